Context: an optimization exercise on an open-source flow, tuned for small area, a short achievable clock period and few clock cycles per item. The choices shown serve that exercise and are no tape-out recipe. Where RTL was checked, it was by simulation tests only, not by an equivalence proof against the original. Runs are listed by start time; runs that overlapped did not see each other's results, and the first one shown may already differ from the original design. Not every run is shown, and edits may drop behaviour that the tests do not exercise. Function not checked in runs 2, 3, 5, 7, 9 to 12, 14 to 16, 18 and 22 to 24: the RTL went through the layout flow alone.

==> design/flow/design.v <==
`timescale 1ns / 1ps
`default_nettype none
package fta_pkg;
   typedef enum logic [1:0] {
      FUNC_ADD = 2'd0,
      FUNC_SUB = 2'd1,
      FUNC_MUL = 2'd2,
      FUNC_DIV = 2'd3
   } func_type;
   localparam int EXP_BIAS    = 127;
   localparam int MANT_W      = 24;    
   localparam int DIV_BITS    = 3;     
   localparam int DIV_STAGES  = MANT_W / DIV_BITS;
   localparam int DIV_LAT     = DIV_STAGES + 1;
   localparam int AM_LAT      = 3;
   localparam int PAD_LAT     = DIV_LAT - AM_LAT;
   typedef struct packed {
      logic        sign;
      logic [7:0]  exponent;
      logic [22:0] mantissa;
      logic        oor;
   } res_type;
   function automatic res_type make_res(input logic sign, input logic signed [9:0] e,
                                        input logic [22:0] mant);
      make_res = {sign, e[7:0], mant, e[9] | e[8]};
   endfunction
endpackage
`default_nettype wire
`timescale 1ns / 1ps
`default_nettype none
import fta_pkg::*;
module fta_addsub
(
   input  wire logic        clock,
   input  wire logic        en,
   input  wire logic        a_sign,
   input  wire logic [7:0]  a_exponent,
   input  wire logic [22:0] a_mantissa,
   input  wire logic        b_sign,
   input  wire logic [7:0]  b_exponent,
   input  wire logic [22:0] b_mantissa,
   output logic [32:0]      res
);
   logic [7:0]  exp1_ff, exp1_in;
   logic [23:0] big1_ff, big1_in, sml1_ff, sml1_in;
   logic        bs1_ff, bs1_in, ss1_ff, ss1_in;
   logic [7:0]  diff;
   logic [23:0] sml_raw;
   always_comb begin
      if (a_exponent > b_exponent) begin
         diff    = a_exponent - b_exponent;
         exp1_in = a_exponent;
         big1_in = {1'b1, a_mantissa};
         bs1_in  = a_sign;
         sml_raw = {1'b1, b_mantissa};
         ss1_in  = b_sign;
      end else begin
         diff    = b_exponent - a_exponent;
         exp1_in = b_exponent;
         big1_in = {1'b1, b_mantissa};
         bs1_in  = b_sign;
         sml_raw = {1'b1, a_mantissa};
         ss1_in  = a_sign;
      end
      sml1_in = (diff >= 8'd24) ? '0 : (sml_raw >> diff[4:0]);
   end
   always_ff @(posedge clock) begin
      if (en) begin
         exp1_ff <= exp1_in;
         big1_ff <= big1_in;
         sml1_ff <= sml1_in;
         bs1_ff  <= bs1_in;
         ss1_ff  <= ss1_in;
      end
   end
   logic [7:0]  exp2_ff;
   logic [24:0] mag2_ff, mag2_in;
   logic        sg2_ff, sg2_in;
   always_comb begin
      if (bs1_ff == ss1_ff) begin
         mag2_in = {1'b0, big1_ff} + {1'b0, sml1_ff};
         sg2_in  = bs1_ff;
      end else if (big1_ff >= sml1_ff) begin
         mag2_in = {1'b0, big1_ff - sml1_ff};
         sg2_in  = bs1_ff;
      end else begin
         mag2_in = {1'b0, sml1_ff - big1_ff};
         sg2_in  = ss1_ff;
      end
   end
   always_ff @(posedge clock) begin
      if (en) begin
         exp2_ff <= exp1_ff;
         mag2_ff <= mag2_in;
         sg2_ff  <= sg2_in;
      end
   end
   fta_pkg::res_type      res_ff, res_in;
   logic [4:0]   lz;
   logic [23:0]  shifted;
   logic signed [9:0] e;
   always_comb begin
      lz = 5'd0;
      e  = '0;
      for (int i = 0; i < 24; i++) begin
         if (mag2_ff[i]) lz = 5'(23 - i);
      end
      shifted = mag2_ff[23:0] << lz;
      if (mag2_ff == '0) begin
         res_in = '0;
      end else if (mag2_ff[24]) begin
         e      = $signed({2'b00, exp2_ff}) + 10'sd1;
         res_in = fta_pkg::make_res(sg2_ff, e, mag2_ff[23:1]);
      end else begin
         e      = $signed({2'b00, exp2_ff}) - $signed({5'd0, lz});
         res_in = fta_pkg::make_res(sg2_ff, e, shifted[22:0]);
      end
   end
   always_ff @(posedge clock) begin
      if (en) res_ff <= res_in;
   end
   assign res = res_ff;
endmodule
`default_nettype wire
`timescale 1ns / 1ps
`default_nettype none
import fta_pkg::*;
module fta_mul
(
   input  wire logic        clock,
   input  wire logic        en,
   input  wire logic        a_sign,
   input  wire logic [7:0]  a_exponent,
   input  wire logic [22:0] a_mantissa,
   input  wire logic        b_sign,
   input  wire logic [7:0]  b_exponent,
   input  wire logic [22:0] b_mantissa,
   output logic [32:0]      res
);
   logic [47:0]       prod_ff;
   logic signed [9:0] exp1_ff, exp2_ff;
   logic              sg1_ff, sg2_ff;
   logic [22:0]       mant2_ff;
   fta_pkg::res_type           res_ff;
   always_ff @(posedge clock) begin
      if (en) begin
         prod_ff <= {1'b1, a_mantissa} * {1'b1, b_mantissa};
         exp1_ff <= $signed({2'b00, a_exponent}) + $signed({2'b00, b_exponent})
                    - 10'(EXP_BIAS);
         sg1_ff  <= a_sign ^ b_sign;
      end
   end
   always_ff @(posedge clock) begin
      if (en) begin
         sg2_ff <= sg1_ff;
         if (prod_ff[47]) begin
            mant2_ff <= prod_ff[46:24];
            exp2_ff  <= exp1_ff + 10'sd1;
         end else begin
            mant2_ff <= prod_ff[45:23];
            exp2_ff  <= exp1_ff;
         end
      end
   end
   always_ff @(posedge clock) begin
      if (en) res_ff <= fta_pkg::make_res(sg2_ff, exp2_ff, mant2_ff);
   end
   assign res = res_ff;
endmodule
`default_nettype wire
`timescale 1ns / 1ps
`default_nettype none
import fta_pkg::*;
module fta_div
(
   input  wire logic        clock,
   input  wire logic        en,
   input  wire logic        a_sign,
   input  wire logic [7:0]  a_exponent,
   input  wire logic [22:0] a_mantissa,
   input  wire logic        b_sign,
   input  wire logic [7:0]  b_exponent,
   input  wire logic [22:0] b_mantissa,
   output logic [32:0]      res
);
   logic [24:0]       rem_ff  [DIV_STAGES];
   logic [23:0]       quo_ff  [DIV_STAGES];
   logic [23:0]       dvs_ff  [DIV_STAGES];
   logic signed [9:0] exp_ff  [DIV_STAGES];
   logic              sg_ff   [DIV_STAGES];
   for (genvar k = 0; k < DIV_STAGES; k++) begin : g_stage
      logic [24:0]       rem_src;
      logic [23:0]       quo_src, dvs_src;
      logic signed [9:0] exp_src;
      logic              sg_src;
      logic [24:0]       rem_in;
      logic [23:0]       quo_in;
      if (k == 0) begin : g_seed
         assign rem_src = {2'b01, a_mantissa};
         assign quo_src = '0;
         assign dvs_src = {1'b1, b_mantissa};
         assign exp_src = $signed({2'b00, a_exponent}) - $signed({2'b00, b_exponent})
                          + 10'(EXP_BIAS);
         assign sg_src  = a_sign ^ b_sign;
      end else begin : g_chain
         assign rem_src = rem_ff[k-1];
         assign quo_src = quo_ff[k-1];
         assign dvs_src = dvs_ff[k-1];
         assign exp_src = exp_ff[k-1];
         assign sg_src  = sg_ff[k-1];
      end
      always_comb begin
         rem_in = rem_src;
         quo_in = quo_src;
         for (int j = 0; j < DIV_BITS; j++) begin
            if (rem_in >= {1'b0, dvs_src}) begin
               rem_in = rem_in - {1'b0, dvs_src};
               quo_in = {quo_in[22:0], 1'b1};
            end else begin
               quo_in = {quo_in[22:0], 1'b0};
            end
            rem_in = {rem_in[23:0], 1'b0};
         end
      end
      always_ff @(posedge clock) begin
         if (en) begin
            rem_ff[k] <= rem_in;
            quo_ff[k] <= quo_in;
            dvs_ff[k] <= dvs_src;
            exp_ff[k] <= exp_src;
            sg_ff[k]  <= sg_src;
         end
      end
   end
   fta_pkg::res_type res_ff;
   logic [23:0]       q;
   logic signed [9:0] qe;
   assign q  = quo_ff[DIV_STAGES-1];
   assign qe = exp_ff[DIV_STAGES-1];
   always_ff @(posedge clock) begin
      if (en) begin
         if (q[23]) begin
            res_ff <= fta_pkg::make_res(sg_ff[DIV_STAGES-1], qe, q[22:0]);
         end else begin
            res_ff <= fta_pkg::make_res(sg_ff[DIV_STAGES-1], qe - 10'sd1, {q[21:0], 1'b0});
         end
      end
   end
   assign res = res_ff;
endmodule
`default_nettype wire
`timescale 1ns / 1ps
`default_nettype none
import fta_pkg::*;
module fp32_truncating_alu_top
(
   input  wire logic        clock,
   input  wire logic        reset,
   input  wire logic        req_tvalid,
   output logic             req_tready,
   input  wire logic [71:0] req_tdata,
   output logic             rsp_tvalid,
   input  wire logic        rsp_tready,
   output logic [39:0]      rsp_tdata
);
   logic        en;
   fta_pkg::func_type    func;
   logic        a_sign, b_sign, b_sign_eff;
   logic [7:0]  a_exponent, b_exponent;
   logic [22:0] a_mantissa, b_mantissa;
   assign func       = fta_pkg::func_type'(req_tdata[1:0]);
   assign a_sign     = req_tdata[2];
   assign a_exponent = req_tdata[10:3];
   assign a_mantissa = req_tdata[33:11];
   assign b_sign     = req_tdata[34];
   assign b_exponent = req_tdata[42:35];
   assign b_mantissa = req_tdata[65:43];
   assign b_sign_eff = b_sign ^ (func == FUNC_SUB);
   logic     vld_ff [DIV_LAT];
   fta_pkg::func_type fn_ff  [DIV_LAT];
   assign en         = !vld_ff[DIV_LAT-1] || rsp_tready;
   assign req_tready = en;
   always_ff @(posedge clock) begin
      if (reset) begin
         for (int i = 0; i < DIV_LAT; i++) vld_ff[i] <= 1'b0;
      end else if (en) begin
         vld_ff[0] <= req_tvalid;
         for (int i = 1; i < DIV_LAT; i++) vld_ff[i] <= vld_ff[i-1];
      end
   end
   always_ff @(posedge clock) begin
      if (en) begin
         fn_ff[0] <= func;
         for (int i = 1; i < DIV_LAT; i++) fn_ff[i] <= fn_ff[i-1];
      end
   end
   logic [32:0] add_res, mul_res, div_res;
   fta_addsub u_add (
      .clock(clock), .en(en),
      .a_sign(a_sign), .a_exponent(a_exponent), .a_mantissa(a_mantissa),
      .b_sign(b_sign_eff), .b_exponent(b_exponent), .b_mantissa(b_mantissa),
      .res(add_res)
   );
   fta_mul u_mul (
      .clock(clock), .en(en),
      .a_sign(a_sign), .a_exponent(a_exponent), .a_mantissa(a_mantissa),
      .b_sign(b_sign), .b_exponent(b_exponent), .b_mantissa(b_mantissa),
      .res(mul_res)
   );
   fta_div u_div (
      .clock(clock), .en(en),
      .a_sign(a_sign), .a_exponent(a_exponent), .a_mantissa(a_mantissa),
      .b_sign(b_sign), .b_exponent(b_exponent), .b_mantissa(b_mantissa),
      .res(div_res)
   );
   logic [32:0] add_dly_ff [PAD_LAT];
   logic [32:0] mul_dly_ff [PAD_LAT];
   always_ff @(posedge clock) begin
      if (en) begin
         add_dly_ff[0] <= add_res;
         mul_dly_ff[0] <= mul_res;
         for (int i = 1; i < PAD_LAT; i++) begin
            add_dly_ff[i] <= add_dly_ff[i-1];
            mul_dly_ff[i] <= mul_dly_ff[i-1];
         end
      end
   end
   fta_pkg::res_type out_res;
   always_comb begin
      case (fn_ff[DIV_LAT-1])
         FUNC_ADD, FUNC_SUB: out_res = add_dly_ff[PAD_LAT-1];
         FUNC_MUL:           out_res = mul_dly_ff[PAD_LAT-1];
         FUNC_DIV:           out_res = div_res;
         default:            out_res = div_res;
      endcase
   end
   assign rsp_tvalid = vld_ff[DIV_LAT-1];
   assign rsp_tdata  = {7'd0, out_res.oor, out_res.mantissa, out_res.exponent,
                        out_res.sign};
endmodule
`default_nettype wire
==> design/flow/run.sh <==
#!/bin/bash
# synth_recipe.tcl (not shown) runs the flow's synth.tcl, then flattens the netlist and writes it again
# the make line also repeats each setting of config.mk as NAME=value (left out here)
make -C /OpenROAD-flow-scripts/flow DESIGN_CONFIG=/design/flow/config.mk WORK_HOME=/design/flow/orfs CLKGATE_MAP_FILE= SYNTH_SCRIPT=/design/flow/synth_recipe.tcl finish
==> design/flow/config.mk <==
export PLATFORM = sky130hd
export DESIGN_NAME = fp32_truncating_alu_top
export DESIGN_NICKNAME = fp32_truncating_alu_top
export VERILOG_FILES = /design/flow/design.v
export SDC_FILE = /design/flow/constraint.sdc
export NUM_CORES = 4
export LEC_CHECK = 0
export CAP_MARGIN = 20
export CORE_MARGIN = 2
export CORE_UTILIZATION = 40
export SLEW_MARGIN = 20
==> design/flow/constraint.sdc <==
create_clock -name core_clock -period 12.0 [get_ports {clock}]
set_input_delay 2.4000 -clock core_clock [delete_from_list [all_inputs] [get_ports {clock}]]
set_output_delay 2.4000 -clock core_clock [all_outputs]
set_load 0.01 [all_outputs]
==> impl_metrics.env, run 1 <==
export IMPL_post_drt_wl_per_cell_um=20.0
export IMPL_gp_congestion=0.944
export IMPL_clockBufferDepth=3
export IMPL_cts_htree_levels=3
export IMPL_ys_seq_elements=1198
export IMPL_critPathSlowestCell="clkdlybuf4s50_1"
export IMPL_rr_worst_depth=34
export IMPL_drc=0
export IMPL_crit_start="req_tdata[19]"
export IMPL_first_pass_iters=6
export IMPL_setup_viol=0
export IMPL_ys_seq_area_share_pct=37.8
export IMPL_hpwl_um=200000
export IMPL_route_vias_total=67972
export IMPL_drive_gt1_share_pct=8.30
export IMPL_cts_hold_buf=0
export IMPL_n_fill_cell=22146
export IMPL_vias_per_cell=5.40
export IMPL_cts_num_sinks=1198
export IMPL_post_synth_top_count_cell="edfxtp_1"
export IMPL_core_area_um2=236000
export IMPL_min_delay_start="add_dly_ff[0][4]"
export IMPL_finClkSkew_ns=0.0859
export IMPL_numCtsBuffers=120
export IMPL_ys_warn_count=13
export IMPL_yosys_cell_types_count=102
export IMPL_worstSetupStartpointType="input port"
export IMPL_worstPathRequired_ns=12.50
export IMPL_cts_resized=0
export IMPL_hold_class="reg -> reg"
export IMPL_critPathKind="in -> reg"
export IMPL_report_final_slew_viol_count=0
export IMPL_rows=178
export IMPL_die_area_um2=241000
export IMPL_cts_tree="built"
export IMPL_min_period_ns=10.80
export IMPL_outcome="finished clean"
export IMPL_async_flop_share_pct=0
export IMPL_clk_latency_ns=0.78
export IMPL_post_cts_buffers=0
export IMPL_die_h_um=491
export IMPL_grt_pass1_vias=68437
export IMPL_whs_path_depth=0
export IMPL_crit_arrival_ns=11.29
export IMPL_grt_setup_unrepaired="false"
export IMPL_critPathMaxFanout=16
export IMPL_initial_utilization_pct=40.3
export IMPL_critPathCaptureType="flop"
export IMPL_fmax_ghz=0.0926
export IMPL_finalCritPeriodShare_pct=90.0
export IMPL_cts_root_buf="clkbuf_16"
export IMPL_clkSlewWorstSetupHoldPaths_ns=0.06
export IMPL_drt_wl_total_um=252000
export IMPL_overflow=0
export IMPL_synthTopCellsByCount="edfxtp_1 (1,189), inv_1 (1,017), ha_1 (829)"
export IMPL_setup_tns_final_ns=0
export IMPL_finalNetCount=10733
export IMPL_grt_pass1_wl_um=390000
export IMPL_drt_initial_drc_count=4210
export IMPL_synth_edf_count=1189
export IMPL_crit_top_cell="buf_4"
export IMPL_synth_cells=9151
export IMPL_slowest_delay_ns=0.92
export IMPL_ys_flop_type="edfxtp_1"
export IMPL_min_to="add_dly_ff[1][4]"
export IMPL_timing_hold_violations_final=0
export IMPL_synth_area_leaders="edfxtp_1 (38%), ha_1 (11%), fa_1 (10%), inv_1 (4.0%), xnor2_1 (3.4%)"
export IMPL_tightest_slew_ns=1.09
export IMPL_grt_antenna_before_repair=9
export IMPL_fp_dieW_um=491
export IMPL_syn_to_final_growth_pct=10.4
export IMPL_seq_area_um2=35900
export IMPL_io_pins=118
export IMPL_ant_nets=0
export IMPL_grt_max_degree=216
export IMPL_r2r_end="u_div.rem_ff[2][17]"
export IMPL_cap_violations=0
export IMPL_multiInputGateArea_um2=54200
export IMPL_reg2reg_slack_ns=1.51
export IMPL_slew_headroom_pct=26.8
export IMPL_rr_startpoint="u_div.dvs_ff[1][1]"
export IMPL_syn_avg_cell_area_um2=10.4
export IMPL_synthDominantCellAreaShare_pct=37.6
export IMPL_numPortBuffers=104
export IMPL_synth_area_leader_cell="edfxtp_1"
export IMPL_grt_usage_pct=20.5
export IMPL_syn_area_um2=95000
worst max-delay path by stage:
stage | endpoint | slack [ns] | cells after the start
floorplan | u_div.rem_ff[0][12] | 0.59 | 42
global placement | u_div.rem_ff[0][21] | 0.63 | 38
detailed placement | u_div.rem_ff[0][21] | 0.56 | 38
CTS | u_div.rem_ff[0][21] | 1.34 | 38
global route | u_div.rem_ff[2][17] | 0.86 | 34
finish | u_div.rem_ff[0][21] | 1.20 | 36
stage by stage:
stage / setup slack, ns / utilization (%) / cell area [um^2] / hold WS (ns) / cells
2_1_floorplan: 0.587 / - / 95000 / 0.400 / 9157
3_3_place_gp: 0.631 / 42.7 / 101000 / 0.401 / 12359
3_5_place_dp: 0.555 / 42.7 / 101000 / 0.405 / 12359
4_1_cts: 1.34 / 44.5 / 105000 / 0.359 / 12587
5_1_grt: 0.856 / 44.5 / 105000 / 0.365 / 12588
6_report: 1.20 / 44.5 / 105000 / 0.368 / 12592
state kept, by name, indices dropped and copies added, names as in the netlist, 9 cells and up:
register,count
fn_ff,18
u_add.res_ff,33
u_div.quo_ff,108
u_mul.prod_ff,25
vld_ff,9
u_div.dvs_ff,161
u_div.exp_ff,79
mul_dly_ff,198
u_div.res_ff,32
u_mul.exp2_ff,10
u_mul.res_ff,33
u_add.mag2_ff,25
add_dly_ff,198
u_add.big1_ff,23
u_div.rem_ff,168
u_add.sml1_ff,24
u_mul.mant2_ff,23
u_mul.exp1_ff,10
cells in the final DEF, fill, tap and decap left out, types with 134 or more instances in the layout:
| master | n |
|---|---|
| a21o_1 | 277 |
| nor2_1 | 619 |
| nand2_1 | 806 |
| buf_4 | 221 |
| o21ai_0 | 365 |
| xnor2_1 | 369 |
| inv_1 | 1017 |
| and2_1 | 179 |
| ha_1 | 829 |
| mux2i_1 | 134 |
| edfxtp_1 | 1189 |
| a21oi_1 | 637 |
| xor2_1 | 172 |
| mux2_2 | 225 |
| fa_1 | 497 |
worst max-delay path: cells and delay by family:
| family | cells | cell delay [ns] |
|---|---|---|
| and+or+nand+nor | 2 | 0.24 |
| buffers and inverters | 7 | 1.80 |
| adders and majority gates | 3 | 1.25 |
| AOI/OAI and AO/OA | 21 | 4.88 |
| muxes | 2 | 0.55 |
| xor gates and xnor gates | 1 | 0.15 |
cell type report:
type,count,area share (%)
Multi-Input combinational cell,6655,51.7
Sequential cell,1198,34.2
Tap cell,3150,3.76
Inverter,1025,3.69
Clock buffer,136,2.92
Timing Repair Buffer,331,2.68
Clock inverter,92,1.03
Antenna cell,5,0.0119
logic make-up after synthesis:
kind of cell / after synthesis / synth area share (%)
AOI/OAI and AO/OA: 2005 / 13.5
xor gates and xnor gates: 542 / 5.00
adders and majority gates: 1326 / 21.4
buffers and inverters: 1304 / 5.26
DFF: 1198 / 37.8
muxes: 475 / 5.85
other: 1 / 0.00395
and+or+nand+nor: 2300 / 11.2
routing by layer:
| metal | vias up | wire (um) | global-route usage (%) |
|---|---|---|---|
| li1 | 32622 | - | - |
| met1 | 33267 | 110000 | 26.8 |
| met2 | 1679 | 122000 | 35.3 |
| met3 | 404 | 11200 | 2.06 |
| met4 | 0 | 8820 | 6.90 |
| met5 | - | 0 | 0 |
Testbench counts, summed over its fixed seeds: cycles 16,072, items 16,000.
Power of run 1 is left out: the tool's default activity adds up to more than one toggle a clock period on the data nets, which glitch-free logic cannot reach.
## Run 2: large edit since run 1, in outline
design/flow/design.v: 341 -> 1989 lines; modules unchanged: 0
  fta_add_align: new, 28 lines
  fta_add_sum: new, 19 lines
  fta_add_norm: new, 30 lines
  fta_mul_tree: new, 1382 lines, shown in part
  fta_div_init: new, 14 lines
  fta_div_qsel: new, 33 lines
  fta_div_csa: new, 22 lines
  fta_div_fin: new, 15 lines
  fp32_truncating_alu_top: edited, 86 -> 424 lines, not shown
  removed: fta_addsub, fta_mul, fta_div
  code outside the modules changed too, not shown
==> module fta_add_align as of run 2 <==
module fta_add_align
(
   input  wire logic        a_sign,
   input  wire logic [7:0]  a_exponent,
   input  wire logic [22:0] a_mantissa,
   input  wire logic        b_sign,
   input  wire logic [7:0]  b_exponent,
   input  wire logic [22:0] b_mantissa,
   output logic [22:0]      big,       
   output logic [23:0]      sml,       
   output logic [7:0]       e_big,
   output logic             sg_big,
   output logic             eff_sub
);
   logic        a_big;
   logic [7:0]  d_ab, d_ba, diff;
   logic [23:0] sml_raw;
   assign a_big   = {a_exponent, a_mantissa} > {b_exponent, b_mantissa};
   assign d_ab    = a_exponent - b_exponent;
   assign d_ba    = b_exponent - a_exponent;
   assign diff    = a_big ? d_ab : d_ba;
   assign big     = a_big ? a_mantissa : b_mantissa;
   assign e_big   = a_big ? a_exponent : b_exponent;
   assign sg_big  = a_big ? a_sign : b_sign;
   assign sml_raw = a_big ? {1'b1, b_mantissa} : {1'b1, a_mantissa};
   assign eff_sub = a_sign ^ b_sign;
   assign sml     = (diff >= 8'd24) ? 24'd0 : (sml_raw >> diff[4:0]);
endmodule
==> module fta_add_sum as of run 2 <==
module fta_add_sum
(
   input  wire logic [22:0] big,
   input  wire logic [23:0] sml,
   input  wire logic        eff_sub,
   output logic [24:0]      mag,
   output logic [4:0]       lz
);
   always_comb begin
      if (eff_sub) mag = {2'b01, big} - {1'b0, sml};
      else         mag = {2'b01, big} + {1'b0, sml};
   end
   always_comb begin
      lz = 5'd0;
      for (int i = 0; i < 24; i++) begin
         if (mag[i]) lz = 5'(23 - i);
      end
   end
endmodule
==> module fta_add_norm as of run 2 <==
module fta_add_norm
(
   input  wire logic [24:0] mag,
   input  wire logic [4:0]  lz,
   input  wire logic [7:0]  e_big,
   input  wire logic        sg_big,
   output logic [22:0]      mant,
   output logic [9:0]       e,
   output logic             sg
);
   logic [23:0] shifted;
   logic        zero;
   assign shifted = mag[23:0] << lz;
   assign zero    = (mag == 25'd0);
   always_comb begin
      if (zero) begin
         mant = 23'd0;
         e    = 10'd0;
         sg   = 1'b0;
      end else if (mag[24]) begin
         mant = mag[23:1];
         e    = {2'b00, e_big} + 10'd1;
         sg   = sg_big;
      end else begin
         mant = shifted[22:0];
         e    = {2'b00, e_big} - {5'd0, lz};
         sg   = sg_big;
      end
   end
endmodule
==> module fta_mul_tree as of run 2, first 87 of 1382 lines <==
module fta_mul_tree (
   input  wire logic [23:0] a,    
   input  wire logic [23:0] b,    
   output logic      [24:0] row0,  
   output logic      [24:0] row1,
   output logic             cin   
);
   logic one0, two0, neg0;
   logic [24:0] pp0;
   logic nn0;
   logic one1, two1, neg1;
   logic [24:0] pp1;
   logic nn1;
   logic one2, two2, neg2;
   logic [24:0] pp2;
   logic nn2;
   logic one3, two3, neg3;
   logic [24:0] pp3;
   logic nn3;
   logic one4, two4, neg4;
   logic [24:0] pp4;
   logic nn4;
   logic one5, two5, neg5;
   logic [24:0] pp5;
   logic nn5;
   logic one6, two6, neg6;
   logic [24:0] pp6;
   logic nn6;
   logic one7, two7, neg7;
   logic [24:0] pp7;
   logic nn7;
   logic one8, two8, neg8;
   logic [24:0] pp8;
   logic nn8;
   logic one9, two9, neg9;
   logic [24:0] pp9;
   logic nn9;
   logic one10, two10, neg10;
   logic [24:0] pp10;
   logic nn10;
   logic one11, two11, neg11;
   logic [24:0] pp11;
   logic nn11;
   logic s1, c2;
   logic s3, c4;
   logic s5, c6;
   logic s7, c8;
   logic s9, c10;
   logic s11, c12;
   logic s13, c14;
   logic s15, c16;
   logic s17, c18;
   logic s19, c20;
   logic s21, c22;
   logic s23, c24;
   logic s25, c26;
   logic s27, c28;
   logic s29, c30;
   logic s31, c32;
   logic s33, c34;
   logic s35, c36;
   logic s37, c38;
   logic s39, c40;
   logic s41, c42;
   logic s43, c44;
   logic s45, c46;
   logic s47, c48;
   logic s49, c50;
   logic s51, c52;
   logic s53, c54;
   logic s55, c56;
   logic s57, c58;
   logic s59, c60;
   logic s61, c62;
   logic s63, c64;
   logic s65, c66;
   logic s67, c68;
   logic s69, c70;
   logic s71, c72;
   logic s73, c74;
   logic s75, c76;
   logic s77, c78;
   logic s79, c80;
   logic s81, c82;
   logic s83, c84;
   logic s85, c86;
   logic s87, c88;
==> module fta_div_init as of run 2 <==
module fta_div_init
(
   input  wire logic [22:0] a_mantissa,
   input  wire logic [22:0] b_mantissa,
   output logic             ge,
   output logic [27:0]      s,
   output logic [27:0]      c
);
   logic [24:0] ap;
   assign ge = a_mantissa >= b_mantissa;
   assign ap = ge ? {2'b01, a_mantissa} : {1'b1, a_mantissa, 1'b0};
   assign s  = {1'b0, ap, 2'b01};
   assign c  = ~{1'b0, 1'b1, b_mantissa, 3'b000};
endmodule
==> module fta_div_qsel as of run 2 <==
module fta_div_qsel
(
   input  wire logic [6:0] s_top,    
   input  wire logic [6:0] c_top,    
   input  wire logic [2:0] d3,       
   output logic            pos,
   output logic            one,
   output logic            two
);
   logic signed [6:0] est;
   logic signed [6:0] t_m1, t_z, t_p1, t_p2;
   assign est = s_top + c_top;
   always_comb begin
      case (d3)
         3'd0:    begin t_m1 = -7'sd13; t_z = -7'sd4; t_p1 = 7'sd4; t_p2 = 7'sd12; end
         3'd1:    begin t_m1 = -7'sd15; t_z = -7'sd5; t_p1 = 7'sd5; t_p2 = 7'sd14; end
         3'd2:    begin t_m1 = -7'sd16; t_z = -7'sd5; t_p1 = 7'sd5; t_p2 = 7'sd15; end
         3'd3:    begin t_m1 = -7'sd17; t_z = -7'sd5; t_p1 = 7'sd6; t_p2 = 7'sd17; end
         3'd4:    begin t_m1 = -7'sd19; t_z = -7'sd6; t_p1 = 7'sd7; t_p2 = 7'sd19; end
         3'd5:    begin t_m1 = -7'sd20; t_z = -7'sd6; t_p1 = 7'sd7; t_p2 = 7'sd20; end
         3'd6:    begin t_m1 = -7'sd21; t_z = -7'sd7; t_p1 = 7'sd8; t_p2 = 7'sd22; end
         default: begin t_m1 = -7'sd23; t_z = -7'sd7; t_p1 = 7'sd8; t_p2 = 7'sd24; end
      endcase
   end
   always_comb begin
      pos = 1'b0; one = 1'b0; two = 1'b0;
      if (est >= t_p2)      begin pos = 1'b1; two = 1'b1; end
      else if (est >= t_p1) begin pos = 1'b1; one = 1'b1; end
      else if (est >= t_z)  begin end
      else if (est >= t_m1) begin one = 1'b1; end
      else                  begin two = 1'b1; end
   end
endmodule
==> module fta_div_csa as of run 2 <==
module fta_div_csa
(
   input  wire logic [27:0] s,
   input  wire logic [27:0] c,
   input  wire logic [22:0] b_mantissa,
   input  wire logic        pos,
   input  wire logic        one,
   input  wire logic        two,
   output logic [27:0]      s_o,
   output logic [27:0]      c_o
);
   logic [29:0] ys, yc, sel, x, sm, mj;
   assign ys  = {s, 2'b00};
   assign yc  = {c, 2'b00};
   assign sel = ({30{one}} & {3'b000, 1'b1, b_mantissa, 3'b000})
              | ({30{two}} & {2'b00, 1'b1, b_mantissa, 4'b0000});
   assign x   = sel ^ {30{pos}};
   assign sm  = ys ^ yc ^ x;
   assign mj  = (ys & yc) | (ys & x) | (yc & x);
   assign s_o = sm[27:0];
   assign c_o = {mj[26:0], pos};
endmodule
==> module fta_div_fin as of run 2 <==
module fta_div_fin
(
   input  wire logic [27:0] s,
   input  wire logic [27:0] c,
   input  wire logic [23:0] qp,      
   input  wire logic [23:0] qn,      
   input  wire logic        ge,
   output logic [22:0]      mant
);
   logic [27:0] w;
   logic [25:0] q;
   assign w    = s + c;
   assign q    = {2'b01, qp} - {2'b00, qn} - {25'd0, w[27]};
   assign mant = {q[22:1], q[0] & ge};
endmodule
==> impl_metrics.env, run 2 <==
export IMPL_outcome="finished clean"
export IMPL_clockBufferDepth=3
export IMPL_finalCritPeriodShare_pct=77.7
export IMPL_fmax_ghz=0.107
export IMPL_cts_tree="built"
export IMPL_grt_antenna_before_repair=7
export IMPL_syn_to_final_growth_pct=9.33
export IMPL_report_final_slew_viol_count=0
export IMPL_synth_area_leaders="edfxtp_1 (35%), fa_1 (14%), ha_1 (8.3%), a22oi_1 (4.3%), xnor2_1 (3.8%)"
export IMPL_min_period_ns=9.33
export IMPL_slew_headroom_pct=25.5
export IMPL_vias_per_cell=5.69
export IMPL_grt_max_degree=179
export IMPL_die_h_um=447
export IMPL_finalNetCount=8587
export IMPL_synthTopCellsByCount="edfxtp_1 (923), inv_1 (783), fa_1 (538)"
export IMPL_overflow=0
export IMPL_synth_comb_area_leader="adder cells"
export IMPL_initial_utilization_pct=40.3
export IMPL_ys_flop_type="edfxtp_1"
export IMPL_post_drt_wl_per_cell_um=21.9
export IMPL_setup_viol=0
export IMPL_cts_root_buf="clkbuf_16"
export IMPL_synth_xor_area_share_pct=5.93
export IMPL_crit_arrival_ns=9.83
export IMPL_yosys_cell_types_count=105
export IMPL_ys_seq_area_share_pct=36.4
export IMPL_critPathSlowestCell="edfxtp_1"
export IMPL_drive_gt1_share_pct=6.04
export IMPL_rows=162
export IMPL_synth_fa_ha_area_share_pct=22.1
export IMPL_clk_latency_ns=0.78
export IMPL_worstPathRequired_ns=12.50
export IMPL_numCtsBuffers=114
export IMPL_synth_area_leader_cell="edfxtp_1"
export IMPL_preCtsSetupSlack_ns=2.66
export IMPL_drt_wl_total_um=223000
export IMPL_drt_met1_wl_um=89100
export IMPL_synth_edf_count=923
export IMPL_grt_usage_pct=22.1
export IMPL_ys_seq_elements=967
export IMPL_synth_cells=7622
export IMPL_synth_compound_area_share_pct=18.3
export IMPL_worstSetupStartpointType="flop"
export IMPL_wl_met2_um=109000
export IMPL_drc=0
export IMPL_crit_top_cell="a21o_1"
export IMPL_tightest_slew_ns=1.12
export IMPL_synthSimpleGateAreaFrac_pct=7.82
export IMPL_finClkSkew_ns=0.0783
export IMPL_final_cell_mix="edfxtp_1 (923), inv_1 (781), fa_1 (538), ha_1 (524), a21oi_1 (508)"
export IMPL_syn_area_um2=78500
export IMPL_grt_setup_unrepaired="false"
export IMPL_grt_pass1_vias=58355
export IMPL_hold_class="reg -> reg"
export IMPL_slowest_delay_ns=0.63
export IMPL_synth_area_mux_share_pct=2.78
export IMPL_dp_cells=9955
export IMPL_cap_violations=0
export IMPL_async_flop_share_pct=0
export IMPL_post_cts_buffers=0
export IMPL_reg_largest_list="out_r: 33 flops, skid_r: 33 flops, q8: 30 flops"
export IMPL_hold_ws_ns=0.367
export IMPL_syn_avg_cell_area_um2=10.3
export IMPL_n_fill_cell=18432
export IMPL_grt_pass1_wl_um=344000
export IMPL_final_common_cell="edfxtp_1"
export IMPL_cts_resized=0
export IMPL_critPathMaxFanout=18
export IMPL_die_area_um2=200000
export IMPL_ant_nets=0
export IMPL_dr_max_layer_used="met5"
export IMPL_synthDominantCellAreaShare_pct=35.3
export IMPL_io_pins=118
export IMPL_route_vias_total=57936
export IMPL_post_synth_top_count_cell="edfxtp_1"
export IMPL_cts_htree_levels=3
export IMPL_drt_initial_drc_count=5342
export IMPL_critPathCaptureType="flop"
export IMPL_setup_ws_ns=2.67
export IMPL_setup_tns_final_ns=0
export IMPL_critPathKind="reg -> reg"
export IMPL_fp_dieW_um=447
export IMPL_clkSlewWorstSetupHoldPaths_ns=0.06
export IMPL_core_area_um2=195000
export IMPL_gp_congestion=0.927
export IMPL_hpwl_um=163000
export IMPL_numPortBuffers=104
export IMPL_cts_num_sinks=967
export IMPL_first_pass_iters=9
export IMPL_ys_warn_count=4
export IMPL_instances_no_fill=10174
export IMPL_cts_hold_buf=0
export IMPL_timing_hold_violations_final=0
export IMPL_dr_wl_met3_um=14200
run 2: routing by layer:
metal,up-vias,GRT usage (%)
li1,26817,-
met1,28439,27.2
met2,2149,38.2
met3,525,3.50
met4,6,9.27
met5,-,0
run 2: worst max-delay path: cells and delay by family, from the launching register on:
family          cells  cell delay [ns]
xor+xnor            3             0.57
compound gates     19             4.31
simple gates        6             1.93
fa+ha+maj           4             1.32
buf+inv             1             0.28
flops               1             0.63
run 2: cell families after synthesis:
logic type                 Yosys count
AOI/OAI and AO/OA                 2197
and+or+nand+nor                   1332
other                                1
DFF                                967
xor gates and xnor gates           527
muxes                              177
buffers and inverters             1352
adders and majority gates         1069
run 2: final cells by class:
class / instances / area (um^2) / share of cell area, %
Antenna cell: 3 / 7.51 / 0.00874
Clock buffer: 139 / 2990 / 3.48
Clock inverter: 75 / 850 / 0.989
Inverter: 799 / 3020 / 3.51
Multi-Input combinational cell: 5309 / 44900 / 52.3
Sequential cell: 967 / 28600 / 33.3
Tap cell: 2624 / 3280 / 3.82
Timing Repair Buffer: 258 / 2250 / 2.62
run 2: path summary, 6_finish.rpt:
| kind | from | end | slack (ns) | cells after the start |
|---|---|---|---|---|
| worst max-delay path | d8[22] | out_r[30] | 2.67 | 33 |
| worst min-delay path | e4[0] | e5[0] | 0.37 | 0 |
| worst max register to register | d8[22] | out_r[30] | 2.67 | 33 |
| worst min register to register | e4[0] | e5[0] | 0.37 | 0 |
run 2: stage by stage:
| step | util [%] | cell area [um^2] |
|---|---|---|
| global placement | 42.0 | 82000 |
| CTS | 44.0 | 85800 |
| floorplan | - | 78600 |
| detailed placement | 42.1 | 82000 |
| global route | 44.0 | 85900 |
| finish | 44.0 | 85900 |
Power of run 2 is left out for the same reason.
==> run 3, diff against run 2 <==
--- a/design/flow/design.v
+++ b/design/flow/design.v
@@ -91,10 +91,8 @@
 `timescale 1ns / 1ps
 `default_nettype none
-module fta_mul_tree (
+module fta_mul_pp (
    input  wire logic [23:0] a,    
    input  wire logic [23:0] b,    
-   output logic      [24:0] row0,  
-   output logic      [24:0] row1,
-   output logic             cin   
+   output logic [138:0] v      
 );
    logic one0, two0, neg0;
@@ -384,51 +382,4 @@
    logic s497, c498;
    logic s499, c500;
-   logic s501, c502;
-   logic s503, c504;
-   logic s505, c506;
-   logic s507, c508;
-   logic s509, c510;
-   logic s511, c512;
-   logic s513, c514;
-   logic s515, c516;
-   logic s517, c518;
-   logic s519, c520;
-   logic s521, c522;
-   logic s523, c524;
-   logic s525, c526;
-   logic s527, c528;
-   logic s529, c530;
-   logic s531, c532;
-   logic s533, c534;
-   logic s535, c536;
-   logic s537, c538;
-   logic s539, c540;
-   logic s541, c542;
-   logic s543, c544;
-   logic s545, c546;
-   logic s547, c548;
-   logic s549, c550;
-   logic s551, c552;
-   logic s553, c554;
-   logic s555, c556;
-   logic s557, c558;
-   logic s559, c560;
-   logic s561, c562;
-   logic s563, c564;
-   logic s565, c566;
-   logic s567, c568;
-   logic s569, c570;
-   logic s571, c572;
-   logic s573, c574;
-   logic s575, c576;
-   logic s577, c578;
-   logic s579, c580;
-   logic s581, c582;
-   logic s583, c584;
-   logic s585, c586;
-   logic s587, c588;
-   logic s589, c590;
-   logic s591, c592;
-   logic [47:0] r0, r1;
    assign one0 = b[0] ^ 1'b0;
    assign two0 = (b[1] & ~b[0] & ~1'b0) | (~b[1] & b[0] & 1'b0);
@@ -1279,101 +1230,294 @@
    assign s499 = pp11[24] ^ a[22];
    assign c500 = pp11[24] & a[22];
-   assign s501 = pp0[2] ^ pp1[0];
-   assign c502 = pp0[2] & pp1[0];
-   assign s503 = pp0[3] ^ pp1[1];
-   assign c504 = pp0[3] & pp1[1];
-   assign s505 = pp2[0] ^ neg2 ^ s415;
-   assign c506 = (pp2[0] & neg2) | (pp2[0] & s415) | (neg2 & s415);
-   assign s507 = pp2[1] ^ s417 ^ c416;
-   assign c508 = (pp2[1] & s417) | (pp2[1] & c416) | (s417 & c416);
-   assign s509 = s267 ^ s419 ^ c418;
-   assign c510 = (s267 & s419) | (s267 & c418) | (s419 & c418);
-   assign s511 = c268 ^ s421 ^ c420;
-   assign c512 = (c268 & s421) | (c268 & c420) | (s421 & c420);
-   assign s513 = c270 ^ s423 ^ c422;
-   assign c514 = (c270 & s423) | (c270 & c422) | (s423 & c422);
-   assign s515 = c274 ^ s425 ^ c424;
-   assign c516 = (c274 & s425) | (c274 & c424) | (s425 & c424);
-   assign s517 = c278 ^ s427 ^ c426;
-   assign c518 = (c278 & s427) | (c278 & c426) | (s427 & c426);
-   assign s519 = c282 ^ s429 ^ c428;
-   assign c520 = (c282 & s429) | (c282 & c428) | (s429 & c428);
-   assign s521 = c286 ^ s431 ^ c430;
-   assign c522 = (c286 & s431) | (c286 & c430) | (s431 & c430);
-   assign s523 = c290 ^ s433 ^ c432;
-   assign c524 = (c290 & s433) | (c290 & c432) | (s433 & c432);
-   assign s525 = c294 ^ s435 ^ c434;
-   assign c526 = (c294 & s435) | (c294 & c434) | (s435 & c434);
-   assign s527 = c298 ^ s437 ^ c436;
-   assign c528 = (c298 & s437) | (c298 & c436) | (s437 & c436);
-   assign s529 = c302 ^ s439 ^ c438;
-   assign c530 = (c302 & s439) | (c302 & c438) | (s439 & c438);
-   assign s531 = c306 ^ s441 ^ c440;
-   assign c532 = (c306 & s441) | (c306 & c440) | (s441 & c440);
-   assign s533 = c310 ^ s443 ^ c442;
-   assign c534 = (c310 & s443) | (c310 & c442) | (s443 & c442);
-   assign s535 = c314 ^ s445 ^ c444;
-   assign c536 = (c314 & s445) | (c314 & c444) | (s445 & c444);
-   assign s537 = c318 ^ s447 ^ c446;
-   assign c538 = (c318 & s447) | (c318 & c446) | (s447 & c446);
-   assign s539 = c322 ^ s449 ^ c448;
-   assign c540 = (c322 & s449) | (c322 & c448) | (s449 & c448);
-   assign s541 = c326 ^ s451 ^ c450;
-   assign c542 = (c326 & s451) | (c326 & c450) | (s451 & c450);
-   assign s543 = c330 ^ s453 ^ c452;
-   assign c544 = (c330 & s453) | (c330 & c452) | (s453 & c452);
-   assign s545 = c334 ^ s455 ^ c454;
-   assign c546 = (c334 & s455) | (c334 & c454) | (s455 & c454);
-   assign s547 = c338 ^ s457 ^ c456;
-   assign c548 = (c338 & s457) | (c338 & c456) | (s457 & c456);
-   assign s549 = c342 ^ s459 ^ c458;
-   assign c550 = (c342 & s459) | (c342 & c458) | (s459 & c458);
-   assign s551 = c346 ^ s461 ^ c460;
-   assign c552 = (c346 & s461) | (c346 & c460) | (s461 & c460);
-   assign s553 = c350 ^ s463 ^ c462;
-   assign c554 = (c350 & s463) | (c350 & c462) | (s463 & c462);
-   assign s555 = c354 ^ s465 ^ c464;
-   assign c556 = (c354 & s465) | (c354 & c464) | (s465 & c464);
-   assign s557 = c358 ^ s467 ^ c466;
-   assign c558 = (c358 & s467) | (c358 & c466) | (s467 & c466);
-   assign s559 = c362 ^ s469 ^ c468;
-   assign c560 = (c362 & s469) | (c362 & c468) | (s469 & c468);
-   assign s561 = c366 ^ s471 ^ c470;
-   assign c562 = (c366 & s471) | (c366 & c470) | (s471 & c470);
-   assign s563 = c370 ^ s473 ^ c472;
-   assign c564 = (c370 & s473) | (c370 & c472) | (s473 & c472);
-   assign s565 = c374 ^ s475 ^ c474;
-   assign c566 = (c374 & s475) | (c374 & c474) | (s475 & c474);
-   assign s567 = c378 ^ s477 ^ c476;
-   assign c568 = (c378 & s477) | (c378 & c476) | (s477 & c476);
-   assign s569 = c382 ^ s479 ^ c478;
-   assign c570 = (c382 & s479) | (c382 & c478) | (s479 & c478);
-   assign s571 = c386 ^ s481 ^ c480;
-   assign c572 = (c386 & s481) | (c386 & c480) | (s481 & c480);
-   assign s573 = c390 ^ s483 ^ c482;
-   assign c574 = (c390 & s483) | (c390 & c482) | (s483 & c482);
-   assign s575 = c394 ^ s485 ^ c484;
-   assign c576 = (c394 & s485) | (c394 & c484) | (s485 & c484);
-   assign s577 = c398 ^ s487 ^ c486;
-   assign c578 = (c398 & s487) | (c398 & c486) | (s487 & c486);
-   assign s579 = c402 ^ s489 ^ c488;
-   assign c580 = (c402 & s489) | (c402 & c488) | (s489 & c488);
-   assign s581 = c406 ^ s491 ^ c490;
-   assign c582 = (c406 & s491) | (c406 & c490) | (s491 & c490);
-   assign s583 = c410 ^ s493 ^ c492;
-   assign c584 = (c410 & s493) | (c410 & c492) | (s493 & c492);
-   assign s585 = c412 ^ s495 ^ c494;
-   assign c586 = (c412 & s495) | (c412 & c494) | (s495 & c494);
-   assign s587 = c414 ^ s497 ^ c496;
-   assign c588 = (c414 & s497) | (c414 & c496) | (s497 & c496);
-   assign s589 = 1'b1 ^ s499 ^ c498;
-   assign c590 = (1'b1 & s499) | (1'b1 & c498) | (s499 & c498);
-   assign s591 = nn11 ^ a[23] ^ c500;
-   assign c592 = (nn11 & a[23]) | (nn11 & c500) | (a[23] & c500);
-   assign r0[0] = pp0[0];
-   assign r1[0] = neg0;
-   assign r0[1] = pp0[1];
+   assign v[0] = pp0[0];
+   assign v[1] = neg0;
+   assign v[2] = pp0[1];
+   assign v[3] = pp0[2];
+   assign v[4] = pp1[0];
+   assign v[5] = neg1;
+   assign v[6] = pp0[3];
+   assign v[7] = pp1[1];
+   assign v[8] = pp2[0];
+   assign v[9] = neg2;
+   assign v[10] = s415;
+   assign v[11] = pp2[1];
+   assign v[12] = s417;
+   assign v[13] = c416;
+   assign v[14] = s267;
+   assign v[15] = s419;
+   assign v[16] = c418;
+   assign v[17] = c268;
+   assign v[18] = s421;
+   assign v[19] = c420;
+   assign v[20] = c270;
+   assign v[21] = s423;
+   assign v[22] = c422;
+   assign v[23] = c274;
+   assign v[24] = s425;
+   assign v[25] = c424;
+   assign v[26] = c278;
+   assign v[27] = s427;
+   assign v[28] = c426;
+   assign v[29] = c282;
+   assign v[30] = s429;
+   assign v[31] = c428;
+   assign v[32] = c286;
+   assign v[33] = s431;
+   assign v[34] = c430;
+   assign v[35] = c290;
+   assign v[36] = s433;
+   assign v[37] = c432;
+   assign v[38] = c294;
+   assign v[39] = s435;
+   assign v[40] = c434;
+   assign v[41] = c298;
+   assign v[42] = s437;
+   assign v[43] = c436;
+   assign v[44] = c302;
+   assign v[45] = s439;
+   assign v[46] = c438;
+   assign v[47] = c306;
+   assign v[48] = s441;
+   assign v[49] = c440;
+   assign v[50] = c310;
+   assign v[51] = s443;
+   assign v[52] = c442;
+   assign v[53] = c314;
+   assign v[54] = s445;
+   assign v[55] = c444;
+   assign v[56] = c318;
+   assign v[57] = s447;
+   assign v[58] = c446;
+   assign v[59] = c322;
+   assign v[60] = s449;
+   assign v[61] = c448;
+   assign v[62] = c326;
+   assign v[63] = s451;
+   assign v[64] = c450;
+   assign v[65] = c330;
+   assign v[66] = s453;
+   assign v[67] = c452;
+   assign v[68] = c334;
+   assign v[69] = s455;
+   assign v[70] = c454;
+   assign v[71] = c338;
+   assign v[72] = s457;
+   assign v[73] = c456;
+   assign v[74] = c342;
+   assign v[75] = s459;
+   assign v[76] = c458;
+   assign v[77] = c346;
+   assign v[78] = s461;
+   assign v[79] = c460;
+   assign v[80] = c350;
+   assign v[81] = s463;
+   assign v[82] = c462;
+   assign v[83] = c354;
+   assign v[84] = s465;
+   assign v[85] = c464;
+   assign v[86] = c358;
+   assign v[87] = s467;
+   assign v[88] = c466;
+   assign v[89] = c362;
+   assign v[90] = s469;
+   assign v[91] = c468;
+   assign v[92] = c366;
+   assign v[93] = s471;
+   assign v[94] = c470;
+   assign v[95] = c370;
+   assign v[96] = s473;
+   assign v[97] = c472;
+   assign v[98] = c374;
+   assign v[99] = s475;
+   assign v[100] = c474;
+   assign v[101] = c378;
+   assign v[102] = s477;
+   assign v[103] = c476;
+   assign v[104] = c382;
+   assign v[105] = s479;
+   assign v[106] = c478;
+   assign v[107] = c386;
+   assign v[108] = s481;
+   assign v[109] = c480;
+   assign v[110] = c390;
+   assign v[111] = s483;
+   assign v[112] = c482;
+   assign v[113] = c394;
+   assign v[114] = s485;
+   assign v[115] = c484;
+   assign v[116] = c398;
+   assign v[117] = s487;
+   assign v[118] = c486;
+   assign v[119] = c402;
+   assign v[120] = s489;
+   assign v[121] = c488;
+   assign v[122] = c406;
+   assign v[123] = s491;
+   assign v[124] = c490;
+   assign v[125] = c410;
+   assign v[126] = s493;
+   assign v[127] = c492;
+   assign v[128] = c412;
+   assign v[129] = s495;
+   assign v[130] = c494;
+   assign v[131] = c414;
+   assign v[132] = s497;
+   assign v[133] = c496;
+   assign v[134] = s499;
+   assign v[135] = c498;
+   assign v[136] = nn11;
+   assign v[137] = a[23];
+   assign v[138] = c500;
+endmodule
+module fta_mul_red (
+   input  wire logic [138:0] v,
+   output logic      [24:0] row0,  
+   output logic      [24:0] row1,
+   output logic             cin    
+);
+   logic s501, c502;
+   logic s503, c504;
+   logic s505, c506;
+   logic s507, c508;
+   logic s509, c510;
+   logic s511, c512;
+   logic s513, c514;
+   logic s515, c516;
+   logic s517, c518;
+   logic s519, c520;
+   logic s521, c522;
+   logic s523, c524;
+   logic s525, c526;
+   logic s527, c528;
+   logic s529, c530;
+   logic s531, c532;
+   logic s533, c534;
+   logic s535, c536;
+   logic s537, c538;
+   logic s539, c540;
+   logic s541, c542;
+   logic s543, c544;
+   logic s545, c546;
+   logic s547, c548;
+   logic s549, c550;
+   logic s551, c552;
+   logic s553, c554;
+   logic s555, c556;
+   logic s557, c558;
+   logic s559, c560;
+   logic s561, c562;
+   logic s563, c564;
+   logic s565, c566;
+   logic s567, c568;
+   logic s569, c570;
+   logic s571, c572;
+   logic s573, c574;
+   logic s575, c576;
+   logic s577, c578;
+   logic s579, c580;
+   logic s581, c582;
+   logic s583, c584;
+   logic s585, c586;
+   logic s587, c588;
+   logic s589, c590;
+   logic s591, c592;
+   logic [47:0] r0, r1;
+   assign s501 = v[3] ^ v[4];
+   assign c502 = v[3] & v[4];
+   assign s503 = v[6] ^ v[7];
+   assign c504 = v[6] & v[7];
+   assign s505 = v[8] ^ v[9] ^ v[10];
+   assign c506 = (v[8] & v[9]) | (v[8] & v[10]) | (v[9] & v[10]);
+   assign s507 = v[11] ^ v[12] ^ v[13];
+   assign c508 = (v[11] & v[12]) | (v[11] & v[13]) | (v[12] & v[13]);
+   assign s509 = v[14] ^ v[15] ^ v[16];
+   assign c510 = (v[14] & v[15]) | (v[14] & v[16]) | (v[15] & v[16]);
+   assign s511 = v[17] ^ v[18] ^ v[19];
+   assign c512 = (v[17] & v[18]) | (v[17] & v[19]) | (v[18] & v[19]);
+   assign s513 = v[20] ^ v[21] ^ v[22];
+   assign c514 = (v[20] & v[21]) | (v[20] & v[22]) | (v[21] & v[22]);
+   assign s515 = v[23] ^ v[24] ^ v[25];
+   assign c516 = (v[23] & v[24]) | (v[23] & v[25]) | (v[24] & v[25]);
+   assign s517 = v[26] ^ v[27] ^ v[28];
+   assign c518 = (v[26] & v[27]) | (v[26] & v[28]) | (v[27] & v[28]);
+   assign s519 = v[29] ^ v[30] ^ v[31];
+   assign c520 = (v[29] & v[30]) | (v[29] & v[31]) | (v[30] & v[31]);
+   assign s521 = v[32] ^ v[33] ^ v[34];
+   assign c522 = (v[32] & v[33]) | (v[32] & v[34]) | (v[33] & v[34]);
+   assign s523 = v[35] ^ v[36] ^ v[37];
+   assign c524 = (v[35] & v[36]) | (v[35] & v[37]) | (v[36] & v[37]);
+   assign s525 = v[38] ^ v[39] ^ v[40];
+   assign c526 = (v[38] & v[39]) | (v[38] & v[40]) | (v[39] & v[40]);
+   assign s527 = v[41] ^ v[42] ^ v[43];
+   assign c528 = (v[41] & v[42]) | (v[41] & v[43]) | (v[42] & v[43]);
+   assign s529 = v[44] ^ v[45] ^ v[46];
+   assign c530 = (v[44] & v[45]) | (v[44] & v[46]) | (v[45] & v[46]);
+   assign s531 = v[47] ^ v[48] ^ v[49];
+   assign c532 = (v[47] & v[48]) | (v[47] & v[49]) | (v[48] & v[49]);
+   assign s533 = v[50] ^ v[51] ^ v[52];
+   assign c534 = (v[50] & v[51]) | (v[50] & v[52]) | (v[51] & v[52]);
+   assign s535 = v[53] ^ v[54] ^ v[55];
+   assign c536 = (v[53] & v[54]) | (v[53] & v[55]) | (v[54] & v[55]);
+   assign s537 = v[56] ^ v[57] ^ v[58];
+   assign c538 = (v[56] & v[57]) | (v[56] & v[58]) | (v[57] & v[58]);
+   assign s539 = v[59] ^ v[60] ^ v[61];
+   assign c540 = (v[59] & v[60]) | (v[59] & v[61]) | (v[60] & v[61]);
+   assign s541 = v[62] ^ v[63] ^ v[64];
+   assign c542 = (v[62] & v[63]) | (v[62] & v[64]) | (v[63] & v[64]);
+   assign s543 = v[65] ^ v[66] ^ v[67];
+   assign c544 = (v[65] & v[66]) | (v[65] & v[67]) | (v[66] & v[67]);
+   assign s545 = v[68] ^ v[69] ^ v[70];
+   assign c546 = (v[68] & v[69]) | (v[68] & v[70]) | (v[69] & v[70]);
+   assign s547 = v[71] ^ v[72] ^ v[73];
+   assign c548 = (v[71] & v[72]) | (v[71] & v[73]) | (v[72] & v[73]);
+   assign s549 = v[74] ^ v[75] ^ v[76];
+   assign c550 = (v[74] & v[75]) | (v[74] & v[76]) | (v[75] & v[76]);
+   assign s551 = v[77] ^ v[78] ^ v[79];
+   assign c552 = (v[77] & v[78]) | (v[77] & v[79]) | (v[78] & v[79]);
+   assign s553 = v[80] ^ v[81] ^ v[82];
+   assign c554 = (v[80] & v[81]) | (v[80] & v[82]) | (v[81] & v[82]);
+   assign s555 = v[83] ^ v[84] ^ v[85];
+   assign c556 = (v[83] & v[84]) | (v[83] & v[85]) | (v[84] & v[85]);
+   assign s557 = v[86] ^ v[87] ^ v[88];
+   assign c558 = (v[86] & v[87]) | (v[86] & v[88]) | (v[87] & v[88]);
+   assign s559 = v[89] ^ v[90] ^ v[91];
+   assign c560 = (v[89] & v[90]) | (v[89] & v[91]) | (v[90] & v[91]);
+   assign s561 = v[92] ^ v[93] ^ v[94];
+   assign c562 = (v[92] & v[93]) | (v[92] & v[94]) | (v[93] & v[94]);
+   assign s563 = v[95] ^ v[96] ^ v[97];
+   assign c564 = (v[95] & v[96]) | (v[95] & v[97]) | (v[96] & v[97]);
+   assign s565 = v[98] ^ v[99] ^ v[100];
+   assign c566 = (v[98] & v[99]) | (v[98] & v[100]) | (v[99] & v[100]);
+   assign s567 = v[101] ^ v[102] ^ v[103];
+   assign c568 = (v[101] & v[102]) | (v[101] & v[103]) | (v[102] & v[103]);
+   assign s569 = v[104] ^ v[105] ^ v[106];
+   assign c570 = (v[104] & v[105]) | (v[104] & v[106]) | (v[105] & v[106]);
+   assign s571 = v[107] ^ v[108] ^ v[109];
+   assign c572 = (v[107] & v[108]) | (v[107] & v[109]) | (v[108] & v[109]);
+   assign s573 = v[110] ^ v[111] ^ v[112];
+   assign c574 = (v[110] & v[111]) | (v[110] & v[112]) | (v[111] & v[112]);
+   assign s575 = v[113] ^ v[114] ^ v[115];
+   assign c576 = (v[113] & v[114]) | (v[113] & v[115]) | (v[114] & v[115]);
+   assign s577 = v[116] ^ v[117] ^ v[118];
+   assign c578 = (v[116] & v[117]) | (v[116] & v[118]) | (v[117] & v[118]);
+   assign s579 = v[119] ^ v[120] ^ v[121];
+   assign c580 = (v[119] & v[120]) | (v[119] & v[121]) | (v[120] & v[121]);
+   assign s581 = v[122] ^ v[123] ^ v[124];
+   assign c582 = (v[122] & v[123]) | (v[122] & v[124]) | (v[123] & v[124]);
+   assign s583 = v[125] ^ v[126] ^ v[127];
+   assign c584 = (v[125] & v[126]) | (v[125] & v[127]) | (v[126] & v[127]);
+   assign s585 = v[128] ^ v[129] ^ v[130];
+   assign c586 = (v[128] & v[129]) | (v[128] & v[130]) | (v[129] & v[130]);
+   assign s587 = v[131] ^ v[132] ^ v[133];
+   assign c588 = (v[131] & v[132]) | (v[131] & v[133]) | (v[132] & v[133]);
+   assign s589 = 1'b1 ^ v[134] ^ v[135];
+   assign c590 = (1'b1 & v[134]) | (1'b1 & v[135]) | (v[134] & v[135]);
+   assign s591 = v[136] ^ v[137] ^ v[138];
+   assign c592 = (v[136] & v[137]) | (v[136] & v[138]) | (v[137] & v[138]);
+   assign r0[0] = v[0];
+   assign r1[0] = v[1];
+   assign r0[1] = v[2];
    assign r1[1] = 1'b0;
-   assign r0[2] = neg1;
+   assign r0[2] = v[5];
    assign r1[2] = s501;
    assign r0[3] = s503;
@@ -1480,13 +1624,10 @@
    input  wire logic [22:0] a_mantissa,
    input  wire logic [22:0] b_mantissa,
-   output logic             ge,
-   output logic [27:0]      s,
-   output logic [27:0]      c
+   input  wire logic        ge,
+   output logic [25:0]      s,
+   output logic [25:0]      c
 );
-   logic [24:0] ap;
-   assign ge = a_mantissa >= b_mantissa;
-   assign ap = ge ? {2'b01, a_mantissa} : {1'b1, a_mantissa, 1'b0};
-   assign s  = {1'b0, ap, 2'b01};
-   assign c  = ~{1'b0, 1'b1, b_mantissa, 3'b000};
+   assign s = ge ? {3'b001, a_mantissa} : {2'b01, a_mantissa, 1'b0};
+   assign c = 26'd0 - {2'b01, b_mantissa, 1'b0};
 endmodule
 module fta_div_qsel
@@ -1499,7 +1640,31 @@
    output logic            two
 );
+   logic [6:0] g0, p0, g1, p1, g2, p2, g3;
    logic signed [6:0] est;
    logic signed [6:0] t_m1, t_z, t_p1, t_p2;
-   assign est = s_top + c_top;
+   assign g0 = s_top & c_top;
+   assign p0 = s_top ^ c_top;
+   for (genvar i = 0; i < 7; i++) begin : g_pfx
+      if (i % 2 == 1) begin : g_l1
+         assign g1[i] = g0[i] | (p0[i] & g0[i-1]);
+         assign p1[i] = p0[i] & p0[i-1];
+      end else begin : g_l1c
+         assign g1[i] = g0[i];
+         assign p1[i] = p0[i];
+      end
+      if (i % 4 >= 2) begin : g_l2
+         assign g2[i] = g1[i] | (p1[i] & g1[(i/4)*4+1]);
+         assign p2[i] = p1[i] & p1[(i/4)*4+1];
+      end else begin : g_l2c
+         assign g2[i] = g1[i];
+         assign p2[i] = p1[i];
+      end
+      if (i >= 4) begin : g_l3
+         assign g3[i] = g2[i] | (p2[i] & g2[3]);
+      end else begin : g_l3c
+         assign g3[i] = g2[i];
+      end
+   end
+   assign est = p0 ^ {g3[5:0], 1'b0};
    always_comb begin
       case (d3)
@@ -1514,48 +1679,61 @@
       endcase
    end
-   always_comb begin
-      pos = 1'b0; one = 1'b0; two = 1'b0;
-      if (est >= t_p2)      begin pos = 1'b1; two = 1'b1; end
-      else if (est >= t_p1) begin pos = 1'b1; one = 1'b1; end
-      else if (est >= t_z)  begin end
-      else if (est >= t_m1) begin one = 1'b1; end
-      else                  begin two = 1'b1; end
-   end
+   logic ge_m1, ge_z, ge_p1, ge_p2;
+   assign ge_m1 = est >= t_m1;
+   assign ge_z  = est >= t_z;
+   assign ge_p1 = est >= t_p1;
+   assign ge_p2 = est >= t_p2;
+   assign pos = ge_p1;
+   assign two = ge_p2 | ~ge_m1;
+   assign one = (ge_p1 & ~ge_p2) | (ge_m1 & ~ge_z);
 endmodule
 module fta_div_csa
 (
-   input  wire logic [27:0] s,
-   input  wire logic [27:0] c,
+   input  wire logic [25:0] s,
+   input  wire logic [25:0] c,
    input  wire logic [22:0] b_mantissa,
    input  wire logic        pos,
    input  wire logic        one,
    input  wire logic        two,
-   output logic [27:0]      s_o,
-   output logic [27:0]      c_o
+   output logic [25:0]      s_o,
+   output logic [25:0]      c_o
 );
-   logic [29:0] ys, yc, sel, x, sm, mj;
+   logic [27:0] ys, yc, sel, x, sm, mj;
    assign ys  = {s, 2'b00};
    assign yc  = {c, 2'b00};
-   assign sel = ({30{one}} & {3'b000, 1'b1, b_mantissa, 3'b000})
-              | ({30{two}} & {2'b00, 1'b1, b_mantissa, 4'b0000});
-   assign x   = sel ^ {30{pos}};
+   assign sel = ({28{one}} & {3'b000, 1'b1, b_mantissa, 1'b0})
+              | ({28{two}} & {2'b00, 1'b1, b_mantissa, 2'b00});
+   assign x   = sel ^ {28{pos}};
    assign sm  = ys ^ yc ^ x;
    assign mj  = (ys & yc) | (ys & x) | (yc & x);
-   assign s_o = sm[27:0];
-   assign c_o = {mj[26:0], pos};
+   assign s_o = sm[25:0];
+   assign c_o = {mj[24:0], pos};
 endmodule
-module fta_div_fin
+module fta_div_prep
 (
-   input  wire logic [27:0] s,
-   input  wire logic [27:0] c,
    input  wire logic [23:0] qp,      
    input  wire logic [23:0] qn,      
+   output logic [22:0]      t,
+   output logic [22:0]      tm
+);
+   logic [25:0] q, qm;
+   assign q  = {2'b01, qp} - {2'b00, qn};
+   assign qm = {2'b01, qp} + {2'b11, ~qn};
+   assign t  = q[22:0];
+   assign tm = qm[22:0];
+endmodule
+module fta_div_fin
+(
+   input  wire logic [25:0] s,
+   input  wire logic [25:0] c,
+   input  wire logic [22:0] t,
+   input  wire logic [22:0] tm,
    input  wire logic        ge,
    output logic [22:0]      mant
 );
-   logic [27:0] w;
-   logic [25:0] q;
+   logic [25:0] w;
+   logic [22:0] q;
    assign w    = s + c;
-   assign q    = {2'b01, qp} - {2'b00, qn} - {25'd0, w[27]};
+   assign q    = w[25] ? tm : t;
    assign mant = {q[22:1], q[0] & ge};
 endmodule
@@ -1586,4 +1764,5 @@
    logic [7:0] ae0, be0;
    logic [22:0] am0, bm0;
+   logic       ge0;      
    always_ff @(posedge clock) begin
       if (reset) v0 <= 1'b0;
@@ -1599,4 +1778,5 @@
          be0 <= req_tdata[42:35];
          bm0 <= req_tdata[65:43];
+         ge0 <= req_tdata[33:11] >= req_tdata[65:43];
       end
    end
@@ -1605,15 +1785,13 @@
    assign ismul0 = (op0 == 2'd2);
    assign isadd0 = ~op0[1];
-   logic        ge_i;
-   logic [27:0] s_i, c_i;
-   fta_div_init u_init (.a_mantissa(am0), .b_mantissa(bm0), .ge(ge_i), .s(s_i), .c(c_i));
+   logic [25:0] s_i, c_i;
+   fta_div_init u_init (.a_mantissa(am0), .b_mantissa(bm0), .ge(ge0), .s(s_i), .c(c_i));
    logic [9:0]  e_div;
-   assign e_div = {2'b00, ae0} - {2'b00, be0} + 10'd127 - {9'd0, ~ge_i};
+   assign e_div = {2'b00, ae0} - {2'b00, be0} + 10'd127 - {9'd0, ~ge0};
    logic st1_p2, st1_o2, st1_t2;
-   fta_div_qsel u_qsel2 (.s_top(s_i[27:21]), .c_top(c_i[27:21]), .d3(bm0[22:20]),
-                       .pos(st1_p2), .one(st1_o2), .two(st1_t2));
-   logic [24:0] m_row0, m_row1;
-   logic        m_cin;
-   fta_mul_tree u_mul (.a({1'b1, am0}), .b({1'b1, bm0}), .row0(m_row0), .row1(m_row1), .cin(m_cin));
+   fta_div_qsel u_qsel2 (.s_top(s_i[25:19]), .c_top(c_i[25:19]), .d3(bm0[22:20]),
+                        .pos(st1_p2), .one(st1_o2), .two(st1_t2));
+   logic [138:0] m_v;
+   fta_mul_pp u_mul_pp (.a({1'b1, am0}), .b({1'b1, bm0}), .v(m_v));
    logic [9:0]  e_mul;
    assign e_mul = {2'b00, ae0} + {2'b00, be0} - 10'd127;
@@ -1627,9 +1805,10 @@
    logic        v1;
    logic [1:0]  op1;
-   logic [27:0] s1, c1;
-   logic [22:0] d1;
    logic [9:0]  e1;
+   logic [25:0] s1, c1;
+   logic [22:0] d1;
    logic        g1, ge1;
    logic [2:0] q1;    
+   logic [63:0] mx1;    
    always_ff @(posedge clock) begin
       if (reset) v1 <= 1'b0;
@@ -1639,49 +1818,37 @@
       if (en) begin
          op1 <= op0;
-         s1  <= isdiv0 ? s_i : ismul0 ? {2'b00, m_cin, m_row0} : {a_sub, 4'd0, a_big};
-         c1  <= isdiv0 ? c_i : ismul0 ? {3'b000, m_row1} : {4'd0, a_sml};
-         d1  <= bm0;
+         s1  <= isdiv0 ? s_i : ismul0 ? m_v[25:0] : {a_sub, 2'd0, a_big};
+         c1  <= isdiv0 ? c_i : ismul0 ? m_v[51:26] : {2'd0, a_sml};
+         d1  <= ismul0 ? m_v[74:52] : bm0;
          e1  <= isdiv0 ? e_div : ismul0 ? e_mul : {2'b00, a_e};
          g1  <= isadd0 ? a_sg : (as0 ^ bs0);
-         ge1 <= ge_i;
+         ge1 <= ge0;
          q1  <= {st1_p2, st1_o2, st1_t2};
+         mx1 <= m_v[138:75];
       end
    end
-   logic [24:0] m_p;
-   logic [22:0] m_mant;
-   logic [9:0]  m_e;
-   assign m_p    = s1[24:0] + c1[24:0] + {24'd0, s1[25]};
-   assign m_mant = m_p[24] ? m_p[23:1] : m_p[22:0];
-   assign m_e    = e1 + {9'd0, m_p[24]};
+   logic [24:0] m_row0, m_row1;
+   logic        m_cin;
+   fta_mul_red u_mul_red (.v({mx1, d1, c1, s1}), .row0(m_row0), .row1(m_row1), .cin(m_cin));
    logic [24:0] a_mag;
    logic [4:0]  a_lz;
-   fta_add_sum u_sum (.big(s1[22:0]), .sml(c1[23:0]), .eff_sub(s1[27]), .mag(a_mag), .lz(a_lz));
-   logic [27:0] st2_s2, st2_c2;
-   logic [2:0]  st2_qd2;
-   logic [2:0] qv_2_1_119;
-   assign qv_2_1_119 = q1;
-   assign st2_qd2 = qv_2_1_119[2:0];
-   fta_div_csa u_csa2 (.s(s1), .c(c1), .b_mantissa(d1),
-                      .pos(st2_qd2[2]), .one(st2_qd2[1]), .two(st2_qd2[0]),
-                      .s_o(st2_s2), .c_o(st2_c2));
-   logic st2_p3, st2_o3, st2_t3;
-   fta_div_qsel u_qsel3 (.s_top(st2_s2[27:21]), .c_top(st2_c2[27:21]), .d3(d1[22:20]),
-                       .pos(st2_p3), .one(st2_o3), .two(st2_t3));
-   logic [27:0] st2_s3, st2_c3;
-   logic [2:0]  st2_qd3;
-   logic [5:0] qv_3_2_130;
-   assign qv_3_2_130 = {q1, {st2_p3, st2_o3, st2_t3}};
-   assign st2_qd3 = qv_3_2_130[2:0];
-   fta_div_csa u_csa3 (.s(st2_s2), .c(st2_c2), .b_mantissa(d1),
-                      .pos(st2_qd3[2]), .one(st2_qd3[1]), .two(st2_qd3[0]),
-                      .s_o(st2_s3), .c_o(st2_c3));
+   fta_add_sum u_sum (.big(s1[22:0]), .sml(c1[23:0]), .eff_sub(s1[25]), .mag(a_mag), .lz(a_lz));
    logic isdiv1, ismul1;
    assign isdiv1 = (op1 == 2'd3);
    assign ismul1 = (op1 == 2'd2);
+   logic [2:0] st2_qv2;
+   assign st2_qv2 = q1;
+   logic [25:0] st2_s2, st2_c2;
+   fta_div_csa u_csa2 (.s(s1), .c(c1), .b_mantissa(d1),
+                      .pos(st2_qv2[2]), .one(st2_qv2[1]), .two(st2_qv2[0]),
+                      .s_o(st2_s2), .c_o(st2_c2));
+   logic st2_p3, st2_o3, st2_t3;
+   fta_div_qsel u_qsel3 (.s_top(st2_s2[25:19]), .c_top(st2_c2[25:19]), .d3(d1[22:20]),
+                        .pos(st2_p3), .one(st2_o3), .two(st2_t3));
    logic        v2;
    logic [1:0]  op2;
-   logic [27:0] s2, c2;
-   logic [22:0] d2;
    logic [9:0]  e2;
+   logic [25:0] s2, c2;
+   logic [22:0] d2;
    logic        g2, ge2;
    logic [5:0] q2;    
@@ -1693,8 +1860,8 @@
       if (en) begin
          op2 <= op1;
-         s2  <= isdiv1 ? st2_s3 : {3'b000, a_mag};
-         c2  <= isdiv1 ? st2_c3 : {23'd0, a_lz};
-         d2  <= ismul1 ? m_mant : d1;
-         e2  <= ismul1 ? m_e : e1;
+         s2  <= isdiv1 ? st2_s2 : ismul1 ? {m_cin, m_row0} : {1'b0, a_mag};
+         c2  <= isdiv1 ? st2_c2 : ismul1 ? {1'b0, m_row1} : {21'd0, a_lz};
+         d2  <= d1;
+         e2  <= e1;
          g2  <= g1;
          ge2 <= ge1;
@@ -1702,4 +1869,10 @@
       end
    end
+   logic [24:0] m_p;
+   logic [22:0] m_mant;
+   logic [9:0]  m_e;
+   assign m_p    = s2[24:0] + c2[24:0] + {24'd0, s2[25]};
+   assign m_mant = m_p[24] ? m_p[23:1] : m_p[22:0];
+   assign m_e    = e2 + {9'd0, m_p[24]};
    logic [22:0] a_mant;
    logic [9:0]  a_eo;
@@ -1707,27 +1880,25 @@
    fta_add_norm u_norm (.mag(s2[24:0]), .lz(c2[4:0]), .e_big(e2[7:0]), .sg_big(g2),
                         .mant(a_mant), .e(a_eo), .sg(a_sgo));
-   logic isadd2;
-   assign isadd2 = ~op2[1];
+   logic isdiv2, ismul2;
+   assign isdiv2 = (op2 == 2'd3);
+   assign ismul2 = (op2 == 2'd2);
+   logic [5:0] st3_qv3;
+   assign st3_qv3 = q2;
+   logic [25:0] st3_s3, st3_c3;
+   fta_div_csa u_csa3 (.s(s2), .c(c2), .b_mantissa(d2),
+                      .pos(st3_qv3[2]), .one(st3_qv3[1]), .two(st3_qv3[0]),
+                      .s_o(st3_s3), .c_o(st3_c3));
    logic st3_p4, st3_o4, st3_t4;
-   fta_div_qsel u_qsel4 (.s_top(s2[27:21]), .c_top(c2[27:21]), .d3(d2[22:20]),
-                       .pos(st3_p4), .one(st3_o4), .two(st3_t4));
-   logic [27:0] st3_s4, st3_c4;
-   logic [2:0]  st3_qd4;
-   logic [8:0] qv_4_3_176;
-   assign qv_4_3_176 = {q2, {st3_p4, st3_o4, st3_t4}};
-   assign st3_qd4 = qv_4_3_176[2:0];
-   fta_div_csa u_csa4 (.s(s2), .c(c2), .b_mantissa(d2),
-                      .pos(st3_qd4[2]), .one(st3_qd4[1]), .two(st3_qd4[0]),
-                      .s_o(st3_s4), .c_o(st3_c4));
-   logic st3_p5, st3_o5, st3_t5;
-   fta_div_qsel u_qsel5 (.s_top(st3_s4[27:21]), .c_top(st3_c4[27:21]), .d3(d2[22:20]),
-                       .pos(st3_p5), .one(st3_o5), .two(st3_t5));
+   fta_div_qsel u_qsel4 (.s_top(st3_s3[25:19]), .c_top(st3_c3[25:19]), .d3(d2[22:20]),
+                        .pos(st3_p4), .one(st3_o4), .two(st3_t4));
    logic        v3;
-   logic [1:0]  op3;
-   logic [27:0] s3, c3;
+   logic        dv3;     
+   logic [8:0]  e3;      
+   logic [25:0] s3, c3;
    logic [22:0] d3;
-   logic [9:0]  e3;
    logic        g3, ge3;
-   logic [11:0] q3;    
+   logic [8:0] q3;    
+   logic [9:0]  e3_in;
+   assign e3_in = isdiv2 ? e2 : ismul2 ? m_e : a_eo;
    always_ff @(posedge clock) begin
       if (reset) v3 <= 1'b0;
@@ -1736,40 +1907,30 @@
    always_ff @(posedge clock) begin
       if (en) begin
-         op3 <= op2;
-         s3  <= st3_s4;
-         c3  <= st3_c4;
-         d3  <= isadd2 ? a_mant : d2;
-         e3  <= isadd2 ? a_eo : e2;
-         g3  <= isadd2 ? a_sgo : g2;
+         dv3 <= (op2 == 2'd3);
+         s3  <= st3_s3;
+         c3  <= st3_c3;
+         d3  <= isdiv2 ? d2 : ismul2 ? m_mant : a_mant;
+         e3  <= {e3_in[9] | e3_in[8], e3_in[7:0]};
+         g3  <= (isdiv2 | ismul2) ? g2 : a_sgo;
          ge3 <= ge2;
-         q3  <= {{q2, {st3_p4, st3_o4, st3_t4}}, {st3_p5, st3_o5, st3_t5}};
+         q3  <= {q2, {st3_p4, st3_o4, st3_t4}};
       end
    end
-   logic [27:0] st4_s5, st4_c5;
-   logic [2:0]  st4_qd5;
-   logic [11:0] qv_5_4_212;
-   assign qv_5_4_212 = q3;
-   assign st4_qd5 = qv_5_4_212[2:0];
-   fta_div_csa u_csa5 (.s(s3), .c(c3), .b_mantissa(d3),
-                      .pos(st4_qd5[2]), .one(st4_qd5[1]), .two(st4_qd5[0]),
-                      .s_o(st4_s5), .c_o(st4_c5));
-   logic st4_p6, st4_o6, st4_t6;
-   fta_div_qsel u_qsel6 (.s_top(st4_s5[27:21]), .c_top(st4_c5[27:21]), .d3(d3[22:20]),
-                       .pos(st4_p6), .one(st4_o6), .two(st4_t6));
-   logic [27:0] st4_s6, st4_c6;
-   logic [2:0]  st4_qd6;
-   logic [14:0] qv_6_5_223;
-   assign qv_6_5_223 = {q3, {st4_p6, st4_o6, st4_t6}};
-   assign st4_qd6 = qv_6_5_223[2:0];
-   fta_div_csa u_csa6 (.s(st4_s5), .c(st4_c5), .b_mantissa(d3),
-                      .pos(st4_qd6[2]), .one(st4_qd6[1]), .two(st4_qd6[0]),
-                      .s_o(st4_s6), .c_o(st4_c6));
+   logic [8:0] st4_qv4;
+   assign st4_qv4 = q3;
+   logic [25:0] st4_s4, st4_c4;
+   fta_div_csa u_csa4 (.s(s3), .c(c3), .b_mantissa(d3),
+                      .pos(st4_qv4[2]), .one(st4_qv4[1]), .two(st4_qv4[0]),
+                      .s_o(st4_s4), .c_o(st4_c4));
+   logic st4_p5, st4_o5, st4_t5;
+   fta_div_qsel u_qsel5 (.s_top(st4_s4[25:19]), .c_top(st4_c4[25:19]), .d3(d3[22:20]),
+                        .pos(st4_p5), .one(st4_o5), .two(st4_t5));
    logic        v4;
-   logic [1:0]  op4;
-   logic [27:0] s4, c4;
+   logic        dv4;     
+   logic [8:0]  e4;      
+   logic [25:0] s4, c4;
    logic [22:0] d4;
-   logic [9:0]  e4;
    logic        g4, ge4;
-   logic [14:0] q4;    
+   logic [11:0] q4;    
    always_ff @(posedge clock) begin
       if (reset) v4 <= 1'b0;
@@ -1778,35 +1939,30 @@
    always_ff @(posedge clock) begin
       if (en) begin
-         op4 <= op3;
-         s4  <= st4_s6;
-         c4  <= st4_c6;
+         dv4 <= dv3;
+         s4  <= st4_s4;
+         c4  <= st4_c4;
          d4  <= d3;
          e4  <= e3;
          g4  <= g3;
          ge4 <= ge3;
-         q4  <= {q3, {st4_p6, st4_o6, st4_t6}};
+         q4  <= {q3, {st4_p5, st4_o5, st4_t5}};
       end
    end
-   logic st5_p7, st5_o7, st5_t7;
-   fta_div_qsel u_qsel7 (.s_top(s4[27:21]), .c_top(c4[27:21]), .d3(d4[22:20]),
-                       .pos(st5_p7), .one(st5_o7), .two(st5_t7));
-   logic [27:0] st5_s7, st5_c7;
-   logic [2:0]  st5_qd7;
-   logic [17:0] qv_7_6_259;
-   assign qv_7_6_259 = {q4, {st5_p7, st5_o7, st5_t7}};
-   assign st5_qd7 = qv_7_6_259[2:0];
-   fta_div_csa u_csa7 (.s(s4), .c(c4), .b_mantissa(d4),
-                      .pos(st5_qd7[2]), .one(st5_qd7[1]), .two(st5_qd7[0]),
-                      .s_o(st5_s7), .c_o(st5_c7));
-   logic st5_p8, st5_o8, st5_t8;
-   fta_div_qsel u_qsel8 (.s_top(st5_s7[27:21]), .c_top(st5_c7[27:21]), .d3(d4[22:20]),
-                       .pos(st5_p8), .one(st5_o8), .two(st5_t8));
+   logic [11:0] st5_qv5;
+   assign st5_qv5 = q4;
+   logic [25:0] st5_s5, st5_c5;
+   fta_div_csa u_csa5 (.s(s4), .c(c4), .b_mantissa(d4),
+                      .pos(st5_qv5[2]), .one(st5_qv5[1]), .two(st5_qv5[0]),
+                      .s_o(st5_s5), .c_o(st5_c5));
+   logic st5_p6, st5_o6, st5_t6;
+   fta_div_qsel u_qsel6 (.s_top(st5_s5[25:19]), .c_top(st5_c5[25:19]), .d3(d4[22:20]),
+                        .pos(st5_p6), .one(st5_o6), .two(st5_t6));
    logic        v5;
-   logic [1:0]  op5;
-   logic [27:0] s5, c5;
+   logic        dv5;     
+   logic [8:0]  e5;      
+   logic [25:0] s5, c5;
    logic [22:0] d5;
-   logic [9:0]  e5;
    logic        g5, ge5;
-   logic [20:0] q5;    
+   logic [14:0] q5;    
    always_ff @(posedge clock) begin
       if (reset) v5 <= 1'b0;
@@ -1815,40 +1971,30 @@
    always_ff @(posedge clock) begin
       if (en) begin
-         op5 <= op4;
-         s5  <= st5_s7;
-         c5  <= st5_c7;
+         dv5 <= dv4;
+         s5  <= st5_s5;
+         c5  <= st5_c5;
          d5  <= d4;
          e5  <= e4;
          g5  <= g4;
          ge5 <= ge4;
-         q5  <= {{q4, {st5_p7, st5_o7, st5_t7}}, {st5_p8, st5_o8, st5_t8}};
+         q5  <= {q4, {st5_p6, st5_o6, st5_t6}};
       end
    end
-   logic [27:0] st6_s8, st6_c8;
-   logic [2:0]  st6_qd8;
-   logic [20:0] qv_8_7_295;
-   assign qv_8_7_295 = q5;
-   assign st6_qd8 = qv_8_7_295[2:0];
-   fta_div_csa u_csa8 (.s(s5), .c(c5), .b_mantissa(d5),
-                      .pos(st6_qd8[2]), .one(st6_qd8[1]), .two(st6_qd8[0]),
-                      .s_o(st6_s8), .c_o(st6_c8));
-   logic st6_p9, st6_o9, st6_t9;
-   fta_div_qsel u_qsel9 (.s_top(st6_s8[27:21]), .c_top(st6_c8[27:21]), .d3(d5[22:20]),
-                       .pos(st6_p9), .one(st6_o9), .two(st6_t9));
-   logic [27:0] st6_s9, st6_c9;
-   logic [2:0]  st6_qd9;
-   logic [23:0] qv_9_8_306;
-   assign qv_9_8_306 = {q5, {st6_p9, st6_o9, st6_t9}};
-   assign st6_qd9 = qv_9_8_306[2:0];
-   fta_div_csa u_csa9 (.s(st6_s8), .c(st6_c8), .b_mantissa(d5),
-                      .pos(st6_qd9[2]), .one(st6_qd9[1]), .two(st6_qd9[0]),
-                      .s_o(st6_s9), .c_o(st6_c9));
+   logic [14:0] st6_qv6;
+   assign st6_qv6 = q5;
+   logic [25:0] st6_s6, st6_c6;
+   fta_div_csa u_csa6 (.s(s5), .c(c5), .b_mantissa(d5),
+                      .pos(st6_qv6[2]), .one(st6_qv6[1]), .two(st6_qv6[0]),
+                      .s_o(st6_s6), .c_o(st6_c6));
+   logic st6_p7, st6_o7, st6_t7;
+   fta_div_qsel u_qsel7 (.s_top(st6_s6[25:19]), .c_top(st6_c6[25:19]), .d3(d5[22:20]),
+                        .pos(st6_p7), .one(st6_o7), .two(st6_t7));
    logic        v6;
-   logic [1:0]  op6;
-   logic [27:0] s6, c6;
+   logic        dv6;     
+   logic [8:0]  e6;      
+   logic [25:0] s6, c6;
    logic [22:0] d6;
-   logic [9:0]  e6;
    logic        g6, ge6;
-   logic [23:0] q6;    
+   logic [17:0] q6;    
    always_ff @(posedge clock) begin
       if (reset) v6 <= 1'b0;
@@ -1857,35 +2003,30 @@
    always_ff @(posedge clock) begin
       if (en) begin
-         op6 <= op5;
-         s6  <= st6_s9;
-         c6  <= st6_c9;
+         dv6 <= dv5;
+         s6  <= st6_s6;
+         c6  <= st6_c6;
          d6  <= d5;
          e6  <= e5;
          g6  <= g5;
          ge6 <= ge5;
-         q6  <= {q5, {st6_p9, st6_o9, st6_t9}};
+         q6  <= {q5, {st6_p7, st6_o7, st6_t7}};
       end
    end
-   logic st7_p10, st7_o10, st7_t10;
-   fta_div_qsel u_qsel10 (.s_top(s6[27:21]), .c_top(c6[27:21]), .d3(d6[22:20]),
-                       .pos(st7_p10), .one(st7_o10), .two(st7_t10));
-   logic [27:0] st7_s10, st7_c10;
-   logic [2:0]  st7_qd10;
-   logic [26:0] qv_10_9_342;
-   assign qv_10_9_342 = {q6, {st7_p10, st7_o10, st7_t10}};
-   assign st7_qd10 = qv_10_9_342[2:0];
-   fta_div_csa u_csa10 (.s(s6), .c(c6), .b_mantissa(d6),
-                      .pos(st7_qd10[2]), .one(st7_qd10[1]), .two(st7_qd10[0]),
-                      .s_o(st7_s10), .c_o(st7_c10));
-   logic st7_p11, st7_o11, st7_t11;
-   fta_div_qsel u_qsel11 (.s_top(st7_s10[27:21]), .c_top(st7_c10[27:21]), .d3(d6[22:20]),
-                       .pos(st7_p11), .one(st7_o11), .two(st7_t11));
+   logic [17:0] st7_qv7;
+   assign st7_qv7 = q6;
+   logic [25:0] st7_s7, st7_c7;
+   fta_div_csa u_csa7 (.s(s6), .c(c6), .b_mantissa(d6),
+                      .pos(st7_qv7[2]), .one(st7_qv7[1]), .two(st7_qv7[0]),
+                      .s_o(st7_s7), .c_o(st7_c7));
+   logic st7_p8, st7_o8, st7_t8;
+   fta_div_qsel u_qsel8 (.s_top(st7_s7[25:19]), .c_top(st7_c7[25:19]), .d3(d6[22:20]),
+                        .pos(st7_p8), .one(st7_o8), .two(st7_t8));
    logic        v7;
-   logic [1:0]  op7;
-   logic [27:0] s7, c7;
+   logic        dv7;     
+   logic [8:0]  e7;      
+   logic [25:0] s7, c7;
    logic [22:0] d7;
-   logic [9:0]  e7;
    logic        g7, ge7;
-   logic [29:0] q7;    
+   logic [20:0] q7;    
    always_ff @(posedge clock) begin
       if (reset) v7 <= 1'b0;
@@ -1894,40 +2035,30 @@
    always_ff @(posedge clock) begin
       if (en) begin
-         op7 <= op6;
-         s7  <= st7_s10;
-         c7  <= st7_c10;
+         dv7 <= dv6;
+         s7  <= st7_s7;
+         c7  <= st7_c7;
          d7  <= d6;
          e7  <= e6;
          g7  <= g6;
          ge7 <= ge6;
-         q7  <= {{q6, {st7_p10, st7_o10, st7_t10}}, {st7_p11, st7_o11, st7_t11}};
+         q7  <= {q6, {st7_p8, st7_o8, st7_t8}};
       end
    end
-   logic [27:0] st8_s11, st8_c11;
-   logic [2:0]  st8_qd11;
-   logic [29:0] qv_11_10_378;
-   assign qv_11_10_378 = q7;
-   assign st8_qd11 = qv_11_10_378[2:0];
-   fta_div_csa u_csa11 (.s(s7), .c(c7), .b_mantissa(d7),
-                      .pos(st8_qd11[2]), .one(st8_qd11[1]), .two(st8_qd11[0]),
-                      .s_o(st8_s11), .c_o(st8_c11));
-   logic st8_p12, st8_o12, st8_t12;
-   fta_div_qsel u_qsel12 (.s_top(st8_s11[27:21]), .c_top(st8_c11[27:21]), .d3(d7[22:20]),
-                       .pos(st8_p12), .one(st8_o12), .two(st8_t12));
-   logic [27:0] st8_s12, st8_c12;
-   logic [2:0]  st8_qd12;
-   logic [32:0] qv_12_11_389;
-   assign qv_12_11_389 = {q7, {st8_p12, st8_o12, st8_t12}};
-   assign st8_qd12 = qv_12_11_389[2:0];
-   fta_div_csa u_csa12 (.s(st8_s11), .c(st8_c11), .b_mantissa(d7),
-                      .pos(st8_qd12[2]), .one(st8_qd12[1]), .two(st8_qd12[0]),
-                      .s_o(st8_s12), .c_o(st8_c12));
+   logic [20:0] st8_qv8;
+   assign st8_qv8 = q7;
+   logic [25:0] st8_s8, st8_c8;
+   fta_div_csa u_csa8 (.s(s7), .c(c7), .b_mantissa(d7),
+                      .pos(st8_qv8[2]), .one(st8_qv8[1]), .two(st8_qv8[0]),
+                      .s_o(st8_s8), .c_o(st8_c8));
+   logic st8_p9, st8_o9, st8_t9;
+   fta_div_qsel u_qsel9 (.s_top(st8_s8[25:19]), .c_top(st8_c8[25:19]), .d3(d7[22:20]),
+                        .pos(st8_p9), .one(st8_o9), .two(st8_t9));
    logic        v8;
-   logic [1:0]  op8;
-   logic [27:0] s8, c8;
+   logic        dv8;     
+   logic [8:0]  e8;      
+   logic [25:0] s8, c8;
    logic [22:0] d8;
-   logic [9:0]  e8;
    logic        g8, ge8;
-   logic [32:0] q8;    
+   logic [23:0] q8;    
    always_ff @(posedge clock) begin
       if (reset) v8 <= 1'b0;
@@ -1936,27 +2067,150 @@
    always_ff @(posedge clock) begin
       if (en) begin
-         op8 <= op7;
-         s8  <= st8_s12;
-         c8  <= st8_c12;
+         dv8 <= dv7;
+         s8  <= st8_s8;
+         c8  <= st8_c8;
          d8  <= d7;
          e8  <= e7;
          g8  <= g7;
          ge8 <= ge7;
-         q8  <= {q7, {st8_p12, st8_o12, st8_t12}};
+         q8  <= {q7, {st8_p9, st8_o9, st8_t9}};
       end
    end
-   logic st9_p13, st9_o13, st9_t13;
-   fta_div_qsel u_qsel13 (.s_top(s8[27:21]), .c_top(c8[27:21]), .d3(d8[22:20]),
-                       .pos(st9_p13), .one(st9_o13), .two(st9_t13));
-   logic [27:0] st9_s13, st9_c13;
-   logic [2:0]  st9_qd13;
-   logic [35:0] qv_13_12_425;
-   assign qv_13_12_425 = {q8, {st9_p13, st9_o13, st9_t13}};
-   assign st9_qd13 = qv_13_12_425[2:0];
-   fta_div_csa u_csa13 (.s(s8), .c(c8), .b_mantissa(d8),
-                      .pos(st9_qd13[2]), .one(st9_qd13[1]), .two(st9_qd13[0]),
-                      .s_o(st9_s13), .c_o(st9_c13));
+   logic [23:0] st9_qv9;
+   assign st9_qv9 = q8;
+   logic [25:0] st9_s9, st9_c9;
+   fta_div_csa u_csa9 (.s(s8), .c(c8), .b_mantissa(d8),
+                      .pos(st9_qv9[2]), .one(st9_qv9[1]), .two(st9_qv9[0]),
+                      .s_o(st9_s9), .c_o(st9_c9));
+   logic st9_p10, st9_o10, st9_t10;
+   fta_div_qsel u_qsel10 (.s_top(st9_s9[25:19]), .c_top(st9_c9[25:19]), .d3(d8[22:20]),
+                        .pos(st9_p10), .one(st9_o10), .two(st9_t10));
+   logic        v9;
+   logic        dv9;     
+   logic [8:0]  e9;      
+   logic [25:0] s9, c9;
+   logic [22:0] d9;
+   logic        g9, ge9;
+   logic [26:0] q9;    
+   always_ff @(posedge clock) begin
+      if (reset) v9 <= 1'b0;
+      else if (en) v9 <= v8;
+   end
+   always_ff @(posedge clock) begin
+      if (en) begin
+         dv9 <= dv8;
+         s9  <= st9_s9;
+         c9  <= st9_c9;
+         d9  <= d8;
+         e9  <= e8;
+         g9  <= g8;
+         ge9 <= ge8;
+         q9  <= {q8, {st9_p10, st9_o10, st9_t10}};
+      end
+   end
+   logic [26:0] st10_qv10;
+   assign st10_qv10 = q9;
+   logic [25:0] st10_s10, st10_c10;
+   fta_div_csa u_csa10 (.s(s9), .c(c9), .b_mantissa(d9),
+                      .pos(st10_qv10[2]), .one(st10_qv10[1]), .two(st10_qv10[0]),
+                      .s_o(st10_s10), .c_o(st10_c10));
+   logic st10_p11, st10_o11, st10_t11;
+   fta_div_qsel u_qsel11 (.s_top(st10_s10[25:19]), .c_top(st10_c10[25:19]), .d3(d9[22:20]),
+                        .pos(st10_p11), .one(st10_o11), .two(st10_t11));
+   logic        v10;
+   logic        dv10;     
+   logic [8:0]  e10;      
+   logic [25:0] s10, c10;
+   logic [22:0] d10;
+   logic        g10, ge10;
+   logic [29:0] q10;    
+   always_ff @(posedge clock) begin
+      if (reset) v10 <= 1'b0;
+      else if (en) v10 <= v9;
+   end
+   always_ff @(posedge clock) begin
+      if (en) begin
+         dv10 <= dv9;
+         s10  <= st10_s10;
+         c10  <= st10_c10;
+         d10  <= d9;
+         e10  <= e9;
+         g10  <= g9;
+         ge10 <= ge9;
+         q10  <= {q9, {st10_p11, st10_o11, st10_t11}};
+      end
+   end
+   logic [29:0] st11_qv11;
+   assign st11_qv11 = q10;
+   logic [25:0] st11_s11, st11_c11;
+   fta_div_csa u_csa11 (.s(s10), .c(c10), .b_mantissa(d10),
+                      .pos(st11_qv11[2]), .one(st11_qv11[1]), .two(st11_qv11[0]),
+                      .s_o(st11_s11), .c_o(st11_c11));
+   logic st11_p12, st11_o12, st11_t12;
+   fta_div_qsel u_qsel12 (.s_top(st11_s11[25:19]), .c_top(st11_c11[25:19]), .d3(d10[22:20]),
+                        .pos(st11_p12), .one(st11_o12), .two(st11_t12));
+   logic        v11;
+   logic        dv11;     
+   logic [8:0]  e11;      
+   logic [25:0] s11, c11;
+   logic [22:0] d11;
+   logic        g11, ge11;
+   logic [32:0] q11;    
+   always_ff @(posedge clock) begin
+      if (reset) v11 <= 1'b0;
+      else if (en) v11 <= v10;
+   end
+   always_ff @(posedge clock) begin
+      if (en) begin
+         dv11 <= dv10;
+         s11  <= st11_s11;
+         c11  <= st11_c11;
+         d11  <= d10;
+         e11  <= e10;
+         g11  <= g10;
+         ge11 <= ge10;
+         q11  <= {q10, {st11_p12, st11_o12, st11_t12}};
+      end
+   end
+   logic [32:0] st12_qv12;
+   assign st12_qv12 = q11;
+   logic [25:0] st12_s12, st12_c12;
+   fta_div_csa u_csa12 (.s(s11), .c(c11), .b_mantissa(d11),
+                      .pos(st12_qv12[2]), .one(st12_qv12[1]), .two(st12_qv12[0]),
+                      .s_o(st12_s12), .c_o(st12_c12));
+   logic st12_p13, st12_o13, st12_t13;
+   fta_div_qsel u_qsel13 (.s_top(st12_s12[25:19]), .c_top(st12_c12[25:19]), .d3(d11[22:20]),
+                        .pos(st12_p13), .one(st12_o13), .two(st12_t13));
+   logic        v12;
+   logic        dv12;     
+   logic [8:0]  e12;      
+   logic [25:0] s12, c12;
+   logic [22:0] d12;
+   logic        g12, ge12;
+   logic [35:0] q12;    
+   always_ff @(posedge clock) begin
+      if (reset) v12 <= 1'b0;
+      else if (en) v12 <= v11;
+   end
+   always_ff @(posedge clock) begin
+      if (en) begin
+         dv12 <= dv11;
+         s12  <= st12_s12;
+         c12  <= st12_c12;
+         d12  <= d11;
+         e12  <= e11;
+         g12  <= g11;
+         ge12 <= ge11;
+         q12  <= {q11, {st12_p13, st12_o13, st12_t13}};
+      end
+   end
+   logic [35:0] st13_qv13;
+   assign st13_qv13 = q12;
+   logic [25:0] st13_s13, st13_c13;
+   fta_div_csa u_csa13 (.s(s12), .c(c12), .b_mantissa(d12),
+                      .pos(st13_qv13[2]), .one(st13_qv13[1]), .two(st13_qv13[0]),
+                      .s_o(st13_s13), .c_o(st13_c13));
    logic [35:0] qall;
-   assign qall = {q8, {st9_p13, st9_o13, st9_t13}};
+   assign qall = q12;
    logic [23:0] qp, qn;
    always_comb begin
@@ -1966,8 +2220,34 @@
       end
    end
+   logic [22:0] qt, qtm;
+   fta_div_prep u_prep (.qp(qp), .qn(qn), .t(qt), .tm(qtm));
+   logic        v13;
+   logic        dv13;     
+   logic [8:0]  e13;      
+   logic [25:0] s13, c13;
+   logic [22:0] d13;
+   logic        g13, ge13;
+   logic [22:0] t13, tm13;
+   always_ff @(posedge clock) begin
+      if (reset) v13 <= 1'b0;
+      else if (en) v13 <= v12;
+   end
+   always_ff @(posedge clock) begin
+      if (en) begin
+         dv13 <= dv12;
+         s13  <= st13_s13;
+         c13  <= st13_c13;
+         d13  <= d12;
+         e13  <= e12;
+         g13  <= g12;
+         ge13 <= ge12;
+         t13  <= qt;
+         tm13 <= qtm;
+      end
+   end
    logic [22:0] dv_mant;
-   fta_div_fin u_fin (.s(st9_s13), .c(st9_c13), .qp(qp), .qn(qn), .ge(ge8), .mant(dv_mant));
+   fta_div_fin u_fin (.s(s13), .c(c13), .t(t13), .tm(tm13), .ge(ge13), .mant(dv_mant));
    logic [32:0] res;
-   assign res = {e8[9] | e8[8], (op8 == 2'd3) ? dv_mant : d8, e8[7:0], g8};
+   assign res = {e13[8], dv13 ? dv_mant : d13, e13[7:0], g13};
    logic pop;
    assign pop = out_v & rsp_tready;
@@ -1977,7 +2257,7 @@
          skid_v <= 1'b0;
       end else begin
-         if (~out_v | pop) out_v <= skid_v | (en & v8);
+         if (~out_v | pop) out_v <= skid_v | (en & v13);
          if (skid_v) skid_v <= ~pop;
-         else        skid_v <= en & v8 & out_v & ~pop;
+         else        skid_v <= en & v13 & out_v & ~pop;
       end
    end
--- a/design/flow/config.mk
+++ b/design/flow/config.mk
@@ -6,4 +6,5 @@
 export NUM_CORES = 4
 export LEC_CHECK = 0
+export ABC_AREA = 1
 export CAP_MARGIN = 20
 export CORE_MARGIN = 2
==> impl_metrics.env, run 3 <==
export IMPL_top_register="mx1"
export IMPL_die_h_um=493
export IMPL_yosys_cell_types_count=70
export IMPL_setup_tns_final_ns=0
export IMPL_hold_class="reg -> reg"
export IMPL_grt_max_degree=169
export IMPL_cts_num_sinks=1520
export IMPL_outcome="finished clean"
export IMPL_synthDominantCellAreaShare_pct=46.2
export IMPL_ys_warn_count=4
export IMPL_n_fill_cell=22432
export IMPL_cts_tree="built"
export IMPL_timing_hold_violations_final=0
export IMPL_hpwl_um=209000
export IMPL_rows=179
export IMPL_final_cell_mix="inv_1 (1,920), edfxtp_1 (1,471), nand2_1 (1,023), xor2_1 (693), o22ai_1 (548)"
export IMPL_synth_area_leader_cell="edfxtp_1"
export IMPL_ys_seq_elements=1520
export IMPL_numPortBuffers=104
export IMPL_slew_headroom_pct=27.9
export IMPL_fmax_ghz=0.154
export IMPL_initial_utilization_pct=40.2
export IMPL_finalNetCount=10343
export IMPL_post_drt_wl_per_cell_um=22.3
export IMPL_drt_initial_drc_count=5261
export IMPL_grt_antenna_before_repair=4
export IMPL_finalCritPeriodShare_pct=54.0
export IMPL_crit_arrival_ns=7.04
export IMPL_cts_resized=0
export IMPL_report_final_slew_viol_count=0
export IMPL_grt_setup_unrepaired="false"
export IMPL_first_pass_iters=19
export IMPL_grt_pass1_wl_um=418000
export IMPL_vias_per_cell=5.23
export IMPL_ant_nets=0
export IMPL_cts_root_buf="clkbuf_16"
export IMPL_cap_violations=0
export IMPL_numCtsBuffers=169
export IMPL_clockBufferDepth=3
export IMPL_cts_htree_levels=4
export IMPL_preCtsSetupSlack_ns=5.74
export IMPL_critPathCaptureType="flop"
export IMPL_synthTopCellsByCount="inv_1 (1,923), edfxtp_1 (1,471), nand2_1 (1,023)"
export IMPL_largest_reg_flops=62
export IMPL_fp_dieW_um=493
export IMPL_critPathMaxFanout=60
export IMPL_overflow=0
export IMPL_drc=0
export IMPL_placed_area_um2=100000
export IMPL_route_vias_total=65370
export IMPL_core_area_um2=238000
export IMPL_syn_avg_cell_area_um2=10.5
export IMPL_ys_flop_type="edfxtp_1"
export IMPL_io_pins=118
export IMPL_drt_wl_total_um=279000
export IMPL_synth_area_leaders="edfxtp_1 (46%), fa_1 (11%), inv_1 (7.5%), ha_1 (7.0%), xor2_1 (6.3%)"
export IMPL_fin_area_um2=106000
export IMPL_grt_usage_pct=22.8
export IMPL_async_flop_share_pct=0
export IMPL_clk_latency_ns=0.83
export IMPL_worstSetupStartpointType="flop"
export IMPL_synth_cells=9150
export IMPL_hold_ws_ns=0.398
export IMPL_tightest_slew_ns=1.08
export IMPL_min_period_ns=6.48
export IMPL_synth_edf_count=1471
export IMPL_drive_gt1_share_pct=5.02
export IMPL_seq_area_um2=45200
export IMPL_setup_ws_ns=5.52
export IMPL_worstPathRequired_ns=12.56
export IMPL_finClkSkew_ns=0.0390
export IMPL_final_common_cell="inv_1"
export IMPL_critPathKind="reg -> reg"
export IMPL_cts_hold_buf=0
export IMPL_post_cts_buffers=0
export IMPL_multiInputGateArea_um2=41700
export IMPL_grt_pass1_vias=67332
export IMPL_ys_seq_area_share_pct=47.2
export IMPL_setup_viol=0
export IMPL_gp_congestion=0.953
export IMPL_post_synth_top_count_cell="inv_1"
export IMPL_die_area_um2=243000
export IMPL_syn_area_um2=95700
export IMPL_syn_to_final_growth_pct=10.9
export IMPL_clkSlewWorstSetupHoldPaths_ns=0.06
run 3: cell types whose count changed in the layout (fill, tap and decap cells not counted), sizes merged, moves of 141 or more:
cell	delta
xnor2	-273
a21o	-141
nand3	+188
a22oi	-416
inv	+1157
edfxtp	+548
a21oi	-142
o22ai	+463
nand2	+620
xor2	+507
run 3: through the flow:
stage               utilization, %  cells
detailed placement            42.1  12193
global placement              42.1  12193
floorplan                        -   9156
finish                        44.6  12510
global route                  44.6  12506
CTS                           44.6  12505
run 3: cell families after synthesis:
| family | share of synthesized area [%] |
|---|---|
| buffers and inverters | 9.29 |
| and+or+nand+nor | 7.71 |
| AOI/OAI and AO/OA | 10.5 |
| DFF | 47.2 |
| adders and majority gates | 18.2 |
| xor gates and xnor gates | 6.96 |
| muxes | 0.0968 |
| other | 0.00392 |
run 3: area by class of cell:
type | count | share of cell area (%)
sequential | 1520 | 42.6
multi-input combinational | 5303 | 39.3
inverter | 1975 | 7.00
clock buffer | 199 | 4.19
tap | 3167 | 3.74
timing repair buffer | 228 | 1.89
clock inverter | 113 | 1.31
antenna | 5 | 0.0118
run 3: per-layer routing:
layer  track usage [%]  share of wire [%]  wire (um)
met4              12.6                6.3      17500
met2              39.9                 50     139000
met1              26.9                 39     107000
met5                 0             0.0065         18
met3              3.27                5.4      15200
run 3: path summary, 6_finish.rpt:
kind	start	to	slack, ns	cells after the start
max	bm0[21]	c1[7]	5.52	19
min	e3[1]	e4[1]	0.40	0
max reg2reg	bm0[21]	c1[7]	5.52	19
min reg2reg	e3[1]	e4[1]	0.40	0
run 3: worst max-delay path: stages, from the launching register on:
cell,delay [ns]
edfxtp_1,0.32
buf_4,0.56
inv_2,0.50
ha_1,0.44
nand2_1,0.07
nor2_1,0.18
nand4_1,0.33
nor2_1,0.19
nand4_1,0.79
nand2_4,0.59
buf_4,0.69
nand2_1,0.14
o21ai_2,0.42
nand3_1,0.24
nand3_1,0.16
nand3_1,0.11
nand2_1,0.10
nand2_1,0.09
nand2_1,0.17
a21oi_1,0.08
Power of run 3 is left out for the same reason.
==> run 4, diff against run 3 <==
--- a/design/flow/design.v
+++ b/design/flow/design.v
@@ -94,4 +94,6 @@
    input  wire logic [23:0] a,    
    input  wire logic [23:0] b,    
+   input  wire logic [11:0] bone,  
+   input  wire logic [11:0] btwo,  
    output logic [138:0] v      
 );
@@ -382,6 +384,6 @@
    logic s497, c498;
    logic s499, c500;
-   assign one0 = b[0] ^ 1'b0;
-   assign two0 = (b[1] & ~b[0] & ~1'b0) | (~b[1] & b[0] & 1'b0);
+   assign one0 = bone[0];
+   assign two0 = btwo[0];
    assign neg0 = b[1];
    assign pp0[0] = ((one0 & a[0])) ^ neg0;
@@ -411,6 +413,6 @@
    assign pp0[24] = ((two0 & a[23])) ^ neg0;
    assign nn0 = ~neg0;
-   assign one1 = b[2] ^ b[1];
-   assign two1 = (b[3] & ~b[2] & ~b[1]) | (~b[3] & b[2] & b[1]);
+   assign one1 = bone[1];
+   assign two1 = btwo[1];
    assign neg1 = b[3];
    assign pp1[0] = ((one1 & a[0])) ^ neg1;
@@ -440,6 +442,6 @@
    assign pp1[24] = ((two1 & a[23])) ^ neg1;
    assign nn1 = ~neg1;
-   assign one2 = b[4] ^ b[3];
-   assign two2 = (b[5] & ~b[4] & ~b[3]) | (~b[5] & b[4] & b[3]);
+   assign one2 = bone[2];
+   assign two2 = btwo[2];
    assign neg2 = b[5];
    assign pp2[0] = ((one2 & a[0])) ^ neg2;
@@ -469,6 +471,6 @@
    assign pp2[24] = ((two2 & a[23])) ^ neg2;
    assign nn2 = ~neg2;
-   assign one3 = b[6] ^ b[5];
-   assign two3 = (b[7] & ~b[6] & ~b[5]) | (~b[7] & b[6] & b[5]);
+   assign one3 = bone[3];
+   assign two3 = btwo[3];
    assign neg3 = b[7];
    assign pp3[0] = ((one3 & a[0])) ^ neg3;
@@ -498,6 +500,6 @@
    assign pp3[24] = ((two3 & a[23])) ^ neg3;
    assign nn3 = ~neg3;
-   assign one4 = b[8] ^ b[7];
-   assign two4 = (b[9] & ~b[8] & ~b[7]) | (~b[9] & b[8] & b[7]);
+   assign one4 = bone[4];
+   assign two4 = btwo[4];
    assign neg4 = b[9];
    assign pp4[0] = ((one4 & a[0])) ^ neg4;
@@ -527,6 +529,6 @@
    assign pp4[24] = ((two4 & a[23])) ^ neg4;
    assign nn4 = ~neg4;
-   assign one5 = b[10] ^ b[9];
-   assign two5 = (b[11] & ~b[10] & ~b[9]) | (~b[11] & b[10] & b[9]);
+   assign one5 = bone[5];
+   assign two5 = btwo[5];
    assign neg5 = b[11];
    assign pp5[0] = ((one5 & a[0])) ^ neg5;
@@ -556,6 +558,6 @@
    assign pp5[24] = ((two5 & a[23])) ^ neg5;
    assign nn5 = ~neg5;
-   assign one6 = b[12] ^ b[11];
-   assign two6 = (b[13] & ~b[12] & ~b[11]) | (~b[13] & b[12] & b[11]);
+   assign one6 = bone[6];
+   assign two6 = btwo[6];
    assign neg6 = b[13];
    assign pp6[0] = ((one6 & a[0])) ^ neg6;
@@ -585,6 +587,6 @@
    assign pp6[24] = ((two6 & a[23])) ^ neg6;
    assign nn6 = ~neg6;
-   assign one7 = b[14] ^ b[13];
-   assign two7 = (b[15] & ~b[14] & ~b[13]) | (~b[15] & b[14] & b[13]);
+   assign one7 = bone[7];
+   assign two7 = btwo[7];
    assign neg7 = b[15];
    assign pp7[0] = ((one7 & a[0])) ^ neg7;
@@ -614,6 +616,6 @@
    assign pp7[24] = ((two7 & a[23])) ^ neg7;
    assign nn7 = ~neg7;
-   assign one8 = b[16] ^ b[15];
-   assign two8 = (b[17] & ~b[16] & ~b[15]) | (~b[17] & b[16] & b[15]);
+   assign one8 = bone[8];
+   assign two8 = btwo[8];
    assign neg8 = b[17];
    assign pp8[0] = ((one8 & a[0])) ^ neg8;
@@ -643,6 +645,6 @@
    assign pp8[24] = ((two8 & a[23])) ^ neg8;
    assign nn8 = ~neg8;
-   assign one9 = b[18] ^ b[17];
-   assign two9 = (b[19] & ~b[18] & ~b[17]) | (~b[19] & b[18] & b[17]);
+   assign one9 = bone[9];
+   assign two9 = btwo[9];
    assign neg9 = b[19];
    assign pp9[0] = ((one9 & a[0])) ^ neg9;
@@ -672,6 +674,6 @@
    assign pp9[24] = ((two9 & a[23])) ^ neg9;
    assign nn9 = ~neg9;
-   assign one10 = b[20] ^ b[19];
-   assign two10 = (b[21] & ~b[20] & ~b[19]) | (~b[21] & b[20] & b[19]);
+   assign one10 = bone[10];
+   assign two10 = btwo[10];
    assign neg10 = b[21];
    assign pp10[0] = ((one10 & a[0])) ^ neg10;
@@ -701,6 +703,6 @@
    assign pp10[24] = ((two10 & a[23])) ^ neg10;
    assign nn10 = ~neg10;
-   assign one11 = b[22] ^ b[21];
-   assign two11 = (b[23] & ~b[22] & ~b[21]) | (~b[23] & b[22] & b[21]);
+   assign one11 = bone[11];
+   assign two11 = btwo[11];
    assign neg11 = b[23];
    assign pp11[0] = ((one11 & a[0])) ^ neg11;
@@ -1370,4 +1372,34 @@
    assign v[138] = c500;
 endmodule
+module fta_booth_enc (
+   input  wire logic [23:0] b,
+   output logic      [11:0] bone,
+   output logic      [11:0] btwo
+);
+   assign bone[0] = b[0] ^ 1'b0;
+   assign btwo[0] = (b[1] & ~b[0] & ~1'b0) | (~b[1] & b[0] & 1'b0);
+   assign bone[1] = b[2] ^ b[1];
+   assign btwo[1] = (b[3] & ~b[2] & ~b[1]) | (~b[3] & b[2] & b[1]);
+   assign bone[2] = b[4] ^ b[3];
+   assign btwo[2] = (b[5] & ~b[4] & ~b[3]) | (~b[5] & b[4] & b[3]);
+   assign bone[3] = b[6] ^ b[5];
+   assign btwo[3] = (b[7] & ~b[6] & ~b[5]) | (~b[7] & b[6] & b[5]);
+   assign bone[4] = b[8] ^ b[7];
+   assign btwo[4] = (b[9] & ~b[8] & ~b[7]) | (~b[9] & b[8] & b[7]);
+   assign bone[5] = b[10] ^ b[9];
+   assign btwo[5] = (b[11] & ~b[10] & ~b[9]) | (~b[11] & b[10] & b[9]);
+   assign bone[6] = b[12] ^ b[11];
+   assign btwo[6] = (b[13] & ~b[12] & ~b[11]) | (~b[13] & b[12] & b[11]);
+   assign bone[7] = b[14] ^ b[13];
+   assign btwo[7] = (b[15] & ~b[14] & ~b[13]) | (~b[15] & b[14] & b[13]);
+   assign bone[8] = b[16] ^ b[15];
+   assign btwo[8] = (b[17] & ~b[16] & ~b[15]) | (~b[17] & b[16] & b[15]);
+   assign bone[9] = b[18] ^ b[17];
+   assign btwo[9] = (b[19] & ~b[18] & ~b[17]) | (~b[19] & b[18] & b[17]);
+   assign bone[10] = b[20] ^ b[19];
+   assign btwo[10] = (b[21] & ~b[20] & ~b[19]) | (~b[21] & b[20] & b[19]);
+   assign bone[11] = b[22] ^ b[21];
+   assign btwo[11] = (b[23] & ~b[22] & ~b[21]) | (~b[23] & b[22] & b[21]);
+endmodule
 module fta_mul_red (
    input  wire logic [138:0] v,
@@ -1625,9 +1657,9 @@
    input  wire logic [22:0] b_mantissa,
    input  wire logic        ge,
-   output logic [25:0]      s,
-   output logic [25:0]      c
+   output logic [26:0]      s,
+   output logic [26:0]      c
 );
-   assign s = ge ? {3'b001, a_mantissa} : {2'b01, a_mantissa, 1'b0};
-   assign c = 26'd0 - {2'b01, b_mantissa, 1'b0};
+   assign s = ge ? {3'b001, a_mantissa, 1'b1} : {2'b01, a_mantissa, 2'b01};
+   assign c = ~{2'b01, b_mantissa, 2'b00};
 endmodule
 module fta_div_qsel
@@ -1690,23 +1722,23 @@
 module fta_div_csa
 (
-   input  wire logic [25:0] s,
-   input  wire logic [25:0] c,
+   input  wire logic [26:0] s,
+   input  wire logic [26:0] c,
    input  wire logic [22:0] b_mantissa,
    input  wire logic        pos,
    input  wire logic        one,
    input  wire logic        two,
-   output logic [25:0]      s_o,
-   output logic [25:0]      c_o
+   output logic [26:0]      s_o,
+   output logic [26:0]      c_o
 );
-   logic [27:0] ys, yc, sel, x, sm, mj;
+   logic [28:0] ys, yc, sel, x, sm, mj;
    assign ys  = {s, 2'b00};
    assign yc  = {c, 2'b00};
-   assign sel = ({28{one}} & {3'b000, 1'b1, b_mantissa, 1'b0})
-              | ({28{two}} & {2'b00, 1'b1, b_mantissa, 2'b00});
-   assign x   = sel ^ {28{pos}};
+   assign sel = ({29{one}} & {3'b000, 1'b1, b_mantissa, 2'b00})
+              | ({29{two}} & {2'b00, 1'b1, b_mantissa, 3'b000});
+   assign x   = sel ^ {29{pos}};
    assign sm  = ys ^ yc ^ x;
    assign mj  = (ys & yc) | (ys & x) | (yc & x);
-   assign s_o = sm[25:0];
-   assign c_o = {mj[24:0], pos};
+   assign s_o = sm[26:0];
+   assign c_o = {mj[25:0], pos};
 endmodule
 module fta_div_prep
@@ -1725,6 +1757,6 @@
 module fta_div_fin
 (
-   input  wire logic [25:0] s,
-   input  wire logic [25:0] c,
+   input  wire logic [26:0] s,
+   input  wire logic [26:0] c,
    input  wire logic [22:0] t,
    input  wire logic [22:0] tm,
@@ -1732,8 +1764,8 @@
    output logic [22:0]      mant
 );
-   logic [25:0] w;
+   logic [26:0] w;
    logic [22:0] q;
    assign w    = s + c;
-   assign q    = w[25] ? tm : t;
+   assign q    = w[26] ? tm : t;
    assign mant = {q[22:1], q[0] & ge};
 endmodule
@@ -1765,4 +1797,6 @@
    logic [22:0] am0, bm0;
    logic       ge0;      
+   logic [11:0] bone0, btwo0, bone_i, btwo_i;    
+   fta_booth_enc u_benc (.b({1'b1, req_tdata[65:43]}), .bone(bone_i), .btwo(btwo_i));
    always_ff @(posedge clock) begin
       if (reset) v0 <= 1'b0;
@@ -1779,4 +1813,6 @@
          bm0 <= req_tdata[65:43];
          ge0 <= req_tdata[33:11] >= req_tdata[65:43];
+         bone0 <= bone_i;
+         btwo0 <= btwo_i;
       end
    end
@@ -1785,13 +1821,13 @@
    assign ismul0 = (op0 == 2'd2);
    assign isadd0 = ~op0[1];
-   logic [25:0] s_i, c_i;
+   logic [26:0] s_i, c_i;
    fta_div_init u_init (.a_mantissa(am0), .b_mantissa(bm0), .ge(ge0), .s(s_i), .c(c_i));
    logic [9:0]  e_div;
    assign e_div = {2'b00, ae0} - {2'b00, be0} + 10'd127 - {9'd0, ~ge0};
    logic st1_p2, st1_o2, st1_t2;
-   fta_div_qsel u_qsel2 (.s_top(s_i[25:19]), .c_top(c_i[25:19]), .d3(bm0[22:20]),
+   fta_div_qsel u_qsel2 (.s_top(s_i[26:20]), .c_top(c_i[26:20]), .d3(bm0[22:20]),
                         .pos(st1_p2), .one(st1_o2), .two(st1_t2));
    logic [138:0] m_v;
-   fta_mul_pp u_mul_pp (.a({1'b1, am0}), .b({1'b1, bm0}), .v(m_v));
+   fta_mul_pp u_mul_pp (.a({1'b1, am0}), .b({1'b1, bm0}), .bone(bone0), .btwo(btwo0), .v(m_v));
    logic [9:0]  e_mul;
    assign e_mul = {2'b00, ae0} + {2'b00, be0} - 10'd127;
@@ -1806,9 +1842,9 @@
    logic [1:0]  op1;
    logic [9:0]  e1;
-   logic [25:0] s1, c1;
+   logic [26:0] s1, c1;
    logic [22:0] d1;
    logic        g1, ge1;
    logic [2:0] q1;    
-   logic [63:0] mx1;    
+   logic [61:0] mx1;    
    always_ff @(posedge clock) begin
       if (reset) v1 <= 1'b0;
@@ -1818,12 +1854,12 @@
       if (en) begin
          op1 <= op0;
-         s1  <= isdiv0 ? s_i : ismul0 ? m_v[25:0] : {a_sub, 2'd0, a_big};
-         c1  <= isdiv0 ? c_i : ismul0 ? m_v[51:26] : {2'd0, a_sml};
-         d1  <= ismul0 ? m_v[74:52] : bm0;
+         s1  <= isdiv0 ? s_i : ismul0 ? m_v[26:0] : {a_sub, 3'd0, a_big};
+         c1  <= isdiv0 ? c_i : ismul0 ? m_v[53:27] : {3'd0, a_sml};
+         d1  <= ismul0 ? m_v[76:54] : bm0;
          e1  <= isdiv0 ? e_div : ismul0 ? e_mul : {2'b00, a_e};
          g1  <= isadd0 ? a_sg : (as0 ^ bs0);
          ge1 <= ge0;
          q1  <= {st1_p2, st1_o2, st1_t2};
-         mx1 <= m_v[138:75];
+         mx1 <= m_v[138:77];
       end
    end
@@ -1833,5 +1869,5 @@
    logic [24:0] a_mag;
    logic [4:0]  a_lz;
-   fta_add_sum u_sum (.big(s1[22:0]), .sml(c1[23:0]), .eff_sub(s1[25]), .mag(a_mag), .lz(a_lz));
+   fta_add_sum u_sum (.big(s1[22:0]), .sml(c1[23:0]), .eff_sub(s1[26]), .mag(a_mag), .lz(a_lz));
    logic isdiv1, ismul1;
    assign isdiv1 = (op1 == 2'd3);
@@ -1839,15 +1875,15 @@
    logic [2:0] st2_qv2;
    assign st2_qv2 = q1;
-   logic [25:0] st2_s2, st2_c2;
+   logic [26:0] st2_s2, st2_c2;
    fta_div_csa u_csa2 (.s(s1), .c(c1), .b_mantissa(d1),
                       .pos(st2_qv2[2]), .one(st2_qv2[1]), .two(st2_qv2[0]),
                       .s_o(st2_s2), .c_o(st2_c2));
    logic st2_p3, st2_o3, st2_t3;
-   fta_div_qsel u_qsel3 (.s_top(st2_s2[25:19]), .c_top(st2_c2[25:19]), .d3(d1[22:20]),
+   fta_div_qsel u_qsel3 (.s_top(st2_s2[26:20]), .c_top(st2_c2[26:20]), .d3(d1[22:20]),
                         .pos(st2_p3), .one(st2_o3), .two(st2_t3));
    logic        v2;
    logic [1:0]  op2;
    logic [9:0]  e2;
-   logic [25:0] s2, c2;
+   logic [26:0] s2, c2;
    logic [22:0] d2;
    logic        g2, ge2;
@@ -1860,6 +1896,6 @@
       if (en) begin
          op2 <= op1;
-         s2  <= isdiv1 ? st2_s2 : ismul1 ? {m_cin, m_row0} : {1'b0, a_mag};
-         c2  <= isdiv1 ? st2_c2 : ismul1 ? {1'b0, m_row1} : {21'd0, a_lz};
+         s2  <= isdiv1 ? st2_s2 : ismul1 ? {1'b0, m_cin, m_row0} : {2'b0, a_mag};
+         c2  <= isdiv1 ? st2_c2 : ismul1 ? {2'b0, m_row1} : {22'd0, a_lz};
          d2  <= d1;
          e2  <= e1;
@@ -1885,15 +1921,15 @@
    logic [5:0] st3_qv3;
    assign st3_qv3 = q2;
-   logic [25:0] st3_s3, st3_c3;
+   logic [26:0] st3_s3, st3_c3;
    fta_div_csa u_csa3 (.s(s2), .c(c2), .b_mantissa(d2),
                       .pos(st3_qv3[2]), .one(st3_qv3[1]), .two(st3_qv3[0]),
                       .s_o(st3_s3), .c_o(st3_c3));
    logic st3_p4, st3_o4, st3_t4;
-   fta_div_qsel u_qsel4 (.s_top(st3_s3[25:19]), .c_top(st3_c3[25:19]), .d3(d2[22:20]),
+   fta_div_qsel u_qsel4 (.s_top(st3_s3[26:20]), .c_top(st3_c3[26:20]), .d3(d2[22:20]),
                         .pos(st3_p4), .one(st3_o4), .two(st3_t4));
    logic        v3;
    logic        dv3;     
    logic [8:0]  e3;      
-   logic [25:0] s3, c3;
+   logic [26:0] s3, c3;
    logic [22:0] d3;
    logic        g3, ge3;
@@ -1919,15 +1955,15 @@
    logic [8:0] st4_qv4;
    assign st4_qv4 = q3;
-   logic [25:0] st4_s4, st4_c4;
+   logic [26:0] st4_s4, st4_c4;
    fta_div_csa u_csa4 (.s(s3), .c(c3), .b_mantissa(d3),
                       .pos(st4_qv4[2]), .one(st4_qv4[1]), .two(st4_qv4[0]),
                       .s_o(st4_s4), .c_o(st4_c4));
    logic st4_p5, st4_o5, st4_t5;
-   fta_div_qsel u_qsel5 (.s_top(st4_s4[25:19]), .c_top(st4_c4[25:19]), .d3(d3[22:20]),
+   fta_div_qsel u_qsel5 (.s_top(st4_s4[26:20]), .c_top(st4_c4[26:20]), .d3(d3[22:20]),
                         .pos(st4_p5), .one(st4_o5), .two(st4_t5));
    logic        v4;
    logic        dv4;     
    logic [8:0]  e4;      
-   logic [25:0] s4, c4;
+   logic [26:0] s4, c4;
    logic [22:0] d4;
    logic        g4, ge4;
@@ -1951,15 +1987,15 @@
    logic [11:0] st5_qv5;
    assign st5_qv5 = q4;
-   logic [25:0] st5_s5, st5_c5;
+   logic [26:0] st5_s5, st5_c5;
    fta_div_csa u_csa5 (.s(s4), .c(c4), .b_mantissa(d4),
                       .pos(st5_qv5[2]), .one(st5_qv5[1]), .two(st5_qv5[0]),
                       .s_o(st5_s5), .c_o(st5_c5));
    logic st5_p6, st5_o6, st5_t6;
-   fta_div_qsel u_qsel6 (.s_top(st5_s5[25:19]), .c_top(st5_c5[25:19]), .d3(d4[22:20]),
+   fta_div_qsel u_qsel6 (.s_top(st5_s5[26:20]), .c_top(st5_c5[26:20]), .d3(d4[22:20]),
                         .pos(st5_p6), .one(st5_o6), .two(st5_t6));
    logic        v5;
    logic        dv5;     
    logic [8:0]  e5;      
-   logic [25:0] s5, c5;
+   logic [26:0] s5, c5;
    logic [22:0] d5;
    logic        g5, ge5;
@@ -1983,15 +2019,15 @@
    logic [14:0] st6_qv6;
    assign st6_qv6 = q5;
-   logic [25:0] st6_s6, st6_c6;
+   logic [26:0] st6_s6, st6_c6;
    fta_div_csa u_csa6 (.s(s5), .c(c5), .b_mantissa(d5),
                       .pos(st6_qv6[2]), .one(st6_qv6[1]), .two(st6_qv6[0]),
                       .s_o(st6_s6), .c_o(st6_c6));
    logic st6_p7, st6_o7, st6_t7;
-   fta_div_qsel u_qsel7 (.s_top(st6_s6[25:19]), .c_top(st6_c6[25:19]), .d3(d5[22:20]),
+   fta_div_qsel u_qsel7 (.s_top(st6_s6[26:20]), .c_top(st6_c6[26:20]), .d3(d5[22:20]),
                         .pos(st6_p7), .one(st6_o7), .two(st6_t7));
    logic        v6;
    logic        dv6;     
    logic [8:0]  e6;      
-   logic [25:0] s6, c6;
+   logic [26:0] s6, c6;
    logic [22:0] d6;
    logic        g6, ge6;
@@ -2015,15 +2051,15 @@
    logic [17:0] st7_qv7;
    assign st7_qv7 = q6;
-   logic [25:0] st7_s7, st7_c7;
+   logic [26:0] st7_s7, st7_c7;
    fta_div_csa u_csa7 (.s(s6), .c(c6), .b_mantissa(d6),
                       .pos(st7_qv7[2]), .one(st7_qv7[1]), .two(st7_qv7[0]),
                       .s_o(st7_s7), .c_o(st7_c7));
    logic st7_p8, st7_o8, st7_t8;
-   fta_div_qsel u_qsel8 (.s_top(st7_s7[25:19]), .c_top(st7_c7[25:19]), .d3(d6[22:20]),
+   fta_div_qsel u_qsel8 (.s_top(st7_s7[26:20]), .c_top(st7_c7[26:20]), .d3(d6[22:20]),
                         .pos(st7_p8), .one(st7_o8), .two(st7_t8));
    logic        v7;
    logic        dv7;     
    logic [8:0]  e7;      
-   logic [25:0] s7, c7;
+   logic [26:0] s7, c7;
    logic [22:0] d7;
    logic        g7, ge7;
@@ -2047,15 +2083,15 @@
    logic [20:0] st8_qv8;
    assign st8_qv8 = q7;
-   logic [25:0] st8_s8, st8_c8;
+   logic [26:0] st8_s8, st8_c8;
    fta_div_csa u_csa8 (.s(s7), .c(c7), .b_mantissa(d7),
                       .pos(st8_qv8[2]), .one(st8_qv8[1]), .two(st8_qv8[0]),
                       .s_o(st8_s8), .c_o(st8_c8));
    logic st8_p9, st8_o9, st8_t9;
-   fta_div_qsel u_qsel9 (.s_top(st8_s8[25:19]), .c_top(st8_c8[25:19]), .d3(d7[22:20]),
+   fta_div_qsel u_qsel9 (.s_top(st8_s8[26:20]), .c_top(st8_c8[26:20]), .d3(d7[22:20]),
                         .pos(st8_p9), .one(st8_o9), .two(st8_t9));
    logic        v8;
    logic        dv8;     
    logic [8:0]  e8;      
-   logic [25:0] s8, c8;
+   logic [26:0] s8, c8;
    logic [22:0] d8;
    logic        g8, ge8;
@@ -2079,15 +2115,15 @@
    logic [23:0] st9_qv9;
    assign st9_qv9 = q8;
-   logic [25:0] st9_s9, st9_c9;
+   logic [26:0] st9_s9, st9_c9;
    fta_div_csa u_csa9 (.s(s8), .c(c8), .b_mantissa(d8),
                       .pos(st9_qv9[2]), .one(st9_qv9[1]), .two(st9_qv9[0]),
                       .s_o(st9_s9), .c_o(st9_c9));
    logic st9_p10, st9_o10, st9_t10;
-   fta_div_qsel u_qsel10 (.s_top(st9_s9[25:19]), .c_top(st9_c9[25:19]), .d3(d8[22:20]),
+   fta_div_qsel u_qsel10 (.s_top(st9_s9[26:20]), .c_top(st9_c9[26:20]), .d3(d8[22:20]),
                         .pos(st9_p10), .one(st9_o10), .two(st9_t10));
    logic        v9;
    logic        dv9;     
    logic [8:0]  e9;      
-   logic [25:0] s9, c9;
+   logic [26:0] s9, c9;
    logic [22:0] d9;
    logic        g9, ge9;
@@ -2111,15 +2147,15 @@
    logic [26:0] st10_qv10;
    assign st10_qv10 = q9;
-   logic [25:0] st10_s10, st10_c10;
+   logic [26:0] st10_s10, st10_c10;
    fta_div_csa u_csa10 (.s(s9), .c(c9), .b_mantissa(d9),
                       .pos(st10_qv10[2]), .one(st10_qv10[1]), .two(st10_qv10[0]),
                       .s_o(st10_s10), .c_o(st10_c10));
    logic st10_p11, st10_o11, st10_t11;
-   fta_div_qsel u_qsel11 (.s_top(st10_s10[25:19]), .c_top(st10_c10[25:19]), .d3(d9[22:20]),
+   fta_div_qsel u_qsel11 (.s_top(st10_s10[26:20]), .c_top(st10_c10[26:20]), .d3(d9[22:20]),
                         .pos(st10_p11), .one(st10_o11), .two(st10_t11));
    logic        v10;
    logic        dv10;     
    logic [8:0]  e10;      
-   logic [25:0] s10, c10;
+   logic [26:0] s10, c10;
    logic [22:0] d10;
    logic        g10, ge10;
@@ -2143,15 +2179,15 @@
    logic [29:0] st11_qv11;
    assign st11_qv11 = q10;
-   logic [25:0] st11_s11, st11_c11;
+   logic [26:0] st11_s11, st11_c11;
    fta_div_csa u_csa11 (.s(s10), .c(c10), .b_mantissa(d10),
                       .pos(st11_qv11[2]), .one(st11_qv11[1]), .two(st11_qv11[0]),
                       .s_o(st11_s11), .c_o(st11_c11));
    logic st11_p12, st11_o12, st11_t12;
-   fta_div_qsel u_qsel12 (.s_top(st11_s11[25:19]), .c_top(st11_c11[25:19]), .d3(d10[22:20]),
+   fta_div_qsel u_qsel12 (.s_top(st11_s11[26:20]), .c_top(st11_c11[26:20]), .d3(d10[22:20]),
                         .pos(st11_p12), .one(st11_o12), .two(st11_t12));
    logic        v11;
    logic        dv11;     
    logic [8:0]  e11;      
-   logic [25:0] s11, c11;
+   logic [26:0] s11, c11;
    logic [22:0] d11;
    logic        g11, ge11;
@@ -2175,15 +2211,15 @@
    logic [32:0] st12_qv12;
    assign st12_qv12 = q11;
-   logic [25:0] st12_s12, st12_c12;
+   logic [26:0] st12_s12, st12_c12;
    fta_div_csa u_csa12 (.s(s11), .c(c11), .b_mantissa(d11),
                       .pos(st12_qv12[2]), .one(st12_qv12[1]), .two(st12_qv12[0]),
                       .s_o(st12_s12), .c_o(st12_c12));
    logic st12_p13, st12_o13, st12_t13;
-   fta_div_qsel u_qsel13 (.s_top(st12_s12[25:19]), .c_top(st12_c12[25:19]), .d3(d11[22:20]),
+   fta_div_qsel u_qsel13 (.s_top(st12_s12[26:20]), .c_top(st12_c12[26:20]), .d3(d11[22:20]),
                         .pos(st12_p13), .one(st12_o13), .two(st12_t13));
    logic        v12;
    logic        dv12;     
    logic [8:0]  e12;      
-   logic [25:0] s12, c12;
+   logic [26:0] s12, c12;
    logic [22:0] d12;
    logic        g12, ge12;
@@ -2207,5 +2243,5 @@
    logic [35:0] st13_qv13;
    assign st13_qv13 = q12;
-   logic [25:0] st13_s13, st13_c13;
+   logic [26:0] st13_s13, st13_c13;
    fta_div_csa u_csa13 (.s(s12), .c(c12), .b_mantissa(d12),
                       .pos(st13_qv13[2]), .one(st13_qv13[1]), .two(st13_qv13[0]),
@@ -2225,5 +2261,5 @@
    logic        dv13;     
    logic [8:0]  e13;      
-   logic [25:0] s13, c13;
+   logic [26:0] s13, c13;
    logic [22:0] d13;
    logic        g13, ge13;
==> impl_metrics.env, run 4 <==
export IMPL_ys_warn_count=4
export IMPL_synth_comb_area_leader="adder cells"
export IMPL_timing_hold_violations_final=0
export IMPL_finClkSkew_ns=0.0867
export IMPL_die_h_um=496
export IMPL_route_vias_total=64602
export IMPL_reg2reg_slack_ns=5.55
export IMPL_synth_edf_count=1505
export IMPL_whs_path_depth=0
export IMPL_synthDominantCellAreaShare_pct=46.7
export IMPL_critPathMaxFanout=43
export IMPL_top_register="mx1"
export IMPL_grt_usage_pct=22.2
export IMPL_r2r_end="e3[8]"
export IMPL_post_route_util_pct=44.5
export IMPL_overflow=0
export IMPL_synth_xor_area_share_pct=6.84
export IMPL_ys_seq_area_share_pct=47.7
export IMPL_initial_utilization_pct=40.2
export IMPL_setup_tns_final_ns=0
export IMPL_clk_latency_ns=0.86
export IMPL_report_final_slew_viol_count=0
export IMPL_slew_headroom_pct=21.3
export IMPL_ant_nets=0
export IMPL_fmax_ghz=0.155
export IMPL_finalCritPeriodShare_pct=53.8
export IMPL_cts_hold_buf=0
export IMPL_syn_to_final_growth_pct=10.6
export IMPL_first_pass_iters=5
export IMPL_synthSimpleGateAreaFrac_pct=7.38
export IMPL_critPathCaptureType="flop"
export IMPL_grt_pass1_wl_um=407000
export IMPL_preCtsSetupSlack_ns=5.61
export IMPL_ys_seq_elements=1554
export IMPL_drc=0
export IMPL_rr_startpoint="c2[0]"
export IMPL_synth_fa_ha_area_share_pct=18.2
export IMPL_synth_area_mux_share_pct=0.127
export IMPL_cts_tree="built"
export IMPL_syn_avg_cell_area_um2=10.6
export IMPL_grt_setup_unrepaired="false"
export IMPL_crit_arrival_ns=6.97
export IMPL_drt_wl_total_um=275000
export IMPL_min_delay_start="e4[7]"
export IMPL_final_common_cell="inv_1"
export IMPL_vias_per_cell=5.17
export IMPL_die_area_um2=246000
export IMPL_synth_cells=9139
export IMPL_synth_compound_area_share_pct=10.4
export IMPL_critPathKind="reg -> reg"
export IMPL_grt_antenna_before_repair=5
export IMPL_rr_worst_depth=25
export IMPL_ys_flop_type="edfxtp_1"
export IMPL_cap_violations=0
export IMPL_post_synth_top_count_cell="inv_1"
export IMPL_cts_resized=0
export IMPL_worstSetupStartpointType="flop"
export IMPL_hold_class="reg -> reg"
export IMPL_outcome="finished clean"
export IMPL_grt_max_degree=191
export IMPL_post_drt_wl_per_cell_um=22.0
export IMPL_drive_gt1_share_pct=5.24
export IMPL_min_period_ns=6.45
export IMPL_final_cell_mix="inv_1 (1,975), edfxtp_1 (1,505), nand2_1 (947), xor2_1 (684), o22ai_1 (560)"
export IMPL_rows=180
export IMPL_io_pins=118
export IMPL_finalNetCount=10326
export IMPL_synth_area_leaders="edfxtp_1 (47%), fa_1 (11%), inv_1 (7.7%), ha_1 (6.8%), xor2_1 (6.2%)"
export IMPL_largest_reg_flops=60
export IMPL_setup_viol=0
export IMPL_gp_congestion=0.971
export IMPL_clkSlewWorstSetupHoldPaths_ns=0.06
export IMPL_synth_area_leader_cell="edfxtp_1"
export IMPL_yosys_cell_types_count=70
export IMPL_clockBufferDepth=3
export IMPL_numCtsBuffers=168
export IMPL_async_flop_share_pct=0
export IMPL_hpwl_um=211000
export IMPL_worstPathRequired_ns=12.52
export IMPL_drt_initial_drc_count=4209
export IMPL_fp_dieW_um=496
export IMPL_numPortBuffers=104
export IMPL_setup_ws_ns=5.55
export IMPL_cts_htree_levels=4
export IMPL_post_cts_buffers=0
export IMPL_min_to="e5[7]"
export IMPL_grt_pass1_vias=66011
export IMPL_synthTopCellsByCount="inv_1 (1,976), edfxtp_1 (1,505), nand2_1 (949)"
export IMPL_syn_area_um2=96800
export IMPL_tightest_slew_ns=1.17
export IMPL_cts_num_sinks=1554
export IMPL_core_area_um2=241000
export IMPL_cts_root_buf="clkbuf_16"
==> run 4: cell type report <==
class	instances	area, um^2
fill	22522	134000
clock buffer	206	4400
antenna	3	7.51
inverter	2030	7630
timing repair buffer	212	1910
multi-input combinational	5210	41600
sequential	1554	46200
clock inverter	107	1310
tap	3185	3990
==> run 4: worst max-delay path by stage <==
stage / cells after the start / slack (ns) / to / from
after floorplan: 4 / 2.84 / req_tready / skid_v
after global placement: 25 / 5.58 / e3[8] / c2[0]
after detailed placement: 25 / 5.61 / e3[8] / c2[0]
after CTS: 25 / 5.61 / e3[8] / c2[0]
after global routing: 24 / 5.14 / e3[6] / c2[0]
final: 25 / 5.55 / e3[8] / c2[0]
==> run 4: metal layers <==
layer  global-route usage (%)  share of wire, %  vias to the layer above
met4                     14.2               7.3                        0
li1                         -                 -                    30474
met3                     3.07               4.4                      640
met5                        0                 0                        -
met2                     40.7                52                     1804
met1                     24.0                36                    31684
==> run 4: critical path, stage by stage, from the launching register on <==
cell,delay (ns)
edfxtp_1,0.32
buf_4,0.40
inv_1,0.29
fa_1,0.42
inv_1,0.10
fa_1,0.21
nand2_1,0.06
nand2_1,0.12
a21oi_1,0.12
o21ai_0,0.59
nand4_1,0.18
nand3_1,0.28
nand3_1,0.15
nand3_1,0.10
nand2_1,0.53
inv_1,0.97
ha_1,0.33
inv_1,0.07
nor2_1,0.16
inv_1,0.08
nor2_1,0.18
nand3_1,0.11
xor2_1,0.15
o211ai_1,0.10
nand2_1,0.07
a21oi_1,0.08
==> run 4: kinds of logic (layout without fill, tap and decap cells) <==
group                      count (synthesis)  count (layout)
xor gates and xnor gates                 756             756
other                                      1              10
buffers and inverters                   2381            2555
and+or+nand+nor                         1700            1700
adders and majority gates               1074            1074
DFF                                     1554            1554
muxes                                     12              12
AOI/OAI and AO/OA                       1661            1661
==> run 4: metrics by stage <==
step | hold slack, ns | std cells | cell area, um^2
2_1_floorplan | 0.400 | 9145 | 96800
3_3_place_gp | 0.400 | 12191 | 101000
3_5_place_dp | 0.405 | 12191 | 101000
4_1_cts | 0.353 | 12504 | 107000
5_1_grt | 0.359 | 12505 | 107000
6_report | 0.358 | 12507 | 107000
Testbench counts for the RTL of run 4, summed over its fixed seeds: cycles 16,120, items 16,000.
Power of run 4 is left out for the same reason.
==> run 5, diff against run 4 <==
--- a/design/flow/design.v
+++ b/design/flow/design.v
@@ -1652,4 +1652,13 @@
 `timescale 1ns / 1ps
 `default_nettype none
+module fta_div_sel
+(
+   input  wire logic [3:0] est,
+   output logic            pos,
+   output logic            neg
+);
+   assign pos = ~est[3];
+   assign neg = est[3] & ~(&est[2:0]);
+endmodule
 module fta_div_init
 (
@@ -1658,67 +1667,13 @@
    input  wire logic        ge,
    output logic [26:0]      s,
-   output logic [26:0]      c
+   output logic [26:0]      c,
+   output logic             pos,
+   output logic             neg
 );
    assign s = ge ? {3'b001, a_mantissa, 1'b1} : {2'b01, a_mantissa, 2'b01};
-   assign c = ~{2'b01, b_mantissa, 2'b00};
-endmodule
-module fta_div_qsel
-(
-   input  wire logic [6:0] s_top,    
-   input  wire logic [6:0] c_top,    
-   input  wire logic [2:0] d3,       
-   output logic            pos,
-   output logic            one,
-   output logic            two
-);
-   logic [6:0] g0, p0, g1, p1, g2, p2, g3;
-   logic signed [6:0] est;
-   logic signed [6:0] t_m1, t_z, t_p1, t_p2;
-   assign g0 = s_top & c_top;
-   assign p0 = s_top ^ c_top;
-   for (genvar i = 0; i < 7; i++) begin : g_pfx
-      if (i % 2 == 1) begin : g_l1
-         assign g1[i] = g0[i] | (p0[i] & g0[i-1]);
-         assign p1[i] = p0[i] & p0[i-1];
-      end else begin : g_l1c
-         assign g1[i] = g0[i];
-         assign p1[i] = p0[i];
-      end
-      if (i % 4 >= 2) begin : g_l2
-         assign g2[i] = g1[i] | (p1[i] & g1[(i/4)*4+1]);
-         assign p2[i] = p1[i] & p1[(i/4)*4+1];
-      end else begin : g_l2c
-         assign g2[i] = g1[i];
-         assign p2[i] = p1[i];
-      end
-      if (i >= 4) begin : g_l3
-         assign g3[i] = g2[i] | (p2[i] & g2[3]);
-      end else begin : g_l3c
-         assign g3[i] = g2[i];
-      end
-   end
-   assign est = p0 ^ {g3[5:0], 1'b0};
-   always_comb begin
-      case (d3)
-         3'd0:    begin t_m1 = -7'sd13; t_z = -7'sd4; t_p1 = 7'sd4; t_p2 = 7'sd12; end
-         3'd1:    begin t_m1 = -7'sd15; t_z = -7'sd5; t_p1 = 7'sd5; t_p2 = 7'sd14; end
-         3'd2:    begin t_m1 = -7'sd16; t_z = -7'sd5; t_p1 = 7'sd5; t_p2 = 7'sd15; end
-         3'd3:    begin t_m1 = -7'sd17; t_z = -7'sd5; t_p1 = 7'sd6; t_p2 = 7'sd17; end
-         3'd4:    begin t_m1 = -7'sd19; t_z = -7'sd6; t_p1 = 7'sd7; t_p2 = 7'sd19; end
-         3'd5:    begin t_m1 = -7'sd20; t_z = -7'sd6; t_p1 = 7'sd7; t_p2 = 7'sd20; end
-         3'd6:    begin t_m1 = -7'sd21; t_z = -7'sd7; t_p1 = 7'sd8; t_p2 = 7'sd22; end
-         default: begin t_m1 = -7'sd23; t_z = -7'sd7; t_p1 = 7'sd8; t_p2 = 7'sd24; end
-      endcase
-   end
-   logic ge_m1, ge_z, ge_p1, ge_p2;
-   assign ge_m1 = est >= t_m1;
-   assign ge_z  = est >= t_z;
-   assign ge_p1 = est >= t_p1;
-   assign ge_p2 = est >= t_p2;
-   assign pos = ge_p1;
-   assign two = ge_p2 | ~ge_m1;
-   assign one = (ge_p1 & ~ge_p2) | (ge_m1 & ~ge_z);
+   assign c = ~{3'b001, b_mantissa, 1'b0};
+   fta_div_sel u_sel (.est(s[26:23] + c[26:23]), .pos(pos), .neg(neg));
 endmodule
-module fta_div_csa
+module fta_div_row
 (
    input  wire logic [26:0] s,
@@ -1726,32 +1681,34 @@
    input  wire logic [22:0] b_mantissa,
    input  wire logic        pos,
-   input  wire logic        one,
-   input  wire logic        two,
+   input  wire logic        neg,
    output logic [26:0]      s_o,
-   output logic [26:0]      c_o
+   output logic [26:0]      c_o,
+   output logic             npos,
+   output logic             nneg
 );
-   logic [28:0] ys, yc, sel, x, sm, mj;
-   assign ys  = {s, 2'b00};
-   assign yc  = {c, 2'b00};
-   assign sel = ({29{one}} & {3'b000, 1'b1, b_mantissa, 2'b00})
-              | ({29{two}} & {2'b00, 1'b1, b_mantissa, 3'b000});
-   assign x   = sel ^ {29{pos}};
+   logic [27:0] ys, yc, x, sm, mj;
+   assign ys  = {s, 1'b0};
+   assign yc  = {c, 1'b0};
+   assign x   = ({28{pos}} & ~{4'b0001, b_mantissa, 1'b0})
+              | ({28{neg}} &  {4'b0001, b_mantissa, 1'b0});
    assign sm  = ys ^ yc ^ x;
    assign mj  = (ys & yc) | (ys & x) | (yc & x);
    assign s_o = sm[26:0];
    assign c_o = {mj[25:0], pos};
-endmodule
-module fta_div_prep
-(
-   input  wire logic [23:0] qp,      
-   input  wire logic [23:0] qn,      
-   output logic [22:0]      t,
-   output logic [22:0]      tm
-);
-   logic [25:0] q, qm;
-   assign q  = {2'b01, qp} - {2'b00, qn};
-   assign qm = {2'b01, qp} + {2'b11, ~qn};
-   assign t  = q[22:0];
-   assign tm = qm[22:0];
+   logic [3:0] t, e_p, e_z, e_n;
+   logic       m_p, m_z, m_n;
+   logic       p_p, n_p, p_z, n_z, p_n, n_n;
+   assign t   = s[25:22] + c[25:22];
+   assign m_p = (s[21] & c[21]) | ((s[21] | c[21]) & ~b_mantissa[21]);
+   assign m_z = s[21] & c[21];
+   assign m_n = (s[21] & c[21]) | ((s[21] | c[21]) & b_mantissa[21]);
+   assign e_p = t + {3'b110, ~b_mantissa[22]} + {3'd0, m_p};
+   assign e_z = t + {3'd0, m_z};
+   assign e_n = t + {3'b001, b_mantissa[22]} + {3'd0, m_n};
+   fta_div_sel u_sp (.est(e_p), .pos(p_p), .neg(n_p));
+   fta_div_sel u_sz (.est(e_z), .pos(p_z), .neg(n_z));
+   fta_div_sel u_sn (.est(e_n), .pos(p_n), .neg(n_n));
+   assign npos = pos ? p_p : neg ? p_n : p_z;
+   assign nneg = pos ? n_p : neg ? n_n : n_z;
 endmodule
 module fta_div_fin
@@ -1759,13 +1716,16 @@
    input  wire logic [26:0] s,
    input  wire logic [26:0] c,
-   input  wire logic [22:0] t,
-   input  wire logic [22:0] tm,
+   input  wire logic [22:0] qp,      
+   input  wire logic [22:0] qn,      
    input  wire logic        ge,
    output logic [22:0]      mant
 );
    logic [26:0] w;
+   logic [23:0] t, tm;
    logic [22:0] q;
    assign w    = s + c;
-   assign q    = w[26] ? tm : t;
+   assign t    = {1'b1, qp} - {1'b0, qn};
+   assign tm   = {1'b1, qp} + {1'b1, ~qn};
+   assign q    = w[26] ? tm[22:0] : t[22:0];
    assign mant = {q[22:1], q[0] & ge};
 endmodule
@@ -1822,10 +1782,16 @@
    assign isadd0 = ~op0[1];
    logic [26:0] s_i, c_i;
-   fta_div_init u_init (.a_mantissa(am0), .b_mantissa(bm0), .ge(ge0), .s(s_i), .c(c_i));
+   logic        qp_i, qn_i;
+   fta_div_init u_init (.a_mantissa(am0), .b_mantissa(bm0), .ge(ge0), .s(s_i), .c(c_i), .pos(qp_i), .neg(qn_i));
    logic [9:0]  e_div;
    assign e_div = {2'b00, ae0} - {2'b00, be0} + 10'd127 - {9'd0, ~ge0};
-   logic st1_p2, st1_o2, st1_t2;
-   fta_div_qsel u_qsel2 (.s_top(s_i[26:20]), .c_top(c_i[26:20]), .d3(bm0[22:20]),
-                        .pos(st1_p2), .one(st1_o2), .two(st1_t2));
+   logic [26:0] st1_s2, st1_c2;
+   logic        st1_p3, st1_n3;
+   fta_div_row u_row2 (.s(s_i), .c(c_i), .b_mantissa(bm0), .pos(qp_i), .neg(qn_i),
+                      .s_o(st1_s2), .c_o(st1_c2), .npos(st1_p3), .nneg(st1_n3));
+   logic [26:0] st1_s3, st1_c3;
+   logic        st1_p4, st1_n4;
+   fta_div_row u_row3 (.s(st1_s2), .c(st1_c2), .b_mantissa(bm0), .pos(st1_p3), .neg(st1_n3),
+                      .s_o(st1_s3), .c_o(st1_c3), .npos(st1_p4), .nneg(st1_n4));
    logic [138:0] m_v;
    fta_mul_pp u_mul_pp (.a({1'b1, am0}), .b({1'b1, bm0}), .bone(bone0), .btwo(btwo0), .v(m_v));
@@ -1845,5 +1811,6 @@
    logic [22:0] d1;
    logic        g1, ge1;
-   logic [2:0] q1;    
+   logic        qp1, qn1;    
+   logic [3:0] dg1;    
    logic [61:0] mx1;    
    always_ff @(posedge clock) begin
@@ -1854,11 +1821,13 @@
       if (en) begin
          op1 <= op0;
-         s1  <= isdiv0 ? s_i : ismul0 ? m_v[26:0] : {a_sub, 3'd0, a_big};
-         c1  <= isdiv0 ? c_i : ismul0 ? m_v[53:27] : {3'd0, a_sml};
+         s1  <= isdiv0 ? st1_s3 : ismul0 ? m_v[26:0] : {a_sub, 3'd0, a_big};
+         c1  <= isdiv0 ? st1_c3 : ismul0 ? m_v[53:27] : {3'd0, a_sml};
          d1  <= ismul0 ? m_v[76:54] : bm0;
          e1  <= isdiv0 ? e_div : ismul0 ? e_mul : {2'b00, a_e};
          g1  <= isadd0 ? a_sg : (as0 ^ bs0);
          ge1 <= ge0;
-         q1  <= {st1_p2, st1_o2, st1_t2};
+         qp1 <= st1_p4;
+         qn1 <= st1_n4;
+         dg1 <= {{qp_i, qn_i}, st1_p3, st1_n3};
          mx1 <= m_v[138:77];
       end
@@ -1873,13 +1842,16 @@
    assign isdiv1 = (op1 == 2'd3);
    assign ismul1 = (op1 == 2'd2);
-   logic [2:0] st2_qv2;
-   assign st2_qv2 = q1;
-   logic [26:0] st2_s2, st2_c2;
-   fta_div_csa u_csa2 (.s(s1), .c(c1), .b_mantissa(d1),
-                      .pos(st2_qv2[2]), .one(st2_qv2[1]), .two(st2_qv2[0]),
-                      .s_o(st2_s2), .c_o(st2_c2));
-   logic st2_p3, st2_o3, st2_t3;
-   fta_div_qsel u_qsel3 (.s_top(st2_s2[26:20]), .c_top(st2_c2[26:20]), .d3(d1[22:20]),
-                        .pos(st2_p3), .one(st2_o3), .two(st2_t3));
+   logic [26:0] st2_s4, st2_c4;
+   logic        st2_p5, st2_n5;
+   fta_div_row u_row4 (.s(s1), .c(c1), .b_mantissa(d1), .pos(qp1), .neg(qn1),
+                      .s_o(st2_s4), .c_o(st2_c4), .npos(st2_p5), .nneg(st2_n5));
+   logic [26:0] st2_s5, st2_c5;
+   logic        st2_p6, st2_n6;
+   fta_div_row u_row5 (.s(st2_s4), .c(st2_c4), .b_mantissa(d1), .pos(st2_p5), .neg(st2_n5),
+                      .s_o(st2_s5), .c_o(st2_c5), .npos(st2_p6), .nneg(st2_n6));
+   logic [26:0] st2_s6, st2_c6;
+   logic        st2_p7, st2_n7;
+   fta_div_row u_row6 (.s(st2_s5), .c(st2_c5), .b_mantissa(d1), .pos(st2_p6), .neg(st2_n6),
+                      .s_o(st2_s6), .c_o(st2_c6), .npos(st2_p7), .nneg(st2_n7));
    logic        v2;
    logic [1:0]  op2;
@@ -1888,5 +1860,6 @@
    logic [22:0] d2;
    logic        g2, ge2;
-   logic [5:0] q2;    
+   logic        qp2, qn2;    
+   logic [9:0] dg2;    
    always_ff @(posedge clock) begin
       if (reset) v2 <= 1'b0;
@@ -1896,11 +1869,13 @@
       if (en) begin
          op2 <= op1;
-         s2  <= isdiv1 ? st2_s2 : ismul1 ? {1'b0, m_cin, m_row0} : {2'b0, a_mag};
-         c2  <= isdiv1 ? st2_c2 : ismul1 ? {2'b0, m_row1} : {22'd0, a_lz};
+         s2  <= isdiv1 ? st2_s6 : ismul1 ? {1'b0, m_cin, m_row0} : {2'b0, a_mag};
+         c2  <= isdiv1 ? st2_c6 : ismul1 ? {2'b0, m_row1} : {22'd0, a_lz};
          d2  <= d1;
          e2  <= e1;
          g2  <= g1;
          ge2 <= ge1;
-         q2  <= {q1, {st2_p3, st2_o3, st2_t3}};
+         qp2 <= st2_p7;
+         qn2 <= st2_n7;
+         dg2 <= {{{dg1, qp1, qn1}, st2_p5, st2_n5}, st2_p6, st2_n6};
       end
    end
@@ -1919,13 +1894,16 @@
    assign isdiv2 = (op2 == 2'd3);
    assign ismul2 = (op2 == 2'd2);
-   logic [5:0] st3_qv3;
-   assign st3_qv3 = q2;
-   logic [26:0] st3_s3, st3_c3;
-   fta_div_csa u_csa3 (.s(s2), .c(c2), .b_mantissa(d2),
-                      .pos(st3_qv3[2]), .one(st3_qv3[1]), .two(st3_qv3[0]),
-                      .s_o(st3_s3), .c_o(st3_c3));
-   logic st3_p4, st3_o4, st3_t4;
-   fta_div_qsel u_qsel4 (.s_top(st3_s3[26:20]), .c_top(st3_c3[26:20]), .d3(d2[22:20]),
-                        .pos(st3_p4), .one(st3_o4), .two(st3_t4));
+   logic [26:0] st3_s7, st3_c7;
+   logic        st3_p8, st3_n8;
+   fta_div_row u_row7 (.s(s2), .c(c2), .b_mantissa(d2), .pos(qp2), .neg(qn2),
+                      .s_o(st3_s7), .c_o(st3_c7), .npos(st3_p8), .nneg(st3_n8));
+   logic [26:0] st3_s8, st3_c8;
+   logic        st3_p9, st3_n9;
+   fta_div_row u_row8 (.s(st3_s7), .c(st3_c7), .b_mantissa(d2), .pos(st3_p8), .neg(st3_n8),
+                      .s_o(st3_s8), .c_o(st3_c8), .npos(st3_p9), .nneg(st3_n9));
+   logic [26:0] st3_s9, st3_c9;
+   logic        st3_p10, st3_n10;
+   fta_div_row u_row9 (.s(st3_s8), .c(st3_c8), .b_mantissa(d2), .pos(st3_p9), .neg(st3_n9),
+                      .s_o(st3_s9), .c_o(st3_c9), .npos(st3_p10), .nneg(st3_n10));
    logic        v3;
    logic        dv3;     
@@ -1934,5 +1912,6 @@
    logic [22:0] d3;
    logic        g3, ge3;
-   logic [8:0] q3;    
+   logic        qp3, qn3;    
+   logic [15:0] dg3;    
    logic [9:0]  e3_in;
    assign e3_in = isdiv2 ? e2 : ismul2 ? m_e : a_eo;
@@ -1944,22 +1923,27 @@
       if (en) begin
          dv3 <= (op2 == 2'd3);
-         s3  <= st3_s3;
-         c3  <= st3_c3;
+         s3  <= st3_s9;
+         c3  <= st3_c9;
          d3  <= isdiv2 ? d2 : ismul2 ? m_mant : a_mant;
          e3  <= {e3_in[9] | e3_in[8], e3_in[7:0]};
          g3  <= (isdiv2 | ismul2) ? g2 : a_sgo;
          ge3 <= ge2;
-         q3  <= {q2, {st3_p4, st3_o4, st3_t4}};
-      end
-   end
-   logic [8:0] st4_qv4;
-   assign st4_qv4 = q3;
-   logic [26:0] st4_s4, st4_c4;
-   fta_div_csa u_csa4 (.s(s3), .c(c3), .b_mantissa(d3),
-                      .pos(st4_qv4[2]), .one(st4_qv4[1]), .two(st4_qv4[0]),
-                      .s_o(st4_s4), .c_o(st4_c4));
-   logic st4_p5, st4_o5, st4_t5;
-   fta_div_qsel u_qsel5 (.s_top(st4_s4[26:20]), .c_top(st4_c4[26:20]), .d3(d3[22:20]),
-                        .pos(st4_p5), .one(st4_o5), .two(st4_t5));
+         qp3 <= st3_p10;
+         qn3 <= st3_n10;
+         dg3 <= {{{dg2, qp2, qn2}, st3_p8, st3_n8}, st3_p9, st3_n9};
+      end
+   end
+   logic [26:0] st4_s10, st4_c10;
+   logic        st4_p11, st4_n11;
+   fta_div_row u_row10 (.s(s3), .c(c3), .b_mantissa(d3), .pos(qp3), .neg(qn3),
+                      .s_o(st4_s10), .c_o(st4_c10), .npos(st4_p11), .nneg(st4_n11));
+   logic [26:0] st4_s11, st4_c11;
+   logic        st4_p12, st4_n12;
+   fta_div_row u_row11 (.s(st4_s10), .c(st4_c10), .b_mantissa(d3), .pos(st4_p11), .neg(st4_n11),
+                      .s_o(st4_s11), .c_o(st4_c11), .npos(st4_p12), .nneg(st4_n12));
+   logic [26:0] st4_s12, st4_c12;
+   logic        st4_p13, st4_n13;
+   fta_div_row u_row12 (.s(st4_s11), .c(st4_c11), .b_mantissa(d3), .pos(st4_p12), .neg(st4_n12),
+                      .s_o(st4_s12), .c_o(st4_c12), .npos(st4_p13), .nneg(st4_n13));
    logic        v4;
    logic        dv4;     
@@ -1968,5 +1952,6 @@
    logic [22:0] d4;
    logic        g4, ge4;
-   logic [11:0] q4;    
+   logic        qp4, qn4;    
+   logic [21:0] dg4;    
    always_ff @(posedge clock) begin
       if (reset) v4 <= 1'b0;
@@ -1976,22 +1961,27 @@
       if (en) begin
          dv4 <= dv3;
-         s4  <= st4_s4;
-         c4  <= st4_c4;
+         s4  <= st4_s12;
+         c4  <= st4_c12;
          d4  <= d3;
          e4  <= e3;
          g4  <= g3;
          ge4 <= ge3;
-         q4  <= {q3, {st4_p5, st4_o5, st4_t5}};
-      end
-   end
-   logic [11:0] st5_qv5;
-   assign st5_qv5 = q4;
-   logic [26:0] st5_s5, st5_c5;
-   fta_div_csa u_csa5 (.s(s4), .c(c4), .b_mantissa(d4),
-                      .pos(st5_qv5[2]), .one(st5_qv5[1]), .two(st5_qv5[0]),
-                      .s_o(st5_s5), .c_o(st5_c5));
-   logic st5_p6, st5_o6, st5_t6;
-   fta_div_qsel u_qsel6 (.s_top(st5_s5[26:20]), .c_top(st5_c5[26:20]), .d3(d4[22:20]),
-                        .pos(st5_p6), .one(st5_o6), .two(st5_t6));
+         qp4 <= st4_p13;
+         qn4 <= st4_n13;
+         dg4 <= {{{dg3, qp3, qn3}, st4_p11, st4_n11}, st4_p12, st4_n12};
+      end
+   end
+   logic [26:0] st5_s13, st5_c13;
+   logic        st5_p14, st5_n14;
+   fta_div_row u_row13 (.s(s4), .c(c4), .b_mantissa(d4), .pos(qp4), .neg(qn4),
+                      .s_o(st5_s13), .c_o(st5_c13), .npos(st5_p14), .nneg(st5_n14));
+   logic [26:0] st5_s14, st5_c14;
+   logic        st5_p15, st5_n15;
+   fta_div_row u_row14 (.s(st5_s13), .c(st5_c13), .b_mantissa(d4), .pos(st5_p14), .neg(st5_n14),
+                      .s_o(st5_s14), .c_o(st5_c14), .npos(st5_p15), .nneg(st5_n15));
+   logic [26:0] st5_s15, st5_c15;
+   logic        st5_p16, st5_n16;
+   fta_div_row u_row15 (.s(st5_s14), .c(st5_c14), .b_mantissa(d4), .pos(st5_p15), .neg(st5_n15),
+                      .s_o(st5_s15), .c_o(st5_c15), .npos(st5_p16), .nneg(st5_n16));
    logic        v5;
    logic        dv5;     
@@ -2000,5 +1990,6 @@
    logic [22:0] d5;
    logic        g5, ge5;
-   logic [14:0] q5;    
+   logic        qp5, qn5;    
+   logic [27:0] dg5;    
    always_ff @(posedge clock) begin
       if (reset) v5 <= 1'b0;
@@ -2008,22 +1999,27 @@
       if (en) begin
          dv5 <= dv4;
-         s5  <= st5_s5;
-         c5  <= st5_c5;
+         s5  <= st5_s15;
+         c5  <= st5_c15;
          d5  <= d4;
          e5  <= e4;
          g5  <= g4;
          ge5 <= ge4;
-         q5  <= {q4, {st5_p6, st5_o6, st5_t6}};
-      end
-   end
-   logic [14:0] st6_qv6;
-   assign st6_qv6 = q5;
-   logic [26:0] st6_s6, st6_c6;
-   fta_div_csa u_csa6 (.s(s5), .c(c5), .b_mantissa(d5),
-                      .pos(st6_qv6[2]), .one(st6_qv6[1]), .two(st6_qv6[0]),
-                      .s_o(st6_s6), .c_o(st6_c6));
-   logic st6_p7, st6_o7, st6_t7;
-   fta_div_qsel u_qsel7 (.s_top(st6_s6[26:20]), .c_top(st6_c6[26:20]), .d3(d5[22:20]),
-                        .pos(st6_p7), .one(st6_o7), .two(st6_t7));
+         qp5 <= st5_p16;
+         qn5 <= st5_n16;
+         dg5 <= {{{dg4, qp4, qn4}, st5_p14, st5_n14}, st5_p15, st5_n15};
+      end
+   end
+   logic [26:0] st6_s16, st6_c16;
+   logic        st6_p17, st6_n17;
+   fta_div_row u_row16 (.s(s5), .c(c5), .b_mantissa(d5), .pos(qp5), .neg(qn5),
+                      .s_o(st6_s16), .c_o(st6_c16), .npos(st6_p17), .nneg(st6_n17));
+   logic [26:0] st6_s17, st6_c17;
+   logic        st6_p18, st6_n18;
+   fta_div_row u_row17 (.s(st6_s16), .c(st6_c16), .b_mantissa(d5), .pos(st6_p17), .neg(st6_n17),
+                      .s_o(st6_s17), .c_o(st6_c17), .npos(st6_p18), .nneg(st6_n18));
+   logic [26:0] st6_s18, st6_c18;
+   logic        st6_p19, st6_n19;
+   fta_div_row u_row18 (.s(st6_s17), .c(st6_c17), .b_mantissa(d5), .pos(st6_p18), .neg(st6_n18),
+                      .s_o(st6_s18), .c_o(st6_c18), .npos(st6_p19), .nneg(st6_n19));
    logic        v6;
    logic        dv6;     
@@ -2032,5 +2028,6 @@
    logic [22:0] d6;
    logic        g6, ge6;
-   logic [17:0] q6;    
+   logic        qp6, qn6;    
+   logic [33:0] dg6;    
    always_ff @(posedge clock) begin
       if (reset) v6 <= 1'b0;
@@ -2040,22 +2037,27 @@
       if (en) begin
          dv6 <= dv5;
-         s6  <= st6_s6;
-         c6  <= st6_c6;
+         s6  <= st6_s18;
+         c6  <= st6_c18;
          d6  <= d5;
          e6  <= e5;
          g6  <= g5;
          ge6 <= ge5;
-         q6  <= {q5, {st6_p7, st6_o7, st6_t7}};
-      end
-   end
-   logic [17:0] st7_qv7;
-   assign st7_qv7 = q6;
-   logic [26:0] st7_s7, st7_c7;
-   fta_div_csa u_csa7 (.s(s6), .c(c6), .b_mantissa(d6),
-                      .pos(st7_qv7[2]), .one(st7_qv7[1]), .two(st7_qv7[0]),
-                      .s_o(st7_s7), .c_o(st7_c7));
-   logic st7_p8, st7_o8, st7_t8;
-   fta_div_qsel u_qsel8 (.s_top(st7_s7[26:20]), .c_top(st7_c7[26:20]), .d3(d6[22:20]),
-                        .pos(st7_p8), .one(st7_o8), .two(st7_t8));
+         qp6 <= st6_p19;
+         qn6 <= st6_n19;
+         dg6 <= {{{dg5, qp5, qn5}, st6_p17, st6_n17}, st6_p18, st6_n18};
+      end
+   end
+   logic [26:0] st7_s19, st7_c19;
+   logic        st7_p20, st7_n20;
+   fta_div_row u_row19 (.s(s6), .c(c6), .b_mantissa(d6), .pos(qp6), .neg(qn6),
+                      .s_o(st7_s19), .c_o(st7_c19), .npos(st7_p20), .nneg(st7_n20));
+   logic [26:0] st7_s20, st7_c20;
+   logic        st7_p21, st7_n21;
+   fta_div_row u_row20 (.s(st7_s19), .c(st7_c19), .b_mantissa(d6), .pos(st7_p20), .neg(st7_n20),
+                      .s_o(st7_s20), .c_o(st7_c20), .npos(st7_p21), .nneg(st7_n21));
+   logic [26:0] st7_s21, st7_c21;
+   logic        st7_p22, st7_n22;
+   fta_div_row u_row21 (.s(st7_s20), .c(st7_c20), .b_mantissa(d6), .pos(st7_p21), .neg(st7_n21),
+                      .s_o(st7_s21), .c_o(st7_c21), .npos(st7_p22), .nneg(st7_n22));
    logic        v7;
    logic        dv7;     
@@ -2064,5 +2066,6 @@
    logic [22:0] d7;
    logic        g7, ge7;
-   logic [20:0] q7;    
+   logic        qp7, qn7;    
+   logic [39:0] dg7;    
    always_ff @(posedge clock) begin
       if (reset) v7 <= 1'b0;
@@ -2072,22 +2075,27 @@
       if (en) begin
          dv7 <= dv6;
-         s7  <= st7_s7;
-         c7  <= st7_c7;
+         s7  <= st7_s21;
+         c7  <= st7_c21;
          d7  <= d6;
          e7  <= e6;
          g7  <= g6;
          ge7 <= ge6;
-         q7  <= {q6, {st7_p8, st7_o8, st7_t8}};
-      end
-   end
-   logic [20:0] st8_qv8;
-   assign st8_qv8 = q7;
-   logic [26:0] st8_s8, st8_c8;
-   fta_div_csa u_csa8 (.s(s7), .c(c7), .b_mantissa(d7),
-                      .pos(st8_qv8[2]), .one(st8_qv8[1]), .two(st8_qv8[0]),
-                      .s_o(st8_s8), .c_o(st8_c8));
-   logic st8_p9, st8_o9, st8_t9;
-   fta_div_qsel u_qsel9 (.s_top(st8_s8[26:20]), .c_top(st8_c8[26:20]), .d3(d7[22:20]),
-                        .pos(st8_p9), .one(st8_o9), .two(st8_t9));
+         qp7 <= st7_p22;
+         qn7 <= st7_n22;
+         dg7 <= {{{dg6, qp6, qn6}, st7_p20, st7_n20}, st7_p21, st7_n21};
+      end
+   end
+   logic [26:0] st8_s22, st8_c22;
+   logic        st8_p23, st8_n23;
+   fta_div_row u_row22 (.s(s7), .c(c7), .b_mantissa(d7), .pos(qp7), .neg(qn7),
+                      .s_o(st8_s22), .c_o(st8_c22), .npos(st8_p23), .nneg(st8_n23));
+   logic [26:0] st8_s23, st8_c23;
+   logic        st8_p24, st8_n24;
+   fta_div_row u_row23 (.s(st8_s22), .c(st8_c22), .b_mantissa(d7), .pos(st8_p23), .neg(st8_n23),
+                      .s_o(st8_s23), .c_o(st8_c23), .npos(st8_p24), .nneg(st8_n24));
+   logic [26:0] st8_s24, st8_c24;
+   logic        st8_p25, st8_n25;
+   fta_div_row u_row24 (.s(st8_s23), .c(st8_c23), .b_mantissa(d7), .pos(st8_p24), .neg(st8_n24),
+                      .s_o(st8_s24), .c_o(st8_c24), .npos(st8_p25), .nneg(st8_n25));
    logic        v8;
    logic        dv8;     
@@ -2096,5 +2104,6 @@
    logic [22:0] d8;
    logic        g8, ge8;
-   logic [23:0] q8;    
+   logic        qp8, qn8;    
+   logic [45:0] dg8;    
    always_ff @(posedge clock) begin
       if (reset) v8 <= 1'b0;
@@ -2104,186 +2113,26 @@
       if (en) begin
          dv8 <= dv7;
-         s8  <= st8_s8;
-         c8  <= st8_c8;
+         s8  <= st8_s24;
+         c8  <= st8_c24;
          d8  <= d7;
          e8  <= e7;
          g8  <= g7;
          ge8 <= ge7;
-         q8  <= {q7, {st8_p9, st8_o9, st8_t9}};
+         qp8 <= st8_p25;
+         qn8 <= st8_n25;
+         dg8 <= {{{dg7, qp7, qn7}, st8_p23, st8_n23}, st8_p24, st8_n24};
       end
    end
-   logic [23:0] st9_qv9;
-   assign st9_qv9 = q8;
-   logic [26:0] st9_s9, st9_c9;
-   fta_div_csa u_csa9 (.s(s8), .c(c8), .b_mantissa(d8),
-                      .pos(st9_qv9[2]), .one(st9_qv9[1]), .two(st9_qv9[0]),
-                      .s_o(st9_s9), .c_o(st9_c9));
-   logic st9_p10, st9_o10, st9_t10;
-   fta_div_qsel u_qsel10 (.s_top(st9_s9[26:20]), .c_top(st9_c9[26:20]), .d3(d8[22:20]),
-                        .pos(st9_p10), .one(st9_o10), .two(st9_t10));
-   logic        v9;
-   logic        dv9;     
-   logic [8:0]  e9;      
-   logic [26:0] s9, c9;
-   logic [22:0] d9;
-   logic        g9, ge9;
-   logic [26:0] q9;    
-   always_ff @(posedge clock) begin
-      if (reset) v9 <= 1'b0;
-      else if (en) v9 <= v8;
-   end
-   always_ff @(posedge clock) begin
-      if (en) begin
-         dv9 <= dv8;
-         s9  <= st9_s9;
-         c9  <= st9_c9;
-         d9  <= d8;
-         e9  <= e8;
-         g9  <= g8;
-         ge9 <= ge8;
-         q9  <= {q8, {st9_p10, st9_o10, st9_t10}};
-      end
-   end
-   logic [26:0] st10_qv10;
-   assign st10_qv10 = q9;
-   logic [26:0] st10_s10, st10_c10;
-   fta_div_csa u_csa10 (.s(s9), .c(c9), .b_mantissa(d9),
-                      .pos(st10_qv10[2]), .one(st10_qv10[1]), .two(st10_qv10[0]),
-                      .s_o(st10_s10), .c_o(st10_c10));
-   logic st10_p11, st10_o11, st10_t11;
-   fta_div_qsel u_qsel11 (.s_top(st10_s10[26:20]), .c_top(st10_c10[26:20]), .d3(d9[22:20]),
-                        .pos(st10_p11), .one(st10_o11), .two(st10_t11));
-   logic        v10;
-   logic        dv10;     
-   logic [8:0]  e10;      
-   logic [26:0] s10, c10;
-   logic [22:0] d10;
-   logic        g10, ge10;
-   logic [29:0] q10;    
-   always_ff @(posedge clock) begin
-      if (reset) v10 <= 1'b0;
-      else if (en) v10 <= v9;
-   end
-   always_ff @(posedge clock) begin
-      if (en) begin
-         dv10 <= dv9;
-         s10  <= st10_s10;
-         c10  <= st10_c10;
-         d10  <= d9;
-         e10  <= e9;
-         g10  <= g9;
-         ge10 <= ge9;
-         q10  <= {q9, {st10_p11, st10_o11, st10_t11}};
-      end
-   end
-   logic [29:0] st11_qv11;
-   assign st11_qv11 = q10;
-   logic [26:0] st11_s11, st11_c11;
-   fta_div_csa u_csa11 (.s(s10), .c(c10), .b_mantissa(d10),
-                      .pos(st11_qv11[2]), .one(st11_qv11[1]), .two(st11_qv11[0]),
-                      .s_o(st11_s11), .c_o(st11_c11));
-   logic st11_p12, st11_o12, st11_t12;
-   fta_div_qsel u_qsel12 (.s_top(st11_s11[26:20]), .c_top(st11_c11[26:20]), .d3(d10[22:20]),
-                        .pos(st11_p12), .one(st11_o12), .two(st11_t12));
-   logic        v11;
-   logic        dv11;     
-   logic [8:0]  e11;      
-   logic [26:0] s11, c11;
-   logic [22:0] d11;
-   logic        g11, ge11;
-   logic [32:0] q11;    
-   always_ff @(posedge clock) begin
-      if (reset) v11 <= 1'b0;
-      else if (en) v11 <= v10;
-   end
-   always_ff @(posedge clock) begin
-      if (en) begin
-         dv11 <= dv10;
-         s11  <= st11_s11;
-         c11  <= st11_c11;
-         d11  <= d10;
-         e11  <= e10;
-         g11  <= g10;
-         ge11 <= ge10;
-         q11  <= {q10, {st11_p12, st11_o12, st11_t12}};
-      end
-   end
-   logic [32:0] st12_qv12;
-   assign st12_qv12 = q11;
-   logic [26:0] st12_s12, st12_c12;
-   fta_div_csa u_csa12 (.s(s11), .c(c11), .b_mantissa(d11),
-                      .pos(st12_qv12[2]), .one(st12_qv12[1]), .two(st12_qv12[0]),
-                      .s_o(st12_s12), .c_o(st12_c12));
-   logic st12_p13, st12_o13, st12_t13;
-   fta_div_qsel u_qsel13 (.s_top(st12_s12[26:20]), .c_top(st12_c12[26:20]), .d3(d11[22:20]),
-                        .pos(st12_p13), .one(st12_o13), .two(st12_t13));
-   logic        v12;
-   logic        dv12;     
-   logic [8:0]  e12;      
-   logic [26:0] s12, c12;
-   logic [22:0] d12;
-   logic        g12, ge12;
-   logic [35:0] q12;    
-   always_ff @(posedge clock) begin
-      if (reset) v12 <= 1'b0;
-      else if (en) v12 <= v11;
-   end
-   always_ff @(posedge clock) begin
-      if (en) begin
-         dv12 <= dv11;
-         s12  <= st12_s12;
-         c12  <= st12_c12;
-         d12  <= d11;
-         e12  <= e11;
-         g12  <= g11;
-         ge12 <= ge11;
-         q12  <= {q11, {st12_p13, st12_o13, st12_t13}};
-      end
-   end
-   logic [35:0] st13_qv13;
-   assign st13_qv13 = q12;
-   logic [26:0] st13_s13, st13_c13;
-   fta_div_csa u_csa13 (.s(s12), .c(c12), .b_mantissa(d12),
-                      .pos(st13_qv13[2]), .one(st13_qv13[1]), .two(st13_qv13[0]),
-                      .s_o(st13_s13), .c_o(st13_c13));
-   logic [35:0] qall;
-   assign qall = q12;
-   logic [23:0] qp, qn;
+   logic [22:0] qpv, qnv;
    always_comb begin
-      for (int i = 0; i < 12; i++) begin
-         qp[2*i+:2] = qall[3*i+2] ? {qall[3*i], qall[3*i+1]} : 2'b00;
-         qn[2*i+:2] = qall[3*i+2] ? 2'b00 : {qall[3*i], qall[3*i+1]};
-      end
-   end
-   logic [22:0] qt, qtm;
-   fta_div_prep u_prep (.qp(qp), .qn(qn), .t(qt), .tm(qtm));
-   logic        v13;
-   logic        dv13;     
-   logic [8:0]  e13;      
-   logic [26:0] s13, c13;
-   logic [22:0] d13;
-   logic        g13, ge13;
-   logic [22:0] t13, tm13;
-   always_ff @(posedge clock) begin
-      if (reset) v13 <= 1'b0;
-      else if (en) v13 <= v12;
-   end
-   always_ff @(posedge clock) begin
-      if (en) begin
-         dv13 <= dv12;
-         s13  <= st13_s13;
-         c13  <= st13_c13;
-         d13  <= d12;
-         e13  <= e12;
-         g13  <= g12;
-         ge13 <= ge12;
-         t13  <= qt;
-         tm13 <= qtm;
+      for (int i = 0; i < 23; i++) begin
+         qpv[i] = dg8[2*i+1];
+         qnv[i] = dg8[2*i];
       end
    end
    logic [22:0] dv_mant;
-   fta_div_fin u_fin (.s(s13), .c(c13), .t(t13), .tm(tm13), .ge(ge13), .mant(dv_mant));
+   fta_div_fin u_fin (.s(s8), .c(c8), .qp(qpv), .qn(qnv), .ge(ge8), .mant(dv_mant));
    logic [32:0] res;
-   assign res = {e13[8], dv13 ? dv_mant : d13, e13[7:0], g13};
+   assign res = {e8[8], dv8 ? dv_mant : d8, e8[7:0], g8};
    logic pop;
    assign pop = out_v & rsp_tready;
@@ -2293,7 +2142,7 @@
          skid_v <= 1'b0;
       end else begin
-         if (~out_v | pop) out_v <= skid_v | (en & v13);
+         if (~out_v | pop) out_v <= skid_v | (en & v8);
          if (skid_v) skid_v <= ~pop;
-         else        skid_v <= en & v13 & out_v & ~pop;
+         else        skid_v <= en & v8 & out_v & ~pop;
       end
    end
==> impl_metrics.env, run 5 <==
export IMPL_gp_congestion=0.975
export IMPL_post_cts_buffers=0
export IMPL_post_drt_wl_per_cell_um=23.2
export IMPL_async_flop_share_pct=0
export IMPL_cts_num_sinks=1121
export IMPL_ant_nets=0
export IMPL_cp_top_family="simple AND/OR/NAND/NOR gates"
export IMPL_clkSlewWorstSetupHoldPaths_ns=0.06
export IMPL_setup_tns_final_ns=0
export IMPL_seq_area_um2=33200
export IMPL_cts_root_buf="clkbuf_16"
export IMPL_grt_antenna_before_repair=8
export IMPL_ys_seq_elements=1121
export IMPL_drt_initial_drc_count=6056
export IMPL_largest_reg_flops=60
export IMPL_n_fill_cell=20645
export IMPL_cap_violations=0
export IMPL_hold_ws_ns=0.381
export IMPL_drive_gt1_share_pct=4.82
export IMPL_overflow=0
export IMPL_reg_largest_list="mx1: 60 flops, dg8: 45 flops, dg7: 39 flops"
export IMPL_path_buf_inv=3
export IMPL_crit_chain="buf_4, inv_2, ha_1, nand2_1, nor4_1, nand3_1, nand2_4, o21ai_2, inv_2, nand4_1, a21oi_1, nand2_1, a21oi_1"
export IMPL_multiInputGateArea_um2=47100
export IMPL_critPathKind="reg -> reg"
export IMPL_die_h_um=471
export IMPL_dr_max_layer_used="met5"
export IMPL_fmax_ghz=0.163
export IMPL_worstPathRequired_ns=12.58
export IMPL_core_area_um2=217000
export IMPL_rr_worst_depth=13
export IMPL_finClkSkew_ns=0.0601
export IMPL_syn_to_final_growth_pct=10.2
export IMPL_tightest_slew_ns=1.07
export IMPL_route_vias_total=64966
export IMPL_post_synth_top_count_cell="nand2_1"
export IMPL_die_area_um2=222000
export IMPL_synth_edf_count=1077
export IMPL_grt_setup_unrepaired="false"
export IMPL_syn_area_um2=87300
export IMPL_clk_latency_ns=0.84
export IMPL_syn_avg_cell_area_um2=9.75
export IMPL_timing_hold_violations_final=0
export IMPL_synth_cells=8951
export IMPL_grt_pass1_wl_um=414000
export IMPL_worstSetupStartpointType="flop"
export IMPL_ys_seq_area_share_pct=38.1
export IMPL_grt_max_degree=169
export IMPL_synthTopCellsByCount="nand2_1 (1,461), inv_1 (1,413), edfxtp_1 (1,077)"
export IMPL_dr_wl_met3_um=18800
export IMPL_setup_viol=0
export IMPL_ys_warn_count=3
export IMPL_outcome="finished clean"
export IMPL_vias_per_cell=5.45
export IMPL_whs_path_depth=0
export IMPL_finalCritPeriodShare_pct=51.2
export IMPL_drt_wl_total_um=276000
export IMPL_crit_arrival_ns=6.72
export IMPL_cts_resized=0
export IMPL_yosys_cell_types_count=70
export IMPL_top_register="mx1"
export IMPL_critPathMaxFanout=88
export IMPL_first_pass_iters=8
export IMPL_cts_htree_levels=4
export IMPL_cp_depth=13
export IMPL_fp_dieW_um=471
export IMPL_synth_area_leaders="edfxtp_1 (37%), fa_1 (19%), ha_1 (6.9%), nand2_1 (6.3%), inv_1 (6.1%)"
export IMPL_instances_no_fill=11914
export IMPL_rows=171
export IMPL_io_pins=118
export IMPL_grt_pass1_vias=65510
export IMPL_initial_utilization_pct=40.2
export IMPL_wl_met2_um=130000
export IMPL_final_common_cell="nand2_1"
export IMPL_final_cell_mix="nand2_1 (1,458), inv_1 (1,413), edfxtp_1 (1,077), fa_1 (831), o21ai_0 (803)"
export IMPL_slowest_delay_ns=1.08
export IMPL_drc=0
export IMPL_cts_hold_buf=0
export IMPL_report_final_slew_viol_count=0
export IMPL_dp_cells=11662
export IMPL_hold_class="reg -> reg"
export IMPL_numCtsBuffers=135
export IMPL_cts_tree="built"
export IMPL_hpwl_um=207000
export IMPL_slew_headroom_pct=28.6
export IMPL_numPortBuffers=104
export IMPL_critPathCaptureType="flop"
export IMPL_finalNetCount=10332
export IMPL_critPathSlowestCell="nand2_4"
export IMPL_min_period_ns=6.15
export IMPL_clockBufferDepth=3
export IMPL_synthDominantCellAreaShare_pct=37.1
export IMPL_synth_area_leader_cell="edfxtp_1"
export IMPL_grt_usage_pct=24.8
export IMPL_drt_met1_wl_um=111000
export IMPL_ys_flop_type="edfxtp_1"
[run 5: changes by cell type in the layout (fill, tap and decap cells not counted), moves of 19 or more]
cell       delta
a21oi_1      +35
o22ai_1     -278
nand2_1     +511
xnor2_1      +22
nor2_1       +79
ha_1         -44
nand3_1      +91
fa_1        +280
clkbuf_16    -28
edfxtp_1    -428
a22oi_1      -19
o21ai_0     +440
xor2_1      -282
inv_1       -562
[run 5: worst register-to-register path, delay by kind of cell (launching register included)]
kind                     cells  cell delay (ns)
AO/OA/AOI/OAI                3             1.02
buffers and inverters        3             1.59
AND/OR/NAND/NOR              6             2.53
flip-flops                   1             0.33
adder cells (fa/ha/maj)      1             0.46
[run 5: logic make-up (layout without fill, tap and decap cells)]
| logic type | after synthesis | count (layout) | synth area share [%] |
|---|---|---|---|
| muxes | 16 | 16 | 0.186 |
| xor gates and xnor gates | 498 | 498 | 5.02 |
| other | 1 | 10 | 0.00430 |
| adders and majority gates | 1310 | 1310 | 25.9 |
| buffers and inverters | 1825 | 1925 | 7.99 |
| AOI/OAI and AO/OA | 1778 | 1778 | 11.5 |
| and+or+nand+nor | 2402 | 2402 | 11.3 |
| DFF | 1121 | 1121 | 38.1 |
[run 5: cell type report]
cell class	instances	area share, %
clock inverters	80	1.18
inverters	1462	5.72
diodes	3	0.00781
well taps	2854	3.71
repair buffers	215	1.99
clock buffers	168	3.84
multi-input cells	6011	49.0
flip-flops and latches	1121	34.5
[run 5: metal layers]
layer,vias to the layer above,track usage (%)
li1,29633,-
met1,32011,32.0
met2,2632,40.4
met3,688,3.81
met4,2,12.5
met5,-,0
[run 5: through the flow]
stage	utilization (%)	area [um^2]	setup WS, ns
4_1_cts	44.3	96100	5.81
5_1_grt	44.3	96200	5.35
2_1_floorplan	-	87300	1.75
6_report	44.3	96200	5.85
3_3_place_gp	42.1	91300	5.98
3_5_place_dp	42.1	91300	5.84
[run 5: worst paths after layout]
path,start,to,slack (ns)
worst max-delay path,bm0[21],c1[6],5.85
worst min-delay path,dg3[11],dg4[17],0.38
worst max register to register,bm0[21],c1[6],5.85
worst min register to register,dg3[11],dg4[17],0.38
Power of run 5 is left out for the same reason.
==> run 6, diff against run 5 <==
==> design/flow/design.v: back to that of run 4 <==
==> design/flow/flow/run.sh (new file) <==
#!/bin/bash
# Standard layout, with timing repair aiming below the clock period: repair
# works on every path with less than SETUP_SLACK_MARGIN ns of slack.
set -euo pipefail
bash standard.sh SETUP_SLACK_MARGIN=6.5 finish > standard_flow.log 2>&1
==> design/flow/standard.sh (new file) <==
#!/bin/bash
# synth_recipe.tcl (not shown) runs the flow's synth.tcl, then flattens the netlist and writes it again
# the make line also repeats each setting of config.mk as NAME=value (left out here)
make -C /OpenROAD-flow-scripts/flow DESIGN_CONFIG=/design/flow/config.mk WORK_HOME=/design/flow/orfs CLKGATE_MAP_FILE= SYNTH_SCRIPT=/design/flow/synth_recipe.tcl "${@:-finish}"
removed: design/flow/run.sh
==> impl_metrics.env, run 6 <==
export IMPL_outcome="finished clean"
export IMPL_drive_gt1_share_pct=5.14
export IMPL_synth_cells=9139
export IMPL_clockBufferDepth=3
export IMPL_grt_pass1_vias=66367
export IMPL_dp_cells=12195
export IMPL_clkSlewWorstSetupHoldPaths_ns=0.06
export IMPL_drt_initial_drc_count=4620
export IMPL_top_register="mx1"
export IMPL_grt_antenna_before_repair=5
export IMPL_preCtsSetupSlack_ns=5.95
export IMPL_drt_wl_total_um=271000
export IMPL_die_h_um=496
export IMPL_fmax_ghz=0.191
export IMPL_report_final_slew_viol_count=0
export IMPL_final_cell_mix="inv_1 (1,972), edfxtp_1 (1,505), nand2_1 (947), xor2_1 (684), o22ai_1 (560)"
export IMPL_grt_setup_unrepaired="false"
export IMPL_async_flop_share_pct=0
export IMPL_gp_congestion=0.955
export IMPL_syn_area_um2=96800
export IMPL_grt_pass1_wl_um=404000
export IMPL_yosys_cell_types_count=70
export IMPL_finClkSkew_ns=0.0489
export IMPL_ant_nets=0
export IMPL_synthTopCellsByCount="inv_1 (1,976), edfxtp_1 (1,505), nand2_1 (949)"
export IMPL_finalCritPeriodShare_pct=43.6
export IMPL_wl_met2_um=139000
export IMPL_setup_viol=0
export IMPL_die_area_um2=246000
export IMPL_post_drt_wl_per_cell_um=21.6
export IMPL_core_area_um2=241000
export IMPL_min_period_ns=5.24
export IMPL_critPathCaptureType="flop"
export IMPL_first_pass_iters=8
export IMPL_initial_utilization_pct=40.2
export IMPL_dr_wl_met3_um=13600
export IMPL_ys_seq_elements=1554
export IMPL_hold_class="reg -> reg"
export IMPL_cts_tree="built"
export IMPL_worstPathRequired_ns=12.52
export IMPL_syn_to_final_growth_pct=10.3
export IMPL_crit_arrival_ns=5.75
export IMPL_synth_area_leaders="edfxtp_1 (47%), fa_1 (11%), inv_1 (7.7%), ha_1 (6.8%), xor2_1 (6.2%)"
export IMPL_finalNetCount=10328
export IMPL_worstSetupStartpointType="flop"
export IMPL_numCtsBuffers=163
export IMPL_ys_seq_area_share_pct=47.7
export IMPL_largest_reg_flops=60
export IMPL_fp_dieW_um=496
export IMPL_post_synth_top_count_cell="inv_1"
export IMPL_cap_violations=0
export IMPL_io_pins=118
export IMPL_dr_max_layer_used="met4"
export IMPL_setup_tns_final_ns=0
export IMPL_cts_htree_levels=4
export IMPL_ys_warn_count=4
export IMPL_post_route_util_pct=44.4
export IMPL_grt_usage_pct=21.9
export IMPL_final_common_cell="inv_1"
export IMPL_synth_area_leader_cell="edfxtp_1"
export IMPL_clk_latency_ns=0.83
export IMPL_drc=0
export IMPL_tightest_slew_ns=1.15
export IMPL_grt_max_degree=124
export IMPL_route_vias_total=64450
export IMPL_reg2reg_slack_ns=6.76
export IMPL_critPathMaxFanout=48
export IMPL_ys_flop_type="edfxtp_1"
export IMPL_cts_hold_buf=0
export IMPL_slew_headroom_pct=23.0
export IMPL_critPathKind="reg -> reg"
export IMPL_drt_met1_wl_um=98100
export IMPL_vias_per_cell=5.15
export IMPL_timing_hold_violations_final=0
export IMPL_hpwl_um=205000
export IMPL_rows=180
export IMPL_synthDominantCellAreaShare_pct=46.7
export IMPL_cts_num_sinks=1554
export IMPL_syn_avg_cell_area_um2=10.6
export IMPL_numPortBuffers=104
export IMPL_overflow=0
export IMPL_setup_ws_ns=6.76
export IMPL_cts_root_buf="clkbuf_16"
export IMPL_synth_edf_count=1505
export IMPL_instances_no_fill=12504
[run 6: cell count changes after synthesis, sizes merged, moves of 23 or more]
| cell | change |
|---|---|
| edfxtp | +428 |
| nand3 | -93 |
| o22ai | +278 |
| nor2 | -76 |
| xnor2 | -23 |
| inv | +580 |
| nand2 | -519 |
| ha | +44 |
| fa | -280 |
| xor2 | +281 |
| o21ai | -441 |
| a21oi | -34 |
[run 6: path summary, 6_finish.rpt]
path,end,start,cells past startpoint
worst max-delay path,c1[12],bm0[1],19
worst min-delay path,q5[10],q4[7],0
worst max register to register,c1[12],bm0[1],19
worst min register to register,q5[10],q4[7],0
[run 6: final cells by class]
cell class | count | area (um^2)
tap | 3185 | 3990
inverter | 2030 | 7640
multi-input combinational | 5211 | 41600
fill | 22577 | 134000
sequential | 1554 | 46200
clock buffer | 188 | 4190
clock inverter | 114 | 1240
antenna | 4 | 10.0
timing repair buffer | 218 | 1920
[run 6: stage by stage]
stage                     hold WS [ns]  area [um^2]
after floorplan                  0.400        96800
after global placement           0.400       101000
after detailed placement         0.405       101000
after CTS                        0.364       107000
after global routing             0.360       107000
final                            0.371       107000
[run 6: cells by family after synthesis]
family                     share of synthesized area, %
buffers and inverters                              9.38
and+or+nand+nor                                    7.38
AOI/OAI and AO/OA                                  10.4
DFF                                                47.7
adders and majority gates                          18.2
xor gates and xnor gates                           6.84
muxes                                             0.127
other                                           0.00388
[run 6: metal layers]
layer	GRT usage, %	up-vias
met4	13.8	0
li1	-	30449
met5	0	-
met1	23.8	31352
met2	39.9	1976
met3	3.20	673
[run 6: repair_timing]
item,in CTS,in global routing
cloned,1,0
endpoints found under the setup margin,83,85
pin swaps,1,0
setup buffers,2,0
gates resized for setup,6,6
[run 6: worst max-delay path, cell delays in order (launching register included)]
cell,delay [ns]
edfxtp_1,0.32
buf_4,0.41
clkinvlp_4,0.19
ha_1,0.29
nand2_1,0.18
o21ai_0,0.33
nand2_1,0.08
nand2_1,0.08
nand2_1,0.05
nand2_1,0.17
nand3_1,0.09
nand2_1,0.47
nand2_8,0.33
buf_6,0.36
o21ai_4,0.48
inv_2,0.35
nand2_1,0.19
inv_1,0.09
o211ai_1,0.28
o211ai_1,0.14
Testbench counts for the RTL of run 6, summed over its fixed seeds: cycles 16,120, items 16,000.
Power of run 6 is left out for the same reason.
==> run 7, diff against run 6 <==
--- a/design/flow/design.v
+++ b/design/flow/design.v
@@ -1652,4 +1652,34 @@
 `timescale 1ns / 1ps
 `default_nettype none
+module fta_div_sel
+(
+   input  wire logic [3:0] a,
+   input  wire logic [3:0] b,
+   output logic            pos,
+   output logic            neg
+);
+   logic [3:0] p, g;
+   logic       c3, e3;
+   assign p   = a ^ b;
+   assign g   = a & b;
+   assign c3  = g[2] | (p[2] & g[1]) | (p[2] & p[1] & g[0]);
+   assign e3  = p[3] ^ c3;
+   assign pos = ~e3;
+   assign neg = e3 & ~(&p);
+endmodule
+module fta_div_sel3
+(
+   input  wire logic [3:0] a,
+   input  wire logic [3:0] b,
+   input  wire logic [3:0] v,
+   input  wire logic       ci,
+   output logic            pos,
+   output logic            neg
+);
+   logic [3:0] x, y;
+   assign x = a ^ b ^ v;
+   assign y = {(a[2:0] & b[2:0]) | (a[2:0] & v[2:0]) | (b[2:0] & v[2:0]), ci};
+   fta_div_sel u_sel (.a(x), .b(y), .pos(pos), .neg(neg));
+endmodule
 module fta_div_init
 (
@@ -1658,67 +1688,13 @@
    input  wire logic        ge,
    output logic [26:0]      s,
-   output logic [26:0]      c
+   output logic [26:0]      c,
+   output logic             pos,
+   output logic             neg
 );
    assign s = ge ? {3'b001, a_mantissa, 1'b1} : {2'b01, a_mantissa, 2'b01};
-   assign c = ~{2'b01, b_mantissa, 2'b00};
-endmodule
-module fta_div_qsel
-(
-   input  wire logic [6:0] s_top,    
-   input  wire logic [6:0] c_top,    
-   input  wire logic [2:0] d3,       
-   output logic            pos,
-   output logic            one,
-   output logic            two
-);
-   logic [6:0] g0, p0, g1, p1, g2, p2, g3;
-   logic signed [6:0] est;
-   logic signed [6:0] t_m1, t_z, t_p1, t_p2;
-   assign g0 = s_top & c_top;
-   assign p0 = s_top ^ c_top;
-   for (genvar i = 0; i < 7; i++) begin : g_pfx
-      if (i % 2 == 1) begin : g_l1
-         assign g1[i] = g0[i] | (p0[i] & g0[i-1]);
-         assign p1[i] = p0[i] & p0[i-1];
-      end else begin : g_l1c
-         assign g1[i] = g0[i];
-         assign p1[i] = p0[i];
-      end
-      if (i % 4 >= 2) begin : g_l2
-         assign g2[i] = g1[i] | (p1[i] & g1[(i/4)*4+1]);
-         assign p2[i] = p1[i] & p1[(i/4)*4+1];
-      end else begin : g_l2c
-         assign g2[i] = g1[i];
-         assign p2[i] = p1[i];
-      end
-      if (i >= 4) begin : g_l3
-         assign g3[i] = g2[i] | (p2[i] & g2[3]);
-      end else begin : g_l3c
-         assign g3[i] = g2[i];
-      end
-   end
-   assign est = p0 ^ {g3[5:0], 1'b0};
-   always_comb begin
-      case (d3)
-         3'd0:    begin t_m1 = -7'sd13; t_z = -7'sd4; t_p1 = 7'sd4; t_p2 = 7'sd12; end
-         3'd1:    begin t_m1 = -7'sd15; t_z = -7'sd5; t_p1 = 7'sd5; t_p2 = 7'sd14; end
-         3'd2:    begin t_m1 = -7'sd16; t_z = -7'sd5; t_p1 = 7'sd5; t_p2 = 7'sd15; end
-         3'd3:    begin t_m1 = -7'sd17; t_z = -7'sd5; t_p1 = 7'sd6; t_p2 = 7'sd17; end
-         3'd4:    begin t_m1 = -7'sd19; t_z = -7'sd6; t_p1 = 7'sd7; t_p2 = 7'sd19; end
-         3'd5:    begin t_m1 = -7'sd20; t_z = -7'sd6; t_p1 = 7'sd7; t_p2 = 7'sd20; end
-         3'd6:    begin t_m1 = -7'sd21; t_z = -7'sd7; t_p1 = 7'sd8; t_p2 = 7'sd22; end
-         default: begin t_m1 = -7'sd23; t_z = -7'sd7; t_p1 = 7'sd8; t_p2 = 7'sd24; end
-      endcase
-   end
-   logic ge_m1, ge_z, ge_p1, ge_p2;
-   assign ge_m1 = est >= t_m1;
-   assign ge_z  = est >= t_z;
-   assign ge_p1 = est >= t_p1;
-   assign ge_p2 = est >= t_p2;
-   assign pos = ge_p1;
-   assign two = ge_p2 | ~ge_m1;
-   assign one = (ge_p1 & ~ge_p2) | (ge_m1 & ~ge_z);
+   assign c = ~{3'b001, b_mantissa, 1'b0};
+   fta_div_sel u_sel (.a(s[26:23]), .b(c[26:23]), .pos(pos), .neg(neg));
 endmodule
-module fta_div_csa
+module fta_div_row
 (
    input  wire logic [26:0] s,
@@ -1726,32 +1702,31 @@
    input  wire logic [22:0] b_mantissa,
    input  wire logic        pos,
-   input  wire logic        one,
-   input  wire logic        two,
+   input  wire logic        neg,
    output logic [26:0]      s_o,
-   output logic [26:0]      c_o
+   output logic [26:0]      c_o,
+   output logic             npos,
+   output logic             nneg
 );
-   logic [28:0] ys, yc, sel, x, sm, mj;
-   assign ys  = {s, 2'b00};
-   assign yc  = {c, 2'b00};
-   assign sel = ({29{one}} & {3'b000, 1'b1, b_mantissa, 2'b00})
-              | ({29{two}} & {2'b00, 1'b1, b_mantissa, 3'b000});
-   assign x   = sel ^ {29{pos}};
+   logic [27:0] ys, yc, x, sm, mj;
+   assign ys  = {s, 1'b0};
+   assign yc  = {c, 1'b0};
+   assign x   = ({28{pos}} & ~{4'b0001, b_mantissa, 1'b0})
+              | ({28{neg}} &  {4'b0001, b_mantissa, 1'b0});
    assign sm  = ys ^ yc ^ x;
    assign mj  = (ys & yc) | (ys & x) | (yc & x);
    assign s_o = sm[26:0];
    assign c_o = {mj[25:0], pos};
-endmodule
-module fta_div_prep
-(
-   input  wire logic [23:0] qp,      
-   input  wire logic [23:0] qn,      
-   output logic [22:0]      t,
-   output logic [22:0]      tm
-);
-   logic [25:0] q, qm;
-   assign q  = {2'b01, qp} - {2'b00, qn};
-   assign qm = {2'b01, qp} + {2'b11, ~qn};
-   assign t  = q[22:0];
-   assign tm = qm[22:0];
+   logic m_p, m_z, m_n;
+   logic p_p, n_p, p_z, n_z, p_n, n_n;
+   assign m_p = (s[21] & c[21]) | ((s[21] | c[21]) & ~b_mantissa[21]);
+   assign m_z = s[21] & c[21];
+   assign m_n = (s[21] & c[21]) | ((s[21] | c[21]) & b_mantissa[21]);
+   fta_div_sel3 u_sp (.a(s[25:22]), .b(c[25:22]), .v({3'b110, ~b_mantissa[22]}), .ci(m_p),
+                      .pos(p_p), .neg(n_p));
+   fta_div_sel3 u_sz (.a(s[25:22]), .b(c[25:22]), .v(4'b0000), .ci(m_z), .pos(p_z), .neg(n_z));
+   fta_div_sel3 u_sn (.a(s[25:22]), .b(c[25:22]), .v({3'b001, b_mantissa[22]}), .ci(m_n),
+                      .pos(p_n), .neg(n_n));
+   assign npos = pos ? p_p : neg ? p_n : p_z;
+   assign nneg = pos ? n_p : neg ? n_n : n_z;
 endmodule
 module fta_div_fin
@@ -1759,13 +1734,16 @@
    input  wire logic [26:0] s,
    input  wire logic [26:0] c,
-   input  wire logic [22:0] t,
-   input  wire logic [22:0] tm,
+   input  wire logic [22:0] qp,      
+   input  wire logic [22:0] qn,      
    input  wire logic        ge,
    output logic [22:0]      mant
 );
    logic [26:0] w;
+   logic [23:0] t, tm;
    logic [22:0] q;
    assign w    = s + c;
-   assign q    = w[26] ? tm : t;
+   assign t    = {1'b1, qp} - {1'b0, qn};
+   assign tm   = {1'b1, qp} + {1'b1, ~qn};
+   assign q    = (t[22:0] & {23{~w[26]}}) | (tm[22:0] & {23{w[26]}});
    assign mant = {q[22:1], q[0] & ge};
 endmodule
@@ -1822,10 +1800,16 @@
    assign isadd0 = ~op0[1];
    logic [26:0] s_i, c_i;
-   fta_div_init u_init (.a_mantissa(am0), .b_mantissa(bm0), .ge(ge0), .s(s_i), .c(c_i));
+   logic        qp_i, qn_i;
+   fta_div_init u_init (.a_mantissa(am0), .b_mantissa(bm0), .ge(ge0), .s(s_i), .c(c_i), .pos(qp_i), .neg(qn_i));
    logic [9:0]  e_div;
    assign e_div = {2'b00, ae0} - {2'b00, be0} + 10'd127 - {9'd0, ~ge0};
-   logic st1_p2, st1_o2, st1_t2;
-   fta_div_qsel u_qsel2 (.s_top(s_i[26:20]), .c_top(c_i[26:20]), .d3(bm0[22:20]),
-                        .pos(st1_p2), .one(st1_o2), .two(st1_t2));
+   logic [26:0] st1_s2, st1_c2;
+   logic        st1_p3, st1_n3;
+   fta_div_row u_row2 (.s(s_i), .c(c_i), .b_mantissa(bm0), .pos(qp_i), .neg(qn_i),
+                      .s_o(st1_s2), .c_o(st1_c2), .npos(st1_p3), .nneg(st1_n3));
+   logic [26:0] st1_s3, st1_c3;
+   logic        st1_p4, st1_n4;
+   fta_div_row u_row3 (.s(st1_s2), .c(st1_c2), .b_mantissa(bm0), .pos(st1_p3), .neg(st1_n3),
+                      .s_o(st1_s3), .c_o(st1_c3), .npos(st1_p4), .nneg(st1_n4));
    logic [138:0] m_v;
    fta_mul_pp u_mul_pp (.a({1'b1, am0}), .b({1'b1, bm0}), .bone(bone0), .btwo(btwo0), .v(m_v));
@@ -1845,5 +1829,6 @@
    logic [22:0] d1;
    logic        g1, ge1;
-   logic [2:0] q1;    
+   logic        qp1, qn1;    
+   logic [3:0] dg1;    
    logic [61:0] mx1;    
    always_ff @(posedge clock) begin
@@ -1854,11 +1839,13 @@
       if (en) begin
          op1 <= op0;
-         s1  <= isdiv0 ? s_i : ismul0 ? m_v[26:0] : {a_sub, 3'd0, a_big};
-         c1  <= isdiv0 ? c_i : ismul0 ? m_v[53:27] : {3'd0, a_sml};
+         s1  <= isdiv0 ? st1_s3 : ismul0 ? m_v[26:0] : {a_sub, 3'd0, a_big};
+         c1  <= isdiv0 ? st1_c3 : ismul0 ? m_v[53:27] : {3'd0, a_sml};
          d1  <= ismul0 ? m_v[76:54] : bm0;
          e1  <= isdiv0 ? e_div : ismul0 ? e_mul : {2'b00, a_e};
          g1  <= isadd0 ? a_sg : (as0 ^ bs0);
          ge1 <= ge0;
-         q1  <= {st1_p2, st1_o2, st1_t2};
+         qp1 <= st1_p4;
+         qn1 <= st1_n4;
+         dg1 <= {{qp_i, qn_i}, st1_p3, st1_n3};
          mx1 <= m_v[138:77];
       end
@@ -1873,13 +1860,16 @@
    assign isdiv1 = (op1 == 2'd3);
    assign ismul1 = (op1 == 2'd2);
-   logic [2:0] st2_qv2;
-   assign st2_qv2 = q1;
-   logic [26:0] st2_s2, st2_c2;
-   fta_div_csa u_csa2 (.s(s1), .c(c1), .b_mantissa(d1),
-                      .pos(st2_qv2[2]), .one(st2_qv2[1]), .two(st2_qv2[0]),
-                      .s_o(st2_s2), .c_o(st2_c2));
-   logic st2_p3, st2_o3, st2_t3;
-   fta_div_qsel u_qsel3 (.s_top(st2_s2[26:20]), .c_top(st2_c2[26:20]), .d3(d1[22:20]),
-                        .pos(st2_p3), .one(st2_o3), .two(st2_t3));
+   logic [26:0] st2_s4, st2_c4;
+   logic        st2_p5, st2_n5;
+   fta_div_row u_row4 (.s(s1), .c(c1), .b_mantissa(d1), .pos(qp1), .neg(qn1),
+                      .s_o(st2_s4), .c_o(st2_c4), .npos(st2_p5), .nneg(st2_n5));
+   logic [26:0] st2_s5, st2_c5;
+   logic        st2_p6, st2_n6;
+   fta_div_row u_row5 (.s(st2_s4), .c(st2_c4), .b_mantissa(d1), .pos(st2_p5), .neg(st2_n5),
+                      .s_o(st2_s5), .c_o(st2_c5), .npos(st2_p6), .nneg(st2_n6));
+   logic [26:0] st2_s6, st2_c6;
+   logic        st2_p7, st2_n7;
+   fta_div_row u_row6 (.s(st2_s5), .c(st2_c5), .b_mantissa(d1), .pos(st2_p6), .neg(st2_n6),
+                      .s_o(st2_s6), .c_o(st2_c6), .npos(st2_p7), .nneg(st2_n7));
    logic        v2;
    logic [1:0]  op2;
@@ -1888,5 +1878,6 @@
    logic [22:0] d2;
    logic        g2, ge2;
-   logic [5:0] q2;    
+   logic        qp2, qn2;    
+   logic [9:0] dg2;    
    always_ff @(posedge clock) begin
       if (reset) v2 <= 1'b0;
@@ -1896,11 +1887,13 @@
       if (en) begin
          op2 <= op1;
-         s2  <= isdiv1 ? st2_s2 : ismul1 ? {1'b0, m_cin, m_row0} : {2'b0, a_mag};
-         c2  <= isdiv1 ? st2_c2 : ismul1 ? {2'b0, m_row1} : {22'd0, a_lz};
+         s2  <= isdiv1 ? st2_s6 : ismul1 ? {1'b0, m_cin, m_row0} : {2'b0, a_mag};
+         c2  <= isdiv1 ? st2_c6 : ismul1 ? {2'b0, m_row1} : {22'd0, a_lz};
          d2  <= d1;
          e2  <= e1;
          g2  <= g1;
          ge2 <= ge1;
-         q2  <= {q1, {st2_p3, st2_o3, st2_t3}};
+         qp2 <= st2_p7;
+         qn2 <= st2_n7;
+         dg2 <= {{{dg1, qp1, qn1}, st2_p5, st2_n5}, st2_p6, st2_n6};
       end
    end
@@ -1919,13 +1912,16 @@
    assign isdiv2 = (op2 == 2'd3);
    assign ismul2 = (op2 == 2'd2);
-   logic [5:0] st3_qv3;
-   assign st3_qv3 = q2;
-   logic [26:0] st3_s3, st3_c3;
-   fta_div_csa u_csa3 (.s(s2), .c(c2), .b_mantissa(d2),
-                      .pos(st3_qv3[2]), .one(st3_qv3[1]), .two(st3_qv3[0]),
-                      .s_o(st3_s3), .c_o(st3_c3));
-   logic st3_p4, st3_o4, st3_t4;
-   fta_div_qsel u_qsel4 (.s_top(st3_s3[26:20]), .c_top(st3_c3[26:20]), .d3(d2[22:20]),
-                        .pos(st3_p4), .one(st3_o4), .two(st3_t4));
+   logic [26:0] st3_s7, st3_c7;
+   logic        st3_p8, st3_n8;
+   fta_div_row u_row7 (.s(s2), .c(c2), .b_mantissa(d2), .pos(qp2), .neg(qn2),
+                      .s_o(st3_s7), .c_o(st3_c7), .npos(st3_p8), .nneg(st3_n8));
+   logic [26:0] st3_s8, st3_c8;
+   logic        st3_p9, st3_n9;
+   fta_div_row u_row8 (.s(st3_s7), .c(st3_c7), .b_mantissa(d2), .pos(st3_p8), .neg(st3_n8),
+                      .s_o(st3_s8), .c_o(st3_c8), .npos(st3_p9), .nneg(st3_n9));
+   logic [26:0] st3_s9, st3_c9;
+   logic        st3_p10, st3_n10;
+   fta_div_row u_row9 (.s(st3_s8), .c(st3_c8), .b_mantissa(d2), .pos(st3_p9), .neg(st3_n9),
+                      .s_o(st3_s9), .c_o(st3_c9), .npos(st3_p10), .nneg(st3_n10));
    logic        v3;
    logic        dv3;     
@@ -1934,5 +1930,6 @@
    logic [22:0] d3;
    logic        g3, ge3;
-   logic [8:0] q3;    
+   logic        qp3, qn3;    
+   logic [15:0] dg3;    
    logic [9:0]  e3_in;
    assign e3_in = isdiv2 ? e2 : ismul2 ? m_e : a_eo;
@@ -1944,22 +1941,27 @@
       if (en) begin
          dv3 <= (op2 == 2'd3);
-         s3  <= st3_s3;
-         c3  <= st3_c3;
+         s3  <= st3_s9;
+         c3  <= st3_c9;
          d3  <= isdiv2 ? d2 : ismul2 ? m_mant : a_mant;
          e3  <= {e3_in[9] | e3_in[8], e3_in[7:0]};
          g3  <= (isdiv2 | ismul2) ? g2 : a_sgo;
          ge3 <= ge2;
-         q3  <= {q2, {st3_p4, st3_o4, st3_t4}};
-      end
-   end
-   logic [8:0] st4_qv4;
-   assign st4_qv4 = q3;
-   logic [26:0] st4_s4, st4_c4;
-   fta_div_csa u_csa4 (.s(s3), .c(c3), .b_mantissa(d3),
-                      .pos(st4_qv4[2]), .one(st4_qv4[1]), .two(st4_qv4[0]),
-                      .s_o(st4_s4), .c_o(st4_c4));
-   logic st4_p5, st4_o5, st4_t5;
-   fta_div_qsel u_qsel5 (.s_top(st4_s4[26:20]), .c_top(st4_c4[26:20]), .d3(d3[22:20]),
-                        .pos(st4_p5), .one(st4_o5), .two(st4_t5));
+         qp3 <= st3_p10;
+         qn3 <= st3_n10;
+         dg3 <= {{{dg2, qp2, qn2}, st3_p8, st3_n8}, st3_p9, st3_n9};
+      end
+   end
+   logic [26:0] st4_s10, st4_c10;
+   logic        st4_p11, st4_n11;
+   fta_div_row u_row10 (.s(s3), .c(c3), .b_mantissa(d3), .pos(qp3), .neg(qn3),
+                      .s_o(st4_s10), .c_o(st4_c10), .npos(st4_p11), .nneg(st4_n11));
+   logic [26:0] st4_s11, st4_c11;
+   logic        st4_p12, st4_n12;
+   fta_div_row u_row11 (.s(st4_s10), .c(st4_c10), .b_mantissa(d3), .pos(st4_p11), .neg(st4_n11),
+                      .s_o(st4_s11), .c_o(st4_c11), .npos(st4_p12), .nneg(st4_n12));
+   logic [26:0] st4_s12, st4_c12;
+   logic        st4_p13, st4_n13;
+   fta_div_row u_row12 (.s(st4_s11), .c(st4_c11), .b_mantissa(d3), .pos(st4_p12), .neg(st4_n12),
+                      .s_o(st4_s12), .c_o(st4_c12), .npos(st4_p13), .nneg(st4_n13));
    logic        v4;
    logic        dv4;     
@@ -1968,5 +1970,6 @@
    logic [22:0] d4;
    logic        g4, ge4;
-   logic [11:0] q4;    
+   logic        qp4, qn4;    
+   logic [21:0] dg4;    
    always_ff @(posedge clock) begin
       if (reset) v4 <= 1'b0;
@@ -1976,22 +1979,27 @@
       if (en) begin
          dv4 <= dv3;
-         s4  <= st4_s4;
-         c4  <= st4_c4;
+         s4  <= st4_s12;
+         c4  <= st4_c12;
          d4  <= d3;
          e4  <= e3;
          g4  <= g3;
          ge4 <= ge3;
-         q4  <= {q3, {st4_p5, st4_o5, st4_t5}};
-      end
-   end
-   logic [11:0] st5_qv5;
-   assign st5_qv5 = q4;
-   logic [26:0] st5_s5, st5_c5;
-   fta_div_csa u_csa5 (.s(s4), .c(c4), .b_mantissa(d4),
-                      .pos(st5_qv5[2]), .one(st5_qv5[1]), .two(st5_qv5[0]),
-                      .s_o(st5_s5), .c_o(st5_c5));
-   logic st5_p6, st5_o6, st5_t6;
-   fta_div_qsel u_qsel6 (.s_top(st5_s5[26:20]), .c_top(st5_c5[26:20]), .d3(d4[22:20]),
-                        .pos(st5_p6), .one(st5_o6), .two(st5_t6));
+         qp4 <= st4_p13;
+         qn4 <= st4_n13;
+         dg4 <= {{{dg3, qp3, qn3}, st4_p11, st4_n11}, st4_p12, st4_n12};
+      end
+   end
+   logic [26:0] st5_s13, st5_c13;
+   logic        st5_p14, st5_n14;
+   fta_div_row u_row13 (.s(s4), .c(c4), .b_mantissa(d4), .pos(qp4), .neg(qn4),
+                      .s_o(st5_s13), .c_o(st5_c13), .npos(st5_p14), .nneg(st5_n14));
+   logic [26:0] st5_s14, st5_c14;
+   logic        st5_p15, st5_n15;
+   fta_div_row u_row14 (.s(st5_s13), .c(st5_c13), .b_mantissa(d4), .pos(st5_p14), .neg(st5_n14),
+                      .s_o(st5_s14), .c_o(st5_c14), .npos(st5_p15), .nneg(st5_n15));
+   logic [26:0] st5_s15, st5_c15;
+   logic        st5_p16, st5_n16;
+   fta_div_row u_row15 (.s(st5_s14), .c(st5_c14), .b_mantissa(d4), .pos(st5_p15), .neg(st5_n15),
+                      .s_o(st5_s15), .c_o(st5_c15), .npos(st5_p16), .nneg(st5_n16));
    logic        v5;
    logic        dv5;     
@@ -2000,5 +2008,6 @@
    logic [22:0] d5;
    logic        g5, ge5;
-   logic [14:0] q5;    
+   logic        qp5, qn5;    
+   logic [27:0] dg5;    
    always_ff @(posedge clock) begin
       if (reset) v5 <= 1'b0;
@@ -2008,22 +2017,27 @@
       if (en) begin
          dv5 <= dv4;
-         s5  <= st5_s5;
-         c5  <= st5_c5;
+         s5  <= st5_s15;
+         c5  <= st5_c15;
          d5  <= d4;
          e5  <= e4;
          g5  <= g4;
          ge5 <= ge4;
-         q5  <= {q4, {st5_p6, st5_o6, st5_t6}};
-      end
-   end
-   logic [14:0] st6_qv6;
-   assign st6_qv6 = q5;
-   logic [26:0] st6_s6, st6_c6;
-   fta_div_csa u_csa6 (.s(s5), .c(c5), .b_mantissa(d5),
-                      .pos(st6_qv6[2]), .one(st6_qv6[1]), .two(st6_qv6[0]),
-                      .s_o(st6_s6), .c_o(st6_c6));
-   logic st6_p7, st6_o7, st6_t7;
-   fta_div_qsel u_qsel7 (.s_top(st6_s6[26:20]), .c_top(st6_c6[26:20]), .d3(d5[22:20]),
-                        .pos(st6_p7), .one(st6_o7), .two(st6_t7));
+         qp5 <= st5_p16;
+         qn5 <= st5_n16;
+         dg5 <= {{{dg4, qp4, qn4}, st5_p14, st5_n14}, st5_p15, st5_n15};
+      end
+   end
+   logic [26:0] st6_s16, st6_c16;
+   logic        st6_p17, st6_n17;
+   fta_div_row u_row16 (.s(s5), .c(c5), .b_mantissa(d5), .pos(qp5), .neg(qn5),
+                      .s_o(st6_s16), .c_o(st6_c16), .npos(st6_p17), .nneg(st6_n17));
+   logic [26:0] st6_s17, st6_c17;
+   logic        st6_p18, st6_n18;
+   fta_div_row u_row17 (.s(st6_s16), .c(st6_c16), .b_mantissa(d5), .pos(st6_p17), .neg(st6_n17),
+                      .s_o(st6_s17), .c_o(st6_c17), .npos(st6_p18), .nneg(st6_n18));
+   logic [26:0] st6_s18, st6_c18;
+   logic        st6_p19, st6_n19;
+   fta_div_row u_row18 (.s(st6_s17), .c(st6_c17), .b_mantissa(d5), .pos(st6_p18), .neg(st6_n18),
+                      .s_o(st6_s18), .c_o(st6_c18), .npos(st6_p19), .nneg(st6_n19));
    logic        v6;
    logic        dv6;     
@@ -2032,5 +2046,6 @@
    logic [22:0] d6;
    logic        g6, ge6;
-   logic [17:0] q6;    
+   logic        qp6, qn6;    
+   logic [33:0] dg6;    
    always_ff @(posedge clock) begin
       if (reset) v6 <= 1'b0;
@@ -2040,22 +2055,27 @@
       if (en) begin
          dv6 <= dv5;
-         s6  <= st6_s6;
-         c6  <= st6_c6;
+         s6  <= st6_s18;
+         c6  <= st6_c18;
          d6  <= d5;
          e6  <= e5;
          g6  <= g5;
          ge6 <= ge5;
-         q6  <= {q5, {st6_p7, st6_o7, st6_t7}};
-      end
-   end
-   logic [17:0] st7_qv7;
-   assign st7_qv7 = q6;
-   logic [26:0] st7_s7, st7_c7;
-   fta_div_csa u_csa7 (.s(s6), .c(c6), .b_mantissa(d6),
-                      .pos(st7_qv7[2]), .one(st7_qv7[1]), .two(st7_qv7[0]),
-                      .s_o(st7_s7), .c_o(st7_c7));
-   logic st7_p8, st7_o8, st7_t8;
-   fta_div_qsel u_qsel8 (.s_top(st7_s7[26:20]), .c_top(st7_c7[26:20]), .d3(d6[22:20]),
-                        .pos(st7_p8), .one(st7_o8), .two(st7_t8));
+         qp6 <= st6_p19;
+         qn6 <= st6_n19;
+         dg6 <= {{{dg5, qp5, qn5}, st6_p17, st6_n17}, st6_p18, st6_n18};
+      end
+   end
+   logic [26:0] st7_s19, st7_c19;
+   logic        st7_p20, st7_n20;
+   fta_div_row u_row19 (.s(s6), .c(c6), .b_mantissa(d6), .pos(qp6), .neg(qn6),
+                      .s_o(st7_s19), .c_o(st7_c19), .npos(st7_p20), .nneg(st7_n20));
+   logic [26:0] st7_s20, st7_c20;
+   logic        st7_p21, st7_n21;
+   fta_div_row u_row20 (.s(st7_s19), .c(st7_c19), .b_mantissa(d6), .pos(st7_p20), .neg(st7_n20),
+                      .s_o(st7_s20), .c_o(st7_c20), .npos(st7_p21), .nneg(st7_n21));
+   logic [26:0] st7_s21, st7_c21;
+   logic        st7_p22, st7_n22;
+   fta_div_row u_row21 (.s(st7_s20), .c(st7_c20), .b_mantissa(d6), .pos(st7_p21), .neg(st7_n21),
+                      .s_o(st7_s21), .c_o(st7_c21), .npos(st7_p22), .nneg(st7_n22));
    logic        v7;
    logic        dv7;     
@@ -2064,5 +2084,6 @@
    logic [22:0] d7;
    logic        g7, ge7;
-   logic [20:0] q7;    
+   logic        qp7, qn7;    
+   logic [39:0] dg7;    
    always_ff @(posedge clock) begin
       if (reset) v7 <= 1'b0;
@@ -2072,22 +2093,27 @@
       if (en) begin
          dv7 <= dv6;
-         s7  <= st7_s7;
-         c7  <= st7_c7;
+         s7  <= st7_s21;
+         c7  <= st7_c21;
          d7  <= d6;
          e7  <= e6;
          g7  <= g6;
          ge7 <= ge6;
-         q7  <= {q6, {st7_p8, st7_o8, st7_t8}};
-      end
-   end
-   logic [20:0] st8_qv8;
-   assign st8_qv8 = q7;
-   logic [26:0] st8_s8, st8_c8;
-   fta_div_csa u_csa8 (.s(s7), .c(c7), .b_mantissa(d7),
-                      .pos(st8_qv8[2]), .one(st8_qv8[1]), .two(st8_qv8[0]),
-                      .s_o(st8_s8), .c_o(st8_c8));
-   logic st8_p9, st8_o9, st8_t9;
-   fta_div_qsel u_qsel9 (.s_top(st8_s8[26:20]), .c_top(st8_c8[26:20]), .d3(d7[22:20]),
-                        .pos(st8_p9), .one(st8_o9), .two(st8_t9));
+         qp7 <= st7_p22;
+         qn7 <= st7_n22;
+         dg7 <= {{{dg6, qp6, qn6}, st7_p20, st7_n20}, st7_p21, st7_n21};
+      end
+   end
+   logic [26:0] st8_s22, st8_c22;
+   logic        st8_p23, st8_n23;
+   fta_div_row u_row22 (.s(s7), .c(c7), .b_mantissa(d7), .pos(qp7), .neg(qn7),
+                      .s_o(st8_s22), .c_o(st8_c22), .npos(st8_p23), .nneg(st8_n23));
+   logic [26:0] st8_s23, st8_c23;
+   logic        st8_p24, st8_n24;
+   fta_div_row u_row23 (.s(st8_s22), .c(st8_c22), .b_mantissa(d7), .pos(st8_p23), .neg(st8_n23),
+                      .s_o(st8_s23), .c_o(st8_c23), .npos(st8_p24), .nneg(st8_n24));
+   logic [26:0] st8_s24, st8_c24;
+   logic        st8_p25, st8_n25;
+   fta_div_row u_row24 (.s(st8_s23), .c(st8_c23), .b_mantissa(d7), .pos(st8_p24), .neg(st8_n24),
+                      .s_o(st8_s24), .c_o(st8_c24), .npos(st8_p25), .nneg(st8_n25));
    logic        v8;
    logic        dv8;     
@@ -2096,5 +2122,6 @@
    logic [22:0] d8;
    logic        g8, ge8;
-   logic [23:0] q8;    
+   logic        qp8, qn8;    
+   logic [45:0] dg8;    
    always_ff @(posedge clock) begin
       if (reset) v8 <= 1'b0;
@@ -2104,186 +2131,26 @@
       if (en) begin
          dv8 <= dv7;
-         s8  <= st8_s8;
-         c8  <= st8_c8;
+         s8  <= st8_s24;
+         c8  <= st8_c24;
          d8  <= d7;
          e8  <= e7;
          g8  <= g7;
          ge8 <= ge7;
-         q8  <= {q7, {st8_p9, st8_o9, st8_t9}};
+         qp8 <= st8_p25;
+         qn8 <= st8_n25;
+         dg8 <= {{{dg7, qp7, qn7}, st8_p23, st8_n23}, st8_p24, st8_n24};
       end
    end
-   logic [23:0] st9_qv9;
-   assign st9_qv9 = q8;
-   logic [26:0] st9_s9, st9_c9;
-   fta_div_csa u_csa9 (.s(s8), .c(c8), .b_mantissa(d8),
-                      .pos(st9_qv9[2]), .one(st9_qv9[1]), .two(st9_qv9[0]),
-                      .s_o(st9_s9), .c_o(st9_c9));
-   logic st9_p10, st9_o10, st9_t10;
-   fta_div_qsel u_qsel10 (.s_top(st9_s9[26:20]), .c_top(st9_c9[26:20]), .d3(d8[22:20]),
-                        .pos(st9_p10), .one(st9_o10), .two(st9_t10));
-   logic        v9;
-   logic        dv9;     
-   logic [8:0]  e9;      
-   logic [26:0] s9, c9;
-   logic [22:0] d9;
-   logic        g9, ge9;
-   logic [26:0] q9;    
-   always_ff @(posedge clock) begin
-      if (reset) v9 <= 1'b0;
-      else if (en) v9 <= v8;
-   end
-   always_ff @(posedge clock) begin
-      if (en) begin
-         dv9 <= dv8;
-         s9  <= st9_s9;
-         c9  <= st9_c9;
-         d9  <= d8;
-         e9  <= e8;
-         g9  <= g8;
-         ge9 <= ge8;
-         q9  <= {q8, {st9_p10, st9_o10, st9_t10}};
-      end
-   end
-   logic [26:0] st10_qv10;
-   assign st10_qv10 = q9;
-   logic [26:0] st10_s10, st10_c10;
-   fta_div_csa u_csa10 (.s(s9), .c(c9), .b_mantissa(d9),
-                      .pos(st10_qv10[2]), .one(st10_qv10[1]), .two(st10_qv10[0]),
-                      .s_o(st10_s10), .c_o(st10_c10));
-   logic st10_p11, st10_o11, st10_t11;
-   fta_div_qsel u_qsel11 (.s_top(st10_s10[26:20]), .c_top(st10_c10[26:20]), .d3(d9[22:20]),
-                        .pos(st10_p11), .one(st10_o11), .two(st10_t11));
-   logic        v10;
-   logic        dv10;     
-   logic [8:0]  e10;      
-   logic [26:0] s10, c10;
-   logic [22:0] d10;
-   logic        g10, ge10;
-   logic [29:0] q10;    
-   always_ff @(posedge clock) begin
-      if (reset) v10 <= 1'b0;
-      else if (en) v10 <= v9;
-   end
-   always_ff @(posedge clock) begin
-      if (en) begin
-         dv10 <= dv9;
-         s10  <= st10_s10;
-         c10  <= st10_c10;
-         d10  <= d9;
-         e10  <= e9;
-         g10  <= g9;
-         ge10 <= ge9;
-         q10  <= {q9, {st10_p11, st10_o11, st10_t11}};
-      end
-   end
-   logic [29:0] st11_qv11;
-   assign st11_qv11 = q10;
-   logic [26:0] st11_s11, st11_c11;
-   fta_div_csa u_csa11 (.s(s10), .c(c10), .b_mantissa(d10),
-                      .pos(st11_qv11[2]), .one(st11_qv11[1]), .two(st11_qv11[0]),
-                      .s_o(st11_s11), .c_o(st11_c11));
-   logic st11_p12, st11_o12, st11_t12;
-   fta_div_qsel u_qsel12 (.s_top(st11_s11[26:20]), .c_top(st11_c11[26:20]), .d3(d10[22:20]),
-                        .pos(st11_p12), .one(st11_o12), .two(st11_t12));
-   logic        v11;
-   logic        dv11;     
-   logic [8:0]  e11;      
-   logic [26:0] s11, c11;
-   logic [22:0] d11;
-   logic        g11, ge11;
-   logic [32:0] q11;    
-   always_ff @(posedge clock) begin
-      if (reset) v11 <= 1'b0;
-      else if (en) v11 <= v10;
-   end
-   always_ff @(posedge clock) begin
-      if (en) begin
-         dv11 <= dv10;
-         s11  <= st11_s11;
-         c11  <= st11_c11;
-         d11  <= d10;
-         e11  <= e10;
-         g11  <= g10;
-         ge11 <= ge10;
-         q11  <= {q10, {st11_p12, st11_o12, st11_t12}};
-      end
-   end
-   logic [32:0] st12_qv12;
-   assign st12_qv12 = q11;
-   logic [26:0] st12_s12, st12_c12;
-   fta_div_csa u_csa12 (.s(s11), .c(c11), .b_mantissa(d11),
-                      .pos(st12_qv12[2]), .one(st12_qv12[1]), .two(st12_qv12[0]),
-                      .s_o(st12_s12), .c_o(st12_c12));
-   logic st12_p13, st12_o13, st12_t13;
-   fta_div_qsel u_qsel13 (.s_top(st12_s12[26:20]), .c_top(st12_c12[26:20]), .d3(d11[22:20]),
-                        .pos(st12_p13), .one(st12_o13), .two(st12_t13));
-   logic        v12;
-   logic        dv12;     
-   logic [8:0]  e12;      
-   logic [26:0] s12, c12;
-   logic [22:0] d12;
-   logic        g12, ge12;
-   logic [35:0] q12;    
-   always_ff @(posedge clock) begin
-      if (reset) v12 <= 1'b0;
-      else if (en) v12 <= v11;
-   end
-   always_ff @(posedge clock) begin
-      if (en) begin
-         dv12 <= dv11;
-         s12  <= st12_s12;
-         c12  <= st12_c12;
-         d12  <= d11;
-         e12  <= e11;
-         g12  <= g11;
-         ge12 <= ge11;
-         q12  <= {q11, {st12_p13, st12_o13, st12_t13}};
-      end
-   end
-   logic [35:0] st13_qv13;
-   assign st13_qv13 = q12;
-   logic [26:0] st13_s13, st13_c13;
-   fta_div_csa u_csa13 (.s(s12), .c(c12), .b_mantissa(d12),
-                      .pos(st13_qv13[2]), .one(st13_qv13[1]), .two(st13_qv13[0]),
-                      .s_o(st13_s13), .c_o(st13_c13));
-   logic [35:0] qall;
-   assign qall = q12;
-   logic [23:0] qp, qn;
+   logic [22:0] qpv, qnv;
    always_comb begin
-      for (int i = 0; i < 12; i++) begin
-         qp[2*i+:2] = qall[3*i+2] ? {qall[3*i], qall[3*i+1]} : 2'b00;
-         qn[2*i+:2] = qall[3*i+2] ? 2'b00 : {qall[3*i], qall[3*i+1]};
-      end
-   end
-   logic [22:0] qt, qtm;
-   fta_div_prep u_prep (.qp(qp), .qn(qn), .t(qt), .tm(qtm));
-   logic        v13;
-   logic        dv13;     
-   logic [8:0]  e13;      
-   logic [26:0] s13, c13;
-   logic [22:0] d13;
-   logic        g13, ge13;
-   logic [22:0] t13, tm13;
-   always_ff @(posedge clock) begin
-      if (reset) v13 <= 1'b0;
-      else if (en) v13 <= v12;
-   end
-   always_ff @(posedge clock) begin
-      if (en) begin
-         dv13 <= dv12;
-         s13  <= st13_s13;
-         c13  <= st13_c13;
-         d13  <= d12;
-         e13  <= e12;
-         g13  <= g12;
-         ge13 <= ge12;
-         t13  <= qt;
-         tm13 <= qtm;
+      for (int i = 0; i < 23; i++) begin
+         qpv[i] = dg8[2*i+1];
+         qnv[i] = dg8[2*i];
       end
    end
    logic [22:0] dv_mant;
-   fta_div_fin u_fin (.s(s13), .c(c13), .t(t13), .tm(tm13), .ge(ge13), .mant(dv_mant));
+   fta_div_fin u_fin (.s(s8), .c(c8), .qp(qpv), .qn(qnv), .ge(ge8), .mant(dv_mant));
    logic [32:0] res;
-   assign res = {e13[8], dv13 ? dv_mant : d13, e13[7:0], g13};
+   assign res = {e8[8], dv8 ? dv_mant : d8, e8[7:0], g8};
    logic pop;
    assign pop = out_v & rsp_tready;
@@ -2293,7 +2160,7 @@
          skid_v <= 1'b0;
       end else begin
-         if (~out_v | pop) out_v <= skid_v | (en & v13);
+         if (~out_v | pop) out_v <= skid_v | (en & v8);
          if (skid_v) skid_v <= ~pop;
-         else        skid_v <= en & v13 & out_v & ~pop;
+         else        skid_v <= en & v8 & out_v & ~pop;
       end
    end
==> design/flow/flow/run.sh (replaced) <==
#!/bin/bash
# Standard layout, with timing repair aiming below the clock period: repair
# works on every path with less than SETUP_SLACK_MARGIN ns of slack.
set -euo pipefail
bash standard.sh SETUP_SLACK_MARGIN=7 finish > standard_flow.log 2>&1
==> impl_metrics.env, run 7 <==
export IMPL_ys_seq_elements=1121
export IMPL_min_period_ns=4.99
export IMPL_setup_viol=0
export IMPL_grt_antenna_before_repair=9
export IMPL_initial_utilization_pct=40.1
export IMPL_ys_warn_count=3
export IMPL_rr_startpoint="am0[15]"
export IMPL_route_vias_total=67360
export IMPL_ys_seq_area_share_pct=36.9
export IMPL_clockBufferDepth=3
export IMPL_reg_largest_list="mx1: 60 flops, dg8: 45 flops, dg7: 39 flops"
export IMPL_setup_tns_final_ns=0
export IMPL_first_pass_iters=7
export IMPL_synth_edf_count=1077
export IMPL_top_register="mx1"
export IMPL_reg2reg_slack_ns=7.01
export IMPL_critPathCapture="c1[24]"
export IMPL_critPathKind="reg -> reg"
export IMPL_report_final_slew_viol_count=0
export IMPL_r2r_end="c1[24]"
export IMPL_yosys_cell_types_count=74
export IMPL_cts_tree="built"
export IMPL_numPortBuffers=104
export IMPL_synthTopCellsByCount="inv_1 (1,634), nand2_1 (1,605), edfxtp_1 (1,077)"
export IMPL_cts_hold_buf=0
export IMPL_async_flop_share_pct=0
export IMPL_synthDominantCellAreaShare_pct=35.9
export IMPL_finalCritPeriodShare_pct=41.6
export IMPL_synth_area_leaders="edfxtp_1 (36%), fa_1 (18%), ha_1 (8.8%), inv_1 (6.8%), nand2_1 (6.7%)"
export IMPL_timing_hold_violations_final=0
export IMPL_post_drt_wl_per_cell_um=23.2
export IMPL_worstPathRequired_ns=12.49
export IMPL_grt_usage_pct=25.2
export IMPL_die_area_um2=229000
export IMPL_largest_reg_flops=60
export IMPL_cts_root_buf="clkbuf_16"
export IMPL_rr_worst_depth=11
export IMPL_overflow=0
export IMPL_hold_class="reg -> reg"
export IMPL_syn_to_final_growth_pct=11.8
export IMPL_drc=0
export IMPL_critPathCaptureType="flop"
export IMPL_clkSlewWorstSetupHoldPaths_ns=0.06
export IMPL_critPathMaxFanout=21
export IMPL_grt_setup_unrepaired="true"
export IMPL_finalNetCount=11041
export IMPL_syn_area_um2=90000
export IMPL_synth_area_leader_cell="edfxtp_1"
export IMPL_tightest_slew_ns=1.18
export IMPL_core_area_um2=224000
export IMPL_fmax_ghz=0.200
export IMPL_die_h_um=478
export IMPL_cts_num_sinks=1121
export IMPL_numCtsBuffers=132
export IMPL_synth_cells=9388
export IMPL_final_cell_mix="inv_1 (1,606), nand2_1 (1,584), edfxtp_1 (1,077), fa_1 (803), o21ai_0 (763)"
export IMPL_finClkSkew_ns=0.0339
export IMPL_worstSetupStartpointType="flop"
export IMPL_post_synth_top_count_cell="inv_1"
export IMPL_crit_arrival_ns=5.48
export IMPL_final_common_cell="inv_1"
export IMPL_min_delay_start="e1[2]"
export IMPL_grt_pass1_wl_um=431000
export IMPL_drt_initial_drc_count=5401
export IMPL_drive_gt1_share_pct=6.90
export IMPL_gp_congestion=0.980
export IMPL_ys_flop_type="edfxtp_1"
export IMPL_cap_violations=0
export IMPL_slew_headroom_pct=21.2
export IMPL_vias_per_cell=5.34
export IMPL_grt_pass1_vias=68130
export IMPL_outcome="finished clean"
export IMPL_n_fill_cell=21420
export IMPL_hpwl_um=222000
export IMPL_rows=174
export IMPL_drt_wl_total_um=294000
export IMPL_crit_start="am0[15]"
export IMPL_ant_nets=0
export IMPL_grt_max_degree=90
export IMPL_fp_dieW_um=478
export IMPL_io_pins=118
export IMPL_syn_avg_cell_area_um2=9.58
export IMPL_clk_latency_ns=0.81
export IMPL_cts_htree_levels=4
-- run 7: cell count changes in the layout (fill, tap and decap cells not counted), moves of 23 or more --
cell,before,now
clkbuf_16,164,141
ha_1,523,618
o22ai_1,560,280
a21oi_1,367,396
edfxtp_1,1505,1077
fa_1,551,803
nor2_1,337,372
xor2_1,684,436
o21ai_0,362,763
buf_4,110,219
inv_1,1972,1606
nand3_1,243,367
clkinv_1,65,37
nand2_1,947,1584
-- run 7: cell families (layout without fill, tap and decap cells) --
| kind of cell | count (synthesis) | after routing | share of synthesized area [%] |
|---|---|---|---|
| XOR/XNOR | 516 | 516 | 5.03 |
| AND/OR/NAND/NOR | 2506 | 2511 | 11.4 |
| buffers and inverters | 2053 | 2283 | 8.73 |
| adder cells (fa/ha/maj) | 1442 | 1442 | 26.8 |
| AO/OA/AOI/OAI | 1731 | 1732 | 10.9 |
| flip-flops | 1121 | 1121 | 36.9 |
| other | 1 | 10 | 0.00417 |
| multiplexers | 18 | 18 | 0.203 |
-- run 7: stage by stage --
stage / hold WS [ns] / utilization [%] / instance area (um^2) / cells / worst slack (ns)
after floorplan: 0.400 / - / 90100 / 9394 / 6.58
after global placement: 0.402 / 42.1 / 94300 / 12255 / 5.99
after detailed placement: 0.405 / 42.1 / 94300 / 12256 / 6.02
after CTS: 0.387 / 44.3 / 99400 / 12535 / 6.96
after global routing: 0.395 / 44.9 / 101000 / 12623 / 6.80
final: 0.393 / 44.9 / 101000 / 12625 / 7.01
-- run 7: routing by layer --
metal  track usage [%]  share of wire (%)  up-vias
met2              43.1                 49     2584
met5                 0                  0        -
li1                  -                  -    31084
met4              17.7                8.4        0
met3              3.87                5.9      858
met1              28.9                 37    32834
-- run 7: worst min path at each step --
stage,to,depth (start not counted)
finish,e2[2],0
global route,ge8,0
CTS,e2[2],0
detailed placement,dg5[11],0
global placement,dg6[18],0
floorplan,dg2[6],0
-- run 7: final cells by class --
cell class	count	area [um^2]	area share, %
Multi-Input combinational cell	6226	49500	49.2
Timing Repair Buffer	353	3220	3.20
Sequential cell	1121	33200	33.0
Inverter	1686	6440	6.40
Clock buffer	163	3610	3.59
Timing Repair inverter	3	21.3	0.0211
Clock inverter	78	815	0.810
Tap cell	2992	3740	3.72
Antenna cell	3	7.51	0.00746
-- run 7: timing repair --
action / in CTS / in global routing
gates resized for setup: 89 / 123
setup buffers: 33 / 77
cloned: 5 / 10
pin swaps: 8 / 46
setup endpoints to repair: 279 / 277
-- run 7: critical path: stages (launching register included) --
cell	delay [ns]
edfxtp_1	0.76
clkinv_1	0.54
buf_4	0.40
o22ai_1	0.24
xor2_1	0.23
fa_1	0.46
inv_1	0.09
fa_1	0.45
fa_1	0.56
inv_1	0.06
fa_1	0.69
o22ai_1	0.17
Power of run 7 is left out for the same reason.
==> run 8, diff against run 7 <==
--- a/design/flow/design.v
+++ b/design/flow/design.v
@@ -1745,5 +1745,5 @@
    assign t    = {1'b1, qp} - {1'b0, qn};
    assign tm   = {1'b1, qp} + {1'b1, ~qn};
-   assign q    = (t[22:0] & {23{~w[26]}}) | (tm[22:0] & {23{w[26]}});
+   assign q    = w[26] ? tm[22:0] : t[22:0];
    assign mant = {q[22:1], q[0] & ge};
 endmodule
==> design/flow/flow/run.sh (replaced) <==
#!/bin/bash
# Standard layout, with timing repair aiming below the clock period: repair
# works on every path with less than SETUP_SLACK_MARGIN ns of slack.
set -euo pipefail
bash standard.sh SETUP_SLACK_MARGIN=8 finish > standard_flow.log 2>&1
==> impl_metrics.env, run 8 <==
export IMPL_ys_seq_elements=1121
export IMPL_drt_initial_drc_count=6229
export IMPL_ys_warn_count=3
export IMPL_synth_cells=9106
export IMPL_cts_htree_levels=4
export IMPL_hold_class="reg -> reg"
export IMPL_report_final_slew_viol_count=0
export IMPL_top_register="mx1"
export IMPL_worstSetupStartpointType="flop"
export IMPL_syn_area_um2=88900
export IMPL_cap_violations=0
export IMPL_async_flop_share_pct=0
export IMPL_synth_edf_count=1077
export IMPL_slowest_delay_ns=0.36
export IMPL_synthDominantCellAreaShare_pct=36.4
export IMPL_rows=173
export IMPL_cts_num_sinks=1121
export IMPL_post_synth_top_count_cell="inv_1"
export IMPL_final_cell_mix="inv_1 (1,421), nand2_1 (1,191), edfxtp_1 (1,077), fa_1 (638), buf_4 (577)"
export IMPL_setup_tns_final_ns=0
export IMPL_critPathKind="reg -> reg"
export IMPL_largest_reg_flops=60
export IMPL_vias_per_cell=5.45
export IMPL_crit_arrival_ns=5.25
export IMPL_syn_to_final_growth_pct=27.6
export IMPL_finalNetCount=11424
export IMPL_critPathCaptureType="flop"
export IMPL_clk_latency_ns=0.80
export IMPL_cts_root_buf="clkbuf_16"
export IMPL_synth_area_leader_cell="edfxtp_1"
export IMPL_ant_nets=0
export IMPL_setup_viol=0
export IMPL_critPathSlowestCell="edfxtp_1"
export IMPL_hpwl_um=206000
export IMPL_drt_wl_total_um=316000
export IMPL_grt_usage_pct=27.1
export IMPL_numCtsBuffers=135
export IMPL_crit_top_cell="nor2_2"
export IMPL_grt_pass1_wl_um=455000
export IMPL_io_pins=118
export IMPL_outcome="finished clean"
export IMPL_route_vias_total=70791
export IMPL_grt_max_degree=196
export IMPL_ys_flop_type="edfxtp_1"
export IMPL_grt_antenna_before_repair=9
export IMPL_post_route_util_pct=51.2
export IMPL_yosys_cell_types_count=77
export IMPL_critPathMaxFanout=5
export IMPL_timing_hold_violations_final=0
export IMPL_worstPathRequired_ns=12.53
export IMPL_finClkSkew_ns=0.0468
export IMPL_synthTopCellsByCount="inv_1 (1,581), nand2_1 (1,477), edfxtp_1 (1,077)"
export IMPL_core_area_um2=222000
export IMPL_fmax_ghz=0.212
export IMPL_final_common_cell="inv_1"
export IMPL_first_pass_iters=9
export IMPL_grt_setup_unrepaired="true"
export IMPL_grt_pass1_vias=71065
export IMPL_clkSlewWorstSetupHoldPaths_ns=0.07
export IMPL_drive_gt1_share_pct=25.1
export IMPL_clockBufferDepth=3
export IMPL_min_period_ns=4.72
export IMPL_die_area_um2=226000
export IMPL_finalCritPeriodShare_pct=39.4
export IMPL_syn_avg_cell_area_um2=9.76
export IMPL_ys_seq_area_share_pct=37.4
export IMPL_cts_hold_buf=0
export IMPL_slew_headroom_pct=29.1
export IMPL_gp_congestion=0.978
export IMPL_die_h_um=475
export IMPL_post_drt_wl_per_cell_um=24.3
export IMPL_tightest_slew_ns=1.06
export IMPL_numPortBuffers=104
export IMPL_synth_area_leaders="edfxtp_1 (36%), fa_1 (18%), ha_1 (8.9%), inv_1 (6.7%), nand2_1 (6.2%)"
export IMPL_cts_tree="built"
export IMPL_reg_largest_list="mx1: 60 flops, dg8: 45 flops, dg7: 39 flops"
export IMPL_initial_utilization_pct=40.1
export IMPL_fp_dieW_um=475
export IMPL_drc=0
export IMPL_overflow=0
[run 8: cell count changes in the layout (fill, tap and decap cells not counted), sizes merged, moves of 37 or more]
cell	before	now
inv	1663	1591
buf	244	833
nand2	1629	1528
clkdlybuf4s50	104	59
nand3	368	292
o21ai	789	849
dlygate4sd2	0	37
[run 8: worst max-delay path, delay by kind of cell (launching register included)]
kind	cells	cell delay [ns]
buffers and inverters	3	0.26
DFF	1	0.36
adders and majority gates	2	0.61
AOI/OAI and AO/OA	9	1.08
and+or+nand+nor	20	2.14
[run 8: area by class of cell]
cell class	instances	area [um^2]
fill	19651	108000
multi-input combinational	6037	55300
sequential	1121	33200
timing repair buffer	963	10100
inverter	1632	6480
tap	2975	3720
clock buffer	168	3620
clock inverter	77	843
timing repair inverter	17	150
antenna	3	7.51
[run 8: cells by family (layout without fill, tap and decap cells)]
group,Yosys count,after routing,synth area share (%)
xor gates and xnor gates,508,508,5.11
muxes,18,18,0.205
adders and majority gates,1441,1441,27.1
DFF,1121,1121,37.4
and+or+nand+nor,2272,2302,10.4
buffers and inverters,1991,2857,8.55
other,1,10,0.00422
AOI/OAI and AO/OA,1754,1761,11.2
[run 8: what timing repair did]
| action | CTS | global route |
|---|---|---|
| pin swaps | 407 | 490 |
| setup buffers | 426 | 274 |
| gates cloned | 69 | 23 |
| gates resized for setup | 1378 | 999 |
| setup endpoints to repair | 571 | 446 |
| hold endpoints to repair | 0 | 0 |
[run 8: metrics by stage]
stage	hold WS, ns	worst slack, ns	cells	instance area [um^2]
CTS	0.399	7.29	12693	107000
detailed placement	0.405	5.75	11953	93300
finish	0.396	7.28	12993	113000
floorplan	0.400	6.60	9112	89200
global route	0.412	6.98	12991	113000
global placement	0.400	5.73	11953	93300
[run 8: final timing paths]
kind / startpoint / to / slack, ns / depth (start not counted)
setup reg to reg: s8[3] / out_r[31] / 7.28 / 34
hold / removal: dg7[10] / dg8[16] / 0.40 / 0
setup / recovery: s8[3] / out_r[31] / 7.28 / 34
hold reg to reg: dg7[10] / dg8[16] / 0.40 / 0
[run 8: metal layers]
layer / GRT usage, % / wire length, um / vias up
li1: - / - / 31714
met4: 15.8 / 24000 / 4
met5: 0 / 27 / -
met2: 45.7 / 151000 / 2913
met3: 4.41 / 22100 / 985
met1: 32.7 / 119000 / 35175
Testbench counts for the RTL of run 8, summed over its fixed seeds: cycles 16,080, items 16,000.
Power of run 8 is left out for the same reason.
==> run 9, diff against run 8 <==
--- a/design/flow/design.v
+++ b/design/flow/design.v
@@ -1745,5 +1745,5 @@
    assign t    = {1'b1, qp} - {1'b0, qn};
    assign tm   = {1'b1, qp} + {1'b1, ~qn};
-   assign q    = w[26] ? tm[22:0] : t[22:0];
+   assign q    = (t[22:0] & {23{~w[26]}}) | (tm[22:0] & {23{w[26]}});
    assign mant = {q[22:1], q[0] & ge};
 endmodule
==> design/flow/flow/run.sh (replaced) <==
#!/bin/bash
# Standard layout, with timing repair aiming below the clock period: repair
# works on every path with less than SETUP_SLACK_MARGIN ns of slack.
set -euo pipefail
bash standard.sh SETUP_SLACK_MARGIN=7.5 finish > standard_flow.log 2>&1
==> impl_metrics.env, run 9 <==
export IMPL_hold_class="reg -> reg"
export IMPL_seq_area_um2=33200
export IMPL_grt_antenna_before_repair=9
export IMPL_tightest_slew_ns=1.26
export IMPL_synth_area_leaders="edfxtp_1 (36%), fa_1 (18%), ha_1 (8.8%), inv_1 (6.8%), nand2_1 (6.7%)"
export IMPL_report_final_slew_viol_count=0
export IMPL_reg2reg_slack_ns=7.46
export IMPL_critPathCaptureType="flop"
export IMPL_path_buf_inv=3
export IMPL_synth_area_leader_cell="edfxtp_1"
export IMPL_syn_avg_cell_area_um2=9.58
export IMPL_r2r_end="qp2"
export IMPL_critPathSlowestCell="fa_2"
export IMPL_grt_pass1_vias=68867
export IMPL_crit_arrival_ns=5.07
export IMPL_reg_largest_list="mx1: 60 flops, dg8: 45 flops, dg7: 39 flops"
export IMPL_slowest_delay_ns=0.57
export IMPL_clkSlewWorstSetupHoldPaths_ns=0.06
export IMPL_route_vias_total=68873
export IMPL_clockBufferDepth=3
export IMPL_grt_usage_pct=26.2
export IMPL_top_register="mx1"
export IMPL_numPortBuffers=104
export IMPL_hpwl_um=222000
export IMPL_post_synth_top_count_cell="inv_1"
export IMPL_core_area_um2=224000
export IMPL_worstPathRequired_ns=12.53
export IMPL_crit_chain="inv_4, fa_1, inv_1, ha_2, a21oi_2, nor2_1, nor2_2, a21oi_2, o21ai_2, nand2_2, nand2_4, or2_4, nand2_8, o21ai_2, fa_2, fa_2, inv_1, ha_2, a221oi_2, xor2_1, nand2_1, nand2_1, a21oi_1"
export IMPL_drt_initial_drc_count=6070
export IMPL_grt_setup_unrepaired="true"
export IMPL_dp_cells=12236
export IMPL_rr_worst_depth=23
export IMPL_min_to="e6[2]"
export IMPL_critPathKind="reg -> reg"
export IMPL_first_pass_iters=9
export IMPL_die_area_um2=229000
export IMPL_n_fill_cell=21142
export IMPL_fmax_ghz=0.220
export IMPL_grt_pass1_wl_um=446000
export IMPL_syn_to_final_growth_pct=15.8
export IMPL_largest_reg_flops=60
export IMPL_cts_tree="built"
export IMPL_yosys_cell_types_count=74
export IMPL_setup_viol=0
export IMPL_drive_gt1_share_pct=11.8
export IMPL_fp_dieW_um=478
export IMPL_ys_seq_elements=1121
export IMPL_cap_violations=0
export IMPL_worstSetupStartpointType="flop"
export IMPL_instances_no_fill=12798
export IMPL_finalNetCount=11211
export IMPL_cp_top_family="adder cells"
export IMPL_rr_startpoint="d1[22]"
export IMPL_synth_cells=9388
export IMPL_initial_utilization_pct=40.1
export IMPL_ys_seq_area_share_pct=36.9
export IMPL_synthTopCellsByCount="inv_1 (1,634), nand2_1 (1,605), edfxtp_1 (1,077)"
export IMPL_grt_max_degree=179
export IMPL_die_h_um=478
export IMPL_min_period_ns=4.54
export IMPL_final_common_cell="inv_1"
export IMPL_multiInputGateArea_um2=51300
export IMPL_cts_num_sinks=1121
export IMPL_post_drt_wl_per_cell_um=24.1
export IMPL_finClkSkew_ns=0.0637
export IMPL_outcome="finished clean"
export IMPL_ant_nets=0
export IMPL_syn_area_um2=90000
export IMPL_ys_flop_type="edfxtp_1"
export IMPL_critPathMaxFanout=5
export IMPL_min_delay_start="e5[2]"
export IMPL_slew_headroom_pct=16.0
export IMPL_cts_hold_buf=0
export IMPL_setup_tns_final_ns=0
export IMPL_synth_edf_count=1077
export IMPL_cts_htree_levels=4
export IMPL_gp_congestion=0.979
export IMPL_io_pins=118
export IMPL_overflow=0
export IMPL_finalCritPeriodShare_pct=37.9
export IMPL_synthDominantCellAreaShare_pct=35.9
export IMPL_final_cell_mix="inv_1 (1,551), nand2_1 (1,535), edfxtp_1 (1,077), fa_1 (766), o21ai_0 (676)"
export IMPL_vias_per_cell=5.38
export IMPL_numCtsBuffers=132
export IMPL_timing_hold_violations_final=0
export IMPL_drt_wl_total_um=309000
export IMPL_cts_root_buf="clkbuf_16"
export IMPL_setup_ws_ns=7.46
export IMPL_whs_path_depth=0
export IMPL_clk_latency_ns=0.83
export IMPL_drc=0
export IMPL_async_flop_share_pct=0
export IMPL_rows=174
export IMPL_ys_warn_count=3
export IMPL_preCtsSetupSlack_ns=6.27
## run 9: cell types whose count changed after synthesis, sizes merged, moves of 20 or more
cell / delta
inv: +52
xnor2: -22
a21oi: +26
nor2: +20
o21ai: -58
xor2: +30
nand3: +76
nand2: +126
## run 9: logic make-up after synthesis
| logic type | after synthesis | share of synthesized area [%] |
|---|---|---|
| compound gates | 1731 | 10.9 |
| xor+xnor | 516 | 5.03 |
| fa+ha+maj | 1442 | 26.8 |
| buf+inv | 2053 | 8.73 |
| flops | 1121 | 36.9 |
| mux | 18 | 0.203 |
| other cells | 1 | 0.00417 |
| simple gates | 2506 | 11.4 |
## run 9: through the flow
stage	hold WS (ns)	util, %	cell area, um^2
2_1_floorplan	0.400	-	90300
3_3_place_gp	0.401	42.1	94400
3_5_place_dp	0.405	42.1	94400
4_1_cts	0.400	45.2	101000
5_1_grt	0.397	46.5	104000
6_report	0.392	46.5	104000
## run 9: repair_timing
action,4_1_cts,5_1_grt
setup buffers,135,137
pin swaps,76,214
resized for setup,292,422
cloned,24,19
endpoints found under the setup margin,447,352
## run 9: how the worst max path moves through the flow
| stage | start | endpoint | slack, ns | depth (start not counted) |
|---|---|---|---|---|
| after global placement | d1[22] | qp2 | 6.30 | 25 |
| after CTS | d1[22] | qp2 | 7.33 | 25 |
| after detailed placement | am0[22] | c1[14] | 6.27 | 20 |
| after floorplan | skid_v | req_tready | 6.58 | 3 |
| after global routing | d1[22] | qp2 | 7.22 | 23 |
| final | d1[22] | qp2 | 7.46 | 23 |
## run 9: metal layers
| metal | wire (um) | track usage (%) |
|---|---|---|
| met5 | 0 | 0 |
| met4 | 26300 | 17.9 |
| met3 | 20300 | 4.11 |
| met2 | 147000 | 43.8 |
| met1 | 115000 | 31.0 |
## run 9: layout make-up
| cell class | instances | area share, % |
|---|---|---|
| multi-input combinational | 6236 | 49.2 |
| timing repair inverter | 12 | 0.107 |
| timing repair buffer | 504 | 4.58 |
| sequential | 1121 | 31.9 |
| tap | 2992 | 3.59 |
| clock inverter | 85 | 0.982 |
| clock buffer | 156 | 3.32 |
| inverter | 1686 | 6.32 |
| antenna | 6 | 0.0144 |
Power of run 9 is left out for the same reason.
==> run 10, diff against run 9 <==
==> design/flow/flow/run.sh (replaced) <==
#!/bin/bash
# Standard layout, with timing repair aiming below the clock period: repair
# works on every path with less than SETUP_SLACK_MARGIN ns of slack.
set -euo pipefail
bash standard.sh SETUP_SLACK_MARGIN=7 finish > standard_flow.log 2>&1
--- a/design/flow/config.mk
+++ b/design/flow/config.mk
@@ -9,4 +9,5 @@
 export CAP_MARGIN = 20
 export CORE_MARGIN = 2
-export CORE_UTILIZATION = 40
+export CORE_UTILIZATION = 55
+export PLACE_DENSITY = 0.7
 export SLEW_MARGIN = 20
==> impl_metrics.env, run 10 <==
export IMPL_yosys_cell_types_count=74
export IMPL_critPathCaptureType="flop"
export IMPL_cap_violations=0
export IMPL_gp_congestion=1.02
export IMPL_overflow=0
export IMPL_tightest_slew_ns=1.23
export IMPL_setup_tns_final_ns=0
export IMPL_numPortBuffers=104
export IMPL_synth_area_leaders="edfxtp_1 (36%), fa_1 (18%), ha_1 (8.8%), inv_1 (6.8%), nand2_1 (6.7%)"
export IMPL_initial_utilization_pct=55.3
export IMPL_syn_avg_cell_area_um2=9.58
export IMPL_numCtsBuffers=121
export IMPL_crit_arrival_ns=5.53
export IMPL_synthTopCellsByCount="inv_1 (1,634), nand2_1 (1,605), edfxtp_1 (1,077)"
export IMPL_route_vias_total=68051
export IMPL_crit_chain="buf_6, clkinvlp_4, buf_4, ha_1, nand2_1, nor2_1, nand3_1, nor2_2, nand2_1, nand2_1, nand2_1, nand2_4, nand2_8, o21ai_2, buf_4, inv_4, nand2_2, nand2_4, nor2_8, nand2_2, inv_2, nand3_1, a21oi_1"
export IMPL_cts_tree="built"
export IMPL_fmax_ghz=0.203
export IMPL_min_period_ns=4.92
export IMPL_grt_setup_unrepaired="true"
export IMPL_clkSlewWorstSetupHoldPaths_ns=0.08
export IMPL_critPathMaxFanout=30
export IMPL_ys_flop_type="edfxtp_1"
export IMPL_syn_area_um2=90000
export IMPL_placed_area_um2=93200
export IMPL_hold_class="reg -> reg"
export IMPL_critPathKind="reg -> reg"
export IMPL_synth_edf_count=1077
export IMPL_clockBufferDepth=3
export IMPL_fin_area_um2=99200
export IMPL_drt_initial_drc_count=5917
export IMPL_grt_max_degree=197
export IMPL_cts_num_sinks=1121
export IMPL_slowest_delay_ns=0.36
export IMPL_drt_wl_total_um=292000
export IMPL_synthDominantCellAreaShare_pct=35.9
export IMPL_first_pass_iters=7
export IMPL_vias_per_cell=5.78
export IMPL_rows=148
export IMPL_finalCritPeriodShare_pct=41.0
export IMPL_synth_cells=9388
export IMPL_dp_cells=11428
export IMPL_synth_area_leader_cell="edfxtp_1"
export IMPL_hpwl_um=218000
export IMPL_reg_largest_list="mx1: 60 flops, dg8: 45 flops, dg7: 39 flops"
export IMPL_cts_htree_levels=3
export IMPL_largest_reg_flops=60
export IMPL_ys_seq_elements=1121
export IMPL_grt_usage_pct=34.8
export IMPL_grt_pass1_wl_um=431000
export IMPL_finalNetCount=11004
export IMPL_worstSetupStartpointType="flop"
export IMPL_post_synth_top_count_cell="inv_1"
export IMPL_ys_warn_count=3
export IMPL_cp_top_family="simple AND/OR/NAND/NOR gates"
export IMPL_grt_antenna_before_repair=12
export IMPL_timing_hold_violations_final=0
export IMPL_grt_pass1_vias=69368
export IMPL_setup_viol=0
export IMPL_top_register="mx1"
export IMPL_report_final_slew_viol_count=0
export IMPL_slew_headroom_pct=18.2
export IMPL_ant_nets=0
export IMPL_finClkSkew_ns=0.0606
export IMPL_instances_no_fill=11774
export IMPL_final_common_cell="inv_1"
export IMPL_worstPathRequired_ns=12.61
export IMPL_cts_root_buf="clkbuf_16"
export IMPL_die_area_um2=167000
export IMPL_crit_top_cell="nand2_1"
export IMPL_critPathSlowestCell="a21oi_1"
export IMPL_die_h_um=408
export IMPL_post_drt_wl_per_cell_um=24.8
export IMPL_outcome="finished clean"
export IMPL_final_cell_mix="inv_1 (1,603), nand2_1 (1,583), edfxtp_1 (1,077), fa_1 (801), o21ai_0 (758)"
export IMPL_syn_to_final_growth_pct=10.2
export IMPL_ys_seq_area_share_pct=36.9
export IMPL_drc=0
export IMPL_clk_latency_ns=0.81
export IMPL_async_flop_share_pct=0
export IMPL_drive_gt1_share_pct=6.70
export IMPL_core_area_um2=163000
export IMPL_io_pins=118
export IMPL_path_buf_inv=6
export IMPL_fp_dieW_um=408
[run 10: cell counts after synthesis]
No cell type changed its count.
[run 10: what timing repair did]
| action | 4_1_cts | 5_1_grt |
|---|---|---|
| cloned | 5 | 7 |
| hold buffers | 0 | 0 |
| gates resized for setup | 80 | 138 |
| hold endpoints to repair | 0 | 0 |
| endpoints found under the setup margin | 329 | 333 |
| pin swaps | 5 | 40 |
| setup buffers | 26 | 72 |
[run 10: worst register-to-register path, delay by kind of cell, from the launching register on]
kind	cells	cell delay, ns
AOI/OAI and AO/OA	2	0.53
adders and majority gates	1	0.34
DFF	1	0.34
and+or+nand+nor	14	2.13
buffers and inverters	6	1.40
[run 10: per-layer routing]
layer | up-vias | part of all wire, % | GRT usage (%)
met3 | 1196 | 6.6 | 5.65
met1 | 32760 | 34 | 37.5
met4 | 6 | 11 | 31.3
met5 | - | 0.017 | 0
li1 | 31018 | - | -
met2 | 3071 | 48 | 59.1
[run 10: final cells by class]
cell class                 instances  area (um^2)
antenna                            4         10.0
timing repair inverter             5         27.5
fill                           13762        63400
inverter                        1686         6440
timing repair buffer             328         3010
clock buffer                     145         3300
multi-input combinational       6223        49500
sequential                      1121        33200
clock inverter                    87          938
tap                             2175         2720
[run 10: cell families (layout without fill, tap and decap cells)]
family,after synthesis,in the layout,share of synthesized area [%]
multiplexers,18,18,0.203
AO/OA/AOI/OAI,1731,1732,10.9
other,1,11,0.00417
buffers and inverters,2053,2251,8.73
AND/OR/NAND/NOR,2506,2508,11.4
XOR/XNOR,516,516,5.03
flip-flops,1121,1121,36.9
adder cells (fa/ha/maj),1442,1442,26.8
[run 10: final timing paths]
| path | start | slack (ns) | end | cells after the start |
|---|---|---|---|---|
| max | bm0[13] | 7.08 | c1[11] | 23 |
| min | dg7[29] | 0.37 | dg8[35] | 0 |
| max reg2reg | bm0[13] | 7.08 | c1[11] | 23 |
| min reg2reg | dg7[29] | 0.37 | dg8[35] | 0 |
[run 10: metrics by stage]
step / utilization (%) / setup slack, ns / hold slack, ns
after floorplan: - / 6.58 / 0.400
after CTS: 60.3 / 6.99 / 0.374
final: 61.0 / 7.08 / 0.372
after detailed placement: 57.4 / 6.15 / 0.405
after global placement: 57.4 / 6.13 / 0.400
after global routing: 61.0 / 6.92 / 0.397
Power of run 10 is left out for the same reason.
==> run 11, diff against run 10 <==
--- a/design/flow/design.v
+++ b/design/flow/design.v
@@ -1711,6 +1711,5 @@
    assign ys  = {s, 1'b0};
    assign yc  = {c, 1'b0};
-   assign x   = ({28{pos}} & ~{4'b0001, b_mantissa, 1'b0})
-              | ({28{neg}} &  {4'b0001, b_mantissa, 1'b0});
+   assign x   = {28{pos | neg}} & ({4'b0001, b_mantissa, 1'b0} ^ {28{pos}});
    assign sm  = ys ^ yc ^ x;
    assign mj  = (ys & yc) | (ys & x) | (yc & x);
@@ -1740,10 +1739,14 @@
 );
    logic [26:0] w;
-   logic [23:0] t, tm;
+   logic [23:0] t;
+   logic [22:0] low;                 
    logic [22:0] q;
-   assign w    = s + c;
-   assign t    = {1'b1, qp} - {1'b0, qn};
-   assign tm   = {1'b1, qp} + {1'b1, ~qn};
-   assign q    = (t[22:0] & {23{~w[26]}}) | (tm[22:0] & {23{w[26]}});
+   assign w = s + c;
+   assign t = {1'b1, qp} - {1'b0, qn};
+   always_comb begin
+      low[0] = 1'b1;
+      for (int i = 1; i < 23; i++) low[i] = low[i-1] & ~t[i-1];
+   end
+   assign q    = t[22:0] ^ (low & {23{w[26]}});
    assign mant = {q[22:1], q[0] & ge};
 endmodule
==> design/flow/flow/run.sh (replaced) <==
#!/bin/bash
# Standard layout, with timing repair aiming below the clock period: repair
# works on every path with less than SETUP_SLACK_MARGIN ns of slack.
set -euo pipefail
bash standard.sh SETUP_SLACK_MARGIN=7.5 finish > standard_flow.log 2>&1
--- a/design/flow/config.mk
+++ b/design/flow/config.mk
@@ -9,5 +9,4 @@
 export CAP_MARGIN = 20
 export CORE_MARGIN = 2
-export CORE_UTILIZATION = 55
-export PLACE_DENSITY = 0.7
+export CORE_UTILIZATION = 40
 export SLEW_MARGIN = 20
==> impl_metrics.env, run 11 <==
export IMPL_outcome="finished clean"
export IMPL_crit_arrival_ns=5.13
export IMPL_ant_nets=0
export IMPL_largest_reg_flops=60
export IMPL_synthTopCellsByCount="nand2_1 (1,402), inv_1 (1,334), edfxtp_1 (1,083)"
export IMPL_ys_flop_type="edfxtp_1"
export IMPL_ys_seq_area_share_pct=37.9
export IMPL_wl_met2_um=142000
export IMPL_fmax_ghz=0.220
export IMPL_syn_to_final_growth_pct=16.3
export IMPL_grt_max_degree=87
export IMPL_grt_setup_unrepaired="true"
export IMPL_async_flop_share_pct=0
export IMPL_rows=172
export IMPL_setup_viol=0
export IMPL_vias_per_cell=5.47
export IMPL_cts_num_sinks=1127
export IMPL_min_delay_start="dg4[21]"
export IMPL_whs_path_depth=0
export IMPL_top_register="mx1"
export IMPL_clkSlewWorstSetupHoldPaths_ns=0.06
export IMPL_r2r_end="qn3"
export IMPL_grt_antenna_before_repair=14
export IMPL_synthDominantCellAreaShare_pct=36.9
export IMPL_fp_dieW_um=474
export IMPL_drt_met1_wl_um=105000
export IMPL_tightest_slew_ns=1.12
export IMPL_post_synth_top_count_cell="nand2_1"
export IMPL_finalNetCount=10779
export IMPL_slew_headroom_pct=24.5
export IMPL_finClkSkew_ns=0.0623
export IMPL_rr_worst_depth=22
export IMPL_die_area_um2=224000
export IMPL_synth_area_leaders="edfxtp_1 (37%), fa_1 (19%), ha_1 (8.9%), nand2_1 (6.0%), inv_1 (5.7%)"
export IMPL_drt_initial_drc_count=5931
export IMPL_worstPathRequired_ns=12.57
export IMPL_report_final_slew_viol_count=0
export IMPL_drive_gt1_share_pct=12.2
export IMPL_final_cell_mix="nand2_1 (1,361), inv_1 (1,272), edfxtp_1 (1,083), fa_1 (783), o21ai_0 (680)"
export IMPL_post_drt_wl_per_cell_um=23.8
export IMPL_grt_usage_pct=25.2
export IMPL_clockBufferDepth=3
export IMPL_rr_startpoint="s2[22]"
export IMPL_setup_tns_final_ns=0
export IMPL_min_to="dg5[27]"
export IMPL_hold_ws_ns=0.381
export IMPL_placed_area_um2=92300
export IMPL_critPathCaptureType="flop"
export IMPL_first_pass_iters=7
export IMPL_synth_edf_count=1083
export IMPL_cts_tree="built"
export IMPL_gp_congestion=0.992
export IMPL_syn_avg_cell_area_um2=9.89
export IMPL_cts_htree_levels=4
export IMPL_cap_violations=0
export IMPL_cts_root_buf="clkbuf_16"
export IMPL_die_h_um=474
export IMPL_synth_area_leader_cell="edfxtp_1"
export IMPL_reg_largest_list="mx1: 60 flops, dg8: 46 flops, dg7: 40 flops"
export IMPL_final_common_cell="nand2_1"
export IMPL_timing_hold_violations_final=0
export IMPL_ys_warn_count=4
export IMPL_min_period_ns=4.55
export IMPL_overflow=0
export IMPL_worstSetupStartpointType="flop"
export IMPL_critPathMaxFanout=7
export IMPL_ys_seq_elements=1127
export IMPL_hpwl_um=202000
export IMPL_hold_class="reg -> reg"
export IMPL_fin_area_um2=103000
export IMPL_yosys_cell_types_count=68
export IMPL_grt_pass1_wl_um=420000
export IMPL_initial_utilization_pct=40.2
export IMPL_clk_latency_ns=0.82
export IMPL_finalCritPeriodShare_pct=38.0
export IMPL_drt_wl_total_um=291000
export IMPL_dr_max_layer_used="met5"
export IMPL_critPathKind="reg -> reg"
export IMPL_syn_area_um2=88200
export IMPL_drc=0
export IMPL_core_area_um2=220000
export IMPL_route_vias_total=66954
export IMPL_reg2reg_slack_ns=7.45
export IMPL_synth_cells=8915
export IMPL_numCtsBuffers=134
export IMPL_grt_pass1_vias=67519
export IMPL_dr_wl_met3_um=20100
export IMPL_io_pins=118
export IMPL_numPortBuffers=104
run 11: cell types whose count changed after synthesis, sizes merged, moves of 8 or more:
cell / before / now
a21o: 9 / 1
a21oi: 405 / 421
clkbuf: 272 / 280
fa: 811 / 821
inv: 1654 / 1354
nand2: 1624 / 1409
nand4: 47 / 59
nor2: 384 / 457
o211ai: 68 / 44
o21ai: 788 / 808
o21bai: 26 / 14
xor2: 437 / 398
run 11: layer usage:
| layer | GRT usage [%] | up-vias |
|---|---|---|
| li1 | - | 30404 |
| met1 | 28.2 | 32800 |
| met2 | 43.2 | 2762 |
| met3 | 4.60 | 986 |
| met4 | 17.7 | 2 |
| met5 | 0 | - |
run 11: timing repair:
item | in CTS | in global routing
gates resized for setup | 276 | 414
pin swaps | 53 | 206
setup buffers | 134 | 150
hold buffers | 0 | 0
gates cloned | 36 | 22
setup endpoints to repair | 549 | 356
run 11: worst max-delay path by stage:
stage                      start    endpoint  slack, ns  depth (start not counted)
after detailed placement   c2[0]       e3[8]       5.87                         26
after global routing      s2[22]         qn3       7.20                         22
after global placement     c2[0]       e3[8]       5.85                         26
after floorplan           skid_v  req_tready       6.54                          3
final                     s2[22]         qn3       7.45                         22
after CTS                  s2[0]       e3[8]       7.38                         26
run 11: through the flow:
stage	utilization [%]	std cells	setup slack (ns)
2_1_floorplan	-	8921	6.54
3_3_place_gp	42.1	11650	5.85
3_5_place_dp	42.1	11650	5.87
4_1_cts	45.3	12063	7.38
5_1_grt	46.7	12239	7.20
6_report	46.7	12241	7.45
run 11: cells by family (layout without fill, tap and decap cells):
group	Yosys count	in the layout	synth area share [%]
compound gates	1711	1714	10.8
xor+xnor	484	484	4.81
fa+ha+maj	1446	1446	27.5
buf+inv	1750	2178	7.60
flops	1127	1127	37.9
mux	13	13	0.150
other cells	1	13	0.00425
simple gates	2383	2395	11.2
run 11: final cells by class:
cell class	count	area [um^2]
fillers	20298	117000
multi-input cells	6059	50100
flip-flops and latches	1127	33400
repair buffers	541	5530
inverters	1380	5340
well taps	2871	3590
clock buffers	163	3530
clock inverters	80	955
repair inverters	14	87.6
diodes	6	15.0
run 11: worst max-delay path: stages, from the launching register on:
cell and delay (ns):
edfxtp_1 0.43, inv_2 0.14, fa_1 0.46, ha_2 0.20, a21oi_2 0.11, nor2_1 0.04
nor2_1 0.13, xor2_1 0.24, o31ai_2 0.11, nand2_2 0.12, nand3_4 0.13, buf_4 0.18
fa_1 0.55, inv_1 0.07, ha_4 0.30, ha_1 0.26, a21oi_1 0.26, nand2_1 0.13
xnor2_1 0.16, o211ai_1 0.11, nand2_1 0.07, nand2_1 0.06, nand2_1 0.05
Power of run 11 is left out for the same reason.
==> run 12, diff against run 11 <==
--- a/design/flow/config.mk
+++ b/design/flow/config.mk
@@ -9,4 +9,5 @@
 export CAP_MARGIN = 20
 export CORE_MARGIN = 2
-export CORE_UTILIZATION = 40
+export CORE_UTILIZATION = 55
+export PLACE_DENSITY = 0.7
 export SLEW_MARGIN = 20
==> impl_metrics.env, run 12 <==
export IMPL_outcome="finished clean"
export IMPL_multiInputGateArea_um2=50200
export IMPL_setup_ws_ns=7.38
export IMPL_critPathKind="reg -> reg"
export IMPL_synthDominantCellAreaShare_pct=36.9
export IMPL_finClkSkew_ns=0.0556
export IMPL_syn_to_final_growth_pct=14.6
export IMPL_hpwl_um=209000
export IMPL_crit_start="c5[22]"
export IMPL_ys_seq_elements=1127
export IMPL_yosys_cell_types_count=68
export IMPL_vias_per_cell=5.94
export IMPL_critPathMaxFanout=5
export IMPL_ys_flop_type="edfxtp_1"
export IMPL_grt_usage_pct=35.6
export IMPL_hold_ws_ns=0.370
export IMPL_die_h_um=404
export IMPL_synthTopCellsByCount="nand2_1 (1,402), inv_1 (1,334), edfxtp_1 (1,083)"
export IMPL_timing_hold_violations_final=0
export IMPL_cts_hold_buf=0
export IMPL_setup_viol=0
export IMPL_final_cell_mix="nand2_1 (1,368), inv_1 (1,270), edfxtp_1 (1,083), fa_1 (770), o21ai_0 (665)"
export IMPL_clockBufferDepth=3
export IMPL_grt_max_degree=171
export IMPL_syn_avg_cell_area_um2=9.89
export IMPL_finalCritPeriodShare_pct=38.5
export IMPL_grt_pass1_wl_um=427000
export IMPL_setup_tns_final_ns=0
export IMPL_drt_wl_total_um=296000
export IMPL_syn_area_um2=88200
export IMPL_route_vias_total=67727
export IMPL_synth_cells=8915
export IMPL_async_flop_share_pct=0
export IMPL_tightest_slew_ns=1.14
export IMPL_crit_arrival_ns=5.13
export IMPL_post_drt_wl_per_cell_um=26.0
export IMPL_ant_nets=0
export IMPL_top_register="mx1"
export IMPL_initial_utilization_pct=55.5
export IMPL_cap_violations=0
export IMPL_cts_htree_levels=3
export IMPL_synth_area_leader_cell="edfxtp_1"
export IMPL_drc=0
export IMPL_largest_reg_flops=60
export IMPL_grt_antenna_before_repair=11
export IMPL_seq_area_um2=33400
export IMPL_drt_initial_drc_count=7113
export IMPL_clk_latency_ns=0.81
export IMPL_cts_tree="built"
export IMPL_grt_pass1_vias=67198
export IMPL_worstPathRequired_ns=12.51
export IMPL_final_common_cell="nand2_1"
export IMPL_critPathCaptureType="flop"
export IMPL_min_period_ns=4.62
export IMPL_hold_class="reg -> reg"
export IMPL_cts_num_sinks=1127
export IMPL_finalNetCount=10748
export IMPL_io_pins=118
export IMPL_post_route_util_pct=63.7
export IMPL_gp_congestion=1.02
export IMPL_numCtsBuffers=120
export IMPL_synth_area_leaders="edfxtp_1 (37%), fa_1 (19%), ha_1 (8.9%), nand2_1 (6.0%), inv_1 (5.7%)"
export IMPL_preCtsSetupSlack_ns=6.17
export IMPL_reg_largest_list="mx1: 60 flops, dg8: 46 flops, dg7: 40 flops"
export IMPL_synth_edf_count=1083
export IMPL_numPortBuffers=104
export IMPL_cts_root_buf="clkbuf_16"
export IMPL_core_area_um2=159000
export IMPL_ys_warn_count=4
export IMPL_grt_setup_unrepaired="true"
export IMPL_n_fill_cell=12716
export IMPL_drive_gt1_share_pct=11.9
export IMPL_clkSlewWorstSetupHoldPaths_ns=0.06
export IMPL_worstSetupStartpointType="flop"
export IMPL_ys_seq_area_share_pct=37.9
export IMPL_report_final_slew_viol_count=0
export IMPL_rows=146
export IMPL_rr_startpoint="c5[22]"
export IMPL_fmax_ghz=0.216
export IMPL_overflow=0
export IMPL_min_delay_start="dg6[2]"
export IMPL_fp_dieW_um=404
export IMPL_slew_headroom_pct=23.8
export IMPL_die_area_um2=164000
export IMPL_first_pass_iters=6
export IMPL_post_synth_top_count_cell="nand2_1"
run 12: metal layers:
layer,vias to the layer above,share of wire (%),track usage (%)
met5,-,0.021,0
met1,32954,35,41.7
li1,30333,-,-
met2,3403,47,58.5
met4,10,9.7,26.9
met3,1027,7.8,6.20
run 12: what timing repair did:
action,4_1_cts,5_1_grt
setup buffers,157,129
endpoints found under the setup margin,447,339
cloned,33,17
pin swaps,69,186
resized for setup,289,397
run 12: worst max-delay path, cell delays in order (launching register included):
cell and delay [ns]:
edfxtp_1 0.51, buf_6 0.17, ha_1 0.28, ha_1 0.20, and3_4 0.17, o21ai_0 0.21
nand4_1 0.20, buf_4 0.19, buf_4 0.13, nand3_4 0.11, nor2_1 0.06, a21oi_1 0.21
fa_2 0.38, inv_2 0.10, fa_1 0.55, inv_1 0.06, ha_2 0.18, nand3_2 0.07
nand2_2 0.07, xnor2_2 0.16, nand3_1 0.12, nand2_1 0.08, nand2_1 0.07, nand2_1 0.07
run 12: cell type report:
class	count	area share [%]
Inverter	1380	5.27
Timing Repair inverter	13	0.0730
Timing Repair Buffer	527	5.31
Clock inverter	83	1.01
Multi-Input combinational cell	6057	49.6
Clock buffer	141	3.08
Antenna cell	6	0.0149
Tap cell	2072	2.56
Sequential cell	1127	33.0
run 12: worst paths after layout:
kind	endpoint	depth (start not counted)	slack, ns
worst max register to register	qn6	23	7.38
worst min register to register	dg7[8]	0	0.37
worst min-delay path	dg7[8]	0	0.37
worst max-delay path	qn6	23	7.38
run 12: cells by family after synthesis:
group | after synthesis | synth area share, %
buf+inv | 1750 | 7.60
compound gates | 1711 | 10.8
xor+xnor | 484 | 4.81
flops | 1127 | 37.9
other cells | 1 | 0.00425
simple gates | 2383 | 11.2
mux | 13 | 0.150
fa+ha+maj | 1446 | 27.5
run 12: per-stage QoR:
step           instance area [um^2]  std cells
6_report                     101000      11406
5_1_grt                      101000      11400
4_1_cts                       98300      11254
3_5_place_dp                  91300      10840
3_3_place_gp                  91300      10839
2_1_floorplan                 88300       8921
Power of run 12 is left out for the same reason.
==> run 13, diff against run 12 <==
--- a/design/flow/design.v
+++ b/design/flow/design.v
@@ -1778,6 +1778,4 @@
    logic [22:0] am0, bm0;
    logic       ge0;      
-   logic [11:0] bone0, btwo0, bone_i, btwo_i;    
-   fta_booth_enc u_benc (.b({1'b1, req_tdata[65:43]}), .bone(bone_i), .btwo(btwo_i));
    always_ff @(posedge clock) begin
       if (reset) v0 <= 1'b0;
@@ -1794,6 +1792,4 @@
          bm0 <= req_tdata[65:43];
          ge0 <= req_tdata[33:11] >= req_tdata[65:43];
-         bone0 <= bone_i;
-         btwo0 <= btwo_i;
       end
    end
@@ -1816,4 +1812,6 @@
                       .s_o(st1_s3), .c_o(st1_c3), .npos(st1_p4), .nneg(st1_n4));
    logic [138:0] m_v;
+   logic [11:0] bone0, btwo0;    
+   fta_booth_enc u_benc (.b({1'b1, bm0}), .bone(bone0), .btwo(btwo0));
    fta_mul_pp u_mul_pp (.a({1'b1, am0}), .b({1'b1, bm0}), .bone(bone0), .btwo(btwo0), .v(m_v));
    logic [9:0]  e_mul;
--- a/design/flow/config.mk
+++ b/design/flow/config.mk
@@ -9,5 +9,6 @@
 export CAP_MARGIN = 20
 export CORE_MARGIN = 2
-export CORE_UTILIZATION = 55
-export PLACE_DENSITY = 0.7
+export CORE_UTILIZATION = 40
+export CTS_BUF_LIST = sky130_fd_sc_hd__clkbuf_8
+export CTS_CLUSTER_SIZE = 20
 export SLEW_MARGIN = 20
==> impl_metrics.env, run 13 <==
export IMPL_route_vias_total=67462
export IMPL_reg_largest_list="mx1: 60 flops, dg8: 46 flops, dg7: 39 flops"
export IMPL_timing_hold_violations_final=0
export IMPL_yosys_cell_types_count=69
export IMPL_initial_utilization_pct=40.3
export IMPL_critPathKind="reg -> reg"
export IMPL_dr_max_layer_used="met5"
export IMPL_tightest_slew_ns=1.10
export IMPL_finalCritPeriodShare_pct=37.8
export IMPL_grt_pass1_vias=68055
export IMPL_synth_edf_count=1060
export IMPL_numCtsBuffers=191
export IMPL_clkSlewWorstSetupHoldPaths_ns=0.06
export IMPL_grt_setup_unrepaired="true"
export IMPL_cp_top_family="adder cells"
export IMPL_slowest_delay_ns=0.67
export IMPL_ant_nets=0
export IMPL_syn_to_final_growth_pct=17.2
export IMPL_synthTopCellsByCount="nand2_1 (1,391), inv_1 (1,325), edfxtp_1 (1,060)"
export IMPL_critPathCaptureType="flop"
export IMPL_io_pins=118
export IMPL_synthDominantCellAreaShare_pct=36.4
export IMPL_dp_cells=11638
export IMPL_grt_antenna_before_repair=22
export IMPL_critPathMaxFanout=21
export IMPL_ys_seq_area_share_pct=37.4
export IMPL_synth_area_leader_cell="edfxtp_1"
export IMPL_crit_arrival_ns=5.25
export IMPL_reg2reg_slack_ns=7.46
export IMPL_grt_max_degree=172
export IMPL_dr_wl_met3_um=19700
export IMPL_wl_met2_um=148000
export IMPL_vias_per_cell=5.43
export IMPL_syn_avg_cell_area_um2=9.80
export IMPL_cts_htree_levels=4
export IMPL_drt_initial_drc_count=5840
export IMPL_cts_root_buf="clkbuf_8"
export IMPL_numPortBuffers=104
export IMPL_crit_chain="buf_12, inv_4, buf_12, nand2_1, o21ai_4, buf_6, buf_4, o22ai_1, xor2_1, ha_1, fa_1, fa_1, inv_1, fa_2, o22ai_1"
export IMPL_hold_class="reg -> reg"
export IMPL_cts_tree="built"
export IMPL_final_cell_mix="nand2_1 (1,332), inv_1 (1,331), edfxtp_1 (1,060), fa_1 (784), o21ai_0 (679)"
export IMPL_clk_latency_ns=1.02
export IMPL_final_common_cell="nand2_1"
export IMPL_drt_met1_wl_um=106000
export IMPL_fmax_ghz=0.220
export IMPL_post_drt_wl_per_cell_um=24.4
export IMPL_syn_area_um2=87500
export IMPL_cap_violations=0
export IMPL_grt_pass1_wl_um=430000
export IMPL_first_pass_iters=7
export IMPL_gp_congestion=0.972
export IMPL_drive_gt1_share_pct=13.2
export IMPL_largest_reg_flops=60
export IMPL_fp_dieW_um=472
export IMPL_worstPathRequired_ns=12.71
export IMPL_setup_tns_final_ns=0
export IMPL_path_buf_inv=6
export IMPL_critPathSlowestCell="fa_2"
export IMPL_core_area_um2=217000
export IMPL_post_synth_top_count_cell="nand2_1"
export IMPL_report_final_slew_viol_count=0
export IMPL_slew_headroom_pct=26.0
export IMPL_async_flop_share_pct=0
export IMPL_ys_flop_type="edfxtp_1"
export IMPL_instances_no_fill=12426
export IMPL_worstSetupStartpointType="flop"
export IMPL_clockBufferDepth=3
export IMPL_cts_num_sinks=1104
export IMPL_drt_wl_total_um=303000
export IMPL_ys_seq_elements=1104
export IMPL_synth_cells=8923
export IMPL_synth_area_leaders="edfxtp_1 (36%), fa_1 (19%), ha_1 (8.9%), nand2_1 (6.0%), inv_1 (5.7%)"
export IMPL_overflow=0
export IMPL_rows=171
export IMPL_min_period_ns=4.54
export IMPL_top_register="mx1"
export IMPL_hpwl_um=204000
export IMPL_finalNetCount=10905
export IMPL_grt_usage_pct=26.0
export IMPL_drc=0
export IMPL_die_h_um=472
export IMPL_outcome="finished clean"
export IMPL_die_area_um2=222000
export IMPL_cts_hold_buf=0
export IMPL_finClkSkew_ns=0.0905
export IMPL_setup_viol=0
export IMPL_ys_warn_count=4
## run 13: metal layers
layer,up-vias,global-route usage [%]
met3,1087,4.66
li1,30731,-
met4,10,18.6
met2,2899,45.5
met5,-,0.0649
met1,32735,28.2
## run 13: kinds of logic (layout without fill, tap and decap cells)
| family | count (synthesis) | in the layout | share of synthesized area, % |
|---|---|---|---|
| and+or+nand+nor | 2424 | 2444 | 11.5 |
| buffers and inverters | 1746 | 2338 | 7.63 |
| AOI/OAI and AO/OA | 1718 | 1724 | 10.9 |
| adders and majority gates | 1445 | 1445 | 27.7 |
| DFF | 1104 | 1104 | 37.4 |
| xor gates and xnor gates | 472 | 472 | 4.73 |
| muxes | 13 | 13 | 0.149 |
| other | 1 | 32 | 0.00429 |
## run 13: through the flow
step                setup slack (ns)  cell area [um^2]  utilization, %  hold slack, ns
floorplan                       6.59             87500               -           0.400
finish                          7.46            103000            47.2           0.385
global placement                5.09             91600            42.2           0.401
detailed placement              5.13             91600            42.2           0.405
global route                    7.28            103000            47.2           0.383
CTS                             7.44             99000            45.6           0.367
## run 13: timing repair
item	4_1_cts	5_1_grt
gates cloned	41	29
setup buffers	173	164
endpoints found under the setup margin	544	430
gates resized for setup	379	468
pin swaps	78	161
## run 13: cell type report
cell class,count,area (um^2)
Sequential cell,1104,32700
Antenna cell,25,62.6
Inverter,1371,5330
Timing Repair inverter,5,36.3
Clock buffer,209,2880
Tap cell,2854,3570
Fill cell,20098,115000
Multi-Input combinational cell,6105,50500
Timing Repair Buffer,606,6510
Clock inverter,147,917
## run 13: worst paths after layout
path,from,endpoint,depth (start not counted)
worst max register to register,bm0[9],c1[24],15
worst min-delay path,e5[8],e6[8],0
worst min register to register,e5[8],e6[8],0
worst max-delay path,bm0[9],c1[24],15
Testbench counts for the RTL of run 13, summed over its fixed seeds: cycles 16,080, items 16,000.
Power of run 13 is left out for the same reason.
==> run 14, diff against run 13 <==
--- a/design/flow/design.v
+++ b/design/flow/design.v
@@ -1733,6 +1733,6 @@
    input  wire logic [26:0] s,
    input  wire logic [26:0] c,
-   input  wire logic [22:0] qp,      
-   input  wire logic [22:0] qn,      
+   input  wire logic [23:0] tp,      
+   input  wire logic [23:0] tn,      
    input  wire logic        ge,
    output logic [22:0]      mant
@@ -1743,5 +1743,5 @@
    logic [22:0] q;
    assign w = s + c;
-   assign t = {1'b1, qp} - {1'b0, qn};
+   assign t = tp - tn;
    always_comb begin
       low[0] = 1'b1;
@@ -1991,4 +1991,13 @@
       end
    end
+   logic [10:0] cv_p, cv_n;
+   always_comb begin
+      for (int i = 0; i < 11; i++) begin
+         cv_p[i] = dg4[2*i+1];
+         cv_n[i] = dg4[2*i];
+      end
+   end
+   logic [11:0] cv;
+   assign cv = {1'b1, cv_p} - {1'b0, cv_n};
    logic [26:0] st5_s13, st5_c13;
    logic        st5_p14, st5_n14;
@@ -2010,5 +2019,6 @@
    logic        g5, ge5;
    logic        qp5, qn5;    
-   logic [27:0] dg5;    
+   logic [11:0] bv5;    
+   logic [5:0] dg5;    
    always_ff @(posedge clock) begin
       if (reset) v5 <= 1'b0;
@@ -2026,5 +2036,6 @@
          qp5 <= st5_p16;
          qn5 <= st5_n16;
-         dg5 <= {{{dg4, qp4, qn4}, st5_p14, st5_n14}, st5_p15, st5_n15};
+         bv5 <= cv;
+         dg5 <= {{{qp4, qn4}, st5_p14, st5_n14}, st5_p15, st5_n15};
       end
    end
@@ -2048,5 +2059,6 @@
    logic        g6, ge6;
    logic        qp6, qn6;    
-   logic [33:0] dg6;    
+   logic [11:0] bv6;    
+   logic [11:0] dg6;    
    always_ff @(posedge clock) begin
       if (reset) v6 <= 1'b0;
@@ -2064,4 +2076,5 @@
          qp6 <= st6_p19;
          qn6 <= st6_n19;
+         bv6 <= bv5;
          dg6 <= {{{dg5, qp5, qn5}, st6_p17, st6_n17}, st6_p18, st6_n18};
       end
@@ -2086,5 +2099,6 @@
    logic        g7, ge7;
    logic        qp7, qn7;    
-   logic [39:0] dg7;    
+   logic [11:0] bv7;    
+   logic [17:0] dg7;    
    always_ff @(posedge clock) begin
       if (reset) v7 <= 1'b0;
@@ -2102,4 +2116,5 @@
          qp7 <= st7_p22;
          qn7 <= st7_n22;
+         bv7 <= bv6;
          dg7 <= {{{dg6, qp6, qn6}, st7_p20, st7_n20}, st7_p21, st7_n21};
       end
@@ -2124,5 +2139,6 @@
    logic        g8, ge8;
    logic        qp8, qn8;    
-   logic [45:0] dg8;    
+   logic [11:0] bv8;    
+   logic [23:0] dg8;    
    always_ff @(posedge clock) begin
       if (reset) v8 <= 1'b0;
@@ -2140,10 +2156,11 @@
          qp8 <= st8_p25;
          qn8 <= st8_n25;
+         bv8 <= bv7;
          dg8 <= {{{dg7, qp7, qn7}, st8_p23, st8_n23}, st8_p24, st8_n24};
       end
    end
-   logic [22:0] qpv, qnv;
+   logic [11:0] qpv, qnv;
    always_comb begin
-      for (int i = 0; i < 23; i++) begin
+      for (int i = 0; i < 12; i++) begin
          qpv[i] = dg8[2*i+1];
          qnv[i] = dg8[2*i];
@@ -2151,5 +2168,5 @@
    end
    logic [22:0] dv_mant;
-   fta_div_fin u_fin (.s(s8), .c(c8), .qp(qpv), .qn(qnv), .ge(ge8), .mant(dv_mant));
+   fta_div_fin u_fin (.s(s8), .c(c8), .tp({bv8, qpv}), .tn({12'd0, qnv}), .ge(ge8), .mant(dv_mant));
    logic [32:0] res;
    assign res = {e8[8], dv8 ? dv_mant : d8, e8[7:0], g8};
--- a/design/flow/config.mk
+++ b/design/flow/config.mk
@@ -10,5 +10,3 @@
 export CORE_MARGIN = 2
 export CORE_UTILIZATION = 40
-export CTS_BUF_LIST = sky130_fd_sc_hd__clkbuf_8
-export CTS_CLUSTER_SIZE = 20
 export SLEW_MARGIN = 20
==> impl_metrics.env, run 14 <==
export IMPL_grt_usage_pct=25.9
export IMPL_cp_top_family="adder cells"
export IMPL_synth_edf_count=1016
export IMPL_critPathMaxFanout=5
export IMPL_timing_hold_violations_final=0
export IMPL_syn_to_final_growth_pct=17.2
export IMPL_cts_tree="built"
export IMPL_finalNetCount=10733
export IMPL_critPathSlowestCell="fa_1"
export IMPL_final_common_cell="nand2_1"
export IMPL_synth_area_leaders="edfxtp_1 (35%), fa_1 (19%), ha_1 (9.1%), nand2_1 (6.4%), inv_1 (5.7%)"
export IMPL_yosys_cell_types_count=77
export IMPL_drt_initial_drc_count=5236
export IMPL_largest_reg_flops=60
export IMPL_worstSetupStartpointType="flop"
export IMPL_vias_per_cell=5.40
export IMPL_ys_flop_type="edfxtp_1"
export IMPL_route_vias_total=65621
export IMPL_final_cell_mix="nand2_1 (1,407), inv_1 (1,242), edfxtp_1 (1,016), fa_1 (779), o21ai_0 (670)"
export IMPL_fmax_ghz=0.215
export IMPL_core_area_um2=214000
export IMPL_overflow=0
export IMPL_cts_htree_levels=3
export IMPL_crit_top_cell="ha_1"
export IMPL_ys_seq_elements=1060
export IMPL_syn_area_um2=86100
export IMPL_top_register="mx1"
export IMPL_synth_cells=8849
export IMPL_grt_max_degree=208
export IMPL_cap_violations=0
export IMPL_critPathKind="reg -> reg"
export IMPL_clk_latency_ns=0.84
export IMPL_ys_seq_area_share_pct=36.5
export IMPL_grt_setup_unrepaired="true"
export IMPL_first_pass_iters=6
export IMPL_finClkSkew_ns=0.0996
export IMPL_crit_start="s4[24]"
export IMPL_numPortBuffers=104
export IMPL_gp_congestion=0.977
export IMPL_die_area_um2=219000
export IMPL_ys_warn_count=4
export IMPL_grt_antenna_before_repair=5
export IMPL_finalCritPeriodShare_pct=38.8
export IMPL_rr_startpoint="s4[24]"
export IMPL_crit_arrival_ns=5.16
export IMPL_slew_headroom_pct=29.1
export IMPL_async_flop_share_pct=0
export IMPL_die_h_um=468
export IMPL_n_fill_cell=19898
export IMPL_drt_wl_total_um=295000
export IMPL_synthTopCellsByCount="nand2_1 (1,465), inv_1 (1,309), edfxtp_1 (1,016)"
export IMPL_crit_chain="inv_1, ha_1, ha_1, a21oi_1, nand2_1, xor2_1, o21ai_1, nand3_4, buf_6, buf_4, fa_1, inv_1, ha_1, ha_1, o21bai_2, xnor2_1, xor2_1, nand2_1, o31ai_2, nor2_1"
export IMPL_cts_root_buf="clkbuf_16"
export IMPL_drc=0
export IMPL_hpwl_um=205000
export IMPL_synth_area_leader_cell="edfxtp_1"
export IMPL_critPathCaptureType="flop"
export IMPL_report_final_slew_viol_count=0
export IMPL_cts_num_sinks=1060
export IMPL_outcome="finished clean"
export IMPL_io_pins=118
export IMPL_post_drt_wl_per_cell_um=24.2
export IMPL_clockBufferDepth=3
export IMPL_drive_gt1_share_pct=12.3
export IMPL_setup_viol=0
export IMPL_synthDominantCellAreaShare_pct=35.4
export IMPL_numCtsBuffers=120
export IMPL_fp_dieW_um=468
export IMPL_post_synth_top_count_cell="nand2_1"
export IMPL_clkSlewWorstSetupHoldPaths_ns=0.06
export IMPL_grt_pass1_vias=65857
export IMPL_min_delay_start="bv5[6]"
export IMPL_ant_nets=0
export IMPL_syn_avg_cell_area_um2=9.73
export IMPL_cts_hold_buf=0
export IMPL_setup_tns_final_ns=0
export IMPL_rows=170
export IMPL_slowest_delay_ns=0.58
export IMPL_min_period_ns=4.65
export IMPL_hold_class="reg -> reg"
export IMPL_tightest_slew_ns=1.06
export IMPL_grt_pass1_wl_um=420000
export IMPL_instances_no_fill=12158
export IMPL_dp_cells=11559
export IMPL_worstPathRequired_ns=12.50
export IMPL_path_buf_inv=4
export IMPL_initial_utilization_pct=40.2
export IMPL_reg_largest_list="mx1: 60 flops, out_r: 33 flops, skid_r: 33 flops"
[run 14: final cells by class]
class | count | area (um^2) | share of cell area [%]
multi-input cells | 6089 | 50300 | 49.9
inverters | 1352 | 5270 | 5.23
clock inverters | 69 | 902 | 0.895
repair inverters | 5 | 31.3 | 0.0310
diodes | 4 | 10.0 | 0.00993
flip-flops and latches | 1060 | 31400 | 31.1
repair buffers | 583 | 6150 | 6.10
well taps | 2838 | 3550 | 3.52
clock buffers | 158 | 3260 | 3.23
[run 14: per-stage QoR]
stage	setup slack [ns]	hold WS (ns)	instance area, um^2	utilization [%]
floorplan	6.81	0.400	86100	-
global placement	5.93	0.401	90200	42.1
detailed placement	5.88	0.405	90200	42.1
CTS	7.32	0.345	97600	45.6
global route	7.06	0.345	101000	47.1
finish	7.35	0.352	101000	47.1
[run 14: layer usage]
metal  track usage, %  vias up  part of all wire [%]
li1                 -    30133                     -
met1             28.5    32177                    35
met2             45.3     2414                    50
met3             3.48      893                   5.4
met4             19.4        4                   9.7
met5                0        -                0.0078
[run 14: path summary, 6_finish.rpt]
kind | endpoint | slack [ns] | depth (start not counted)
worst max register to register | qn5 | 7.35 | 20
worst max-delay path | qn5 | 7.35 | 20
worst min register to register | bv6[6] | 0.35 | 0
worst min-delay path | bv6[6] | 0.35 | 0
[run 14: repair_timing]
action / CTS / global route
cloned: 35 / 19
gates resized for setup: 393 / 432
setup buffers: 150 / 163
pin swaps: 99 / 186
endpoints found under the setup margin: 478 / 337
[run 14: worst register-to-register path, stage by stage (launching register included)]
cell and delay (ns):
edfxtp_1 0.36, inv_1 0.05, ha_1 0.36, ha_1 0.37, a21oi_1 0.17, nand2_1 0.07, xor2_1 0.19, o21ai_1 0.24
nand3_4 0.21, buf_6 0.19, buf_4 0.14, fa_1 0.58, inv_1 0.05, ha_1 0.31, ha_1 0.35, o21bai_2 0.21
xnor2_1 0.15, xor2_1 0.17, nand2_1 0.10, o31ai_2 0.06, nor2_1 0.08
[run 14: cells by family (layout without fill, tap and decap cells)]
| logic type | count (synthesis) | count (layout) | share of synthesized area (%) |
|---|---|---|---|
| muxes | 14 | 14 | 0.164 |
| buffers and inverters | 1722 | 2167 | 7.65 |
| adders and majority gates | 1446 | 1446 | 28.2 |
| and+or+nand+nor | 2386 | 2399 | 11.4 |
| xor gates and xnor gates | 480 | 480 | 4.89 |
| AOI/OAI and AO/OA | 1740 | 1743 | 11.3 |
| other | 1 | 11 | 0.00436 |
| DFF | 1060 | 1060 | 36.5 |
Power of run 14 is left out for the same reason.
==> run 15, diff against run 14 <==
--- a/design/flow/design.v
+++ b/design/flow/design.v
@@ -96,5 +96,5 @@
    input  wire logic [11:0] bone,  
    input  wire logic [11:0] btwo,  
-   output logic [138:0] v      
+   output logic [94:0] v      
 );
    logic one0, two0, neg0;
@@ -384,4 +384,50 @@
    logic s497, c498;
    logic s499, c500;
+   logic s501, c502;
+   logic s503, c504;
+   logic s505, c506;
+   logic s507, c508;
+   logic s509, c510;
+   logic s511, c512;
+   logic s513, c514;
+   logic s515, c516;
+   logic s517, c518;
+   logic s519, c520;
+   logic s521, c522;
+   logic s523, c524;
+   logic s525, c526;
+   logic s527, c528;
+   logic s529, c530;
+   logic s531, c532;
+   logic s533, c534;
+   logic s535, c536;
+   logic s537, c538;
+   logic s539, c540;
+   logic s541, c542;
+   logic s543, c544;
+   logic s545, c546;
+   logic s547, c548;
+   logic s549, c550;
+   logic s551, c552;
+   logic s553, c554;
+   logic s555, c556;
+   logic s557, c558;
+   logic s559, c560;
+   logic s561, c562;
+   logic s563, c564;
+   logic s565, c566;
+   logic s567, c568;
+   logic s569, c570;
+   logic s571, c572;
+   logic s573, c574;
+   logic s575, c576;
+   logic s577, c578;
+   logic s579, c580;
+   logic s581, c582;
+   logic s583, c584;
+   logic s585, c586;
+   logic s587, c588;
+   logic s589, c590;
+   logic s591, c592;
    assign one0 = bone[0];
    assign two0 = btwo[0];
@@ -1232,143 +1278,191 @@
    assign s499 = pp11[24] ^ a[22];
    assign c500 = pp11[24] & a[22];
+   assign s501 = pp0[2] ^ pp1[0];
+   assign c502 = pp0[2] & pp1[0];
+   assign s503 = pp0[3] ^ pp1[1];
+   assign c504 = pp0[3] & pp1[1];
+   assign s505 = pp2[0] ^ neg2 ^ s415;
+   assign c506 = (pp2[0] & neg2) | (pp2[0] & s415) | (neg2 & s415);
+   assign s507 = pp2[1] ^ s417 ^ c416;
+   assign c508 = (pp2[1] & s417) | (pp2[1] & c416) | (s417 & c416);
+   assign s509 = s267 ^ s419 ^ c418;
+   assign c510 = (s267 & s419) | (s267 & c418) | (s419 & c418);
+   assign s511 = c268 ^ s421 ^ c420;
+   assign c512 = (c268 & s421) | (c268 & c420) | (s421 & c420);
+   assign s513 = c270 ^ s423 ^ c422;
+   assign c514 = (c270 & s423) | (c270 & c422) | (s423 & c422);
+   assign s515 = c274 ^ s425 ^ c424;
+   assign c516 = (c274 & s425) | (c274 & c424) | (s425 & c424);
+   assign s517 = c278 ^ s427 ^ c426;
+   assign c518 = (c278 & s427) | (c278 & c426) | (s427 & c426);
+   assign s519 = c282 ^ s429 ^ c428;
+   assign c520 = (c282 & s429) | (c282 & c428) | (s429 & c428);
+   assign s521 = c286 ^ s431 ^ c430;
+   assign c522 = (c286 & s431) | (c286 & c430) | (s431 & c430);
+   assign s523 = c290 ^ s433 ^ c432;
+   assign c524 = (c290 & s433) | (c290 & c432) | (s433 & c432);
+   assign s525 = c294 ^ s435 ^ c434;
+   assign c526 = (c294 & s435) | (c294 & c434) | (s435 & c434);
+   assign s527 = c298 ^ s437 ^ c436;
+   assign c528 = (c298 & s437) | (c298 & c436) | (s437 & c436);
+   assign s529 = c302 ^ s439 ^ c438;
+   assign c530 = (c302 & s439) | (c302 & c438) | (s439 & c438);
+   assign s531 = c306 ^ s441 ^ c440;
+   assign c532 = (c306 & s441) | (c306 & c440) | (s441 & c440);
+   assign s533 = c310 ^ s443 ^ c442;
+   assign c534 = (c310 & s443) | (c310 & c442) | (s443 & c442);
+   assign s535 = c314 ^ s445 ^ c444;
+   assign c536 = (c314 & s445) | (c314 & c444) | (s445 & c444);
+   assign s537 = c318 ^ s447 ^ c446;
+   assign c538 = (c318 & s447) | (c318 & c446) | (s447 & c446);
+   assign s539 = c322 ^ s449 ^ c448;
+   assign c540 = (c322 & s449) | (c322 & c448) | (s449 & c448);
+   assign s541 = c326 ^ s451 ^ c450;
+   assign c542 = (c326 & s451) | (c326 & c450) | (s451 & c450);
+   assign s543 = c330 ^ s453 ^ c452;
+   assign c544 = (c330 & s453) | (c330 & c452) | (s453 & c452);
+   assign s545 = c334 ^ s455 ^ c454;
+   assign c546 = (c334 & s455) | (c334 & c454) | (s455 & c454);
+   assign s547 = c338 ^ s457 ^ c456;
+   assign c548 = (c338 & s457) | (c338 & c456) | (s457 & c456);
+   assign s549 = c342 ^ s459 ^ c458;
+   assign c550 = (c342 & s459) | (c342 & c458) | (s459 & c458);
+   assign s551 = c346 ^ s461 ^ c460;
+   assign c552 = (c346 & s461) | (c346 & c460) | (s461 & c460);
+   assign s553 = c350 ^ s463 ^ c462;
+   assign c554 = (c350 & s463) | (c350 & c462) | (s463 & c462);
+   assign s555 = c354 ^ s465 ^ c464;
+   assign c556 = (c354 & s465) | (c354 & c464) | (s465 & c464);
+   assign s557 = c358 ^ s467 ^ c466;
+   assign c558 = (c358 & s467) | (c358 & c466) | (s467 & c466);
+   assign s559 = c362 ^ s469 ^ c468;
+   assign c560 = (c362 & s469) | (c362 & c468) | (s469 & c468);
+   assign s561 = c366 ^ s471 ^ c470;
+   assign c562 = (c366 & s471) | (c366 & c470) | (s471 & c470);
+   assign s563 = c370 ^ s473 ^ c472;
+   assign c564 = (c370 & s473) | (c370 & c472) | (s473 & c472);
+   assign s565 = c374 ^ s475 ^ c474;
+   assign c566 = (c374 & s475) | (c374 & c474) | (s475 & c474);
+   assign s567 = c378 ^ s477 ^ c476;
+   assign c568 = (c378 & s477) | (c378 & c476) | (s477 & c476);
+   assign s569 = c382 ^ s479 ^ c478;
+   assign c570 = (c382 & s479) | (c382 & c478) | (s479 & c478);
+   assign s571 = c386 ^ s481 ^ c480;
+   assign c572 = (c386 & s481) | (c386 & c480) | (s481 & c480);
+   assign s573 = c390 ^ s483 ^ c482;
+   assign c574 = (c390 & s483) | (c390 & c482) | (s483 & c482);
+   assign s575 = c394 ^ s485 ^ c484;
+   assign c576 = (c394 & s485) | (c394 & c484) | (s485 & c484);
+   assign s577 = c398 ^ s487 ^ c486;
+   assign c578 = (c398 & s487) | (c398 & c486) | (s487 & c486);
+   assign s579 = c402 ^ s489 ^ c488;
+   assign c580 = (c402 & s489) | (c402 & c488) | (s489 & c488);
+   assign s581 = c406 ^ s491 ^ c490;
+   assign c582 = (c406 & s491) | (c406 & c490) | (s491 & c490);
+   assign s583 = c410 ^ s493 ^ c492;
+   assign c584 = (c410 & s493) | (c410 & c492) | (s493 & c492);
+   assign s585 = c412 ^ s495 ^ c494;
+   assign c586 = (c412 & s495) | (c412 & c494) | (s495 & c494);
+   assign s587 = c414 ^ s497 ^ c496;
+   assign c588 = (c414 & s497) | (c414 & c496) | (s497 & c496);
+   assign s589 = 1'b1 ^ s499 ^ c498;
+   assign c590 = (1'b1 & s499) | (1'b1 & c498) | (s499 & c498);
+   assign s591 = nn11 ^ a[23] ^ c500;
+   assign c592 = (nn11 & a[23]) | (nn11 & c500) | (a[23] & c500);
    assign v[0] = pp0[0];
    assign v[1] = neg0;
    assign v[2] = pp0[1];
-   assign v[3] = pp0[2];
-   assign v[4] = pp1[0];
-   assign v[5] = neg1;
-   assign v[6] = pp0[3];
-   assign v[7] = pp1[1];
-   assign v[8] = pp2[0];
-   assign v[9] = neg2;
-   assign v[10] = s415;
-   assign v[11] = pp2[1];
-   assign v[12] = s417;
-   assign v[13] = c416;
-   assign v[14] = s267;
-   assign v[15] = s419;
-   assign v[16] = c418;
-   assign v[17] = c268;
-   assign v[18] = s421;
-   assign v[19] = c420;
-   assign v[20] = c270;
-   assign v[21] = s423;
-   assign v[22] = c422;
-   assign v[23] = c274;
-   assign v[24] = s425;
-   assign v[25] = c424;
-   assign v[26] = c278;
-   assign v[27] = s427;
-   assign v[28] = c426;
-   assign v[29] = c282;
-   assign v[30] = s429;
-   assign v[31] = c428;
-   assign v[32] = c286;
-   assign v[33] = s431;
-   assign v[34] = c430;
-   assign v[35] = c290;
-   assign v[36] = s433;
-   assign v[37] = c432;
-   assign v[38] = c294;
-   assign v[39] = s435;
-   assign v[40] = c434;
-   assign v[41] = c298;
-   assign v[42] = s437;
-   assign v[43] = c436;
-   assign v[44] = c302;
-   assign v[45] = s439;
-   assign v[46] = c438;
-   assign v[47] = c306;
-   assign v[48] = s441;
-   assign v[49] = c440;
-   assign v[50] = c310;
-   assign v[51] = s443;
-   assign v[52] = c442;
-   assign v[53] = c314;
-   assign v[54] = s445;
-   assign v[55] = c444;
-   assign v[56] = c318;
-   assign v[57] = s447;
-   assign v[58] = c446;
-   assign v[59] = c322;
-   assign v[60] = s449;
-   assign v[61] = c448;
-   assign v[62] = c326;
-   assign v[63] = s451;
-   assign v[64] = c450;
-   assign v[65] = c330;
-   assign v[66] = s453;
-   assign v[67] = c452;
-   assign v[68] = c334;
-   assign v[69] = s455;
-   assign v[70] = c454;
-   assign v[71] = c338;
-   assign v[72] = s457;
-   assign v[73] = c456;
-   assign v[74] = c342;
-   assign v[75] = s459;
-   assign v[76] = c458;
-   assign v[77] = c346;
-   assign v[78] = s461;
-   assign v[79] = c460;
-   assign v[80] = c350;
-   assign v[81] = s463;
-   assign v[82] = c462;
-   assign v[83] = c354;
-   assign v[84] = s465;
-   assign v[85] = c464;
-   assign v[86] = c358;
-   assign v[87] = s467;
-   assign v[88] = c466;
-   assign v[89] = c362;
-   assign v[90] = s469;
-   assign v[91] = c468;
-   assign v[92] = c366;
-   assign v[93] = s471;
-   assign v[94] = c470;
-   assign v[95] = c370;
-   assign v[96] = s473;
-   assign v[97] = c472;
-   assign v[98] = c374;
-   assign v[99] = s475;
-   assign v[100] = c474;
-   assign v[101] = c378;
-   assign v[102] = s477;
-   assign v[103] = c476;
-   assign v[104] = c382;
-   assign v[105] = s479;
-   assign v[106] = c478;
-   assign v[107] = c386;
-   assign v[108] = s481;
-   assign v[109] = c480;
-   assign v[110] = c390;
-   assign v[111] = s483;
-   assign v[112] = c482;
-   assign v[113] = c394;
-   assign v[114] = s485;
-   assign v[115] = c484;
-   assign v[116] = c398;
-   assign v[117] = s487;
-   assign v[118] = c486;
-   assign v[119] = c402;
-   assign v[120] = s489;
-   assign v[121] = c488;
-   assign v[122] = c406;
-   assign v[123] = s491;
-   assign v[124] = c490;
-   assign v[125] = c410;
-   assign v[126] = s493;
-   assign v[127] = c492;
-   assign v[128] = c412;
-   assign v[129] = s495;
-   assign v[130] = c494;
-   assign v[131] = c414;
-   assign v[132] = s497;
-   assign v[133] = c496;
-   assign v[134] = s499;
-   assign v[135] = c498;
-   assign v[136] = nn11;
-   assign v[137] = a[23];
-   assign v[138] = c500;
+   assign v[3] = neg1;
+   assign v[4] = s501;
+   assign v[5] = s503;
+   assign v[6] = c502;
+   assign v[7] = s505;
+   assign v[8] = c504;
+   assign v[9] = s507;
+   assign v[10] = c506;
+   assign v[11] = s509;
+   assign v[12] = c508;
+   assign v[13] = s511;
+   assign v[14] = c510;
+   assign v[15] = s513;
+   assign v[16] = c512;
+   assign v[17] = s515;
+   assign v[18] = c514;
+   assign v[19] = s517;
+   assign v[20] = c516;
+   assign v[21] = s519;
+   assign v[22] = c518;
+   assign v[23] = s521;
+   assign v[24] = c520;
+   assign v[25] = s523;
+   assign v[26] = c522;
+   assign v[27] = s525;
+   assign v[28] = c524;
+   assign v[29] = s527;
+   assign v[30] = c526;
+   assign v[31] = s529;
+   assign v[32] = c528;
+   assign v[33] = s531;
+   assign v[34] = c530;
+   assign v[35] = s533;
+   assign v[36] = c532;
+   assign v[37] = s535;
+   assign v[38] = c534;
+   assign v[39] = s537;
+   assign v[40] = c536;
+   assign v[41] = s539;
+   assign v[42] = c538;
+   assign v[43] = s541;
+   assign v[44] = c540;
+   assign v[45] = s543;
+   assign v[46] = c542;
+   assign v[47] = s545;
+   assign v[48] = c544;
+   assign v[49] = s547;
+   assign v[50] = c546;
+   assign v[51] = s549;
+   assign v[52] = c548;
+   assign v[53] = s551;
+   assign v[54] = c550;
+   assign v[55] = s553;
+   assign v[56] = c552;
+   assign v[57] = s555;
+   assign v[58] = c554;
+   assign v[59] = s557;
+   assign v[60] = c556;
+   assign v[61] = s559;
+   assign v[62] = c558;
+   assign v[63] = s561;
+   assign v[64] = c560;
+   assign v[65] = s563;
+   assign v[66] = c562;
+   assign v[67] = s565;
+   assign v[68] = c564;
+   assign v[69] = s567;
+   assign v[70] = c566;
+   assign v[71] = s569;
+   assign v[72] = c568;
+   assign v[73] = s571;
+   assign v[74] = c570;
+   assign v[75] = s573;
+   assign v[76] = c572;
+   assign v[77] = s575;
+   assign v[78] = c574;
+   assign v[79] = s577;
+   assign v[80] = c576;
+   assign v[81] = s579;
+   assign v[82] = c578;
+   assign v[83] = s581;
+   assign v[84] = c580;
+   assign v[85] = s583;
+   assign v[86] = c582;
+   assign v[87] = s585;
+   assign v[88] = c584;
+   assign v[89] = s587;
+   assign v[90] = c586;
+   assign v[91] = s589;
+   assign v[92] = c588;
+   assign v[93] = s591;
+   assign v[94] = c590;
 endmodule
 module fta_booth_enc (
@@ -1403,244 +1497,106 @@
 endmodule
 module fta_mul_red (
-   input  wire logic [138:0] v,
+   input  wire logic [94:0] v,
    output logic      [24:0] row0,  
    output logic      [24:0] row1,
    output logic             cin    
 );
-   logic s501, c502;
-   logic s503, c504;
-   logic s505, c506;
-   logic s507, c508;
-   logic s509, c510;
-   logic s511, c512;
-   logic s513, c514;
-   logic s515, c516;
-   logic s517, c518;
-   logic s519, c520;
-   logic s521, c522;
-   logic s523, c524;
-   logic s525, c526;
-   logic s527, c528;
-   logic s529, c530;
-   logic s531, c532;
-   logic s533, c534;
-   logic s535, c536;
-   logic s537, c538;
-   logic s539, c540;
-   logic s541, c542;
-   logic s543, c544;
-   logic s545, c546;
-   logic s547, c548;
-   logic s549, c550;
-   logic s551, c552;
-   logic s553, c554;
-   logic s555, c556;
-   logic s557, c558;
-   logic s559, c560;
-   logic s561, c562;
-   logic s563, c564;
-   logic s565, c566;
-   logic s567, c568;
-   logic s569, c570;
-   logic s571, c572;
-   logic s573, c574;
-   logic s575, c576;
-   logic s577, c578;
-   logic s579, c580;
-   logic s581, c582;
-   logic s583, c584;
-   logic s585, c586;
-   logic s587, c588;
-   logic s589, c590;
-   logic s591, c592;
    logic [47:0] r0, r1;
-   assign s501 = v[3] ^ v[4];
-   assign c502 = v[3] & v[4];
-   assign s503 = v[6] ^ v[7];
-   assign c504 = v[6] & v[7];
-   assign s505 = v[8] ^ v[9] ^ v[10];
-   assign c506 = (v[8] & v[9]) | (v[8] & v[10]) | (v[9] & v[10]);
-   assign s507 = v[11] ^ v[12] ^ v[13];
-   assign c508 = (v[11] & v[12]) | (v[11] & v[13]) | (v[12] & v[13]);
-   assign s509 = v[14] ^ v[15] ^ v[16];
-   assign c510 = (v[14] & v[15]) | (v[14] & v[16]) | (v[15] & v[16]);
-   assign s511 = v[17] ^ v[18] ^ v[19];
-   assign c512 = (v[17] & v[18]) | (v[17] & v[19]) | (v[18] & v[19]);
-   assign s513 = v[20] ^ v[21] ^ v[22];
-   assign c514 = (v[20] & v[21]) | (v[20] & v[22]) | (v[21] & v[22]);
-   assign s515 = v[23] ^ v[24] ^ v[25];
-   assign c516 = (v[23] & v[24]) | (v[23] & v[25]) | (v[24] & v[25]);
-   assign s517 = v[26] ^ v[27] ^ v[28];
-   assign c518 = (v[26] & v[27]) | (v[26] & v[28]) | (v[27] & v[28]);
-   assign s519 = v[29] ^ v[30] ^ v[31];
-   assign c520 = (v[29] & v[30]) | (v[29] & v[31]) | (v[30] & v[31]);
-   assign s521 = v[32] ^ v[33] ^ v[34];
-   assign c522 = (v[32] & v[33]) | (v[32] & v[34]) | (v[33] & v[34]);
-   assign s523 = v[35] ^ v[36] ^ v[37];
-   assign c524 = (v[35] & v[36]) | (v[35] & v[37]) | (v[36] & v[37]);
-   assign s525 = v[38] ^ v[39] ^ v[40];
-   assign c526 = (v[38] & v[39]) | (v[38] & v[40]) | (v[39] & v[40]);
-   assign s527 = v[41] ^ v[42] ^ v[43];
-   assign c528 = (v[41] & v[42]) | (v[41] & v[43]) | (v[42] & v[43]);
-   assign s529 = v[44] ^ v[45] ^ v[46];
-   assign c530 = (v[44] & v[45]) | (v[44] & v[46]) | (v[45] & v[46]);
-   assign s531 = v[47] ^ v[48] ^ v[49];
-   assign c532 = (v[47] & v[48]) | (v[47] & v[49]) | (v[48] & v[49]);
-   assign s533 = v[50] ^ v[51] ^ v[52];
-   assign c534 = (v[50] & v[51]) | (v[50] & v[52]) | (v[51] & v[52]);
-   assign s535 = v[53] ^ v[54] ^ v[55];
-   assign c536 = (v[53] & v[54]) | (v[53] & v[55]) | (v[54] & v[55]);
-   assign s537 = v[56] ^ v[57] ^ v[58];
-   assign c538 = (v[56] & v[57]) | (v[56] & v[58]) | (v[57] & v[58]);
-   assign s539 = v[59] ^ v[60] ^ v[61];
-   assign c540 = (v[59] & v[60]) | (v[59] & v[61]) | (v[60] & v[61]);
-   assign s541 = v[62] ^ v[63] ^ v[64];
-   assign c542 = (v[62] & v[63]) | (v[62] & v[64]) | (v[63] & v[64]);
-   assign s543 = v[65] ^ v[66] ^ v[67];
-   assign c544 = (v[65] & v[66]) | (v[65] & v[67]) | (v[66] & v[67]);
-   assign s545 = v[68] ^ v[69] ^ v[70];
-   assign c546 = (v[68] & v[69]) | (v[68] & v[70]) | (v[69] & v[70]);
-   assign s547 = v[71] ^ v[72] ^ v[73];
-   assign c548 = (v[71] & v[72]) | (v[71] & v[73]) | (v[72] & v[73]);
-   assign s549 = v[74] ^ v[75] ^ v[76];
-   assign c550 = (v[74] & v[75]) | (v[74] & v[76]) | (v[75] & v[76]);
-   assign s551 = v[77] ^ v[78] ^ v[79];
-   assign c552 = (v[77] & v[78]) | (v[77] & v[79]) | (v[78] & v[79]);
-   assign s553 = v[80] ^ v[81] ^ v[82];
-   assign c554 = (v[80] & v[81]) | (v[80] & v[82]) | (v[81] & v[82]);
-   assign s555 = v[83] ^ v[84] ^ v[85];
-   assign c556 = (v[83] & v[84]) | (v[83] & v[85]) | (v[84] & v[85]);
-   assign s557 = v[86] ^ v[87] ^ v[88];
-   assign c558 = (v[86] & v[87]) | (v[86] & v[88]) | (v[87] & v[88]);
-   assign s559 = v[89] ^ v[90] ^ v[91];
-   assign c560 = (v[89] & v[90]) | (v[89] & v[91]) | (v[90] & v[91]);
-   assign s561 = v[92] ^ v[93] ^ v[94];
-   assign c562 = (v[92] & v[93]) | (v[92] & v[94]) | (v[93] & v[94]);
-   assign s563 = v[95] ^ v[96] ^ v[97];
-   assign c564 = (v[95] & v[96]) | (v[95] & v[97]) | (v[96] & v[97]);
-   assign s565 = v[98] ^ v[99] ^ v[100];
-   assign c566 = (v[98] & v[99]) | (v[98] & v[100]) | (v[99] & v[100]);
-   assign s567 = v[101] ^ v[102] ^ v[103];
-   assign c568 = (v[101] & v[102]) | (v[101] & v[103]) | (v[102] & v[103]);
-   assign s569 = v[104] ^ v[105] ^ v[106];
-   assign c570 = (v[104] & v[105]) | (v[104] & v[106]) | (v[105] & v[106]);
-   assign s571 = v[107] ^ v[108] ^ v[109];
-   assign c572 = (v[107] & v[108]) | (v[107] & v[109]) | (v[108] & v[109]);
-   assign s573 = v[110] ^ v[111] ^ v[112];
-   assign c574 = (v[110] & v[111]) | (v[110] & v[112]) | (v[111] & v[112]);
-   assign s575 = v[113] ^ v[114] ^ v[115];
-   assign c576 = (v[113] & v[114]) | (v[113] & v[115]) | (v[114] & v[115]);
-   assign s577 = v[116] ^ v[117] ^ v[118];
-   assign c578 = (v[116] & v[117]) | (v[116] & v[118]) | (v[117] & v[118]);
-   assign s579 = v[119] ^ v[120] ^ v[121];
-   assign c580 = (v[119] & v[120]) | (v[119] & v[121]) | (v[120] & v[121]);
-   assign s581 = v[122] ^ v[123] ^ v[124];
-   assign c582 = (v[122] & v[123]) | (v[122] & v[124]) | (v[123] & v[124]);
-   assign s583 = v[125] ^ v[126] ^ v[127];
-   assign c584 = (v[125] & v[126]) | (v[125] & v[127]) | (v[126] & v[127]);
-   assign s585 = v[128] ^ v[129] ^ v[130];
-   assign c586 = (v[128] & v[129]) | (v[128] & v[130]) | (v[129] & v[130]);
-   assign s587 = v[131] ^ v[132] ^ v[133];
-   assign c588 = (v[131] & v[132]) | (v[131] & v[133]) | (v[132] & v[133]);
-   assign s589 = 1'b1 ^ v[134] ^ v[135];
-   assign c590 = (1'b1 & v[134]) | (1'b1 & v[135]) | (v[134] & v[135]);
-   assign s591 = v[136] ^ v[137] ^ v[138];
-   assign c592 = (v[136] & v[137]) | (v[136] & v[138]) | (v[137] & v[138]);
    assign r0[0] = v[0];
    assign r1[0] = v[1];
    assign r0[1] = v[2];
    assign r1[1] = 1'b0;
-   assign r0[2] = v[5];
-   assign r1[2] = s501;
-   assign r0[3] = s503;
-   assign r1[3] = c502;
-   assign r0[4] = s505;
-   assign r1[4] = c504;
-   assign r0[5] = s507;
-   assign r1[5] = c506;
-   assign r0[6] = s509;
-   assign r1[6] = c508;
-   assign r0[7] = s511;
-   assign r1[7] = c510;
-   assign r0[8] = s513;
-   assign r1[8] = c512;
-   assign r0[9] = s515;
-   assign r1[9] = c514;
-   assign r0[10] = s517;
-   assign r1[10] = c516;
-   assign r0[11] = s519;
-   assign r1[11] = c518;
-   assign r0[12] = s521;
-   assign r1[12] = c520;
-   assign r0[13] = s523;
-   assign r1[13] = c522;
-   assign r0[14] = s525;
-   assign r1[14] = c524;
-   assign r0[15] = s527;
-   assign r1[15] = c526;
-   assign r0[16] = s529;
-   assign r1[16] = c528;
-   assign r0[17] = s531;
-   assign r1[17] = c530;
-   assign r0[18] = s533;
-   assign r1[18] = c532;
-   assign r0[19] = s535;
-   assign r1[19] = c534;
-   assign r0[20] = s537;
-   assign r1[20] = c536;
-   assign r0[21] = s539;
-   assign r1[21] = c538;
-   assign r0[22] = s541;
-   assign r1[22] = c540;
-   assign r0[23] = s543;
-   assign r1[23] = c542;
-   assign r0[24] = s545;
-   assign r1[24] = c544;
-   assign r0[25] = s547;
-   assign r1[25] = c546;
-   assign r0[26] = s549;
-   assign r1[26] = c548;
-   assign r0[27] = s551;
-   assign r1[27] = c550;
-   assign r0[28] = s553;
-   assign r1[28] = c552;
-   assign r0[29] = s555;
-   assign r1[29] = c554;
-   assign r0[30] = s557;
-   assign r1[30] = c556;
-   assign r0[31] = s559;
-   assign r1[31] = c558;
-   assign r0[32] = s561;
-   assign r1[32] = c560;
-   assign r0[33] = s563;
-   assign r1[33] = c562;
-   assign r0[34] = s565;
-   assign r1[34] = c564;
-   assign r0[35] = s567;
-   assign r1[35] = c566;
-   assign r0[36] = s569;
-   assign r1[36] = c568;
-   assign r0[37] = s571;
-   assign r1[37] = c570;
-   assign r0[38] = s573;
-   assign r1[38] = c572;
-   assign r0[39] = s575;
-   assign r1[39] = c574;
-   assign r0[40] = s577;
-   assign r1[40] = c576;
-   assign r0[41] = s579;
-   assign r1[41] = c578;
-   assign r0[42] = s581;
-   assign r1[42] = c580;
-   assign r0[43] = s583;
-   assign r1[43] = c582;
-   assign r0[44] = s585;
-   assign r1[44] = c584;
-   assign r0[45] = s587;
-   assign r1[45] = c586;
-   assign r0[46] = s589;
-   assign r1[46] = c588;
-   assign r0[47] = s591;
-   assign r1[47] = c590;
+   assign r0[2] = v[3];
+   assign r1[2] = v[4];
+   assign r0[3] = v[5];
+   assign r1[3] = v[6];
+   assign r0[4] = v[7];
+   assign r1[4] = v[8];
+   assign r0[5] = v[9];
+   assign r1[5] = v[10];
+   assign r0[6] = v[11];
+   assign r1[6] = v[12];
+   assign r0[7] = v[13];
+   assign r1[7] = v[14];
+   assign r0[8] = v[15];
+   assign r1[8] = v[16];
+   assign r0[9] = v[17];
+   assign r1[9] = v[18];
+   assign r0[10] = v[19];
+   assign r1[10] = v[20];
+   assign r0[11] = v[21];
+   assign r1[11] = v[22];
+   assign r0[12] = v[23];
+   assign r1[12] = v[24];
+   assign r0[13] = v[25];
+   assign r1[13] = v[26];
+   assign r0[14] = v[27];
+   assign r1[14] = v[28];
+   assign r0[15] = v[29];
+   assign r1[15] = v[30];
+   assign r0[16] = v[31];
+   assign r1[16] = v[32];
+   assign r0[17] = v[33];
+   assign r1[17] = v[34];
+   assign r0[18] = v[35];
+   assign r1[18] = v[36];
+   assign r0[19] = v[37];
+   assign r1[19] = v[38];
+   assign r0[20] = v[39];
+   assign r1[20] = v[40];
+   assign r0[21] = v[41];
+   assign r1[21] = v[42];
+   assign r0[22] = v[43];
+   assign r1[22] = v[44];
+   assign r0[23] = v[45];
+   assign r1[23] = v[46];
+   assign r0[24] = v[47];
+   assign r1[24] = v[48];
+   assign r0[25] = v[49];
+   assign r1[25] = v[50];
+   assign r0[26] = v[51];
+   assign r1[26] = v[52];
+   assign r0[27] = v[53];
+   assign r1[27] = v[54];
+   assign r0[28] = v[55];
+   assign r1[28] = v[56];
+   assign r0[29] = v[57];
+   assign r1[29] = v[58];
+   assign r0[30] = v[59];
+   assign r1[30] = v[60];
+   assign r0[31] = v[61];
+   assign r1[31] = v[62];
+   assign r0[32] = v[63];
+   assign r1[32] = v[64];
+   assign r0[33] = v[65];
+   assign r1[33] = v[66];
+   assign r0[34] = v[67];
+   assign r1[34] = v[68];
+   assign r0[35] = v[69];
+   assign r1[35] = v[70];
+   assign r0[36] = v[71];
+   assign r1[36] = v[72];
+   assign r0[37] = v[73];
+   assign r1[37] = v[74];
+   assign r0[38] = v[75];
+   assign r1[38] = v[76];
+   assign r0[39] = v[77];
+   assign r1[39] = v[78];
+   assign r0[40] = v[79];
+   assign r1[40] = v[80];
+   assign r0[41] = v[81];
+   assign r1[41] = v[82];
+   assign r0[42] = v[83];
+   assign r1[42] = v[84];
+   assign r0[43] = v[85];
+   assign r1[43] = v[86];
+   assign r0[44] = v[87];
+   assign r1[44] = v[88];
+   assign r0[45] = v[89];
+   assign r1[45] = v[90];
+   assign r0[46] = v[91];
+   assign r1[46] = v[92];
+   assign r0[47] = v[93];
+   assign r1[47] = v[94];
    logic [23:0] lo_sum;
    assign lo_sum = {1'b0, r0[22:0]} + {1'b0, r1[22:0]};
@@ -1811,5 +1767,5 @@
    fta_div_row u_row3 (.s(st1_s2), .c(st1_c2), .b_mantissa(bm0), .pos(st1_p3), .neg(st1_n3),
                       .s_o(st1_s3), .c_o(st1_c3), .npos(st1_p4), .nneg(st1_n4));
-   logic [138:0] m_v;
+   logic [94:0] m_v;
    logic [11:0] bone0, btwo0;    
    fta_booth_enc u_benc (.b({1'b1, bm0}), .bone(bone0), .btwo(btwo0));
@@ -1832,5 +1788,5 @@
    logic        qp1, qn1;    
    logic [3:0] dg1;    
-   logic [61:0] mx1;    
+   logic [17:0] mx1;    
    always_ff @(posedge clock) begin
       if (reset) v1 <= 1'b0;
@@ -1849,5 +1805,5 @@
          qn1 <= st1_n4;
          dg1 <= {{qp_i, qn_i}, st1_p3, st1_n3};
-         mx1 <= m_v[138:77];
+         mx1 <= m_v[94:77];
       end
    end
==> impl_metrics.env, run 15 <==
export IMPL_hold_class="reg -> reg"
export IMPL_cts_hold_buf=0
export IMPL_cts_root_buf="clkbuf_16"
export IMPL_tightest_slew_ns=1.03
export IMPL_post_drt_wl_per_cell_um=24.5
export IMPL_cts_num_sinks=1018
export IMPL_ys_flop_type="edfxtp_1"
export IMPL_synth_area_leaders="edfxtp_1 (34%), fa_1 (19%), ha_1 (9.2%), nand2_1 (6.7%), inv_1 (5.8%)"
export IMPL_synthDominantCellAreaShare_pct=34.3
export IMPL_grt_pass1_vias=67965
export IMPL_critPathSlowestCell="edfxtp_1"
export IMPL_critPathCaptureType="flop"
export IMPL_hpwl_um=207000
export IMPL_setup_tns_final_ns=0
export IMPL_die_area_um2=217000
export IMPL_slowest_delay_ns=0.48
export IMPL_final_common_cell="nand2_1"
export IMPL_initial_utilization_pct=40.2
export IMPL_crit_arrival_ns=5.24
export IMPL_cap_violations=0
export IMPL_rows=169
export IMPL_post_route_util_pct=48.7
export IMPL_die_h_um=466
export IMPL_preCtsSetupSlack_ns=6.11
export IMPL_grt_antenna_before_repair=15
export IMPL_worstSetupStartpointType="flop"
export IMPL_crit_chain="inv_2, fa_1, buf_4, ha_1, nand2_1, nor3_2, o21ai_2, nand3_4, buf_12, clkinvlp_4, nand2_2, o21ai_2, fa_2, inv_4, fa_1, ha_2, a21oi_2, o21bai_2, xnor2_1, xnor2_1, inv_1, nor2_2, o21ai_1, nand2_1"
export IMPL_drc=0
export IMPL_io_pins=118
export IMPL_grt_usage_pct=27.1
export IMPL_gp_congestion=0.992
export IMPL_final_cell_mix="nand2_1 (1,442), inv_1 (1,192), edfxtp_1 (974), fa_1 (725), o21ai_0 (605)"
export IMPL_timing_hold_violations_final=0
export IMPL_numCtsBuffers=112
export IMPL_multiInputGateArea_um2=52000
export IMPL_grt_pass1_wl_um=436000
export IMPL_drt_wl_total_um=303000
export IMPL_synth_edf_count=974
export IMPL_clockBufferDepth=3
export IMPL_post_synth_top_count_cell="nand2_1"
export IMPL_synth_cells=8931
export IMPL_syn_to_final_growth_pct=21.0
export IMPL_synth_area_leader_cell="edfxtp_1"
export IMPL_syn_area_um2=85300
export IMPL_cts_htree_levels=3
export IMPL_route_vias_total=67949
export IMPL_cts_tree="built"
export IMPL_placed_area_um2=89600
export IMPL_grt_setup_unrepaired="true"
export IMPL_setup_ws_ns=7.25
export IMPL_drt_initial_drc_count=6628
export IMPL_synthTopCellsByCount="nand2_1 (1,526), inv_1 (1,314), edfxtp_1 (974)"
export IMPL_clk_latency_ns=0.79
export IMPL_async_flop_share_pct=0
export IMPL_fp_dieW_um=466
export IMPL_yosys_cell_types_count=70
export IMPL_finalCritPeriodShare_pct=39.6
export IMPL_seq_area_um2=30100
export IMPL_fmax_ghz=0.210
export IMPL_min_period_ns=4.75
export IMPL_fin_area_um2=103000
export IMPL_cp_top_family="adder cells"
export IMPL_drive_gt1_share_pct=16.6
export IMPL_ys_seq_elements=1018
export IMPL_critPathKind="reg -> reg"
export IMPL_vias_per_cell=5.49
export IMPL_overflow=0
export IMPL_finalNetCount=10973
export IMPL_finClkSkew_ns=0.0612
export IMPL_report_final_slew_viol_count=0
export IMPL_first_pass_iters=8
export IMPL_critPathMaxFanout=5
export IMPL_ys_seq_area_share_pct=35.3
export IMPL_outcome="finished clean"
export IMPL_setup_viol=0
export IMPL_syn_avg_cell_area_um2=9.56
export IMPL_n_fill_cell=19351
export IMPL_slew_headroom_pct=30.6
export IMPL_reg_largest_list="out_r: 33 flops, skid_r: 33 flops"
export IMPL_ys_warn_count=4
export IMPL_path_buf_inv=6
export IMPL_ant_nets=0
export IMPL_numPortBuffers=104
export IMPL_core_area_um2=212000
export IMPL_grt_max_degree=153
export IMPL_clkSlewWorstSetupHoldPaths_ns=0.06
export IMPL_worstPathRequired_ns=12.49
## run 15: cell count changes after synthesis, sizes merged, moves of 12 or more
cell / previous run / this run
edfxtp: 1016 / 974
nor2: 470 / 490
nand3: 317 / 389
nand2: 1470 / 1536
clkinv: 26 / 38
a21oi: 428 / 446
o21ai: 831 / 769
## run 15: layout make-up
| class | instances | area share (%) |
|---|---|---|
| antenna | 7 | 0.0170 |
| clock buffer | 133 | 2.87 |
| clock inverter | 78 | 0.851 |
| inverter | 1366 | 5.29 |
| multi-input combinational | 6202 | 50.3 |
| sequential | 1018 | 29.2 |
| tap | 2821 | 3.42 |
| timing repair buffer | 738 | 7.92 |
| timing repair inverter | 13 | 0.110 |
## run 15: cells by family (layout without fill, tap and decap cells)
group	count (synthesis)	count (layout)	share of synthesized area, %
compound gates	1697	1700	11.1
fa+ha+maj	1446	1446	28.4
xor+xnor	475	475	4.90
mux	7	7	0.0821
other cells	1	14	0.00439
simple gates	2556	2567	12.3
buf+inv	1731	2328	7.83
flops	1018	1018	35.3
## run 15: repair_timing
item,4_1_cts,5_1_grt
gates resized for setup,600,652
setup buffers,285,172
pin swaps,181,321
cloned,53,16
setup endpoints to repair,575,430
## run 15: routing by layer
layer	routed length (um)	GRT usage [%]	part of all wire [%]	up-vias
met3	22200	5.16	7.3	1237
met5	77	0	0.025	-
met1	105000	29.6	34	32926
met2	147000	46.3	48	3130
met4	30000	21.1	9.9	12
li1	-	-	-	30644
## run 15: worst paths after layout
check | end | start | slack [ns] | depth (start not counted)
worst max-delay path | qn3 | c2[22] | 7.25 | 24
worst min register to register | dg7[6] | dg6[0] | 0.38 | 0
worst max register to register | qn3 | c2[22] | 7.25 | 24
worst min-delay path | dg7[6] | dg6[0] | 0.38 | 0
## run 15: through the flow
stage,hold WS [ns],cells
finish,0.379,12376
floorplan,0.400,8937
CTS,0.392,12180
global route,0.399,12372
detailed placement,0.405,11631
global placement,0.401,11630
Power of run 15 is left out for the same reason.
==> run 16, diff against run 15 <==
--- a/design/flow/design.v
+++ b/design/flow/design.v
@@ -1707,4 +1707,43 @@
    assign mant = {q[22:1], q[0] & ge};
 endmodule
+module fta_div_last
+(
+   input  wire logic [26:0] s,
+   input  wire logic [26:0] c,
+   input  wire logic [22:0] b_mantissa,
+   input  wire logic        pos,       
+   input  wire logic        neg,
+   input  wire logic [22:0] tp,        
+   input  wire logic [22:0] tn,        
+   input  wire logic        ge,
+   output logic [22:0]      mant
+);
+   logic [26:0] s23, c23;
+   logic        p24, n24;
+   fta_div_row u_row (.s(s), .c(c), .b_mantissa(b_mantissa), .pos(pos), .neg(neg),
+                      .s_o(s23), .c_o(c23), .npos(p24), .nneg(n24));
+   logic [26:0] ys, yc, dd, w_p, w_z, w_n;
+   logic        r_neg;
+   assign ys  = {s23[25:0], 1'b0};
+   assign yc  = {c23[25:0], 1'b0};
+   assign dd  = {3'b001, b_mantissa, 1'b0};
+   assign w_p = ys + yc + ~dd + 27'd1;
+   assign w_z = ys + yc;
+   assign w_n = ys + yc + dd;
+   assign r_neg = (p24 & w_p[26]) | (n24 & w_n[26]) | (~p24 & ~n24 & w_z[26]);
+   logic [22:0] t, low, th;
+   logic        borrow, lsb;
+   logic [23:0] q;
+   assign t = tp - tn;
+   always_comb begin
+      low[0] = 1'b1;
+      for (int i = 1; i < 23; i++) low[i] = low[i-1] & ~t[i-1];
+   end
+   assign borrow = n24 | (~p24 & r_neg);
+   assign lsb    = (p24 | n24) ^ r_neg;
+   assign th     = t ^ (low & {23{borrow}});
+   assign q      = {th, lsb};
+   assign mant   = {q[22:1], q[0] & ge};
+endmodule
 `default_nettype wire
 `timescale 1ns / 1ps
@@ -1767,4 +1806,8 @@
    fta_div_row u_row3 (.s(st1_s2), .c(st1_c2), .b_mantissa(bm0), .pos(st1_p3), .neg(st1_n3),
                       .s_o(st1_s3), .c_o(st1_c3), .npos(st1_p4), .nneg(st1_n4));
+   logic [26:0] st1_s4, st1_c4;
+   logic        st1_p5, st1_n5;
+   fta_div_row u_row4 (.s(st1_s3), .c(st1_c3), .b_mantissa(bm0), .pos(st1_p4), .neg(st1_n4),
+                      .s_o(st1_s4), .c_o(st1_c4), .npos(st1_p5), .nneg(st1_n5));
    logic [94:0] m_v;
    logic [11:0] bone0, btwo0;    
@@ -1787,5 +1830,5 @@
    logic        g1, ge1;
    logic        qp1, qn1;    
-   logic [3:0] dg1;    
+   logic [5:0] dg1;    
    logic [17:0] mx1;    
    always_ff @(posedge clock) begin
@@ -1796,13 +1839,13 @@
       if (en) begin
          op1 <= op0;
-         s1  <= isdiv0 ? st1_s3 : ismul0 ? m_v[26:0] : {a_sub, 3'd0, a_big};
-         c1  <= isdiv0 ? st1_c3 : ismul0 ? m_v[53:27] : {3'd0, a_sml};
+         s1  <= isdiv0 ? st1_s4 : ismul0 ? m_v[26:0] : {a_sub, 3'd0, a_big};
+         c1  <= isdiv0 ? st1_c4 : ismul0 ? m_v[53:27] : {3'd0, a_sml};
          d1  <= ismul0 ? m_v[76:54] : bm0;
          e1  <= isdiv0 ? e_div : ismul0 ? e_mul : {2'b00, a_e};
          g1  <= isadd0 ? a_sg : (as0 ^ bs0);
          ge1 <= ge0;
-         qp1 <= st1_p4;
-         qn1 <= st1_n4;
-         dg1 <= {{qp_i, qn_i}, st1_p3, st1_n3};
+         qp1 <= st1_p5;
+         qn1 <= st1_n5;
+         dg1 <= {{{qp_i, qn_i}, st1_p3, st1_n3}, st1_p4, st1_n4};
          mx1 <= m_v[94:77];
       end
@@ -1817,11 +1860,7 @@
    assign isdiv1 = (op1 == 2'd3);
    assign ismul1 = (op1 == 2'd2);
-   logic [26:0] st2_s4, st2_c4;
-   logic        st2_p5, st2_n5;
-   fta_div_row u_row4 (.s(s1), .c(c1), .b_mantissa(d1), .pos(qp1), .neg(qn1),
-                      .s_o(st2_s4), .c_o(st2_c4), .npos(st2_p5), .nneg(st2_n5));
    logic [26:0] st2_s5, st2_c5;
    logic        st2_p6, st2_n6;
-   fta_div_row u_row5 (.s(st2_s4), .c(st2_c4), .b_mantissa(d1), .pos(st2_p5), .neg(st2_n5),
+   fta_div_row u_row5 (.s(s1), .c(c1), .b_mantissa(d1), .pos(qp1), .neg(qn1),
                       .s_o(st2_s5), .c_o(st2_c5), .npos(st2_p6), .nneg(st2_n6));
    logic [26:0] st2_s6, st2_c6;
@@ -1829,4 +1868,8 @@
    fta_div_row u_row6 (.s(st2_s5), .c(st2_c5), .b_mantissa(d1), .pos(st2_p6), .neg(st2_n6),
                       .s_o(st2_s6), .c_o(st2_c6), .npos(st2_p7), .nneg(st2_n7));
+   logic [26:0] st2_s7, st2_c7;
+   logic        st2_p8, st2_n8;
+   fta_div_row u_row7 (.s(st2_s6), .c(st2_c6), .b_mantissa(d1), .pos(st2_p7), .neg(st2_n7),
+                      .s_o(st2_s7), .c_o(st2_c7), .npos(st2_p8), .nneg(st2_n8));
    logic        v2;
    logic [1:0]  op2;
@@ -1836,5 +1879,5 @@
    logic        g2, ge2;
    logic        qp2, qn2;    
-   logic [9:0] dg2;    
+   logic [11:0] dg2;    
    always_ff @(posedge clock) begin
       if (reset) v2 <= 1'b0;
@@ -1844,13 +1887,13 @@
       if (en) begin
          op2 <= op1;
-         s2  <= isdiv1 ? st2_s6 : ismul1 ? {1'b0, m_cin, m_row0} : {2'b0, a_mag};
-         c2  <= isdiv1 ? st2_c6 : ismul1 ? {2'b0, m_row1} : {22'd0, a_lz};
+         s2  <= isdiv1 ? st2_s7 : ismul1 ? {1'b0, m_cin, m_row0} : {2'b0, a_mag};
+         c2  <= isdiv1 ? st2_c7 : ismul1 ? {2'b0, m_row1} : {22'd0, a_lz};
          d2  <= d1;
          e2  <= e1;
          g2  <= g1;
          ge2 <= ge1;
-         qp2 <= st2_p7;
-         qn2 <= st2_n7;
-         dg2 <= {{{dg1, qp1, qn1}, st2_p5, st2_n5}, st2_p6, st2_n6};
+         qp2 <= st2_p8;
+         qn2 <= st2_n8;
+         dg2 <= {{{dg1, qp1, qn1}, st2_p6, st2_n6}, st2_p7, st2_n7};
       end
    end
@@ -1869,11 +1912,7 @@
    assign isdiv2 = (op2 == 2'd3);
    assign ismul2 = (op2 == 2'd2);
-   logic [26:0] st3_s7, st3_c7;
-   logic        st3_p8, st3_n8;
-   fta_div_row u_row7 (.s(s2), .c(c2), .b_mantissa(d2), .pos(qp2), .neg(qn2),
-                      .s_o(st3_s7), .c_o(st3_c7), .npos(st3_p8), .nneg(st3_n8));
    logic [26:0] st3_s8, st3_c8;
    logic        st3_p9, st3_n9;
-   fta_div_row u_row8 (.s(st3_s7), .c(st3_c7), .b_mantissa(d2), .pos(st3_p8), .neg(st3_n8),
+   fta_div_row u_row8 (.s(s2), .c(c2), .b_mantissa(d2), .pos(qp2), .neg(qn2),
                       .s_o(st3_s8), .c_o(st3_c8), .npos(st3_p9), .nneg(st3_n9));
    logic [26:0] st3_s9, st3_c9;
@@ -1881,4 +1920,8 @@
    fta_div_row u_row9 (.s(st3_s8), .c(st3_c8), .b_mantissa(d2), .pos(st3_p9), .neg(st3_n9),
                       .s_o(st3_s9), .c_o(st3_c9), .npos(st3_p10), .nneg(st3_n10));
+   logic [26:0] st3_s10, st3_c10;
+   logic        st3_p11, st3_n11;
+   fta_div_row u_row10 (.s(st3_s9), .c(st3_c9), .b_mantissa(d2), .pos(st3_p10), .neg(st3_n10),
+                      .s_o(st3_s10), .c_o(st3_c10), .npos(st3_p11), .nneg(st3_n11));
    logic        v3;
    logic        dv3;     
@@ -1888,5 +1931,5 @@
    logic        g3, ge3;
    logic        qp3, qn3;    
-   logic [15:0] dg3;    
+   logic [17:0] dg3;    
    logic [9:0]  e3_in;
    assign e3_in = isdiv2 ? e2 : ismul2 ? m_e : a_eo;
@@ -1898,22 +1941,18 @@
       if (en) begin
          dv3 <= (op2 == 2'd3);
-         s3  <= st3_s9;
-         c3  <= st3_c9;
+         s3  <= st3_s10;
+         c3  <= st3_c10;
          d3  <= isdiv2 ? d2 : ismul2 ? m_mant : a_mant;
          e3  <= {e3_in[9] | e3_in[8], e3_in[7:0]};
          g3  <= (isdiv2 | ismul2) ? g2 : a_sgo;
          ge3 <= ge2;
-         qp3 <= st3_p10;
-         qn3 <= st3_n10;
-         dg3 <= {{{dg2, qp2, qn2}, st3_p8, st3_n8}, st3_p9, st3_n9};
+         qp3 <= st3_p11;
+         qn3 <= st3_n11;
+         dg3 <= {{{dg2, qp2, qn2}, st3_p9, st3_n9}, st3_p10, st3_n10};
       end
    end
-   logic [26:0] st4_s10, st4_c10;
-   logic        st4_p11, st4_n11;
-   fta_div_row u_row10 (.s(s3), .c(c3), .b_mantissa(d3), .pos(qp3), .neg(qn3),
-                      .s_o(st4_s10), .c_o(st4_c10), .npos(st4_p11), .nneg(st4_n11));
    logic [26:0] st4_s11, st4_c11;
    logic        st4_p12, st4_n12;
-   fta_div_row u_row11 (.s(st4_s10), .c(st4_c10), .b_mantissa(d3), .pos(st4_p11), .neg(st4_n11),
+   fta_div_row u_row11 (.s(s3), .c(c3), .b_mantissa(d3), .pos(qp3), .neg(qn3),
                       .s_o(st4_s11), .c_o(st4_c11), .npos(st4_p12), .nneg(st4_n12));
    logic [26:0] st4_s12, st4_c12;
@@ -1921,4 +1960,8 @@
    fta_div_row u_row12 (.s(st4_s11), .c(st4_c11), .b_mantissa(d3), .pos(st4_p12), .neg(st4_n12),
                       .s_o(st4_s12), .c_o(st4_c12), .npos(st4_p13), .nneg(st4_n13));
+   logic [26:0] st4_s13, st4_c13;
+   logic        st4_p14, st4_n14;
+   fta_div_row u_row13 (.s(st4_s12), .c(st4_c12), .b_mantissa(d3), .pos(st4_p13), .neg(st4_n13),
+                      .s_o(st4_s13), .c_o(st4_c13), .npos(st4_p14), .nneg(st4_n14));
    logic        v4;
    logic        dv4;     
@@ -1928,5 +1971,5 @@
    logic        g4, ge4;
    logic        qp4, qn4;    
-   logic [21:0] dg4;    
+   logic [23:0] dg4;    
    always_ff @(posedge clock) begin
       if (reset) v4 <= 1'b0;
@@ -1936,31 +1979,27 @@
       if (en) begin
          dv4 <= dv3;
-         s4  <= st4_s12;
-         c4  <= st4_c12;
+         s4  <= st4_s13;
+         c4  <= st4_c13;
          d4  <= d3;
          e4  <= e3;
          g4  <= g3;
          ge4 <= ge3;
-         qp4 <= st4_p13;
-         qn4 <= st4_n13;
-         dg4 <= {{{dg3, qp3, qn3}, st4_p11, st4_n11}, st4_p12, st4_n12};
+         qp4 <= st4_p14;
+         qn4 <= st4_n14;
+         dg4 <= {{{dg3, qp3, qn3}, st4_p12, st4_n12}, st4_p13, st4_n13};
       end
    end
-   logic [10:0] cv_p, cv_n;
+   logic [11:0] cv_p, cv_n;
    always_comb begin
-      for (int i = 0; i < 11; i++) begin
+      for (int i = 0; i < 12; i++) begin
          cv_p[i] = dg4[2*i+1];
          cv_n[i] = dg4[2*i];
       end
    end
-   logic [11:0] cv;
+   logic [12:0] cv;
    assign cv = {1'b1, cv_p} - {1'b0, cv_n};
-   logic [26:0] st5_s13, st5_c13;
-   logic        st5_p14, st5_n14;
-   fta_div_row u_row13 (.s(s4), .c(c4), .b_mantissa(d4), .pos(qp4), .neg(qn4),
-                      .s_o(st5_s13), .c_o(st5_c13), .npos(st5_p14), .nneg(st5_n14));
    logic [26:0] st5_s14, st5_c14;
    logic        st5_p15, st5_n15;
-   fta_div_row u_row14 (.s(st5_s13), .c(st5_c13), .b_mantissa(d4), .pos(st5_p14), .neg(st5_n14),
+   fta_div_row u_row14 (.s(s4), .c(c4), .b_mantissa(d4), .pos(qp4), .neg(qn4),
                       .s_o(st5_s14), .c_o(st5_c14), .npos(st5_p15), .nneg(st5_n15));
    logic [26:0] st5_s15, st5_c15;
@@ -1968,4 +2007,8 @@
    fta_div_row u_row15 (.s(st5_s14), .c(st5_c14), .b_mantissa(d4), .pos(st5_p15), .neg(st5_n15),
                       .s_o(st5_s15), .c_o(st5_c15), .npos(st5_p16), .nneg(st5_n16));
+   logic [26:0] st5_s16, st5_c16;
+   logic        st5_p17, st5_n17;
+   fta_div_row u_row16 (.s(st5_s15), .c(st5_c15), .b_mantissa(d4), .pos(st5_p16), .neg(st5_n16),
+                      .s_o(st5_s16), .c_o(st5_c16), .npos(st5_p17), .nneg(st5_n17));
    logic        v5;
    logic        dv5;     
@@ -1975,5 +2018,5 @@
    logic        g5, ge5;
    logic        qp5, qn5;    
-   logic [11:0] bv5;    
+   logic [12:0] bv5;    
    logic [5:0] dg5;    
    always_ff @(posedge clock) begin
@@ -1984,23 +2027,19 @@
       if (en) begin
          dv5 <= dv4;
-         s5  <= st5_s15;
-         c5  <= st5_c15;
+         s5  <= st5_s16;
+         c5  <= st5_c16;
          d5  <= d4;
          e5  <= e4;
          g5  <= g4;
          ge5 <= ge4;
-         qp5 <= st5_p16;
-         qn5 <= st5_n16;
+         qp5 <= st5_p17;
+         qn5 <= st5_n17;
          bv5 <= cv;
-         dg5 <= {{{qp4, qn4}, st5_p14, st5_n14}, st5_p15, st5_n15};
+         dg5 <= {{{qp4, qn4}, st5_p15, st5_n15}, st5_p16, st5_n16};
       end
    end
-   logic [26:0] st6_s16, st6_c16;
-   logic        st6_p17, st6_n17;
-   fta_div_row u_row16 (.s(s5), .c(c5), .b_mantissa(d5), .pos(qp5), .neg(qn5),
-                      .s_o(st6_s16), .c_o(st6_c16), .npos(st6_p17), .nneg(st6_n17));
    logic [26:0] st6_s17, st6_c17;
    logic        st6_p18, st6_n18;
-   fta_div_row u_row17 (.s(st6_s16), .c(st6_c16), .b_mantissa(d5), .pos(st6_p17), .neg(st6_n17),
+   fta_div_row u_row17 (.s(s5), .c(c5), .b_mantissa(d5), .pos(qp5), .neg(qn5),
                       .s_o(st6_s17), .c_o(st6_c17), .npos(st6_p18), .nneg(st6_n18));
    logic [26:0] st6_s18, st6_c18;
@@ -2008,4 +2047,8 @@
    fta_div_row u_row18 (.s(st6_s17), .c(st6_c17), .b_mantissa(d5), .pos(st6_p18), .neg(st6_n18),
                       .s_o(st6_s18), .c_o(st6_c18), .npos(st6_p19), .nneg(st6_n19));
+   logic [26:0] st6_s19, st6_c19;
+   logic        st6_p20, st6_n20;
+   fta_div_row u_row19 (.s(st6_s18), .c(st6_c18), .b_mantissa(d5), .pos(st6_p19), .neg(st6_n19),
+                      .s_o(st6_s19), .c_o(st6_c19), .npos(st6_p20), .nneg(st6_n20));
    logic        v6;
    logic        dv6;     
@@ -2015,5 +2058,5 @@
    logic        g6, ge6;
    logic        qp6, qn6;    
-   logic [11:0] bv6;    
+   logic [12:0] bv6;    
    logic [11:0] dg6;    
    always_ff @(posedge clock) begin
@@ -2024,23 +2067,19 @@
       if (en) begin
          dv6 <= dv5;
-         s6  <= st6_s18;
-         c6  <= st6_c18;
+         s6  <= st6_s19;
+         c6  <= st6_c19;
          d6  <= d5;
          e6  <= e5;
          g6  <= g5;
          ge6 <= ge5;
-         qp6 <= st6_p19;
-         qn6 <= st6_n19;
+         qp6 <= st6_p20;
+         qn6 <= st6_n20;
          bv6 <= bv5;
-         dg6 <= {{{dg5, qp5, qn5}, st6_p17, st6_n17}, st6_p18, st6_n18};
+         dg6 <= {{{dg5, qp5, qn5}, st6_p18, st6_n18}, st6_p19, st6_n19};
       end
    end
-   logic [26:0] st7_s19, st7_c19;
-   logic        st7_p20, st7_n20;
-   fta_div_row u_row19 (.s(s6), .c(c6), .b_mantissa(d6), .pos(qp6), .neg(qn6),
-                      .s_o(st7_s19), .c_o(st7_c19), .npos(st7_p20), .nneg(st7_n20));
    logic [26:0] st7_s20, st7_c20;
    logic        st7_p21, st7_n21;
-   fta_div_row u_row20 (.s(st7_s19), .c(st7_c19), .b_mantissa(d6), .pos(st7_p20), .neg(st7_n20),
+   fta_div_row u_row20 (.s(s6), .c(c6), .b_mantissa(d6), .pos(qp6), .neg(qn6),
                       .s_o(st7_s20), .c_o(st7_c20), .npos(st7_p21), .nneg(st7_n21));
    logic [26:0] st7_s21, st7_c21;
@@ -2048,4 +2087,8 @@
    fta_div_row u_row21 (.s(st7_s20), .c(st7_c20), .b_mantissa(d6), .pos(st7_p21), .neg(st7_n21),
                       .s_o(st7_s21), .c_o(st7_c21), .npos(st7_p22), .nneg(st7_n22));
+   logic [26:0] st7_s22, st7_c22;
+   logic        st7_p23, st7_n23;
+   fta_div_row u_row22 (.s(st7_s21), .c(st7_c21), .b_mantissa(d6), .pos(st7_p22), .neg(st7_n22),
+                      .s_o(st7_s22), .c_o(st7_c22), .npos(st7_p23), .nneg(st7_n23));
    logic        v7;
    logic        dv7;     
@@ -2055,5 +2098,5 @@
    logic        g7, ge7;
    logic        qp7, qn7;    
-   logic [11:0] bv7;    
+   logic [12:0] bv7;    
    logic [17:0] dg7;    
    always_ff @(posedge clock) begin
@@ -2064,67 +2107,28 @@
       if (en) begin
          dv7 <= dv6;
-         s7  <= st7_s21;
-         c7  <= st7_c21;
+         s7  <= st7_s22;
+         c7  <= st7_c22;
          d7  <= d6;
          e7  <= e6;
          g7  <= g6;
          ge7 <= ge6;
-         qp7 <= st7_p22;
-         qn7 <= st7_n22;
+         qp7 <= st7_p23;
+         qn7 <= st7_n23;
          bv7 <= bv6;
-         dg7 <= {{{dg6, qp6, qn6}, st7_p20, st7_n20}, st7_p21, st7_n21};
+         dg7 <= {{{dg6, qp6, qn6}, st7_p21, st7_n21}, st7_p22, st7_n22};
       end
    end
-   logic [26:0] st8_s22, st8_c22;
-   logic        st8_p23, st8_n23;
-   fta_div_row u_row22 (.s(s7), .c(c7), .b_mantissa(d7), .pos(qp7), .neg(qn7),
-                      .s_o(st8_s22), .c_o(st8_c22), .npos(st8_p23), .nneg(st8_n23));
-   logic [26:0] st8_s23, st8_c23;
-   logic        st8_p24, st8_n24;
-   fta_div_row u_row23 (.s(st8_s22), .c(st8_c22), .b_mantissa(d7), .pos(st8_p23), .neg(st8_n23),
-                      .s_o(st8_s23), .c_o(st8_c23), .npos(st8_p24), .nneg(st8_n24));
-   logic [26:0] st8_s24, st8_c24;
-   logic        st8_p25, st8_n25;
-   fta_div_row u_row24 (.s(st8_s23), .c(st8_c23), .b_mantissa(d7), .pos(st8_p24), .neg(st8_n24),
-                      .s_o(st8_s24), .c_o(st8_c24), .npos(st8_p25), .nneg(st8_n25));
-   logic        v8;
-   logic        dv8;     
-   logic [8:0]  e8;      
-   logic [26:0] s8, c8;
-   logic [22:0] d8;
-   logic        g8, ge8;
-   logic        qp8, qn8;    
-   logic [11:0] bv8;    
-   logic [23:0] dg8;    
-   always_ff @(posedge clock) begin
-      if (reset) v8 <= 1'b0;
-      else if (en) v8 <= v7;
-   end
-   always_ff @(posedge clock) begin
-      if (en) begin
-         dv8 <= dv7;
-         s8  <= st8_s24;
-         c8  <= st8_c24;
-         d8  <= d7;
-         e8  <= e7;
-         g8  <= g7;
-         ge8 <= ge7;
-         qp8 <= st8_p25;
-         qn8 <= st8_n25;
-         bv8 <= bv7;
-         dg8 <= {{{dg7, qp7, qn7}, st8_p23, st8_n23}, st8_p24, st8_n24};
-      end
-   end
-   logic [11:0] qpv, qnv;
+   logic [8:0] qpv, qnv;
    always_comb begin
-      for (int i = 0; i < 12; i++) begin
-         qpv[i] = dg8[2*i+1];
-         qnv[i] = dg8[2*i];
+      for (int i = 0; i < 9; i++) begin
+         qpv[i] = dg7[2*i+1];
+         qnv[i] = dg7[2*i];
       end
    end
    logic [22:0] dv_mant;
-   fta_div_fin u_fin (.s(s8), .c(c8), .tp({bv8, qpv}), .tn({12'd0, qnv}), .ge(ge8), .mant(dv_mant));
+   fta_div_last u_last (.s(s7), .c(c7), .b_mantissa(d7), .pos(qp7), .neg(qn7),
+                        .tp({bv7, qpv, qp7}), .tn({13'd0, qnv, qn7}), .ge(ge7), .mant(dv_mant));
    logic [32:0] res;
-   assign res = {e8[8], dv8 ? dv_mant : d8, e8[7:0], g8};
+   assign res = {e7[8], dv7 ? dv_mant : d7, e7[7:0], g7};
    logic pop;
    assign pop = out_v & rsp_tready;
@@ -2134,7 +2138,7 @@
          skid_v <= 1'b0;
       end else begin
-         if (~out_v | pop) out_v <= skid_v | (en & v8);
+         if (~out_v | pop) out_v <= skid_v | (en & v7);
          if (skid_v) skid_v <= ~pop;
-         else        skid_v <= en & v8 & out_v & ~pop;
+         else        skid_v <= en & v7 & out_v & ~pop;
       end
    end
==> impl_metrics.env, run 16 <==
export IMPL_ys_seq_area_share_pct=32.1
export IMPL_drt_initial_drc_count=5775
export IMPL_rows=167
export IMPL_min_delay_start="dg6[9]"
export IMPL_clkSlewWorstSetupHoldPaths_ns=0.06
export IMPL_cts_root_buf="clkbuf_16"
export IMPL_worstPathRequired_ns=12.52
export IMPL_drive_gt1_share_pct=18.5
export IMPL_worstSetupStartpointType="flop"
export IMPL_fmax_ghz=0.198
export IMPL_syn_avg_cell_area_um2=9.16
export IMPL_setup_ws_ns=6.96
export IMPL_post_synth_top_count_cell="nand2_1"
export IMPL_grt_max_degree=153
export IMPL_grt_antenna_before_repair=16
export IMPL_reg_largest_list="out_r: 33 flops, skid_r: 33 flops"
export IMPL_crit_arrival_ns=5.56
export IMPL_critPathSlowestCell="fa_1"
export IMPL_outcome="finished clean"
export IMPL_min_period_ns=5.04
export IMPL_overflow=0
export IMPL_ys_flop_type="edfxtp_1"
export IMPL_ys_warn_count=4
export IMPL_crit_top_cell="nand2_1"
export IMPL_critPathKind="reg -> reg"
export IMPL_n_fill_cell=19168
export IMPL_first_pass_iters=6
export IMPL_io_pins=118
export IMPL_preCtsSetupSlack_ns=5.68
export IMPL_syn_to_final_growth_pct=22.7
export IMPL_grt_setup_unrepaired="true"
export IMPL_tightest_slew_ns=1.15
export IMPL_route_vias_total=68671
export IMPL_critPathMaxFanout=6
export IMPL_instances_no_fill=12520
export IMPL_rr_startpoint="qp7"
export IMPL_cts_htree_levels=3
export IMPL_report_final_slew_viol_count=0
export IMPL_cts_tree="built"
export IMPL_async_flop_share_pct=0
export IMPL_syn_area_um2=83400
export IMPL_final_cell_mix="nand2_1 (1,578), inv_1 (1,289), edfxtp_1 (864), fa_1 (678), o21ai_0 (648)"
export IMPL_synth_edf_count=864
export IMPL_die_area_um2=212000
export IMPL_hpwl_um=221000
export IMPL_post_route_util_pct=49.4
export IMPL_drc=0
export IMPL_core_area_um2=207000
export IMPL_setup_tns_final_ns=0
export IMPL_grt_pass1_wl_um=454000
export IMPL_drt_wl_total_um=320000
export IMPL_synthTopCellsByCount="nand2_1 (1,712), inv_1 (1,394), edfxtp_1 (864)"
export IMPL_synth_area_leaders="edfxtp_1 (31%), fa_1 (19%), ha_1 (10%), nand2_1 (7.7%), inv_1 (6.3%)"
export IMPL_setup_viol=0
export IMPL_vias_per_cell=5.48
export IMPL_gp_congestion=0.988
export IMPL_synthDominantCellAreaShare_pct=31.1
export IMPL_critPathCaptureType="flop"
export IMPL_finalCritPeriodShare_pct=42.0
export IMPL_cts_hold_buf=0
export IMPL_cap_violations=0
export IMPL_post_drt_wl_per_cell_um=25.6
export IMPL_grt_usage_pct=29.3
export IMPL_fp_dieW_um=461
export IMPL_cts_num_sinks=907
export IMPL_synth_cells=9106
export IMPL_final_common_cell="nand2_1"
export IMPL_slew_headroom_pct=23.6
export IMPL_finalNetCount=11180
export IMPL_synth_area_leader_cell="edfxtp_1"
export IMPL_dp_cells=11752
export IMPL_numPortBuffers=104
export IMPL_die_h_um=461
export IMPL_finClkSkew_ns=0.103
export IMPL_initial_utilization_pct=40.3
export IMPL_yosys_cell_types_count=68
export IMPL_ys_seq_elements=907
export IMPL_hold_class="reg -> reg"
export IMPL_clk_latency_ns=0.81
export IMPL_grt_pass1_vias=68443
export IMPL_ant_nets=0
export IMPL_slowest_delay_ns=0.53
export IMPL_clockBufferDepth=3
export IMPL_crit_start="qp7"
export IMPL_timing_hold_violations_final=0
export IMPL_numCtsBuffers=104
==> run 16: repair_timing <==
item / 4_1_cts / 5_1_grt
gates cloned: 64 / 16
setup buffers: 333 / 150
gates resized for setup: 797 / 642
pin swaps: 254 / 382
endpoints found under the setup margin: 455 / 377
hold endpoints to repair: 0 / 0
==> run 16: layout make-up <==
cell class | count | area (um^2) | area share (%)
Clock buffer | 124 | 2740 | 2.68
Clock inverter | 71 | 946 | 0.924
Inverter | 1444 | 5650 | 5.52
Sequential cell | 907 | 26800 | 26.2
Timing Repair inverter | 12 | 92.6 | 0.0905
Antenna cell | 10 | 25.0 | 0.0244
Timing Repair Buffer | 760 | 8040 | 7.86
Tap cell | 2788 | 3490 | 3.41
Multi-Input combinational cell | 6404 | 54600 | 53.3
==> run 16: layer usage <==
layer / GRT usage (%) / vias up / part of all wire (%)
met3: 4.93 / 1023 / 7.0
met5: 0 / - / 0.0078
met4: 23.0 / 4 / 10
met1: 33.1 / 33475 / 35
met2: 49.1 / 3074 / 47
li1: - / 31095 / -
==> run 16: final timing paths <==
path,end,slack (ns),cells past startpoint
worst max-delay path,out_r[9],6.96,33
worst min-delay path,dg7[15],0.36,0
worst max register to register,out_r[9],6.96,33
worst min register to register,dg7[15],0.36,0
==> run 16: cell families after synthesis <==
kind of cell | after synthesis | synth area share (%)
buffers and inverters | 1824 | 8.40
adder cells (fa/ha/maj) | 1471 | 29.2
XOR/XNOR | 504 | 5.31
flip-flops | 907 | 32.1
AND/OR/NAND/NOR | 2663 | 13.2
multiplexers | 13 | 0.156
AO/OA/AOI/OAI | 1723 | 11.6
other | 1 | 0.00449
==> run 16: metrics by stage <==
step	hold WS, ns	instance area [um^2]
2_1_floorplan	0.400	84000
3_3_place_gp	0.401	87700
3_5_place_dp	0.405	87700
4_1_cts	0.354	98300
5_1_grt	0.369	102000
6_report	0.362	102000
==> run 16: critical path, delay by kind of cell, from the launching register on <==
kind,cells,cell delay (ns)
adder cells (fa/ha/maj),4,1.31
buffers and inverters,4,0.37
AO/OA/AOI/OAI,8,1.10
AND/OR/NAND/NOR,16,1.47
flip-flops,1,0.41
XOR/XNOR,1,0.13
Power of run 16 is left out for the same reason.
==> run 17, diff against run 16 <==
==> design/flow/design.v: back to that of run 13 <==
==> impl_metrics.env, run 17 <==
export IMPL_outcome="finished clean"
export IMPL_grt_setup_unrepaired="true"
export IMPL_drt_wl_total_um=303000
export IMPL_clkSlewWorstSetupHoldPaths_ns=0.07
export IMPL_cts_num_sinks=1104
export IMPL_cts_hold_buf=0
export IMPL_first_pass_iters=9
export IMPL_finClkSkew_ns=0.0758
export IMPL_syn_to_final_growth_pct=17.5
export IMPL_grt_usage_pct=26.0
export IMPL_top_register="mx1"
export IMPL_hold_class="reg -> reg"
export IMPL_grt_max_degree=172
export IMPL_hpwl_um=204000
export IMPL_vias_per_cell=5.47
export IMPL_initial_utilization_pct=40.3
export IMPL_synth_edf_count=1060
export IMPL_seq_area_um2=32700
export IMPL_setup_tns_final_ns=0
export IMPL_critPathKind="reg -> reg"
export IMPL_min_period_ns=4.51
export IMPL_min_delay_start="e4[6]"
export IMPL_synth_cells=8923
export IMPL_numPortBuffers=104
export IMPL_synthTopCellsByCount="nand2_1 (1,391), inv_1 (1,325), edfxtp_1 (1,060)"
export IMPL_ant_nets=0
export IMPL_min_to="e5[6]"
export IMPL_worstPathRequired_ns=12.50
export IMPL_finalNetCount=10825
export IMPL_n_fill_cell=19950
export IMPL_ys_warn_count=4
export IMPL_slew_headroom_pct=31.0
export IMPL_crit_arrival_ns=5.01
export IMPL_worstSetupStartpointType="flop"
export IMPL_cts_root_buf="clkbuf_16"
export IMPL_tightest_slew_ns=1.03
export IMPL_fmax_ghz=0.222
export IMPL_finalCritPeriodShare_pct=37.6
export IMPL_report_final_slew_viol_count=0
export IMPL_ys_seq_area_share_pct=37.4
export IMPL_post_drt_wl_per_cell_um=24.7
export IMPL_route_vias_total=67198
export IMPL_grt_antenna_before_repair=21
export IMPL_synthDominantCellAreaShare_pct=36.4
export IMPL_critPathCaptureType="flop"
export IMPL_largest_reg_flops=60
export IMPL_synth_area_leaders="edfxtp_1 (36%), fa_1 (19%), ha_1 (8.9%), nand2_1 (6.0%), inv_1 (5.7%)"
export IMPL_clockBufferDepth=3
export IMPL_grt_pass1_vias=67672
export IMPL_fp_dieW_um=472
export IMPL_clk_latency_ns=0.84
export IMPL_die_area_um2=222000
export IMPL_critPathMaxFanout=21
export IMPL_timing_hold_violations_final=0
export IMPL_cap_violations=0
export IMPL_reg_largest_list="mx1: 60 flops, dg8: 46 flops, dg7: 39 flops"
export IMPL_yosys_cell_types_count=69
export IMPL_numCtsBuffers=132
export IMPL_rows=171
export IMPL_ys_seq_elements=1104
export IMPL_setup_viol=0
export IMPL_whs_path_depth=0
export IMPL_final_cell_mix="nand2_1 (1,334), inv_1 (1,273), edfxtp_1 (1,060), fa_1 (784), o21ai_0 (684)"
export IMPL_synth_area_leader_cell="edfxtp_1"
export IMPL_r2r_end="c1[24]"
export IMPL_die_h_um=472
export IMPL_reg2reg_slack_ns=7.49
export IMPL_drt_initial_drc_count=6274
export IMPL_ys_flop_type="edfxtp_1"
export IMPL_multiInputGateArea_um2=50400
export IMPL_post_synth_top_count_cell="nand2_1"
export IMPL_overflow=0
export IMPL_async_flop_share_pct=0
export IMPL_crit_start="bm0[9]"
export IMPL_syn_avg_cell_area_um2=9.80
export IMPL_syn_area_um2=87500
export IMPL_rr_worst_depth=14
export IMPL_cts_htree_levels=4
export IMPL_rr_startpoint="bm0[9]"
export IMPL_final_common_cell="nand2_1"
export IMPL_drive_gt1_share_pct=12.2
export IMPL_cts_tree="built"
export IMPL_core_area_um2=217000
export IMPL_gp_congestion=0.972
export IMPL_io_pins=118
export IMPL_grt_pass1_wl_um=430000
export IMPL_drc=0
run 17: cell count changes in the layout (fill, tap and decap cells not counted), sizes merged, moves of 15 or more:
cell / change
buf: -177
ha: -49
o211ai: -26
o21ai: -24
inv: -67
edfxtp: +196
nand2: -336
clkbuf: +59
a22o: -15
fa: +23
a21oi: +63
nor2: +122
xor2: -29
run 17: how the worst max path moves through the flow:
stage          slack (ns)    endpoint
2_1_floorplan        6.59  req_tready
3_5_place_dp         5.13      c1[13]
4_1_cts              7.44         qp3
3_3_place_gp         5.09      c1[13]
6_report             7.49      c1[24]
5_1_grt              7.24       e3[8]
run 17: through the flow:
stage	instances	util, %	instance area [um^2]	setup WS, ns	hold slack (ns)
2_1_floorplan	8929	-	87500	6.59	0.400
3_3_place_gp	11637	42.2	91600	5.09	0.401
3_5_place_dp	11638	42.2	91600	5.13	0.405
4_1_cts	12086	45.8	99500	7.44	0.359
5_1_grt	12280	47.3	103000	7.24	0.367
6_report	12282	47.3	103000	7.49	0.378
run 17: what timing repair did:
item,CTS,global route
endpoints found under the setup margin,545,443
pin swaps,80,162
setup buffers,162,153
cloned,42,29
gates resized for setup,374,411
run 17: worst max-delay path, stage by stage, from the launching register on:
cell and delay (ns):
edfxtp_1 0.42, buf_12 0.20, inv_2 0.17, buf_12 0.20, nand2_1 0.13, o21ai_4 0.12
buf_2 0.31, o22ai_1 0.12, xor2_1 0.18, ha_1 0.33, fa_1 0.52, fa_1 0.56
inv_1 0.09, fa_2 0.66, o22ai_1 0.14
run 17: per-layer routing:
layer | GRT usage, % | up-vias | share of wire [%]
met5 | 0 | - | 0.018
met4 | 19.4 | 8 | 9.7
met3 | 4.19 | 1064 | 6.4
met2 | 45.3 | 2916 | 49
met1 | 28.6 | 32702 | 35
li1 | - | 30508 | -
run 17: cell families (layout without fill, tap and decap cells):
group                      count (synthesis)  in the layout  synth area share [%]
AOI/OAI and AO/OA                       1718           1724                  10.9
xor gates and xnor gates                 472            472                  4.73
adders and majority gates               1445           1445                  27.7
buffers and inverters                   1746           2205                  7.63
DFF                                     1104           1104                  37.4
muxes                                     13             13                 0.149
other                                      1             21               0.00429
and+or+nand+nor                         2424           2444                  11.5
run 17: final cells by class:
class                      instances  share of cell area, %
antenna                           14                 0.0341
clock buffer                     170                   3.40
clock inverter                    74                  0.891
inverter                        1371                   5.17
multi-input combinational       6105                   49.0
sequential                      1104                   31.8
tap                             2854                   3.47
timing repair buffer             585                   6.19
timing repair inverter             5                 0.0353
Testbench counts for the RTL of run 17, summed over its fixed seeds: cycles 16,080, items 16,000.
Power of run 17 is left out for the same reason.
==> run 18, diff against run 17 <==
--- a/design/flow/design.v
+++ b/design/flow/design.v
@@ -1688,11 +1688,19 @@
    input  wire logic        ge,
    output logic [26:0]      s,
-   output logic [26:0]      c,
-   output logic             pos,
-   output logic             neg
+   output logic [26:0]      c
 );
    assign s = ge ? {3'b001, a_mantissa, 1'b1} : {2'b01, a_mantissa, 2'b01};
    assign c = ~{3'b001, b_mantissa, 1'b0};
-   fta_div_sel u_sel (.a(s[26:23]), .b(c[26:23]), .pos(pos), .neg(neg));
+endmodule
+module fta_div_first
+(
+   input  wire logic [22:21] a_mantissa,
+   input  wire logic         b22,
+   input  wire logic         ge,
+   output logic              pos,
+   output logic              neg
+);
+   fta_div_sel u_sel (.a(ge ? {3'b001, a_mantissa[22]} : {2'b01, a_mantissa[22:21]}),
+                      .b({3'b110, ~b22}), .pos(pos), .neg(neg));
 endmodule
 module fta_div_row
@@ -1733,6 +1741,6 @@
    input  wire logic [26:0] s,
    input  wire logic [26:0] c,
-   input  wire logic [22:0] qp,      
-   input  wire logic [22:0] qn,      
+   input  wire logic [23:0] tp,      
+   input  wire logic [23:0] tn,      
    input  wire logic        ge,
    output logic [22:0]      mant
@@ -1743,5 +1751,5 @@
    logic [22:0] q;
    assign w = s + c;
-   assign t = {1'b1, qp} - {1'b0, qn};
+   assign t = tp - tn;
    always_comb begin
       low[0] = 1'b1;
@@ -1751,4 +1759,43 @@
    assign mant = {q[22:1], q[0] & ge};
 endmodule
+module fta_div_last
+(
+   input  wire logic [26:0] s,
+   input  wire logic [26:0] c,
+   input  wire logic [22:0] b_mantissa,
+   input  wire logic        pos,       
+   input  wire logic        neg,
+   input  wire logic [22:0] tp,        
+   input  wire logic [22:0] tn,        
+   input  wire logic        ge,
+   output logic [22:0]      mant
+);
+   logic [26:0] s23, c23;
+   logic        p24, n24;
+   fta_div_row u_row (.s(s), .c(c), .b_mantissa(b_mantissa), .pos(pos), .neg(neg),
+                      .s_o(s23), .c_o(c23), .npos(p24), .nneg(n24));
+   logic [26:0] ys, yc, dd, w_p, w_z, w_n;
+   logic        r_neg;
+   assign ys  = {s23[25:0], 1'b0};
+   assign yc  = {c23[25:0], 1'b0};
+   assign dd  = {3'b001, b_mantissa, 1'b0};
+   assign w_p = ys + yc + ~dd + 27'd1;
+   assign w_z = ys + yc;
+   assign w_n = ys + yc + dd;
+   assign r_neg = (p24 & w_p[26]) | (n24 & w_n[26]) | (~p24 & ~n24 & w_z[26]);
+   logic [22:0] t, low, th;
+   logic        borrow, lsb;
+   logic [23:0] q;
+   assign t = tp - tn;
+   always_comb begin
+      low[0] = 1'b1;
+      for (int i = 1; i < 23; i++) low[i] = low[i-1] & ~t[i-1];
+   end
+   assign borrow = n24 | (~p24 & r_neg);
+   assign lsb    = (p24 | n24) ^ r_neg;
+   assign th     = t ^ (low & {23{borrow}});
+   assign q      = {th, lsb};
+   assign mant   = {q[22:1], q[0] & ge};
+endmodule
 `default_nettype wire
 `timescale 1ns / 1ps
@@ -1777,5 +1824,8 @@
    logic [7:0] ae0, be0;
    logic [22:0] am0, bm0;
-   logic       ge0;      
+   logic       ge0, ge_in;    
+   logic       qp0, qn0, qp_in, qn_in;    
+   assign ge_in = req_tdata[33:11] >= req_tdata[65:43];
+   fta_div_first u_first (.a_mantissa(req_tdata[33:32]), .b22(req_tdata[65]), .ge(ge_in), .pos(qp_in), .neg(qn_in));
    always_ff @(posedge clock) begin
       if (reset) v0 <= 1'b0;
@@ -1791,5 +1841,7 @@
          be0 <= req_tdata[42:35];
          bm0 <= req_tdata[65:43];
-         ge0 <= req_tdata[33:11] >= req_tdata[65:43];
+         ge0 <= ge_in;
+         qp0 <= qp_in;
+         qn0 <= qn_in;
       end
    end
@@ -1799,11 +1851,10 @@
    assign isadd0 = ~op0[1];
    logic [26:0] s_i, c_i;
-   logic        qp_i, qn_i;
-   fta_div_init u_init (.a_mantissa(am0), .b_mantissa(bm0), .ge(ge0), .s(s_i), .c(c_i), .pos(qp_i), .neg(qn_i));
+   fta_div_init u_init (.a_mantissa(am0), .b_mantissa(bm0), .ge(ge0), .s(s_i), .c(c_i));
    logic [9:0]  e_div;
    assign e_div = {2'b00, ae0} - {2'b00, be0} + 10'd127 - {9'd0, ~ge0};
    logic [26:0] st1_s2, st1_c2;
    logic        st1_p3, st1_n3;
-   fta_div_row u_row2 (.s(s_i), .c(c_i), .b_mantissa(bm0), .pos(qp_i), .neg(qn_i),
+   fta_div_row u_row2 (.s(s_i), .c(c_i), .b_mantissa(bm0), .pos(qp0), .neg(qn0),
                       .s_o(st1_s2), .c_o(st1_c2), .npos(st1_p3), .nneg(st1_n3));
    logic [26:0] st1_s3, st1_c3;
@@ -1811,4 +1862,8 @@
    fta_div_row u_row3 (.s(st1_s2), .c(st1_c2), .b_mantissa(bm0), .pos(st1_p3), .neg(st1_n3),
                       .s_o(st1_s3), .c_o(st1_c3), .npos(st1_p4), .nneg(st1_n4));
+   logic [26:0] st1_s4, st1_c4;
+   logic        st1_p5, st1_n5;
+   fta_div_row u_row4 (.s(st1_s3), .c(st1_c3), .b_mantissa(bm0), .pos(st1_p4), .neg(st1_n4),
+                      .s_o(st1_s4), .c_o(st1_c4), .npos(st1_p5), .nneg(st1_n5));
    logic [138:0] m_v;
    logic [11:0] bone0, btwo0;    
@@ -1831,5 +1886,5 @@
    logic        g1, ge1;
    logic        qp1, qn1;    
-   logic [3:0] dg1;    
+   logic [5:0] dg1;    
    logic [61:0] mx1;    
    always_ff @(posedge clock) begin
@@ -1840,13 +1895,13 @@
       if (en) begin
          op1 <= op0;
-         s1  <= isdiv0 ? st1_s3 : ismul0 ? m_v[26:0] : {a_sub, 3'd0, a_big};
-         c1  <= isdiv0 ? st1_c3 : ismul0 ? m_v[53:27] : {3'd0, a_sml};
+         s1  <= isdiv0 ? st1_s4 : ismul0 ? m_v[26:0] : {a_sub, 3'd0, a_big};
+         c1  <= isdiv0 ? st1_c4 : ismul0 ? m_v[53:27] : {3'd0, a_sml};
          d1  <= ismul0 ? m_v[76:54] : bm0;
          e1  <= isdiv0 ? e_div : ismul0 ? e_mul : {2'b00, a_e};
          g1  <= isadd0 ? a_sg : (as0 ^ bs0);
          ge1 <= ge0;
-         qp1 <= st1_p4;
-         qn1 <= st1_n4;
-         dg1 <= {{qp_i, qn_i}, st1_p3, st1_n3};
+         qp1 <= st1_p5;
+         qn1 <= st1_n5;
+         dg1 <= {{{qp0, qn0}, st1_p3, st1_n3}, st1_p4, st1_n4};
          mx1 <= m_v[138:77];
       end
@@ -1861,11 +1916,7 @@
    assign isdiv1 = (op1 == 2'd3);
    assign ismul1 = (op1 == 2'd2);
-   logic [26:0] st2_s4, st2_c4;
-   logic        st2_p5, st2_n5;
-   fta_div_row u_row4 (.s(s1), .c(c1), .b_mantissa(d1), .pos(qp1), .neg(qn1),
-                      .s_o(st2_s4), .c_o(st2_c4), .npos(st2_p5), .nneg(st2_n5));
    logic [26:0] st2_s5, st2_c5;
    logic        st2_p6, st2_n6;
-   fta_div_row u_row5 (.s(st2_s4), .c(st2_c4), .b_mantissa(d1), .pos(st2_p5), .neg(st2_n5),
+   fta_div_row u_row5 (.s(s1), .c(c1), .b_mantissa(d1), .pos(qp1), .neg(qn1),
                       .s_o(st2_s5), .c_o(st2_c5), .npos(st2_p6), .nneg(st2_n6));
    logic [26:0] st2_s6, st2_c6;
@@ -1873,4 +1924,8 @@
    fta_div_row u_row6 (.s(st2_s5), .c(st2_c5), .b_mantissa(d1), .pos(st2_p6), .neg(st2_n6),
                       .s_o(st2_s6), .c_o(st2_c6), .npos(st2_p7), .nneg(st2_n7));
+   logic [26:0] st2_s7, st2_c7;
+   logic        st2_p8, st2_n8;
+   fta_div_row u_row7 (.s(st2_s6), .c(st2_c6), .b_mantissa(d1), .pos(st2_p7), .neg(st2_n7),
+                      .s_o(st2_s7), .c_o(st2_c7), .npos(st2_p8), .nneg(st2_n8));
    logic        v2;
    logic [1:0]  op2;
@@ -1880,5 +1935,5 @@
    logic        g2, ge2;
    logic        qp2, qn2;    
-   logic [9:0] dg2;    
+   logic [11:0] dg2;    
    always_ff @(posedge clock) begin
       if (reset) v2 <= 1'b0;
@@ -1888,13 +1943,13 @@
       if (en) begin
          op2 <= op1;
-         s2  <= isdiv1 ? st2_s6 : ismul1 ? {1'b0, m_cin, m_row0} : {2'b0, a_mag};
-         c2  <= isdiv1 ? st2_c6 : ismul1 ? {2'b0, m_row1} : {22'd0, a_lz};
+         s2  <= isdiv1 ? st2_s7 : ismul1 ? {1'b0, m_cin, m_row0} : {2'b0, a_mag};
+         c2  <= isdiv1 ? st2_c7 : ismul1 ? {2'b0, m_row1} : {22'd0, a_lz};
          d2  <= d1;
          e2  <= e1;
          g2  <= g1;
          ge2 <= ge1;
-         qp2 <= st2_p7;
-         qn2 <= st2_n7;
-         dg2 <= {{{dg1, qp1, qn1}, st2_p5, st2_n5}, st2_p6, st2_n6};
+         qp2 <= st2_p8;
+         qn2 <= st2_n8;
+         dg2 <= {{{dg1, qp1, qn1}, st2_p6, st2_n6}, st2_p7, st2_n7};
       end
    end
@@ -1913,11 +1968,7 @@
    assign isdiv2 = (op2 == 2'd3);
    assign ismul2 = (op2 == 2'd2);
-   logic [26:0] st3_s7, st3_c7;
-   logic        st3_p8, st3_n8;
-   fta_div_row u_row7 (.s(s2), .c(c2), .b_mantissa(d2), .pos(qp2), .neg(qn2),
-                      .s_o(st3_s7), .c_o(st3_c7), .npos(st3_p8), .nneg(st3_n8));
    logic [26:0] st3_s8, st3_c8;
    logic        st3_p9, st3_n9;
-   fta_div_row u_row8 (.s(st3_s7), .c(st3_c7), .b_mantissa(d2), .pos(st3_p8), .neg(st3_n8),
+   fta_div_row u_row8 (.s(s2), .c(c2), .b_mantissa(d2), .pos(qp2), .neg(qn2),
                       .s_o(st3_s8), .c_o(st3_c8), .npos(st3_p9), .nneg(st3_n9));
    logic [26:0] st3_s9, st3_c9;
@@ -1925,4 +1976,8 @@
    fta_div_row u_row9 (.s(st3_s8), .c(st3_c8), .b_mantissa(d2), .pos(st3_p9), .neg(st3_n9),
                       .s_o(st3_s9), .c_o(st3_c9), .npos(st3_p10), .nneg(st3_n10));
+   logic [26:0] st3_s10, st3_c10;
+   logic        st3_p11, st3_n11;
+   fta_div_row u_row10 (.s(st3_s9), .c(st3_c9), .b_mantissa(d2), .pos(st3_p10), .neg(st3_n10),
+                      .s_o(st3_s10), .c_o(st3_c10), .npos(st3_p11), .nneg(st3_n11));
    logic        v3;
    logic        dv3;     
@@ -1932,5 +1987,5 @@
    logic        g3, ge3;
    logic        qp3, qn3;    
-   logic [15:0] dg3;    
+   logic [17:0] dg3;    
    logic [9:0]  e3_in;
    assign e3_in = isdiv2 ? e2 : ismul2 ? m_e : a_eo;
@@ -1942,22 +1997,18 @@
       if (en) begin
          dv3 <= (op2 == 2'd3);
-         s3  <= st3_s9;
-         c3  <= st3_c9;
+         s3  <= st3_s10;
+         c3  <= st3_c10;
          d3  <= isdiv2 ? d2 : ismul2 ? m_mant : a_mant;
          e3  <= {e3_in[9] | e3_in[8], e3_in[7:0]};
          g3  <= (isdiv2 | ismul2) ? g2 : a_sgo;
          ge3 <= ge2;
-         qp3 <= st3_p10;
-         qn3 <= st3_n10;
-         dg3 <= {{{dg2, qp2, qn2}, st3_p8, st3_n8}, st3_p9, st3_n9};
+         qp3 <= st3_p11;
+         qn3 <= st3_n11;
+         dg3 <= {{{dg2, qp2, qn2}, st3_p9, st3_n9}, st3_p10, st3_n10};
       end
    end
-   logic [26:0] st4_s10, st4_c10;
-   logic        st4_p11, st4_n11;
-   fta_div_row u_row10 (.s(s3), .c(c3), .b_mantissa(d3), .pos(qp3), .neg(qn3),
-                      .s_o(st4_s10), .c_o(st4_c10), .npos(st4_p11), .nneg(st4_n11));
    logic [26:0] st4_s11, st4_c11;
    logic        st4_p12, st4_n12;
-   fta_div_row u_row11 (.s(st4_s10), .c(st4_c10), .b_mantissa(d3), .pos(st4_p11), .neg(st4_n11),
+   fta_div_row u_row11 (.s(s3), .c(c3), .b_mantissa(d3), .pos(qp3), .neg(qn3),
                       .s_o(st4_s11), .c_o(st4_c11), .npos(st4_p12), .nneg(st4_n12));
    logic [26:0] st4_s12, st4_c12;
@@ -1965,4 +2016,8 @@
    fta_div_row u_row12 (.s(st4_s11), .c(st4_c11), .b_mantissa(d3), .pos(st4_p12), .neg(st4_n12),
                       .s_o(st4_s12), .c_o(st4_c12), .npos(st4_p13), .nneg(st4_n13));
+   logic [26:0] st4_s13, st4_c13;
+   logic        st4_p14, st4_n14;
+   fta_div_row u_row13 (.s(st4_s12), .c(st4_c12), .b_mantissa(d3), .pos(st4_p13), .neg(st4_n13),
+                      .s_o(st4_s13), .c_o(st4_c13), .npos(st4_p14), .nneg(st4_n14));
    logic        v4;
    logic        dv4;     
@@ -1972,5 +2027,5 @@
    logic        g4, ge4;
    logic        qp4, qn4;    
-   logic [21:0] dg4;    
+   logic [23:0] dg4;    
    always_ff @(posedge clock) begin
       if (reset) v4 <= 1'b0;
@@ -1980,22 +2035,27 @@
       if (en) begin
          dv4 <= dv3;
-         s4  <= st4_s12;
-         c4  <= st4_c12;
+         s4  <= st4_s13;
+         c4  <= st4_c13;
          d4  <= d3;
          e4  <= e3;
          g4  <= g3;
          ge4 <= ge3;
-         qp4 <= st4_p13;
-         qn4 <= st4_n13;
-         dg4 <= {{{dg3, qp3, qn3}, st4_p11, st4_n11}, st4_p12, st4_n12};
+         qp4 <= st4_p14;
+         qn4 <= st4_n14;
+         dg4 <= {{{dg3, qp3, qn3}, st4_p12, st4_n12}, st4_p13, st4_n13};
       end
    end
-   logic [26:0] st5_s13, st5_c13;
-   logic        st5_p14, st5_n14;
-   fta_div_row u_row13 (.s(s4), .c(c4), .b_mantissa(d4), .pos(qp4), .neg(qn4),
-                      .s_o(st5_s13), .c_o(st5_c13), .npos(st5_p14), .nneg(st5_n14));
+   logic [11:0] cv_p, cv_n;
+   always_comb begin
+      for (int i = 0; i < 12; i++) begin
+         cv_p[i] = dg4[2*i+1];
+         cv_n[i] = dg4[2*i];
+      end
+   end
+   logic [12:0] cv;
+   assign cv = {1'b1, cv_p} - {1'b0, cv_n};
    logic [26:0] st5_s14, st5_c14;
    logic        st5_p15, st5_n15;
-   fta_div_row u_row14 (.s(st5_s13), .c(st5_c13), .b_mantissa(d4), .pos(st5_p14), .neg(st5_n14),
+   fta_div_row u_row14 (.s(s4), .c(c4), .b_mantissa(d4), .pos(qp4), .neg(qn4),
                       .s_o(st5_s14), .c_o(st5_c14), .npos(st5_p15), .nneg(st5_n15));
    logic [26:0] st5_s15, st5_c15;
@@ -2003,4 +2063,8 @@
    fta_div_row u_row15 (.s(st5_s14), .c(st5_c14), .b_mantissa(d4), .pos(st5_p15), .neg(st5_n15),
                       .s_o(st5_s15), .c_o(st5_c15), .npos(st5_p16), .nneg(st5_n16));
+   logic [26:0] st5_s16, st5_c16;
+   logic        st5_p17, st5_n17;
+   fta_div_row u_row16 (.s(st5_s15), .c(st5_c15), .b_mantissa(d4), .pos(st5_p16), .neg(st5_n16),
+                      .s_o(st5_s16), .c_o(st5_c16), .npos(st5_p17), .nneg(st5_n17));
    logic        v5;
    logic        dv5;     
@@ -2010,5 +2074,6 @@
    logic        g5, ge5;
    logic        qp5, qn5;    
-   logic [27:0] dg5;    
+   logic [12:0] bv5;    
+   logic [5:0] dg5;    
    always_ff @(posedge clock) begin
       if (reset) v5 <= 1'b0;
@@ -2018,22 +2083,19 @@
       if (en) begin
          dv5 <= dv4;
-         s5  <= st5_s15;
-         c5  <= st5_c15;
+         s5  <= st5_s16;
+         c5  <= st5_c16;
          d5  <= d4;
          e5  <= e4;
          g5  <= g4;
          ge5 <= ge4;
-         qp5 <= st5_p16;
-         qn5 <= st5_n16;
-         dg5 <= {{{dg4, qp4, qn4}, st5_p14, st5_n14}, st5_p15, st5_n15};
+         qp5 <= st5_p17;
+         qn5 <= st5_n17;
+         bv5 <= cv;
+         dg5 <= {{{qp4, qn4}, st5_p15, st5_n15}, st5_p16, st5_n16};
       end
    end
-   logic [26:0] st6_s16, st6_c16;
-   logic        st6_p17, st6_n17;
-   fta_div_row u_row16 (.s(s5), .c(c5), .b_mantissa(d5), .pos(qp5), .neg(qn5),
-                      .s_o(st6_s16), .c_o(st6_c16), .npos(st6_p17), .nneg(st6_n17));
    logic [26:0] st6_s17, st6_c17;
    logic        st6_p18, st6_n18;
-   fta_div_row u_row17 (.s(st6_s16), .c(st6_c16), .b_mantissa(d5), .pos(st6_p17), .neg(st6_n17),
+   fta_div_row u_row17 (.s(s5), .c(c5), .b_mantissa(d5), .pos(qp5), .neg(qn5),
                       .s_o(st6_s17), .c_o(st6_c17), .npos(st6_p18), .nneg(st6_n18));
    logic [26:0] st6_s18, st6_c18;
@@ -2041,4 +2103,8 @@
    fta_div_row u_row18 (.s(st6_s17), .c(st6_c17), .b_mantissa(d5), .pos(st6_p18), .neg(st6_n18),
                       .s_o(st6_s18), .c_o(st6_c18), .npos(st6_p19), .nneg(st6_n19));
+   logic [26:0] st6_s19, st6_c19;
+   logic        st6_p20, st6_n20;
+   fta_div_row u_row19 (.s(st6_s18), .c(st6_c18), .b_mantissa(d5), .pos(st6_p19), .neg(st6_n19),
+                      .s_o(st6_s19), .c_o(st6_c19), .npos(st6_p20), .nneg(st6_n20));
    logic        v6;
    logic        dv6;     
@@ -2048,5 +2114,6 @@
    logic        g6, ge6;
    logic        qp6, qn6;    
-   logic [33:0] dg6;    
+   logic [12:0] bv6;    
+   logic [11:0] dg6;    
    always_ff @(posedge clock) begin
       if (reset) v6 <= 1'b0;
@@ -2056,22 +2123,19 @@
       if (en) begin
          dv6 <= dv5;
-         s6  <= st6_s18;
-         c6  <= st6_c18;
+         s6  <= st6_s19;
+         c6  <= st6_c19;
          d6  <= d5;
          e6  <= e5;
          g6  <= g5;
          ge6 <= ge5;
-         qp6 <= st6_p19;
-         qn6 <= st6_n19;
-         dg6 <= {{{dg5, qp5, qn5}, st6_p17, st6_n17}, st6_p18, st6_n18};
+         qp6 <= st6_p20;
+         qn6 <= st6_n20;
+         bv6 <= bv5;
+         dg6 <= {{{dg5, qp5, qn5}, st6_p18, st6_n18}, st6_p19, st6_n19};
       end
    end
-   logic [26:0] st7_s19, st7_c19;
-   logic        st7_p20, st7_n20;
-   fta_div_row u_row19 (.s(s6), .c(c6), .b_mantissa(d6), .pos(qp6), .neg(qn6),
-                      .s_o(st7_s19), .c_o(st7_c19), .npos(st7_p20), .nneg(st7_n20));
    logic [26:0] st7_s20, st7_c20;
    logic        st7_p21, st7_n21;
-   fta_div_row u_row20 (.s(st7_s19), .c(st7_c19), .b_mantissa(d6), .pos(st7_p20), .neg(st7_n20),
+   fta_div_row u_row20 (.s(s6), .c(c6), .b_mantissa(d6), .pos(qp6), .neg(qn6),
                       .s_o(st7_s20), .c_o(st7_c20), .npos(st7_p21), .nneg(st7_n21));
    logic [26:0] st7_s21, st7_c21;
@@ -2079,4 +2143,8 @@
    fta_div_row u_row21 (.s(st7_s20), .c(st7_c20), .b_mantissa(d6), .pos(st7_p21), .neg(st7_n21),
                       .s_o(st7_s21), .c_o(st7_c21), .npos(st7_p22), .nneg(st7_n22));
+   logic [26:0] st7_s22, st7_c22;
+   logic        st7_p23, st7_n23;
+   fta_div_row u_row22 (.s(st7_s21), .c(st7_c21), .b_mantissa(d6), .pos(st7_p22), .neg(st7_n22),
+                      .s_o(st7_s22), .c_o(st7_c22), .npos(st7_p23), .nneg(st7_n23));
    logic        v7;
    logic        dv7;     
@@ -2086,5 +2154,6 @@
    logic        g7, ge7;
    logic        qp7, qn7;    
-   logic [39:0] dg7;    
+   logic [12:0] bv7;    
+   logic [17:0] dg7;    
    always_ff @(posedge clock) begin
       if (reset) v7 <= 1'b0;
@@ -2094,64 +2163,28 @@
       if (en) begin
          dv7 <= dv6;
-         s7  <= st7_s21;
-         c7  <= st7_c21;
+         s7  <= st7_s22;
+         c7  <= st7_c22;
          d7  <= d6;
          e7  <= e6;
          g7  <= g6;
          ge7 <= ge6;
-         qp7 <= st7_p22;
-         qn7 <= st7_n22;
-         dg7 <= {{{dg6, qp6, qn6}, st7_p20, st7_n20}, st7_p21, st7_n21};
-      end
-   end
-   logic [26:0] st8_s22, st8_c22;
-   logic        st8_p23, st8_n23;
-   fta_div_row u_row22 (.s(s7), .c(c7), .b_mantissa(d7), .pos(qp7), .neg(qn7),
-                      .s_o(st8_s22), .c_o(st8_c22), .npos(st8_p23), .nneg(st8_n23));
-   logic [26:0] st8_s23, st8_c23;
-   logic        st8_p24, st8_n24;
-   fta_div_row u_row23 (.s(st8_s22), .c(st8_c22), .b_mantissa(d7), .pos(st8_p23), .neg(st8_n23),
-                      .s_o(st8_s23), .c_o(st8_c23), .npos(st8_p24), .nneg(st8_n24));
-   logic [26:0] st8_s24, st8_c24;
-   logic        st8_p25, st8_n25;
-   fta_div_row u_row24 (.s(st8_s23), .c(st8_c23), .b_mantissa(d7), .pos(st8_p24), .neg(st8_n24),
-                      .s_o(st8_s24), .c_o(st8_c24), .npos(st8_p25), .nneg(st8_n25));
-   logic        v8;
-   logic        dv8;     
-   logic [8:0]  e8;      
-   logic [26:0] s8, c8;
-   logic [22:0] d8;
-   logic        g8, ge8;
-   logic        qp8, qn8;    
-   logic [45:0] dg8;    
-   always_ff @(posedge clock) begin
-      if (reset) v8 <= 1'b0;
-      else if (en) v8 <= v7;
-   end
-   always_ff @(posedge clock) begin
-      if (en) begin
-         dv8 <= dv7;
-         s8  <= st8_s24;
-         c8  <= st8_c24;
-         d8  <= d7;
-         e8  <= e7;
-         g8  <= g7;
-         ge8 <= ge7;
-         qp8 <= st8_p25;
-         qn8 <= st8_n25;
-         dg8 <= {{{dg7, qp7, qn7}, st8_p23, st8_n23}, st8_p24, st8_n24};
+         qp7 <= st7_p23;
+         qn7 <= st7_n23;
+         bv7 <= bv6;
+         dg7 <= {{{dg6, qp6, qn6}, st7_p21, st7_n21}, st7_p22, st7_n22};
       end
    end
-   logic [22:0] qpv, qnv;
+   logic [8:0] qpv, qnv;
    always_comb begin
-      for (int i = 0; i < 23; i++) begin
-         qpv[i] = dg8[2*i+1];
-         qnv[i] = dg8[2*i];
+      for (int i = 0; i < 9; i++) begin
+         qpv[i] = dg7[2*i+1];
+         qnv[i] = dg7[2*i];
       end
    end
    logic [22:0] dv_mant;
-   fta_div_fin u_fin (.s(s8), .c(c8), .qp(qpv), .qn(qnv), .ge(ge8), .mant(dv_mant));
+   fta_div_last u_last (.s(s7), .c(c7), .b_mantissa(d7), .pos(qp7), .neg(qn7),
+                        .tp({bv7, qpv, qp7}), .tn({13'd0, qnv, qn7}), .ge(ge7), .mant(dv_mant));
    logic [32:0] res;
-   assign res = {e8[8], dv8 ? dv_mant : d8, e8[7:0], g8};
+   assign res = {e7[8], dv7 ? dv_mant : d7, e7[7:0], g7};
    logic pop;
    assign pop = out_v & rsp_tready;
@@ -2161,7 +2194,7 @@
          skid_v <= 1'b0;
       end else begin
-         if (~out_v | pop) out_v <= skid_v | (en & v8);
+         if (~out_v | pop) out_v <= skid_v | (en & v7);
          if (skid_v) skid_v <= ~pop;
-         else        skid_v <= en & v8 & out_v & ~pop;
+         else        skid_v <= en & v7 & out_v & ~pop;
       end
    end
==> impl_metrics.env, run 18 <==
export IMPL_multiInputGateArea_um2=53000
export IMPL_drc=0
export IMPL_n_fill_cell=19409
export IMPL_synthTopCellsByCount="nand2_1 (1,575), inv_1 (1,419), edfxtp_1 (908)"
export IMPL_worstSetupStartpointType="flop"
export IMPL_critPathSlowestCell="fa_1"
export IMPL_grt_pass1_vias=68567
export IMPL_io_pins=118
export IMPL_slowest_delay_ns=0.56
export IMPL_syn_to_final_growth_pct=19.5
export IMPL_final_common_cell="nand2_1"
export IMPL_grt_setup_unrepaired="true"
export IMPL_rows=168
export IMPL_hold_class="reg -> reg"
export IMPL_async_flop_share_pct=0
export IMPL_reg_largest_list="mx1: 60 flops, out_r: 33 flops, skid_r: 33 flops"
export IMPL_numPortBuffers=104
export IMPL_worstPathRequired_ns=12.57
export IMPL_drt_wl_total_um=312000
export IMPL_grt_antenna_before_repair=10
export IMPL_overflow=0
export IMPL_timing_hold_violations_final=0
export IMPL_ys_seq_area_share_pct=33.2
export IMPL_fmax_ghz=0.203
export IMPL_synth_edf_count=908
export IMPL_cts_root_buf="clkbuf_16"
export IMPL_grt_usage_pct=28.1
export IMPL_crit_top_cell="nand2_1"
export IMPL_clockBufferDepth=3
export IMPL_cap_violations=0
export IMPL_report_final_slew_viol_count=0
export IMPL_top_register="mx1"
export IMPL_critPathCaptureType="flop"
export IMPL_synth_area_leader_cell="edfxtp_1"
export IMPL_drt_initial_drc_count=5587
export IMPL_ys_warn_count=4
export IMPL_min_period_ns=4.94
export IMPL_critPathMaxFanout=12
export IMPL_seq_area_um2=28100
export IMPL_yosys_cell_types_count=66
export IMPL_synth_cells=9073
export IMPL_largest_reg_flops=60
export IMPL_grt_max_degree=151
export IMPL_setup_tns_final_ns=0
export IMPL_cts_num_sinks=951
export IMPL_fp_dieW_um=464
export IMPL_clk_latency_ns=0.82
export IMPL_tightest_slew_ns=1.07
export IMPL_clkSlewWorstSetupHoldPaths_ns=0.06
export IMPL_cts_hold_buf=0
export IMPL_post_drt_wl_per_cell_um=25.1
export IMPL_ys_seq_elements=951
export IMPL_outcome="finished clean"
export IMPL_cts_htree_levels=3
export IMPL_critPathKind="reg -> reg"
export IMPL_post_synth_top_count_cell="nand2_1"
export IMPL_crit_arrival_ns=5.50
export IMPL_numCtsBuffers=110
export IMPL_syn_avg_cell_area_um2=9.33
export IMPL_finClkSkew_ns=0.0646
export IMPL_route_vias_total=67985
export IMPL_final_cell_mix="nand2_1 (1,475), inv_1 (1,337), edfxtp_1 (908), fa_1 (742), o21ai_0 (685)"
export IMPL_synthDominantCellAreaShare_pct=32.2
export IMPL_drive_gt1_share_pct=15.7
export IMPL_gp_congestion=0.989
export IMPL_setup_viol=0
export IMPL_ant_nets=0
export IMPL_hpwl_um=217000
export IMPL_die_area_um2=215000
export IMPL_vias_per_cell=5.47
export IMPL_grt_pass1_wl_um=449000
export IMPL_finalCritPeriodShare_pct=41.1
export IMPL_first_pass_iters=8
export IMPL_syn_area_um2=84700
export IMPL_die_h_um=464
export IMPL_ys_flop_type="edfxtp_1"
export IMPL_synth_area_leaders="edfxtp_1 (32%), fa_1 (19%), ha_1 (10%), nand2_1 (7.0%), inv_1 (6.3%)"
export IMPL_finalNetCount=11055
export IMPL_initial_utilization_pct=40.3
export IMPL_slew_headroom_pct=28.1
export IMPL_cts_tree="built"
export IMPL_core_area_um2=210000
-- run 18: cell count changes in the layout (fill, tap and decap cells not counted), sizes merged, moves of 78 or more --
cell	previous run	this run
o21ai	823	901
edfxtp	1060	908
buf	446	530
nand2	1415	1597
inv	1350	1446
nor2	492	408
-- run 18: cells by family after synthesis --
group / after synthesis / share of synthesized area (%)
and+or+nand+nor: 2511 / 12.2
buffers and inverters: 1847 / 8.42
AOI/OAI and AO/OA: 1760 / 11.6
adders and majority gates: 1472 / 28.8
DFF: 951 / 33.2
xor gates and xnor gates: 518 / 5.53
muxes: 13 / 0.155
other: 1 / 0.00443
-- run 18: repair_timing --
| item | in CTS | in global routing |
|---|---|---|
| gates cloned | 46 | 19 |
| endpoints found under the hold margin | 0 | 0 |
| endpoints found under the setup margin | 470 | 386 |
| pin swaps | 164 | 268 |
| resized for setup | 516 | 557 |
| setup buffers | 256 | 130 |
-- run 18: layout make-up --
class | instances | share of cell area (%)
clock buffer | 121 | 2.82
antenna | 13 | 0.0321
timing repair inverter | 11 | 0.0828
timing repair buffer | 663 | 6.81
multi-input combinational | 6299 | 52.4
sequential | 951 | 27.8
tap | 2805 | 3.47
inverter | 1471 | 5.66
clock inverter | 86 | 0.988
-- run 18: per-stage QoR --
| stage | hold WS [ns] | util [%] | area, um^2 | instances | setup slack, ns |
|---|---|---|---|---|---|
| final | 0.396 | 48.2 | 101000 | 12420 | 7.06 |
| after detailed placement | 0.405 | 42.3 | 88900 | 11749 | 5.77 |
| after global routing | 0.385 | 48.2 | 101000 | 12412 | 6.80 |
| after floorplan | 0.400 | - | 85000 | 9079 | 6.96 |
| after CTS | 0.386 | 46.6 | 97800 | 12258 | 7.09 |
| after global placement | 0.400 | 42.3 | 88900 | 11749 | 5.81 |
-- run 18: critical path, delay by kind of cell, from the launching register on --
family                   cells  cell delay (ns)
XOR/XNOR                     1             0.17
flip-flops                   1             0.46
buffers and inverters        6             0.76
AND/OR/NAND/NOR             12             1.27
adder cells (fa/ha/maj)      3             1.06
AO/OA/AOI/OAI                8             0.93
-- run 18: final timing paths --
kind,startpoint,end,slack (ns),cells after the start
max,qp7,out_r[9],7.06,30
min reg2reg,dg3[7],dg4[13],0.40,0
min,dg3[7],dg4[13],0.40,0
max reg2reg,qp7,out_r[9],7.06,30
-- run 18: metal layers --
| layer | track usage (%) | wire length [um] | vias to the layer above |
|---|---|---|---|
| li1 | - | - | 30848 |
| met1 | 30.7 | 109000 | 33148 |
| met2 | 48.4 | 153000 | 2877 |
| met3 | 4.56 | 18800 | 1108 |
| met4 | 22.5 | 31500 | 4 |
| met5 | 0 | 27 | - |
Power of run 18 is left out for the same reason.
==> run 19, diff against run 18 <==
==> design/flow/design.v: back to that of run 13 <==
==> design/flow/flow/run.sh (replaced) <==
#!/bin/bash
# Standard layout, with timing repair aiming below the clock period: repair
# works on every path with less than SETUP_SLACK_MARGIN ns of slack.
set -euo pipefail
bash standard.sh SETUP_SLACK_MARGIN=7.25 finish > standard_flow.log 2>&1
==> impl_metrics.env, run 19 <==
export IMPL_report_final_slew_viol_count=0
export IMPL_top_usage_layer="met2"
export IMPL_hold_class="reg -> reg"
export IMPL_syn_area_um2=87500
export IMPL_vias_per_cell=5.42
export IMPL_gr_usage_met1_pct=28.4
export IMPL_syn_avg_cell_area_um2=9.80
export IMPL_slowest_delay_ns=0.89
export IMPL_final_common_cell="nand2_1"
export IMPL_syn_to_final_growth_pct=14.0
export IMPL_cts_htree_levels=4
export IMPL_yosys_cell_types_count=69
export IMPL_die_area_um2=222000
export IMPL_drt_initial_drc_count=5387
export IMPL_n_fill_cell=20428
export IMPL_critPathMaxFanout=25
export IMPL_timing_hold_violations_final=0
export IMPL_largest_reg_flops=60
export IMPL_clk_latency_ns=0.82
export IMPL_fp_dieW_um=472
export IMPL_rows=171
export IMPL_cts_tree="built"
export IMPL_synthTopCellsByCount="nand2_1 (1,391), inv_1 (1,325), edfxtp_1 (1,060)"
export IMPL_grt_usage_pct=25.6
export IMPL_io_pins=118
export IMPL_reg_largest_list="mx1: 60 flops, dg8: 46 flops, dg7: 39 flops"
export IMPL_die_h_um=472
export IMPL_numPortBuffers=104
export IMPL_outcome="finished clean"
export IMPL_drive_gt1_share_pct=8.70
export IMPL_finalCritPeriodShare_pct=39.5
export IMPL_clockBufferDepth=3
export IMPL_whs_path_depth=0
export IMPL_clkSlewWorstSetupHoldPaths_ns=0.06
export IMPL_ys_flop_type="edfxtp_1"
export IMPL_met2_usage_pct=44.7
export IMPL_cp_top_family="adder cells"
export IMPL_synth_area_leaders="edfxtp_1 (36%), fa_1 (19%), ha_1 (8.9%), nand2_1 (6.0%), inv_1 (5.7%)"
export IMPL_first_pass_iters=6
export IMPL_drt_wl_total_um=296000
export IMPL_tightest_slew_ns=1.03
export IMPL_ys_warn_count=4
export IMPL_fmax_ghz=0.211
export IMPL_grt_antenna_before_repair=18
export IMPL_synth_edf_count=1060
export IMPL_post_drt_wl_per_cell_um=24.5
export IMPL_core_area_um2=217000
export IMPL_grt_setup_unrepaired="true"
export IMPL_ys_seq_area_share_pct=37.4
export IMPL_grt_pass1_wl_um=423000
export IMPL_worstPathRequired_ns=12.50
export IMPL_ys_seq_elements=1104
export IMPL_drc=0
export IMPL_cp_depth=10
export IMPL_finClkSkew_ns=0.0509
export IMPL_cts_num_sinks=1104
export IMPL_initial_utilization_pct=40.3
export IMPL_ant_nets=0
export IMPL_grt_max_degree=173
export IMPL_met3_usage_pct=4.25
export IMPL_synth_cells=8923
export IMPL_cts_hold_buf=0
export IMPL_async_flop_share_pct=0
export IMPL_synthDominantCellAreaShare_pct=36.4
export IMPL_critPathCaptureType="flop"
export IMPL_crit_arrival_ns=5.24
export IMPL_min_period_ns=4.74
export IMPL_critPathSlowestCell="edfxtp_1"
export IMPL_route_vias_total=65580
export IMPL_numCtsBuffers=131
export IMPL_crit_top_cell="fa_1"
export IMPL_finalNetCount=10650
export IMPL_cap_violations=0
export IMPL_grt_pass1_vias=67067
export IMPL_slew_headroom_pct=31.2
export IMPL_path_buf_inv=2
export IMPL_final_cell_mix="nand2_1 (1,361), inv_1 (1,286), edfxtp_1 (1,060), fa_1 (799), o21ai_0 (739)"
export IMPL_post_synth_top_count_cell="nand2_1"
export IMPL_top_register="mx1"
export IMPL_setup_viol=0
export IMPL_critPathKind="reg -> reg"
export IMPL_gp_congestion=0.951
export IMPL_rr_worst_depth=10
export IMPL_cts_root_buf="clkbuf_16"
export IMPL_hpwl_um=211000
export IMPL_synth_area_leader_cell="edfxtp_1"
export IMPL_setup_tns_final_ns=0
export IMPL_overflow=0
export IMPL_worstSetupStartpointType="flop"
export IMPL_crit_chain="inv_2, o22ai_1, xor2_1, fa_1, fa_1, inv_1, fa_1, fa_1, nand2_2, o21ai_0"
run 19: kinds of logic after synthesis:
logic type / share of synthesized area (%)
AO/OA/AOI/OAI: 10.9
XOR/XNOR: 4.73
adder cells (fa/ha/maj): 27.7
buffers and inverters: 7.63
flip-flops: 37.4
multiplexers: 0.149
other: 0.00429
AND/OR/NAND/NOR: 11.5
run 19: final timing paths:
| check | start | to | slack, ns |
|---|---|---|---|
| max reg2reg | am0[15] | d1[16] | 7.26 |
| min | dg4[20] | dg5[26] | 0.38 |
| min reg2reg | dg4[20] | dg5[26] | 0.38 |
| max | am0[15] | d1[16] | 7.26 |
run 19: final cells by class:
cell class | instances | area (um^2) | share of cell area (%)
Tap cell | 2854 | 3570 | 3.58
Inverter | 1371 | 5260 | 5.27
Clock inverter | 80 | 958 | 0.961
Timing Repair inverter | 5 | 32.5 | 0.0326
Antenna cell | 25 | 62.6 | 0.0627
Sequential cell | 1104 | 32700 | 32.8
Timing Repair Buffer | 421 | 4290 | 4.31
Multi-Input combinational cell | 6095 | 49400 | 49.5
Clock buffer | 152 | 3420 | 3.43
run 19: per-layer routing:
layer	routed length, um	vias to the layer above
met2	147000	2479
met4	26300	2
met3	17300	873
met1	106000	32105
li1	-	30121
met5	10	-
run 19: what timing repair did:
item                       4_1_cts  5_1_grt
hold endpoints to repair         0        0
pin swaps                       15       80
gates resized for setup        169      280
setup endpoints to repair      412      349
setup buffers                   65      105
gates cloned                    15       27
run 19: metrics by stage:
stage	utilization [%]	setup slack [ns]	hold WS, ns	cell area [um^2]	cells
floorplan	-	6.59	0.400	87500	8929
CTS	44.8	7.09	0.392	97300	11950
global placement	42.2	5.00	0.400	91600	11638
detailed placement	42.2	4.96	0.405	91600	11638
global route	45.9	7.16	0.398	99700	12107
finish	45.9	7.26	0.384	99700	12107
Testbench counts for the RTL of run 19, summed over its fixed seeds: cycles 16,080, items 16,000.
Power of run 19 is left out for the same reason.
==> run 20, diff against run 19 <==
==> design/flow/flow/run.sh (replaced) <==
#!/bin/bash
# Standard layout, with timing repair aiming below the clock period: repair
# works on every path with less than SETUP_SLACK_MARGIN ns of slack.
set -euo pipefail
bash standard.sh SETUP_SLACK_MARGIN=7.75 finish > standard_flow.log 2>&1
==> impl_metrics.env, run 20 <==
export IMPL_cts_num_sinks=1104
export IMPL_async_flop_share_pct=0
export IMPL_cts_hold_buf=0
export IMPL_post_synth_top_count_cell="nand2_1"
export IMPL_hpwl_um=210000
export IMPL_top_register="mx1"
export IMPL_report_final_slew_viol_count=0
export IMPL_ys_seq_area_share_pct=37.4
export IMPL_critPathSlowestCell="fa_2"
export IMPL_clockBufferDepth=3
export IMPL_die_h_um=472
export IMPL_numPortBuffers=104
export IMPL_drt_wl_total_um=320000
export IMPL_fp_dieW_um=472
export IMPL_synthTopCellsByCount="nand2_1 (1,391), inv_1 (1,325), edfxtp_1 (1,060)"
export IMPL_cp_depth=24
export IMPL_grt_antenna_before_repair=18
export IMPL_finalNetCount=11034
export IMPL_drive_gt1_share_pct=18.7
export IMPL_yosys_cell_types_count=69
export IMPL_clk_latency_ns=0.81
export IMPL_outcome="finished clean"
export IMPL_ant_nets=0
export IMPL_worstPathRequired_ns=12.53
export IMPL_reg2reg_slack_ns=7.59
export IMPL_syn_area_um2=87500
export IMPL_grt_usage_pct=27.6
export IMPL_finClkSkew_ns=0.0414
export IMPL_fmax_ghz=0.227
export IMPL_synth_cells=8923
export IMPL_fin_area_um2=108000
export IMPL_r2r_end="qn3"
export IMPL_slew_headroom_pct=33.1
export IMPL_vias_per_cell=5.49
export IMPL_drc=0
export IMPL_cap_violations=0
export IMPL_post_drt_wl_per_cell_um=25.6
export IMPL_cts_root_buf="clkbuf_16"
export IMPL_setup_tns_final_ns=0
export IMPL_finalCritPeriodShare_pct=36.8
export IMPL_timing_hold_violations_final=0
export IMPL_grt_pass1_wl_um=452000
export IMPL_multiInputGateArea_um2=53000
export IMPL_final_common_cell="nand2_1"
export IMPL_critPathMaxFanout=4
export IMPL_syn_to_final_growth_pct=22.9
export IMPL_n_fill_cell=19578
export IMPL_ys_seq_elements=1104
export IMPL_first_pass_iters=7
export IMPL_setup_viol=0
export IMPL_clkSlewWorstSetupHoldPaths_ns=0.06
export IMPL_synth_area_leaders="edfxtp_1 (36%), fa_1 (19%), ha_1 (8.9%), nand2_1 (6.0%), inv_1 (5.7%)"
export IMPL_critPathKind="reg -> reg"
export IMPL_path_buf_inv=3
export IMPL_tightest_slew_ns=0.999
export IMPL_worstSetupStartpointType="flop"
export IMPL_critPathCapture="qn3"
export IMPL_grt_max_degree=89
export IMPL_io_pins=118
export IMPL_ys_warn_count=4
export IMPL_seq_area_um2=32700
export IMPL_slowest_delay_ns=0.59
export IMPL_core_area_um2=217000
export IMPL_gp_congestion=0.958
export IMPL_grt_pass1_vias=68936
export IMPL_overflow=0
export IMPL_syn_avg_cell_area_um2=9.80
export IMPL_rr_startpoint="s2[23]"
export IMPL_rows=171
export IMPL_crit_top_cell="nand2_1"
export IMPL_crit_start="s2[23]"
export IMPL_final_cell_mix="nand2_1 (1,239), inv_1 (1,233), edfxtp_1 (1,060), fa_1 (747), o21ai_0 (553)"
export IMPL_cp_top_family="adder cells"
export IMPL_rr_worst_depth=24
export IMPL_largest_reg_flops=60
export IMPL_hold_class="reg -> reg"
export IMPL_min_period_ns=4.41
export IMPL_synth_edf_count=1060
export IMPL_synth_area_leader_cell="edfxtp_1"
export IMPL_reg_largest_list="mx1: 60 flops, dg8: 46 flops, dg7: 39 flops"
export IMPL_cts_htree_levels=4
export IMPL_placed_area_um2=91800
export IMPL_route_vias_total=68573
export IMPL_critPathCaptureType="flop"
export IMPL_crit_chain="inv_2, ha_1, inv_1, ha_1, nand3_1, nand2_1, xor2_2, o21ai_4, nand3_4, nand2_2, o21ai_4, fa_2, inv_1, ha_4, ha_4, a21oi_2, nor2_1, nor2_1, xnor2_1, nor2_1, nand2_1, nand2_1, nand2_1, nand2_1"
export IMPL_drt_initial_drc_count=5436
export IMPL_synthDominantCellAreaShare_pct=36.4
export IMPL_die_area_um2=222000
export IMPL_crit_arrival_ns=4.95
export IMPL_initial_utilization_pct=40.3
export IMPL_cts_tree="built"
export IMPL_grt_setup_unrepaired="true"
export IMPL_numCtsBuffers=131
export IMPL_ys_flop_type="edfxtp_1"
## run 20: cell types whose count changed in the layout (fill, tap and decap cells not counted), sizes merged
| cell | previous run | this run |
|---|---|---|
| buf | 297 | 643 |
| clkbuf | 170 | 187 |
| bufbuf | 2 | 15 |
| nand2 | 1407 | 1420 |
| clkinv | 76 | 67 |
| o21ai | 821 | 826 |
| diode | 25 | 29 |
| clkdlybuf4s50 | 104 | 102 |
| dlygate4sd2 | 0 | 2 |
| inv | 1343 | 1345 |
| bufinv | 11 | 12 |
| clkinvlp | 26 | 27 |
| nand3 | 386 | 387 |
## run 20: worst min-delay path by stage
stage	to	start	depth (start not counted)	slack, ns
after CTS	dg4[20]	dg3[14]	0	0.39
after global routing	e6[5]	e5[5]	0	0.40
after floorplan	dg2[6]	dg1[0]	0	0.40
after global placement	ge2	ge1	0	0.40
final	dg7[8]	dg6[2]	0	0.40
after detailed placement	dg3[10]	dg2[4]	0	0.40
## run 20: per-stage QoR
step	instances	hold WS [ns]	util (%)	worst slack [ns]
6_report	12501	0.400	49.5	7.59
5_1_grt	12497	0.403	49.5	7.38
4_1_cts	12246	0.392	47.1	7.61
3_5_place_dp	11650	0.405	42.3	5.90
3_3_place_gp	11650	0.402	42.3	5.96
2_1_floorplan	8929	0.400	-	6.59
## run 20: final cells by class
| class | count | share of cell area, % |
|---|---|---|
| flip-flops and latches | 1104 | 30.4 |
| repair inverters | 7 | 0.0442 |
| inverters | 1371 | 4.99 |
| repair buffers | 784 | 7.66 |
| clock buffers | 165 | 3.26 |
| well taps | 2854 | 3.32 |
| diodes | 29 | 0.0675 |
| clock inverters | 73 | 0.882 |
| multi-input cells | 6114 | 49.3 |
## run 20: logic make-up (layout without fill, tap and decap cells)
group	Yosys count	after routing	share of synthesized area (%)
adder cells (fa/ha/maj)	1445	1445	27.7
other	1	36	0.00429
multiplexers	13	13	0.149
XOR/XNOR	472	472	4.73
buffers and inverters	1746	2400	7.63
AO/OA/AOI/OAI	1718	1727	10.9
AND/OR/NAND/NOR	2424	2450	11.5
flip-flops	1104	1104	37.4
## run 20: layer usage
metal	share of wire, %	track usage [%]
met1	35	29.9
met2	48	47.5
met3	6.0	4.66
met4	11	22.7
met5	0.017	0
## run 20: repair_timing
action | 4_1_cts | 5_1_grt
endpoints found under the setup margin | 721 | 480
pin swaps | 213 | 373
resized for setup | 697 | 839
cloned | 57 | 27
setup buffers | 301 | 199
Power of run 20 is left out for the same reason.
==> run 21, diff against run 20 <==
==> design/flow/flow/run.sh (replaced) <==
#!/bin/bash
# Standard layout, with timing repair aiming below the clock period: repair
# works on every path with less than SETUP_SLACK_MARGIN ns of slack.
set -euo pipefail
bash standard.sh SETUP_SLACK_MARGIN=7.5 finish > standard_flow.log 2>&1
--- a/design/flow/config.mk
+++ b/design/flow/config.mk
@@ -10,3 +10,4 @@
 export CORE_MARGIN = 2
 export CORE_UTILIZATION = 40
+export GPL_ROUTABILITY_DRIVEN = 0
 export SLEW_MARGIN = 20
==> impl_metrics.env, run 21 <==
export IMPL_rr_worst_depth=21
export IMPL_cts_htree_levels=4
export IMPL_top_register="mx1"
export IMPL_numCtsBuffers=130
export IMPL_rows=171
export IMPL_timing_hold_violations_final=0
export IMPL_drc=0
export IMPL_min_period_ns=4.56
export IMPL_clkSlewWorstSetupHoldPaths_ns=0.06
export IMPL_syn_area_um2=87500
export IMPL_clk_latency_ns=0.83
export IMPL_final_cell_mix="nand2_1 (1,343), inv_1 (1,269), edfxtp_1 (1,060), fa_1 (784), o21ai_0 (684)"
export IMPL_ys_seq_elements=1104
export IMPL_critPathKind="reg -> reg"
export IMPL_finClkSkew_ns=0.0776
export IMPL_setup_tns_final_ns=0
export IMPL_clockBufferDepth=3
export IMPL_syn_avg_cell_area_um2=9.80
export IMPL_top_usage_layer="met2"
export IMPL_ant_nets=0
export IMPL_synth_area_leader_cell="edfxtp_1"
export IMPL_core_area_um2=217000
export IMPL_critPathMaxFanout=5
export IMPL_grt_usage_pct=24.1
export IMPL_ys_seq_area_share_pct=37.4
export IMPL_vias_per_cell=5.50
export IMPL_io_pins=118
export IMPL_drive_gt1_share_pct=11.4
export IMPL_drt_wl_total_um=277000
export IMPL_post_synth_top_count_cell="nand2_1"
export IMPL_synth_edf_count=1060
export IMPL_min_delay_start="dv6"
export IMPL_cap_violations=0
export IMPL_synthTopCellsByCount="nand2_1 (1,391), inv_1 (1,325), edfxtp_1 (1,060)"
export IMPL_finalCritPeriodShare_pct=38.0
export IMPL_synth_area_leaders="edfxtp_1 (36%), fa_1 (19%), ha_1 (8.9%), nand2_1 (6.0%), inv_1 (5.7%)"
export IMPL_grt_setup_unrepaired="true"
export IMPL_post_drt_wl_per_cell_um=22.7
export IMPL_syn_to_final_growth_pct=16.2
export IMPL_cts_num_sinks=1104
export IMPL_hold_class="reg -> reg"
export IMPL_cts_hold_buf=0
export IMPL_gr_usage_met1_pct=28.0
export IMPL_synth_cells=8923
export IMPL_report_final_slew_viol_count=0
export IMPL_fp_dieW_um=472
export IMPL_die_area_um2=222000
export IMPL_drt_initial_drc_count=6613
export IMPL_cts_tree="built"
export IMPL_met2_usage_pct=40.2
export IMPL_rr_startpoint="s2[22]"
export IMPL_ys_flop_type="edfxtp_1"
export IMPL_initial_utilization_pct=40.3
export IMPL_worstPathRequired_ns=12.53
export IMPL_numPortBuffers=104
export IMPL_synthDominantCellAreaShare_pct=36.4
export IMPL_hpwl_um=187000
export IMPL_reg_largest_list="mx1: 60 flops, dg8: 46 flops, dg7: 39 flops"
export IMPL_preCtsSetupSlack_ns=5.50
export IMPL_crit_start="s2[22]"
export IMPL_met3_usage_pct=4.83
export IMPL_yosys_cell_types_count=69
export IMPL_setup_viol=0
export IMPL_grt_pass1_vias=67454
export IMPL_crit_arrival_ns=5.10
export IMPL_grt_max_degree=179
export IMPL_cts_root_buf="clkbuf_16"
export IMPL_ys_warn_count=4
export IMPL_grt_antenna_before_repair=8
export IMPL_fmax_ghz=0.219
export IMPL_die_h_um=472
export IMPL_slew_headroom_pct=27.6
export IMPL_route_vias_total=67123
export IMPL_setup_ws_ns=7.44
export IMPL_overflow=0
export IMPL_async_flop_share_pct=0
export IMPL_outcome="finished clean"
export IMPL_first_pass_iters=10
export IMPL_final_common_cell="nand2_1"
export IMPL_finalNetCount=10764
export IMPL_grt_pass1_wl_um=408000
export IMPL_critPathCaptureType="flop"
export IMPL_largest_reg_flops=60
export IMPL_worstSetupStartpointType="flop"
export IMPL_whs_path_depth=0
export IMPL_tightest_slew_ns=1.09
run 21: cell counts after synthesis:
No cell type changed its count.
run 21: stage by stage:
step | hold slack (ns) | utilization [%] | instance area [um^2] | instances
detailed placement | 0.405 | 42.2 | 91500 | 11631
finish | 0.387 | 46.8 | 102000 | 12202
CTS | 0.379 | 45.4 | 98700 | 12029
global placement | 0.401 | 42.1 | 91500 | 11631
global route | 0.383 | 46.8 | 102000 | 12200
floorplan | 0.400 | - | 87500 | 8929
run 21: worst paths after layout:
kind,end,slack [ns]
worst max register to register,qp3,7.44
worst max-delay path,qp3,7.44
worst min-delay path,dv7,0.39
worst min register to register,dv7,0.39
run 21: layer usage:
metal	up-vias	wire (um)	part of all wire [%]
met3	1026	22500	8.1
met1	32589	100000	36
met5	-	27	0.0097
li1	30336	-	-
met4	4	23600	8.5
met2	3168	131000	47
run 21: logic make-up after synthesis:
family	count (synthesis)	share of synthesized area, %
adder cells (fa/ha/maj)	1445	27.7
multiplexers	13	0.149
other	1	0.00429
AND/OR/NAND/NOR	2424	11.5
AO/OA/AOI/OAI	1718	10.9
flip-flops	1104	37.4
buffers and inverters	1746	7.63
XOR/XNOR	472	4.73
run 21: what timing repair did:
action,4_1_cts,5_1_grt
endpoints found under the setup margin,475,491
gates cloned,38,19
gates resized for setup,333,383
setup buffers,130,146
pin swaps,61,135
run 21: worst max-delay path: stages, from the launching register on:
cell and delay, ns:
edfxtp_1 0.47, inv_2 0.12, fa_1 0.51, ha_2 0.20, a21oi_2 0.13, nor2_1 0.07, nor2_1 0.17, xor2_1 0.21
o31ai_1 0.10, nand2_1 0.08, nand3_2 0.10, buf_12 0.15, nand2_2 0.06, o21ai_2 0.07, fa_2 0.62, fa_2 0.50
ha_2 0.20, a21oi_2 0.10, o21bai_1 0.09, xor2_1 0.16, nor2_1 0.14, a21oi_1 0.07
run 21: layout make-up:
cell class | instances | area, um^2
fillers | 19882 | 116000
multi-input cells | 6107 | 50300
flip-flops and latches | 1104 | 32700
repair buffers | 524 | 5430
inverters | 1371 | 5300
well taps | 2854 | 3570
clock buffers | 155 | 3390
clock inverters | 75 | 845
repair inverters | 5 | 32.5
diodes | 7 | 17.5
Power of run 21 is left out for the same reason.
==> run 22, diff against run 21 <==
--- a/design/flow/design.v
+++ b/design/flow/design.v
@@ -1733,6 +1733,6 @@
    input  wire logic [26:0] s,
    input  wire logic [26:0] c,
-   input  wire logic [22:0] qp,      
-   input  wire logic [22:0] qn,      
+   input  wire logic [23:0] tp,      
+   input  wire logic [23:0] tn,      
    input  wire logic        ge,
    output logic [22:0]      mant
@@ -1743,5 +1743,5 @@
    logic [22:0] q;
    assign w = s + c;
-   assign t = {1'b1, qp} - {1'b0, qn};
+   assign t = tp - tn;
    always_comb begin
       low[0] = 1'b1;
@@ -1751,4 +1751,63 @@
    assign mant = {q[22:1], q[0] & ge};
 endmodule
+module fta_div_end1
+(
+   input  wire logic [26:0] s,
+   input  wire logic [26:0] c,
+   input  wire logic [22:0] b_mantissa,
+   input  wire logic        pos,       
+   input  wire logic        neg,
+   input  wire logic [21:0] tp,        
+   input  wire logic [21:0] tn,        
+   output logic [22:0]      t,         
+   output logic             p24,
+   output logic             n24,
+   output logic [2:0]       sg         
+);
+   logic [26:0] s22, c22, s23, c23;
+   logic        p23, n23;
+   fta_div_row u_row22 (.s(s), .c(c), .b_mantissa(b_mantissa), .pos(pos), .neg(neg),
+                        .s_o(s22), .c_o(c22), .npos(p23), .nneg(n23));
+   fta_div_row u_row23 (.s(s22), .c(c22), .b_mantissa(b_mantissa), .pos(p23), .neg(n23),
+                        .s_o(s23), .c_o(c23), .npos(p24), .nneg(n24));
+   logic [26:0] ys, yc, dd, w_p, w_z, w_n;
+   assign ys  = {s23[25:0], 1'b0};
+   assign yc  = {c23[25:0], 1'b0};
+   assign dd  = {3'b001, b_mantissa, 1'b0};
+   assign w_p = ys + yc + ~dd + 27'd1;
+   assign w_z = ys + yc;
+   assign w_n = ys + yc + dd;
+   assign sg  = {w_p[26], w_z[26], w_n[26]};
+   logic [21:0] t22, low;
+   assign t22 = tp - tn;
+   always_comb begin
+      low[0] = 1'b1;
+      for (int i = 1; i < 22; i++) low[i] = low[i-1] & ~t22[i-1];
+   end
+   assign t = {t22 ^ (low & {22{n23}}), p23 | n23};
+endmodule
+module fta_div_end2
+(
+   input  wire logic [22:0] t,
+   input  wire logic        p24,
+   input  wire logic        n24,
+   input  wire logic [2:0]  sg,
+   input  wire logic        ge,
+   output logic [22:0]      mant
+);
+   logic        r_neg, borrow, lsb;
+   logic [22:0] low, th;
+   logic [23:0] q;
+   assign r_neg  = (p24 & sg[2]) | (n24 & sg[0]) | (~p24 & ~n24 & sg[1]);
+   always_comb begin
+      low[0] = 1'b1;
+      for (int i = 1; i < 23; i++) low[i] = low[i-1] & ~t[i-1];
+   end
+   assign borrow = n24 | (~p24 & r_neg);
+   assign lsb    = (p24 | n24) ^ r_neg;
+   assign th     = t ^ (low & {23{borrow}});
+   assign q      = {th, lsb};
+   assign mant   = {q[22:1], q[0] & ge};
+endmodule
 `default_nettype wire
 `timescale 1ns / 1ps
@@ -1991,4 +2050,13 @@
       end
    end
+   logic [10:0] cv_p, cv_n;
+   always_comb begin
+      for (int i = 0; i < 11; i++) begin
+         cv_p[i] = dg4[2*i+1];
+         cv_n[i] = dg4[2*i];
+      end
+   end
+   logic [11:0] cv;
+   assign cv = {1'b1, cv_p} - {1'b0, cv_n};
    logic [26:0] st5_s13, st5_c13;
    logic        st5_p14, st5_n14;
@@ -2010,5 +2078,6 @@
    logic        g5, ge5;
    logic        qp5, qn5;    
-   logic [27:0] dg5;    
+   logic [11:0] bv5;    
+   logic [5:0] dg5;    
    always_ff @(posedge clock) begin
       if (reset) v5 <= 1'b0;
@@ -2026,5 +2095,6 @@
          qp5 <= st5_p16;
          qn5 <= st5_n16;
-         dg5 <= {{{dg4, qp4, qn4}, st5_p14, st5_n14}, st5_p15, st5_n15};
+         bv5 <= cv;
+         dg5 <= {{{qp4, qn4}, st5_p14, st5_n14}, st5_p15, st5_n15};
       end
    end
@@ -2048,5 +2118,6 @@
    logic        g6, ge6;
    logic        qp6, qn6;    
-   logic [33:0] dg6;    
+   logic [11:0] bv6;    
+   logic [11:0] dg6;    
    always_ff @(posedge clock) begin
       if (reset) v6 <= 1'b0;
@@ -2064,4 +2135,5 @@
          qp6 <= st6_p19;
          qn6 <= st6_n19;
+         bv6 <= bv5;
          dg6 <= {{{dg5, qp5, qn5}, st6_p17, st6_n17}, st6_p18, st6_n18};
       end
@@ -2086,5 +2158,6 @@
    logic        g7, ge7;
    logic        qp7, qn7;    
-   logic [39:0] dg7;    
+   logic [11:0] bv7;    
+   logic [17:0] dg7;    
    always_ff @(posedge clock) begin
       if (reset) v7 <= 1'b0;
@@ -2102,27 +2175,25 @@
          qp7 <= st7_p22;
          qn7 <= st7_n22;
+         bv7 <= bv6;
          dg7 <= {{{dg6, qp6, qn6}, st7_p20, st7_n20}, st7_p21, st7_n21};
       end
    end
-   logic [26:0] st8_s22, st8_c22;
-   logic        st8_p23, st8_n23;
-   fta_div_row u_row22 (.s(s7), .c(c7), .b_mantissa(d7), .pos(qp7), .neg(qn7),
-                      .s_o(st8_s22), .c_o(st8_c22), .npos(st8_p23), .nneg(st8_n23));
-   logic [26:0] st8_s23, st8_c23;
-   logic        st8_p24, st8_n24;
-   fta_div_row u_row23 (.s(st8_s22), .c(st8_c22), .b_mantissa(d7), .pos(st8_p23), .neg(st8_n23),
-                      .s_o(st8_s23), .c_o(st8_c23), .npos(st8_p24), .nneg(st8_n24));
-   logic [26:0] st8_s24, st8_c24;
-   logic        st8_p25, st8_n25;
-   fta_div_row u_row24 (.s(st8_s23), .c(st8_c23), .b_mantissa(d7), .pos(st8_p24), .neg(st8_n24),
-                      .s_o(st8_s24), .c_o(st8_c24), .npos(st8_p25), .nneg(st8_n25));
-   logic        v8;
-   logic        dv8;     
-   logic [8:0]  e8;      
-   logic [26:0] s8, c8;
-   logic [22:0] d8;
-   logic        g8, ge8;
-   logic        qp8, qn8;    
-   logic [45:0] dg8;    
+   logic [8:0] qpv, qnv;
+   always_comb begin
+      for (int i = 0; i < 9; i++) begin
+         qpv[i] = dg7[2*i+1];
+         qnv[i] = dg7[2*i];
+      end
+   end
+   logic [22:0] e1_t;
+   logic        e1_p24, e1_n24;
+   logic [2:0]  e1_sg;
+   fta_div_end1 u_end1 (.s(s7), .c(c7), .b_mantissa(d7), .pos(qp7), .neg(qn7),
+                        .tp({bv7, qpv, qp7}), .tn({12'd0, qnv, qn7}),
+                        .t(e1_t), .p24(e1_p24), .n24(e1_n24), .sg(e1_sg));
+   logic        v8, dv8, g8, ge8, p24_8, n24_8;
+   logic [8:0]  e8;
+   logic [22:0] d8, t8;
+   logic [2:0]  sg8;
    always_ff @(posedge clock) begin
       if (reset) v8 <= 1'b0;
@@ -2131,25 +2202,17 @@
    always_ff @(posedge clock) begin
       if (en) begin
-         dv8 <= dv7;
-         s8  <= st8_s24;
-         c8  <= st8_c24;
-         d8  <= d7;
-         e8  <= e7;
-         g8  <= g7;
-         ge8 <= ge7;
-         qp8 <= st8_p25;
-         qn8 <= st8_n25;
-         dg8 <= {{{dg7, qp7, qn7}, st8_p23, st8_n23}, st8_p24, st8_n24};
-      end
-   end
-   logic [22:0] qpv, qnv;
-   always_comb begin
-      for (int i = 0; i < 23; i++) begin
-         qpv[i] = dg8[2*i+1];
-         qnv[i] = dg8[2*i];
+         dv8    <= dv7;
+         e8     <= e7;
+         g8     <= g7;
+         ge8    <= ge7;
+         d8     <= d7;
+         t8     <= e1_t;
+         p24_8  <= e1_p24;
+         n24_8  <= e1_n24;
+         sg8    <= e1_sg;
       end
    end
    logic [22:0] dv_mant;
-   fta_div_fin u_fin (.s(s8), .c(c8), .qp(qpv), .qn(qnv), .ge(ge8), .mant(dv_mant));
+   fta_div_end2 u_end2 (.t(t8), .p24(p24_8), .n24(n24_8), .sg(sg8), .ge(ge8), .mant(dv_mant));
    logic [32:0] res;
    assign res = {e8[8], dv8 ? dv_mant : d8, e8[7:0], g8};
--- a/design/flow/config.mk
+++ b/design/flow/config.mk
@@ -10,4 +10,3 @@
 export CORE_MARGIN = 2
 export CORE_UTILIZATION = 40
-export GPL_ROUTABILITY_DRIVEN = 0
 export SLEW_MARGIN = 20
==> impl_metrics.env, run 22 <==
export IMPL_outcome="finished clean"
export IMPL_drt_wl_total_um=303000
export IMPL_first_pass_iters=6
export IMPL_cts_htree_levels=3
export IMPL_die_h_um=467
export IMPL_critPathSlowestCell="fa_1"
export IMPL_final_cell_mix="nand2_1 (1,509), inv_1 (1,330), edfxtp_1 (957), o21ai_0 (757), fa_1 (757)"
export IMPL_tightest_slew_ns=1.13
export IMPL_syn_area_um2=85900
export IMPL_crit_top_cell="nand2_1"
export IMPL_dr_wl_met3_um=17800
export IMPL_cts_root_buf="clkbuf_16"
export IMPL_clkSlewWorstSetupHoldPaths_ns=0.07
export IMPL_yosys_cell_types_count=77
export IMPL_syn_avg_cell_area_um2=9.47
export IMPL_reg_largest_list="mx1: 60 flops, out_r: 33 flops, skid_r: 33 flops"
export IMPL_ys_seq_area_share_pct=34.5
export IMPL_slowest_delay_ns=0.47
export IMPL_syn_to_final_growth_pct=18.2
export IMPL_crit_arrival_ns=6.66
export IMPL_gp_congestion=0.976
export IMPL_hpwl_um=213000
export IMPL_ys_warn_count=5
export IMPL_largest_reg_flops=60
export IMPL_core_area_um2=214000
export IMPL_slew_headroom_pct=23.8
export IMPL_worstSetupStartpointType="flop"
export IMPL_die_area_um2=218000
export IMPL_hold_class="reg -> reg"
export IMPL_synth_cells=9066
export IMPL_vias_per_cell=5.43
export IMPL_async_flop_share_pct=0
export IMPL_n_fill_cell=19952
export IMPL_critPathMaxFanout=4
export IMPL_grt_antenna_before_repair=5
export IMPL_setup_viol=0
export IMPL_min_period_ns=6.10
export IMPL_rr_startpoint="d7[22]"
export IMPL_cap_violations=0
export IMPL_synthDominantCellAreaShare_pct=33.5
export IMPL_fmax_ghz=0.164
export IMPL_grt_setup_unrepaired="true"
export IMPL_cts_num_sinks=1001
export IMPL_cts_tree="built"
export IMPL_numPortBuffers=104
export IMPL_ys_flop_type="edfxtp_1"
export IMPL_drt_initial_drc_count=5230
export IMPL_worstPathRequired_ns=12.56
export IMPL_min_delay_start="e5[7]"
export IMPL_ant_nets=0
export IMPL_synthTopCellsByCount="nand2_1 (1,572), inv_1 (1,418), edfxtp_1 (957)"
export IMPL_dr_max_layer_used="met5"
export IMPL_top_register="mx1"
export IMPL_route_vias_total=67339
export IMPL_synth_area_leader_cell="edfxtp_1"
export IMPL_overflow=0
export IMPL_timing_hold_violations_final=0
export IMPL_rows=170
export IMPL_post_drt_wl_per_cell_um=24.5
export IMPL_critPathCaptureType="flop"
export IMPL_numCtsBuffers=114
export IMPL_post_synth_top_count_cell="nand2_1"
export IMPL_wl_met2_um=149000
export IMPL_ys_seq_elements=1001
export IMPL_finClkSkew_ns=0.0658
export IMPL_grt_pass1_wl_um=438000
export IMPL_fp_dieW_um=467
export IMPL_final_common_cell="nand2_1"
export IMPL_report_final_slew_viol_count=0
export IMPL_synth_edf_count=957
export IMPL_drive_gt1_share_pct=14.1
export IMPL_drc=0
export IMPL_io_pins=118
export IMPL_initial_utilization_pct=40.1
export IMPL_grt_max_degree=160
export IMPL_finalNetCount=10991
export IMPL_grt_usage_pct=27.1
export IMPL_drt_met1_wl_um=106000
export IMPL_critPathKind="reg -> reg"
export IMPL_synth_area_leaders="edfxtp_1 (33%), fa_1 (19%), ha_1 (9.7%), nand2_1 (6.9%), inv_1 (6.2%)"
export IMPL_finalCritPeriodShare_pct=50.8
export IMPL_setup_tns_final_ns=0
export IMPL_clk_latency_ns=0.81
export IMPL_clockBufferDepth=3
export IMPL_crit_start="d7[22]"
export IMPL_post_route_util_pct=47.4
export IMPL_grt_pass1_vias=68320
[run 22: final timing paths]
check                           endpoint  slack [ns]  cells past startpoint
worst max-delay path              sg8[0]        5.90                     37
worst min-delay path               e6[7]        0.39                      0
worst max register to register    sg8[0]        5.90                     37
worst min register to register     e6[7]        0.39                      0
[run 22: layout make-up]
cell class	count	area (um^2)	share of cell area [%]
timing repair buffer	600	6270	6.18
inverter	1466	5730	5.65
clock inverter	86	1060	1.05
tap	2838	3550	3.50
antenna	4	10.0	0.00986
clock buffer	131	2920	2.87
multi-input combinational	6255	52200	51.5
timing repair inverter	11	61.3	0.0604
sequential	1001	29600	29.2
[run 22: cell families after synthesis]
group / synth area share (%)
flops: 34.5
simple gates: 11.8
other cells: 0.00437
xor+xnor: 5.34
compound gates: 11.7
fa+ha+maj: 28.3
buf+inv: 8.17
mux: 0.140
[run 22: through the flow]
stage | hold WS [ns] | worst slack (ns) | instance area, um^2 | std cells
finish | 0.387 | 5.90 | 101000 | 12392
global route | 0.397 | 5.58 | 101000 | 12388
CTS | 0.384 | 5.94 | 98300 | 12252
detailed placement | 0.405 | 5.00 | 90100 | 11783
global placement | 0.400 | 4.98 | 90100 | 11782
floorplan | 0.400 | 6.35 | 86000 | 9072
[run 22: metal layers]
metal | vias up | track usage [%]
met5 | - | 0
met3 | 1025 | 4.21
met2 | 2629 | 47.5
met4 | 8 | 20.7
met1 | 32890 | 29.3
li1 | 30787 | -
[run 22: worst max-delay path, delay by kind of cell, from the launching register on]
family	cells	cell delay, ns
adder cells (fa/ha/maj)	5	1.67
flip-flops	1	0.44
AO/OA/AOI/OAI	13	2.01
buffers and inverters	3	0.25
XOR/XNOR	2	0.22
AND/OR/NAND/NOR	14	1.25
[run 22: repair_timing]
item,4_1_cts,5_1_grt
cloned,39,16
endpoints found under the setup margin,604,384
pin swaps,154,239
setup buffers,213,120
resized for setup,460,514
hold buffers,0,0
Power of run 22 is left out for the same reason.
==> run 23, diff against run 22 <==
--- a/design/flow/design.v
+++ b/design/flow/design.v
@@ -1688,11 +1688,19 @@
    input  wire logic        ge,
    output logic [26:0]      s,
-   output logic [26:0]      c,
-   output logic             pos,
-   output logic             neg
+   output logic [26:0]      c
 );
    assign s = ge ? {3'b001, a_mantissa, 1'b1} : {2'b01, a_mantissa, 2'b01};
    assign c = ~{3'b001, b_mantissa, 1'b0};
-   fta_div_sel u_sel (.a(s[26:23]), .b(c[26:23]), .pos(pos), .neg(neg));
+endmodule
+module fta_div_first
+(
+   input  wire logic [22:21] a_mantissa,
+   input  wire logic         b22,
+   input  wire logic         ge,
+   output logic              pos,
+   output logic              neg
+);
+   fta_div_sel u_sel (.a(ge ? {3'b001, a_mantissa[22]} : {2'b01, a_mantissa[22:21]}),
+                      .b({3'b110, ~b22}), .pos(pos), .neg(neg));
 endmodule
 module fta_div_row
@@ -1729,26 +1737,4 @@
    assign nneg = pos ? n_p : neg ? n_n : n_z;
 endmodule
-module fta_div_fin
-(
-   input  wire logic [26:0] s,
-   input  wire logic [26:0] c,
-   input  wire logic [23:0] tp,      
-   input  wire logic [23:0] tn,      
-   input  wire logic        ge,
-   output logic [22:0]      mant
-);
-   logic [26:0] w;
-   logic [23:0] t;
-   logic [22:0] low;                 
-   logic [22:0] q;
-   assign w = s + c;
-   assign t = tp - tn;
-   always_comb begin
-      low[0] = 1'b1;
-      for (int i = 1; i < 23; i++) low[i] = low[i-1] & ~t[i-1];
-   end
-   assign q    = t[22:0] ^ (low & {23{w[26]}});
-   assign mant = {q[22:1], q[0] & ge};
-endmodule
 module fta_div_end1
 (
@@ -1758,6 +1744,6 @@
    input  wire logic        pos,       
    input  wire logic        neg,
-   input  wire logic [21:0] tp,        
-   input  wire logic [21:0] tn,        
+   input  wire logic [22:0] tp,        
+   input  wire logic [22:0] tn,        
    output logic [22:0]      t,         
    output logic             p24,
@@ -1765,9 +1751,6 @@
    output logic [2:0]       sg         
 );
-   logic [26:0] s22, c22, s23, c23;
-   logic        p23, n23;
-   fta_div_row u_row22 (.s(s), .c(c), .b_mantissa(b_mantissa), .pos(pos), .neg(neg),
-                        .s_o(s22), .c_o(c22), .npos(p23), .nneg(n23));
-   fta_div_row u_row23 (.s(s22), .c(c22), .b_mantissa(b_mantissa), .pos(p23), .neg(n23),
+   logic [26:0] s23, c23;
+   fta_div_row u_row23 (.s(s), .c(c), .b_mantissa(b_mantissa), .pos(pos), .neg(neg),
                         .s_o(s23), .c_o(c23), .npos(p24), .nneg(n24));
    logic [26:0] ys, yc, dd, w_p, w_z, w_n;
@@ -1779,11 +1762,5 @@
    assign w_n = ys + yc + dd;
    assign sg  = {w_p[26], w_z[26], w_n[26]};
-   logic [21:0] t22, low;
-   assign t22 = tp - tn;
-   always_comb begin
-      low[0] = 1'b1;
-      for (int i = 1; i < 22; i++) low[i] = low[i-1] & ~t22[i-1];
-   end
-   assign t = {t22 ^ (low & {22{n23}}), p23 | n23};
+   assign t   = tp - tn;
 endmodule
 module fta_div_end2
@@ -1836,5 +1813,8 @@
    logic [7:0] ae0, be0;
    logic [22:0] am0, bm0;
-   logic       ge0;      
+   logic       ge0, ge_in;    
+   logic       qp0, qn0, qp_in, qn_in;    
+   assign ge_in = req_tdata[33:11] >= req_tdata[65:43];
+   fta_div_first u_first (.a_mantissa(req_tdata[33:32]), .b22(req_tdata[65]), .ge(ge_in), .pos(qp_in), .neg(qn_in));
    always_ff @(posedge clock) begin
       if (reset) v0 <= 1'b0;
@@ -1850,5 +1830,7 @@
          be0 <= req_tdata[42:35];
          bm0 <= req_tdata[65:43];
-         ge0 <= req_tdata[33:11] >= req_tdata[65:43];
+         ge0 <= ge_in;
+         qp0 <= qp_in;
+         qn0 <= qn_in;
       end
    end
@@ -1858,11 +1840,10 @@
    assign isadd0 = ~op0[1];
    logic [26:0] s_i, c_i;
-   logic        qp_i, qn_i;
-   fta_div_init u_init (.a_mantissa(am0), .b_mantissa(bm0), .ge(ge0), .s(s_i), .c(c_i), .pos(qp_i), .neg(qn_i));
+   fta_div_init u_init (.a_mantissa(am0), .b_mantissa(bm0), .ge(ge0), .s(s_i), .c(c_i));
    logic [9:0]  e_div;
    assign e_div = {2'b00, ae0} - {2'b00, be0} + 10'd127 - {9'd0, ~ge0};
    logic [26:0] st1_s2, st1_c2;
    logic        st1_p3, st1_n3;
-   fta_div_row u_row2 (.s(s_i), .c(c_i), .b_mantissa(bm0), .pos(qp_i), .neg(qn_i),
+   fta_div_row u_row2 (.s(s_i), .c(c_i), .b_mantissa(bm0), .pos(qp0), .neg(qn0),
                       .s_o(st1_s2), .c_o(st1_c2), .npos(st1_p3), .nneg(st1_n3));
    logic [26:0] st1_s3, st1_c3;
@@ -1870,4 +1851,8 @@
    fta_div_row u_row3 (.s(st1_s2), .c(st1_c2), .b_mantissa(bm0), .pos(st1_p3), .neg(st1_n3),
                       .s_o(st1_s3), .c_o(st1_c3), .npos(st1_p4), .nneg(st1_n4));
+   logic [26:0] st1_s4, st1_c4;
+   logic        st1_p5, st1_n5;
+   fta_div_row u_row4 (.s(st1_s3), .c(st1_c3), .b_mantissa(bm0), .pos(st1_p4), .neg(st1_n4),
+                      .s_o(st1_s4), .c_o(st1_c4), .npos(st1_p5), .nneg(st1_n5));
    logic [138:0] m_v;
    logic [11:0] bone0, btwo0;    
@@ -1890,5 +1875,5 @@
    logic        g1, ge1;
    logic        qp1, qn1;    
-   logic [3:0] dg1;    
+   logic [5:0] dg1;    
    logic [61:0] mx1;    
    always_ff @(posedge clock) begin
@@ -1899,13 +1884,13 @@
       if (en) begin
          op1 <= op0;
-         s1  <= isdiv0 ? st1_s3 : ismul0 ? m_v[26:0] : {a_sub, 3'd0, a_big};
-         c1  <= isdiv0 ? st1_c3 : ismul0 ? m_v[53:27] : {3'd0, a_sml};
+         s1  <= isdiv0 ? st1_s4 : ismul0 ? m_v[26:0] : {a_sub, 3'd0, a_big};
+         c1  <= isdiv0 ? st1_c4 : ismul0 ? m_v[53:27] : {3'd0, a_sml};
          d1  <= ismul0 ? m_v[76:54] : bm0;
          e1  <= isdiv0 ? e_div : ismul0 ? e_mul : {2'b00, a_e};
          g1  <= isadd0 ? a_sg : (as0 ^ bs0);
          ge1 <= ge0;
-         qp1 <= st1_p4;
-         qn1 <= st1_n4;
-         dg1 <= {{qp_i, qn_i}, st1_p3, st1_n3};
+         qp1 <= st1_p5;
+         qn1 <= st1_n5;
+         dg1 <= {{{qp0, qn0}, st1_p3, st1_n3}, st1_p4, st1_n4};
          mx1 <= m_v[138:77];
       end
@@ -1920,11 +1905,7 @@
    assign isdiv1 = (op1 == 2'd3);
    assign ismul1 = (op1 == 2'd2);
-   logic [26:0] st2_s4, st2_c4;
-   logic        st2_p5, st2_n5;
-   fta_div_row u_row4 (.s(s1), .c(c1), .b_mantissa(d1), .pos(qp1), .neg(qn1),
-                      .s_o(st2_s4), .c_o(st2_c4), .npos(st2_p5), .nneg(st2_n5));
    logic [26:0] st2_s5, st2_c5;
    logic        st2_p6, st2_n6;
-   fta_div_row u_row5 (.s(st2_s4), .c(st2_c4), .b_mantissa(d1), .pos(st2_p5), .neg(st2_n5),
+   fta_div_row u_row5 (.s(s1), .c(c1), .b_mantissa(d1), .pos(qp1), .neg(qn1),
                       .s_o(st2_s5), .c_o(st2_c5), .npos(st2_p6), .nneg(st2_n6));
    logic [26:0] st2_s6, st2_c6;
@@ -1932,4 +1913,8 @@
    fta_div_row u_row6 (.s(st2_s5), .c(st2_c5), .b_mantissa(d1), .pos(st2_p6), .neg(st2_n6),
                       .s_o(st2_s6), .c_o(st2_c6), .npos(st2_p7), .nneg(st2_n7));
+   logic [26:0] st2_s7, st2_c7;
+   logic        st2_p8, st2_n8;
+   fta_div_row u_row7 (.s(st2_s6), .c(st2_c6), .b_mantissa(d1), .pos(st2_p7), .neg(st2_n7),
+                      .s_o(st2_s7), .c_o(st2_c7), .npos(st2_p8), .nneg(st2_n8));
    logic        v2;
    logic [1:0]  op2;
@@ -1939,5 +1924,5 @@
    logic        g2, ge2;
    logic        qp2, qn2;    
-   logic [9:0] dg2;    
+   logic [11:0] dg2;    
    always_ff @(posedge clock) begin
       if (reset) v2 <= 1'b0;
@@ -1947,13 +1932,13 @@
       if (en) begin
          op2 <= op1;
-         s2  <= isdiv1 ? st2_s6 : ismul1 ? {1'b0, m_cin, m_row0} : {2'b0, a_mag};
-         c2  <= isdiv1 ? st2_c6 : ismul1 ? {2'b0, m_row1} : {22'd0, a_lz};
+         s2  <= isdiv1 ? st2_s7 : ismul1 ? {1'b0, m_cin, m_row0} : {2'b0, a_mag};
+         c2  <= isdiv1 ? st2_c7 : ismul1 ? {2'b0, m_row1} : {22'd0, a_lz};
          d2  <= d1;
          e2  <= e1;
          g2  <= g1;
          ge2 <= ge1;
-         qp2 <= st2_p7;
-         qn2 <= st2_n7;
-         dg2 <= {{{dg1, qp1, qn1}, st2_p5, st2_n5}, st2_p6, st2_n6};
+         qp2 <= st2_p8;
+         qn2 <= st2_n8;
+         dg2 <= {{{dg1, qp1, qn1}, st2_p6, st2_n6}, st2_p7, st2_n7};
       end
    end
@@ -1972,11 +1957,7 @@
    assign isdiv2 = (op2 == 2'd3);
    assign ismul2 = (op2 == 2'd2);
-   logic [26:0] st3_s7, st3_c7;
-   logic        st3_p8, st3_n8;
-   fta_div_row u_row7 (.s(s2), .c(c2), .b_mantissa(d2), .pos(qp2), .neg(qn2),
-                      .s_o(st3_s7), .c_o(st3_c7), .npos(st3_p8), .nneg(st3_n8));
    logic [26:0] st3_s8, st3_c8;
    logic        st3_p9, st3_n9;
-   fta_div_row u_row8 (.s(st3_s7), .c(st3_c7), .b_mantissa(d2), .pos(st3_p8), .neg(st3_n8),
+   fta_div_row u_row8 (.s(s2), .c(c2), .b_mantissa(d2), .pos(qp2), .neg(qn2),
                       .s_o(st3_s8), .c_o(st3_c8), .npos(st3_p9), .nneg(st3_n9));
    logic [26:0] st3_s9, st3_c9;
@@ -1984,4 +1965,8 @@
    fta_div_row u_row9 (.s(st3_s8), .c(st3_c8), .b_mantissa(d2), .pos(st3_p9), .neg(st3_n9),
                       .s_o(st3_s9), .c_o(st3_c9), .npos(st3_p10), .nneg(st3_n10));
+   logic [26:0] st3_s10, st3_c10;
+   logic        st3_p11, st3_n11;
+   fta_div_row u_row10 (.s(st3_s9), .c(st3_c9), .b_mantissa(d2), .pos(st3_p10), .neg(st3_n10),
+                      .s_o(st3_s10), .c_o(st3_c10), .npos(st3_p11), .nneg(st3_n11));
    logic        v3;
    logic        dv3;     
@@ -1991,5 +1976,5 @@
    logic        g3, ge3;
    logic        qp3, qn3;    
-   logic [15:0] dg3;    
+   logic [17:0] dg3;    
    logic [9:0]  e3_in;
    assign e3_in = isdiv2 ? e2 : ismul2 ? m_e : a_eo;
@@ -2001,22 +1986,18 @@
       if (en) begin
          dv3 <= (op2 == 2'd3);
-         s3  <= st3_s9;
-         c3  <= st3_c9;
+         s3  <= st3_s10;
+         c3  <= st3_c10;
          d3  <= isdiv2 ? d2 : ismul2 ? m_mant : a_mant;
          e3  <= {e3_in[9] | e3_in[8], e3_in[7:0]};
          g3  <= (isdiv2 | ismul2) ? g2 : a_sgo;
          ge3 <= ge2;
-         qp3 <= st3_p10;
-         qn3 <= st3_n10;
-         dg3 <= {{{dg2, qp2, qn2}, st3_p8, st3_n8}, st3_p9, st3_n9};
+         qp3 <= st3_p11;
+         qn3 <= st3_n11;
+         dg3 <= {{{dg2, qp2, qn2}, st3_p9, st3_n9}, st3_p10, st3_n10};
       end
    end
-   logic [26:0] st4_s10, st4_c10;
-   logic        st4_p11, st4_n11;
-   fta_div_row u_row10 (.s(s3), .c(c3), .b_mantissa(d3), .pos(qp3), .neg(qn3),
-                      .s_o(st4_s10), .c_o(st4_c10), .npos(st4_p11), .nneg(st4_n11));
    logic [26:0] st4_s11, st4_c11;
    logic        st4_p12, st4_n12;
-   fta_div_row u_row11 (.s(st4_s10), .c(st4_c10), .b_mantissa(d3), .pos(st4_p11), .neg(st4_n11),
+   fta_div_row u_row11 (.s(s3), .c(c3), .b_mantissa(d3), .pos(qp3), .neg(qn3),
                       .s_o(st4_s11), .c_o(st4_c11), .npos(st4_p12), .nneg(st4_n12));
    logic [26:0] st4_s12, st4_c12;
@@ -2024,4 +2005,8 @@
    fta_div_row u_row12 (.s(st4_s11), .c(st4_c11), .b_mantissa(d3), .pos(st4_p12), .neg(st4_n12),
                       .s_o(st4_s12), .c_o(st4_c12), .npos(st4_p13), .nneg(st4_n13));
+   logic [26:0] st4_s13, st4_c13;
+   logic        st4_p14, st4_n14;
+   fta_div_row u_row13 (.s(st4_s12), .c(st4_c12), .b_mantissa(d3), .pos(st4_p13), .neg(st4_n13),
+                      .s_o(st4_s13), .c_o(st4_c13), .npos(st4_p14), .nneg(st4_n14));
    logic        v4;
    logic        dv4;     
@@ -2031,5 +2016,5 @@
    logic        g4, ge4;
    logic        qp4, qn4;    
-   logic [21:0] dg4;    
+   logic [23:0] dg4;    
    always_ff @(posedge clock) begin
       if (reset) v4 <= 1'b0;
@@ -2039,31 +2024,27 @@
       if (en) begin
          dv4 <= dv3;
-         s4  <= st4_s12;
-         c4  <= st4_c12;
+         s4  <= st4_s13;
+         c4  <= st4_c13;
          d4  <= d3;
          e4  <= e3;
          g4  <= g3;
          ge4 <= ge3;
-         qp4 <= st4_p13;
-         qn4 <= st4_n13;
-         dg4 <= {{{dg3, qp3, qn3}, st4_p11, st4_n11}, st4_p12, st4_n12};
+         qp4 <= st4_p14;
+         qn4 <= st4_n14;
+         dg4 <= {{{dg3, qp3, qn3}, st4_p12, st4_n12}, st4_p13, st4_n13};
       end
    end
-   logic [10:0] cv_p, cv_n;
+   logic [11:0] cv_p, cv_n;
    always_comb begin
-      for (int i = 0; i < 11; i++) begin
+      for (int i = 0; i < 12; i++) begin
          cv_p[i] = dg4[2*i+1];
          cv_n[i] = dg4[2*i];
       end
    end
-   logic [11:0] cv;
+   logic [12:0] cv;
    assign cv = {1'b1, cv_p} - {1'b0, cv_n};
-   logic [26:0] st5_s13, st5_c13;
-   logic        st5_p14, st5_n14;
-   fta_div_row u_row13 (.s(s4), .c(c4), .b_mantissa(d4), .pos(qp4), .neg(qn4),
-                      .s_o(st5_s13), .c_o(st5_c13), .npos(st5_p14), .nneg(st5_n14));
    logic [26:0] st5_s14, st5_c14;
    logic        st5_p15, st5_n15;
-   fta_div_row u_row14 (.s(st5_s13), .c(st5_c13), .b_mantissa(d4), .pos(st5_p14), .neg(st5_n14),
+   fta_div_row u_row14 (.s(s4), .c(c4), .b_mantissa(d4), .pos(qp4), .neg(qn4),
                       .s_o(st5_s14), .c_o(st5_c14), .npos(st5_p15), .nneg(st5_n15));
    logic [26:0] st5_s15, st5_c15;
@@ -2071,4 +2052,8 @@
    fta_div_row u_row15 (.s(st5_s14), .c(st5_c14), .b_mantissa(d4), .pos(st5_p15), .neg(st5_n15),
                       .s_o(st5_s15), .c_o(st5_c15), .npos(st5_p16), .nneg(st5_n16));
+   logic [26:0] st5_s16, st5_c16;
+   logic        st5_p17, st5_n17;
+   fta_div_row u_row16 (.s(st5_s15), .c(st5_c15), .b_mantissa(d4), .pos(st5_p16), .neg(st5_n16),
+                      .s_o(st5_s16), .c_o(st5_c16), .npos(st5_p17), .nneg(st5_n17));
    logic        v5;
    logic        dv5;     
@@ -2078,5 +2063,5 @@
    logic        g5, ge5;
    logic        qp5, qn5;    
-   logic [11:0] bv5;    
+   logic [12:0] bv5;    
    logic [5:0] dg5;    
    always_ff @(posedge clock) begin
@@ -2087,23 +2072,19 @@
       if (en) begin
          dv5 <= dv4;
-         s5  <= st5_s15;
-         c5  <= st5_c15;
+         s5  <= st5_s16;
+         c5  <= st5_c16;
          d5  <= d4;
          e5  <= e4;
          g5  <= g4;
          ge5 <= ge4;
-         qp5 <= st5_p16;
-         qn5 <= st5_n16;
+         qp5 <= st5_p17;
+         qn5 <= st5_n17;
          bv5 <= cv;
-         dg5 <= {{{qp4, qn4}, st5_p14, st5_n14}, st5_p15, st5_n15};
+         dg5 <= {{{qp4, qn4}, st5_p15, st5_n15}, st5_p16, st5_n16};
       end
    end
-   logic [26:0] st6_s16, st6_c16;
-   logic        st6_p17, st6_n17;
-   fta_div_row u_row16 (.s(s5), .c(c5), .b_mantissa(d5), .pos(qp5), .neg(qn5),
-                      .s_o(st6_s16), .c_o(st6_c16), .npos(st6_p17), .nneg(st6_n17));
    logic [26:0] st6_s17, st6_c17;
    logic        st6_p18, st6_n18;
-   fta_div_row u_row17 (.s(st6_s16), .c(st6_c16), .b_mantissa(d5), .pos(st6_p17), .neg(st6_n17),
+   fta_div_row u_row17 (.s(s5), .c(c5), .b_mantissa(d5), .pos(qp5), .neg(qn5),
                       .s_o(st6_s17), .c_o(st6_c17), .npos(st6_p18), .nneg(st6_n18));
    logic [26:0] st6_s18, st6_c18;
@@ -2111,4 +2092,8 @@
    fta_div_row u_row18 (.s(st6_s17), .c(st6_c17), .b_mantissa(d5), .pos(st6_p18), .neg(st6_n18),
                       .s_o(st6_s18), .c_o(st6_c18), .npos(st6_p19), .nneg(st6_n19));
+   logic [26:0] st6_s19, st6_c19;
+   logic        st6_p20, st6_n20;
+   fta_div_row u_row19 (.s(st6_s18), .c(st6_c18), .b_mantissa(d5), .pos(st6_p19), .neg(st6_n19),
+                      .s_o(st6_s19), .c_o(st6_c19), .npos(st6_p20), .nneg(st6_n20));
    logic        v6;
    logic        dv6;     
@@ -2118,5 +2103,5 @@
    logic        g6, ge6;
    logic        qp6, qn6;    
-   logic [11:0] bv6;    
+   logic [12:0] bv6;    
    logic [11:0] dg6;    
    always_ff @(posedge clock) begin
@@ -2127,23 +2112,19 @@
       if (en) begin
          dv6 <= dv5;
-         s6  <= st6_s18;
-         c6  <= st6_c18;
+         s6  <= st6_s19;
+         c6  <= st6_c19;
          d6  <= d5;
          e6  <= e5;
          g6  <= g5;
          ge6 <= ge5;
-         qp6 <= st6_p19;
-         qn6 <= st6_n19;
+         qp6 <= st6_p20;
+         qn6 <= st6_n20;
          bv6 <= bv5;
-         dg6 <= {{{dg5, qp5, qn5}, st6_p17, st6_n17}, st6_p18, st6_n18};
+         dg6 <= {{{dg5, qp5, qn5}, st6_p18, st6_n18}, st6_p19, st6_n19};
       end
    end
-   logic [26:0] st7_s19, st7_c19;
-   logic        st7_p20, st7_n20;
-   fta_div_row u_row19 (.s(s6), .c(c6), .b_mantissa(d6), .pos(qp6), .neg(qn6),
-                      .s_o(st7_s19), .c_o(st7_c19), .npos(st7_p20), .nneg(st7_n20));
    logic [26:0] st7_s20, st7_c20;
    logic        st7_p21, st7_n21;
-   fta_div_row u_row20 (.s(st7_s19), .c(st7_c19), .b_mantissa(d6), .pos(st7_p20), .neg(st7_n20),
+   fta_div_row u_row20 (.s(s6), .c(c6), .b_mantissa(d6), .pos(qp6), .neg(qn6),
                       .s_o(st7_s20), .c_o(st7_c20), .npos(st7_p21), .nneg(st7_n21));
    logic [26:0] st7_s21, st7_c21;
@@ -2151,4 +2132,8 @@
    fta_div_row u_row21 (.s(st7_s20), .c(st7_c20), .b_mantissa(d6), .pos(st7_p21), .neg(st7_n21),
                       .s_o(st7_s21), .c_o(st7_c21), .npos(st7_p22), .nneg(st7_n22));
+   logic [26:0] st7_s22, st7_c22;
+   logic        st7_p23, st7_n23;
+   fta_div_row u_row22 (.s(st7_s21), .c(st7_c21), .b_mantissa(d6), .pos(st7_p22), .neg(st7_n22),
+                      .s_o(st7_s22), .c_o(st7_c22), .npos(st7_p23), .nneg(st7_n23));
    logic        v7;
    logic        dv7;     
@@ -2158,5 +2143,5 @@
    logic        g7, ge7;
    logic        qp7, qn7;    
-   logic [11:0] bv7;    
+   logic [12:0] bv7;    
    logic [17:0] dg7;    
    always_ff @(posedge clock) begin
@@ -2167,14 +2152,14 @@
       if (en) begin
          dv7 <= dv6;
-         s7  <= st7_s21;
-         c7  <= st7_c21;
+         s7  <= st7_s22;
+         c7  <= st7_c22;
          d7  <= d6;
          e7  <= e6;
          g7  <= g6;
          ge7 <= ge6;
-         qp7 <= st7_p22;
-         qn7 <= st7_n22;
+         qp7 <= st7_p23;
+         qn7 <= st7_n23;
          bv7 <= bv6;
-         dg7 <= {{{dg6, qp6, qn6}, st7_p20, st7_n20}, st7_p21, st7_n21};
+         dg7 <= {{{dg6, qp6, qn6}, st7_p21, st7_n21}, st7_p22, st7_n22};
       end
    end
@@ -2190,5 +2175,5 @@
    logic [2:0]  e1_sg;
    fta_div_end1 u_end1 (.s(s7), .c(c7), .b_mantissa(d7), .pos(qp7), .neg(qn7),
-                        .tp({bv7, qpv, qp7}), .tn({12'd0, qnv, qn7}),
+                        .tp({bv7, qpv, qp7}), .tn({13'd0, qnv, qn7}),
                         .t(e1_t), .p24(e1_p24), .n24(e1_n24), .sg(e1_sg));
    logic        v8, dv8, g8, ge8, p24_8, n24_8;
==> impl_metrics.env, run 23 <==
export IMPL_critPathMaxFanout=6
export IMPL_top_register="mx1"
export IMPL_drive_gt1_share_pct=16.4
export IMPL_cts_root_buf="clkbuf_16"
export IMPL_placed_area_um2=90100
export IMPL_finalCritPeriodShare_pct=42.2
export IMPL_grt_max_degree=145
export IMPL_cap_violations=0
export IMPL_finalNetCount=10924
export IMPL_drt_initial_drc_count=5641
export IMPL_clk_latency_ns=0.80
export IMPL_critPathCaptureType="flop"
export IMPL_grt_antenna_before_repair=12
export IMPL_slowest_delay_ns=0.54
export IMPL_synth_edf_count=970
export IMPL_io_pins=118
export IMPL_post_drt_wl_per_cell_um=24.9
export IMPL_ant_nets=0
export IMPL_ys_seq_area_share_pct=34.9
export IMPL_grt_usage_pct=27.2
export IMPL_fin_area_um2=103000
export IMPL_largest_reg_flops=60
export IMPL_synth_area_leader_cell="edfxtp_1"
export IMPL_grt_pass1_vias=68014
export IMPL_hpwl_um=205000
export IMPL_tightest_slew_ns=1.18
export IMPL_grt_setup_unrepaired="true"
export IMPL_min_to="e7[5]"
export IMPL_fmax_ghz=0.197
export IMPL_synthTopCellsByCount="nand2_1 (1,365), inv_1 (1,315), edfxtp_1 (970)"
export IMPL_final_cell_mix="nand2_1 (1,268), inv_1 (1,238), edfxtp_1 (970), fa_1 (721), ha_1 (585)"
export IMPL_worstSetupStartpointType="flop"
export IMPL_min_delay_start="e6[5]"
export IMPL_clockBufferDepth=3
export IMPL_cts_tree="built"
export IMPL_outcome="finished clean"
export IMPL_seq_area_um2=30000
export IMPL_rr_startpoint="qp7"
export IMPL_finClkSkew_ns=0.0508
export IMPL_worstPathRequired_ns=12.55
export IMPL_grt_pass1_wl_um=440000
export IMPL_drt_wl_total_um=307000
export IMPL_yosys_cell_types_count=81
export IMPL_rr_worst_depth=30
export IMPL_numPortBuffers=104
export IMPL_timing_hold_violations_final=0
export IMPL_cts_num_sinks=1014
export IMPL_rows=170
export IMPL_route_vias_total=67835
export IMPL_slew_headroom_pct=20.5
export IMPL_syn_area_um2=85900
export IMPL_ys_warn_count=4
export IMPL_setup_tns_final_ns=0
export IMPL_r2r_end="sg8[2]"
export IMPL_final_common_cell="nand2_1"
export IMPL_synth_cells=8921
export IMPL_report_final_slew_viol_count=0
export IMPL_cts_hold_buf=0
export IMPL_setup_viol=0
export IMPL_hold_class="reg -> reg"
export IMPL_cts_htree_levels=3
export IMPL_critPathKind="reg -> reg"
export IMPL_n_fill_cell=19670
export IMPL_clkSlewWorstSetupHoldPaths_ns=0.06
export IMPL_die_h_um=467
export IMPL_synth_area_leaders="edfxtp_1 (34%), fa_1 (19%), ha_1 (9.8%), nand2_1 (6.0%), inv_1 (5.7%)"
export IMPL_reg_largest_list="mx1: 60 flops, out_r: 33 flops, skid_r: 33 flops"
export IMPL_drc=0
export IMPL_gp_congestion=0.982
export IMPL_crit_arrival_ns=5.62
export IMPL_first_pass_iters=6
export IMPL_numCtsBuffers=118
export IMPL_fp_dieW_um=467
export IMPL_async_flop_share_pct=0
export IMPL_critPathSlowestCell="fa_2"
export IMPL_reg2reg_slack_ns=6.93
export IMPL_whs_path_depth=0
export IMPL_core_area_um2=214000
export IMPL_vias_per_cell=5.51
export IMPL_synthDominantCellAreaShare_pct=33.9
export IMPL_multiInputGateArea_um2=52800
export IMPL_die_area_um2=218000
export IMPL_ys_flop_type="edfxtp_1"
export IMPL_syn_avg_cell_area_um2=9.63
export IMPL_post_synth_top_count_cell="nand2_1"
export IMPL_ys_seq_elements=1014
export IMPL_initial_utilization_pct=40.1
export IMPL_syn_to_final_growth_pct=20.1
export IMPL_overflow=0
export IMPL_min_period_ns=5.07
==> run 23: cell types whose count changed in the layout (fill, tap and decap cells not counted), moves of 37 or more <==
cell,before,now
buf_4,362,400
a21oi_1,308,407
nor2_1,348,473
xnor2_1,71,108
nand2_1,1509,1268
o21ai_0,757,547
inv_1,1330,1238
==> run 23: routing by layer <==
metal / global-route usage, % / wire [um] / vias to the layer above
met5: 0 / 92 / -
met4: 21.1 / 29500 / 14
met3: 5.88 / 23600 / 1057
met2: 45.0 / 143000 / 2939
met1: 30.6 / 110000 / 33247
li1: - / - / 30578
==> run 23: repair_timing <==
| action | CTS | global route |
|---|---|---|
| setup buffers | 220 | 190 |
| setup endpoints to repair | 413 | 342 |
| cloned | 45 | 18 |
| pin swaps | 159 | 321 |
| resized for setup | 547 | 613 |
==> run 23: cell type report <==
type                            instances  area share, %
Multi-Input combinational cell       6188           51.2
Sequential cell                      1014           29.1
Timing Repair Buffer                  678           7.00
Inverter                             1369           5.21
Tap cell                             2838           3.44
Clock buffer                          141           3.03
Clock inverter                         83          0.963
Timing Repair inverter                  6         0.0485
Antenna cell                            3        0.00728
==> run 23: worst max path at each step <==
stage,startpoint,endpoint,slack [ns],cells past startpoint
floorplan,skid_v,req_tready,6.84,3
global placement,am0[22],qn1,5.97,27
detailed placement,am0[22],qn1,5.89,27
CTS,qp7,sg8[0],7.02,31
global route,qp7,sg8[0],6.61,27
finish,qp7,sg8[2],6.93,30
==> run 23: cell families after synthesis <==
kind of cell / count (synthesis) / share of synthesized area [%]
mux: 13 / 0.153
xor+xnor: 538 / 5.66
buf+inv: 1748 / 7.86
flops: 1014 / 34.9
other cells: 1 / 0.00437
compound gates: 1732 / 11.3
simple gates: 2402 / 11.7
fa+ha+maj: 1473 / 28.4
==> run 23: metrics by stage <==
step / setup slack [ns] / cells / utilization (%) / hold slack [ns]
after global placement: 5.97 / 11619 / 42.1 / 0.401
after floorplan: 6.84 / 8927 / - / 0.400
after global routing: 6.61 / 12317 / 48.2 / 0.383
final: 6.93 / 12320 / 48.2 / 0.383
after detailed placement: 5.89 / 11619 / 42.1 / 0.405
after CTS: 7.02 / 12108 / 46.2 / 0.378
==> run 23: critical path: cells and delay by family (launching register included) <==
kind / cells / cell delay (ns)
AOI/OAI and AO/OA: 8 / 1.29
adders and majority gates: 4 / 1.27
xor gates and xnor gates: 2 / 0.20
buffers and inverters: 5 / 0.57
and+or+nand+nor: 11 / 1.05
DFF: 1 / 0.43
Power of run 23 is left out for the same reason.
==> run 24, diff against run 23 <==
--- a/design/flow/config.mk
+++ b/design/flow/config.mk
@@ -6,5 +6,4 @@
 export NUM_CORES = 4
 export LEC_CHECK = 0
-export ABC_AREA = 1
 export CAP_MARGIN = 20
 export CORE_MARGIN = 2
==> impl_metrics.env, run 24 <==
export IMPL_outcome="finished clean"
export IMPL_hpwl_um=214000
export IMPL_whs_path_depth=0
export IMPL_clk_latency_ns=0.79
export IMPL_syn_to_final_growth_pct=21.3
export IMPL_crit_top_cell="o31ai_1"
export IMPL_worstPathRequired_ns=12.52
export IMPL_io_pins=118
export IMPL_crit_arrival_ns=6.14
export IMPL_path_buf_inv=2
export IMPL_setup_tns_final_ns=0
export IMPL_setup_viol=0
export IMPL_worstSetupStartpointType="flop"
export IMPL_tightest_slew_ns=1.15
export IMPL_gr_usage_met1_pct=29.7
export IMPL_ys_flop_type="edfxtp_1"
export IMPL_slew_headroom_pct=22.5
export IMPL_grt_setup_unrepaired="true"
export IMPL_numCtsBuffers=109
export IMPL_rr_startpoint="qp7"
export IMPL_top_usage_layer="met2"
export IMPL_synthDominantCellAreaShare_pct=31.3
export IMPL_largest_reg_flops=60
export IMPL_die_area_um2=236000
export IMPL_cp_top_family="compound AO/OA/AOI/OAI gates"
export IMPL_first_pass_iters=6
export IMPL_syn_area_um2=93000
export IMPL_ant_nets=0
export IMPL_rr_worst_depth=23
export IMPL_ys_warn_count=4
export IMPL_final_cell_mix="inv_1 (989), edfxtp_1 (970), nand2_1 (742), a21oi_1 (695), fa_1 (672)"
export IMPL_cts_tree="built"
export IMPL_report_final_slew_viol_count=0
export IMPL_clkSlewWorstSetupHoldPaths_ns=0.06
export IMPL_critPathMaxFanout=14
export IMPL_cts_htree_levels=3
export IMPL_r2r_end="sg8[0]"
export IMPL_initial_utilization_pct=40.1
export IMPL_drt_wl_total_um=327000
export IMPL_reg2reg_slack_ns=6.38
export IMPL_timing_hold_violations_final=0
export IMPL_core_area_um2=232000
export IMPL_yosys_cell_types_count=90
export IMPL_met3_usage_pct=4.21
export IMPL_drc=0
export IMPL_grt_max_degree=149
export IMPL_synth_area_leaders="edfxtp_1 (31%), fa_1 (17%), ha_1 (9.1%), a21oi_1 (4.6%), inv_1 (4.4%)"
export IMPL_min_delay_start="dg3[0]"
export IMPL_post_drt_wl_per_cell_um=25.0
export IMPL_final_common_cell="inv_1"
export IMPL_finClkSkew_ns=0.0443
export IMPL_reg_largest_list="mx1: 60 flops, out_r: 33 flops, skid_r: 33 flops"
export IMPL_fmax_ghz=0.178
export IMPL_cts_hold_buf=0
export IMPL_cts_num_sinks=1014
export IMPL_numPortBuffers=104
export IMPL_finalNetCount=11499
export IMPL_ys_seq_area_share_pct=32.3
export IMPL_drive_gt1_share_pct=20.0
export IMPL_cts_root_buf="clkbuf_16"
export IMPL_grt_pass1_vias=74197
export IMPL_synth_edf_count=970
export IMPL_vias_per_cell=5.78
export IMPL_async_flop_share_pct=0
export IMPL_rows=177
export IMPL_synth_cells=9603
export IMPL_drt_initial_drc_count=7119
export IMPL_synth_area_leader_cell="edfxtp_1"
export IMPL_grt_usage_pct=26.3
export IMPL_hold_class="reg -> reg"
export IMPL_overflow=0
export IMPL_ys_seq_elements=1014
export IMPL_finalCritPeriodShare_pct=46.9
export IMPL_critPathSlowestCell="fa_1"
export IMPL_met2_usage_pct=44.5
export IMPL_crit_chain="buf_12, buf_6, xnor2_4, nor2_4, fa_1, ha_4, or3_4, o221a_4, a311oi_4, o211a_1, o21bai_1, a21oi_1, xnor2_1, ha_1, nor4_2, o211ai_1, a21oi_2, nor3_2, a221oi_2, o31ai_1, a221oi_1, o31ai_1, xor2_1"
export IMPL_fp_dieW_um=486
export IMPL_grt_antenna_before_repair=6
export IMPL_critPathKind="reg -> reg"
export IMPL_min_to="dg4[6]"
export IMPL_min_period_ns=5.62
export IMPL_syn_avg_cell_area_um2=9.69
export IMPL_critPathCaptureType="flop"
export IMPL_route_vias_total=75561
export IMPL_post_synth_top_count_cell="inv_1"
export IMPL_clockBufferDepth=3
export IMPL_slowest_delay_ns=0.50
export IMPL_grt_pass1_wl_um=470000
export IMPL_gp_congestion=0.961
export IMPL_die_h_um=486
export IMPL_synthTopCellsByCount="inv_1 (1,080), edfxtp_1 (970), a21oi_1 (847)"
export IMPL_top_register="mx1"
export IMPL_cap_violations=0
run 24: changes by cell type in the layout (fill, tap and decap cells not counted), sizes merged, moves of 197 or more:
cell   delta
inv     -268
mux2i   +251
o22ai   -197
xor2    -320
a21oi   +376
nand2   -571
run 24: logic make-up after synthesis:
group	share of synthesized area, %
AOI/OAI and AO/OA	16.1
and+or+nand+nor	9.77
buffers and inverters	7.08
adders and majority gates	27.0
DFF	32.3
muxes	4.82
xor gates and xnor gates	3.03
other	0.00403
run 24: worst max path at each step:
stage | from | end | slack, ns | cells past startpoint
after floorplan | skid_v | out_r[27] | -3.42 | 3
after detailed placement | bm0[22] | c1[8] | 4.94 | 15
after CTS | qp7 | sg8[0] | 6.36 | 27
final | qp7 | sg8[0] | 6.38 | 23
after global routing | qp7 | sg8[0] | 6.18 | 24
after global placement | bm0[22] | c1[8] | 4.90 | 15
run 24: per-layer routing:
metal  up-vias  wire length (um)  share of wire [%]
met1     36838            115000                 35
li1      34012                 -                  -
met2      3557            156000                 48
met5         -                23             0.0070
met3      1150             23100                7.1
met4         4             32400                9.9
run 24: cell type report:
type                    instances  area, um^2
diodes                          2        5.00
repair inverters                5        33.8
repair buffers                865        9700
flip-flops and latches       1014       30000
clock inverters                56         606
clock buffers                 144        2990
multi-input cells            6862       61500
fillers                     20803      119000
inverters                    1093        4220
well taps                    3043        3810
run 24: stage by stage:
stage	hold slack [ns]	area (um^2)	utilization [%]	cells	setup WS, ns
2_1_floorplan	0.400	93400	-	9609	-3.42
3_3_place_gp	0.401	97100	41.9	12280	4.90
3_5_place_dp	0.405	97100	41.9	12280	4.94
4_1_cts	0.405	108000	46.7	12878	6.36
5_1_grt	0.416	113000	48.7	13082	6.18
6_report	0.402	113000	48.7	13084	6.38
run 24: timing repair:
action,4_1_cts,5_1_grt
pin swaps,350,320
gates resized for setup,1002,686
endpoints found under the hold margin,0,0
setup buffers,344,178
gates cloned,54,26
endpoints found under the setup margin,513,509
Power of run 24 is left out for the same reason.
==> run 25, diff against run 24 <==
==> design/flow/design.v: back to that of run 13 <==
--- a/design/flow/config.mk
+++ b/design/flow/config.mk
@@ -6,4 +6,6 @@
 export NUM_CORES = 4
 export LEC_CHECK = 0
+export ABC_AREA = 1
+export ABC_CLOCK_PERIOD_IN_PS = 4500
 export CAP_MARGIN = 20
 export CORE_MARGIN = 2
==> impl_metrics.env, run 25 <==
export IMPL_finClkSkew_ns=0.0758
export IMPL_rows=171
export IMPL_synth_edf_count=1060
export IMPL_cts_num_sinks=1104
export IMPL_outcome="finished clean"
export IMPL_drc=0
export IMPL_io_pins=118
export IMPL_yosys_cell_types_count=69
export IMPL_grt_pass1_wl_um=430000
export IMPL_ys_seq_area_share_pct=37.4
export IMPL_synth_cells=8923
export IMPL_post_route_util_pct=47.3
export IMPL_ys_warn_count=4
export IMPL_critPathCaptureType="flop"
export IMPL_die_area_um2=222000
export IMPL_gp_congestion=0.972
export IMPL_synthTopCellsByCount="nand2_1 (1,391), inv_1 (1,325), edfxtp_1 (1,060)"
export IMPL_instances_no_fill=12282
export IMPL_fmax_ghz=0.222
export IMPL_core_area_um2=217000
export IMPL_ys_seq_elements=1104
export IMPL_final_common_cell="nand2_1"
export IMPL_numPortBuffers=104
export IMPL_synthDominantCellAreaShare_pct=36.4
export IMPL_crit_arrival_ns=5.01
export IMPL_ant_nets=0
export IMPL_seq_area_um2=32700
export IMPL_cts_tree="built"
export IMPL_post_drt_wl_per_cell_um=24.7
export IMPL_top_register="mx1"
export IMPL_dp_cells=11638
export IMPL_grt_setup_unrepaired="true"
export IMPL_multiInputGateArea_um2=50400
export IMPL_report_final_slew_viol_count=0
export IMPL_cts_htree_levels=4
export IMPL_min_period_ns=4.51
export IMPL_syn_area_um2=87500
export IMPL_clkSlewWorstSetupHoldPaths_ns=0.07
export IMPL_setup_tns_final_ns=0
export IMPL_drt_wl_total_um=303000
export IMPL_grt_max_degree=172
export IMPL_hold_ws_ns=0.378
export IMPL_drive_gt1_share_pct=12.2
export IMPL_synth_area_leader_cell="edfxtp_1"
export IMPL_finalCritPeriodShare_pct=37.6
export IMPL_cts_root_buf="clkbuf_16"
export IMPL_slew_headroom_pct=31.0
export IMPL_overflow=0
export IMPL_post_synth_top_count_cell="nand2_1"
export IMPL_async_flop_share_pct=0
export IMPL_initial_utilization_pct=40.3
export IMPL_grt_pass1_vias=67672
export IMPL_grt_antenna_before_repair=21
export IMPL_vias_per_cell=5.47
export IMPL_synth_area_leaders="edfxtp_1 (36%), fa_1 (19%), ha_1 (8.9%), nand2_1 (6.0%), inv_1 (5.7%)"
export IMPL_route_vias_total=67198
export IMPL_first_pass_iters=9
export IMPL_fp_dieW_um=472
export IMPL_reg_largest_list="mx1: 60 flops, dg8: 46 flops, dg7: 39 flops"
export IMPL_finalNetCount=10825
export IMPL_cap_violations=0
export IMPL_syn_to_final_growth_pct=17.5
export IMPL_tightest_slew_ns=1.03
export IMPL_largest_reg_flops=60
export IMPL_hold_class="reg -> reg"
export IMPL_worstPathRequired_ns=12.50
export IMPL_clk_latency_ns=0.84
export IMPL_numCtsBuffers=132
export IMPL_critPathKind="reg -> reg"
export IMPL_n_fill_cell=19950
export IMPL_ys_flop_type="edfxtp_1"
export IMPL_timing_hold_violations_final=0
export IMPL_setup_viol=0
export IMPL_grt_usage_pct=26.0
export IMPL_final_cell_mix="nand2_1 (1,334), inv_1 (1,273), edfxtp_1 (1,060), fa_1 (784), o21ai_0 (684)"
export IMPL_syn_avg_cell_area_um2=9.80
export IMPL_hpwl_um=204000
export IMPL_critPathMaxFanout=21
export IMPL_drt_initial_drc_count=6274
export IMPL_worstSetupStartpointType="flop"
export IMPL_clockBufferDepth=3
export IMPL_die_h_um=472
[run 25: cell type report]
| class | instances | share of cell area [%] |
|---|---|---|
| clock buffers | 170 | 3.40 |
| clock inverters | 74 | 0.891 |
| well taps | 2854 | 3.47 |
| repair inverters | 5 | 0.0353 |
| inverters | 1371 | 5.17 |
| repair buffers | 585 | 6.19 |
| diodes | 14 | 0.0341 |
| flip-flops and latches | 1104 | 31.8 |
| multi-input cells | 6105 | 49.0 |
[run 25: final timing paths]
kind	from	to	slack, ns	depth (start not counted)
worst min-delay path	e4[6]	e5[6]	0.38	0
worst max register to register	bm0[9]	c1[24]	7.49	14
worst max-delay path	bm0[9]	c1[24]	7.49	14
worst min register to register	e4[6]	e5[6]	0.38	0
[run 25: stage by stage]
stage               setup slack (ns)  instance area [um^2]
floorplan                       6.59                 87500
global placement                5.09                 91600
detailed placement              5.13                 91600
CTS                             7.44                 99500
global route                    7.24                103000
finish                          7.49                103000
[run 25: logic make-up after synthesis]
group	Yosys count	synth area share, %
and+or+nand+nor	2424	11.5
buffers and inverters	1746	7.63
xor gates and xnor gates	472	4.73
other	1	0.00429
DFF	1104	37.4
muxes	13	0.149
AOI/OAI and AO/OA	1718	10.9
adders and majority gates	1445	27.7
[run 25: what timing repair did]
action                                 in CTS  in global routing
setup endpoints to repair                 545                443
gates cloned                               42                 29
hold buffers                                0                  0
pin swaps                                  80                162
gates resized for setup                   374                411
setup buffers                             162                153
endpoints found under the hold margin       0                  0
[run 25: per-layer routing]
metal | routed length [um] | track usage (%) | up-vias
li1 | - | - | 30508
met1 | 106000 | 28.6 | 32702
met2 | 149000 | 45.3 | 2916
met3 | 19300 | 4.19 | 1064
met4 | 29400 | 19.4 | 8
met5 | 54 | 0 | -
[run 25: critical path: stages, from the launching register on]
cell,delay (ns)
edfxtp_1,0.42
buf_12,0.20
inv_2,0.17
buf_12,0.20
nand2_1,0.13
o21ai_4,0.12
buf_2,0.31
o22ai_1,0.12
xor2_1,0.18
ha_1,0.33
fa_1,0.52
fa_1,0.56
inv_1,0.09
fa_2,0.66
o22ai_1,0.14
Testbench counts for the RTL of run 25, summed over its fixed seeds: cycles 16,080, items 16,000.
Power of run 25 is left out for the same reason.
==> run 26, diff against run 25 <==
--- a/design/flow/config.mk
+++ b/design/flow/config.mk
@@ -6,5 +6,4 @@
 export NUM_CORES = 4
 export LEC_CHECK = 0
-export ABC_AREA = 1
 export ABC_CLOCK_PERIOD_IN_PS = 4500
 export CAP_MARGIN = 20
==> impl_metrics.env, run 26 <==
export IMPL_critPathKind="reg -> reg"
export IMPL_core_area_um2=233000
export IMPL_numPortBuffers=104
export IMPL_report_final_slew_viol_count=0
export IMPL_final_cell_mix="edfxtp_1 (1,060), inv_1 (963), fa_1 (722), a21oi_1 (705), nand2_1 (673)"
export IMPL_yosys_cell_types_count=93
export IMPL_min_period_ns=5.24
export IMPL_clkSlewWorstSetupHoldPaths_ns=0.06
export IMPL_synthDominantCellAreaShare_pct=33.9
export IMPL_crit_start="d2[22]"
export IMPL_clockBufferDepth=3
export IMPL_timing_hold_violations_final=0
export IMPL_synth_area_leader_cell="edfxtp_1"
export IMPL_tightest_slew_ns=1.13
export IMPL_ys_seq_area_share_pct=34.8
export IMPL_vias_per_cell=5.75
export IMPL_synth_cells=9225
export IMPL_critPathSlowestCell="edfxtp_1"
export IMPL_clk_latency_ns=0.82
export IMPL_initial_utilization_pct=40.3
export IMPL_rr_startpoint="d2[22]"
export IMPL_grt_antenna_before_repair=11
export IMPL_syn_to_final_growth_pct=21.4
export IMPL_grt_pass1_wl_um=467000
export IMPL_ys_seq_elements=1104
export IMPL_cts_tree="built"
export IMPL_cts_root_buf="clkbuf_16"
export IMPL_setup_ws_ns=6.76
export IMPL_grt_setup_unrepaired="true"
export IMPL_reg_largest_list="mx1: 60 flops, dg8: 46 flops, dg7: 39 flops"
export IMPL_min_delay_start="dg5[10]"
export IMPL_critPathCaptureType="flop"
export IMPL_die_area_um2=239000
export IMPL_post_synth_top_count_cell="edfxtp_1"
export IMPL_grt_max_degree=165
export IMPL_rows=177
export IMPL_fmax_ghz=0.191
export IMPL_finalNetCount=11099
export IMPL_top_register="mx1"
export IMPL_crit_arrival_ns=5.79
export IMPL_syn_avg_cell_area_um2=10.2
export IMPL_ys_flop_type="edfxtp_1"
export IMPL_gp_congestion=0.952
export IMPL_first_pass_iters=7
export IMPL_worstPathRequired_ns=12.54
export IMPL_ys_warn_count=4
export IMPL_slew_headroom_pct=24.6
export IMPL_io_pins=118
export IMPL_die_h_um=489
export IMPL_route_vias_total=73782
export IMPL_async_flop_share_pct=0
export IMPL_drt_initial_drc_count=6984
export IMPL_synthTopCellsByCount="edfxtp_1 (1,060), inv_1 (1,034), a21oi_1 (846)"
export IMPL_crit_top_cell="buf_6"
export IMPL_final_common_cell="edfxtp_1"
export IMPL_setup_viol=0
export IMPL_ant_nets=0
export IMPL_setup_tns_final_ns=0
export IMPL_finalCritPeriodShare_pct=43.7
export IMPL_worstSetupStartpointType="flop"
export IMPL_largest_reg_flops=60
export IMPL_drt_wl_total_um=323000
export IMPL_cts_num_sinks=1104
export IMPL_post_drt_wl_per_cell_um=25.2
export IMPL_grt_pass1_vias=73013
export IMPL_drive_gt1_share_pct=19.8
export IMPL_syn_area_um2=93900
export IMPL_slowest_delay_ns=0.55
export IMPL_finClkSkew_ns=0.0848
export IMPL_cts_hold_buf=0
export IMPL_fp_dieW_um=489
export IMPL_grt_usage_pct=26.0
export IMPL_synth_area_leaders="edfxtp_1 (34%), fa_1 (17%), ha_1 (8.3%), a21oi_1 (4.5%), inv_1 (4.1%)"
export IMPL_hold_ws_ns=0.413
export IMPL_hpwl_um=215000
export IMPL_cts_htree_levels=4
export IMPL_synth_edf_count=1060
export IMPL_cap_violations=0
export IMPL_numCtsBuffers=134
export IMPL_drc=0
export IMPL_critPathMaxFanout=7
export IMPL_preCtsSetupSlack_ns=5.18
export IMPL_overflow=0
export IMPL_outcome="finished clean"
export IMPL_hold_class="reg -> reg"
[run 26: worst max-delay path: cells and delay by family (launching register included)]
family,cells,cell delay [ns]
buffers and inverters,16,1.94
adders and majority gates,3,0.96
AOI/OAI and AO/OA,6,0.85
DFF,1,0.55
muxes,1,0.18
and+or+nand+nor,3,0.48
[run 26: stage by stage]
stage	instances	instance area [um^2]	utilization [%]
global placement	12018	98100	42.1
floorplan	9231	94000	-
detailed placement	12018	98100	42.1
CTS	12595	109000	46.9
finish	12825	114000	48.9
global route	12824	114000	48.9
[run 26: final cells by class]
type                            instances  area [um^2]
Inverter                             1054         4090
Multi-Input combinational cell       6448        59300
Clock inverter                         85         1020
Fill cell                           21162       119000
Clock buffer                          161         3470
Tap cell                             3132         3920
Antenna cell                            5         12.5
Timing Repair Buffer                  834         9490
Timing Repair inverter                  2         12.5
Sequential cell                      1104        32700
[run 26: final timing paths]
| path | endpoint | slack, ns | depth (start not counted) |
|---|---|---|---|
| max | s3[14] | 6.76 | 29 |
| min | dg6[16] | 0.41 | 0 |
| max reg2reg | s3[14] | 6.76 | 29 |
| min reg2reg | dg6[16] | 0.41 | 0 |
[run 26: routing by layer]
layer | global-route usage [%] | wire length, um | vias to the layer above
met1 | 31.3 | 120000 | 36410
met4 | 14.7 | 23400 | 10
li1 | - | - | 33010
met2 | 44.3 | 156000 | 3291
met5 | 0 | 78 | -
met3 | 4.18 | 22800 | 1061
[run 26: kinds of logic (layout without fill, tap and decap cells)]
group | count (synthesis) | after routing | share of synthesized area [%]
and+or+nand+nor | 1825 | 1828 | 8.36
buffers and inverters | 1688 | 2136 | 6.81
AOI/OAI and AO/OA | 2404 | 2408 | 15.8
DFF | 1104 | 1104 | 34.8
other | 1 | 12 | 0.00399
xor gates and xnor gates | 278 | 278 | 2.61
muxes | 399 | 401 | 4.91
adders and majority gates | 1526 | 1526 | 26.7
[run 26: repair_timing]
item,CTS,global route
gates cloned,49,27
pin swaps,213,253
setup buffers,282,198
resized for setup,892,606
setup endpoints to repair,709,461
Power of run 26 is left out for the same reason.

port drivers added, routing unchanged:
Ports are ideal in the flow. The routed layouts listed here were re-timed in OpenROAD.
Step 1 assumes that a clkbuf_16 drives the clock port and a buf_2 every other input.
Step 2 moves the port delays by t, midway between the first and last clock arrival at a register: inputs arrive t later, outputs are due t later. That takes back most of the time a late clock gives input paths.
Slacks: ideal ports / drivers / drivers and shift; pairs: ideal ports / drivers.
| run | t, ns | setup slack, ns | worst hold slack (ns) | worst setup path at the end | latest minus earliest clock arrival (ns) |
|---|---|---|---|---|---|
| run 1 | 0.816 | 1.204 / 1.257 / 0.441 | 0.368 / 0.368 / 0.368 | input to register | 0.089 / 0.090 |
| run 2 | 0.828 | 2.671 / 2.671 / 2.671 | 0.367 / 0.367 / 0.367 | register to register | 0.084 / 0.085 |
| run 3 | 0.904 | 5.522 / 5.522 / 5.522 | 0.398 / 0.398 / 0.398 | register to register | 0.048 / 0.048 |
| run 4 | 0.915 | 5.549 / 5.549 / 5.549 | 0.358 / 0.358 / 0.358 | register to register | 0.091 / 0.091 |
| run 5 | 0.905 | 5.854 / 5.854 / 5.854 | 0.381 / 0.381 / 0.381 | register to register | 0.067 / 0.068 |
| run 6 | 0.905 | 6.765 / 6.765 / 6.765 | 0.371 / 0.371 / 0.371 | register to register | 0.058 / 0.058 |
| run 7 | 0.891 | 7.010 / 7.010 / 7.010 | 0.393 / 0.393 / 0.393 | register to register | 0.035 / 0.035 |
| run 8 | 0.873 | 7.278 / 7.278 / 7.278 | 0.396 / 0.396 / 0.396 | register to register | 0.051 / 0.051 |
| run 9 | 0.895 | 7.455 / 7.455 / 7.407 | 0.392 / 0.392 / 0.392 | input to register | 0.064 / 0.064 |
| run 10 | 0.877 | 7.080 / 7.080 / 7.080 | 0.372 / 0.372 / 0.372 | register to register | 0.066 / 0.065 |
| run 11 | 0.885 | 7.445 / 7.445 / 6.928 | 0.381 / 0.381 / 0.381 | input to register | 0.063 / 0.063 |
| run 12 | 0.859 | 7.379 / 7.379 / 6.893 | 0.370 / 0.370 / 0.370 | input to register | 0.076 / 0.075 |
| run 13 | 1.076 | 7.464 / 7.464 / 7.400 | 0.385 / 0.385 / 0.385 | input to register | 0.097 / 0.098 |
| run 14 | 0.873 | 7.346 / 7.346 / 7.312 | 0.352 / 0.352 / 0.352 | input to register | 0.105 / 0.105 |
| run 15 | 0.843 | 7.247 / 7.247 / 7.247 | 0.379 / 0.379 / 0.379 | register to register | 0.065 / 0.065 |
| run 16 | 0.849 | 6.962 / 6.962 / 6.962 | 0.362 / 0.362 / 0.362 | register to register | 0.102 / 0.102 |
| run 17 | 0.889 | 7.489 / 7.489 / 7.415 | 0.378 / 0.378 / 0.378 | input to register | 0.084 / 0.084 |
| run 18 | 0.875 | 7.062 / 7.062 / 6.895 | 0.396 / 0.396 / 0.396 | input to register | 0.067 / 0.067 |
| run 19 | 0.883 | 7.256 / 7.256 / 7.256 | 0.384 / 0.384 / 0.384 | register to register | 0.053 / 0.053 |
| run 20 | 0.881 | 7.588 / 7.588 / 7.438 | 0.400 / 0.400 / 0.400 | input to register | 0.044 / 0.045 |
| run 21 | 0.885 | 7.435 / 7.435 / 7.338 | 0.387 / 0.387 / 0.387 | input to register | 0.079 / 0.079 |
| run 22 | 0.869 | 5.902 / 5.902 / 5.902 | 0.387 / 0.387 / 0.387 | register to register | 0.070 / 0.070 |
| run 23 | 0.865 | 6.932 / 6.932 / 6.795 | 0.383 / 0.383 / 0.383 | input to register | 0.057 / 0.057 |
| run 24 | 0.861 | 6.377 / 6.377 / 6.377 | 0.402 / 0.402 / 0.402 | register to register | 0.045 / 0.045 |
| run 25 | 0.889 | 7.489 / 7.489 / 7.415 | 0.378 / 0.378 / 0.378 | input to register | 0.084 / 0.084 |
| run 26 | 0.871 | 6.756 / 6.756 / 6.756 | 0.413 / 0.413 / 0.413 | register to register | 0.085 / 0.085 |
After both steps setup and hold are still met in every run listed. For run 1, which loses most, drivers alone change the setup slack by +0.053 ns; drivers and shift together by -0.763 ns.
